This is an optimization exercise on Yosys and OpenROAD, whose aim is small area and a short achievable clock period, not a production implementation.
At most, simulation tests tie the RTL to the original design; equivalence was not proved.
Runs are listed by start time; runs that overlapped did not see each other's results, and the first one shown may already differ from the original design.
The series may have gaps, and a smaller design here may also do less where the tests do not look.
The RTL of runs 2 to 4, 6, 8, 9, 11 to 16, 19 and 20 was laid out without a check of its function.

[flow/run.sh]
#!/bin/bash
# synth_recipe.tcl (not shown) runs the flow's synth.tcl, then flattens the netlist and writes it again
# the make line also repeats each setting of config.mk as NAME=value (left out here)
make -C /OpenROAD-flow-scripts/flow DESIGN_CONFIG=/design/flow/config.mk WORK_HOME=/design/flow/orfs CLKGATE_MAP_FILE= SYNTH_SCRIPT=/design/flow/synth_recipe.tcl finish
[flow/config.mk]
export PLATFORM = sky130hd
export DESIGN_NAME = apb_slave_mem_top
export DESIGN_NICKNAME = apb_slave_mem_top
export VERILOG_FILES = /design/flow/design.v
export SDC_FILE = /design/flow/constraint.sdc
export NUM_CORES = 4
export LEC_CHECK = 0
export CAP_MARGIN = 20
export CORE_MARGIN = 2
export CORE_UTILIZATION = 45
export SLEW_MARGIN = 20
[flow/constraint.sdc]
create_clock -name core_clock -period 5.0 [get_ports {PCLK}]
set_input_delay 1.0000 -clock core_clock [delete_from_list [all_inputs] [get_ports {PCLK}]]
set_output_delay 1.0000 -clock core_clock [all_outputs]
set_load 0.01 [all_outputs]
[flow/design.v]
package peripheral_apb4_verilog_pkg;
  typedef enum logic [1:0] {
    StIdle,
    StWait,
    StResp
  } apb_state_e;
  localparam logic [15:0] LfsrSeed = 16'hACE1;
  localparam logic [15:0] LfsrTaps = 16'hB400;
endpackage
module soc_riscv_apb_wait_gen
#(
  parameter int unsigned WAIT_MODE   = 0,
  parameter int unsigned WAIT_STATES = 0
) (
  input  logic       clk_i,
  input  logic       rst_i,
  input  logic       load_i,
  input  logic       clear_i,
  output logic [3:0] n_o,
  output logic       done_o
);
  localparam logic [15:0] Modulus = 16'(WAIT_STATES + 1);
  logic [15:0] lfsr_q, lfsr_d;
  logic [3:0]  cnt_q, cnt_d;
  assign lfsr_d = {lfsr_q[14:0], ^(lfsr_q & peripheral_apb4_verilog_pkg::LfsrTaps)};
  assign n_o    = (WAIT_MODE == 1) ? 4'(lfsr_q % Modulus) : 4'(WAIT_STATES);
  assign done_o = (cnt_q == 4'd1);
  always_comb begin
    cnt_d = cnt_q;
    if (clear_i) begin
      cnt_d = '0;
    end else if (load_i) begin
      cnt_d = n_o;
    end else if (cnt_q != '0) begin
      cnt_d = cnt_q - 4'd1;
    end
  end
  always_ff @(posedge clk_i or posedge rst_i) begin
    if (rst_i) begin
      cnt_q  <= '0;
      lfsr_q <= peripheral_apb4_verilog_pkg::LfsrSeed;
    end else begin
      cnt_q <= cnt_d;
      if (load_i) lfsr_q <= lfsr_d;
    end
  end
endmodule
module soc_riscv_apb_slave_mem
#(
  parameter int unsigned PADDR_SIZE   = 10,
  parameter int unsigned PDATA_SIZE   = 8,
  parameter int unsigned MEM_DEPTH    = 256,
  parameter int unsigned WAIT_MODE    = 0,
  parameter int unsigned WAIT_STATES  = 0,
  parameter int unsigned SECURE_UPPER = 0
) (
  input  logic                    PCLK,
  input  logic                    PRESET,
  input  logic                    PSEL,
  input  logic                    PENABLE,
  input  logic [2:0]              PPROT,
  input  logic                    PWRITE,
  input  logic [PDATA_SIZE/8-1:0] PSTRB,
  input  logic [PADDR_SIZE-1:0]   PADDR,
  input  logic [PDATA_SIZE-1:0]   PWDATA,
  output logic [PDATA_SIZE-1:0]   PRDATA,
  output logic                    PREADY,
  output logic                    PSLVERR
);
  localparam int unsigned StrbW   = PDATA_SIZE / 8;
  localparam int unsigned AddrLsb = $clog2(StrbW);
  localparam int unsigned MemAw   = $clog2(MEM_DEPTH);
  peripheral_apb4_verilog_pkg::apb_state_e state_q, state_d;
  logic [PADDR_SIZE-1:0] idx_q;
  logic                  write_q, err_q;
  logic [StrbW-1:0]      strb_q;
  logic [PDATA_SIZE-1:0] wdata_q;
  logic                  ready_q, slverr_q;
  logic [PDATA_SIZE-1:0] rdata_q;
  logic [PDATA_SIZE-1:0] mem_q [MEM_DEPTH];
  logic [PADDR_SIZE-1:0] bus_idx, cur_idx;
  logic                  bus_err, cur_err, cur_write;
  logic [StrbW-1:0]      cur_strb;
  logic [PDATA_SIZE-1:0] cur_wdata;
  logic [MemAw-1:0]      mem_addr;
  logic                  accept, abort, go_resp, mem_we, wait_done;
  logic [3:0]            wait_n;
  logic                  unused_pprot;
  assign unused_pprot = ^{PPROT[2], PPROT[0]};
  assign bus_idx = PADDR >> AddrLsb;
  assign bus_err = (32'(bus_idx) >= MEM_DEPTH) ||
                   ((SECURE_UPPER != 0) && (32'(bus_idx) >= MEM_DEPTH / 2) && PPROT[1]);
  assign cur_idx   = (state_q == peripheral_apb4_verilog_pkg::StWait) ? idx_q   : bus_idx;
  assign cur_err   = (state_q == peripheral_apb4_verilog_pkg::StWait) ? err_q   : bus_err;
  assign cur_write = (state_q == peripheral_apb4_verilog_pkg::StWait) ? write_q : PWRITE;
  assign cur_strb  = (state_q == peripheral_apb4_verilog_pkg::StWait) ? strb_q  : PSTRB;
  assign cur_wdata = (state_q == peripheral_apb4_verilog_pkg::StWait) ? wdata_q : PWDATA;
  assign mem_addr  = cur_idx[MemAw-1:0];
  assign accept  = (state_q != peripheral_apb4_verilog_pkg::StWait) && PSEL && !PENABLE;
  assign abort   = (state_q == peripheral_apb4_verilog_pkg::StWait) && !PSEL;
  assign go_resp = (accept && (wait_n == 4'd0)) || ((state_q == peripheral_apb4_verilog_pkg::StWait) && PSEL && wait_done);
  assign mem_we  = go_resp && cur_write && !cur_err && !PRESET;
  soc_riscv_apb_wait_gen #(
    .WAIT_MODE  (WAIT_MODE),
    .WAIT_STATES(WAIT_STATES)
  ) u_wait_gen (
    .clk_i  (PCLK),
    .rst_i  (PRESET),
    .load_i (accept),
    .clear_i(abort),
    .n_o    (wait_n),
    .done_o (wait_done)
  );
  always_comb begin
    state_d = state_q;
    unique case (state_q)
      peripheral_apb4_verilog_pkg::StIdle, peripheral_apb4_verilog_pkg::StResp: begin
        if (accept) state_d = (wait_n == 4'd0) ? peripheral_apb4_verilog_pkg::StResp : peripheral_apb4_verilog_pkg::StWait;
        else        state_d = peripheral_apb4_verilog_pkg::StIdle;
      end
      peripheral_apb4_verilog_pkg::StWait: begin
        if (!PSEL)          state_d = peripheral_apb4_verilog_pkg::StIdle;
        else if (wait_done) state_d = peripheral_apb4_verilog_pkg::StResp;
      end
      default: state_d = peripheral_apb4_verilog_pkg::StIdle;
    endcase
  end
  always_ff @(posedge PCLK or posedge PRESET) begin
    if (PRESET) begin
      state_q <= peripheral_apb4_verilog_pkg::StIdle;
      idx_q   <= '0;
      write_q <= 1'b0;
      err_q   <= 1'b0;
      strb_q  <= '0;
      wdata_q <= '0;
    end else begin
      state_q <= state_d;
      if (accept) begin
        idx_q   <= bus_idx;
        write_q <= PWRITE;
        err_q   <= bus_err;
        strb_q  <= PSTRB;
        wdata_q <= PWDATA;
      end
    end
  end
  always_ff @(posedge PCLK or posedge PRESET) begin
    if (PRESET) begin
      ready_q  <= 1'b0;
      slverr_q <= 1'b0;
      rdata_q  <= '0;
    end else begin
      ready_q  <= go_resp;
      slverr_q <= go_resp && cur_err;
      if (go_resp && !cur_write) rdata_q <= cur_err ? '0 : mem_q[mem_addr];
    end
  end
  always_ff @(posedge PCLK) begin
    if (mem_we) begin
      for (int i = 0; i < int'(StrbW); i++) begin
        if (cur_strb[i]) mem_q[mem_addr][8*i +: 8] <= cur_wdata[8*i +: 8];
      end
    end
  end
  assign PREADY  = ready_q;
  assign PSLVERR = slverr_q;
  assign PRDATA  = rdata_q;
endmodule
module apb_slave_mem_top (
  input  logic        PCLK,
  input  logic        PRESET,
  input  logic        PSEL,
  input  logic        PENABLE,
  input  logic [2:0]  PPROT,
  input  logic        PWRITE,
  input  logic [1:0]  PSTRB,
  input  logic [9:0]  PADDR,
  input  logic [15:0] PWDATA,
  output logic [15:0] PRDATA,
  output logic        PREADY,
  output logic        PSLVERR
);
  soc_riscv_apb_slave_mem #(
    .PADDR_SIZE  (10),
    .PDATA_SIZE  (16),
    .MEM_DEPTH   (256),
    .WAIT_MODE   (0),
    .WAIT_STATES (3),
    .SECURE_UPPER(1)
  ) u_mem (
    .PCLK   (PCLK),
    .PRESET (PRESET),
    .PSEL   (PSEL),
    .PENABLE(PENABLE),
    .PPROT  (PPROT),
    .PWRITE (PWRITE),
    .PSTRB  (PSTRB),
    .PADDR  (PADDR),
    .PWDATA (PWDATA),
    .PRDATA (PRDATA),
    .PREADY (PREADY),
    .PSLVERR(PSLVERR)
  );
endmodule
==> impl_metrics.json, run 1 <==
{
  "status": "complete, no violations",
  "cts_resized": 0,
  "route.detailed.drc": 0,
  "drtAntennaViolNets": 0,
  "grt_pass1_vias": 88918,
  "place.gp.congestion": 0.854,
  "first_pass_iters": 6,
  "clkLatencyLatePin_ps": 940,
  "die_y_um": 585,
  "syn_avg_cell_area_sq_um": 16.8,
  "crit_required_ps": 5830,
  "yosysMostFrequentCell": "edfxtp_1",
  "dp_hpwl_um": 269000,
  "crit_arrival_ps": 5340,
  "numClockSinks": 4148,
  "synth-main-ff-cell": "edfxtp_1",
  "vias": 91714,
  "period_share_pct": 90.2,
  "pre_cts_ws_ps": -109,
  "holdCritPathClass": "register to register",
  "synthesis.instances": 9062,
  "synth_area_sq_um": 152000,
  "path_common_cell": "buf_4",
  "cp.depth": 12,
  "routedWlPerCell_um": 30.4,
  "min_period_ps": 4510,
  "cts_root_buf": "clkbuf_16",
  "cp.buffers_inverters": 4,
  "yosysUniqueCellTypes": 49,
  "start_kind": "register",
  "fmax_ghz": 0.222,
  "cts_tree": "done",
  "layout_setup_ws_ps": 490,
  "path_delay_family": "simple AND/OR/NAND/NOR gates",
  "synth_seq_area_share_pct": 81.7,
  "synthTopCellsByArea": "edfxtp_1 (81%), o22ai_1 (8.0%), o21ai_0 (3.2%)",
  "grt_pass1_wl_um": 628000,
  "max_slew_margin_pct": 24.5,
  "synth_edf_count": 4096,
  "rsz0062_at_grt": "no",
  "worst_clock_skew_ps": 42.5,
  "synth_seq_cells": 4148,
  "nFillCells": 26738,
  "boundaryPins": 54,
  "synth_area_leader_cell": "edfxtp_1",
  "setup_violations": 0,
  "tightest_slew_ps": 1130,
  "viasPerCell": 6.30,
  "drt_wl_total_um": 442000,
  "die_w_um": 585,
  "portBuffers": 50,
  "post_dp_cell_area_sq_um": 164000,
  "drive_gt1_share_pct": 15.5,
  "crit_type": "register to register",
  "cts-hold-fix-buffers": 0,
  "synthArstFlopShare_pct": 1.25,
  "clkTransAtPathRegs_ps": 60,
  "nets": 9749,
  "drtIter0Drc": 12035,
  "final_design_area_no_fill_sq_um": 177000,
  "yosys_warnings": 2,
  "die-area_sq_um": 343000,
  "multiInputGateArea_sq_um": 25100,
  "area.growth.synth_to_final_pct": 16.2,
  "cts_buffer_depth": 4,
  "cts_buffers": 402,
  "max_cap_viol_count": 0,
  "final_hold_viol_count": 0,
  "synth_top_cells_by_count": "edfxtp_1 (4096), o22ai_1 (1938), o21ai_0 (958), nor2_1 (518), buf_2 (319)",
  "crit_fanout": 19,
  "hold_depth": 2,
  "antenna_found_initial": 14,
  "synth_top_cell_area_share_pct": 80.9,
  "cts.htree.levels": 5,
  "start_util_pct": 45.2,
  "post-cts-setup-buffers": 0,
  "fp-row-count": 213,
  "slew_violations": 0,
  "grt-ovfl-total": 0,
  "cp_slowest_stage_delay_ps": 680,
  "path_cells": "nand2b_2, buf_4, nor3b_1, a31oi_2, buf_4, nand2b_1, buf_4, a41oi_1, or4_1, nor4_1, buf_4, a32o_1",
  "endpoint_kind": "register",
  "coreArea_sq_um": 337000,
  "grt_use_total_pct": 25.1,
  "postLayoutCoreUtil_pct": 52.5,
  "grt_max_degree": 155,
  "rr_worst_depth": 12,
  "cpMaxStageDelayCell": "or4_1",
  "seq_area_sq_um": 124000,
  "synth_fp_nets": 9101
}
[tightest hold or removal path, cell delays in order, from the launching register on]
cell     delay, ps
dfrtp_1        340
nand2_1         40
o21ai_0         60
[cell families after synthesis]
family / share of synthesized area, %
compound gates: 13.8
buf+inv: 2.20
fa+ha+maj: 0.0247
flops: 81.7
simple gates: 2.07
xor+xnor: 0.0173
mux: 0.165
[cell usage in the layout (no fill, tap or decap), drive strengths merged, types with 3 or more instances in the layout]
cell type / n
nand2b: 19
or3: 4
clkinv: 171
clkinvlp: 13
a21oi: 70
a31oi: 7
ha: 3
a41oi: 242
nor3b: 4
edfxtp: 4096
xnor2: 3
diode: 7
or4: 5
nand2: 101
mux2: 21
nand4: 3
inv: 20
o31ai: 8
dfrtp: 52
a22oi: 128
o31a: 4
a31o: 5
nor3: 11
o21a: 4
o21ai: 987
nor2: 518
buf: 892
o41ai: 23
nor4: 46
or2: 4
o22ai: 1938
clkbuf: 488
bufinv: 47
clkdlybuf4s50: 50
nand3: 34
[flip-flops by register name (all words and copies together) (netlist names)]
signal,count
u_mem.strb_q,2
u_mem.rdata_q,16
u_mem.slverr_q,1
u_mem.wdata_q,16
u_mem.state_q,2
u_mem.ready_q,1
u_mem.mem_q,4096
u_mem.err_q,1
u_mem.write_q,1
u_mem.u_wait_gen.cnt_q,4
u_mem.idx_q,8
[through the flow]
step	hold slack [ps]	instances	setup TNS, ps
after detailed placement	470	13820	-224
after floorplan	445	9062	-166060
after global routing	515	14553	0
final	480	14555	0
after CTS	486	14547	0
after global placement	480	13820	-291
[path summary, 6_finish.rpt]
check,endpoint,startpoint,slack [ps]
max,u_mem.rdata_q[12],u_mem.state_q[1],490
min,u_mem.err_q,u_mem.err_q,480
max reg2reg,u_mem.rdata_q[12],u_mem.state_q[1],490
min reg2reg,u_mem.err_q,u_mem.err_q,480
max in group asynchronous,u_mem.rdata_q[3],PRESET,3430
min in group asynchronous,u_mem.state_q[0],PRESET,520
[final cells by class]
type / instances / area share [%]
clock inverter: 239 / 1.39
inverter: 12 / 0.0262
tap: 4515 / 3.20
clock buffer: 488 / 5.91
timing repair buffer: 942 / 4.93
sequential: 4148 / 70.3
multi-input combinational: 4204 / 14.2
antenna: 7 / 0.00991
[layer usage]
layer	wire length [um]	vias to the layer above	global-route usage [%]
met5	37	-	0
li1	-	38896	-
met3	38900	812	3.84
met1	173000	47153	34.2
met4	18600	6	9.72
met2	212000	4847	41.0
Power of run 1 is not shown: the default activity estimate is doubtful for this run.
==> run 2: changes to the inputs <==
==> flow/design.v (replaced) <==
module apb_slave_mem_top (
  input  logic        PCLK,
  input  logic        PRESET,
  input  logic        PSEL,
  input  logic        PENABLE,
  input  logic [2:0]  PPROT,
  input  logic        PWRITE,
  input  logic [1:0]  PSTRB,
  input  logic [9:0]  PADDR,
  input  logic [15:0] PWDATA,
  output logic [15:0] PRDATA,
  output logic        PREADY,
  output logic        PSLVERR
);
  logic ph1_q, ph2_q, ph3_q;
  logic ready_q, slverr_q;
  logic busy, accept, go_resp;
  logic [7:0]  idx_q;
  logic        err_q, write_q;
  logic [1:0]  strb_q;
  logic [15:0] wdata_q;
  logic        wpend_q;
  logic [15:0] mem_q [256];
  logic [15:0] cand_q [4];
  logic [15:0] rdata_q;
  logic unused_pprot;
  assign unused_pprot = ^{PPROT[2], PPROT[0], PADDR[0]};
  assign busy    = ph1_q | ph2_q | ph3_q;
  assign accept  = !busy && PSEL && !PENABLE;
  assign go_resp = ph3_q && PSEL;
  always_ff @(posedge PCLK or posedge PRESET) begin
    if (PRESET) begin
      ph1_q    <= 1'b0;
      ph2_q    <= 1'b0;
      ph3_q    <= 1'b0;
      ready_q  <= 1'b0;
      slverr_q <= 1'b0;
    end else begin
      ph1_q    <= accept;
      ph2_q    <= ph1_q && PSEL;
      ph3_q    <= ph2_q && PSEL;
      ready_q  <= go_resp;
      slverr_q <= go_resp && err_q;
    end
  end
  always_ff @(posedge PCLK) begin
    if (!busy) begin
      idx_q   <= PADDR[8:1];
      err_q   <= PADDR[9] || (PADDR[8] && PPROT[1]);
      write_q <= PWRITE;
      strb_q  <= PSTRB;
      wdata_q <= PWDATA;
    end
  end
  always_ff @(posedge PCLK) begin
    wpend_q <= go_resp && write_q && !err_q;
  end
  always_ff @(posedge PCLK) begin
    if (wpend_q) begin
      if (strb_q[0]) mem_q[idx_q][7:0]  <= wdata_q[7:0];
      if (strb_q[1]) mem_q[idx_q][15:8] <= wdata_q[15:8];
    end
  end
  always_ff @(posedge PCLK) begin
    for (int c = 0; c < 4; c++) begin
      cand_q[c] <= mem_q[{c[1:0], idx_q[5:0]}];
    end
  end
  always_ff @(posedge PCLK) begin
    rdata_q <= err_q ? 16'h0000 : cand_q[idx_q[7:6]];
  end
  assign PREADY  = ready_q;
  assign PSLVERR = slverr_q;
  assign PRDATA  = rdata_q;
endmodule
==> run 2 against run 1 <==
Compared with the run above:
- setup slack improved by 570 ps
- flip-flop and latch count grew 62
- largest cell class unchanged
- non-clock buffer count down 634
- core utilization fell by 1.5 points
- register-to-register slack improved by 570 ps
- still clean
- highest routed layer unchanged
- synthesized cell count down 21%
- clock skew up 16 ps
- cell area rose by 1.6%
- count of clock-buffer cells in the layout up 34
- die area up 4.5%
- final cell count down 14%
- maximum frequency rose by 15%
==> impl_metrics.json, run 2 <==
{
  "status": "complete, no violations",
  "drive_gt1_share_pct": 24.9,
  "crit_type": "register to register",
  "cts_resized": 0,
  "boundaryPins": 54,
  "synth_fp_nets": 7190,
  "period_share_pct": 78.7,
  "final_hold_viol_count": 0,
  "die-area_sq_um": 358000,
  "die_w_um": 598,
  "cts_tree": "done",
  "worst_clock_skew_ps": 58.3,
  "start_util_pct": 45.2,
  "syn_avg_cell_area_sq_um": 22.2,
  "cts_buffers": 410,
  "min_period_ps": 3930,
  "post-cts-setup-buffers": 0,
  "synth-main-ff-cell": "edfxtp_1",
  "yosysMostFrequentCell": "edfxtp_1",
  "grt_pass1_wl_um": 551000,
  "seq_area_sq_um": 126000,
  "synth_area_sq_um": 159000,
  "coreArea_sq_um": 352000,
  "cts-hold-fix-buffers": 0,
  "yosys_warnings": 2,
  "holdCritPathClass": "primary input to async pin",
  "die_y_um": 598,
  "path_cells": "and2_4, nand2_4, buf_4, nor2_1",
  "yosysUniqueCellTypes": 25,
  "synth_top_cell_area_share_pct": 77.9,
  "synthArstFlopShare_pct": 0.119,
  "multiInputGateArea_sq_um": 31700,
  "drtIter0Drc": 8771,
  "slew_violations": 0,
  "cts.htree.levels": 5,
  "reg.largest.list": "mem_q x4096, cand_q x64",
  "clkLatencyLatePin_ps": 950,
  "setup_violations": 0,
  "endpoint_kind": "register",
  "start_kind": "register",
  "crit_arrival_ps": 4470,
  "synth_edf_count": 4124,
  "grt_max_degree": 229,
  "clkTransAtPathRegs_ps": 60,
  "drt_wl_total_um": 384000,
  "final_cell_mix": "edfxtp_1 (4124), mux4_2 (1040), nor2_1 (513)",
  "grt-ovfl-total": 0,
  "synth_seq_cells": 4210,
  "nets": 7445,
  "cp_slowest_stage_delay_ps": 820,
  "antenna_found_initial": 26,
  "tightest_slew_ps": 1270,
  "cpMaxStageDelayCell": "and2_4",
  "synthTopCellsByArea": "edfxtp_1 (78%), mux4_2 (15%), a22oi_1 (2.4%)",
  "grt_pass1_vias": 76247,
  "numClockSinks": 4210,
  "synth_area_leader_cell": "edfxtp_1",
  "drtAntennaViolNets": 0,
  "setup_tns_ps": 0,
  "post_dp_cell_area_sq_um": 166000,
  "nFillCells": 27397,
  "routedWlPerCell_um": 30.7,
  "largest_reg_flops": 4096,
  "area.growth.synth_to_final_pct": 12.9,
  "dp_hpwl_um": 217000,
  "synth_top_cells_by_count": "edfxtp_1 (4124), mux4_2 (1040), nor2_1 (515), a22oi_1 (512), clkbuf_1 (313)",
  "fp-row-count": 218,
  "regMostFlops": "mem_q",
  "fmax_ghz": 0.254,
  "synthesis.instances": 7154,
  "route.detailed.drc": 0,
  "max_cap_viol_count": 0,
  "rsz0062_at_grt": "no",
  "first_pass_iters": 5,
  "cts_buffer_depth": 4,
  "final_design_area_no_fill_sq_um": 180000,
  "place.gp.congestion": 0.798,
  "synth_seq_area_share_pct": 79.0,
  "crit_fanout": 36,
  "portBuffers": 50,
  "cts_root_buf": "clkbuf_16",
  "max_slew_margin_pct": 15.3,
  "crit_required_ps": 5530,
  "vias": 74271,
  "viasPerCell": 5.95,
  "final_common_cell": "edfxtp_1",
  "grt_use_total_pct": 21.3
}
-- run 2: kinds of logic (layout without fill, tap and decap cells) --
kind of cell / count (synthesis) / after routing / synth area share (%)
AOI/OAI and AO/OA: 769 / 769 / 3.23
buffers and inverters: 466 / 1055 / 1.24
DFF: 4210 / 4210 / 79.0
muxes: 1040 / 1040 / 14.7
other: 0 / 4 / 0
and+or+nand+nor: 669 / 669 / 1.82
-- run 2: final timing paths --
check                          from            end  slack, ps  depth (start not counted)
max                        idx_q[2]  mem_q[254][0]       1070                          4
min reg2reg                 write_q        wpend_q        490                          1
max in group asynchronous    PRESET          ph3_q       4560                          2
max reg2reg                idx_q[2]  mem_q[254][0]       1070                          4
min in group core_clock     write_q        wpend_q        490                          1
min                          PRESET          ph1_q        270                          2
-- run 2: metrics by stage --
stage	worst slack [ps]	hold slack (ps)	util (%)	cells
CTS	1060	191	51.0	12471
finish	1070	266	51.0	12477
global route	941	238	51.0	12474
floorplan	954	454	-	7154
detailed placement	1100	478	47.2	11725
global placement	1080	476	47.2	11725
-- run 2: area by class of cell --
class,instances,area share [%]
antenna,4,0.00558
clock buffer,522,6.14
clock inverter,224,1.22
inverter,1,0.00209
multi-input combinational,2478,17.6
sequential,4210,70.0
tap,4730,3.30
timing repair buffer,308,1.74
-- run 2: metal layers --
| metal | part of all wire, % | vias to the layer above | global-route usage (%) | wire length, um |
|---|---|---|---|---|
| met5 | 0.0070 | - | 0 | 27 |
| met3 | 7.3 | 497 | 3.77 | 27900 |
| met2 | 49 | 2792 | 34.3 | 188000 |
| met4 | 2.7 | 4 | 6.08 | 10500 |
| met1 | 41 | 40166 | 30.1 | 157000 |
| li1 | - | 30812 | - | - |
-- run 2: worst max-delay path: cells and delay by family (launching register included) --
kind                   cells  cell delay (ps)
flip-flops                 1              740
AND/OR/NAND/NOR            3             2250
buffers and inverters      1              490
Power of run 2 is not shown: the default activity estimate is doubtful for this run.
==> run 3: changes to the inputs <==
--- a/flow/design.v
+++ b/flow/design.v
@@ -15,13 +15,12 @@
   logic ph1_q, ph2_q, ph3_q;
   logic ready_q, slverr_q;
-  logic busy, accept, go_resp;
-  logic [7:0]  idx_q;
+  logic busy, accept, go_resp, bus_err;
+  logic [15:0] lo_q, hi_q;    
   logic        err_q, write_q;
   logic [1:0]  strb_q;
   logic [15:0] wdata_q;
-  logic        wpend_q;
+  logic [1:0]  wbe_q;
   logic [15:0] mem_q [256];
-  logic [15:0] cand_q [4];
-  logic [15:0] rdata_q;
+  logic [15:0] rword, rdata_q;
   logic unused_pprot;
   assign unused_pprot = ^{PPROT[2], PPROT[0], PADDR[0]};
@@ -29,4 +28,5 @@
   assign accept  = !busy && PSEL && !PENABLE;
   assign go_resp = ph3_q && PSEL;
+  assign bus_err = PADDR[9] || (PADDR[8] && PPROT[1]);
   always_ff @(posedge PCLK or posedge PRESET) begin
     if (PRESET) begin
@@ -46,6 +46,9 @@
   always_ff @(posedge PCLK) begin
     if (!busy) begin
-      idx_q   <= PADDR[8:1];
-      err_q   <= PADDR[9] || (PADDR[8] && PPROT[1]);
+      for (int i = 0; i < 16; i++) begin
+        lo_q[i] <= (PADDR[4:1] == 4'(i));
+        hi_q[i] <= (PADDR[8:5] == 4'(i)) && !bus_err;
+      end
+      err_q   <= bus_err;
       write_q <= PWRITE;
       strb_q  <= PSTRB;
@@ -54,19 +57,22 @@
   end
   always_ff @(posedge PCLK) begin
-    wpend_q <= go_resp && write_q && !err_q;
+    wbe_q <= (go_resp && write_q) ? strb_q : 2'b00;
   end
   always_ff @(posedge PCLK) begin
-    if (wpend_q) begin
-      if (strb_q[0]) mem_q[idx_q][7:0]  <= wdata_q[7:0];
-      if (strb_q[1]) mem_q[idx_q][15:8] <= wdata_q[15:8];
+    for (int w = 0; w < 256; w++) begin
+      if (lo_q[w % 16] && hi_q[w / 16]) begin
+        if (wbe_q[0]) mem_q[w][7:0]  <= wdata_q[7:0];
+        if (wbe_q[1]) mem_q[w][15:8] <= wdata_q[15:8];
+      end
+    end
+  end
+  always_comb begin
+    rword = '0;
+    for (int w = 0; w < 256; w++) begin
+      rword = rword | (mem_q[w] & {16{lo_q[w % 16] && hi_q[w / 16]}});
     end
   end
   always_ff @(posedge PCLK) begin
-    for (int c = 0; c < 4; c++) begin
-      cand_q[c] <= mem_q[{c[1:0], idx_q[5:0]}];
-    end
-  end
-  always_ff @(posedge PCLK) begin
-    rdata_q <= err_q ? 16'h0000 : cand_q[idx_q[7:6]];
+    rdata_q <= rword;
   end
   assign PREADY  = ready_q;
==> run 3 against run 2 <==
Compared with the run above:
- worst hold slack worse by 39 ps
- clock skew is 50 ps higher
- setup slack worse by 32 ps
- final cell count increased by 8.5%
- wire length increased by 18%
- largest cell class unchanged
==> impl_metrics.json, run 3 <==
{
  "grt_max_degree": 179,
  "grt_pass1_wl_um": 634000,
  "synth_area_sq_um": 154000,
  "crit_required_ps": 5810,
  "coreArea_sq_um": 342000,
  "drtIter0Drc": 14177,
  "start_util_pct": 45.1,
  "drtAntennaViolNets": 0,
  "synthesis.instances": 8578,
  "drive_gt1_share_pct": 10.5,
  "max_slew_margin_pct": 14.9,
  "synth_area_leader_cell": "edfxtp_1",
  "yosysUniqueCellTypes": 42,
  "numClockSinks": 4171,
  "fmax_ghz": 0.252,
  "die-area_sq_um": 348000,
  "cts_buffers": 416,
  "reg2reg_to": "rdata_q[8]",
  "clkTransAtPathRegs_ps": 60,
  "routedWlPerCell_um": 33.4,
  "dp_hpwl_um": 287000,
  "final_design_area_no_fill_sq_um": 175000,
  "first_pass_iters": 13,
  "drt_wl_total_um": 452000,
  "syn_avg_cell_area_sq_um": 18.0,
  "rsz0062_at_grt": "no",
  "endpoint_kind": "register",
  "synthArstFlopShare_pct": 0.120,
  "portBuffers": 50,
  "synth_seq_area_share_pct": 81.0,
  "cts.htree.levels": 5,
  "area.growth.synth_to_final_pct": 13.0,
  "fp-row-count": 215,
  "yosysMostFrequentCell": "edfxtp_1",
  "post_dp_cell_area_sq_um": 161000,
  "synth_edf_count": 4148,
  "antenna_found_initial": 40,
  "crit_fanout": 10,
  "rr_worst_depth": 7,
  "grt-ovfl-total": 0,
  "cts-hold-fix-buffers": 0,
  "tightest_slew_ps": 1260,
  "setup_violations": 0,
  "vias": 88222,
  "grt_pass1_vias": 85308,
  "r2r_start": "hi_q[9]",
  "synth_top_cell_area_share_pct": 80.7,
  "cts_root_buf": "clkbuf_16",
  "pre_cts_ws_ps": 1220,
  "synthTopCellsByArea": "edfxtp_1 (81%), a22o_1 (3.2%), a22oi_1 (2.9%)",
  "final_hold_viol_count": 0,
  "largest_reg_flops": 4096,
  "cts_resized": 0,
  "die_y_um": 590,
  "boundaryPins": 54,
  "holdCritPathClass": "primary input to async pin",
  "start_kind": "register",
  "min_period_ps": 3970,
  "postLayoutCoreUtil_pct": 51.0,
  "status": "complete, no violations",
  "period_share_pct": 79.3,
  "clkLatencyLatePin_ps": 1000,
  "die_w_um": 590,
  "synth_fp_nets": 8614,
  "regMostFlops": "mem_q",
  "slew_violations": 0,
  "max_cap_viol_count": 0,
  "final_cell_mix": "edfxtp_1 (4148), a22oi_1 (604), a22o_1 (558)",
  "nets": 8649,
  "route.detailed.drc": 0,
  "layout_setup_ws_ps": 1030,
  "cts_buffer_depth": 4,
  "worst_clock_skew_ps": 108,
  "cts_tree": "done",
  "place.gp.congestion": 0.916,
  "synth_seq_cells": 4171,
  "grt_use_total_pct": 25.4,
  "crit_type": "register to register",
  "final_common_cell": "edfxtp_1",
  "r2r_slack_ps": 1030,
  "post-cts-setup-buffers": 0,
  "viasPerCell": 6.52,
  "setup_tns_ps": 0,
  "synth-main-ff-cell": "edfxtp_1",
  "synth_top_cells_by_count": "edfxtp_1 (4148), clkbuf_1 (638), a22oi_1 (604), a22o_1 (558), and3_1 (532)",
  "yosys_warnings": 2,
  "crit_arrival_ps": 4770
}
==> run 3: kinds of logic after synthesis <==
logic type             synth area share (%)
flip-flops                             81.0
AO/OA/AOI/OAI                          11.3
AND/OR/NAND/NOR                        5.73
buffers and inverters                  1.98
==> run 3: how the worst max path moves through the flow <==
stage	start	endpoint	slack [ps]	cells past startpoint
after floorplan	ph2_q	ph1_q	460	2
after global placement	lo_q[14]	rdata_q[0]	1160	7
after detailed placement	hi_q[9]	rdata_q[8]	1220	7
after CTS	hi_q[9]	rdata_q[8]	1200	7
after global routing	hi_q[9]	rdata_q[8]	1140	7
final	hi_q[9]	rdata_q[8]	1030	7
==> run 3: cell type report <==
type	instances	area, sq um
Antenna cell	14	35.0
Clock buffer	509	10900
Clock inverter	259	2520
Fill cell	27253	168000
Inverter	12	45.0
Multi-Input combinational cell	3627	26400
Sequential cell	4171	125000
Tap cell	4557	5700
Timing Repair Buffer	385	3840
==> run 3: layer usage <==
layer / vias to the layer above / track usage (%) / share of wire [%]
met5: - / 0 / 0.030
met1: 45819 / 34.7 / 39
li1: 36498 / - / -
met4: 12 / 9.36 / 4.1
met3: 785 / 5.01 / 10
met2: 5108 / 40.4 / 47
==> run 3: stage by stage <==
step	std cells	hold slack, ps
finish	13534	227
floorplan	8578	451
global route	13521	236
detailed placement	12750	461
CTS	13518	180
global placement	12749	456
==> run 3: worst max-delay path, cell delays in order, from the launching register on <==
cell and delay (ps):
edfxtp_1 870, buf_4 370, a222oi_1 340, nor2_1 110, nor4_1 720, nand2_1 190, nor4_1 1000, nand4_1 210
Power of run 3 is not shown: the default activity estimate is doubtful for this run.
==> run 4: changes to the inputs <==
--- a/flow/design.v
+++ b/flow/design.v
@@ -16,11 +16,18 @@
   logic ready_q, slverr_q;
   logic busy, accept, go_resp, bus_err;
-  logic [15:0] lo_q, hi_q;    
+  logic [7:0]  idx_q;
   logic        err_q, write_q;
   logic [1:0]  strb_q;
   logic [15:0] wdata_q;
-  logic [1:0]  wbe_q;
-  logic [15:0] mem_q [256];
-  logic [15:0] rword, rdata_q;
+  logic        wpend_q;
+  logic [7:0]  widx_q;
+  logic [1:0]  wstrb_q;
+  logic [15:0] wdat_q;
+  logic [1:0]  rot_q;
+  logic [15:0] s0_q [64], s1_q [64], s2_q [64], s3_q [64];
+  logic [7:0]  cur_idx;
+  logic        cur_err, rd_hit;
+  logic [15:0] rd_word, rdata_q;
+  logic        wr_fire;
   logic unused_pprot;
   assign unused_pprot = ^{PPROT[2], PPROT[0], PADDR[0]};
@@ -46,8 +53,5 @@
   always_ff @(posedge PCLK) begin
     if (!busy) begin
-      for (int i = 0; i < 16; i++) begin
-        lo_q[i] <= (PADDR[4:1] == 4'(i));
-        hi_q[i] <= (PADDR[8:5] == 4'(i)) && !bus_err;
-      end
+      idx_q   <= PADDR[8:1];
       err_q   <= bus_err;
       write_q <= PWRITE;
@@ -57,22 +61,44 @@
   end
   always_ff @(posedge PCLK) begin
-    wbe_q <= (go_resp && write_q) ? strb_q : 2'b00;
+    rot_q <= rot_q + 2'd1;
+  end
+  assign wr_fire = wpend_q && (rot_q + 2'd1 == widx_q[1:0]);
+  always_ff @(posedge PCLK) begin
+    if (go_resp && write_q && !err_q) begin
+      wpend_q <= 1'b1;
+    end else if (wr_fire) begin
+      wpend_q <= 1'b0;
+    end
   end
   always_ff @(posedge PCLK) begin
-    for (int w = 0; w < 256; w++) begin
-      if (lo_q[w % 16] && hi_q[w / 16]) begin
-        if (wbe_q[0]) mem_q[w][7:0]  <= wdata_q[7:0];
-        if (wbe_q[1]) mem_q[w][15:8] <= wdata_q[15:8];
+    if (go_resp) begin
+      widx_q  <= idx_q;
+      wstrb_q <= strb_q;
+      wdat_q  <= wdata_q;
+    end
+  end
+  always_ff @(posedge PCLK) begin
+    for (int r = 0; r < 64; r++) begin
+      s3_q[r] <= s0_q[r];
+      s2_q[r] <= s3_q[r];
+      s1_q[r] <= s2_q[r];
+      s0_q[r] <= s1_q[r];
+      if (wr_fire && widx_q[7:2] == 6'(r)) begin
+        if (wstrb_q[0]) s0_q[r][7:0]  <= wdat_q[7:0];
+        if (wstrb_q[1]) s0_q[r][15:8] <= wdat_q[15:8];
       end
     end
   end
+  assign cur_idx = busy ? idx_q : PADDR[8:1];
+  assign cur_err = busy ? err_q : bus_err;
+  assign rd_hit  = (rot_q == cur_idx[1:0]);
   always_comb begin
-    rword = '0;
-    for (int w = 0; w < 256; w++) begin
-      rword = rword | (mem_q[w] & {16{lo_q[w % 16] && hi_q[w / 16]}});
+    rd_word = '0;
+    for (int r = 0; r < 64; r++) begin
+      rd_word = rd_word | (s0_q[r] & {16{cur_idx[7:2] == 6'(r)}});
     end
   end
   always_ff @(posedge PCLK) begin
-    rdata_q <= rword;
+    if (rd_hit) rdata_q <= cur_err ? 16'h0000 : rd_word;
   end
   assign PREADY  = ready_q;
--- a/flow/config.mk
+++ b/flow/config.mk
@@ -8,4 +8,7 @@
 export CAP_MARGIN = 20
 export CORE_MARGIN = 2
-export CORE_UTILIZATION = 45
+export CORE_UTILIZATION = 50
+export CTS_CLUSTER_DIAMETER = 80
+export CTS_CLUSTER_SIZE = 30
+export SETUP_SLACK_MARGIN = 2.7
 export SLEW_MARGIN = 20
==> run 4 against run 3 <==
Compared with the run above:
- still clean
- setup slack better by 370 ps
- sequential share of layout area is 6.8 points lower
- worst hold slack better by 54 ps
- highest routed layer unchanged
==> impl_metrics.json, run 4 <==
{
  "crit_fanout": 6,
  "setup_tns_ps": 0,
  "crit_type": "register to register",
  "period_share_pct": 71.9,
  "vias": 60214,
  "final_common_cell": "dfxtp_1",
  "drive_gt1_share_pct": 31.9,
  "nFillCells": 15911,
  "busiest_layer": "met2",
  "status": "complete, no violations",
  "cts-hold-fix-buffers": 0,
  "first_pass_iters": 6,
  "synthArstFlopShare_pct": 0.120,
  "cts_buffer_depth": 3,
  "grt_util_met3_pct": 5.66,
  "die_w_um": 467,
  "grt_pass1_wl_um": 495000,
  "yosys_warnings": 5,
  "synthesis.instances": 7010,
  "viasPerCell": 5.66,
  "yosysMostFrequentCell": "dfxtp_1",
  "syn_avg_cell_area_sq_um": 15.3,
  "synth_area_sq_um": 107000,
  "cts_tree": "done",
  "drtIter0Drc": 7224,
  "synth_edf_count": 61,
  "nets": 7779,
  "synth_fp_nets": 7046,
  "synth_seq_cells": 4174,
  "crit_arrival_ps": 4220,
  "antenna_found_initial": 32,
  "final_hold_viol_count": 0,
  "synth_area_leader_cell": "dfxtp_1",
  "holdCritPathClass": "primary input to async pin",
  "min_period_ps": 3590,
  "die-area_sq_um": 218000,
  "drt_wl_total_um": 371000,
  "area.growth.synth_to_final_pct": 21.3,
  "start_util_pct": 50.4,
  "synth_top_cell_area_share_pct": 76.9,
  "clkTransAtPathRegs_ps": 110,
  "crit_required_ps": 5630,
  "grt-ovfl-total": 0,
  "endpoint_kind": "register",
  "grt_pass1_vias": 58520,
  "cts.htree.levels": 4,
  "synth_seq_area_share_pct": 78.7,
  "max_slew_margin_pct": 17.6,
  "fp-row-count": 169,
  "final_cell_mix": "dfxtp_1 (4101), mux2_4 (784), buf_4 (433)",
  "synth_top_cells_by_count": "dfxtp_1 (4108), mux2_2 (1029), a22oi_1 (298), clkbuf_1 (210), nand2_1 (163)",
  "max_cap_viol_count": 0,
  "grt_use_total_pct": 33.2,
  "start_kind": "register",
  "dp_hpwl_um": 254000,
  "cts_buffers": 163,
  "fmax_ghz": 0.278,
  "grt_max_degree": 65,
  "setup_violations": 0,
  "routedWlPerCell_um": 34.9,
  "die_y_um": 467,
  "tightest_slew_ps": 1240,
  "synth-main-ff-cell": "dfxtp_1",
  "place.gp.congestion": 1.01,
  "coreArea_sq_um": 212000,
  "route.detailed.drc": 0,
  "worst_clock_skew_ps": 40.3,
  "boundaryPins": 54,
  "portBuffers": 50,
  "synthTopCellsByArea": "dfxtp_1 (77%), mux2_2 (11%), a22oi_1 (2.1%)",
  "yosysUniqueCellTypes": 74,
  "rsz0062_at_grt": "yes",
  "slew_violations": 0,
  "met2_usage_pct": 50.2,
  "use_met1_pct": 45.2,
  "cts_root_buf": "clkbuf_16",
  "drtAntennaViolNets": 0,
  "clkLatencyLatePin_ps": 910,
  "numClockSinks": 4174
}
-- run 4: timing repair --
| action | CTS | global route |
|---|---|---|
| setup buffers | 283 | 42 |
| pin swaps | 183 | 137 |
| gates cloned | 9 | 1 |
| gates resized for setup | 1170 | 559 |
| endpoints found under the hold margin | 0 | 0 |
| endpoints found under the setup margin | 1074 | 1074 |
-- run 4: worst paths after layout --
| kind | cells after the start | startpoint | slack (ps) | to |
|---|---|---|---|---|
| setup / recovery | 12 | ph2_q | 1410 | rdata_q[1] |
| hold / removal | 2 | PRESET | 280 | ready_q |
| setup reg to reg | 12 | ph2_q | 1410 | rdata_q[1] |
| hold reg to reg | 0 | s3_q[52][11] | 300 | s2_q[52][11] |
| max in group asynchronous | 2 | PRESET | 4540 | ph1_q |
| min in group core_clock | 0 | s3_q[52][11] | 300 | s2_q[52][11] |
-- run 4: cell type report --
type	instances	area [sq um]	area share (%)
multi-input cells	2540	27500	21.2
diodes	10	25.0	0.0193
clock buffers	191	4340	3.35
well taps	2821	3530	2.72
flip-flops and latches	4174	84200	64.9
repair inverters	1	11.3	0.00868
repair buffers	855	9640	7.43
clock inverters	31	412	0.317
inverters	8	46.3	0.0357
-- run 4: routing by layer --
layer  wire length [um]  part of all wire (%)
met1             156000                    42
met2             161000                    43
met3              28300                   7.6
met4              25500                   6.9
met5                 45                 0.012
-- run 4: stage by stage --
stage	area (sq um)	utilization [%]	instances	worst slack (ps)	hold WS, ps
3_5_place_dp	115000	54.0	10064	35.6	312
6_report	130000	61.1	10631	1410	281
4_1_cts	127000	59.8	10578	1410	259
2_1_floorplan	108000	-	7010	1850	310
3_3_place_gp	115000	54.0	10064	-61.6	310
5_1_grt	130000	61.1	10626	1400	273
-- run 4: logic make-up (layout without fill, tap and decap cells) --
kind of cell	after synthesis	in the layout	synth area share (%)
and+or+nand+nor	809	809	4.24
buffers and inverters	298	1086	1.17
DFF	4174	4174	78.7
xor gates and xnor gates	3	3	0.0246
other	0	10	0
muxes	1037	1039	10.9
AOI/OAI and AO/OA	689	689	4.96
-- run 4: critical path: stages, from the launching register on --
cell and delay, ps:
dfrtp_1 410, or3_4 450, buf_12 170, inv_16 80
buf_4 110, buf_6 110, nor3_2 120, buf_6 190
or2_4 290, a222oi_1 840, buf_4 230, and4_1 200
a31oi_1 100
Power of run 4 is not shown: the default activity estimate is doubtful for this run.
==> run 5: changes to the inputs <==
==> flow/design.v (replaced) <==
module apb_slave_mem_top (
  input  logic        PCLK,
  input  logic        PRESET,
  input  logic        PSEL,
  input  logic        PENABLE,
  input  logic [2:0]  PPROT,
  input  logic        PWRITE,
  input  logic [1:0]  PSTRB,
  input  logic [9:0]  PADDR,
  input  logic [15:0] PWDATA,
  output logic [15:0] PRDATA,
  output logic        PREADY,
  output logic        PSLVERR
);
  logic ph1_q, ph2_q, ph3_q, busy_q;
  logic ready_q, slverr_q;
  logic accept, go_resp, bus_err;
  logic [7:0] bus_ra, bus_rb;
  logic [7:0]  ra_q, rb_q;    
  logic [1:0]  slot_q;
  logic        err_q, write_q;
  logic [1:0]  strb_q;
  logic [15:0] wdata_q;
  logic        wpend_q;
  logic [7:0]  wra_q, wrb_q;
  logic [1:0]  wslot_q, wstrb_q;
  logic [15:0] wdat_q;
  logic        wr_fire;
  logic [1:0]  rot_q;
  logic [15:0] s0_q [64], s1_q [64], s2_q [64], s3_q [64];
  logic [7:0]  cur_ra, cur_rb;
  logic [1:0]  cur_slot;
  logic        rd_hit;
  logic [15:0] rd_word, rdata_q;
  logic unused_pprot;
  assign unused_pprot = ^{PPROT[2], PPROT[0], PADDR[0]};
  assign accept  = !busy_q && PSEL && !PENABLE;
  assign go_resp = ph3_q && PSEL;
  assign bus_err = PADDR[9] || (PADDR[8] && PPROT[1]);
  always_comb begin
    for (int i = 0; i < 8; i++) begin
      bus_ra[i] = (PADDR[5:3] == 3'(i));
      bus_rb[i] = (PADDR[8:6] == 3'(i)) && !bus_err;
    end
  end
  always_ff @(posedge PCLK or posedge PRESET) begin
    if (PRESET) begin
      ph1_q    <= 1'b0;
      ph2_q    <= 1'b0;
      ph3_q    <= 1'b0;
      busy_q   <= 1'b0;
      ready_q  <= 1'b0;
      slverr_q <= 1'b0;
    end else begin
      ph1_q    <= accept;
      ph2_q    <= ph1_q && PSEL;
      ph3_q    <= ph2_q && PSEL;
      busy_q   <= accept || ((ph1_q || ph2_q) && PSEL);
      ready_q  <= go_resp;
      slverr_q <= go_resp && err_q;
    end
  end
  always_ff @(posedge PCLK) begin
    if (!busy_q) begin
      ra_q    <= bus_ra;
      rb_q    <= bus_rb;
      slot_q  <= PADDR[2:1];
      err_q   <= bus_err;
      write_q <= PWRITE;
      strb_q  <= PSTRB;
      wdata_q <= PWDATA;
    end
  end
  always_ff @(posedge PCLK) begin
    rot_q <= rot_q + 2'd1;
  end
  assign wr_fire = wpend_q && (rot_q + 2'd1 == wslot_q);
  always_ff @(posedge PCLK) begin
    if (go_resp && write_q && !err_q) begin
      wpend_q <= 1'b1;
    end else if (wr_fire) begin
      wpend_q <= 1'b0;
    end
  end
  always_ff @(posedge PCLK) begin
    if (go_resp) begin
      wra_q   <= ra_q;
      wrb_q   <= rb_q;
      wslot_q <= slot_q;
      wstrb_q <= strb_q;
      wdat_q  <= wdata_q;
    end
  end
  always_ff @(posedge PCLK) begin
    for (int r = 0; r < 64; r++) begin
      s3_q[r] <= s0_q[r];
      s2_q[r] <= s3_q[r];
      s1_q[r] <= s2_q[r];
      s0_q[r] <= s1_q[r];
      if (wr_fire && wra_q[r % 8] && wrb_q[r / 8]) begin
        if (wstrb_q[0]) s0_q[r][7:0]  <= wdat_q[7:0];
        if (wstrb_q[1]) s0_q[r][15:8] <= wdat_q[15:8];
      end
    end
  end
  assign cur_ra   = busy_q ? ra_q : bus_ra;
  assign cur_rb   = busy_q ? rb_q : bus_rb;
  assign cur_slot = busy_q ? slot_q : PADDR[2:1];
  assign rd_hit   = (rot_q == cur_slot);
  always_comb begin
    rd_word = '0;
    for (int r = 0; r < 64; r++) begin
      rd_word = rd_word | (s0_q[r] & {16{cur_ra[r % 8] && cur_rb[r / 8]}});
    end
  end
  always_ff @(posedge PCLK) begin
    if (rd_hit) rdata_q <= rd_word;
  end
  assign PREADY  = ready_q;
  assign PSLVERR = slverr_q;
  assign PRDATA  = rdata_q;
endmodule
==> run 5 against run 4 <==
Compared with the run above:
- maximum frequency up 7.7%
- flip-flop and latch count up 21
- final cell count decreased by 9.3%
- wire length shrank 35%
- register-to-register slack improved by 270 ps
- synthesized area decreased by 2.5%
- core utilization down 4.7 points
- count of clock-buffer cells in the layout grew 2
- sequential share of layout area increased by 7.6 points
- via count fell by 19%
- highest routed layer is now met4
==> impl_metrics.json, run 5 <==
{
  "die-area_sq_um": 212000,
  "area.growth.synth_to_final_pct": 12.1,
  "start_util_pct": 50.3,
  "synth_area_leader_cell": "dfxtp_1",
  "start_kind": "primary input",
  "die_w_um": 461,
  "synth_seq_area_share_pct": 81.3,
  "synth_area_sq_um": 104000,
  "synth_seq_cells": 4195,
  "max_slew_margin_pct": 24.7,
  "hold_start": "s2_q[62][1]",
  "final_common_cell": "dfxtp_1",
  "crit_start": "PADDR[5]",
  "grt-ovfl-total": 0,
  "setup_violations": 0,
  "crit_arrival_ps": 3950,
  "synth_top_cells_by_count": "dfxtp_1 (4117), mux2_2 (1026), a22oi_1 (194), nand2_1 (191), clkbuf_1 (162)",
  "yosys_warnings": 5,
  "cts_buffer_depth": 3,
  "route.detailed.drc": 0,
  "final_hold_viol_count": 0,
  "cp_slowest_stage_delay_ps": 550,
  "synth_top_cell_area_share_pct": 79.0,
  "routedWlPerCell_um": 24.9,
  "endpoint_kind": "register",
  "syn_avg_cell_area_sq_um": 16.1,
  "cts-hold-fix-buffers": 0,
  "synth_xor_area_share_pct": 0.0252,
  "synth_compound_area_share_pct": 4.53,
  "fmax_ghz": 0.300,
  "synthArstFlopShare_pct": 0.143,
  "postLayoutCoreUtil_pct": 56.4,
  "drtIter0Drc": 3701,
  "grt_pass1_vias": 49557,
  "clkLatencyLatePin_ps": 860,
  "die_y_um": 461,
  "clkTransAtPathRegs_ps": 110,
  "grt_max_degree": 65,
  "place.gp.congestion": 0.834,
  "drtAntennaViolNets": 0,
  "cpMaxStageDelayCell": "or4_1",
  "synthSimpleGateAreaFrac_pct": 2.01,
  "drive_gt1_share_pct": 27.7,
  "portBuffers": 50,
  "synthMuxAreaShare_pct": 11.1,
  "crit_type": "primary input to register",
  "vias": 48830,
  "holdCritPathClass": "register to register",
  "dp_hpwl_um": 158000,
  "path_delay_family": "simple AND/OR/NAND/NOR gates",
  "cts_root_buf": "clkbuf_16",
  "cts.htree.levels": 4,
  "synth_comb_area_leader": "multiplexers",
  "period_share_pct": 66.7,
  "slew_violations": 0,
  "crit_fanout": 8,
  "setup_tns_ps": 0,
  "status": "complete, no violations",
  "grt_use_total_pct": 22.5,
  "numClockSinks": 4195,
  "yosysMostFrequentCell": "dfxtp_1",
  "synthesis.instances": 6458,
  "cts_tree": "done",
  "crit_required_ps": 5610,
  "path_cells": "clkdlybuf4s50_1, buf_8, nor4b_2, a22o_4, buf_12, a22o_4, a221oi_2, buf_4, and4_4, nand4_1, or4_1",
  "yosysUniqueCellTypes": 66,
  "worst_clock_skew_ps": 46.2,
  "grt_pass1_wl_um": 349000,
  "min_period_ps": 3340,
  "synth_fp_nets": 6494,
  "synth_fa_ha_area_share_pct": 0,
  "cp.buffers_inverters": 4,
  "cts_buffers": 161,
  "path_common_cell": "a22o_4",
  "first_pass_iters": 8,
  "viasPerCell": 5.06,
  "nets": 6822,
  "boundaryPins": 54,
  "final_cell_mix": "dfxtp_1 (4116), mux2_2 (1023), buf_4 (287)",
  "synthTopCellsByArea": "dfxtp_1 (79%), mux2_2 (11%), edfxtp_1 (2.1%)",
  "nFillCells": 16397,
  "max_cap_viol_count": 0,
  "drt_wl_total_um": 240000,
  "tightest_slew_ps": 1130,
  "synth_edf_count": 72,
  "fp-row-count": 167,
  "rsz0062_at_grt": "yes",
  "coreArea_sq_um": 207000,
  "antenna_found_initial": 15,
  "synth-main-ff-cell": "dfxtp_1",
  "r2r_start": "busy_q"
}
-- run 5: cell types whose count changed after synthesis, sizes merged, moves of 28 or more --
cell | previous run | this run
clkbuf | 211 | 162
nand2 | 163 | 191
nand4 | 106 | 48
o21ai | 101 | 30
nor2 | 125 | 41
a221oi | 30 | 78
a22o | 57 | 123
or2 | 39 | 0
nand3 | 70 | 38
nor3 | 80 | 1
a22oi | 298 | 204
-- run 5: per-stage QoR --
stage / hold slack, ps / cell area [sq um] / worst slack, ps / std cells
after global placement: 310 / 109000 / 375 / 9320
after detailed placement: 312 / 109000 / 306 / 9320
after floorplan: 310 / 104000 / 1800 / 6458
after global routing: 311 / 117000 / 1570 / 9643
final: 294 / 117000 / 1660 / 9646
after CTS: 293 / 116000 / 1710 / 9611
-- run 5: layout make-up --
| class | count | area (sq um) | share of cell area [%] |
|---|---|---|---|
| Sequential cell | 4195 | 84700 | 72.5 |
| Multi-Input combinational cell | 2007 | 20300 | 17.4 |
| Clock buffer | 193 | 4260 | 3.65 |
| Timing Repair Buffer | 398 | 3600 | 3.08 |
| Tap cell | 2788 | 3490 | 2.98 |
| Clock inverter | 23 | 344 | 0.294 |
| Inverter | 23 | 109 | 0.0931 |
| Antenna cell | 19 | 47.5 | 0.0407 |
-- run 5: cell families after synthesis --
| family | after synthesis |
|---|---|
| DFF | 4195 |
| muxes | 1028 |
| AOI/OAI and AO/OA | 570 |
| and+or+nand+nor | 406 |
| buffers and inverters | 256 |
| xor gates and xnor gates | 3 |
-- run 5: path summary, 6_finish.rpt --
kind / end / slack [ps] / depth (start not counted)
max in group asynchronous: busy_q / 3780 / 2
hold reg to reg: s1_q[62][1] / 290 / 0
setup / recovery: rdata_q[3] / 1660 / 11
setup reg to reg: rdata_q[3] / 1680 / 10
min in group asynchronous: busy_q / 620 / 2
hold / removal: s1_q[62][1] / 290 / 0
-- run 5: per-layer routing --
layer  track usage, %  wire (um)  vias up
li1                 -          -    22825
met1             33.3     118000    24774
met2             35.2     108000      944
met3             2.69       8950      287
met4             5.84       5940        0
met5                0          0        -
-- run 5: timing repair --
item                                     CTS  global route
endpoints found under the setup margin  1070           969
resized for setup                        425           164
pin swaps                                 48            24
setup buffers                             74            15
cloned                                     1             1
Power of run 5 is not shown: the default activity estimate is doubtful for this run.
==> run 6: changes to the inputs <==
==> flow/design.v (replaced) <==
module apb_slave_mem_top (
  input  logic        PCLK,
  input  logic        PRESET,
  input  logic        PSEL,
  input  logic        PENABLE,
  input  logic [2:0]  PPROT,
  input  logic        PWRITE,
  input  logic [1:0]  PSTRB,
  input  logic [9:0]  PADDR,
  input  logic [15:0] PWDATA,
  output logic [15:0] PRDATA,
  output logic        PREADY,
  output logic        PSLVERR
);
  logic ph1_q, ph2_q, ph3_q, busy_q;
  logic ready_q, slverr_q;
  logic accept, go_resp, bus_err;
  logic [7:0] bus_ra, bus_rb;
  logic        wpend_q, wpend_d, wfire_q, wfire_d;
  logic [1:0]  wslot_q, wslot_d;
  logic [7:0]  wra_q, wra_d, wfa_q, wrb0_q, wrb1_q;
  logic [15:0] wdat_q;
  logic [1:0]  rot_q;
  logic [15:0] s0_q [64], s1_q [64], s2_q [64], s3_q [64];
  logic        rd_hit;
  logic [15:0] rd_word, rhold_q, rdata_q;
  logic unused_pprot;
  assign unused_pprot = ^{PPROT[2], PPROT[0], PADDR[0]};
  assign accept  = !busy_q && PSEL && !PENABLE;
  assign go_resp = ph3_q && PSEL;
  assign bus_err = PADDR[9] || (PADDR[8] && PPROT[1]);
  always_comb begin
    for (int i = 0; i < 8; i++) begin
      bus_ra[i] = (PADDR[5:3] == 3'(i));
      bus_rb[i] = (PADDR[8:6] == 3'(i)) && !bus_err;
    end
  end
  always_ff @(posedge PCLK or posedge PRESET) begin
    if (PRESET) begin
      ph1_q    <= 1'b0;
      ph2_q    <= 1'b0;
      ph3_q    <= 1'b0;
      busy_q   <= 1'b0;
      ready_q  <= 1'b0;
      slverr_q <= 1'b0;
    end else begin
      ph1_q    <= accept;
      ph2_q    <= ph1_q && PSEL;
      ph3_q    <= ph2_q && PSEL;
      busy_q   <= accept || ((ph1_q || ph2_q) && PSEL);
      ready_q  <= go_resp;
      slverr_q <= go_resp && bus_err;
    end
  end
  always_ff @(posedge PCLK) begin
    rot_q <= rot_q + 2'd1;
  end
  assign wpend_d = (go_resp && PWRITE && !bus_err) || (wpend_q && !wfire_q);
  assign wslot_d = go_resp ? PADDR[2:1] : wslot_q;
  assign wra_d   = go_resp ? bus_ra : wra_q;
  assign wfire_d = wpend_d && (rot_q + 2'd2 == wslot_d);
  always_ff @(posedge PCLK) begin
    wpend_q <= wpend_d;
    wfire_q <= wfire_d;
    wslot_q <= wslot_d;
    wra_q   <= wra_d;
    wfa_q   <= wra_d & {8{wfire_d}};
  end
  always_ff @(posedge PCLK) begin
    if (go_resp) begin
      wrb0_q <= bus_rb & {8{PSTRB[0]}};
      wrb1_q <= bus_rb & {8{PSTRB[1]}};
      wdat_q <= PWDATA;
    end
  end
  always_ff @(posedge PCLK) begin
    for (int r = 0; r < 64; r++) begin
      s3_q[r] <= s0_q[r];
      s2_q[r] <= s3_q[r];
      s1_q[r] <= s2_q[r];
      s0_q[r] <= s1_q[r];
      if (wfa_q[r % 8] && wrb0_q[r / 8]) s0_q[r][7:0]  <= wdat_q[7:0];
      if (wfa_q[r % 8] && wrb1_q[r / 8]) s0_q[r][15:8] <= wdat_q[15:8];
    end
  end
  assign rd_hit = (rot_q == PADDR[2:1]);
  always_comb begin
    rd_word = '0;
    for (int r = 0; r < 64; r++) begin
      rd_word = rd_word | (s0_q[r] & {16{bus_ra[r % 8] && bus_rb[r / 8]}});
    end
  end
  always_ff @(posedge PCLK) begin
    if (rd_hit) rhold_q <= rd_word;
  end
  always_ff @(posedge PCLK) begin
    rdata_q <= rd_hit ? rd_word : rhold_q;
  end
  assign PREADY  = ready_q;
  assign PSLVERR = slverr_q;
  assign PRDATA  = rdata_q;
endmodule
--- a/flow/config.mk
+++ b/flow/config.mk
@@ -11,4 +11,4 @@
 export CTS_CLUSTER_DIAMETER = 80
 export CTS_CLUSTER_SIZE = 30
-export SETUP_SLACK_MARGIN = 2.7
+export SETUP_SLACK_MARGIN = 2.5
 export SLEW_MARGIN = 20
==> run 6 against run 5 <==
Compared with the run above:
- via count is 6.5% higher
- global-route usage is 3.6 points higher
- wire length is 18% higher
- maximum frequency is 20% higher
- sequential share of layout area is 1.3 points lower
- critical path type unchanged
- final cell count is 2.6% higher
- register-to-register slack better by 800 ps
- die area is 0.60% higher
- count of clock-buffer cells in the layout is 1 lower
- still clean on timing, DRC and antenna
- non-clock buffer count is 40 higher
==> impl_metrics.json, run 6 <==
{
  "final_common_cell": "dfxtp_1",
  "crit_required_ps": 5620,
  "boundaryPins": 54,
  "worst_clock_skew_ps": 44.2,
  "synth_seq_cells": 4172,
  "final_cell_mix": "dfxtp_1 (4115), mux2_2 (1056), buf_4 (281)",
  "synth_edf_count": 48,
  "drt_wl_total_um": 285000,
  "final_hold_viol_count": 0,
  "grt_pass1_wl_um": 393000,
  "tightest_slew_ps": 1200,
  "cts_buffers": 160,
  "route.detailed.drc": 0,
  "grt_pass1_vias": 51033,
  "status": "complete, no violations",
  "crit_arrival_ps": 3390,
  "synthTopCellsByArea": "dfxtp_1 (79%), mux2_2 (11%), a22oi_1 (1.5%)",
  "crit_type": "primary input to register",
  "die-area_sq_um": 213000,
  "place.gp.congestion": 0.869,
  "drtAntennaViolNets": 0,
  "routedWlPerCell_um": 28.8,
  "yosysMostFrequentCell": "dfxtp_1",
  "synth_seq_area_share_pct": 80.1,
  "grt_use_total_pct": 26.2,
  "die_w_um": 462,
  "viasPerCell": 5.26,
  "synth_fp_nets": 6737,
  "dp_hpwl_um": 182000,
  "start_kind": "primary input",
  "cts-hold-fix-buffers": 0,
  "rsz0062_at_grt": "yes",
  "min_period_ps": 2770,
  "crit_fanout": 7,
  "nFillCells": 16351,
  "first_pass_iters": 8,
  "die_y_um": 462,
  "synthesis.instances": 6701,
  "syn_avg_cell_area_sq_um": 15.7,
  "cts_root_buf": "clkbuf_16",
  "cts.htree.levels": 4,
  "synth_top_cells_by_count": "dfxtp_1 (4118), mux2_2 (1058), nand2_1 (225), a22oi_1 (208), clkbuf_1 (195)",
  "drive_gt1_share_pct": 27.0,
  "area.growth.synth_to_final_pct": 12.6,
  "numClockSinks": 4172,
  "start_util_pct": 50.2,
  "drtIter0Drc": 4719,
  "period_share_pct": 55.4,
  "synthArstFlopShare_pct": 0.144,
  "synth_top_cell_area_share_pct": 78.6,
  "synth-main-ff-cell": "dfxtp_1",
  "endpoint_kind": "register",
  "max_cap_viol_count": 0,
  "fp-row-count": 168,
  "slew_violations": 0,
  "portBuffers": 50,
  "holdCritPathClass": "register to register",
  "clkLatencyLatePin_ps": 870,
  "vias": 52026,
  "yosysUniqueCellTypes": 69,
  "cts_buffer_depth": 3,
  "clkTransAtPathRegs_ps": 110,
  "max_slew_margin_pct": 20.0,
  "grt_max_degree": 65,
  "holdWs_ps": 303,
  "synth_area_sq_um": 105000,
  "cts_tree": "done",
  "fmax_ghz": 0.361,
  "antenna_found_initial": 12,
  "setup_violations": 0,
  "coreArea_sq_um": 209000,
  "yosys_warnings": 5,
  "synth_area_leader_cell": "dfxtp_1",
  "grt-ovfl-total": 0,
  "nets": 7077
}
[run 6: cell families (layout without fill, tap and decap cells)]
kind of cell	after synthesis	count (layout)	share of synthesized area (%)
AND/OR/NAND/NOR	610	612	2.97
flip-flops	4172	4172	80.1
buffers and inverters	271	655	1.07
other	0	5	0
XOR/XNOR	5	5	0.0418
multiplexers	1144	1144	12.2
AO/OA/AOI/OAI	499	499	3.65
[run 6: path summary, 6_finish.rpt]
check                        startpoint      endpoint  slack (ps)  cells past startpoint
setup / recovery               PADDR[5]    rhold_q[9]        2230                     11
hold / removal             s2_q[16][10]  s1_q[16][10]         300                      0
setup reg to reg            s0_q[22][1]    rhold_q[1]        2480                      5
hold reg to reg            s2_q[16][10]  s1_q[16][10]         300                      0
max in group asynchronous        PRESET         ph3_q        4470                      2
min in group asynchronous        PRESET       ready_q         340                      2
[run 6: critical path, stage by stage]
cell     delay [ps]
buf_16          140
buf_12          150
or3b_4          330
buf_4           150
nor2_2           30
buf_4           140
a22o_1          220
nor3_2          160
buf_4           170
nand4_1         270
or4_1           590
[run 6: stage by stage]
stage          util, %  TNS [ps]  worst slack, ps  cell area, sq um  instances
2_1_floorplan        -         0             1960            105000       6701
3_3_place_gp      52.6     -4.20            -4.20            110000       9517
3_5_place_dp      52.6     -62.7            -47.2            110000       9517
4_1_cts           55.9         0             2320            117000       9839
5_1_grt           56.5         0             2300            118000       9893
6_report          56.5         0             2230            118000       9897
[run 6: layout make-up]
| cell class | instances | area [sq um] | share of cell area [%] |
|---|---|---|---|
| Antenna cell | 5 | 12.5 | 0.0106 |
| Clock buffer | 192 | 4270 | 3.62 |
| Clock inverter | 16 | 201 | 0.171 |
| Sequential cell | 4172 | 84000 | 71.2 |
| Tap cell | 2805 | 3510 | 2.97 |
| Multi-Input combinational cell | 2260 | 21400 | 18.1 |
| Inverter | 9 | 37.5 | 0.0318 |
| Timing Repair Buffer | 438 | 4630 | 3.92 |
[run 6: timing repair]
| action | 4_1_cts | 5_1_grt |
|---|---|---|
| setup endpoints to repair | 34 | 32 |
| pin swaps | 50 | 65 |
| setup buffers | 102 | 46 |
| cloned | 12 | 7 |
| endpoints found under the hold margin | 0 | 0 |
| gates resized for setup | 377 | 118 |
[run 6: per-layer routing]
metal	part of all wire, %	GRT usage [%]	vias up	wire, um
met4	3.1	7.53	8	8940
met5	0.019	0	-	54
met1	46	37.8	26511	132000
li1	-	-	23507	-
met2	45	41.0	1599	128000
met3	5.6	3.56	401	15900
Power of run 6 is not shown: the default activity estimate is doubtful for this run.
==> run 7: changes to the inputs <==
--- a/flow/design.v
+++ b/flow/design.v
@@ -92,5 +92,5 @@
   end
   always_ff @(posedge PCLK) begin
-    if (rd_hit) rhold_q <= rd_word;
+    if (rd_hit && !ph3_q) rhold_q <= rd_word;
   end
   always_ff @(posedge PCLK) begin
==> run 7 against run 6 <==
Compared with the run above:
- count of clock-buffer cells in the layout is 5 higher
- global-route usage grew 0.25 points
- register-to-register slack got worse by 40 ps
- critical path type unchanged
- synthesized area grew 2.0%
==> impl_metrics.json, run 7 <==
{
  "max_slew_margin_pct": 23.4,
  "yosysMostFrequentCell": "dfxtp_1",
  "fmax_ghz": 0.378,
  "drt_wl_total_um": 292000,
  "final_cell_mix": "dfxtp_1 (4116), mux2_2 (1085), buf_4 (235)",
  "cpMaxStageDelayCell": "or4_4",
  "vias": 53855,
  "portBuffers": 50,
  "cts_buffer_depth": 3,
  "hold_depth": 0,
  "path_cells": "buf_12, buf_6, nor2b_4, buf_4, nand4_1, o2111ai_1, or4_4, nor4_4, buf_4, nand2_2",
  "drtIter0Drc": 5295,
  "max_cap_viol_count": 0,
  "synthesis.instances": 6911,
  "drtAntennaViolNets": 0,
  "synth_seq_area_share_pct": 78.8,
  "synth_edf_count": 48,
  "route.layer.met1.wl_um": 136000,
  "synthTopCellsByArea": "dfxtp_1 (77%), mux2_2 (11%), edfxtp_1 (1.3%)",
  "final_common_cell": "dfxtp_1",
  "tightest_slew_ps": 1150,
  "antenna_found_initial": 18,
  "final_hold_viol_count": 0,
  "cts_buffers": 161,
  "numClockSinks": 4188,
  "first_pass_iters": 5,
  "worst_clock_skew_ps": 59.9,
  "cts_root_buf": "clkbuf_16",
  "area.growth.synth_to_final_pct": 11.2,
  "start_kind": "primary input",
  "grt_use_total_pct": 26.4,
  "crit_fanout": 28,
  "rr_worst_depth": 3,
  "syn_avg_cell_area_sq_um": 15.5,
  "top_layer": "met5",
  "crit_arrival_ps": 3280,
  "yosys_warnings": 5,
  "cts-hold-fix-buffers": 0,
  "setup_violations": 0,
  "holdCritPathClass": "register to register",
  "drive_gt1_share_pct": 26.5,
  "clkLatencyLatePin_ps": 880,
  "synth_seq_cells": 4188,
  "cts.htree.levels": 4,
  "period_share_pct": 52.9,
  "die-area_sq_um": 218000,
  "synth_area_sq_um": 107000,
  "grt-ovfl-total": 0,
  "synth_top_cell_area_share_pct": 77.3,
  "path_common_cell": "buf_4",
  "slew_violations": 0,
  "rsz0062_at_grt": "yes",
  "viasPerCell": 5.38,
  "start_util_pct": 50.4,
  "dp.cells": 9687,
  "die_w_um": 467,
  "die_y_um": 467,
  "routedWlPerCell_um": 29.2,
  "place.gp.congestion": 0.895,
  "route.met3.wl_um": 19000,
  "r2r_slack_ps": 2440,
  "coreArea_sq_um": 213000,
  "synth_fp_nets": 6947,
  "synthArstFlopShare_pct": 0.143,
  "fp-row-count": 169,
  "dp_hpwl_um": 183000,
  "grt_pass1_wl_um": 409000,
  "grt_pass1_vias": 53753,
  "r2r_start": "wfa_q[0]",
  "crit_required_ps": 5640,
  "grt_max_degree": 65,
  "hold_start": "s3_q[14][12]",
  "endpoint_kind": "register",
  "status": "complete, no violations",
  "cp_slowest_stage_delay_ps": 510,
  "instances_no_fill": 10006,
  "synth_top_cells_by_count": "dfxtp_1 (4134), mux2_2 (1092), clkbuf_1 (231), nand2_1 (198), a22oi_1 (109)",
  "synth-main-ff-cell": "dfxtp_1",
  "route.met2.wl_um": 128000,
  "cts_tree": "done",
  "min_period_ps": 2640,
  "setup_tns_ps": 0,
  "nets": 7160,
  "route.detailed.drc": 0,
  "crit_type": "primary input to register",
  "crit_start": "PADDR[7]",
  "synth_area_leader_cell": "dfxtp_1",
  "yosysUniqueCellTypes": 87,
  "clkTransAtPathRegs_ps": 110,
  "boundaryPins": 54
}
## run 7: per-stage QoR
stage	hold WS (ps)	cell area, sq um	worst slack (ps)	util, %
6_report	300	119000	2360	56.0
3_5_place_dp	312	112000	310	52.7
5_1_grt	295	119000	2380	56.0
4_1_cts	260	118000	2400	55.7
2_1_floorplan	310	108000	2100	-
3_3_place_gp	310	112000	352	52.7
## run 7: final cells by class
class | count | area, sq um
Antenna cell | 3 | 7.51
Clock buffer | 197 | 4290
Clock inverter | 24 | 313
Fill cell | 16908 | 93500
Inverter | 15 | 68.8
Multi-Input combinational cell | 2382 | 22600
Sequential cell | 4188 | 84400
Tap cell | 2821 | 3530
Timing Repair Buffer | 376 | 3810
## run 7: layer usage
metal	track usage, %	vias up
li1	-	24086
met1	38.7	27570
met2	40.3	1798
met5	0	-
met3	4.25	393
met4	7.77	8
## run 7: final timing paths
| check | end |
|---|---|
| min in group asynchronous | ready_q |
| worst max-delay path | rhold_q[8] |
| worst min register to register | s2_q[14][12] |
| worst min-delay path | s2_q[14][12] |
| max in group asynchronous | slverr_q |
| worst max register to register | s0_q[56][0] |
## run 7: worst max-delay path: cells and delay by family
kind | cells | cell delay (ps)
buffers and inverters | 4 | 990
AND/OR/NAND/NOR | 5 | 1070
AO/OA/AOI/OAI | 1 | 160
## run 7: kinds of logic after synthesis
logic type / count (synthesis) / synth area share [%]
buffers and inverters: 341 / 1.36
AND/OR/NAND/NOR: 659 / 3.36
AO/OA/AOI/OAI: 505 / 3.60
XOR/XNOR: 5 / 0.0409
flip-flops: 4188 / 78.8
multiplexers: 1213 / 12.8
## run 7: timing repair
| item | CTS | global route |
|---|---|---|
| pin swaps | 45 | 35 |
| gates cloned | 11 | 2 |
| setup endpoints to repair | 113 | 31 |
| gates resized for setup | 338 | 90 |
| setup buffers | 58 | 23 |
Power of run 7 is not shown: the default activity estimate is doubtful for this run.
==> run 8: changes to the inputs <==
--- a/flow/design.v
+++ b/flow/design.v
@@ -17,4 +17,9 @@
   logic accept, go_resp, bus_err;
   logic [7:0] bus_ra, bus_rb;
+  logic [7:0]  ra_q, rb_q;    
+  logic [1:0]  slot_q;
+  logic        err_q, write_q;
+  logic [1:0]  strb_q;
+  logic [15:0] wdata_q;
   logic        wpend_q, wpend_d, wfire_q, wfire_d;
   logic [1:0]  wslot_q, wslot_d;
@@ -23,5 +28,9 @@
   logic [1:0]  rot_q;
   logic [15:0] s0_q [64], s1_q [64], s2_q [64], s3_q [64];
-  logic        rd_hit;
+  logic [7:0]  nxt_ra, nxt_rb;
+  logic [1:0]  nxt_slot;
+  logic        nxt_h0, nxt_h3;
+  logic [7:0]  ra0_q, ra3_q;   
+  logic        hit_q;
   logic [15:0] rd_word, rhold_q, rdata_q;
   logic unused_pprot;
@@ -50,13 +59,29 @@
       busy_q   <= accept || ((ph1_q || ph2_q) && PSEL);
       ready_q  <= go_resp;
-      slverr_q <= go_resp && bus_err;
+      slverr_q <= go_resp && err_q;
     end
+  end
+  assign nxt_ra   = busy_q ? ra_q : bus_ra;
+  assign nxt_rb   = busy_q ? rb_q : bus_rb;
+  assign nxt_slot = busy_q ? slot_q : PADDR[2:1];
+  always_ff @(posedge PCLK) begin
+    if (!busy_q) begin
+      err_q   <= bus_err;
+      write_q <= PWRITE;
+      strb_q  <= PSTRB;
+      wdata_q <= PWDATA;
+    end
+  end
+  always_ff @(posedge PCLK) begin
+    ra_q   <= nxt_ra;
+    rb_q   <= nxt_rb;
+    slot_q <= nxt_slot;
   end
   always_ff @(posedge PCLK) begin
     rot_q <= rot_q + 2'd1;
   end
-  assign wpend_d = (go_resp && PWRITE && !bus_err) || (wpend_q && !wfire_q);
-  assign wslot_d = go_resp ? PADDR[2:1] : wslot_q;
-  assign wra_d   = go_resp ? bus_ra : wra_q;
+  assign wpend_d = (go_resp && write_q && !err_q) || (wpend_q && !wfire_q);
+  assign wslot_d = go_resp ? slot_q : wslot_q;
+  assign wra_d   = go_resp ? ra_q : wra_q;
   assign wfire_d = wpend_d && (rot_q + 2'd2 == wslot_d);
   always_ff @(posedge PCLK) begin
@@ -69,7 +94,7 @@
   always_ff @(posedge PCLK) begin
     if (go_resp) begin
-      wrb0_q <= bus_rb & {8{PSTRB[0]}};
-      wrb1_q <= bus_rb & {8{PSTRB[1]}};
-      wdat_q <= PWDATA;
+      wrb0_q <= rb_q & {8{strb_q[0]}};
+      wrb1_q <= rb_q & {8{strb_q[1]}};
+      wdat_q <= wdata_q;
     end
   end
@@ -84,16 +109,23 @@
     end
   end
-  assign rd_hit = (rot_q == PADDR[2:1]);
+  assign nxt_h0 = (rot_q + 2'd1 == nxt_slot);
+  assign nxt_h3 = (rot_q == nxt_slot);
+  always_ff @(posedge PCLK) begin
+    ra0_q <= nxt_ra & {8{nxt_h0}};
+    ra3_q <= nxt_ra & {8{nxt_h3}};
+    hit_q <= nxt_h0 || nxt_h3;
+  end
   always_comb begin
     rd_word = '0;
     for (int r = 0; r < 64; r++) begin
-      rd_word = rd_word | (s0_q[r] & {16{bus_ra[r % 8] && bus_rb[r / 8]}});
+      rd_word = rd_word | (s0_q[r] & {16{ra0_q[r % 8] && rb_q[r / 8]}})
+                        | (s3_q[r] & {16{ra3_q[r % 8] && rb_q[r / 8]}});
     end
   end
   always_ff @(posedge PCLK) begin
-    if (rd_hit && !ph3_q) rhold_q <= rd_word;
+    if (hit_q && !ph3_q) rhold_q <= rd_word;
   end
   always_ff @(posedge PCLK) begin
-    rdata_q <= rd_hit ? rd_word : rhold_q;
+    rdata_q <= hit_q ? rd_word : rhold_q;
   end
   assign PREADY  = ready_q;
==> run 8 against run 7 <==
Compared with the run above:
- final cell count grew 7.2%
- die area is 5.0% higher
- clock skew decreased by 21 ps
- via count grew 13%
- worst hold slack better by 14 ps
- flip-flop and latch count increased by 55
- highest routed layer unchanged
==> impl_metrics.json, run 8 <==
{
  "status": "complete, no violations",
  "holdCritPathClass": "register to register",
  "cts_root_buf": "clkbuf_16",
  "cts-hold-fix-buffers": 0,
  "portBuffers": 50,
  "postLayoutCoreUtil_pct": 54.6,
  "grt_use_total_pct": 27.2,
  "clkTransAtPathRegs_ps": 110,
  "synth-main-ff-cell": "dfxtp_1",
  "synth_area_sq_um": 112000,
  "fmax_ghz": 0.306,
  "place.gp.congestion": 0.923,
  "crit_arrival_ps": 3900,
  "drive_gt1_share_pct": 20.5,
  "die_w_um": 478,
  "route.detailed.drc": 0,
  "min_period_ps": 3270,
  "period_share_pct": 65.4,
  "drtIter0Drc": 6054,
  "yosysMostFrequentCell": "dfxtp_1",
  "grt_pass1_wl_um": 449000,
  "path_cells": "buf_12, a222oi_1, o22ai_2, nor3_4, nand3_2, nand4b_1, buf_4, nand3b_1",
  "endpoint_kind": "register",
  "synth_area_leader_cell": "dfxtp_1",
  "yosysUniqueCellTypes": 51,
  "crit_fanout": 22,
  "antenna_found_initial": 12,
  "max_cap_viol_count": 0,
  "cpMaxStageDelayCell": "a222oi_1",
  "setup_tns_ps": 0,
  "coreArea_sq_um": 224000,
  "final_common_cell": "dfxtp_1",
  "setup_violations": 0,
  "die_y_um": 478,
  "dp.cells": 10442,
  "first_pass_iters": 6,
  "crit_type": "register to register",
  "instances_no_fill": 10725,
  "tightest_slew_ps": 1140,
  "grt_max_degree": 71,
  "clkLatencyLatePin_ps": 870,
  "holdWs_ps": 314,
  "start_kind": "register",
  "synth_top_cell_area_share_pct": 74.1,
  "final_cell_mix": "dfxtp_1 (4132), mux2_2 (1034), a22oi_1 (835)",
  "cts_tree": "done",
  "dp_hpwl_um": 200000,
  "routedWlPerCell_um": 30.2,
  "grt-ovfl-total": 0,
  "synth_edf_count": 76,
  "drt_wl_total_um": 324000,
  "final_hold_viol_count": 0,
  "grt_pass1_vias": 60833,
  "cts_buffers": 161,
  "synthesis.instances": 7722,
  "nets": 7709,
  "yosys_warnings": 5,
  "synth_seq_area_share_pct": 76.2,
  "drtAntennaViolNets": 0,
  "area.growth.synth_to_final_pct": 8.89,
  "synthTopCellsByArea": "dfxtp_1 (74%), mux2_2 (10%), a22oi_1 (5.7%)",
  "viasPerCell": 5.68,
  "synth_fp_nets": 7758,
  "synth_seq_cells": 4243,
  "die-area_sq_um": 229000,
  "cp_slowest_stage_delay_ps": 890,
  "fp-row-count": 174,
  "cts.htree.levels": 4,
  "rsz0062_at_grt": "yes",
  "start_util_pct": 50.2,
  "numClockSinks": 4243,
  "boundaryPins": 54,
  "max_slew_margin_pct": 23.9,
  "cts_buffer_depth": 3,
  "synthArstFlopShare_pct": 0.141,
  "syn_avg_cell_area_sq_um": 14.6,
  "slew_violations": 0,
  "vias": 60925,
  "worst_clock_skew_ps": 38.7,
  "crit_required_ps": 5630,
  "synth_top_cells_by_count": "dfxtp_1 (4161), mux2_2 (1034), a22oi_1 (850), clkbuf_1 (283), a21oi_1 (220)"
}
==> run 8: worst paths after layout <==
| path | startpoint | slack, ps | depth (start not counted) | to |
|---|---|---|---|---|
| worst min register to register | s2_q[13][10] | 310 | 0 | s1_q[13][10] |
| worst max-delay path | rb_q[6] | 1730 | 8 | rhold_q[11] |
| max in group asynchronous | PRESET | 4500 | 2 | busy_q |
| worst max register to register | rb_q[6] | 1730 | 8 | rhold_q[11] |
| worst min-delay path | s2_q[13][10] | 310 | 0 | s1_q[13][10] |
| min in group asynchronous | PRESET | 320 | 2 | slverr_q |
==> run 8: critical path: cells and delay by family (launching register included) <==
| family | cells | cell delay, ps |
|---|---|---|
| compound gates | 2 | 1220 |
| simple gates | 4 | 850 |
| flops | 1 | 510 |
| buf+inv | 2 | 430 |
==> run 8: layout make-up <==
type	count	area, sq um
Clock buffer	207	4480
Inverter	33	156
Antenna cell	7	17.5
Timing Repair Buffer	234	2620
Sequential cell	4243	85800
Clock inverter	9	109
Fill cell	18288	102000
Tap cell	2992	3740
Multi-Input combinational cell	3000	25500
==> run 8: repair_timing <==
action / CTS / global route
gates resized for setup: 240 / 52
setup buffers: 31 / 14
cloned: 9 / 6
endpoints found under the setup margin: 63 / 34
pin swaps: 51 / 39
==> run 8: cells by family after synthesis <==
family / Yosys count / share of synthesized area (%)
flip-flops: 4243 / 76.2
AO/OA/AOI/OAI: 1420 / 9.13
multiplexers: 1036 / 10.4
AND/OR/NAND/NOR: 539 / 2.38
buffers and inverters: 479 / 1.85
XOR/XNOR: 5 / 0.0389
==> run 8: routing by layer <==
layer	part of all wire [%]	GRT usage [%]	routed length [um]
met2	47	44.6	151000
met1	43	36.7	141000
met5	0.0031	0	10
met4	4.5	11.0	14600
met3	5.2	3.24	16900
==> run 8: through the flow <==
step / setup slack, ps / area (sq um)
after detailed placement: 1080 / 116000
after global placement: 1080 / 116000
final: 1730 / 122000
after floorplan: 2630 / 112000
after global routing: 1820 / 122000
after CTS: 1730 / 122000
Power of run 8 is not shown: the default activity estimate is doubtful for this run.
==> run 9: changes to the inputs <==
--- a/flow/design.v
+++ b/flow/design.v
@@ -15,5 +15,5 @@
   logic ph1_q, ph2_q, ph3_q, busy_q;
   logic ready_q, slverr_q;
-  logic accept, go_resp, bus_err;
+  logic accept, go_resp, bus_err, busy_d;
   logic [7:0] bus_ra, bus_rb;
   logic [7:0]  ra_q, rb_q;    
@@ -30,7 +30,7 @@
   logic [7:0]  nxt_ra, nxt_rb;
   logic [1:0]  nxt_slot;
-  logic        nxt_h0, nxt_h3;
-  logic [7:0]  ra0_q, ra3_q;   
-  logic        hit_q;
+  logic        nxt_hit, bus_hit;
+  logic [7:0]  ra0_q, bus_ra0;
+  logic        hit_q, rd_hit;
   logic [15:0] rd_word, rhold_q, rdata_q;
   logic unused_pprot;
@@ -38,4 +38,5 @@
   assign accept  = !busy_q && PSEL && !PENABLE;
   assign go_resp = ph3_q && PSEL;
+  assign busy_d  = accept || ((ph1_q || ph2_q) && PSEL);
   assign bus_err = PADDR[9] || (PADDR[8] && PPROT[1]);
   always_comb begin
@@ -57,5 +58,5 @@
       ph2_q    <= ph1_q && PSEL;
       ph3_q    <= ph2_q && PSEL;
-      busy_q   <= accept || ((ph1_q || ph2_q) && PSEL);
+      busy_q   <= busy_d;
       ready_q  <= go_resp;
       slverr_q <= go_resp && err_q;
@@ -109,23 +110,24 @@
     end
   end
-  assign nxt_h0 = (rot_q + 2'd1 == nxt_slot);
-  assign nxt_h3 = (rot_q == nxt_slot);
+  assign nxt_hit = (rot_q + 2'd1 == nxt_slot);
+  assign bus_hit = !busy_q && (rot_q == PADDR[2:1]);
+  assign bus_ra0 = bus_ra & {8{bus_hit}};
+  assign rd_hit  = hit_q || bus_hit;
   always_ff @(posedge PCLK) begin
-    ra0_q <= nxt_ra & {8{nxt_h0}};
-    ra3_q <= nxt_ra & {8{nxt_h3}};
-    hit_q <= nxt_h0 || nxt_h3;
+    ra0_q <= nxt_ra & {8{nxt_hit && busy_d}};
+    hit_q <= nxt_hit && busy_d;
   end
   always_comb begin
     rd_word = '0;
     for (int r = 0; r < 64; r++) begin
-      rd_word = rd_word | (s0_q[r] & {16{ra0_q[r % 8] && rb_q[r / 8]}})
-                        | (s3_q[r] & {16{ra3_q[r % 8] && rb_q[r / 8]}});
+      rd_word = rd_word | (s0_q[r] & {16{(ra0_q[r % 8] && rb_q[r / 8]) ||
+                                         (bus_ra0[r % 8] && bus_rb[r / 8])}});
     end
   end
   always_ff @(posedge PCLK) begin
-    if (hit_q && !ph3_q) rhold_q <= rd_word;
+    if (rd_hit && !ph3_q) rhold_q <= rd_word;
   end
   always_ff @(posedge PCLK) begin
-    rdata_q <= hit_q ? rd_word : rhold_q;
+    rdata_q <= rd_hit ? rd_word : rhold_q;
   end
   assign PREADY  = ready_q;
==> run 9 against run 8 <==
Compared with the run above:
- critical path depth grew 5
- sequential share of layout area shrank 1.8 points
- synthesized cell count fell by 4.5%
- core utilization grew 2.5 points
- clock skew fell by 1.1 ps
- flip-flop and latch count shrank 8
- largest cell class unchanged
==> impl_metrics.json, run 9 <==
{
  "synth_edf_count": 76,
  "setup_violations": 0,
  "route.met3.wl_um": 23800,
  "area.growth.synth_to_final_pct": 13.6,
  "fmax_ghz": 0.290,
  "yosysUniqueCellTypes": 80,
  "holdCritPathClass": "register to register",
  "fp-row-count": 172,
  "clkLatencyLatePin_ps": 870,
  "route.met2.wl_um": 152000,
  "grt_max_degree": 65,
  "route.layer.met1.wl_um": 161000,
  "yosysMostFrequentCell": "dfxtp_1",
  "grt_pass1_vias": 58891,
  "crit_arrival_ps": 4220,
  "vias": 60990,
  "postLayoutCoreUtil_pct": 57.1,
  "synthTopCellsByArea": "dfxtp_1 (75%), mux2_2 (11%), a22oi_1 (2.4%)",
  "route.detailed.drc": 0,
  "post_dp_cell_area_sq_um": 117000,
  "numClockSinks": 4235,
  "synth_fp_nets": 7413,
  "crit_fanout": 5,
  "crit_required_ps": 5770,
  "start_kind": "register",
  "dp.cells": 10308,
  "rsz0062_at_grt": "yes",
  "first_pass_iters": 8,
  "synth_seq_cells": 4235,
  "synth_seq_area_share_pct": 77.5,
  "cts-hold-fix-buffers": 0,
  "status": "complete, no violations",
  "cts_root_buf": "clkbuf_16",
  "final_cell_mix": "dfxtp_1 (4123), mux2_2 (1057), buf_4 (372)",
  "max_cap_viol_count": 0,
  "synth-main-ff-cell": "dfxtp_1",
  "final_hold_viol_count": 0,
  "portBuffers": 50,
  "die_w_um": 474,
  "viasPerCell": 5.68,
  "cts.htree.levels": 4,
  "period_share_pct": 69.0,
  "drt_wl_total_um": 353000,
  "final_common_cell": "dfxtp_1",
  "place.gp.congestion": 0.989,
  "coreArea_sq_um": 220000,
  "drtAntennaViolNets": 0,
  "cts_tree": "done",
  "die_y_um": 474,
  "grt-ovfl-total": 0,
  "syn_avg_cell_area_sq_um": 15.0,
  "synth_top_cells_by_count": "dfxtp_1 (4153), mux2_2 (1064), a22oi_1 (348), clkbuf_1 (299), nand2_1 (246)",
  "rr_worst_depth": 13,
  "tightest_slew_ps": 1200,
  "clkTransAtPathRegs_ps": 120,
  "synthArstFlopShare_pct": 0.142,
  "grt_pass1_wl_um": 482000,
  "cts_buffers": 170,
  "die-area_sq_um": 224000,
  "pre_cts_ws_ps": -111,
  "routedWlPerCell_um": 32.8,
  "boundaryPins": 54,
  "worst_clock_skew_ps": 37.6,
  "min_period_ps": 3450,
  "synth_area_sq_um": 110000,
  "cts_buffer_depth": 3,
  "synth_area_leader_cell": "dfxtp_1",
  "dp_hpwl_um": 243000,
  "slew_violations": 0,
  "antenna_found_initial": 25,
  "start_util_pct": 50.3,
  "synthesis.instances": 7377,
  "drtIter0Drc": 7037,
  "hold_depth": 0,
  "nets": 7818,
  "crit_type": "register to register",
  "final_design_area_no_fill_sq_um": 125000,
  "top_layer": "met5",
  "instances_no_fill": 10740,
  "yosys_warnings": 5,
  "synth_top_cell_area_share_pct": 75.3,
  "endpoint_kind": "register",
  "layout_setup_ws_ps": 1550,
  "max_slew_margin_pct": 20.0,
  "drive_gt1_share_pct": 26.9,
  "grt_use_total_pct": 30.9
}
==> run 9: changes by cell type after synthesis, sizes merged, moves of 22 or more <==
cell	previous run	this run
nand4	16	60
mux2i	2	50
buf	163	54
nand2	182	246
a21oi	220	56
nor4	66	44
nor2	83	50
nand3	50	156
mux2	1034	1064
a22oi	850	348
o21ai	2	62
a221oi	1	41
o41ai	0	24
o22ai	117	46
==> run 9: through the flow <==
stage               TNS (ps)  hold slack (ps)
finish                     0              297
global route               0              294
CTS                        0              299
detailed placement      -164              312
global placement           0              310
floorplan                  0              310
==> run 9: path summary, 6_finish.rpt <==
kind | from | end | slack [ps]
worst max-delay path | busy_q | rdata_q[15] | 1550
worst max register to register | busy_q | rdata_q[15] | 1550
worst min register to register | s3_q[15][3] | s2_q[15][3] | 300
worst min-delay path | s3_q[15][3] | s2_q[15][3] | 300
max in group asynchronous | PRESET | busy_q | 4150
min in group asynchronous | PRESET | ready_q | 450
==> run 9: layout make-up <==
class | count | area, sq um
Antenna cell | 20 | 50.0
Clock buffer | 205 | 4530
Clock inverter | 34 | 522
Fill cell | 17661 | 94100
Inverter | 34 | 139
Multi-Input combinational cell | 2755 | 25000
Sequential cell | 4235 | 85700
Tap cell | 2871 | 3590
Timing Repair Buffer | 586 | 5860
==> run 9: cells by family after synthesis <==
logic type / Yosys count / share of synthesized area [%]
DFF: 4235 / 77.5
buffers and inverters: 387 / 1.37
muxes: 1115 / 11.3
xor gates and xnor gates: 8 / 0.0873
AOI/OAI and AO/OA: 875 / 6.07
and+or+nand+nor: 757 / 3.59
==> run 9: repair_timing <==
item                       4_1_cts  5_1_grt
resized for setup              504       41
cloned                           4        0
setup endpoints to repair      129       56
pin swaps                      123       38
setup buffers                  154       14
==> run 9: routing by layer <==
metal | global-route usage, % | vias up
met5 | 0 | -
met4 | 12.3 | 8
met3 | 4.87 | 616
met2 | 46.3 | 2527
met1 | 44.8 | 31175
li1 | - | 26664
==> run 9: worst max-delay path, cell delays in order (launching register included) <==
cell      delay [ps]
dfrtp_4          500
buf_4            150
buf_6             90
or4b_4           190
buf_6            120
o41ai_4           70
buf_12           150
buf_12           130
buf_8            120
a222oi_1         920
a21boi_2         300
and3_4           190
nand4_1           90
mux2_4           290
Power of run 9 is not shown: the default activity estimate is doubtful for this run.
==> run 10: changes to the inputs <==
==> flow/design.v: back to that of run 7 <==
--- a/flow/config.mk
+++ b/flow/config.mk
@@ -8,7 +8,7 @@
 export CAP_MARGIN = 20
 export CORE_MARGIN = 2
-export CORE_UTILIZATION = 50
+export CORE_UTILIZATION = 65
 export CTS_CLUSTER_DIAMETER = 80
 export CTS_CLUSTER_SIZE = 30
-export SETUP_SLACK_MARGIN = 2.5
+export SETUP_SLACK_MARGIN = 2.6
 export SLEW_MARGIN = 20
==> run 10 against run 9 <==
Compared with the run above:
- die area down 25%
- sequential share of layout area up 2.0 points
- highest routed layer unchanged
- core utilization up 16 points
- global-route usage up 2.7 points
- largest cell class unchanged
- still clean
- critical path depth down 2
- critical endpoint is now rhold_q[5]
==> impl_metrics.json, run 10 <==
{
  "status": "complete, no violations",
  "numClockSinks": 4188,
  "rr_worst_depth": 3,
  "drtAntennaViolNets": 0,
  "start_kind": "primary input",
  "cts-hold-fix-buffers": 0,
  "endpoint_kind": "register",
  "max_cap_viol_count": 0,
  "coreArea_sq_um": 163000,
  "cp.buffers_inverters": 5,
  "drtIter0Drc": 6155,
  "crit_fanout": 11,
  "boundaryPins": 54,
  "synth_fp_nets": 6947,
  "area.growth.synth_to_final_pct": 12.1,
  "synth_area_leader_cell": "dfxtp_1",
  "cp_slowest_stage_delay_ps": 320,
  "synthArstFlopShare_pct": 0.143,
  "setup_violations": 0,
  "grt_util_met3_pct": 7.68,
  "synth_seq_cells": 4188,
  "die_y_um": 410,
  "yosysUniqueCellTypes": 87,
  "layout_setup_ws_ps": 2440,
  "vias": 55034,
  "busiest_layer": "met2",
  "synth_top_cell_area_share_pct": 77.3,
  "portBuffers": 50,
  "r2r_slack_ps": 2540,
  "seq_area_sq_um": 84400,
  "multiInputGateArea_sq_um": 23300,
  "path_common_cell": "buf_8",
  "grt_max_degree": 65,
  "viasPerCell": 5.83,
  "first_pass_iters": 6,
  "clkTransAtPathRegs_ps": 110,
  "synthTopCellsByArea": "dfxtp_1 (77%), mux2_2 (11%), edfxtp_1 (1.3%)",
  "crit_arrival_ps": 3160,
  "nFillCells": 10386,
  "cts_buffer_depth": 3,
  "grt_use_total_pct": 33.6,
  "nets": 7249,
  "grt-ovfl-total": 0,
  "min_period_ps": 2560,
  "setup_tns_ps": 0,
  "reg2reg_to": "s0_q[9][9]",
  "path_delay_family": "buffers and inverters",
  "clkLatencyLatePin_ps": 850,
  "cts_buffers": 158,
  "pre_cts_ws_ps": 617,
  "synth_seq_area_share_pct": 78.8,
  "start_util_pct": 65.6,
  "synthesis.instances": 6911,
  "slew_violations": 0,
  "worst_clock_skew_ps": 33.6,
  "dp_hpwl_um": 173000,
  "tightest_slew_ps": 1120,
  "path_cells": "clkbuf_16, buf_16, nand4bb_4, buf_8, buf_8, nor2_1, a32o_1, nand4b_1, a2111oi_2, buf_4, nand3_1",
  "synth-main-ff-cell": "dfxtp_1",
  "met2_usage_pct": 49.5,
  "crit_type": "primary input to register",
  "antenna_found_initial": 14,
  "yosysMostFrequentCell": "dfxtp_1",
  "final_hold_viol_count": 0,
  "drt_wl_total_um": 286000,
  "crit_start": "PADDR[5]",
  "synth_top_cells_by_count": "dfxtp_1 (4134), mux2_2 (1092), clkbuf_1 (231), nand2_1 (198), a22oi_1 (109)",
  "grt_pass1_vias": 53898,
  "drive_gt1_share_pct": 28.3,
  "r2r_start": "wfa_q[1]",
  "place.gp.congestion": 0.894,
  "holdCritPathClass": "register to register",
  "cts_root_buf": "clkbuf_16",
  "routedWlPerCell_um": 30.3,
  "synth_area_sq_um": 107000,
  "postLayoutCoreUtil_pct": 73.6,
  "die-area_sq_um": 168000,
  "cpMaxStageDelayCell": "a32o_1",
  "crit_required_ps": 5600,
  "route.detailed.drc": 0,
  "synth_edf_count": 48,
  "grt_pass1_wl_um": 400000,
  "syn_avg_cell_area_sq_um": 15.5,
  "die_w_um": 410,
  "fp-row-count": 148,
  "use_met1_pct": 49.5,
  "worstSetupEndpoint": "rhold_q[5]",
  "cp.depth": 11,
  "max_slew_margin_pct": 25.3,
  "final_cell_mix": "dfxtp_1 (4117), mux2_2 (1085), buf_4 (280)",
  "fmax_ghz": 0.390,
  "period_share_pct": 51.2,
  "rsz0062_at_grt": "yes",
  "cts.htree.levels": 4,
  "final_common_cell": "dfxtp_1",
  "cts_tree": "done",
  "yosys_warnings": 5
}
run 10: changes by cell type in the layout (fill, tap and decap cells not counted), sizes merged, moves of 28 or more:
| cell | previous run | this run |
|---|---|---|
| a22oi | 348 | 109 |
| nand2 | 246 | 198 |
| nand3 | 156 | 97 |
| mux2 | 1064 | 1092 |
| buf | 561 | 429 |
| mux2i | 50 | 102 |
| edfxtp | 76 | 48 |
| a222oi | 54 | 7 |
| a22o | 91 | 33 |
run 10: logic make-up after synthesis:
family	after synthesis	synth area share (%)
buffers and inverters	341	1.36
multiplexers	1213	12.8
XOR/XNOR	5	0.0409
AO/OA/AOI/OAI	505	3.60
AND/OR/NAND/NOR	659	3.36
flip-flops	4188	78.8
run 10: timing repair:
item,CTS,global route
cloned,24,3
endpoints found under the setup margin,91,72
setup buffers,140,45
pin swaps,84,72
resized for setup,492,145
run 10: stage by stage:
step / cell area [sq um] / std cells / hold WS (ps)
CTS: 119000 / 9384 / 320
global placement: 111000 / 9016 / 310
finish: 120000 / 9443 / 322
global route: 120000 / 9435 / 327
floorplan: 108000 / 6911 / 310
detailed placement: 111000 / 9016 / 312
run 10: worst min path at each step:
stage / from / end / slack (ps) / cells after the start
after global placement: s2_q[43][8] / s1_q[43][8] / 310 / 0
final: s3_q[26][12] / s2_q[26][12] / 320 / 0
after global routing: s3_q[14][14] / s2_q[14][14] / 330 / 0
after detailed placement: s2_q[31][7] / s1_q[31][7] / 310 / 0
after CTS: s3_q[47][3] / s2_q[47][3] / 320 / 0
after floorplan: s2_q[0][0] / s1_q[0][0] / 310 / 0
run 10: final cells by class:
class	instances	share of cell area (%)
tap	2175	2.27
timing repair buffer	466	4.30
sequential	4188	70.3
inverter	15	0.0542
clock inverter	8	0.0917
antenna	11	0.0229
clock buffer	196	3.59
multi-input combinational	2384	19.4
run 10: layer usage:
metal	vias to the layer above	routed length, um
li1	24251	-
met1	27890	128000
met2	2330	122000
met3	557	26400
met4	6	10100
met5	-	41
Power of run 10 is not shown: the default activity estimate is doubtful for this run.
==> run 11: changes to the inputs <==
--- a/flow/design.v
+++ b/flow/design.v
@@ -92,7 +92,5 @@
   end
   always_ff @(posedge PCLK) begin
-    if (rd_hit && !ph3_q) rhold_q <= rd_word;
-  end
-  always_ff @(posedge PCLK) begin
+    rhold_q <= rd_hit ? rd_word : rdata_q;
     rdata_q <= rd_hit ? rd_word : rhold_q;
   end
--- a/flow/config.mk
+++ b/flow/config.mk
@@ -11,4 +11,4 @@
 export CTS_CLUSTER_DIAMETER = 80
 export CTS_CLUSTER_SIZE = 30
-export SETUP_SLACK_MARGIN = 2.6
+export SETUP_SLACK_MARGIN = 2.7
 export SLEW_MARGIN = 20
==> run 11 against run 10 <==
Compared with the run above:
- maximum frequency is 5.4% lower
- global-route usage is 0.97 points higher
- non-clock buffer count is 14 higher
- final cell count is 0.32% higher
- die area hardly changed
- first-iteration DRC count is 6.0% higher
- cell area is 0.13% lower
- critical endpoint is now rhold_q[0]
==> impl_metrics.json, run 11 <==
{
  "cts_buffer_depth": 3,
  "first_pass_iters": 6,
  "final_common_cell": "dfxtp_1",
  "grt_pass1_vias": 53238,
  "drt_wl_total_um": 295000,
  "die_y_um": 410,
  "viasPerCell": 5.85,
  "clkLatencyLatePin_ps": 850,
  "rsz0062_at_grt": "yes",
  "crit_fanout": 6,
  "tightest_slew_ps": 1140,
  "fp-row-count": 148,
  "postLayoutCoreUtil_pct": 73.5,
  "cts_buffers": 158,
  "drive_gt1_share_pct": 28.1,
  "worstSetupEndpoint": "rhold_q[0]",
  "synth_area_sq_um": 107000,
  "syn_avg_cell_area_sq_um": 15.5,
  "synth_area_leader_cell": "dfxtp_1",
  "start_kind": "primary input",
  "worst_clock_skew_ps": 36.4,
  "start_util_pct": 65.5,
  "synth_top_cells_by_count": "dfxtp_1 (4150), mux2_2 (1077), nand2_1 (211), clkbuf_1 (194), mux2i_1 (133)",
  "boundaryPins": 54,
  "synth-main-ff-cell": "dfxtp_1",
  "cts_root_buf": "clkbuf_16",
  "cp.depth": 9,
  "synth_fp_nets": 6953,
  "nets": 7286,
  "grt_pass1_wl_um": 408000,
  "numClockSinks": 4188,
  "slew_violations": 0,
  "path_delay_family": "simple AND/OR/NAND/NOR gates",
  "r2r_start": "s0_q[3][0]",
  "min_period_ps": 2710,
  "path_common_cell": "buf_16",
  "cp_slowest_stage_delay_ps": 590,
  "fmax_ghz": 0.369,
  "endpoint_kind": "register",
  "routedWlPerCell_um": 31.2,
  "yosysMostFrequentCell": "dfxtp_1",
  "setup_violations": 0,
  "synth_top_cell_area_share_pct": 77.7,
  "holdCritPathClass": "register to register",
  "synth_edf_count": 32,
  "max_cap_viol_count": 0,
  "cts_tree": "done",
  "clkTransAtPathRegs_ps": 110,
  "crit_start": "PADDR[5]",
  "yosys_warnings": 5,
  "grt-ovfl-total": 0,
  "area.growth.synth_to_final_pct": 12.1,
  "crit_type": "primary input to register",
  "crit_arrival_ps": 3420,
  "portBuffers": 50,
  "cp.buffers_inverters": 3,
  "final_hold_viol_count": 0,
  "antenna_found_initial": 22,
  "cts.htree.levels": 4,
  "holdWs_ps": 314,
  "r2r_slack_ps": 2550,
  "final_cell_mix": "dfxtp_1 (4127), mux2_2 (1070), buf_4 (311)",
  "grt_max_degree": 65,
  "max_slew_margin_pct": 23.9,
  "die_w_um": 410,
  "route.detailed.drc": 0,
  "synth_seq_cells": 4188,
  "cpMaxStageDelayCell": "mux2i_1",
  "path_cells": "buf_16, buf_8, buf_16, mux2i_1, o32a_1, o221ai_1, nor4_4, and4_4, a21oi_1",
  "drtIter0Drc": 6527,
  "period_share_pct": 54.1,
  "synthArstFlopShare_pct": 0.143,
  "nFillCells": 10492,
  "drtAntennaViolNets": 0,
  "die-area_sq_um": 168000,
  "grt_use_total_pct": 34.5,
  "place.gp.congestion": 0.969,
  "rr_worst_depth": 6,
  "reg2reg_to": "rhold_q[0]",
  "setup_tns_ps": 0,
  "synth_seq_area_share_pct": 78.7,
  "status": "complete, no violations",
  "synthesis.instances": 6917,
  "synthTopCellsByArea": "dfxtp_1 (78%), mux2_2 (11%), mux2i_1 (1.2%)",
  "vias": 55374,
  "coreArea_sq_um": 163000,
  "dp_hpwl_um": 186000,
  "yosysUniqueCellTypes": 90,
  "crit_required_ps": 5710
}
## run 11: per-layer routing
layer,wire length (um),GRT usage [%]
met5,85,0
met3,27200,7.17
met2,125000,49.4
met1,133000,52.3
met4,10000,11.7
## run 11: what timing repair did
| action | CTS | global route |
|---|---|---|
| gates resized for setup | 486 | 136 |
| endpoints found under the hold margin | 0 | 0 |
| hold buffers | 0 | 0 |
| pin swaps | 77 | 65 |
| gates cloned | 20 | 2 |
| endpoints found under the setup margin | 146 | 50 |
| setup buffers | 135 | 42 |
## run 11: worst register-to-register path, cell delays in order (launching register included)
cell and delay (ps):
dfxtp_1 330, mux4_2 610, nor3b_4 210, a2111o_1 350
nor4_4 410, and4_4 330, a21oi_1 80
## run 11: cell type report
class | instances | area (sq um) | share of cell area [%]
clock buffer | 188 | 4250 | 3.54
inverter | 20 | 82.6 | 0.0689
antenna | 8 | 20.0 | 0.0167
timing repair buffer | 480 | 5180 | 4.32
tap | 2175 | 2720 | 2.27
sequential | 4188 | 84200 | 70.3
clock inverter | 12 | 126 | 0.105
multi-input combinational | 2402 | 23200 | 19.4
## run 11: cell families after synthesis
logic type      count (synthesis)  share of synthesized area (%)
simple gates                  654                           3.33
mux                          1219                           12.8
buf+inv                       328                           1.43
compound gates                523                           3.69
flops                        4188                           78.7
xor+xnor                        5                         0.0410
## run 11: through the flow
| stage | worst slack [ps] | cell area, sq um | std cells |
|---|---|---|---|
| final | 2290 | 120000 | 9473 |
| after global routing | 2380 | 120000 | 9465 |
| after CTS | 2330 | 119000 | 9421 |
| after detailed placement | 370 | 111000 | 9066 |
| after global placement | 343 | 111000 | 9066 |
| after floorplan | 2270 | 107000 | 6917 |
## run 11: worst min-delay path by stage
stage | to | slack [ps] | start | cells past startpoint
finish | s2_q[3][4] | 310 | s3_q[3][4] | 0
global route | s1_q[13][9] | 320 | s2_q[13][9] | 0
CTS | s2_q[53][11] | 310 | s3_q[53][11] | 0
detailed placement | s1_q[19][13] | 310 | s2_q[19][13] | 0
global placement | s2_q[23][10] | 310 | s3_q[23][10] | 0
floorplan | s1_q[0][0] | 310 | s2_q[0][0] | 0
Power of run 11 is not shown: the default activity estimate is doubtful for this run.
==> run 12: changes to the inputs <==
--- a/flow/design.v
+++ b/flow/design.v
@@ -1,2 +1,15 @@
+module soc_riscv_apb_slave_mem (
+  input  logic [7:0]        ra_i,     
+  input  logic [7:0]        rb_i,     
+  input  logic [64*16-1:0]  word_i,   
+  output logic [15:0]       word_o
+);
+  always_comb begin
+    word_o = '0;
+    for (int r = 0; r < 64; r++) begin
+      word_o = word_o | (word_i[16*r +: 16] & {16{ra_i[r % 8] && rb_i[r / 8]}});
+    end
+  end
+endmodule
 module apb_slave_mem_top (
   input  logic        PCLK,
@@ -85,10 +98,14 @@
   end
   assign rd_hit = (rot_q == PADDR[2:1]);
+  logic [64*16-1:0] s0_flat;
   always_comb begin
-    rd_word = '0;
-    for (int r = 0; r < 64; r++) begin
-      rd_word = rd_word | (s0_q[r] & {16{bus_ra[r % 8] && bus_rb[r / 8]}});
-    end
+    for (int r = 0; r < 64; r++) s0_flat[16*r +: 16] = s0_q[r];
   end
+  soc_riscv_apb_slave_mem u_rdmux (
+    .ra_i  (bus_ra),
+    .rb_i  (bus_rb),
+    .word_i(s0_flat),
+    .word_o(rd_word)
+  );
   always_ff @(posedge PCLK) begin
     rhold_q <= rd_hit ? rd_word : rdata_q;
--- a/flow/config.mk
+++ b/flow/config.mk
@@ -13,2 +13,3 @@
 export SETUP_SLACK_MARGIN = 2.7
 export SLEW_MARGIN = 20
+export SYNTH_HIERARCHICAL = 1
==> run 12 against run 11 <==
Compared with the run above:
- global-route usage is 8.1 points lower
- maximum frequency decreased by 7.4%
- via count shrank 12%
- synthesized cell count shrank 4.1%
- wire length shrank 26%
- cell area shrank 5.2%
- largest cell class unchanged
- final cell count fell by 5.8%
- core utilization down 2.5 points
- non-clock buffer count fell by 239
- register-to-register slack got worse by 120 ps
- sequential share of layout area increased by 3.8 points
- synthesized area shrank 2.2%
==> impl_metrics.json, run 12 <==
{
  "nets": 6767,
  "fp-row-count": 147,
  "die_y_um": 405,
  "clkTransAtPathRegs_ps": 100,
  "cts_buffers": 157,
  "grt_pass1_wl_um": 321000,
  "dp_hpwl_um": 125000,
  "yosysMostFrequentCell": "dfxtp_1",
  "first_pass_iters": 8,
  "holdWs_ps": 319,
  "synth_edf_count": 32,
  "drt_wl_total_um": 219000,
  "tightest_slew_ps": 1140,
  "holdCritPathClass": "register to register",
  "synthMuxAreaShare_pct": 11.1,
  "fmax_ghz": 0.342,
  "area.growth.synth_to_final_pct": 8.67,
  "synth_area_leader_cell": "dfxtp_1",
  "vias": 48841,
  "boundaryPins": 54,
  "worst_clock_skew_ps": 25.3,
  "start_kind": "primary input",
  "final_cell_mix": "dfxtp_1 (4132), mux2_2 (1030), a22o_1 (257)",
  "synthesis.instances": 6630,
  "synth_fp_nets": 6666,
  "antenna_found_initial": 15,
  "crit_required_ps": 5700,
  "drive_gt1_share_pct": 22.6,
  "endpoint_kind": "register",
  "setup_tns_ps": 0,
  "period_share_pct": 58.5,
  "max_slew_margin_pct": 24.2,
  "grt-ovfl-total": 0,
  "crit_fanout": 27,
  "synth_seq_cells": 4188,
  "syn_avg_cell_area_sq_um": 15.8,
  "grt_max_degree": 66,
  "status": "complete, no violations",
  "synth_compound_area_share_pct": 5.20,
  "numClockSinks": 4188,
  "clkLatencyLatePin_ps": 810,
  "slew_violations": 0,
  "pre_cts_ws_ps": 483,
  "drtAntennaViolNets": 0,
  "start_util_pct": 65.3,
  "synth_comb_area_leader": "multiplexers",
  "layout_setup_ws_ps": 2080,
  "max_cap_viol_count": 0,
  "nFillCells": 10683,
  "rr_worst_depth": 7,
  "routedWlPerCell_um": 24.5,
  "setup_violations": 0,
  "viasPerCell": 5.47,
  "cts_tree": "done",
  "final_hold_viol_count": 0,
  "final_common_cell": "dfxtp_1",
  "synth_seq_area_share_pct": 80.5,
  "yosys_warnings": 12,
  "portBuffers": 50,
  "grt_pass1_vias": 49505,
  "synth_area_sq_um": 105000,
  "synth_xor_area_share_pct": 0.0514,
  "synthTopCellsByArea": "dfxtp_1 (79%), mux2_2 (11%), a22o_1 (2.2%)",
  "drtIter0Drc": 3997,
  "min_period_ps": 2920,
  "synth_fa_ha_area_share_pct": 0,
  "cts.htree.levels": 4,
  "crit_arrival_ps": 3620,
  "crit_type": "primary input to register",
  "synthArstFlopShare_pct": 0.143,
  "coreArea_sq_um": 160000,
  "synth_top_cell_area_share_pct": 79.4,
  "rsz0062_at_grt": "yes",
  "synth_top_cells_by_count": "dfxtp_1 (4150), mux2_2 (1030), a22o_1 (257), nand2_1 (256), clkbuf_1 (221)",
  "grt_use_total_pct": 26.4,
  "cts_buffer_depth": 3,
  "synth-main-ff-cell": "dfxtp_1",
  "route.detailed.drc": 0,
  "yosysUniqueCellTypes": 43,
  "place.gp.congestion": 0.785,
  "cts_root_buf": "clkbuf_16",
  "die-area_sq_um": 164000,
  "hold_depth": 0,
  "die_w_um": 405,
  "synthSimpleGateAreaFrac_pct": 1.81
}
[run 12: changes by cell type after synthesis, sizes merged, moves of 55 or more]
cell    previous run  this run
a22oi            115       175
nand3             61         6
nor2              82         7
mux2i            133         0
a22o              61       257
nand2            212       267
a222oi             6       125
[run 12: routing by layer]
layer | vias to the layer above | GRT usage, % | routed length (um)
li1 | 22762 | - | -
met1 | 24747 | 40.2 | 108000
met2 | 1076 | 39.2 | 93900
met3 | 256 | 4.83 | 12700
met4 | 0 | 6.30 | 4610
met5 | - | 0 | 0
[run 12: layout make-up]
class	instances	area (sq um)	area share, %
flip-flops and latches	4188	84300	74.1
multi-input cells	2106	19500	17.1
clock buffers	185	4250	3.74
repair buffers	241	2760	2.43
well taps	2160	2700	2.38
inverters	37	165	0.145
clock inverters	7	63.8	0.0561
diodes	4	10.0	0.00881
[run 12: worst max-delay path, cell delays in order]
cell and delay (ps):
buf_12 120, nand2_8 90, buf_4 110, buf_4 110, nor2_4 110, buf_12 210, a22o_1 220, a222oi_1 780
nand4_1 310, or3_4 420, nand2_2 70, nand2_1 60
[run 12: cell families after synthesis]
kind of cell	after synthesis
flip-flops	4188
XOR/XNOR	4
multiplexers	1031
AND/OR/NAND/NOR	406
AO/OA/AOI/OAI	661
buffers and inverters	340
[run 12: stage by stage]
step                util [%]  cell area [sq um]  instances
global placement        67.2             108000       8646
detailed placement      67.2             108000       8647
CTS                     70.5             113000       8888
finish                  70.9             114000       8928
global route            70.9             114000       8924
floorplan                  -             105000       6630
[run 12: per-module statistics from Yosys (local to each module, per instance)]
module,cell area (sq um),cells
soc_riscv_apb_slave_mem,6880,977
apb_slave_mem_top,97700,5653
[run 12: path summary, 6_finish.rpt]
kind / startpoint / endpoint / slack, ps
setup / recovery: PADDR[8] / rhold_q[15] / 2080
hold / removal: s3_q[21][2] / s2_q[21][2] / 320
setup reg to reg: s0_q[29][4] / rhold_q[4] / 2430
hold reg to reg: s3_q[21][2] / s2_q[21][2] / 320
max in group asynchronous: PRESET / ph1_q / 4420
min in group asynchronous: PRESET / busy_q / 400
[run 12: timing repair]
| action | in CTS | in global routing |
|---|---|---|
| pin swaps | 83 | 55 |
| gates cloned | 9 | 3 |
| hold endpoints to repair | 0 | 0 |
| endpoints found under the setup margin | 77 | 60 |
| setup buffers | 40 | 32 |
| gates resized for setup | 248 | 64 |
| hold buffers | 0 | 0 |
Power of run 12 is not shown: the default activity estimate is doubtful for this run.
==> run 13: changes to the inputs <==
--- a/flow/design.v
+++ b/flow/design.v
@@ -1,5 +1,4 @@
 module soc_riscv_apb_slave_mem (
-  input  logic [7:0]        ra_i,     
-  input  logic [7:0]        rb_i,     
+  input  logic [63:0]       sel_i,    
   input  logic [64*16-1:0]  word_i,   
   output logic [15:0]       word_o
@@ -8,5 +7,5 @@
     word_o = '0;
     for (int r = 0; r < 64; r++) begin
-      word_o = word_o | (word_i[16*r +: 16] & {16{ra_i[r % 8] && rb_i[r / 8]}});
+      word_o = word_o | (word_i[16*r +: 16] & {16{sel_i[r]}});
     end
   end
@@ -28,6 +27,11 @@
   logic ph1_q, ph2_q, ph3_q, busy_q;
   logic ready_q, slverr_q;
-  logic accept, go_resp, bus_err;
+  logic accept, go_resp, bus_err, busy_d;
   logic [7:0] bus_ra, bus_rb;
+  logic [7:0]  ra_q, rb_q;    
+  logic [1:0]  slot_q;
+  logic        err_q, write_q;
+  logic [1:0]  strb_q;
+  logic [15:0] wdata_q;
   logic        wpend_q, wpend_d, wfire_q, wfire_d;
   logic [1:0]  wslot_q, wslot_d;
@@ -36,5 +40,9 @@
   logic [1:0]  rot_q;
   logic [15:0] s0_q [64], s1_q [64], s2_q [64], s3_q [64];
-  logic        rd_hit;
+  logic [7:0]  nxt_ra, nxt_rb;
+  logic [1:0]  nxt_slot;
+  logic        nxt_hit, bus_hit;
+  logic [7:0]  ra0_q, bus_ra0;
+  logic        hit_q, rd_hit;
   logic [15:0] rd_word, rhold_q, rdata_q;
   logic unused_pprot;
@@ -42,4 +50,5 @@
   assign accept  = !busy_q && PSEL && !PENABLE;
   assign go_resp = ph3_q && PSEL;
+  assign busy_d  = accept || ((ph1_q || ph2_q) && PSEL);
   assign bus_err = PADDR[9] || (PADDR[8] && PPROT[1]);
   always_comb begin
@@ -61,15 +70,31 @@
       ph2_q    <= ph1_q && PSEL;
       ph3_q    <= ph2_q && PSEL;
-      busy_q   <= accept || ((ph1_q || ph2_q) && PSEL);
+      busy_q   <= busy_d;
       ready_q  <= go_resp;
-      slverr_q <= go_resp && bus_err;
+      slverr_q <= go_resp && err_q;
     end
+  end
+  assign nxt_ra   = busy_q ? ra_q : bus_ra;
+  assign nxt_rb   = busy_q ? rb_q : bus_rb;
+  assign nxt_slot = busy_q ? slot_q : PADDR[2:1];
+  always_ff @(posedge PCLK) begin
+    if (!busy_q) begin
+      err_q   <= bus_err;
+      write_q <= PWRITE;
+      strb_q  <= PSTRB;
+      wdata_q <= PWDATA;
+    end
+  end
+  always_ff @(posedge PCLK) begin
+    ra_q   <= nxt_ra;
+    rb_q   <= nxt_rb;
+    slot_q <= nxt_slot;
   end
   always_ff @(posedge PCLK) begin
     rot_q <= rot_q + 2'd1;
   end
-  assign wpend_d = (go_resp && PWRITE && !bus_err) || (wpend_q && !wfire_q);
-  assign wslot_d = go_resp ? PADDR[2:1] : wslot_q;
-  assign wra_d   = go_resp ? bus_ra : wra_q;
+  assign wpend_d = (go_resp && write_q && !err_q) || (wpend_q && !wfire_q);
+  assign wslot_d = go_resp ? slot_q : wslot_q;
+  assign wra_d   = go_resp ? ra_q : wra_q;
   assign wfire_d = wpend_d && (rot_q + 2'd2 == wslot_d);
   always_ff @(posedge PCLK) begin
@@ -82,7 +107,7 @@
   always_ff @(posedge PCLK) begin
     if (go_resp) begin
-      wrb0_q <= bus_rb & {8{PSTRB[0]}};
-      wrb1_q <= bus_rb & {8{PSTRB[1]}};
-      wdat_q <= PWDATA;
+      wrb0_q <= rb_q & {8{strb_q[0]}};
+      wrb1_q <= rb_q & {8{strb_q[1]}};
+      wdat_q <= wdata_q;
     end
   end
@@ -97,12 +122,22 @@
     end
   end
-  assign rd_hit = (rot_q == PADDR[2:1]);
+  assign nxt_hit = (rot_q + 2'd1 == nxt_slot);
+  assign bus_hit = !busy_q && (rot_q == PADDR[2:1]);
+  assign bus_ra0 = bus_ra & {8{bus_hit}};
+  assign rd_hit  = hit_q || bus_hit;
+  always_ff @(posedge PCLK) begin
+    ra0_q <= nxt_ra & {8{nxt_hit && busy_d}};
+    hit_q <= nxt_hit && busy_d;
+  end
+  logic [63:0]      rd_sel;
   logic [64*16-1:0] s0_flat;
   always_comb begin
-    for (int r = 0; r < 64; r++) s0_flat[16*r +: 16] = s0_q[r];
+    for (int r = 0; r < 64; r++) begin
+      rd_sel[r]            = (ra0_q[r % 8] && rb_q[r / 8]) || (bus_ra0[r % 8] && bus_rb[r / 8]);
+      s0_flat[16*r +: 16] = s0_q[r];
+    end
   end
   soc_riscv_apb_slave_mem u_rdmux (
-    .ra_i  (bus_ra),
-    .rb_i  (bus_rb),
+    .sel_i (rd_sel),
     .word_i(s0_flat),
     .word_o(rd_word)
==> run 13 against run 12 <==
Compared with the run above:
- still clean on timing, DRC and antenna
- register-to-register slack got worse by 810 ps
- critical path depth is 2 higher
- clock skew hardly changed
- wire length is essentially flat
- via count is 1.1% lower
- first-iteration DRC count decreased by 18%
- synthesized area is 1.3% higher
- synthesized cell count decreased by 1.3%
- maximum frequency is 14% lower
==> impl_metrics.json, run 13 <==
{
  "status": "complete, no violations",
  "instances_no_fill": 8965,
  "route.met3.wl_um": 7460,
  "synth_seq_cells": 4235,
  "cts_root_buf": "clkbuf_16",
  "synth_top_cell_area_share_pct": 78.8,
  "route.layer.met1.wl_um": 108000,
  "final_hold_viol_count": 0,
  "synth_fa_ha_area_share_pct": 0,
  "synth_xor_area_share_pct": 0.0413,
  "crit_type": "primary input to register",
  "cts_tree": "done",
  "synth_comb_area_leader": "multiplexers",
  "route.detailed.drc": 0,
  "cts.htree.levels": 4,
  "drtIter0Drc": 3283,
  "start_kind": "primary input",
  "grt_max_degree": 65,
  "die_w_um": 408,
  "synth_area_leader_cell": "dfxtp_1",
  "grt_use_total_pct": 26.1,
  "route.met2.wl_um": 98800,
  "antenna_found_initial": 10,
  "synthMuxAreaShare_pct": 11.4,
  "yosys_warnings": 12,
  "endpoint_kind": "register",
  "area.growth.synth_to_final_pct": 9.79,
  "fp-row-count": 148,
  "coreArea_sq_um": 162000,
  "synth_seq_area_share_pct": 80.6,
  "dp.cells": 8715,
  "drtAntennaViolNets": 0,
  "drt_wl_total_um": 219000,
  "synthSimpleGateAreaFrac_pct": 1.58,
  "synth_fp_nets": 6577,
  "synth_area_sq_um": 106000,
  "period_share_pct": 68.4,
  "dp_hpwl_um": 136000,
  "clkTransAtPathRegs_ps": 110,
  "setup_violations": 0,
  "final_common_cell": "dfxtp_1",
  "synth_top_cells_by_count": "dfxtp_1 (4169), mux2_2 (1035), a22o_1 (288), a221oi_1 (249), clkbuf_1 (207)",
  "holdCritPathClass": "register to register",
  "final_cell_mix": "dfxtp_1 (4147), mux2_2 (1035), a22o_1 (266)",
  "start_util_pct": 65.3,
  "crit_fanout": 7,
  "syn_avg_cell_area_sq_um": 16.2,
  "first_pass_iters": 5,
  "yosysMostFrequentCell": "dfxtp_1",
  "cts_buffer_depth": 3,
  "fmax_ghz": 0.292,
  "max_slew_margin_pct": 27.2,
  "grt-ovfl-total": 0,
  "die-area_sq_um": 166000,
  "crit_arrival_ps": 4130,
  "drive_gt1_share_pct": 26.9,
  "worst_clock_skew_ps": 25.7,
  "crit_required_ps": 5710,
  "rsz0062_at_grt": "yes",
  "min_period_ps": 3420,
  "slew_violations": 0,
  "grt_pass1_vias": 49297,
  "max_cap_viol_count": 0,
  "yosysUniqueCellTypes": 54,
  "synth_edf_count": 60,
  "vias": 48293,
  "viasPerCell": 5.39,
  "synth-main-ff-cell": "dfxtp_1",
  "numClockSinks": 4235,
  "tightest_slew_ps": 1090,
  "clkLatencyLatePin_ps": 830,
  "synthArstFlopShare_pct": 0.142,
  "boundaryPins": 54,
  "synthesis.instances": 6541,
  "die_y_um": 408,
  "cts_buffers": 160,
  "synth_compound_area_share_pct": 4.84,
  "routedWlPerCell_um": 24.4,
  "portBuffers": 50,
  "top_layer": "met5",
  "synthTopCellsByArea": "dfxtp_1 (79%), mux2_2 (11%), a22o_1 (2.4%)",
  "grt_pass1_wl_um": 324000,
  "nets": 6787,
  "cts-hold-fix-buffers": 0,
  "place.gp.congestion": 0.872
}
[run 13: what timing repair did]
item / CTS / global route
cloned: 6 / 1
setup endpoints to repair: 91 / 73
pin swaps: 54 / 24
setup buffers: 34 / 7
endpoints found under the hold margin: 0 / 0
resized for setup: 328 / 51
[run 13: modules after synthesis, one instance, submodules excluded]
module	flip-flops and latches	area, sq um	cells inside
soc_riscv_apb_slave_mem	0	5880	720
apb_slave_mem_top	4235	100000	5821
[run 13: critical path, cell delays in order]
cell      delay (ps)
buf_2            120
buf_12           130
xor2_4           180
buf_6            150
nor2_4            70
nand4_1          120
buf_12           150
o21ai_4          140
a22o_1           300
a221oi_4         290
nand4_1          340
buf_4            260
or4_4            570
mux2_4           290
[run 13: layout make-up]
class,count,area (sq um)
Inverter,12,48.8
Clock inverter,18,215
Tap cell,2175,2720
Sequential cell,4235,85500
Timing Repair Buffer,345,3240
Timing Repair inverter,1,7.51
Antenna cell,6,15.0
Multi-Input combinational cell,1996,20400
Clock buffer,177,4130
Fill cell,10692,45900
[run 13: cells by family (layout without fill, tap and decap cells)]
logic type             Yosys count  in the layout
buffers and inverters          313            553
AO/OA/AOI/OAI                  592            594
AND/OR/NAND/NOR                330            331
XOR/XNOR                         5              5
other                            0              6
multiplexers                  1066           1066
flip-flops                    4235           4235
[run 13: metrics by stage]
stage | hold WS (ps) | worst slack, ps | cell area [sq um] | util (%) | setup TNS [ps]
4_1_cts | 315 | 1630 | 116000 | 71.4 | 0
3_3_place_gp | 310 | -136 | 110000 | 67.9 | -548
6_report | 313 | 1580 | 116000 | 71.7 | 0
3_5_place_dp | 312 | -141 | 110000 | 67.9 | -779
5_1_grt | 321 | 1620 | 116000 | 71.7 | 0
2_1_floorplan | 310 | 1690 | 106000 | - | 0
[run 13: final timing paths]
kind | slack [ps] | cells after the start | endpoint | start
setup / recovery | 1580 | 14 | rhold_q[4] | PADDR[1]
hold / removal | 310 | 0 | s1_q[36][14] | s2_q[36][14]
setup reg to reg | 1620 | 12 | rhold_q[4] | rot_q[0]
hold reg to reg | 310 | 0 | s1_q[36][14] | s2_q[36][14]
max in group asynchronous | 4260 | 2 | busy_q | PRESET
min in group asynchronous | 440 | 2 | ph3_q | PRESET
[run 13: per-layer routing]
metal / GRT usage (%) / vias to the layer above
met5: 0 / -
met3: 2.89 / 283
met4: 6.32 / 4
li1: - / 22803
met2: 41.1 / 758
met1: 38.9 / 24445
Power of run 13 is not shown: the default activity estimate is doubtful for this run.
==> run 14: changes to the inputs <==
==> flow/design.v (replaced) <==
module soc_riscv_apb_wait_gen (
  input  logic [32*16-1:0] w_i,
  output logic [15:0]      w_o
);
  always_comb begin
    w_o = '0;
    for (int i = 0; i < 32; i++) w_o = w_o | w_i[16*i +: 16];
  end
endmodule
module soc_riscv_apb_slave_mem (
  input  logic [1:0]  sel_i,
  input  logic [15:0] w0_i,
  input  logic [15:0] w1_i,
  output logic [15:0] w_o
);
  assign w_o = (w0_i & {16{sel_i[0]}}) | (w1_i & {16{sel_i[1]}});
endmodule
module apb_slave_mem_top (
  input  logic        PCLK,
  input  logic        PRESET,
  input  logic        PSEL,
  input  logic        PENABLE,
  input  logic [2:0]  PPROT,
  input  logic        PWRITE,
  input  logic [1:0]  PSTRB,
  input  logic [9:0]  PADDR,
  input  logic [15:0] PWDATA,
  output logic [15:0] PRDATA,
  output logic        PREADY,
  output logic        PSLVERR
);
  logic ph1_q, ph2_q, ph3_q, busy_q;
  logic ready_q, slverr_q;
  logic accept, go_resp, bus_err;
  logic [7:0] bus_ra, bus_rb;
  logic        wpend_q, wpend_d, wfire_q, wfire_d;
  logic [1:0]  wslot_q, wslot_d;
  logic [7:0]  wra_q, wra_d, wfa_q, wrb0_q, wrb1_q;
  logic [15:0] wdat_q;
  logic [1:0]  rot_q;
  logic [15:0] s0_q [64], s1_q [64], s2_q [64], s3_q [64];
  logic        rd_hit;
  logic [15:0] rd_word, rhold_q, rdata_q;
  logic unused_pprot;
  assign unused_pprot = ^{PPROT[2], PPROT[0], PADDR[0]};
  assign accept  = !busy_q && PSEL && !PENABLE;
  assign go_resp = ph3_q && PSEL;
  assign bus_err = PADDR[9] || (PADDR[8] && PPROT[1]);
  always_comb begin
    for (int i = 0; i < 8; i++) begin
      bus_ra[i] = (PADDR[5:3] == 3'(i));
      bus_rb[i] = (PADDR[8:6] == 3'(i)) && !bus_err;
    end
  end
  always_ff @(posedge PCLK or posedge PRESET) begin
    if (PRESET) begin
      ph1_q    <= 1'b0;
      ph2_q    <= 1'b0;
      ph3_q    <= 1'b0;
      busy_q   <= 1'b0;
      ready_q  <= 1'b0;
      slverr_q <= 1'b0;
    end else begin
      ph1_q    <= accept;
      ph2_q    <= ph1_q && PSEL;
      ph3_q    <= ph2_q && PSEL;
      busy_q   <= accept || ((ph1_q || ph2_q) && PSEL);
      ready_q  <= go_resp;
      slverr_q <= go_resp && bus_err;
    end
  end
  always_ff @(posedge PCLK) begin
    rot_q <= rot_q + 2'd1;
  end
  assign wpend_d = (go_resp && PWRITE && !bus_err) || (wpend_q && !wfire_q);
  assign wslot_d = go_resp ? PADDR[2:1] : wslot_q;
  assign wra_d   = go_resp ? bus_ra : wra_q;
  assign wfire_d = wpend_d && (rot_q + 2'd2 == wslot_d);
  always_ff @(posedge PCLK) begin
    wpend_q <= wpend_d;
    wfire_q <= wfire_d;
    wslot_q <= wslot_d;
    wra_q   <= wra_d;
    wfa_q   <= wra_d & {8{wfire_d}};
  end
  always_ff @(posedge PCLK) begin
    if (go_resp) begin
      wrb0_q <= bus_rb & {8{PSTRB[0]}};
      wrb1_q <= bus_rb & {8{PSTRB[1]}};
      wdat_q <= PWDATA;
    end
  end
  always_ff @(posedge PCLK) begin
    for (int r = 0; r < 64; r++) begin
      s3_q[r] <= s0_q[r];
      s2_q[r] <= s3_q[r];
      s1_q[r] <= s2_q[r];
      s0_q[r] <= s1_q[r];
      if (wfa_q[r % 8] && wrb0_q[r / 8]) s0_q[r][7:0]  <= wdat_q[7:0];
      if (wfa_q[r % 8] && wrb1_q[r / 8]) s0_q[r][15:8] <= wdat_q[15:8];
    end
  end
  assign rd_hit = (rot_q == PADDR[2:1]);
  logic [63:0]      rd_sel;
  logic [32*16-1:0] rd_pair;
  always_comb begin
    for (int r = 0; r < 64; r++) rd_sel[r] = bus_ra[r % 8] && bus_rb[r / 8];
  end
  for (genvar p = 0; p < 32; p++) begin : g_rd_pair
    soc_riscv_apb_slave_mem u_pair (
      .sel_i(rd_sel[2*p +: 2]),
      .w0_i (s0_q[2*p]),
      .w1_i (s0_q[2*p+1]),
      .w_o  (rd_pair[16*p +: 16])
    );
  end
  soc_riscv_apb_wait_gen u_rd_or (
    .w_i(rd_pair),
    .w_o(rd_word)
  );
  always_ff @(posedge PCLK) begin
    rhold_q <= rd_hit ? rd_word : rdata_q;
    rdata_q <= rd_hit ? rd_word : rhold_q;
  end
  assign PREADY  = ready_q;
  assign PSLVERR = slverr_q;
  assign PRDATA  = rdata_q;
endmodule
==> run 14 against run 13 <==
Compared with the run above:
- largest cell class unchanged
- register-to-register slack better by 1200 ps
- synthesized area is 0.44% lower
- global-route usage is 0.37 points higher
- final cell count is 0.16% higher
- cell area is 1.3% lower
==> impl_metrics.json, run 14 <==
{
  "status": "complete, no violations",
  "cp.buffers_inverters": 5,
  "yosysUniqueCellTypes": 41,
  "final_hold_viol_count": 0,
  "grt_pass1_vias": 48261,
  "slew_violations": 0,
  "cts_buffer_depth": 3,
  "path_cells": "buf_8, nor3b_4, buf_6, nand3_4, buf_12, nor2_4, buf_6, a22o_4, nor4_4, buf_6, nand4_1, or2_1, nand2_2, nand2_1",
  "crit_type": "primary input to register",
  "place.gp.congestion": 0.837,
  "endpoint_kind": "register",
  "crit_fanout": 5,
  "path_delay_family": "simple AND/OR/NAND/NOR gates",
  "cts_tree": "done",
  "final_cell_mix": "dfxtp_1 (4126), mux2_2 (1024), a22o_1 (305)",
  "path_common_cell": "buf_6",
  "synth_seq_area_share_pct": 79.8,
  "portBuffers": 50,
  "clkTransAtPathRegs_ps": 100,
  "dp_hpwl_um": 138000,
  "first_pass_iters": 6,
  "holdCritPathClass": "register to register",
  "nets": 6818,
  "synthArstFlopShare_pct": 0.143,
  "period_share_pct": 55.4,
  "synthTopCellsByArea": "dfxtp_1 (79%), mux2_2 (11%), a22o_1 (2.7%)",
  "syn_avg_cell_area_sq_um": 16.1,
  "synth_fp_nets": 6582,
  "fp-row-count": 147,
  "setup_violations": 0,
  "final_design_area_no_fill_sq_um": 115000,
  "yosys_warnings": 16,
  "routedWlPerCell_um": 24.5,
  "yosysMostFrequentCell": "dfxtp_1",
  "synth_top_cell_area_share_pct": 78.8,
  "synth_edf_count": 32,
  "drtAntennaViolNets": 0,
  "fmax_ghz": 0.361,
  "synth_area_leader_cell": "dfxtp_1",
  "grt-ovfl-total": 0,
  "grt_max_degree": 65,
  "antenna_found_initial": 6,
  "max_slew_margin_pct": 21.0,
  "tightest_slew_ps": 1180,
  "die-area_sq_um": 165000,
  "grt_pass1_wl_um": 321000,
  "drtIter0Drc": 3250,
  "area.growth.synth_to_final_pct": 8.87,
  "viasPerCell": 5.31,
  "route.detailed.drc": 0,
  "start_kind": "primary input",
  "crit_required_ps": 5700,
  "setup_tns_ps": 0,
  "cts.htree.levels": 4,
  "drt_wl_total_um": 220000,
  "cts_root_buf": "clkbuf_16",
  "final_common_cell": "dfxtp_1",
  "boundaryPins": 54,
  "coreArea_sq_um": 161000,
  "cp_slowest_stage_delay_ps": 340,
  "cts_buffers": 158,
  "cpMaxStageDelayCell": "or2_1",
  "die_y_um": 407,
  "synth-main-ff-cell": "dfxtp_1",
  "worst_clock_skew_ps": 27.8,
  "synth_area_sq_um": 105000,
  "grt_use_total_pct": 26.5,
  "max_cap_viol_count": 0,
  "nFillCells": 10846,
  "start_util_pct": 65.6,
  "seq_area_sq_um": 84300,
  "rsz0062_at_grt": "yes",
  "multiInputGateArea_sq_um": 20200,
  "cts-hold-fix-buffers": 0,
  "min_period_ps": 2770,
  "drive_gt1_share_pct": 28.0,
  "post_dp_cell_area_sq_um": 108000,
  "crit_arrival_ps": 3470,
  "synthesis.instances": 6546,
  "die_w_um": 407,
  "synth_top_cells_by_count": "dfxtp_1 (4150), mux2_2 (1024), a22o_1 (320), nand2_1 (215), a22o_2 (192)",
  "numClockSinks": 4188,
  "synth_seq_cells": 4188,
  "vias": 47699,
  "clkLatencyLatePin_ps": 810
}
-- run 14: final cells by class --
type,instances,area share [%]
timing repair buffer,358,2.91
tap,2160,2.35
antenna,6,0.0131
clock inverter,10,0.0905
clock buffer,181,3.66
inverter,6,0.0207
sequential,4188,73.4
multi-input combinational,2070,17.6
-- run 14: final timing paths --
| check | from | endpoint | slack, ps | cells after the start |
|---|---|---|---|---|
| setup / recovery | PADDR[8] | rdata_q[6] | 2230 | 14 |
| hold / removal | s2_q[61][4] | s1_q[61][4] | 310 | 0 |
| setup reg to reg | wfa_q[4] | s0_q[28][10] | 2850 | 3 |
| hold reg to reg | s2_q[61][4] | s1_q[61][4] | 310 | 0 |
| max in group asynchronous | PRESET | ph3_q | 4430 | 2 |
| min in group asynchronous | PRESET | ready_q | 390 | 2 |
-- run 14: timing repair --
item	CTS	global route
setup endpoints to repair	50	50
setup buffers	62	12
pin swaps	59	33
endpoints found under the hold margin	0	0
resized for setup	383	71
gates cloned	11	1
-- run 14: routing by layer --
layer	part of all wire [%]	track usage (%)	vias up
li1	-	-	22591
met1	48	38.3	24035
met2	46	42.6	792
met3	3.7	3.13	279
met4	2.6	6.61	2
met5	0.0059	0	-
-- run 14: worst reg2reg max path, delay by kind of cell, from the launching register on --
family / cells / cell delay, ps
flops: 1 / 680
simple gates: 1 / 460
buf+inv: 1 / 490
mux: 1 / 420
-- run 14: kinds of logic (layout without fill, tap and decap cells) --
group	after synthesis	count (layout)	share of synthesized area, %
compound gates	525	525	4.57
xor+xnor	4	4	0.0510
buf+inv	290	555	2.12
flops	4188	4188	79.8
mux	1025	1025	10.9
other cells	0	6	0
simple gates	514	516	2.48
-- run 14: through the flow --
step	util (%)	hold slack, ps	instances	setup WS, ps
after floorplan	-	310	6546	2350
after global placement	67.3	309	8696	411
after detailed placement	67.3	312	8696	396
after CTS	71.1	314	8960	2320
after global routing	71.4	309	8974	2240
final	71.4	310	8979	2230
-- run 14: modules after synthesis (local to each module, per instance) --
module                   flops+latches  cells  times used
apb_slave_mem_top                 4188   5730           1
soc_riscv_apb_slave_mem              0     20          32
soc_riscv_apb_wait_gen               0    176           1
Power of run 14 is not shown: the default activity estimate is doubtful for this run.
==> run 15: changes to the inputs <==
--- a/flow/design.v
+++ b/flow/design.v
@@ -32,6 +32,11 @@
   logic ph1_q, ph2_q, ph3_q, busy_q;
   logic ready_q, slverr_q;
-  logic accept, go_resp, bus_err;
+  logic accept, go_resp, bus_err, busy_d;
   logic [7:0] bus_ra, bus_rb;
+  logic [7:0]  ra_q, rb_q;    
+  logic [1:0]  slot_q;
+  logic        err_q, write_q;
+  logic [1:0]  strb_q;
+  logic [15:0] wdata_q;
   logic        wpend_q, wpend_d, wfire_q, wfire_d;
   logic [1:0]  wslot_q, wslot_d;
@@ -40,5 +45,9 @@
   logic [1:0]  rot_q;
   logic [15:0] s0_q [64], s1_q [64], s2_q [64], s3_q [64];
-  logic        rd_hit;
+  logic [7:0]  nxt_ra, nxt_rb;
+  logic [1:0]  nxt_slot;
+  logic        nxt_hit, bus_hit;
+  logic [7:0]  ra0_q, bus_ra0;
+  logic        hit_q, rd_hit;
   logic [15:0] rd_word, rhold_q, rdata_q;
   logic unused_pprot;
@@ -46,4 +55,5 @@
   assign accept  = !busy_q && PSEL && !PENABLE;
   assign go_resp = ph3_q && PSEL;
+  assign busy_d  = accept || ((ph1_q || ph2_q) && PSEL);
   assign bus_err = PADDR[9] || (PADDR[8] && PPROT[1]);
   always_comb begin
@@ -65,15 +75,31 @@
       ph2_q    <= ph1_q && PSEL;
       ph3_q    <= ph2_q && PSEL;
-      busy_q   <= accept || ((ph1_q || ph2_q) && PSEL);
+      busy_q   <= busy_d;
       ready_q  <= go_resp;
-      slverr_q <= go_resp && bus_err;
+      slverr_q <= go_resp && err_q;
     end
+  end
+  assign nxt_ra   = busy_q ? ra_q : bus_ra;
+  assign nxt_rb   = busy_q ? rb_q : bus_rb;
+  assign nxt_slot = busy_q ? slot_q : PADDR[2:1];
+  always_ff @(posedge PCLK) begin
+    if (!busy_q) begin
+      err_q   <= bus_err;
+      write_q <= PWRITE;
+      strb_q  <= PSTRB;
+      wdata_q <= PWDATA;
+    end
+  end
+  always_ff @(posedge PCLK) begin
+    ra_q   <= nxt_ra;
+    rb_q   <= nxt_rb;
+    slot_q <= nxt_slot;
   end
   always_ff @(posedge PCLK) begin
     rot_q <= rot_q + 2'd1;
   end
-  assign wpend_d = (go_resp && PWRITE && !bus_err) || (wpend_q && !wfire_q);
-  assign wslot_d = go_resp ? PADDR[2:1] : wslot_q;
-  assign wra_d   = go_resp ? bus_ra : wra_q;
+  assign wpend_d = (go_resp && write_q && !err_q) || (wpend_q && !wfire_q);
+  assign wslot_d = go_resp ? slot_q : wslot_q;
+  assign wra_d   = go_resp ? ra_q : wra_q;
   assign wfire_d = wpend_d && (rot_q + 2'd2 == wslot_d);
   always_ff @(posedge PCLK) begin
@@ -86,7 +112,7 @@
   always_ff @(posedge PCLK) begin
     if (go_resp) begin
-      wrb0_q <= bus_rb & {8{PSTRB[0]}};
-      wrb1_q <= bus_rb & {8{PSTRB[1]}};
-      wdat_q <= PWDATA;
+      wrb0_q <= rb_q & {8{strb_q[0]}};
+      wrb1_q <= rb_q & {8{strb_q[1]}};
+      wdat_q <= wdata_q;
     end
   end
@@ -101,9 +127,18 @@
     end
   end
-  assign rd_hit = (rot_q == PADDR[2:1]);
+  assign nxt_hit = (rot_q + 2'd1 == nxt_slot);
+  assign bus_hit = !busy_q && (rot_q == PADDR[2:1]);
+  assign bus_ra0 = bus_ra & {8{!busy_q}};
+  assign rd_hit  = hit_q || bus_hit;
+  always_ff @(posedge PCLK) begin
+    ra0_q <= nxt_ra & {8{busy_d}};
+    hit_q <= nxt_hit && busy_d;
+  end
   logic [63:0]      rd_sel;
   logic [32*16-1:0] rd_pair;
   always_comb begin
-    for (int r = 0; r < 64; r++) rd_sel[r] = bus_ra[r % 8] && bus_rb[r / 8];
+    for (int r = 0; r < 64; r++) begin
+      rd_sel[r] = (ra0_q[r % 8] && rb_q[r / 8]) || (bus_ra0[r % 8] && bus_rb[r / 8]);
+    end
   end
   for (genvar p = 0; p < 32; p++) begin : g_rd_pair
==> run 15 against run 14 <==
Compared with the run above:
- wire length fell by 0.42%
- synthesized area rose by 1.9%
- cell area rose by 1.1%
- via count rose by 0.42%
- global-route usage fell by 0.77 points
- flip-flop and latch count rose by 47
- first-iteration DRC count fell by 7.4%
- critical path type is now register to register
- critical endpoint is now rdata_q[15]
- worst hold slack improved by 14 ps
- register-to-register slack got worse by 1200 ps
==> impl_metrics.json, run 15 <==
{
  "status": "complete, no violations",
  "hold_start": "s3_q[42][5]",
  "cts_buffers": 159,
  "start_kind": "register",
  "synth_seq_area_share_pct": 79.5,
  "route.met3.wl_um": 7740,
  "rsz0062_at_grt": "yes",
  "drtAntennaViolNets": 0,
  "cp_slowest_stage_delay_ps": 800,
  "yosys_warnings": 16,
  "synthesis.instances": 6589,
  "portBuffers": 50,
  "cpMaxStageDelayCell": "nor4_4",
  "dp_hpwl_um": 138000,
  "instances_no_fill": 8979,
  "synthTopCellsByArea": "dfxtp_1 (78%), mux2_2 (11%), a22o_1 (3.1%)",
  "seq_area_sq_um": 85500,
  "path_delay_family": "simple AND/OR/NAND/NOR gates",
  "setup_violations": 0,
  "endpoint_kind": "register",
  "crit_fanout": 16,
  "synth_area_sq_um": 107000,
  "antenna_found_initial": 10,
  "vias": 47900,
  "nets": 6792,
  "cts_buffer_depth": 3,
  "fp-row-count": 149,
  "dp.cells": 8715,
  "min_period_ps": 3300,
  "start_util_pct": 65.3,
  "cp.buffers_inverters": 3,
  "drtIter0Drc": 3008,
  "synth_top_cells_by_count": "dfxtp_1 (4169), mux2_2 (1055), a22o_1 (384), a22o_2 (192), nand2_1 (139)",
  "final_common_cell": "dfxtp_1",
  "route.layer.met1.wl_um": 104000,
  "crit_arrival_ps": 4080,
  "synthArstFlopShare_pct": 0.142,
  "drive_gt1_share_pct": 27.8,
  "cts.htree.levels": 4,
  "final_hold_viol_count": 0,
  "area.growth.synth_to_final_pct": 8.00,
  "place.gp.congestion": 0.805,
  "grt-ovfl-total": 0,
  "cts-hold-fix-buffers": 0,
  "multiInputGateArea_sq_um": 20800,
  "route.detailed.drc": 0,
  "path_cells": "buf_4, nor4_4, a22o_2, a22o_2, nor4_1, buf_4, nand4_1, buf_4, or2_1, mux2_2",
  "synth_edf_count": 60,
  "coreArea_sq_um": 165000,
  "worst_clock_skew_ps": 26.9,
  "clkTransAtPathRegs_ps": 110,
  "cts_root_buf": "clkbuf_16",
  "yosysUniqueCellTypes": 48,
  "viasPerCell": 5.33,
  "crit_start": "busy_q",
  "first_pass_iters": 5,
  "grt_pass1_vias": 48560,
  "numClockSinks": 4235,
  "max_cap_viol_count": 0,
  "top_layer": "met5",
  "grt_pass1_wl_um": 320000,
  "routedWlPerCell_um": 24.4,
  "synth_top_cell_area_share_pct": 77.7,
  "grt_max_degree": 65,
  "crit_required_ps": 5770,
  "synth_fp_nets": 6625,
  "die_y_um": 411,
  "path_common_cell": "buf_4",
  "max_slew_margin_pct": 24.6,
  "die-area_sq_um": 169000,
  "route.met2.wl_um": 101000,
  "synth_area_leader_cell": "dfxtp_1",
  "cts_tree": "done",
  "synth_seq_cells": 4235,
  "clkLatencyLatePin_ps": 830,
  "period_share_pct": 66.1,
  "tightest_slew_ps": 1130,
  "crit_type": "register to register",
  "die_w_um": 411,
  "r2r_start": "busy_q",
  "holdCritPathClass": "register to register",
  "final_cell_mix": "dfxtp_1 (4146), mux2_2 (1053), a22o_1 (323)",
  "drt_wl_total_um": 219000,
  "boundaryPins": 54,
  "fmax_ghz": 0.303,
  "yosysMostFrequentCell": "dfxtp_1",
  "synth-main-ff-cell": "dfxtp_1",
  "grt_use_total_pct": 25.7,
  "nFillCells": 11091,
  "slew_violations": 0,
  "syn_avg_cell_area_sq_um": 16.3
}
==> run 15: cell types whose count changed after synthesis, sizes merged, moves of 8 or more <==
cell,previous run,this run
nand2,226,140
mux2,1025,1065
a21o,0,10
edfxtp,32,60
nor3b,10,0
and2,3,26
clkbuf,128,136
a22o,512,576
dfxtp,4150,4169
o21ai,9,1
nor2,85,14
buf,156,164
==> run 15: final cells by class <==
class,count,share of cell area (%)
inverters,8,0.0302
well taps,2189,2.36
multi-input cells,2047,17.9
clock inverters,4,0.0270
repair buffers,305,2.45
flip-flops and latches,4235,73.7
diodes,6,0.0129
clock buffers,185,3.55
==> run 15: Yosys stat by module, one instance, submodules excluded <==
module                   flops+latches  copies in the design
soc_riscv_apb_wait_gen               0                     1
soc_riscv_apb_slave_mem              0                    32
apb_slave_mem_top                 4235                     1
==> run 15: timing repair <==
| action | CTS | global route |
|---|---|---|
| endpoints found under the setup margin | 66 | 66 |
| gates resized for setup | 297 | 117 |
| pin swaps | 21 | 57 |
| setup buffers | 23 | 41 |
| gates cloned | 0 | 4 |
==> run 15: stage by stage <==
stage	hold WS (ps)	setup TNS, ps	setup slack, ps	area (sq um)	util (%)
3_5_place_dp	312	-499	-224	110000	66.8
3_3_place_gp	309	-384	-192	110000	66.8
6_report	324	0	1700	116000	70.5
4_1_cts	323	0	1760	115000	69.9
5_1_grt	327	0	1730	116000	70.5
2_1_floorplan	310	0	2030	108000	-
==> run 15: path summary, 6_finish.rpt <==
path | to | slack, ps | cells past startpoint
hold reg to reg | s2_q[42][5] | 320 | 0
setup reg to reg | rdata_q[15] | 1700 | 10
max in group asynchronous | busy_q | 4360 | 2
hold / removal | s2_q[42][5] | 320 | 0
setup / recovery | rdata_q[15] | 1700 | 10
min in group asynchronous | busy_q | 400 | 2
==> run 15: routing by layer <==
metal / vias to the layer above / track usage, %
met5: - / 0
met4: 8 / 8.65
met3: 281 / 3.79
met2: 683 / 40.9
met1: 24138 / 36.3
li1: 22790 / -
==> run 15: worst register-to-register path, cell delays in order, from the launching register on <==
cell     delay, ps
dfrtp_2        450
buf_4          150
nor4_4         800
a22o_2         610
a22o_2         280
nor4_1          50
buf_4          140
nand4_1        330
buf_4          190
or2_1          110
mux2_2         150
==> run 15: logic make-up (layout without fill, tap and decap cells) <==
kind of cell              after synthesis  count (layout)  share of synthesized area (%)
DFF                                  4235            4235                           79.5
muxes                                1066            1066                           11.2
AOI/OAI and AO/OA                     594             594                           5.07
and+or+nand+nor                       382             383                           2.04
buffers and inverters                 308             502                           2.14
xor gates and xnor gates                4               4                         0.0326
other                                   0               6                              0
Power of run 15 is not shown: the default activity estimate is doubtful for this run.
==> run 16: changes to the inputs <==
==> flow/design.v (replaced) <==
module apb_slave_mem_top (
  input  logic        PCLK,
  input  logic        PRESET,
  input  logic        PSEL,
  input  logic        PENABLE,
  input  logic [2:0]  PPROT,
  input  logic        PWRITE,
  input  logic [1:0]  PSTRB,
  input  logic [9:0]  PADDR,
  input  logic [15:0] PWDATA,
  output logic [15:0] PRDATA,
  output logic        PREADY,
  output logic        PSLVERR
);
  logic ph1_q, ph2_q, ph3_q, busy_q;
  logic ready_q, slverr_q;
  logic accept, go_resp, bus_err;
  logic [7:0] bus_ra, bus_rb;
  logic        wpend_q, wpend_d, wfire_q, wfire_d;
  logic [1:0]  wslot_q, wslot_d;
  logic [7:0]  wra_q, wra_d, wfa_q, wrb0_q, wrb1_q;
  logic [15:0] wdat_q;
  logic [1:0]  rot_q;
  logic [15:0] s0_q [64], s1_q [64], s2_q [64], s3_q [64];
  logic        rd_hit;
  logic [15:0] rd_word, rhold_q, rdata_q;
  logic unused_pprot;
  assign unused_pprot = ^{PPROT[2], PPROT[0], PADDR[0]};
  assign accept  = !busy_q && PSEL && !PENABLE;
  assign go_resp = ph3_q && PSEL;
  assign bus_err = PADDR[9] || (PADDR[8] && PPROT[1]);
  always_comb begin
    for (int i = 0; i < 8; i++) begin
      bus_ra[i] = (PADDR[5:3] == 3'(i));
      bus_rb[i] = (PADDR[8:6] == 3'(i));
    end
  end
  always_ff @(posedge PCLK or posedge PRESET) begin
    if (PRESET) begin
      ph1_q    <= 1'b0;
      ph2_q    <= 1'b0;
      ph3_q    <= 1'b0;
      busy_q   <= 1'b0;
      ready_q  <= 1'b0;
      slverr_q <= 1'b0;
    end else begin
      ph1_q    <= accept;
      ph2_q    <= ph1_q && PSEL;
      ph3_q    <= ph2_q && PSEL;
      busy_q   <= accept || ((ph1_q || ph2_q) && PSEL);
      ready_q  <= go_resp;
      slverr_q <= go_resp && bus_err;
    end
  end
  always_ff @(posedge PCLK) begin
    rot_q <= rot_q + 2'd1;
  end
  assign wpend_d = (go_resp && PWRITE && !bus_err) || (wpend_q && !wfire_q);
  assign wslot_d = go_resp ? PADDR[2:1] : wslot_q;
  assign wra_d   = go_resp ? bus_ra : wra_q;
  assign wfire_d = wpend_d && (rot_q + 2'd2 == wslot_d);
  always_ff @(posedge PCLK) begin
    wpend_q <= wpend_d;
    wfire_q <= wfire_d;
    wslot_q <= wslot_d;
    wra_q   <= wra_d;
    wfa_q   <= wra_d & {8{wfire_d}};
  end
  always_ff @(posedge PCLK) begin
    if (go_resp) begin
      wrb0_q <= bus_rb & {8{PSTRB[0]}};
      wrb1_q <= bus_rb & {8{PSTRB[1]}};
      wdat_q <= PWDATA;
    end
  end
  always_ff @(posedge PCLK) begin
    for (int r = 0; r < 64; r++) begin
      s3_q[r] <= s0_q[r];
      s2_q[r] <= s3_q[r];
      s1_q[r] <= s2_q[r];
      s0_q[r] <= s1_q[r];
      if (wfa_q[r % 8] && wrb0_q[r / 8]) s0_q[r][7:0]  <= wdat_q[7:0];
      if (wfa_q[r % 8] && wrb1_q[r / 8]) s0_q[r][15:8] <= wdat_q[15:8];
    end
  end
  assign rd_hit = (rot_q == PADDR[2:1]);
  always_comb begin
    rd_word = '0;
    for (int r = 0; r < 64; r++) begin
      rd_word = rd_word | (s0_q[r] & {16{bus_ra[r % 8] && bus_rb[r / 8]}});
    end
  end
  always_ff @(posedge PCLK) begin
    rhold_q <= rd_hit ? (bus_err ? 16'h0000 : rd_word) : rdata_q;
    rdata_q <= rd_hit ? (bus_err ? 16'h0000 : rd_word) : rhold_q;
  end
  assign PREADY  = ready_q;
  assign PSLVERR = slverr_q;
  assign PRDATA  = rdata_q;
endmodule
--- a/flow/config.mk
+++ b/flow/config.mk
@@ -13,3 +13,2 @@
 export SETUP_SLACK_MARGIN = 2.7
 export SLEW_MARGIN = 20
-export SYNTH_HIERARCHICAL = 1
==> run 16 against run 15 <==
Compared with the run above:
- cell area is 2.8% higher
- clock skew rose by 7.8 ps
- register-to-register slack better by 860 ps
- highest routed layer unchanged
- worst hold slack worse by 6.7 ps
- critical endpoint is now rhold_q[14]
- synthesized area fell by 2.1%
==> impl_metrics.json, run 16 <==
{
  "status": "complete, no violations",
  "fp-row-count": 147,
  "yosys_warnings": 5,
  "yosysMostFrequentCell": "dfxtp_1",
  "fmax_ghz": 0.384,
  "boundaryPins": 54,
  "grt_max_degree": 65,
  "antenna_found_initial": 21,
  "period_share_pct": 52.1,
  "drt_wl_total_um": 308000,
  "synth_edf_count": 32,
  "final_common_cell": "dfxtp_1",
  "synth_area_leader_cell": "dfxtp_1",
  "drtIter0Drc": 6659,
  "yosysUniqueCellTypes": 75,
  "r2r_slack_ps": 2560,
  "crit_arrival_ps": 3320,
  "layout_setup_ws_ps": 2390,
  "slew_violations": 0,
  "start_kind": "primary input",
  "viasPerCell": 5.92,
  "cts_root_buf": "clkbuf_16",
  "cts_buffers": 158,
  "routedWlPerCell_um": 33.0,
  "synth_xor_area_share_pct": 0.0416,
  "synth_seq_area_share_pct": 80.0,
  "grt-ovfl-total": 0,
  "min_period_ps": 2610,
  "rsz0062_at_grt": "yes",
  "max_cap_viol_count": 0,
  "dp_hpwl_um": 192000,
  "setup_tns_ps": 0,
  "drtAntennaViolNets": 0,
  "die_w_um": 406,
  "synthMuxAreaShare_pct": 11.3,
  "synth_top_cells_by_count": "dfxtp_1 (4150), mux2_2 (1039), a22oi_1 (285), clkbuf_1 (212), nand2_1 (193)",
  "cts.htree.levels": 4,
  "place.gp.congestion": 0.894,
  "crit_fanout": 6,
  "synthesis.instances": 6751,
  "rr_worst_depth": 6,
  "area.growth.synth_to_final_pct": 13.4,
  "route.detailed.drc": 0,
  "synth_top_cell_area_share_pct": 79.0,
  "synthSimpleGateAreaFrac_pct": 3.82,
  "reg2reg_to": "rdata_q[14]",
  "synth_fp_nets": 6787,
  "r2r_start": "s0_q[58][14]",
  "crit_type": "primary input to register",
  "cts_tree": "done",
  "setup_violations": 0,
  "clkLatencyLatePin_ps": 830,
  "clkTransAtPathRegs_ps": 120,
  "syn_avg_cell_area_sq_um": 15.6,
  "vias": 55277,
  "drive_gt1_share_pct": 28.9,
  "min_to": "s1_q[3][7]",
  "crit_start": "PADDR[4]",
  "cts_buffer_depth": 3,
  "grt_pass1_wl_um": 414000,
  "hold_start": "s2_q[3][7]",
  "cts-hold-fix-buffers": 0,
  "numClockSinks": 4188,
  "first_pass_iters": 8,
  "synthArstFlopShare_pct": 0.143,
  "portBuffers": 50,
  "die_y_um": 406,
  "synth_comb_area_leader": "multiplexers",
  "hold_depth": 0,
  "synth_fa_ha_area_share_pct": 0,
  "synth_seq_cells": 4188,
  "synth-main-ff-cell": "dfxtp_1",
  "synth_compound_area_share_pct": 3.55,
  "synthTopCellsByArea": "dfxtp_1 (79%), mux2_2 (11%), a22oi_1 (2.0%)",
  "nets": 7179,
  "die-area_sq_um": 165000,
  "crit_required_ps": 5710,
  "start_util_pct": 65.5,
  "coreArea_sq_um": 161000,
  "tightest_slew_ps": 1250,
  "grt_use_total_pct": 36.5,
  "grt_pass1_vias": 52184,
  "synth_area_sq_um": 105000,
  "worst_clock_skew_ps": 34.7,
  "max_slew_margin_pct": 16.4,
  "final_hold_viol_count": 0,
  "endpoint_kind": "register",
  "final_cell_mix": "dfxtp_1 (4131), mux2_2 (1036), buf_4 (298)",
  "pre_cts_ws_ps": 433,
  "holdCritPathClass": "register to register",
  "nFillCells": 10166
}
## run 16: what timing repair did
action                     CTS  global route
gates resized for setup    521           115
setup buffers              180            61
setup endpoints to repair  261            50
gates cloned                22             5
pin swaps                  133            88
## run 16: through the flow
| stage | cells | area (sq um) | utilization, % | hold slack (ps) |
|---|---|---|---|---|
| 2_1_floorplan | 6751 | 106000 | - | 310 |
| 3_3_place_gp | 8875 | 109000 | 68.1 | 310 |
| 3_5_place_dp | 8875 | 109000 | 68.1 | 312 |
| 4_1_cts | 9269 | 118000 | 73.5 | 315 |
| 5_1_grt | 9335 | 119000 | 74.3 | 318 |
| 6_report | 9339 | 119000 | 74.3 | 317 |
## run 16: worst max-delay path, stage by stage
cell,delay (ps)
buf_16,130
buf_8,140
nand2b_4,120
buf_6,120
nor2_4,30
buf_12,130
a222oi_1,920
nand4_1,320
a211oi_2,280
a21oi_1,80
## run 16: metal layers
layer / track usage (%) / wire (um)
met5: 0.565 / 12
met2: 50.0 / 124000
met4: 13.3 / 12700
met3: 9.64 / 33400
met1: 55.4 / 138000
## run 16: area by class of cell
class	count	area (sq um)	area share, %
flip-flops and latches	4188	84200	70.6
multi-input cells	2278	22400	18.8
repair buffers	510	5630	4.72
clock buffers	179	4160	3.49
well taps	2160	2700	2.27
clock inverters	13	113	0.0944
inverters	7	30.0	0.0252
diodes	4	10.0	0.00839
## run 16: cell families after synthesis
logic type,count (synthesis)
and+or+nand+nor,728
xor gates and xnor gates,5
buffers and inverters,292
muxes,1061
DFF,4188
AOI/OAI and AO/OA,477
## run 16: worst max-delay path by stage
| stage | slack, ps | end |
|---|---|---|
| final | 2390 | rhold_q[14] |
| after global routing | 2420 | rhold_q[14] |
| after CTS | 2550 | rhold_q[6] |
| after detailed placement | 430 | rdata_q[6] |
| after global placement | 490 | rdata_q[5] |
| after floorplan | 2250 | rdata_q[9] |
Power of run 16 is not shown: the default activity estimate is doubtful for this run.
==> run 17: changes to the inputs <==
--- a/flow/design.v
+++ b/flow/design.v
@@ -17,4 +17,9 @@
   logic accept, go_resp, bus_err;
   logic [7:0] bus_ra, bus_rb;
+  logic [7:0]  ra_q, rb_q;    
+  logic [1:0]  slot_q;
+  logic        err_q, write_q;
+  logic [1:0]  strb_q;
+  logic [15:0] wdata_q;
   logic        wpend_q, wpend_d, wfire_q, wfire_d;
   logic [1:0]  wslot_q, wslot_d;
@@ -23,5 +28,9 @@
   logic [1:0]  rot_q;
   logic [15:0] s0_q [64], s1_q [64], s2_q [64], s3_q [64];
-  logic        rd_hit;
+  logic [7:0]  nxt_ra, nxt_rb;
+  logic [1:0]  nxt_slot;
+  logic        nxt_h0, nxt_h3;
+  logic [7:0]  ra0_q, ra3_q;   
+  logic        hit_q;
   logic [15:0] rd_word, rhold_q, rdata_q;
   logic unused_pprot;
@@ -33,5 +42,5 @@
     for (int i = 0; i < 8; i++) begin
       bus_ra[i] = (PADDR[5:3] == 3'(i));
-      bus_rb[i] = (PADDR[8:6] == 3'(i));
+      bus_rb[i] = (PADDR[8:6] == 3'(i)) && !bus_err;
     end
   end
@@ -50,13 +59,29 @@
       busy_q   <= accept || ((ph1_q || ph2_q) && PSEL);
       ready_q  <= go_resp;
-      slverr_q <= go_resp && bus_err;
+      slverr_q <= go_resp && err_q;
     end
+  end
+  assign nxt_ra   = busy_q ? ra_q : bus_ra;
+  assign nxt_rb   = busy_q ? rb_q : bus_rb;
+  assign nxt_slot = busy_q ? slot_q : PADDR[2:1];
+  always_ff @(posedge PCLK) begin
+    if (!busy_q) begin
+      err_q   <= bus_err;
+      write_q <= PWRITE;
+      strb_q  <= PSTRB;
+      wdata_q <= PWDATA;
+    end
+  end
+  always_ff @(posedge PCLK) begin
+    ra_q   <= nxt_ra;
+    rb_q   <= nxt_rb;
+    slot_q <= nxt_slot;
   end
   always_ff @(posedge PCLK) begin
     rot_q <= rot_q + 2'd1;
   end
-  assign wpend_d = (go_resp && PWRITE && !bus_err) || (wpend_q && !wfire_q);
-  assign wslot_d = go_resp ? PADDR[2:1] : wslot_q;
-  assign wra_d   = go_resp ? bus_ra : wra_q;
+  assign wpend_d = (go_resp && write_q && !err_q) || (wpend_q && !wfire_q);
+  assign wslot_d = go_resp ? slot_q : wslot_q;
+  assign wra_d   = go_resp ? ra_q : wra_q;
   assign wfire_d = wpend_d && (rot_q + 2'd2 == wslot_d);
   always_ff @(posedge PCLK) begin
@@ -69,7 +94,7 @@
   always_ff @(posedge PCLK) begin
     if (go_resp) begin
-      wrb0_q <= bus_rb & {8{PSTRB[0]}};
-      wrb1_q <= bus_rb & {8{PSTRB[1]}};
-      wdat_q <= PWDATA;
+      wrb0_q <= rb_q & {8{strb_q[0]}};
+      wrb1_q <= rb_q & {8{strb_q[1]}};
+      wdat_q <= wdata_q;
     end
   end
@@ -84,14 +109,23 @@
     end
   end
-  assign rd_hit = (rot_q == PADDR[2:1]);
+  assign nxt_h0 = (rot_q + 2'd1 == nxt_slot);
+  assign nxt_h3 = (rot_q == nxt_slot);
+  always_ff @(posedge PCLK) begin
+    ra0_q <= nxt_ra & {8{nxt_h0}};
+    ra3_q <= nxt_ra & {8{nxt_h3}};
+    hit_q <= nxt_h0 || nxt_h3;
+  end
   always_comb begin
     rd_word = '0;
     for (int r = 0; r < 64; r++) begin
-      rd_word = rd_word | (s0_q[r] & {16{bus_ra[r % 8] && bus_rb[r / 8]}});
+      rd_word = rd_word | (s0_q[r] & {16{ra0_q[r % 8] && rb_q[r / 8]}})
+                        | (s3_q[r] & {16{ra3_q[r % 8] && rb_q[r / 8]}});
     end
   end
   always_ff @(posedge PCLK) begin
-    rhold_q <= rd_hit ? (bus_err ? 16'h0000 : rd_word) : rdata_q;
-    rdata_q <= rd_hit ? (bus_err ? 16'h0000 : rd_word) : rhold_q;
+    if (hit_q) rhold_q <= rd_word;
+  end
+  always_ff @(posedge PCLK) begin
+    rdata_q <= hit_q ? rd_word : rhold_q;
   end
   assign PREADY  = ready_q;
--- a/flow/config.mk
+++ b/flow/config.mk
@@ -8,7 +8,7 @@
 export CAP_MARGIN = 20
 export CORE_MARGIN = 2
-export CORE_UTILIZATION = 65
+export CORE_UTILIZATION = 50
 export CTS_CLUSTER_DIAMETER = 80
 export CTS_CLUSTER_SIZE = 30
-export SETUP_SLACK_MARGIN = 2.7
+export SETUP_SLACK_MARGIN = 2.5
 export SLEW_MARGIN = 20
==> run 17 against run 16 <==
Compared with the run above:
- maximum frequency shrank 5.6%
- still clean on timing, DRC and antenna
- highest routed layer unchanged
- critical path type is now register to register
- count of clock-buffer cells in the layout grew 19
- via count grew 8.5%
- wire length grew 2.9%
- critical endpoint is now rhold_q[1]
- setup slack lost 150 ps
==> impl_metrics.json, run 17 <==
{
  "status": "complete, no violations",
  "drtIter0Drc": 6042,
  "nets": 7567,
  "tightest_slew_ps": 1160,
  "final_hold_viol_count": 0,
  "fp-row-count": 173,
  "die_y_um": 476,
  "crit_fanout": 24,
  "start_util_pct": 50.3,
  "max_cap_viol_count": 0,
  "final_cell_mix": "dfxtp_1 (4127), mux2_2 (1034), a22oi_1 (621)",
  "reg2reg_to": "rhold_q[1]",
  "synth_top_cell_area_share_pct": 74.4,
  "final_common_cell": "dfxtp_1",
  "area.growth.synth_to_final_pct": 9.80,
  "r2r_slack_ps": 2240,
  "synth_top_cells_by_count": "dfxtp_1 (4145), mux2_2 (1034), a22oi_1 (657), clkbuf_1 (345), nand2_1 (307)",
  "setup_violations": 0,
  "cts.htree.levels": 4,
  "clkTransAtPathRegs_ps": 110,
  "drtAntennaViolNets": 0,
  "dp_hpwl_um": 190000,
  "setup_tns_ps": 0,
  "vias": 59968,
  "die_w_um": 476,
  "synth_seq_area_share_pct": 76.6,
  "period_share_pct": 55.2,
  "min_to": "s1_q[27][1]",
  "grt_max_degree": 65,
  "endpoint_kind": "register",
  "viasPerCell": 5.68,
  "hold_start": "s2_q[27][1]",
  "hold_depth": 0,
  "numClockSinks": 4227,
  "max_slew_margin_pct": 23.0,
  "synth_edf_count": 76,
  "rsz0062_at_grt": "yes",
  "drt_wl_total_um": 317000,
  "cts_tree": "done",
  "synthTopCellsByArea": "dfxtp_1 (74%), mux2_2 (10%), a22oi_1 (4.4%)",
  "holdWs_ps": 313,
  "start_kind": "register",
  "synth-main-ff-cell": "dfxtp_1",
  "fmax_ghz": 0.362,
  "route.detailed.drc": 0,
  "grt_pass1_vias": 59698,
  "synth_area_sq_um": 111000,
  "yosysUniqueCellTypes": 51,
  "pre_cts_ws_ps": 1500,
  "portBuffers": 50,
  "routedWlPerCell_um": 30.0,
  "synth_seq_cells": 4227,
  "cts_root_buf": "clkbuf_16",
  "synth_fp_nets": 7557,
  "cts_buffer_depth": 3,
  "synth_area_leader_cell": "dfxtp_1",
  "layout_setup_ws_ps": 2240,
  "holdCritPathClass": "register to register",
  "boundaryPins": 54,
  "grt-ovfl-total": 0,
  "coreArea_sq_um": 222000,
  "min_period_ps": 2760,
  "crit_arrival_ps": 3340,
  "yosys_warnings": 5,
  "r2r_start": "ra3_q[0]",
  "synthArstFlopShare_pct": 0.142,
  "cts-hold-fix-buffers": 0,
  "grt_use_total_pct": 27.0,
  "drive_gt1_share_pct": 22.0,
  "cts_buffers": 162,
  "slew_violations": 0,
  "yosysMostFrequentCell": "dfxtp_1",
  "clkLatencyLatePin_ps": 850,
  "synthesis.instances": 7521,
  "die-area_sq_um": 227000,
  "syn_avg_cell_area_sq_um": 14.8,
  "crit_required_ps": 5580,
  "crit_type": "register to register",
  "grt_pass1_wl_um": 444000,
  "worst_clock_skew_ps": 48.2,
  "rr_worst_depth": 6,
  "antenna_found_initial": 15,
  "place.gp.congestion": 0.865,
  "first_pass_iters": 6,
  "postLayoutCoreUtil_pct": 55.2
}
## run 17: cell count changes after synthesis, sizes merged, moves of 20 or more
cell and delta:
nor2 -49, nand3 -35, a22o +225, and3 -175
mux2i -20, and2 +29, edfxtp +44, nand2 +114
a222oi +97, nor2b +24, a22oi +372, clkbuf +131
a2111oi -22, a221oi +94
## run 17: cell families after synthesis
family	after synthesis	share of synthesized area [%]
flip-flops	4227	76.6
multiplexers	1036	10.5
buffers and inverters	457	1.60
AO/OA/AOI/OAI	1244	9.00
AND/OR/NAND/NOR	552	2.30
XOR/XNOR	5	0.0393
## run 17: what timing repair did
item / in CTS / in global routing
pin swaps: 55 / 60
resized for setup: 296 / 84
gates cloned: 19 / 3
endpoints found under the setup margin: 35 / 33
setup buffers: 66 / 14
## run 17: per-layer routing
layer,track usage [%],routed length (um),vias up
met4,10.1,12900,4
met2,43.6,147000,2022
li1,-,-,26659
met1,37.1,138000,30818
met3,3.55,18500,465
met5,0,18,-
## run 17: how the worst max path moves through the flow
| stage | startpoint | to | slack, ps | cells after the start |
|---|---|---|---|---|
| 4_1_cts | rhold_q[15] | PRDATA[15] | 2240 | 1 |
| 3_5_place_dp | rb_q[0] | rhold_q[12] | 1500 | 9 |
| 3_3_place_gp | rb_q[0] | rhold_q[12] | 1480 | 9 |
| 6_report | ra3_q[0] | rhold_q[1] | 2240 | 6 |
| 5_1_grt | rb_q[0] | rhold_q[12] | 2210 | 8 |
| 2_1_floorplan | PSEL | wdat_q[0] | 2630 | 3 |
## run 17: metrics by stage
stage          instances  area [sq um]
5_1_grt            10559        122000
3_3_place_gp       10239        115000
2_1_floorplan       7521        111000
6_report           10562        122000
3_5_place_dp       10239        115000
4_1_cts            10538        122000
## run 17: cell type report
class	instances	area [sq um]
antenna	6	15.0
clock buffer	198	4260
clock inverter	16	204
fill	17956	99500
inverter	26	114
multi-input combinational	2841	25400
sequential	4227	85500
tap	2975	3720
timing repair buffer	273	3190
## run 17: worst max-delay path: stages, from the launching register on
cell	delay, ps
dfxtp_4	480
buf_4	400
a22oi_1	250
nand4_1	230
a22o_1	360
a221oi_1	480
nand4_1	170
Power of run 17 is not shown: the default activity estimate is doubtful for this run.
==> run 18: changes to the inputs <==
==> flow/design.v (replaced) <==
module soc_riscv_apb_wait_gen (
  input  logic [32*16-1:0] w_i,
  output logic [15:0]      w_o
);
  always_comb begin
    w_o = '0;
    for (int i = 0; i < 32; i++) w_o = w_o | w_i[16*i +: 16];
  end
endmodule
module soc_riscv_apb_slave_mem (
  input  logic [1:0]  sel_i,
  input  logic [15:0] w0_i,
  input  logic [15:0] w1_i,
  output logic [15:0] w_o
);
  assign w_o = (w0_i & {16{sel_i[0]}}) | (w1_i & {16{sel_i[1]}});
endmodule
module apb_slave_mem_top (
  input  logic        PCLK,
  input  logic        PRESET,
  input  logic        PSEL,
  input  logic        PENABLE,
  input  logic [2:0]  PPROT,
  input  logic        PWRITE,
  input  logic [1:0]  PSTRB,
  input  logic [9:0]  PADDR,
  input  logic [15:0] PWDATA,
  output logic [15:0] PRDATA,
  output logic        PREADY,
  output logic        PSLVERR
);
  logic ph1_q, ph2_q, ph3_q, busy_q;
  logic ready_q, slverr_q;
  logic accept, go_resp, bus_err;
  logic [7:0] bus_ra, bus_rb;
  logic        wpend_q, wpend_d, wfire_q, wfire_d;
  logic [1:0]  wslot_q, wslot_d;
  logic [7:0]  wra_q, wra_d, wfa_q, wrb0_q, wrb1_q;
  logic [15:0] wdat_q;
  logic [1:0]  rot_q;
  logic [15:0] s0_q [64], s1_q [64], s2_q [64], s3_q [64];
  logic        rd_hit;
  logic [15:0] rd_word, rhold_q, rdata_q;
  logic unused_pprot;
  assign unused_pprot = ^{PPROT[2], PPROT[0], PADDR[0]};
  assign accept  = !busy_q && PSEL && !PENABLE;
  assign go_resp = ph3_q && PSEL;
  assign bus_err = PADDR[9] || (PADDR[8] && PPROT[1]);
  always_comb begin
    for (int i = 0; i < 8; i++) begin
      bus_ra[i] = (PADDR[5:3] == 3'(i));
      bus_rb[i] = (PADDR[8:6] == 3'(i));
    end
  end
  always_ff @(posedge PCLK or posedge PRESET) begin
    if (PRESET) begin
      ph1_q    <= 1'b0;
      ph2_q    <= 1'b0;
      ph3_q    <= 1'b0;
      busy_q   <= 1'b0;
      ready_q  <= 1'b0;
      slverr_q <= 1'b0;
    end else begin
      ph1_q    <= accept;
      ph2_q    <= ph1_q && PSEL;
      ph3_q    <= ph2_q && PSEL;
      busy_q   <= accept || ((ph1_q || ph2_q) && PSEL);
      ready_q  <= go_resp;
      slverr_q <= go_resp && bus_err;
    end
  end
  always_ff @(posedge PCLK) begin
    rot_q <= rot_q + 2'd1;
  end
  assign wpend_d = (go_resp && PWRITE && !bus_err) || (wpend_q && !wfire_q);
  assign wslot_d = go_resp ? PADDR[2:1] : wslot_q;
  assign wra_d   = go_resp ? bus_ra : wra_q;
  assign wfire_d = wpend_d && (rot_q + 2'd2 == wslot_d);
  always_ff @(posedge PCLK) begin
    wpend_q <= wpend_d;
    wfire_q <= wfire_d;
    wslot_q <= wslot_d;
    wra_q   <= wra_d;
    wfa_q   <= wra_d & {8{wfire_d}};
  end
  always_ff @(posedge PCLK) begin
    if (go_resp) begin
      wrb0_q <= bus_rb & {8{PSTRB[0]}};
      wrb1_q <= bus_rb & {8{PSTRB[1]}};
      wdat_q <= PWDATA;
    end
  end
  always_ff @(posedge PCLK) begin
    for (int r = 0; r < 64; r++) begin
      s3_q[r] <= s0_q[r];
      s2_q[r] <= s3_q[r];
      s1_q[r] <= s2_q[r];
      s0_q[r] <= s1_q[r];
      if (wfa_q[r % 8] && wrb0_q[r / 8]) s0_q[r][7:0]  <= wdat_q[7:0];
      if (wfa_q[r % 8] && wrb1_q[r / 8]) s0_q[r][15:8] <= wdat_q[15:8];
    end
  end
  assign rd_hit = (rot_q == PADDR[2:1]);
  logic [63:0]      rd_sel;
  logic [32*16-1:0] rd_pair;
  always_comb begin
    for (int r = 0; r < 64; r++) rd_sel[r] = bus_ra[r % 8] && bus_rb[r / 8];
  end
  for (genvar p = 0; p < 32; p++) begin : g_rd_pair
    soc_riscv_apb_slave_mem u_pair (
      .sel_i(rd_sel[2*p +: 2]),
      .w0_i (s0_q[2*p]),
      .w1_i (s0_q[2*p+1]),
      .w_o  (rd_pair[16*p +: 16])
    );
  end
  soc_riscv_apb_wait_gen u_rd_or (
    .w_i(rd_pair),
    .w_o(rd_word)
  );
  always_ff @(posedge PCLK) begin
    rhold_q <= rd_hit ? (bus_err ? 16'h0000 : rd_word) : rdata_q;
    rdata_q <= rd_hit ? (bus_err ? 16'h0000 : rd_word) : rhold_q;
  end
  assign PREADY  = ready_q;
  assign PSLVERR = slverr_q;
  assign PRDATA  = rdata_q;
endmodule
--- a/flow/config.mk
+++ b/flow/config.mk
@@ -8,7 +8,8 @@
 export CAP_MARGIN = 20
 export CORE_MARGIN = 2
-export CORE_UTILIZATION = 50
+export CORE_UTILIZATION = 65
 export CTS_CLUSTER_DIAMETER = 80
 export CTS_CLUSTER_SIZE = 30
-export SETUP_SLACK_MARGIN = 2.5
+export SETUP_SLACK_MARGIN = 2.7
 export SLEW_MARGIN = 20
+export SYNTH_HIERARCHICAL = 1
==> run 18 against run 17 <==
Compared with the run above:
- critical endpoint is now rdata_q[7]
- maximum frequency down 3.6%
- sequential share of layout area is 3.7 points higher
- die area fell by 27%
- flip-flop and latch count shrank 39
- core utilization increased by 16 points
- cell area decreased by 6.4%
- non-clock buffer count is 88 higher
- worst hold slack better by 8.7 ps
- setup slack worse by 100 ps
- synthesized cell count down 14%
- via count shrank 21%
- count of clock-buffer cells in the layout decreased by 14
==> impl_metrics.json, run 18 <==
{
  "crit_fanout": 8,
  "drtAntennaViolNets": 0,
  "status": "complete, no violations",
  "cts_root_buf": "clkbuf_16",
  "first_pass_iters": 5,
  "routedWlPerCell_um": 23.6,
  "drt_wl_total_um": 210000,
  "synth_fp_nets": 6538,
  "vias": 47143,
  "yosysMostFrequentCell": "dfxtp_1",
  "synth_area_sq_um": 105000,
  "cts_tree": "done",
  "drive_gt1_share_pct": 27.9,
  "synthArstFlopShare_pct": 0.143,
  "place.gp.congestion": 0.835,
  "synth_edf_count": 32,
  "cts_buffers": 157,
  "clkTransAtPathRegs_ps": 110,
  "synth_compound_area_share_pct": 4.83,
  "layout_setup_ws_ps": 2140,
  "reg2reg_to": "s0_q[33][6]",
  "die_y_um": 407,
  "synth_seq_area_share_pct": 79.9,
  "grt-ovfl-total": 0,
  "synthTopCellsByArea": "dfxtp_1 (79%), mux2_2 (11%), a22o_1 (2.9%)",
  "post_dp_cell_area_sq_um": 108000,
  "numClockSinks": 4188,
  "synthMuxAreaShare_pct": 11.0,
  "pre_cts_ws_ps": 280,
  "synth_top_cells_by_count": "dfxtp_1 (4150), mux2_2 (1024), a22o_1 (352), a22o_2 (192), nand2_1 (141)",
  "min_period_ps": 2860,
  "grt_use_total_pct": 25.1,
  "crit_arrival_ps": 3560,
  "crit_required_ps": 5690,
  "final_hold_viol_count": 0,
  "max_cap_viol_count": 0,
  "cts-hold-fix-buffers": 0,
  "synth-main-ff-cell": "dfxtp_1",
  "slew_violations": 0,
  "viasPerCell": 5.28,
  "cts_buffer_depth": 3,
  "route.detailed.drc": 0,
  "nets": 6769,
  "cts.htree.levels": 4,
  "syn_avg_cell_area_sq_um": 16.2,
  "final_cell_mix": "dfxtp_1 (4126), mux2_2 (1024), a22o_1 (347)",
  "synth_top_cell_area_share_pct": 78.8,
  "period_share_pct": 57.3,
  "portBuffers": 50,
  "synth_comb_area_leader": "multiplexers",
  "holdCritPathClass": "register to register",
  "antenna_found_initial": 10,
  "die-area_sq_um": 165000,
  "rsz0062_at_grt": "yes",
  "crit_type": "primary input to register",
  "r2r_slack_ps": 2650,
  "dp_hpwl_um": 129000,
  "synth_fa_ha_area_share_pct": 0,
  "worst_clock_skew_ps": 20.9,
  "die_w_um": 407,
  "grt_max_degree": 65,
  "synth_seq_cells": 4188,
  "synthSimpleGateAreaFrac_pct": 2.15,
  "endpoint_kind": "register",
  "start_kind": "primary input",
  "nFillCells": 10748,
  "boundaryPins": 54,
  "fmax_ghz": 0.349,
  "yosys_warnings": 16,
  "setup_violations": 0,
  "yosysUniqueCellTypes": 36,
  "worstSetupEndpoint": "rdata_q[7]",
  "clkLatencyLatePin_ps": 800,
  "setup_tns_ps": 0,
  "final_common_cell": "dfxtp_1",
  "fp-row-count": 147,
  "r2r_start": "wfa_q[1]",
  "synth_xor_area_share_pct": 0.0510,
  "coreArea_sq_um": 161000,
  "start_util_pct": 65.6,
  "tightest_slew_ps": 1140,
  "grt_pass1_vias": 47436,
  "max_slew_margin_pct": 24.0,
  "area.growth.synth_to_final_pct": 8.74,
  "crit_start": "PADDR[4]",
  "synthesis.instances": 6502,
  "final_design_area_no_fill_sq_um": 115000,
  "grt_pass1_wl_um": 307000,
  "drtIter0Drc": 2985,
  "rr_worst_depth": 2,
  "synth_area_leader_cell": "dfxtp_1"
}
[run 18: per-module statistics from Yosys, one instance, submodules excluded]
module	flops+latches	cells	area (sq um)
apb_slave_mem_top	4188	5686	97900
soc_riscv_apb_slave_mem	0	20	196
soc_riscv_apb_wait_gen	0	176	1200
[run 18: kinds of logic after synthesis]
kind of cell	after synthesis
AOI/OAI and AO/OA	557
xor gates and xnor gates	4
buffers and inverters	297
DFF	4188
muxes	1025
and+or+nand+nor	431
[run 18: area by class of cell]
cell class / count / area (sq um) / area share, %
Antenna cell: 5 / 12.5 / 0.0109
Clock buffer: 184 / 4210 / 3.67
Clock inverter: 7 / 67.6 / 0.0589
Inverter: 6 / 26.3 / 0.0229
Multi-Input combinational cell: 2019 / 19900 / 17.4
Sequential cell: 4188 / 84200 / 73.5
Tap cell: 2160 / 2700 / 2.36
Timing Repair Buffer: 361 / 3430 / 3.00
[run 18: stage by stage]
step                      util [%]  std cells  hold slack [ps]
after floorplan                  -       6502              310
after global placement        67.2       8631              310
after detailed placement      67.2       8631              312
after CTS                     70.9       8897              320
after global routing          71.3       8925              328
final                         71.3       8930              321
[run 18: per-layer routing]
layer	up-vias	global-route usage, %	part of all wire, %
met5	-	0	0
met4	0	6.92	2.7
met3	247	3.55	4.3
met2	749	40.0	46
met1	23620	36.1	47
li1	22527	-	-
[run 18: how the worst min path moves through the flow]
stage,startpoint,to,slack (ps),cells past startpoint
3_5_place_dp,s2_q[42][1],s1_q[42][1],310,0
3_3_place_gp,s3_q[11][14],s2_q[11][14],310,0
6_report,s2_q[20][8],s1_q[20][8],320,0
4_1_cts,s3_q[18][14],s2_q[18][14],320,0
5_1_grt,s2_q[48][0],s1_q[48][0],330,0
2_1_floorplan,s2_q[0][0],s1_q[0][0],310,0
[run 18: worst max-delay path, stage by stage]
cell and delay (ps):
buf_12 110, or3b_4 280, buf_8 150, buf_6 110, nor2_4 30, buf_6 130, a22o_4 260, nor4_4 290
buf_4 210, nand4_1 380, or2_1 380, a22o_1 190
[run 18: repair_timing]
| action | 4_1_cts | 5_1_grt |
|---|---|---|
| setup buffers | 70 | 24 |
| pin swaps | 75 | 62 |
| cloned | 5 | 3 |
| setup endpoints to repair | 50 | 60 |
| gates resized for setup | 333 | 87 |
Power of run 18 is not shown: the default activity estimate is doubtful for this run.
==> run 19: changes to the inputs <==
--- a/flow/design.v
+++ b/flow/design.v
@@ -1,19 +1,2 @@
-module soc_riscv_apb_wait_gen (
-  input  logic [32*16-1:0] w_i,
-  output logic [15:0]      w_o
-);
-  always_comb begin
-    w_o = '0;
-    for (int i = 0; i < 32; i++) w_o = w_o | w_i[16*i +: 16];
-  end
-endmodule
-module soc_riscv_apb_slave_mem (
-  input  logic [1:0]  sel_i,
-  input  logic [15:0] w0_i,
-  input  logic [15:0] w1_i,
-  output logic [15:0] w_o
-);
-  assign w_o = (w0_i & {16{sel_i[0]}}) | (w1_i & {16{sel_i[1]}});
-endmodule
 module apb_slave_mem_top (
   input  logic        PCLK,
@@ -102,21 +85,10 @@
   end
   assign rd_hit = (rot_q == PADDR[2:1]);
-  logic [63:0]      rd_sel;
-  logic [32*16-1:0] rd_pair;
   always_comb begin
-    for (int r = 0; r < 64; r++) rd_sel[r] = bus_ra[r % 8] && bus_rb[r / 8];
+    rd_word = '0;
+    for (int r = 0; r < 64; r++) begin
+      rd_word = rd_word | (s0_q[r] & {16{bus_ra[r % 8] && bus_rb[r / 8]}});
+    end
   end
-  for (genvar p = 0; p < 32; p++) begin : g_rd_pair
-    soc_riscv_apb_slave_mem u_pair (
-      .sel_i(rd_sel[2*p +: 2]),
-      .w0_i (s0_q[2*p]),
-      .w1_i (s0_q[2*p+1]),
-      .w_o  (rd_pair[16*p +: 16])
-    );
-  end
-  soc_riscv_apb_wait_gen u_rd_or (
-    .w_i(rd_pair),
-    .w_o(rd_word)
-  );
   always_ff @(posedge PCLK) begin
     rhold_q <= rd_hit ? (bus_err ? 16'h0000 : rd_word) : rdata_q;
==> flow/flow/run.sh (new file) <==
#!/bin/bash
# Own layout flow: the standard layout (standard.sh), with some slow
# complex cells (three-high stacks and 4:1 muxes) also marked don't-use, so
# synthesis and timing repair build the read multiplexer from faster cells.
# Make's full output goes to make_finish.log in the work folder; ORFS keeps
# each step's log under orfs/logs.
set -euo pipefail
DONT_USE=" sky130_fd_sc_hd__probe_p_8 sky130_fd_sc_hd__probec_p_8 sky130_fd_sc_hd__lpflow_bleeder_1 sky130_fd_sc_hd__lpflow_clkbufkapwr_1 sky130_fd_sc_hd__lpflow_clkbufkapwr_16 sky130_fd_sc_hd__lpflow_clkbufkapwr_2 sky130_fd_sc_hd__lpflow_clkbufkapwr_4 sky130_fd_sc_hd__lpflow_clkbufkapwr_8 sky130_fd_sc_hd__lpflow_clkinvkapwr_1 sky130_fd_sc_hd__lpflow_clkinvkapwr_16 sky130_fd_sc_hd__lpflow_clkinvkapwr_2 sky130_fd_sc_hd__lpflow_clkinvkapwr_4 sky130_fd_sc_hd__lpflow_clkinvkapwr_8 sky130_fd_sc_hd__lpflow_decapkapwr_12 sky130_fd_sc_hd__lpflow_decapkapwr_3 sky130_fd_sc_hd__lpflow_decapkapwr_4 sky130_fd_sc_hd__lpflow_decapkapwr_6 sky130_fd_sc_hd__lpflow_decapkapwr_8 sky130_fd_sc_hd__lpflow_inputiso0n_1 sky130_fd_sc_hd__lpflow_inputiso0p_1 sky130_fd_sc_hd__lpflow_inputiso1n_1 sky130_fd_sc_hd__lpflow_inputiso1p_1 sky130_fd_sc_hd__lpflow_inputisolatch_1 sky130_fd_sc_hd__lpflow_isobufsrc_1 sky130_fd_sc_hd__lpflow_isobufsrc_16 sky130_fd_sc_hd__lpflow_isobufsrc_2 sky130_fd_sc_hd__lpflow_isobufsrc_4 sky130_fd_sc_hd__lpflow_isobufsrc_8 sky130_fd_sc_hd__lpflow_isobufsrckapwr_16 sky130_fd_sc_hd__lpflow_lsbuf_lh_hl_isowell_tap_1 sky130_fd_sc_hd__lpflow_lsbuf_lh_hl_isowell_tap_2 sky130_fd_sc_hd__lpflow_lsbuf_lh_hl_isowell_tap_4 sky130_fd_sc_hd__lpflow_lsbuf_lh_isowell_4 sky130_fd_sc_hd__lpflow_lsbuf_lh_isowell_tap_1 sky130_fd_sc_hd__lpflow_lsbuf_lh_isowell_tap_2 sky130_fd_sc_hd__lpflow_lsbuf_lh_isowell_tap_4  sky130_fd_sc_hd__a222oi_1 sky130_fd_sc_hd__a2111oi_0 sky130_fd_sc_hd__mux4_1 sky130_fd_sc_hd__mux4_2 sky130_fd_sc_hd__mux4_4"
bash standard.sh "DONT_USE_CELLS=$DONT_USE" finish > make_finish.log 2>&1
==> flow/standard.sh (new file) <==
#!/bin/bash
# synth_recipe.tcl (not shown) runs the flow's synth.tcl, then flattens the netlist and writes it again
# the make line also repeats each setting of config.mk as NAME=value (left out here)
make -C /OpenROAD-flow-scripts/flow DESIGN_CONFIG=/design/flow/config.mk WORK_HOME=/design/flow/orfs CLKGATE_MAP_FILE= SYNTH_SCRIPT=/design/flow/synth_recipe.tcl "${@:-finish}"
--- a/flow/config.mk
+++ b/flow/config.mk
@@ -13,3 +13,2 @@
 export SETUP_SLACK_MARGIN = 2.7
 export SLEW_MARGIN = 20
-export SYNTH_HIERARCHICAL = 1
removed: flow/run.sh
==> run 19 against run 18 <==
Compared with the run above:
- via count rose by 18%
- maximum frequency rose by 9.2%
- largest cell class unchanged
- critical endpoint is now rhold_q[12]
- still clean on timing, DRC and antenna
- cell area rose by 3.7%
- synthesized cell count rose by 4.2%
- final cell count rose by 4.7%
- critical path type unchanged
==> impl_metrics.json, run 19 <==
{
  "start_util_pct": 65.4,
  "max_cap_viol_count": 0,
  "coreArea_sq_um": 160000,
  "slew_violations": 0,
  "drive_gt1_share_pct": 28.3,
  "drtIter0Drc": 7793,
  "die_y_um": 406,
  "drt_wl_total_um": 307000,
  "synthArstFlopShare_pct": 0.143,
  "portBuffers": 50,
  "setup_tns_ps": 0,
  "grt_max_degree": 65,
  "die-area_sq_um": 165000,
  "grt-ovfl-total": 0,
  "synth-main-ff-cell": "dfxtp_1",
  "setup_violations": 0,
  "synth_edf_count": 32,
  "max_slew_margin_pct": 11.5,
  "cts_root_buf": "clkbuf_16",
  "cts_buffers": 158,
  "status": "complete, no violations",
  "final_cell_mix": "dfxtp_1 (4129), mux2_2 (1039), buf_4 (268)",
  "drtAntennaViolNets": 0,
  "cts_tree": "done",
  "first_pass_iters": 6,
  "grt_pass1_vias": 51613,
  "synth_seq_area_share_pct": 80.2,
  "synth_seq_cells": 4188,
  "cts-hold-fix-buffers": 0,
  "place.gp.congestion": 0.925,
  "rsz0062_at_grt": "yes",
  "start_kind": "primary input",
  "worst_clock_skew_ps": 29.5,
  "vias": 55556,
  "boundaryPins": 54,
  "crit_type": "primary input to register",
  "dp_hpwl_um": 189000,
  "syn_avg_cell_area_sq_um": 15.5,
  "area.growth.synth_to_final_pct": 13.2,
  "die_w_um": 406,
  "route.detailed.drc": 0,
  "period_share_pct": 52.4,
  "synth_top_cells_by_count": "dfxtp_1 (4150), mux2_2 (1041), a22oi_1 (286), clkbuf_1 (242), nand2_1 (194)",
  "final_hold_viol_count": 0,
  "antenna_found_initial": 32,
  "synth_top_cell_area_share_pct": 79.1,
  "yosys_warnings": 5,
  "synthTopCellsByArea": "dfxtp_1 (79%), mux2_2 (11%), a22oi_1 (2.0%)",
  "endpoint_kind": "register",
  "crit_required_ps": 5730,
  "yosysMostFrequentCell": "dfxtp_1",
  "routedWlPerCell_um": 32.9,
  "min_period_ps": 2620,
  "crit_fanout": 8,
  "clkLatencyLatePin_ps": 850,
  "cts_buffer_depth": 3,
  "yosysUniqueCellTypes": 62,
  "nets": 7188,
  "synth_area_sq_um": 105000,
  "cts.htree.levels": 4,
  "synth_area_leader_cell": "dfxtp_1",
  "fp-row-count": 147,
  "fmax_ghz": 0.381,
  "clkTransAtPathRegs_ps": 110,
  "numClockSinks": 4188,
  "grt_use_total_pct": 36.5,
  "final_common_cell": "dfxtp_1",
  "grt_pass1_wl_um": 412000,
  "holdCritPathClass": "register to register",
  "nFillCells": 10237,
  "tightest_slew_ps": 1320,
  "viasPerCell": 5.94,
  "crit_arrival_ps": 3350,
  "synthesis.instances": 6777,
  "synth_fp_nets": 6813
}
-- run 19: cell types whose count changed in the layout (fill, tap and decap cells not counted), moves of 51 or more --
cell	before	now
a22o_1	347	5
a22o_2	179	0
a22oi_1	0	218
a22oi_2	0	68
and3_1	2	91
nand3_1	1	152
nand4_1	32	90
nor4_1	55	4
-- run 19: cell families (layout without fill, tap and decap cells) --
kind of cell,Yosys count,in the layout,share of synthesized area [%]
other,0,10,0
flip-flops,4188,4188,80.2
AND/OR/NAND/NOR,772,778,3.92
AO/OA/AOI/OAI,456,456,3.34
multiplexers,1061,1061,11.4
buffers and inverters,295,692,1.13
XOR/XNOR,5,5,0.0417
-- run 19: per-layer routing --
| metal | vias to the layer above | wire length (um) | GRT usage, % |
|---|---|---|---|
| met1 | 28135 | 136000 | 55.4 |
| met4 | 20 | 12100 | 12.6 |
| met5 | - | 170 | 0 |
| li1 | 23840 | - | - |
| met3 | 586 | 35500 | 10.3 |
| met2 | 2975 | 124000 | 49.9 |
-- run 19: layout make-up --
type | instances | area [sq um] | area share [%]
Antenna cell | 10 | 25.0 | 0.0211
Clock buffer | 171 | 4070 | 3.42
Clock inverter | 17 | 210 | 0.177
Inverter | 7 | 30.0 | 0.0253
Multi-Input combinational cell | 2300 | 21800 | 18.4
Sequential cell | 4188 | 84200 | 70.9
Tap cell | 2160 | 2700 | 2.27
Timing Repair Buffer | 497 | 5700 | 4.80
-- run 19: worst max-delay path, cell delays in order --
cell and delay, ps:
buf_16 130, buf_12 140, buf_6 120, buf_8 130, and2_4 180, buf_12 160
and3_4 150, nor4_4 240, buf_4 180, nand4_1 320, o31ai_4 440, nand3_1 110
-- run 19: what timing repair did --
item	CTS	global route
setup buffers	176	77
hold endpoints to repair	0	0
endpoints found under the setup margin	376	149
gates cloned	22	5
gates resized for setup	507	121
pin swaps	135	114
-- run 19: stage by stage --
step	hold slack (ps)	instance area, sq um	utilization [%]	setup slack, ps	cells
2_1_floorplan	310	105000	-	2160	6777
3_3_place_gp	309	109000	67.9	615	8871
3_5_place_dp	312	109000	67.9	626	8871
4_1_cts	315	117000	73.1	2530	9257
5_1_grt	316	119000	74.1	2430	9340
6_report	319	119000	74.1	2380	9350
-- run 19: final timing paths --
check	slack (ps)	start	cells past startpoint	to
worst max-delay path	2380	PADDR[3]	12	rhold_q[12]
worst min-delay path	320	s2_q[24][1]	0	s1_q[24][1]
worst max register to register	2520	wfa_q[7]	2	s0_q[7][13]
worst min register to register	320	s2_q[24][1]	0	s1_q[24][1]
max in group asynchronous	4450	PRESET	2	ph3_q
min in group asynchronous	370	PRESET	2	ready_q
Power of run 19 is not shown: the default activity estimate is doubtful for this run.
==> run 20: changes to the inputs <==
==> flow/flow/run.sh (replaced) <==
#!/bin/bash
# Own layout flow: the standard layout (standard.sh), with the slow
# complex cells (three- and four-high transistor stacks, 4:1 muxes, 4-input
# OR/NOR) also marked don't-use, so synthesis and timing repair build the
# read multiplexer from faster cells. Make's full output goes to
# make_finish.log in the work folder; ORFS keeps each step's log under
# orfs/logs.
set -euo pipefail
DONT_USE=" sky130_fd_sc_hd__probe_p_8 sky130_fd_sc_hd__probec_p_8 sky130_fd_sc_hd__lpflow_bleeder_1 sky130_fd_sc_hd__lpflow_clkbufkapwr_1 sky130_fd_sc_hd__lpflow_clkbufkapwr_16 sky130_fd_sc_hd__lpflow_clkbufkapwr_2 sky130_fd_sc_hd__lpflow_clkbufkapwr_4 sky130_fd_sc_hd__lpflow_clkbufkapwr_8 sky130_fd_sc_hd__lpflow_clkinvkapwr_1 sky130_fd_sc_hd__lpflow_clkinvkapwr_16 sky130_fd_sc_hd__lpflow_clkinvkapwr_2 sky130_fd_sc_hd__lpflow_clkinvkapwr_4 sky130_fd_sc_hd__lpflow_clkinvkapwr_8 sky130_fd_sc_hd__lpflow_decapkapwr_12 sky130_fd_sc_hd__lpflow_decapkapwr_3 sky130_fd_sc_hd__lpflow_decapkapwr_4 sky130_fd_sc_hd__lpflow_decapkapwr_6 sky130_fd_sc_hd__lpflow_decapkapwr_8 sky130_fd_sc_hd__lpflow_inputiso0n_1 sky130_fd_sc_hd__lpflow_inputiso0p_1 sky130_fd_sc_hd__lpflow_inputiso1n_1 sky130_fd_sc_hd__lpflow_inputiso1p_1 sky130_fd_sc_hd__lpflow_inputisolatch_1 sky130_fd_sc_hd__lpflow_isobufsrc_1 sky130_fd_sc_hd__lpflow_isobufsrc_16 sky130_fd_sc_hd__lpflow_isobufsrc_2 sky130_fd_sc_hd__lpflow_isobufsrc_4 sky130_fd_sc_hd__lpflow_isobufsrc_8 sky130_fd_sc_hd__lpflow_isobufsrckapwr_16 sky130_fd_sc_hd__lpflow_lsbuf_lh_hl_isowell_tap_1 sky130_fd_sc_hd__lpflow_lsbuf_lh_hl_isowell_tap_2 sky130_fd_sc_hd__lpflow_lsbuf_lh_hl_isowell_tap_4 sky130_fd_sc_hd__lpflow_lsbuf_lh_isowell_4 sky130_fd_sc_hd__lpflow_lsbuf_lh_isowell_tap_1 sky130_fd_sc_hd__lpflow_lsbuf_lh_isowell_tap_2 sky130_fd_sc_hd__lpflow_lsbuf_lh_isowell_tap_4  sky130_fd_sc_hd__a2111o_1 sky130_fd_sc_hd__a2111o_2 sky130_fd_sc_hd__a2111o_4 sky130_fd_sc_hd__a2111oi_0 sky130_fd_sc_hd__a2111oi_1 sky130_fd_sc_hd__a2111oi_2 sky130_fd_sc_hd__a2111oi_4 sky130_fd_sc_hd__a221o_1 sky130_fd_sc_hd__a221o_2 sky130_fd_sc_hd__a221o_4 sky130_fd_sc_hd__a221oi_1 sky130_fd_sc_hd__a221oi_2 sky130_fd_sc_hd__a221oi_4 sky130_fd_sc_hd__a222oi_1 sky130_fd_sc_hd__a2bb2o_1 sky130_fd_sc_hd__a2bb2o_2 sky130_fd_sc_hd__a2bb2o_4 sky130_fd_sc_hd__a311o_1 sky130_fd_sc_hd__a311o_2 sky130_fd_sc_hd__a311o_4 sky130_fd_sc_hd__a311oi_1 sky130_fd_sc_hd__a311oi_2 sky130_fd_sc_hd__a311oi_4 sky130_fd_sc_hd__a31o_1 sky130_fd_sc_hd__a31o_2 sky130_fd_sc_hd__a31o_4 sky130_fd_sc_hd__a31oi_1 sky130_fd_sc_hd__a31oi_2 sky130_fd_sc_hd__a31oi_4 sky130_fd_sc_hd__a32o_1 sky130_fd_sc_hd__a32o_2 sky130_fd_sc_hd__a32o_4 sky130_fd_sc_hd__a32oi_1 sky130_fd_sc_hd__a32oi_2 sky130_fd_sc_hd__a32oi_4 sky130_fd_sc_hd__a41o_1 sky130_fd_sc_hd__a41o_2 sky130_fd_sc_hd__a41o_4 sky130_fd_sc_hd__a41oi_1 sky130_fd_sc_hd__a41oi_2 sky130_fd_sc_hd__a41oi_4 sky130_fd_sc_hd__mux4_1 sky130_fd_sc_hd__mux4_2 sky130_fd_sc_hd__mux4_4 sky130_fd_sc_hd__nor4_1 sky130_fd_sc_hd__nor4_2 sky130_fd_sc_hd__nor4_4 sky130_fd_sc_hd__o2111a_1 sky130_fd_sc_hd__o2111a_2 sky130_fd_sc_hd__o2111a_4 sky130_fd_sc_hd__o2111ai_1 sky130_fd_sc_hd__o2111ai_2 sky130_fd_sc_hd__o2111ai_4 sky130_fd_sc_hd__o221a_1 sky130_fd_sc_hd__o221a_2 sky130_fd_sc_hd__o221a_4 sky130_fd_sc_hd__o221ai_1 sky130_fd_sc_hd__o221ai_2 sky130_fd_sc_hd__o221ai_4 sky130_fd_sc_hd__o2bb2a_1 sky130_fd_sc_hd__o2bb2a_2 sky130_fd_sc_hd__o2bb2a_4 sky130_fd_sc_hd__o311a_1 sky130_fd_sc_hd__o311a_2 sky130_fd_sc_hd__o311a_4 sky130_fd_sc_hd__o311ai_0 sky130_fd_sc_hd__o311ai_1 sky130_fd_sc_hd__o311ai_2 sky130_fd_sc_hd__o311ai_4 sky130_fd_sc_hd__o31a_1 sky130_fd_sc_hd__o31a_2 sky130_fd_sc_hd__o31a_4 sky130_fd_sc_hd__o31ai_1 sky130_fd_sc_hd__o31ai_2 sky130_fd_sc_hd__o31ai_4 sky130_fd_sc_hd__o32a_1 sky130_fd_sc_hd__o32a_2 sky130_fd_sc_hd__o32a_4 sky130_fd_sc_hd__o32ai_1 sky130_fd_sc_hd__o32ai_2 sky130_fd_sc_hd__o32ai_4 sky130_fd_sc_hd__o41a_1 sky130_fd_sc_hd__o41a_2 sky130_fd_sc_hd__o41a_4 sky130_fd_sc_hd__o41ai_1 sky130_fd_sc_hd__o41ai_2 sky130_fd_sc_hd__o41ai_4 sky130_fd_sc_hd__or4_1 sky130_fd_sc_hd__or4_2 sky130_fd_sc_hd__or4_4 "
bash standard.sh "DONT_USE_CELLS=$DONT_USE" finish > make_finish.log 2>&1
==> run 20 against run 19 <==
Compared with the run above:
- still clean
- flip-flop and latch count is the same
- clock skew rose by 16 ps
- core utilization increased by 0.48 points
- highest routed layer unchanged
- count of clock-buffer cells in the layout grew 9
- wire length grew 5.4%
- first-iteration DRC count is 0.54% higher
- synthesized cell count grew 4.2%
==> impl_metrics.json, run 20 <==
{
  "drt_wl_total_um": 324000,
  "drtIter0Drc": 7835,
  "numClockSinks": 4188,
  "final_cell_mix": "dfxtp_1 (4129), mux2_2 (1038), nand3_1 (367)",
  "cts_tree": "done",
  "portBuffers": 50,
  "cpMaxStageDelayCell": "nor4b_4",
  "crit_arrival_ps": 3330,
  "endpoint_kind": "register",
  "synth_edf_count": 32,
  "crit_start": "PADDR[8]",
  "antenna_found_initial": 27,
  "period_share_pct": 51.3,
  "crit_fanout": 5,
  "tightest_slew_ps": 1190,
  "crit_required_ps": 5760,
  "worstSetupEndpoint": "rdata_q[11]",
  "cp_slowest_stage_delay_ps": 450,
  "r2r_start": "wfa_q[5]",
  "r2r_slack_ps": 2610,
  "synth_top_cell_area_share_pct": 77.9,
  "synth_top_cells_by_count": "dfxtp_1 (4150), mux2_2 (1041), nand3_1 (410), clkbuf_1 (247), and3_1 (169)",
  "routedWlPerCell_um": 33.5,
  "synth_seq_area_share_pct": 79.0,
  "max_cap_viol_count": 0,
  "grt_use_total_pct": 37.0,
  "slew_violations": 0,
  "start_kind": "primary input",
  "crit_type": "primary input to register",
  "synth_fp_nets": 7101,
  "max_slew_margin_pct": 20.5,
  "cts-hold-fix-buffers": 0,
  "setup_tns_ps": 0,
  "status": "complete, no violations",
  "synthesis.instances": 7065,
  "rr_worst_depth": 4,
  "rsz0062_at_grt": "yes",
  "holdCritPathClass": "register to register",
  "grt_max_degree": 65,
  "final_hold_viol_count": 0,
  "drive_gt1_share_pct": 28.8,
  "grt-ovfl-total": 0,
  "cts_buffers": 157,
  "clkTransAtPathRegs_ps": 110,
  "worst_clock_skew_ps": 45.2,
  "grt_pass1_vias": 54812,
  "cts_root_buf": "clkbuf_16",
  "final_common_cell": "dfxtp_1",
  "route.detailed.drc": 0,
  "grt_pass1_wl_um": 431000,
  "synthTopCellsByArea": "dfxtp_1 (78%), mux2_2 (11%), nand3_1 (1.9%)",
  "area.growth.synth_to_final_pct": 13.8,
  "reg2reg_to": "s0_q[5][14]",
  "yosysMostFrequentCell": "dfxtp_1",
  "place.gp.congestion": 0.874,
  "cts.htree.levels": 4,
  "synth-main-ff-cell": "dfxtp_1",
  "boundaryPins": 54,
  "die_w_um": 409,
  "first_pass_iters": 6,
  "drtAntennaViolNets": 0,
  "start_util_pct": 65.5,
  "clkLatencyLatePin_ps": 860,
  "cts_buffer_depth": 3,
  "die_y_um": 409,
  "synthArstFlopShare_pct": 0.143,
  "path_cells": "buf_16, buf_12, buf_12, buf_6, nor4b_4, clkbuf_16, buf_16, buf_4, nand3_1, and4b_1, nand4_1, buf_6, a211oi_2, a21oi_1",
  "setup_violations": 0,
  "yosysUniqueCellTypes": 57,
  "syn_avg_cell_area_sq_um": 15.1,
  "synth_seq_cells": 4188,
  "viasPerCell": 6.04,
  "fmax_ghz": 0.390,
  "nets": 7492,
  "yosys_warnings": 5,
  "dp_hpwl_um": 186000,
  "coreArea_sq_um": 163000,
  "vias": 58403,
  "die-area_sq_um": 167000,
  "synth_area_sq_um": 107000,
  "fp-row-count": 148,
  "min_period_ps": 2570,
  "synth_area_leader_cell": "dfxtp_1"
}
-- run 20: changes by cell type in the layout (fill, tap and decap cells not counted), sizes merged, moves of 31 or more --
cell and change:
a211oi +31, a22oi -128, and3 +56, and4 +42, buf +39, nand3 +236
nand4 +34, nor4b +56
-- run 20: final cells by class --
type | instances | area, sq um
clock buffers | 180 | 4240
well taps | 2175 | 2720
multi-input cells | 2557 | 23400
diodes | 7 | 17.5
repair buffers | 547 | 6640
clock inverters | 7 | 55.1
flip-flops and latches | 4188 | 84300
inverters | 5 | 22.5
fillers | 10187 | 41400
-- run 20: what timing repair did --
action / in CTS / in global routing
pin swaps: 105 / 137
gates cloned: 40 / 12
endpoints found under the setup margin: 563 / 164
setup buffers: 184 / 105
resized for setup: 521 / 208
-- run 20: kinds of logic (layout without fill, tap and decap cells) --
logic type,Yosys count,in the layout,share of synthesized area [%]
AO/OA/AOI/OAI,288,288,1.94
buffers and inverters,333,739,1.32
flip-flops,4188,4188,79.0
XOR/XNOR,5,5,0.0411
AND/OR/NAND/NOR,1190,1203,6.54
other,0,7,0
multiplexers,1061,1061,11.2
-- run 20: metal layers --
layer	global-route usage [%]	vias up	wire (um)
met5	0.747	-	241
met4	13.4	12	14600
met3	10.2	693	36400
met2	51.7	3185	133000
met1	55.0	29641	140000
li1	-	24872	-
-- run 20: metrics by stage --
step	setup WS, ps	cells	hold slack (ps)	area (sq um)	utilization [%]
floorplan	2230	7065	310	107000	-
global placement	588	9127	309	110000	67.8
detailed placement	533	9131	312	110000	67.9
CTS	2450	9542	319	119000	73.2
global route	2460	9659	330	121000	74.6
finish	2430	9666	314	121000	74.6
-- run 20: worst min-delay path by stage --
stage,start,to,slack [ps],cells past startpoint
after global placement,s3_q[53][10],s2_q[53][10],310,0
after CTS,s2_q[24][1],s1_q[24][1],320,0
after floorplan,s2_q[0][0],s1_q[0][0],310,0
after detailed placement,s2_q[2][9],s1_q[2][9],310,0
final,s2_q[42][11],s1_q[42][11],310,0
after global routing,s2_q[24][1],s1_q[24][1],330,0
-- run 20: worst max-delay path: cells and delay by family --
family	cells	cell delay (ps)
buffers and inverters	8	1260
AND/OR/NAND/NOR	4	820
AO/OA/AOI/OAI	2	230
Power of run 20 is not shown: the default activity estimate is doubtful for this run.
==> run 21: changes to the inputs <==
--- a/flow/design.v
+++ b/flow/design.v
@@ -1,2 +1,19 @@
+module soc_riscv_apb_wait_gen (
+  input  logic [32*16-1:0] w_i,
+  output logic [15:0]      w_o
+);
+  always_comb begin
+    w_o = '0;
+    for (int i = 0; i < 32; i++) w_o = w_o | w_i[16*i +: 16];
+  end
+endmodule
+module soc_riscv_apb_slave_mem (
+  input  logic [1:0]  sel_i,
+  input  logic [15:0] w0_i,
+  input  logic [15:0] w1_i,
+  output logic [15:0] w_o
+);
+  assign w_o = (w0_i & {16{sel_i[0]}}) | (w1_i & {16{sel_i[1]}});
+endmodule
 module apb_slave_mem_top (
   input  logic        PCLK,
@@ -85,10 +102,21 @@
   end
   assign rd_hit = (rot_q == PADDR[2:1]);
+  logic [63:0]      rd_sel;
+  logic [32*16-1:0] rd_pair;
   always_comb begin
-    rd_word = '0;
-    for (int r = 0; r < 64; r++) begin
-      rd_word = rd_word | (s0_q[r] & {16{bus_ra[r % 8] && bus_rb[r / 8]}});
-    end
+    for (int r = 0; r < 64; r++) rd_sel[r] = bus_ra[r % 8] && bus_rb[r / 8];
   end
+  for (genvar p = 0; p < 32; p++) begin : g_rd_pair
+    soc_riscv_apb_slave_mem u_pair (
+      .sel_i(rd_sel[2*p +: 2]),
+      .w0_i (s0_q[2*p]),
+      .w1_i (s0_q[2*p+1]),
+      .w_o  (rd_pair[16*p +: 16])
+    );
+  end
+  soc_riscv_apb_wait_gen u_rd_or (
+    .w_i(rd_pair),
+    .w_o(rd_word)
+  );
   always_ff @(posedge PCLK) begin
     rhold_q <= rd_hit ? (bus_err ? 16'h0000 : rd_word) : rdata_q;
--- a/flow/config.mk
+++ b/flow/config.mk
@@ -13,2 +13,3 @@
 export SETUP_SLACK_MARGIN = 2.7
 export SLEW_MARGIN = 20
+export SYNTH_HIERARCHICAL = 1
==> run 21 against run 20 <==
Compared with the run above:
- count of clock-buffer cells in the layout increased by 3
- synthesized area decreased by 0.72%
- non-clock buffer count decreased by 302
- final cell count decreased by 7.0%
- via count decreased by 19%
- maximum frequency decreased by 3.9%
==> impl_metrics.json, run 21 <==
{
  "instances_no_fill": 8989,
  "synth_top_cell_area_share_pct": 78.5,
  "endpoint_kind": "register",
  "synth_fp_nets": 6698,
  "grt_pass1_wl_um": 317000,
  "synth_seq_cells": 4188,
  "start_kind": "primary input",
  "route.detailed.drc": 0,
  "dp.cells": 8729,
  "holdCritPathClass": "register to register",
  "layout_setup_ws_ps": 2330,
  "grt_pass1_vias": 47993,
  "synth_seq_area_share_pct": 79.5,
  "final_common_cell": "dfxtp_1",
  "grt_max_degree": 65,
  "cts_buffer_depth": 3,
  "setup_violations": 0,
  "first_pass_iters": 7,
  "clkLatencyLatePin_ps": 820,
  "grt_use_total_pct": 25.6,
  "final_cell_mix": "dfxtp_1 (4126), mux2_2 (1024), a22o_1 (341)",
  "cts_tree": "done",
  "synthTopCellsByArea": "dfxtp_1 (78%), mux2_2 (11%), a22o_1 (2.9%)",
  "cts_buffers": 157,
  "vias": 47514,
  "place.gp.congestion": 0.801,
  "drt_wl_total_um": 217000,
  "syn_avg_cell_area_sq_um": 15.9,
  "synthArstFlopShare_pct": 0.143,
  "nets": 6813,
  "crit_required_ps": 5730,
  "synth_edf_count": 32,
  "routedWlPerCell_um": 24.1,
  "dp_hpwl_um": 132000,
  "max_slew_margin_pct": 26.4,
  "cts_root_buf": "clkbuf_16",
  "crit_arrival_ps": 3400,
  "yosysUniqueCellTypes": 39,
  "fp-row-count": 148,
  "pre_cts_ws_ps": 429,
  "clkTransAtPathRegs_ps": 110,
  "die-area_sq_um": 166000,
  "grt-ovfl-total": 0,
  "synthesis.instances": 6662,
  "fmax_ghz": 0.375,
  "slew_violations": 0,
  "status": "complete, no violations",
  "yosys_warnings": 16,
  "drive_gt1_share_pct": 27.5,
  "setup_tns_ps": 0,
  "yosysMostFrequentCell": "dfxtp_1",
  "die_w_um": 408,
  "cts.htree.levels": 4,
  "hold_depth": 0,
  "final_hold_viol_count": 0,
  "boundaryPins": 54,
  "period_share_pct": 53.4,
  "worst_clock_skew_ps": 24.8,
  "antenna_found_initial": 13,
  "synth-main-ff-cell": "dfxtp_1",
  "numClockSinks": 4188,
  "tightest_slew_ps": 1100,
  "drtAntennaViolNets": 0,
  "synth_top_cells_by_count": "dfxtp_1 (4150), mux2_2 (1024), a22o_1 (352), nor2_1 (308), a22o_2 (192)",
  "area.growth.synth_to_final_pct": 8.03,
  "die_y_um": 408,
  "drtIter0Drc": 3227,
  "coreArea_sq_um": 162000,
  "synth_area_sq_um": 106000,
  "max_cap_viol_count": 0,
  "crit_fanout": 8,
  "rsz0062_at_grt": "yes",
  "crit_type": "primary input to register",
  "min_period_ps": 2670,
  "viasPerCell": 5.29,
  "portBuffers": 50,
  "start_util_pct": 65.2,
  "synth_area_leader_cell": "dfxtp_1",
  "rr_worst_depth": 3
}
## run 21: layer usage
metal | GRT usage, % | up-vias | part of all wire, %
met5 | 0 | - | 0.018
met4 | 5.52 | 6 | 2.0
met3 | 3.43 | 249 | 4.1
met2 | 40.2 | 804 | 45
met1 | 38.3 | 23810 | 49
li1 | - | 22645 | -
## run 21: cell type report
class / instances / area [sq um]
fill: 10996 / 47900
inverter: 6 / 22.5
timing repair buffer: 245 / 2560
antenna: 6 / 15.0
tap: 2175 / 2720
clock buffer: 183 / 4200
sequential: 4188 / 84300
clock inverter: 7 / 66.3
multi-input combinational: 2179 / 20500
## run 21: metrics by stage
stage / instance area (sq um) / utilization, % / hold WS [ps]
final: 114000 / 70.5 / 318
after global routing: 114000 / 70.5 / 320
after CTS: 114000 / 70.1 / 314
after detailed placement: 108000 / 66.5 / 312
after global placement: 108000 / 66.5 / 310
after floorplan: 106000 / - / 310
## run 21: cells by family after synthesis
group / Yosys count / synth area share [%]
compound gates: 557 / 4.82
xor+xnor: 4 / 0.0508
buf+inv: 296 / 2.11
flops: 4188 / 79.5
mux: 1025 / 10.9
simple gates: 592 / 2.57
## run 21: worst max-delay path: stages
cell and delay, ps:
buf_8 100, nand3b_1 200, buf_6 180, nor2_4 70
buf_8 150, a22o_4 230, nor2_4 200, nand4_1 420
or4b_4 640, a22o_1 200
## run 21: repair_timing
action,4_1_cts,5_1_grt
setup endpoints to repair,66,71
hold endpoints to repair,0,0
gates resized for setup,459,117
gates cloned,15,5
hold buffers,0,0
pin swaps,90,70
setup buffers,31,12
## run 21: modules after synthesis, one instance, submodules excluded
module | area (sq um) | times used | flip-flops and latches
apb_slave_mem_top | 97900 | 1 | 4188
soc_riscv_apb_slave_mem | 196 | 32 | 0
soc_riscv_apb_wait_gen | 1640 | 1 | 0
## run 21: worst paths after layout
kind	to	from	slack (ps)
max	rhold_q[15]	PADDR[4]	2330
min	s1_q[45][15]	s2_q[45][15]	320
max reg2reg	wdat_q[12]	ph3_q	2800
min reg2reg	s1_q[45][15]	s2_q[45][15]	320
max in group asynchronous	ph2_q	PRESET	4430
min in group asynchronous	ready_q	PRESET	390
Power of run 21 is not shown: the default activity estimate is doubtful for this run.
==> run 22: changes to the inputs <==
--- a/flow/design.v
+++ b/flow/design.v
@@ -1,9 +1,9 @@
 module soc_riscv_apb_wait_gen (
-  input  logic [32*16-1:0] w_i,
+  input  logic [32*16-1:0] w_n_i,
   output logic [15:0]      w_o
 );
   always_comb begin
     w_o = '0;
-    for (int i = 0; i < 32; i++) w_o = w_o | w_i[16*i +: 16];
+    for (int i = 0; i < 32; i++) w_o = w_o | ~w_n_i[16*i +: 16];
   end
 endmodule
@@ -12,7 +12,7 @@
   input  logic [15:0] w0_i,
   input  logic [15:0] w1_i,
-  output logic [15:0] w_o
+  output logic [15:0] w_n_o
 );
-  assign w_o = (w0_i & {16{sel_i[0]}}) | (w1_i & {16{sel_i[1]}});
+  assign w_n_o = ~((w0_i & {16{sel_i[0]}}) | (w1_i & {16{sel_i[1]}}));
 endmodule
 module apb_slave_mem_top (
@@ -103,5 +103,5 @@
   assign rd_hit = (rot_q == PADDR[2:1]);
   logic [63:0]      rd_sel;
-  logic [32*16-1:0] rd_pair;
+  logic [32*16-1:0] rd_pair_n;
   always_comb begin
     for (int r = 0; r < 64; r++) rd_sel[r] = bus_ra[r % 8] && bus_rb[r / 8];
@@ -112,9 +112,9 @@
       .w0_i (s0_q[2*p]),
       .w1_i (s0_q[2*p+1]),
-      .w_o  (rd_pair[16*p +: 16])
+      .w_n_o(rd_pair_n[16*p +: 16])
     );
   end
   soc_riscv_apb_wait_gen u_rd_or (
-    .w_i(rd_pair),
+    .w_n_i(rd_pair_n),
     .w_o(rd_word)
   );
==> flow/flow/run.sh (replaced) <==
#!/bin/bash
# Own layout flow: the standard layout (standard.sh), with the slow
# complex cells (three- and four-high transistor stacks, 4:1 muxes, 4-input
# OR/NOR) also marked don't-use, so synthesis and timing repair build the
# read multiplexer from faster cells. Make's full output goes to
# make_finish.log in the work folder; ORFS keeps each step's log under
# orfs/logs.
set -euo pipefail
DONT_USE=" sky130_fd_sc_hd__probe_p_8 sky130_fd_sc_hd__probec_p_8 sky130_fd_sc_hd__lpflow_bleeder_1 sky130_fd_sc_hd__lpflow_clkbufkapwr_1 sky130_fd_sc_hd__lpflow_clkbufkapwr_16 sky130_fd_sc_hd__lpflow_clkbufkapwr_2 sky130_fd_sc_hd__lpflow_clkbufkapwr_4 sky130_fd_sc_hd__lpflow_clkbufkapwr_8 sky130_fd_sc_hd__lpflow_clkinvkapwr_1 sky130_fd_sc_hd__lpflow_clkinvkapwr_16 sky130_fd_sc_hd__lpflow_clkinvkapwr_2 sky130_fd_sc_hd__lpflow_clkinvkapwr_4 sky130_fd_sc_hd__lpflow_clkinvkapwr_8 sky130_fd_sc_hd__lpflow_decapkapwr_12 sky130_fd_sc_hd__lpflow_decapkapwr_3 sky130_fd_sc_hd__lpflow_decapkapwr_4 sky130_fd_sc_hd__lpflow_decapkapwr_6 sky130_fd_sc_hd__lpflow_decapkapwr_8 sky130_fd_sc_hd__lpflow_inputiso0n_1 sky130_fd_sc_hd__lpflow_inputiso0p_1 sky130_fd_sc_hd__lpflow_inputiso1n_1 sky130_fd_sc_hd__lpflow_inputiso1p_1 sky130_fd_sc_hd__lpflow_inputisolatch_1 sky130_fd_sc_hd__lpflow_isobufsrc_1 sky130_fd_sc_hd__lpflow_isobufsrc_16 sky130_fd_sc_hd__lpflow_isobufsrc_2 sky130_fd_sc_hd__lpflow_isobufsrc_4 sky130_fd_sc_hd__lpflow_isobufsrc_8 sky130_fd_sc_hd__lpflow_isobufsrckapwr_16 sky130_fd_sc_hd__lpflow_lsbuf_lh_hl_isowell_tap_1 sky130_fd_sc_hd__lpflow_lsbuf_lh_hl_isowell_tap_2 sky130_fd_sc_hd__lpflow_lsbuf_lh_hl_isowell_tap_4 sky130_fd_sc_hd__lpflow_lsbuf_lh_isowell_4 sky130_fd_sc_hd__lpflow_lsbuf_lh_isowell_tap_1 sky130_fd_sc_hd__lpflow_lsbuf_lh_isowell_tap_2 sky130_fd_sc_hd__lpflow_lsbuf_lh_isowell_tap_4  sky130_fd_sc_hd__a2111o_1 sky130_fd_sc_hd__a2111o_2 sky130_fd_sc_hd__a2111o_4 sky130_fd_sc_hd__a2111oi_0 sky130_fd_sc_hd__a2111oi_1 sky130_fd_sc_hd__a2111oi_2 sky130_fd_sc_hd__a2111oi_4 sky130_fd_sc_hd__a221o_1 sky130_fd_sc_hd__a221o_2 sky130_fd_sc_hd__a221o_4 sky130_fd_sc_hd__a221oi_1 sky130_fd_sc_hd__a221oi_2 sky130_fd_sc_hd__a221oi_4 sky130_fd_sc_hd__a222oi_1 sky130_fd_sc_hd__a2bb2o_1 sky130_fd_sc_hd__a2bb2o_2 sky130_fd_sc_hd__a2bb2o_4 sky130_fd_sc_hd__a311o_1 sky130_fd_sc_hd__a311o_2 sky130_fd_sc_hd__a311o_4 sky130_fd_sc_hd__a311oi_1 sky130_fd_sc_hd__a311oi_2 sky130_fd_sc_hd__a311oi_4 sky130_fd_sc_hd__a31o_1 sky130_fd_sc_hd__a31o_2 sky130_fd_sc_hd__a31o_4 sky130_fd_sc_hd__a31oi_1 sky130_fd_sc_hd__a31oi_2 sky130_fd_sc_hd__a31oi_4 sky130_fd_sc_hd__a32o_1 sky130_fd_sc_hd__a32o_2 sky130_fd_sc_hd__a32o_4 sky130_fd_sc_hd__a32oi_1 sky130_fd_sc_hd__a32oi_2 sky130_fd_sc_hd__a32oi_4 sky130_fd_sc_hd__a41o_1 sky130_fd_sc_hd__a41o_2 sky130_fd_sc_hd__a41o_4 sky130_fd_sc_hd__a41oi_1 sky130_fd_sc_hd__a41oi_2 sky130_fd_sc_hd__a41oi_4 sky130_fd_sc_hd__mux4_1 sky130_fd_sc_hd__mux4_2 sky130_fd_sc_hd__mux4_4 sky130_fd_sc_hd__nor4_1 sky130_fd_sc_hd__nor4_2 sky130_fd_sc_hd__nor4_4 sky130_fd_sc_hd__o2111a_1 sky130_fd_sc_hd__o2111a_2 sky130_fd_sc_hd__o2111a_4 sky130_fd_sc_hd__o2111ai_1 sky130_fd_sc_hd__o2111ai_2 sky130_fd_sc_hd__o2111ai_4 sky130_fd_sc_hd__o221a_1 sky130_fd_sc_hd__o221a_2 sky130_fd_sc_hd__o221a_4 sky130_fd_sc_hd__o221ai_1 sky130_fd_sc_hd__o221ai_2 sky130_fd_sc_hd__o221ai_4 sky130_fd_sc_hd__o2bb2a_1 sky130_fd_sc_hd__o2bb2a_2 sky130_fd_sc_hd__o2bb2a_4 sky130_fd_sc_hd__o311a_1 sky130_fd_sc_hd__o311a_2 sky130_fd_sc_hd__o311a_4 sky130_fd_sc_hd__o311ai_0 sky130_fd_sc_hd__o311ai_1 sky130_fd_sc_hd__o311ai_2 sky130_fd_sc_hd__o311ai_4 sky130_fd_sc_hd__o31a_1 sky130_fd_sc_hd__o31a_2 sky130_fd_sc_hd__o31a_4 sky130_fd_sc_hd__o31ai_1 sky130_fd_sc_hd__o31ai_2 sky130_fd_sc_hd__o31ai_4 sky130_fd_sc_hd__o32a_1 sky130_fd_sc_hd__o32a_2 sky130_fd_sc_hd__o32a_4 sky130_fd_sc_hd__o32ai_1 sky130_fd_sc_hd__o32ai_2 sky130_fd_sc_hd__o32ai_4 sky130_fd_sc_hd__o41a_1 sky130_fd_sc_hd__o41a_2 sky130_fd_sc_hd__o41a_4 sky130_fd_sc_hd__o41ai_1 sky130_fd_sc_hd__o41ai_2 sky130_fd_sc_hd__o41ai_4 sky130_fd_sc_hd__or4_1 sky130_fd_sc_hd__or4_2 sky130_fd_sc_hd__or4_4  sky130_fd_sc_hd__nor4b_1 sky130_fd_sc_hd__nor4b_2 sky130_fd_sc_hd__nor4b_4 sky130_fd_sc_hd__nor4bb_1 sky130_fd_sc_hd__nor4bb_2 sky130_fd_sc_hd__nor4bb_4 sky130_fd_sc_hd__or4b_1 sky130_fd_sc_hd__or4b_2 sky130_fd_sc_hd__or4b_4 sky130_fd_sc_hd__or4bb_1 sky130_fd_sc_hd__or4bb_2 sky130_fd_sc_hd__or4bb_4 "
bash standard.sh "DONT_USE_CELLS=$DONT_USE" finish > make_finish.log 2>&1
==> run 22 against run 21 <==
Compared with the run above:
- count of clock-buffer cells in the layout increased by 2
- synthesized cell count decreased by 1.9%
- global-route usage increased by 0.24 points
- sequential share of layout area decreased by 0.54 points
- maximum frequency increased by 8.1%
- die area increased by 0.62%
- setup slack improved by 200 ps
- synthesized area increased by 0.62%
- critical path type unchanged
- largest cell class unchanged
==> impl_metrics.json, run 22 <==
{
  "slew_violations": 0,
  "worst_clock_skew_ps": 23.6,
  "boundaryPins": 54,
  "crit_arrival_ps": 3190,
  "drtAntennaViolNets": 0,
  "viasPerCell": 5.30,
  "die_y_um": 409,
  "synthTopCellsByArea": "dfxtp_1 (78%), mux2_2 (11%), a22oi_2 (3.4%)",
  "synth_edf_count": 32,
  "nets": 6747,
  "yosysMostFrequentCell": "dfxtp_1",
  "grt_use_total_pct": 25.9,
  "rsz0062_at_grt": "yes",
  "synth_area_sq_um": 107000,
  "synth_seq_cells": 4188,
  "antenna_found_initial": 13,
  "cts_root_buf": "clkbuf_16",
  "start_kind": "primary input",
  "r2r_slack_ps": 2710,
  "final_common_cell": "dfxtp_1",
  "crit_type": "primary input to register",
  "cp_slowest_stage_delay_ps": 430,
  "holdCritPathClass": "register to register",
  "synth-main-ff-cell": "dfxtp_1",
  "max_cap_viol_count": 0,
  "cts_buffer_depth": 3,
  "reg2reg_to": "s0_q[48][7]",
  "first_pass_iters": 7,
  "drt_wl_total_um": 218000,
  "start_util_pct": 65.4,
  "worstSetupEndpoint": "rdata_q[7]",
  "drtIter0Drc": 3312,
  "path_delay_family": "simple AND/OR/NAND/NOR gates",
  "synth_fp_nets": 6570,
  "cp.buffers_inverters": 5,
  "final_cell_mix": "dfxtp_1 (4126), mux2_2 (1024), a22oi_2 (319)",
  "grt-ovfl-total": 0,
  "dp_hpwl_um": 133000,
  "crit_start": "PADDR[8]",
  "yosysUniqueCellTypes": 39,
  "cp.depth": 12,
  "rr_worst_depth": 2,
  "min_period_ps": 2470,
  "portBuffers": 50,
  "fp-row-count": 148,
  "grt_pass1_vias": 47659,
  "synth_top_cells_by_count": "dfxtp_1 (4150), mux2_2 (1024), a22oi_2 (288), a22oi_1 (192), nor2_1 (148)",
  "setup_tns_ps": 0,
  "numClockSinks": 4188,
  "place.gp.congestion": 0.793,
  "cpMaxStageDelayCell": "nand4_1",
  "cts.htree.levels": 4,
  "synth_top_cell_area_share_pct": 78.0,
  "syn_avg_cell_area_sq_um": 16.3,
  "die-area_sq_um": 167000,
  "r2r_start": "wfa_q[0]",
  "die_w_um": 409,
  "vias": 47283,
  "nFillCells": 10880,
  "tightest_slew_ps": 1130,
  "route.detailed.drc": 0,
  "final_hold_viol_count": 0,
  "crit_required_ps": 5720,
  "cts_tree": "done",
  "area.growth.synth_to_final_pct": 8.17,
  "status": "complete, no violations",
  "routedWlPerCell_um": 24.5,
  "coreArea_sq_um": 163000,
  "setup_violations": 0,
  "synth_area_leader_cell": "dfxtp_1",
  "grt_max_degree": 65,
  "hold_depth": 0,
  "drive_gt1_share_pct": 29.3,
  "synth_seq_area_share_pct": 79.0,
  "grt_pass1_wl_um": 317000,
  "fmax_ghz": 0.405,
  "synthesis.instances": 6534,
  "period_share_pct": 49.4,
  "synthArstFlopShare_pct": 0.143,
  "cts-hold-fix-buffers": 0,
  "max_slew_margin_pct": 24.6,
  "endpoint_kind": "register",
  "yosys_warnings": 16,
  "path_cells": "buf_8, buf_8, nand3_4, buf_6, nor2_4, buf_12, buf_4, a22oi_2, nand4_1, nor2_4, nand4_1, a22o_1",
  "clkLatencyLatePin_ps": 840,
  "crit_fanout": 8,
  "cts_buffers": 157,
  "clkTransAtPathRegs_ps": 110
}
## run 22: layer usage
layer  share of wire [%]  track usage [%]  vias up
met5               0.018                0        -
met4                 2.9             7.69        6
met3                 5.3             5.34      275
met2                  43             38.9      834
met1                  48             37.9    23720
li1                    -                -    22448
## run 22: modules after synthesis, one instance, submodules excluded
module / copies in the design / flops+latches
apb_slave_mem_top: 1 / 4188
soc_riscv_apb_slave_mem: 32 / 0
soc_riscv_apb_wait_gen: 1 / 0
## run 22: stage by stage
stage                     setup WS, ps  cells  area [sq um]  hold slack (ps)  util, %
after floorplan                   2490   6534        107000              310        -
after global placement             507   8609        109000              310     66.8
after detailed placement           460   8609        109000              312     66.8
after CTS                         2530   8876        115000              304     70.5
after global routing              2530   8920        115000              327     70.8
final                             2530   8924        115000              321     70.8
## run 22: logic make-up after synthesis
logic type	count (synthesis)	share of synthesized area, %
buffers and inverters	296	2.24
flip-flops	4188	79.0
AO/OA/AOI/OAI	557	5.73
multiplexers	1025	10.8
XOR/XNOR	4	0.0505
AND/OR/NAND/NOR	464	2.09
## run 22: final cells by class
cell class	count	area, sq um	share of cell area [%]
Clock buffer	185	4220	3.67
Clock inverter	8	87.6	0.0760
Sequential cell	4188	84300	73.2
Timing Repair Buffer	308	3240	2.81
Inverter	6	25.0	0.0217
Multi-Input combinational cell	2050	20600	17.9
Tap cell	2175	2720	2.36
Antenna cell	4	10.0	0.00869
## run 22: how the worst min path moves through the flow
stage	startpoint	endpoint	slack (ps)
global placement	s2_q[33][7]	s1_q[33][7]	310
CTS	PRESET	ph3_q	300
floorplan	s2_q[0][0]	s1_q[0][0]	310
finish	s2_q[9][7]	s1_q[9][7]	320
global route	s3_q[30][7]	s2_q[30][7]	330
detailed placement	s2_q[27][15]	s1_q[27][15]	310
## run 22: repair_timing
item                       in CTS  in global routing
setup buffers                  71                 43
setup endpoints to repair     258                 50
gates cloned                    3                  1
resized for setup             344                 32
pin swaps                      90                 67
Power of run 22 is not shown: the default activity estimate is doubtful for this run.
==> run 23: changes to the inputs <==
==> flow/flow/run.sh (replaced) <==
#!/bin/bash
# Own layout flow: the standard layout (standard.sh), with the slow
# complex cells (three- and four-high transistor stacks, 4:1 muxes, 4-input
# OR/NOR) also marked don't-use, so synthesis and timing repair build the
# read multiplexer from faster cells, and with timing repair free to resize a
# cell to one of another width (MATCH_CELL_FOOTPRINT 0, which the platform
# sets to 1). Make's full output goes to
# make_finish.log in the work folder; ORFS keeps each step's log under
# orfs/logs.
set -euo pipefail
DONT_USE=" sky130_fd_sc_hd__probe_p_8 sky130_fd_sc_hd__probec_p_8 sky130_fd_sc_hd__lpflow_bleeder_1 sky130_fd_sc_hd__lpflow_clkbufkapwr_1 sky130_fd_sc_hd__lpflow_clkbufkapwr_16 sky130_fd_sc_hd__lpflow_clkbufkapwr_2 sky130_fd_sc_hd__lpflow_clkbufkapwr_4 sky130_fd_sc_hd__lpflow_clkbufkapwr_8 sky130_fd_sc_hd__lpflow_clkinvkapwr_1 sky130_fd_sc_hd__lpflow_clkinvkapwr_16 sky130_fd_sc_hd__lpflow_clkinvkapwr_2 sky130_fd_sc_hd__lpflow_clkinvkapwr_4 sky130_fd_sc_hd__lpflow_clkinvkapwr_8 sky130_fd_sc_hd__lpflow_decapkapwr_12 sky130_fd_sc_hd__lpflow_decapkapwr_3 sky130_fd_sc_hd__lpflow_decapkapwr_4 sky130_fd_sc_hd__lpflow_decapkapwr_6 sky130_fd_sc_hd__lpflow_decapkapwr_8 sky130_fd_sc_hd__lpflow_inputiso0n_1 sky130_fd_sc_hd__lpflow_inputiso0p_1 sky130_fd_sc_hd__lpflow_inputiso1n_1 sky130_fd_sc_hd__lpflow_inputiso1p_1 sky130_fd_sc_hd__lpflow_inputisolatch_1 sky130_fd_sc_hd__lpflow_isobufsrc_1 sky130_fd_sc_hd__lpflow_isobufsrc_16 sky130_fd_sc_hd__lpflow_isobufsrc_2 sky130_fd_sc_hd__lpflow_isobufsrc_4 sky130_fd_sc_hd__lpflow_isobufsrc_8 sky130_fd_sc_hd__lpflow_isobufsrckapwr_16 sky130_fd_sc_hd__lpflow_lsbuf_lh_hl_isowell_tap_1 sky130_fd_sc_hd__lpflow_lsbuf_lh_hl_isowell_tap_2 sky130_fd_sc_hd__lpflow_lsbuf_lh_hl_isowell_tap_4 sky130_fd_sc_hd__lpflow_lsbuf_lh_isowell_4 sky130_fd_sc_hd__lpflow_lsbuf_lh_isowell_tap_1 sky130_fd_sc_hd__lpflow_lsbuf_lh_isowell_tap_2 sky130_fd_sc_hd__lpflow_lsbuf_lh_isowell_tap_4  sky130_fd_sc_hd__a2111o_1 sky130_fd_sc_hd__a2111o_2 sky130_fd_sc_hd__a2111o_4 sky130_fd_sc_hd__a2111oi_0 sky130_fd_sc_hd__a2111oi_1 sky130_fd_sc_hd__a2111oi_2 sky130_fd_sc_hd__a2111oi_4 sky130_fd_sc_hd__a221o_1 sky130_fd_sc_hd__a221o_2 sky130_fd_sc_hd__a221o_4 sky130_fd_sc_hd__a221oi_1 sky130_fd_sc_hd__a221oi_2 sky130_fd_sc_hd__a221oi_4 sky130_fd_sc_hd__a222oi_1 sky130_fd_sc_hd__a2bb2o_1 sky130_fd_sc_hd__a2bb2o_2 sky130_fd_sc_hd__a2bb2o_4 sky130_fd_sc_hd__a311o_1 sky130_fd_sc_hd__a311o_2 sky130_fd_sc_hd__a311o_4 sky130_fd_sc_hd__a311oi_1 sky130_fd_sc_hd__a311oi_2 sky130_fd_sc_hd__a311oi_4 sky130_fd_sc_hd__a31o_1 sky130_fd_sc_hd__a31o_2 sky130_fd_sc_hd__a31o_4 sky130_fd_sc_hd__a31oi_1 sky130_fd_sc_hd__a31oi_2 sky130_fd_sc_hd__a31oi_4 sky130_fd_sc_hd__a32o_1 sky130_fd_sc_hd__a32o_2 sky130_fd_sc_hd__a32o_4 sky130_fd_sc_hd__a32oi_1 sky130_fd_sc_hd__a32oi_2 sky130_fd_sc_hd__a32oi_4 sky130_fd_sc_hd__a41o_1 sky130_fd_sc_hd__a41o_2 sky130_fd_sc_hd__a41o_4 sky130_fd_sc_hd__a41oi_1 sky130_fd_sc_hd__a41oi_2 sky130_fd_sc_hd__a41oi_4 sky130_fd_sc_hd__mux4_1 sky130_fd_sc_hd__mux4_2 sky130_fd_sc_hd__mux4_4 sky130_fd_sc_hd__nor4_1 sky130_fd_sc_hd__nor4_2 sky130_fd_sc_hd__nor4_4 sky130_fd_sc_hd__o2111a_1 sky130_fd_sc_hd__o2111a_2 sky130_fd_sc_hd__o2111a_4 sky130_fd_sc_hd__o2111ai_1 sky130_fd_sc_hd__o2111ai_2 sky130_fd_sc_hd__o2111ai_4 sky130_fd_sc_hd__o221a_1 sky130_fd_sc_hd__o221a_2 sky130_fd_sc_hd__o221a_4 sky130_fd_sc_hd__o221ai_1 sky130_fd_sc_hd__o221ai_2 sky130_fd_sc_hd__o221ai_4 sky130_fd_sc_hd__o2bb2a_1 sky130_fd_sc_hd__o2bb2a_2 sky130_fd_sc_hd__o2bb2a_4 sky130_fd_sc_hd__o311a_1 sky130_fd_sc_hd__o311a_2 sky130_fd_sc_hd__o311a_4 sky130_fd_sc_hd__o311ai_0 sky130_fd_sc_hd__o311ai_1 sky130_fd_sc_hd__o311ai_2 sky130_fd_sc_hd__o311ai_4 sky130_fd_sc_hd__o31a_1 sky130_fd_sc_hd__o31a_2 sky130_fd_sc_hd__o31a_4 sky130_fd_sc_hd__o31ai_1 sky130_fd_sc_hd__o31ai_2 sky130_fd_sc_hd__o31ai_4 sky130_fd_sc_hd__o32a_1 sky130_fd_sc_hd__o32a_2 sky130_fd_sc_hd__o32a_4 sky130_fd_sc_hd__o32ai_1 sky130_fd_sc_hd__o32ai_2 sky130_fd_sc_hd__o32ai_4 sky130_fd_sc_hd__o41a_1 sky130_fd_sc_hd__o41a_2 sky130_fd_sc_hd__o41a_4 sky130_fd_sc_hd__o41ai_1 sky130_fd_sc_hd__o41ai_2 sky130_fd_sc_hd__o41ai_4 sky130_fd_sc_hd__or4_1 sky130_fd_sc_hd__or4_2 sky130_fd_sc_hd__or4_4  sky130_fd_sc_hd__nor4b_1 sky130_fd_sc_hd__nor4b_2 sky130_fd_sc_hd__nor4b_4 sky130_fd_sc_hd__nor4bb_1 sky130_fd_sc_hd__nor4bb_2 sky130_fd_sc_hd__nor4bb_4 sky130_fd_sc_hd__or4b_1 sky130_fd_sc_hd__or4b_2 sky130_fd_sc_hd__or4b_4 sky130_fd_sc_hd__or4bb_1 sky130_fd_sc_hd__or4bb_2 sky130_fd_sc_hd__or4bb_4 "
bash standard.sh "DONT_USE_CELLS=$DONT_USE" MATCH_CELL_FOOTPRINT=0 finish > make_finish.log 2>&1
==> run 23 against run 22 <==
Compared with the run above:
- global-route usage fell by 0.19 points
- synthesized area did not move
- final cell count fell by 0.10%
- flip-flop and latch count did not move
- wire length fell by 1.3%
- setup slack got worse by 57 ps
- maximum frequency fell by 2.3%
- die area did not move
- register-to-register slack improved by 30 ps
==> impl_metrics.json, run 23 <==
{
  "crit_fanout": 6,
  "synth_top_cells_by_count": "dfxtp_1 (4150), mux2_2 (1024), a22oi_2 (288), a22oi_1 (192), nor2_1 (148)",
  "crit_arrival_ps": 3240,
  "rsz0062_at_grt": "yes",
  "period_share_pct": 50.5,
  "max_slew_margin_pct": 22.3,
  "cts_buffer_depth": 3,
  "synth-main-ff-cell": "dfxtp_1",
  "endpoint_kind": "register",
  "cts_root_buf": "clkbuf_16",
  "start_util_pct": 65.4,
  "fp-row-count": 148,
  "hold_depth": 0,
  "clkLatencyLatePin_ps": 830,
  "holdCritPathClass": "register to register",
  "final_common_cell": "dfxtp_1",
  "cts_buffers": 157,
  "drt_wl_total_um": 215000,
  "min_period_ps": 2530,
  "drtIter0Drc": 3326,
  "start_kind": "primary input",
  "place.gp.congestion": 0.797,
  "yosysMostFrequentCell": "dfxtp_1",
  "final_cell_mix": "dfxtp_1 (4126), mux2_2 (1024), a22oi_2 (323)",
  "r2r_slack_ps": 2740,
  "dp_hpwl_um": 130000,
  "coreArea_sq_um": 163000,
  "synthTopCellsByArea": "dfxtp_1 (78%), mux2_2 (11%), a22oi_2 (3.4%)",
  "cts-hold-fix-buffers": 0,
  "synthesis.instances": 6534,
  "synth_area_sq_um": 107000,
  "fmax_ghz": 0.396,
  "final_hold_viol_count": 0,
  "grt_pass1_vias": 48454,
  "die_y_um": 409,
  "synth_top_cell_area_share_pct": 78.0,
  "synth_area_leader_cell": "dfxtp_1",
  "cts_tree": "done",
  "first_pass_iters": 5,
  "boundaryPins": 54,
  "tightest_slew_ps": 1170,
  "yosys_warnings": 16,
  "min_to": "s1_q[3][9]",
  "grt-ovfl-total": 0,
  "numClockSinks": 4188,
  "die-area_sq_um": 167000,
  "slew_violations": 0,
  "grt_pass1_wl_um": 319000,
  "synth_seq_cells": 4188,
  "cts.htree.levels": 4,
  "grt_max_degree": 65,
  "hold_start": "s2_q[3][9]",
  "portBuffers": 50,
  "syn_avg_cell_area_sq_um": 16.3,
  "synthArstFlopShare_pct": 0.143,
  "status": "complete, no violations",
  "synth_edf_count": 32,
  "die_w_um": 409,
  "setup_violations": 0,
  "crit_type": "primary input to register",
  "synth_seq_area_share_pct": 79.0,
  "max_cap_viol_count": 0,
  "rr_worst_depth": 2,
  "drtAntennaViolNets": 0,
  "vias": 47249,
  "grt_use_total_pct": 25.7,
  "viasPerCell": 5.30,
  "nets": 6736,
  "synth_fp_nets": 6570,
  "antenna_found_initial": 15,
  "route.detailed.drc": 0,
  "reg2reg_to": "s0_q[16][9]",
  "r2r_start": "wfa_q[0]",
  "area.growth.synth_to_final_pct": 8.29,
  "worst_clock_skew_ps": 34.9,
  "clkTransAtPathRegs_ps": 110,
  "setup_tns_ps": 0,
  "drive_gt1_share_pct": 29.4,
  "routedWlPerCell_um": 24.2,
  "yosysUniqueCellTypes": 39,
  "crit_required_ps": 5710
}
-- run 23: cell types whose count changed in the layout (fill, tap and decap cells not counted), moves of 6 or more --
cell / delta
buf_4: -21
nor2_4: +16
clkbuf_16: +9
dfxtp_2: +7
dfxtp_4: -7
nor2_1: -7
nor2_2: -6
-- run 23: metrics by stage --
| step | cell area (sq um) | instances | setup WS [ps] | hold slack (ps) | utilization [%] |
|---|---|---|---|---|---|
| 6_report | 115000 | 8915 | 2470 | 320 | 70.9 |
| 3_3_place_gp | 109000 | 8614 | 367 | 310 | 66.8 |
| 4_1_cts | 115000 | 8906 | 2560 | 324 | 70.8 |
| 3_5_place_dp | 109000 | 8614 | 355 | 312 | 66.8 |
| 2_1_floorplan | 107000 | 6534 | 2500 | 310 | - |
| 5_1_grt | 115000 | 8911 | 2510 | 325 | 70.9 |
-- run 23: critical path, stage by stage --
cell and delay, ps:
buf_16 120, buf_6 110, or3b_4 250, buf_6 140
nor2_4 30, buf_12 140, buf_12 130, buf_4 130
a22oi_2 100, nand4_1 330, nor2_4 340, nand4_1 160
a22o_1 220
-- run 23: what timing repair did --
| action | in CTS | in global routing |
|---|---|---|
| endpoints found under the setup margin | 65 | 50 |
| setup buffers | 86 | 4 |
| resized for setup | 351 | 16 |
| pin swaps | 106 | 65 |
| cloned | 11 | 1 |
-- run 23: metal layers --
metal | wire, um | vias to the layer above | track usage (%)
met5 | 8 | - | 0
met4 | 4340 | 2 | 5.73
met3 | 8260 | 218 | 3.04
met2 | 95000 | 818 | 39.4
met1 | 108000 | 23737 | 39.2
li1 | - | 22474 | -
-- run 23: per-module statistics from Yosys, one instance, submodules excluded --
module	flip-flops and latches	cells	times used
soc_riscv_apb_slave_mem	0	20	32
apb_slave_mem_top	4188	5686	1
soc_riscv_apb_wait_gen	0	208	1
-- run 23: layout make-up --
cell class	count	area (sq um)
diodes	4	10.0
repair buffers	292	3200
fillers	10732	47400
multi-input cells	2055	20800
inverters	6	25.0
well taps	2175	2720
flip-flops and latches	4188	84300
clock buffers	190	4320
clock inverters	5	51.3
-- run 23: worst max-delay path by stage --
stage | cells after the start | slack [ps] | start | endpoint
4_1_cts | 1 | 2560 | rdata_q[11] | PRDATA[11]
3_3_place_gp | 10 | 370 | PADDR[8] | rdata_q[1]
5_1_grt | 14 | 2510 | PADDR[3] | rhold_q[10]
3_5_place_dp | 10 | 350 | PADDR[8] | rhold_q[1]
2_1_floorplan | 11 | 2500 | PADDR[7] | rdata_q[5]
6_report | 13 | 2470 | PADDR[8] | rhold_q[6]
-- run 23: kinds of logic after synthesis --
family / share of synthesized area, %
buf+inv: 2.24
mux: 10.8
flops: 79.0
xor+xnor: 0.0505
compound gates: 5.73
simple gates: 2.09
Power of run 23 is not shown: the default activity estimate is doubtful for this run.
==> run 24: changes to the inputs <==
==> flow/flow/run.sh: back to that of run 22 <==
--- a/flow/config.mk
+++ b/flow/config.mk
@@ -6,5 +6,5 @@
 export NUM_CORES = 4
 export LEC_CHECK = 0
-export CAP_MARGIN = 20
+export CAP_MARGIN = 5
 export CORE_MARGIN = 2
 export CORE_UTILIZATION = 65
@@ -12,4 +12,4 @@
 export CTS_CLUSTER_SIZE = 30
 export SETUP_SLACK_MARGIN = 2.7
-export SLEW_MARGIN = 20
+export SLEW_MARGIN = 5
 export SYNTH_HIERARCHICAL = 1
==> run 24 against run 23 <==
Compared with the run above:
- final cell count increased by 0.33%
- via count increased by 0.72%
- cell area increased by 0.22%
- die area unchanged
- clock skew decreased by 3.6 ps
- synthesized cell count unchanged
- still clean on timing, DRC and antenna
- non-clock buffer count increased by 34
- maximum frequency increased by 2.7%
- core utilization increased by 0.16 points
- worst hold slack improved by 1.0 ps
- first-iteration DRC count increased by 0.96%
- wire length increased by 1.7%
==> impl_metrics.json, run 24 <==
{
  "use_met1_pct": 38.8,
  "yosysMostFrequentCell": "dfxtp_1",
  "routedWlPerCell_um": 24.5,
  "drt_wl_total_um": 219000,
  "final_cell_mix": "dfxtp_1 (4126), mux2_2 (1024), a22oi_2 (342)",
  "synth_edf_count": 32,
  "cts.htree.levels": 4,
  "setup_violations": 0,
  "seq_area_sq_um": 84300,
  "pre_cts_ws_ps": 472,
  "grt_max_degree": 65,
  "layout_setup_ws_ps": 2540,
  "numClockSinks": 4188,
  "synth_area_leader_cell": "dfxtp_1",
  "nFillCells": 10775,
  "synth-main-ff-cell": "dfxtp_1",
  "postLayoutCoreUtil_pct": 71.0,
  "drtIter0Drc": 3358,
  "endpoint_kind": "register",
  "cts_buffers": 157,
  "vias": 47587,
  "cts-hold-fix-buffers": 0,
  "max_cap_viol_count": 0,
  "first_pass_iters": 5,
  "place.gp.congestion": 0.793,
  "syn_avg_cell_area_sq_um": 16.3,
  "synth_top_cells_by_count": "dfxtp_1 (4150), mux2_2 (1024), a22oi_2 (288), a22oi_1 (192), nor2_1 (148)",
  "setup_tns_ps": 0,
  "min_period_ps": 2460,
  "synthesis.instances": 6534,
  "grt_pass1_vias": 47841,
  "status": "complete, no violations",
  "nets": 6765,
  "coreArea_sq_um": 163000,
  "slew_violations": 0,
  "die_y_um": 409,
  "final_common_cell": "dfxtp_1",
  "boundaryPins": 54,
  "synthTopCellsByArea": "dfxtp_1 (78%), mux2_2 (11%), a22oi_2 (3.4%)",
  "synthArstFlopShare_pct": 0.143,
  "busiest_layer": "met2",
  "cts_buffer_depth": 3,
  "crit_arrival_ps": 3190,
  "start_util_pct": 65.4,
  "final_hold_viol_count": 0,
  "synth_top_cell_area_share_pct": 78.0,
  "rsz0062_at_grt": "yes",
  "drtAntennaViolNets": 0,
  "start_kind": "primary input",
  "yosysUniqueCellTypes": 39,
  "synth_area_sq_um": 107000,
  "crit_type": "primary input to register",
  "area.growth.synth_to_final_pct": 8.53,
  "worst_clock_skew_ps": 31.2,
  "antenna_found_initial": 11,
  "fmax_ghz": 0.407,
  "cts_root_buf": "clkbuf_16",
  "met2_usage_pct": 39.0,
  "cts_tree": "done",
  "portBuffers": 50,
  "viasPerCell": 5.32,
  "route.detailed.drc": 0,
  "grt_use_total_pct": 25.9,
  "grt-ovfl-total": 0,
  "grt_pass1_wl_um": 318000,
  "synth_seq_cells": 4188,
  "synth_seq_area_share_pct": 79.0,
  "synth_fp_nets": 6570,
  "period_share_pct": 49.2,
  "crit_required_ps": 5730,
  "yosys_warnings": 16,
  "clkLatencyLatePin_ps": 840,
  "drive_gt1_share_pct": 29.9,
  "dp_hpwl_um": 133000,
  "multiInputGateArea_sq_um": 20700,
  "grt_util_met3_pct": 4.23,
  "max_slew_margin_pct": 28.0,
  "die-area_sq_um": 167000,
  "clkTransAtPathRegs_ps": 110,
  "crit_fanout": 9,
  "die_w_um": 409,
  "tightest_slew_ps": 1080,
  "fp-row-count": 148,
  "holdCritPathClass": "register to register"
}
run 24: cell counts after synthesis:
No cell type changed its count.
run 24: through the flow:
step	hold slack (ps)	cells	area [sq um]
finish	321	8944	116000
global route	333	8934	116000
CTS	313	8877	115000
detailed placement	312	8609	109000
global placement	310	8609	109000
floorplan	310	6534	107000
run 24: cell type report:
| class | instances | area share, % |
|---|---|---|
| tap | 2175 | 2.35 |
| clock buffer | 182 | 3.65 |
| antenna | 10 | 0.0216 |
| timing repair buffer | 326 | 3.05 |
| inverter | 6 | 0.0216 |
| multi-input combinational | 2050 | 17.9 |
| clock inverter | 7 | 0.0498 |
| sequential | 4188 | 72.9 |
run 24: critical path, stage by stage:
cell,delay [ps]
buf_12,120
or3b_4,250
buf_12,170
nor2_4,60
buf_12,150
buf_12,150
a22oi_2,150
nand4_1,410
nor2_1,220
buf_4,170
nand4_1,110
a22o_1,200
run 24: timing repair:
item,in CTS,in global routing
pin swaps,75,114
setup buffers,78,55
setup endpoints to repair,168,63
gates cloned,1,2
gates resized for setup,324,98
run 24: final timing paths:
| kind | from | cells past startpoint | slack, ps | end |
|---|---|---|---|---|
| max in group asynchronous | PRESET | 2 | 4450 | ready_q |
| setup / recovery | PADDR[4] | 12 | 2540 | rdata_q[6] |
| hold reg to reg | s2_q[55][6] | 0 | 320 | s1_q[55][6] |
| setup reg to reg | wdat_q[14] | 2 | 2840 | s0_q[28][14] |
| hold / removal | s2_q[55][6] | 0 | 320 | s1_q[55][6] |
| min in group asynchronous | PRESET | 2 | 370 | ph3_q |
run 24: per-module statistics from Yosys (local to each module, per instance):
module                   cell area (sq um)  cells inside  copies in the design
apb_slave_mem_top                    97900          5686                     1
soc_riscv_apb_slave_mem                233            20                    32
soc_riscv_apb_wait_gen                1140           208                     1
run 24: logic make-up (layout without fill, tap and decap cells):
| group | after synthesis | after routing | share of synthesized area, % |
|---|---|---|---|
| and+or+nand+nor | 464 | 464 | 2.09 |
| other | 0 | 10 | 0 |
| muxes | 1025 | 1025 | 10.8 |
| xor gates and xnor gates | 4 | 4 | 0.0505 |
| DFF | 4188 | 4188 | 79.0 |
| buffers and inverters | 296 | 521 | 2.24 |
| AOI/OAI and AO/OA | 557 | 557 | 5.73 |
run 24: metal layers:
metal	wire [um]	vias up
li1	-	22524
met1	106000	23904
met2	96400	911
met3	11000	244
met4	5220	4
met5	86	-
Power of run 24 is not shown: the default activity estimate is doubtful for this run.
==> run 25: changes to the inputs <==
--- a/flow/config.mk
+++ b/flow/config.mk
@@ -6,10 +6,10 @@
 export NUM_CORES = 4
 export LEC_CHECK = 0
-export CAP_MARGIN = 5
+export CAP_MARGIN = 20
 export CORE_MARGIN = 2
-export CORE_UTILIZATION = 65
+export CORE_UTILIZATION = 75
 export CTS_CLUSTER_DIAMETER = 80
 export CTS_CLUSTER_SIZE = 30
 export SETUP_SLACK_MARGIN = 2.7
-export SLEW_MARGIN = 5
+export SLEW_MARGIN = 20
 export SYNTH_HIERARCHICAL = 1
==> run 25 against run 24 <==
Compared with the run above:
- die area decreased by 13%
- maximum frequency decreased by 0.29%
- worst hold slack worse by 0.98 ps
- critical path type unchanged
==> impl_metrics.json, run 25 <==
{
  "status": "complete, no violations",
  "instances_no_fill": 8639,
  "drt_wl_total_um": 213000,
  "endpoint_kind": "register",
  "rsz0062_at_grt": "yes",
  "synth_area_leader_cell": "dfxtp_1",
  "synth-main-ff-cell": "dfxtp_1",
  "syn_avg_cell_area_sq_um": 16.3,
  "grt-ovfl-total": 0,
  "route.met2.wl_um": 98500,
  "holdWs_ps": 320,
  "cpMaxStageDelayCell": "nor2_4",
  "synthArstFlopShare_pct": 0.143,
  "final_hold_viol_count": 0,
  "antenna_found_initial": 9,
  "synth_edf_count": 32,
  "yosysMostFrequentCell": "dfxtp_1",
  "cts-hold-fix-buffers": 0,
  "holdCritPathClass": "register to register",
  "place.gp.congestion": 0.800,
  "max_cap_viol_count": 0,
  "clkLatencyLatePin_ps": 830,
  "crit_type": "primary input to register",
  "cts_buffers": 157,
  "synth_area_sq_um": 107000,
  "max_slew_margin_pct": 19.7,
  "fmax_ghz": 0.405,
  "cts_root_buf": "clkbuf_16",
  "route.detailed.drc": 0,
  "crit_arrival_ps": 3190,
  "area.growth.synth_to_final_pct": 7.93,
  "worst_clock_skew_ps": 23.1,
  "grt_pass1_vias": 49541,
  "layout_setup_ws_ps": 2530,
  "route.met3.wl_um": 9780,
  "pre_cts_ws_ps": 400,
  "die_w_um": 381,
  "coreArea_sq_um": 141000,
  "slew_violations": 0,
  "grt_pass1_wl_um": 315000,
  "min_period_ps": 2470,
  "dp.cells": 8318,
  "start_kind": "primary input",
  "synth_seq_cells": 4188,
  "routedWlPerCell_um": 24.7,
  "route.layer.met1.wl_um": 100000,
  "drtAntennaViolNets": 0,
  "top_layer": "met5",
  "synth_top_cell_area_share_pct": 78.0,
  "setup_violations": 0,
  "rr_worst_depth": 2,
  "final_cell_mix": "dfxtp_1 (4127), mux2_2 (1024), a22oi_2 (334)",
  "tightest_slew_ps": 1210,
  "first_pass_iters": 6,
  "drive_gt1_share_pct": 29.5,
  "die-area_sq_um": 145000,
  "start_util_pct": 75.4,
  "nets": 6752,
  "path_delay_family": "simple AND/OR/NAND/NOR gates",
  "cts.htree.levels": 4,
  "synthesis.instances": 6534,
  "die_y_um": 381,
  "grt_max_degree": 65,
  "synth_fp_nets": 6570,
  "synth_top_cells_by_count": "dfxtp_1 (4150), mux2_2 (1024), a22oi_2 (288), a22oi_1 (192), nor2_1 (148)",
  "synth_seq_area_share_pct": 79.0,
  "cts_tree": "done",
  "crit_required_ps": 5720,
  "yosysUniqueCellTypes": 39,
  "grt_use_total_pct": 29.0,
  "numClockSinks": 4188,
  "portBuffers": 50,
  "boundaryPins": 54,
  "dp_hpwl_um": 129000,
  "path_common_cell": "buf_6",
  "yosys_warnings": 16,
  "period_share_pct": 49.3,
  "cp.depth": 14,
  "vias": 48119,
  "hold_depth": 0,
  "cp.buffers_inverters": 7,
  "viasPerCell": 5.57,
  "cp_slowest_stage_delay_ps": 320,
  "cts_buffer_depth": 3,
  "synthTopCellsByArea": "dfxtp_1 (78%), mux2_2 (11%), a22oi_2 (3.4%)",
  "path_cells": "buf_8, buf_6, buf_4, buf_6, nand2_8, buf_12, nor2_4, buf_12, a22oi_2, nand4_1, nor2_4, buf_6, nand4_1, a22o_1",
  "setup_tns_ps": 0,
  "fp-row-count": 138,
  "clkTransAtPathRegs_ps": 100,
  "drtIter0Drc": 3256,
  "final_common_cell": "dfxtp_1",
  "crit_fanout": 6
}
==> run 25: layer usage <==
| metal | GRT usage, % | vias up |
|---|---|---|
| met5 | 0 | - |
| met4 | 7.77 | 4 |
| met3 | 4.13 | 289 |
| met2 | 46.0 | 987 |
| met1 | 42.4 | 24375 |
| li1 | - | 22464 |
==> run 25: logic make-up (layout without fill, tap and decap cells) <==
group           count (synthesis)  count (layout)  share of synthesized area [%]
simple gates                  464             466                           2.09
other cells                     0               1                              0
mux                          1025            1025                           10.8
flops                        4188            4188                           79.0
compound gates                557             557                           5.73
buf+inv                       296             508                           2.24
xor+xnor                        4               4                         0.0505
==> run 25: final cells by class <==
type,count,area [sq um]
Inverter,6,25.0
Antenna cell,1,2.50
Fill cell,7588,26300
Tap cell,1890,2360
Timing Repair Buffer,311,3290
Clock buffer,184,4200
Sequential cell,4188,84200
Multi-Input combinational cell,2052,20800
Clock inverter,7,68.8
==> run 25: path summary, 6_finish.rpt <==
kind	start	end	slack, ps
min reg2reg	s2_q[28][15]	s1_q[28][15]	320
min	s2_q[28][15]	s1_q[28][15]	320
max in group asynchronous	PRESET	ready_q	4450
min in group asynchronous	PRESET	slverr_q	380
max	PADDR[8]	rhold_q[0]	2530
max reg2reg	wfa_q[3]	s0_q[11][11]	2630
==> run 25: through the flow <==
step / area, sq um / utilization, %
after CTS: 114000 / 80.9
after global routing: 115000 / 81.4
after detailed placement: 108000 / 76.6
after global placement: 108000 / 76.6
after floorplan: 107000 / -
final: 115000 / 81.4
==> run 25: Yosys stat by module, one instance, submodules excluded <==
module                   cell area, sq um  cells inside
apb_slave_mem_top                   97900          5686
soc_riscv_apb_slave_mem               233            20
soc_riscv_apb_wait_gen               1140           208
==> run 25: timing repair <==
item                       4_1_cts  5_1_grt
setup buffers                   96       25
cloned                           3        5
pin swaps                       84       69
setup endpoints to repair      100       50
resized for setup              320       67
Power of run 25 is not shown: the default activity estimate is doubtful for this run.
==> run 26: changes to the inputs <==
==> flow/flow/run.sh (replaced) <==
#!/bin/bash
# Own layout flow: the standard layout (standard.sh), with the slow
# complex cells (three- and four-high transistor stacks, 4:1 muxes, 4-input
# OR/NOR) also marked don't-use, so synthesis and timing repair build the
# read multiplexer from faster cells; the larger 2-2 AOIs are don't-use too,
# so the read multiplexer's first level stays at the smallest size. Make's full output goes to
# make_finish.log in the work folder; ORFS keeps each step's log under
# orfs/logs.
set -euo pipefail
DONT_USE=" sky130_fd_sc_hd__probe_p_8 sky130_fd_sc_hd__probec_p_8 sky130_fd_sc_hd__lpflow_bleeder_1 sky130_fd_sc_hd__lpflow_clkbufkapwr_1 sky130_fd_sc_hd__lpflow_clkbufkapwr_16 sky130_fd_sc_hd__lpflow_clkbufkapwr_2 sky130_fd_sc_hd__lpflow_clkbufkapwr_4 sky130_fd_sc_hd__lpflow_clkbufkapwr_8 sky130_fd_sc_hd__lpflow_clkinvkapwr_1 sky130_fd_sc_hd__lpflow_clkinvkapwr_16 sky130_fd_sc_hd__lpflow_clkinvkapwr_2 sky130_fd_sc_hd__lpflow_clkinvkapwr_4 sky130_fd_sc_hd__lpflow_clkinvkapwr_8 sky130_fd_sc_hd__lpflow_decapkapwr_12 sky130_fd_sc_hd__lpflow_decapkapwr_3 sky130_fd_sc_hd__lpflow_decapkapwr_4 sky130_fd_sc_hd__lpflow_decapkapwr_6 sky130_fd_sc_hd__lpflow_decapkapwr_8 sky130_fd_sc_hd__lpflow_inputiso0n_1 sky130_fd_sc_hd__lpflow_inputiso0p_1 sky130_fd_sc_hd__lpflow_inputiso1n_1 sky130_fd_sc_hd__lpflow_inputiso1p_1 sky130_fd_sc_hd__lpflow_inputisolatch_1 sky130_fd_sc_hd__lpflow_isobufsrc_1 sky130_fd_sc_hd__lpflow_isobufsrc_16 sky130_fd_sc_hd__lpflow_isobufsrc_2 sky130_fd_sc_hd__lpflow_isobufsrc_4 sky130_fd_sc_hd__lpflow_isobufsrc_8 sky130_fd_sc_hd__lpflow_isobufsrckapwr_16 sky130_fd_sc_hd__lpflow_lsbuf_lh_hl_isowell_tap_1 sky130_fd_sc_hd__lpflow_lsbuf_lh_hl_isowell_tap_2 sky130_fd_sc_hd__lpflow_lsbuf_lh_hl_isowell_tap_4 sky130_fd_sc_hd__lpflow_lsbuf_lh_isowell_4 sky130_fd_sc_hd__lpflow_lsbuf_lh_isowell_tap_1 sky130_fd_sc_hd__lpflow_lsbuf_lh_isowell_tap_2 sky130_fd_sc_hd__lpflow_lsbuf_lh_isowell_tap_4  sky130_fd_sc_hd__a2111o_1 sky130_fd_sc_hd__a2111o_2 sky130_fd_sc_hd__a2111o_4 sky130_fd_sc_hd__a2111oi_0 sky130_fd_sc_hd__a2111oi_1 sky130_fd_sc_hd__a2111oi_2 sky130_fd_sc_hd__a2111oi_4 sky130_fd_sc_hd__a221o_1 sky130_fd_sc_hd__a221o_2 sky130_fd_sc_hd__a221o_4 sky130_fd_sc_hd__a221oi_1 sky130_fd_sc_hd__a221oi_2 sky130_fd_sc_hd__a221oi_4 sky130_fd_sc_hd__a222oi_1 sky130_fd_sc_hd__a2bb2o_1 sky130_fd_sc_hd__a2bb2o_2 sky130_fd_sc_hd__a2bb2o_4 sky130_fd_sc_hd__a311o_1 sky130_fd_sc_hd__a311o_2 sky130_fd_sc_hd__a311o_4 sky130_fd_sc_hd__a311oi_1 sky130_fd_sc_hd__a311oi_2 sky130_fd_sc_hd__a311oi_4 sky130_fd_sc_hd__a31o_1 sky130_fd_sc_hd__a31o_2 sky130_fd_sc_hd__a31o_4 sky130_fd_sc_hd__a31oi_1 sky130_fd_sc_hd__a31oi_2 sky130_fd_sc_hd__a31oi_4 sky130_fd_sc_hd__a32o_1 sky130_fd_sc_hd__a32o_2 sky130_fd_sc_hd__a32o_4 sky130_fd_sc_hd__a32oi_1 sky130_fd_sc_hd__a32oi_2 sky130_fd_sc_hd__a32oi_4 sky130_fd_sc_hd__a41o_1 sky130_fd_sc_hd__a41o_2 sky130_fd_sc_hd__a41o_4 sky130_fd_sc_hd__a41oi_1 sky130_fd_sc_hd__a41oi_2 sky130_fd_sc_hd__a41oi_4 sky130_fd_sc_hd__mux4_1 sky130_fd_sc_hd__mux4_2 sky130_fd_sc_hd__mux4_4 sky130_fd_sc_hd__nor4_1 sky130_fd_sc_hd__nor4_2 sky130_fd_sc_hd__nor4_4 sky130_fd_sc_hd__o2111a_1 sky130_fd_sc_hd__o2111a_2 sky130_fd_sc_hd__o2111a_4 sky130_fd_sc_hd__o2111ai_1 sky130_fd_sc_hd__o2111ai_2 sky130_fd_sc_hd__o2111ai_4 sky130_fd_sc_hd__o221a_1 sky130_fd_sc_hd__o221a_2 sky130_fd_sc_hd__o221a_4 sky130_fd_sc_hd__o221ai_1 sky130_fd_sc_hd__o221ai_2 sky130_fd_sc_hd__o221ai_4 sky130_fd_sc_hd__o2bb2a_1 sky130_fd_sc_hd__o2bb2a_2 sky130_fd_sc_hd__o2bb2a_4 sky130_fd_sc_hd__o311a_1 sky130_fd_sc_hd__o311a_2 sky130_fd_sc_hd__o311a_4 sky130_fd_sc_hd__o311ai_0 sky130_fd_sc_hd__o311ai_1 sky130_fd_sc_hd__o311ai_2 sky130_fd_sc_hd__o311ai_4 sky130_fd_sc_hd__o31a_1 sky130_fd_sc_hd__o31a_2 sky130_fd_sc_hd__o31a_4 sky130_fd_sc_hd__o31ai_1 sky130_fd_sc_hd__o31ai_2 sky130_fd_sc_hd__o31ai_4 sky130_fd_sc_hd__o32a_1 sky130_fd_sc_hd__o32a_2 sky130_fd_sc_hd__o32a_4 sky130_fd_sc_hd__o32ai_1 sky130_fd_sc_hd__o32ai_2 sky130_fd_sc_hd__o32ai_4 sky130_fd_sc_hd__o41a_1 sky130_fd_sc_hd__o41a_2 sky130_fd_sc_hd__o41a_4 sky130_fd_sc_hd__o41ai_1 sky130_fd_sc_hd__o41ai_2 sky130_fd_sc_hd__o41ai_4 sky130_fd_sc_hd__or4_1 sky130_fd_sc_hd__or4_2 sky130_fd_sc_hd__or4_4  sky130_fd_sc_hd__nor4b_1 sky130_fd_sc_hd__nor4b_2 sky130_fd_sc_hd__nor4b_4 sky130_fd_sc_hd__nor4bb_1 sky130_fd_sc_hd__nor4bb_2 sky130_fd_sc_hd__nor4bb_4 sky130_fd_sc_hd__or4b_1 sky130_fd_sc_hd__or4b_2 sky130_fd_sc_hd__or4b_4 sky130_fd_sc_hd__or4bb_1 sky130_fd_sc_hd__or4bb_2 sky130_fd_sc_hd__or4bb_4 sky130_fd_sc_hd__a22oi_2 sky130_fd_sc_hd__a22oi_4"
bash standard.sh "DONT_USE_CELLS=$DONT_USE" finish > make_finish.log 2>&1
--- a/flow/config.mk
+++ b/flow/config.mk
@@ -8,5 +8,5 @@
 export CAP_MARGIN = 20
 export CORE_MARGIN = 2
-export CORE_UTILIZATION = 75
+export CORE_UTILIZATION = 65
 export CTS_CLUSTER_DIAMETER = 80
 export CTS_CLUSTER_SIZE = 30
==> run 26 against run 25 <==
Compared with the run above:
- still clean
- count of clock-buffer cells in the layout up 4
- global-route usage fell by 2.7 points
- synthesized cell count unchanged
- final cell count increased by 2.2%
- worst hold slack lost 2.6 ps
- setup slack worse by 110 ps
- non-clock buffer count down 5
- core utilization decreased by 10 points
- via count down 0.53%
- wire length is 1.6% higher
- synthesized area shrank 2.4%
- first-iteration DRC count is 14% higher
==> impl_metrics.json, run 26 <==
{
  "status": "complete, no violations",
  "post_dp_cell_area_sq_um": 106000,
  "place.gp.congestion": 0.801,
  "boundaryPins": 54,
  "drt_wl_total_um": 217000,
  "route.met3.wl_um": 10900,
  "first_pass_iters": 5,
  "cts_buffer_depth": 3,
  "synth_seq_cells": 4188,
  "viasPerCell": 5.42,
  "setup_tns_ps": 0,
  "r2r_start": "wfa_q[0]",
  "synth_area_leader_cell": "dfxtp_1",
  "grt-ovfl-total": 0,
  "crit_start": "PADDR[4]",
  "slew_violations": 0,
  "crit_fanout": 8,
  "synth_seq_area_share_pct": 81.0,
  "synth_top_cells_by_count": "dfxtp_1 (4150), mux2_2 (1024), a22oi_1 (512), nor2_1 (148), nand4_1 (144)",
  "crit_type": "primary input to register",
  "numClockSinks": 4188,
  "yosysUniqueCellTypes": 37,
  "die-area_sq_um": 163000,
  "period_share_pct": 51.6,
  "dp_hpwl_um": 128000,
  "yosys_warnings": 16,
  "final_hold_viol_count": 0,
  "nets": 6748,
  "fp-row-count": 146,
  "coreArea_sq_um": 159000,
  "grt_pass1_wl_um": 316000,
  "area.growth.synth_to_final_pct": 8.68,
  "start_kind": "primary input",
  "grt_pass1_vias": 47907,
  "cts_root_buf": "clkbuf_16",
  "routedWlPerCell_um": 24.6,
  "drtAntennaViolNets": 0,
  "synth_top_cell_area_share_pct": 79.9,
  "route.met2.wl_um": 93900,
  "min_period_ps": 2580,
  "yosysMostFrequentCell": "dfxtp_1",
  "nFillCells": 10594,
  "drtIter0Drc": 3696,
  "route.detailed.drc": 0,
  "drive_gt1_share_pct": 23.8,
  "reg2reg_to": "s0_q[40][1]",
  "tightest_slew_ps": 1120,
  "max_cap_viol_count": 0,
  "rr_worst_depth": 2,
  "die_w_um": 404,
  "rsz0062_at_grt": "yes",
  "antenna_found_initial": 14,
  "synth_fp_nets": 6570,
  "crit_arrival_ps": 3280,
  "synth-main-ff-cell": "dfxtp_1",
  "cts.htree.levels": 4,
  "synthesis.instances": 6534,
  "layout_setup_ws_ps": 2420,
  "clkLatencyLatePin_ps": 820,
  "grt_max_degree": 65,
  "cts_tree": "done",
  "worstSetupEndpoint": "rdata_q[0]",
  "grt_use_total_pct": 26.3,
  "portBuffers": 50,
  "holdCritPathClass": "register to register",
  "crit_required_ps": 5700,
  "fmax_ghz": 0.388,
  "final_design_area_no_fill_sq_um": 113000,
  "max_slew_margin_pct": 25.1,
  "setup_violations": 0,
  "synthTopCellsByArea": "dfxtp_1 (80%), mux2_2 (11%), a22oi_1 (3.7%)",
  "synth_edf_count": 32,
  "r2r_slack_ps": 2650,
  "route.layer.met1.wl_um": 106000,
  "final_cell_mix": "dfxtp_1 (4126), mux2_2 (1024), a22oi_1 (512)",
  "final_common_cell": "dfxtp_1",
  "top_layer": "met4",
  "die_y_um": 404,
  "pre_cts_ws_ps": 460,
  "endpoint_kind": "register",
  "cts_buffers": 157,
  "syn_avg_cell_area_sq_um": 15.9,
  "worst_clock_skew_ps": 28.1,
  "start_util_pct": 65.6,
  "synth_area_sq_um": 104000,
  "vias": 47862,
  "clkTransAtPathRegs_ps": 110,
  "synthArstFlopShare_pct": 0.143,
  "holdWs_ps": 318
}
run 26: stage by stage:
stage,cells,util (%)
4_1_cts,8807,71.1
5_1_grt,8820,71.2
3_5_place_dp,8491,67.0
2_1_floorplan,6534,-
3_3_place_gp,8491,67.0
6_report,8825,71.2
run 26: area by class of cell:
cell class | instances | area, sq um | share of cell area (%)
Antenna cell | 5 | 12.5 | 0.0111
Inverter | 6 | 25.0 | 0.0222
Timing Repair Buffer | 306 | 3250 | 2.88
Clock buffer | 188 | 4190 | 3.71
Clock inverter | 7 | 76.3 | 0.0676
Multi-Input combinational cell | 2053 | 18500 | 16.4
Sequential cell | 4188 | 84300 | 74.6
Tap cell | 2072 | 2590 | 2.30
run 26: worst min-delay path by stage:
stage	from	end	slack, ps	cells past startpoint
floorplan	s2_q[0][0]	s1_q[0][0]	310	0
global placement	s2_q[9][4]	s1_q[9][4]	310	0
detailed placement	s2_q[53][15]	s1_q[53][15]	310	0
CTS	s2_q[4][1]	s1_q[4][1]	320	0
global route	s2_q[44][9]	s1_q[44][9]	320	0
finish	s3_q[22][6]	s2_q[22][6]	320	0
run 26: per-layer routing:
layer,vias up,track usage (%)
met2,969,39.5
li1,22474,-
met3,280,3.85
met5,-,0
met1,24139,40.1
met4,0,7.02
run 26: worst max-delay path: stages:
cell      delay (ps)
buf_12           110
nand3b_1         190
buf_12           170
buf_12           120
nor2_4            50
buf_8            160
buf_12           150
a22oi_1          250
nand4_1          390
nor2_2           310
nand4_1          160
a22o_1           200
run 26: kinds of logic (layout without fill, tap and decap cells):
family	after synthesis	in the layout	share of synthesized area, %
buf+inv	296	507	1.64
mux	1025	1025	11.1
compound gates	557	557	4.06
flops	4188	4188	81.0
other cells	0	5	0
xor+xnor	4	4	0.0518
simple gates	464	467	2.14
run 26: what timing repair did:
item | in CTS | in global routing
endpoints found under the setup margin | 81 | 70
setup buffers | 102 | 13
hold buffers | 0 | 0
resized for setup | 406 | 27
gates cloned | 19 | 0
pin swaps | 148 | 76
hold endpoints to repair | 0 | 0
run 26: Yosys stat by module, one instance, submodules excluded:
module,times used,area [sq um]
soc_riscv_apb_wait_gen,1,1140
apb_slave_mem_top,1,97900
soc_riscv_apb_slave_mem,32,153
Power of run 26 is not shown: the default activity estimate is doubtful for this run.
==> run 27: changes to the inputs <==
==> flow/flow/run.sh: back to that of run 22 <==
--- a/flow/config.mk
+++ b/flow/config.mk
@@ -8,8 +8,8 @@
 export CAP_MARGIN = 20
 export CORE_MARGIN = 2
-export CORE_UTILIZATION = 65
-export CTS_CLUSTER_DIAMETER = 80
-export CTS_CLUSTER_SIZE = 30
-export SETUP_SLACK_MARGIN = 2.7
+export CORE_UTILIZATION = 70
+export CTS_CLUSTER_DIAMETER = 90
+export CTS_CLUSTER_SIZE = 34
+export SETUP_SLACK_MARGIN = 2.55
 export SLEW_MARGIN = 20
 export SYNTH_HIERARCHICAL = 1
==> run 27 against run 26 <==
Compared with the run above:
- clock skew shrank 5.4 ps
- maximum frequency up 1.2%
- first-iteration DRC count fell by 19%
- flip-flop and latch count stayed put
- synthesized cell count is the same
- critical endpoint is now rdata_q[8]
==> impl_metrics.json, run 27 <==
{
  "pre_cts_ws_ps": 368,
  "grt_use_total_pct": 27.1,
  "nets": 6698,
  "final_cell_mix": "dfxtp_1 (4129), mux2_2 (1024), a22oi_2 (307)",
  "grt-ovfl-total": 0,
  "route.detailed.drc": 0,
  "die_y_um": 394,
  "syn_avg_cell_area_sq_um": 16.3,
  "max_cap_viol_count": 0,
  "fp-row-count": 143,
  "drt_wl_total_um": 213000,
  "cts.htree.levels": 4,
  "die-area_sq_um": 155000,
  "routedWlPerCell_um": 24.4,
  "cts_buffers": 141,
  "holdCritPathClass": "register to register",
  "portBuffers": 50,
  "yosysMostFrequentCell": "dfxtp_1",
  "numClockSinks": 4188,
  "status": "complete, no violations",
  "synthArstFlopShare_pct": 0.143,
  "synth_area_leader_cell": "dfxtp_1",
  "grt_pass1_wl_um": 312000,
  "rsz0062_at_grt": "yes",
  "final_hold_viol_count": 0,
  "drtIter0Drc": 3003,
  "endpoint_kind": "register",
  "cp_slowest_stage_delay_ps": 400,
  "grt_pass1_vias": 47570,
  "synth_edf_count": 32,
  "area.growth.synth_to_final_pct": 7.07,
  "crit_required_ps": 5740,
  "viasPerCell": 5.41,
  "cts_buffer_depth": 3,
  "hold_start": "s2_q[27][2]",
  "crit_start": "PADDR[7]",
  "clkTransAtPathRegs_ps": 120,
  "crit_fanout": 9,
  "tightest_slew_ps": 1200,
  "final_common_cell": "dfxtp_1",
  "synth_seq_cells": 4188,
  "setup_tns_ps": 0,
  "min_period_ps": 2550,
  "start_util_pct": 70.3,
  "layout_setup_ws_ps": 2450,
  "vias": 47244,
  "synth_fp_nets": 6570,
  "fmax_ghz": 0.392,
  "antenna_found_initial": 16,
  "drtAntennaViolNets": 0,
  "postLayoutCoreUtil_pct": 75.2,
  "slew_violations": 0,
  "synth_top_cells_by_count": "dfxtp_1 (4150), mux2_2 (1024), a22oi_2 (288), a22oi_1 (192), nor2_1 (148)",
  "synth_top_cell_area_share_pct": 78.0,
  "worst_clock_skew_ps": 22.7,
  "crit_type": "primary input to register",
  "start_kind": "primary input",
  "clkLatencyLatePin_ps": 830,
  "grt_max_degree": 65,
  "boundaryPins": 54,
  "period_share_pct": 51.0,
  "synth-main-ff-cell": "dfxtp_1",
  "coreArea_sq_um": 152000,
  "setup_violations": 0,
  "yosysUniqueCellTypes": 39,
  "synth_seq_area_share_pct": 79.0,
  "crit_arrival_ps": 3290,
  "cts_root_buf": "clkbuf_16",
  "synthTopCellsByArea": "dfxtp_1 (78%), mux2_2 (11%), a22oi_2 (3.4%)",
  "place.gp.congestion": 0.802,
  "dp_hpwl_um": 131000,
  "path_cells": "buf_6, or3b_4, buf_4, nor2_4, buf_12, a22oi_2, nand4_1, nor2_4, nand4_1, a22o_1",
  "max_slew_margin_pct": 19.8,
  "die_w_um": 394,
  "yosys_warnings": 16,
  "drive_gt1_share_pct": 28.7,
  "synth_area_sq_um": 107000,
  "first_pass_iters": 5,
  "cts_tree": "done",
  "synthesis.instances": 6534,
  "cpMaxStageDelayCell": "nand4_1",
  "cts-hold-fix-buffers": 0,
  "r2r_start": "wfa_q[2]"
}
==> run 27: final timing paths <==
kind,to,slack (ps),cells after the start
setup / recovery,rdata_q[8],2450,10
hold / removal,s1_q[27][2],330,0
setup reg to reg,s0_q[58][6],2590,2
hold reg to reg,s1_q[27][2],330,0
max in group asynchronous,ready_q,4440,2
min in group asynchronous,slverr_q,360,2
==> run 27: modules after synthesis, one instance, submodules excluded <==
module / area [sq um] / flops+latches / copies in the design / cells
apb_slave_mem_top: 97900 / 4188 / 1 / 5686
soc_riscv_apb_slave_mem: 233 / 0 / 32 / 20
soc_riscv_apb_wait_gen: 1140 / 0 / 1 / 208
==> run 27: cells by family (layout without fill, tap and decap cells) <==
kind of cell | Yosys count | in the layout | share of synthesized area (%)
AOI/OAI and AO/OA | 557 | 557 | 5.73
and+or+nand+nor | 464 | 466 | 2.09
xor gates and xnor gates | 4 | 4 | 0.0505
buffers and inverters | 296 | 455 | 2.24
muxes | 1025 | 1025 | 10.8
other | 0 | 7 | 0
DFF | 4188 | 4188 | 79.0
==> run 27: layer usage <==
metal / vias to the layer above / GRT usage, % / wire length (um)
met1: 23798 / 41.1 / 104000
li1: 22373 / - / -
met4: 0 / 6.44 / 4310
met2: 860 / 41.4 / 94300
met3: 213 / 3.79 / 9690
met5: - / 0 / 0
==> run 27: repair_timing <==
item	CTS	global route
resized for setup	265	54
gates cloned	3	2
endpoints found under the setup margin	69	33
pin swaps	54	31
setup buffers	66	31
==> run 27: critical path, delay by kind of cell <==
family                 cells  cell delay (ps)
AND/OR/NAND/NOR            5             1420
buffers and inverters      3              450
AO/OA/AOI/OAI              2              380
==> run 27: stage by stage <==
stage	cell area (sq um)	hold WS (ps)	instances
floorplan	107000	310	6534
global placement	108000	309	8447
detailed placement	108000	312	8447
CTS	113000	310	8692
global route	114000	326	8725
finish	114000	327	8732
==> run 27: cell type report <==
class                           count  area [sq um]
Tap cell                         2030          2540
Sequential cell                  4188         84200
Clock inverter                      7          81.3
Antenna cell                        7          17.5
Multi-Input combinational cell   2052         20700
Inverter                            6          25.0
Fill cell                        9297         37500
Clock buffer                      169          3850
Timing Repair Buffer              273          2620
Power of run 27 is not shown: the default activity estimate is doubtful for this run.
==> run 28: changes to the inputs <==
--- a/flow/design.v
+++ b/flow/design.v
@@ -32,6 +32,11 @@
   logic ph1_q, ph2_q, ph3_q, busy_q;
   logic ready_q, slverr_q;
-  logic accept, go_resp, bus_err;
+  logic accept, go_resp, bus_err, busy_d;
   logic [7:0] bus_ra, bus_rb;
+  logic [7:0]  ra_q, rb_q;    
+  logic [1:0]  slot_q;
+  logic        err_q, write_q;
+  logic [1:0]  strb_q;
+  logic [15:0] wdata_q;
   logic        wpend_q, wpend_d, wfire_q, wfire_d;
   logic [1:0]  wslot_q, wslot_d;
@@ -40,5 +45,9 @@
   logic [1:0]  rot_q;
   logic [15:0] s0_q [64], s1_q [64], s2_q [64], s3_q [64];
-  logic        rd_hit;
+  logic [7:0]  nxt_ra, nxt_rb;
+  logic [1:0]  nxt_slot;
+  logic        nxt_hit, bus_hit;
+  logic [7:0]  ra0_q, bus_ra0;
+  logic        hit_q, rd_hit, rd_err;
   logic [15:0] rd_word, rhold_q, rdata_q;
   logic unused_pprot;
@@ -46,4 +55,5 @@
   assign accept  = !busy_q && PSEL && !PENABLE;
   assign go_resp = ph3_q && PSEL;
+  assign busy_d  = accept || ((ph1_q || ph2_q) && PSEL);
   assign bus_err = PADDR[9] || (PADDR[8] && PPROT[1]);
   always_comb begin
@@ -65,15 +75,31 @@
       ph2_q    <= ph1_q && PSEL;
       ph3_q    <= ph2_q && PSEL;
-      busy_q   <= accept || ((ph1_q || ph2_q) && PSEL);
+      busy_q   <= busy_d;
       ready_q  <= go_resp;
-      slverr_q <= go_resp && bus_err;
+      slverr_q <= go_resp && err_q;
     end
+  end
+  assign nxt_ra   = busy_q ? ra_q : bus_ra;
+  assign nxt_rb   = busy_q ? rb_q : bus_rb;
+  assign nxt_slot = busy_q ? slot_q : PADDR[2:1];
+  always_ff @(posedge PCLK) begin
+    if (!busy_q) begin
+      err_q   <= bus_err;
+      write_q <= PWRITE;
+      strb_q  <= PSTRB;
+      wdata_q <= PWDATA;
+    end
+  end
+  always_ff @(posedge PCLK) begin
+    ra_q   <= nxt_ra;
+    rb_q   <= nxt_rb;
+    slot_q <= nxt_slot;
   end
   always_ff @(posedge PCLK) begin
     rot_q <= rot_q + 2'd1;
   end
-  assign wpend_d = (go_resp && PWRITE && !bus_err) || (wpend_q && !wfire_q);
-  assign wslot_d = go_resp ? PADDR[2:1] : wslot_q;
-  assign wra_d   = go_resp ? bus_ra : wra_q;
+  assign wpend_d = (go_resp && write_q && !err_q) || (wpend_q && !wfire_q);
+  assign wslot_d = go_resp ? slot_q : wslot_q;
+  assign wra_d   = go_resp ? ra_q : wra_q;
   assign wfire_d = wpend_d && (rot_q + 2'd2 == wslot_d);
   always_ff @(posedge PCLK) begin
@@ -86,7 +112,7 @@
   always_ff @(posedge PCLK) begin
     if (go_resp) begin
-      wrb0_q <= bus_rb & {8{PSTRB[0]}};
-      wrb1_q <= bus_rb & {8{PSTRB[1]}};
-      wdat_q <= PWDATA;
+      wrb0_q <= rb_q & {8{strb_q[0]}};
+      wrb1_q <= rb_q & {8{strb_q[1]}};
+      wdat_q <= wdata_q;
     end
   end
@@ -101,9 +127,19 @@
     end
   end
-  assign rd_hit = (rot_q == PADDR[2:1]);
+  assign nxt_hit = (rot_q + 2'd1 == nxt_slot);
+  assign bus_hit = !busy_q && (rot_q == PADDR[2:1]);
+  assign bus_ra0 = bus_ra & {8{!busy_q}};
+  assign rd_hit  = hit_q || bus_hit;
+  assign rd_err  = busy_q ? err_q : bus_err;
+  always_ff @(posedge PCLK) begin
+    ra0_q <= nxt_ra & {8{busy_d}};
+    hit_q <= nxt_hit && busy_d;
+  end
   logic [63:0]      rd_sel;
   logic [32*16-1:0] rd_pair_n;
   always_comb begin
-    for (int r = 0; r < 64; r++) rd_sel[r] = bus_ra[r % 8] && bus_rb[r / 8];
+    for (int r = 0; r < 64; r++) begin
+      rd_sel[r] = (ra0_q[r % 8] && rb_q[r / 8]) || (bus_ra0[r % 8] && bus_rb[r / 8]);
+    end
   end
   for (genvar p = 0; p < 32; p++) begin : g_rd_pair
@@ -120,6 +156,6 @@
   );
   always_ff @(posedge PCLK) begin
-    rhold_q <= rd_hit ? (bus_err ? 16'h0000 : rd_word) : rdata_q;
-    rdata_q <= rd_hit ? (bus_err ? 16'h0000 : rd_word) : rhold_q;
+    rhold_q <= rd_hit ? (rd_err ? 16'h0000 : rd_word) : rdata_q;
+    rdata_q <= rd_hit ? (rd_err ? 16'h0000 : rd_word) : rhold_q;
   end
   assign PREADY  = ready_q;
--- a/flow/config.mk
+++ b/flow/config.mk
@@ -8,8 +8,8 @@
 export CAP_MARGIN = 20
 export CORE_MARGIN = 2
-export CORE_UTILIZATION = 70
-export CTS_CLUSTER_DIAMETER = 90
-export CTS_CLUSTER_SIZE = 34
-export SETUP_SLACK_MARGIN = 2.55
+export CORE_UTILIZATION = 65
+export CTS_CLUSTER_DIAMETER = 80
+export CTS_CLUSTER_SIZE = 30
+export SETUP_SLACK_MARGIN = 2.7
 export SLEW_MARGIN = 20
 export SYNTH_HIERARCHICAL = 1
==> run 28 against run 27 <==
Compared with the run above:
- non-clock buffer count up 81
- flip-flop and latch count up 47
- final cell count up 4.7%
- setup slack worse by 150 ps
- largest cell class unchanged
- synthesized area up 1.7%
- global-route usage down 1.3 points
- critical path type unchanged
- count of clock-buffer cells in the layout up 18
- register-to-register slack worse by 270 ps
- sequential share of layout area down 1.4 points
- synthesized cell count up 2.7%
- critical endpoint is now rhold_q[1]
- critical path depth up 3
- core utilization down 3.9 points
==> impl_metrics.json, run 28 <==
{
  "cts_buffer_depth": 3,
  "clkLatencyLatePin_ps": 840,
  "grt_max_degree": 65,
  "crit_type": "primary input to register",
  "synth_area_leader_cell": "dfxtp_1",
  "layout_setup_ws_ps": 2300,
  "tightest_slew_ps": 1150,
  "final_hold_viol_count": 0,
  "cts_tree": "done",
  "endpoint_kind": "register",
  "numClockSinks": 4235,
  "cts_root_buf": "clkbuf_16",
  "rsz0062_at_grt": "yes",
  "min_period_ps": 2700,
  "nets": 6958,
  "synthArstFlopShare_pct": 0.142,
  "die_y_um": 412,
  "synth_top_cells_by_count": "dfxtp_1 (4170), mux2_2 (1032), a22oi_2 (288), nand2_1 (226), a22oi_1 (192)",
  "antenna_found_initial": 5,
  "area.growth.synth_to_final_pct": 8.84,
  "status": "complete, no violations",
  "synth_top_cell_area_share_pct": 77.1,
  "yosysUniqueCellTypes": 40,
  "synthesis.instances": 6709,
  "grt-ovfl-total": 0,
  "synth_seq_area_share_pct": 78.8,
  "crit_arrival_ps": 3430,
  "cts_buffers": 159,
  "place.gp.congestion": 0.805,
  "die-area_sq_um": 170000,
  "dp_hpwl_um": 136000,
  "cts.htree.levels": 4,
  "drtAntennaViolNets": 0,
  "clkTransAtPathRegs_ps": 110,
  "start_kind": "primary input",
  "slew_violations": 0,
  "start_util_pct": 65.6,
  "crit_required_ps": 5730,
  "drtIter0Drc": 3408,
  "dp.cells": 8784,
  "setup_tns_ps": 0,
  "synth_area_sq_um": 108000,
  "viasPerCell": 5.34,
  "drive_gt1_share_pct": 29.6,
  "max_cap_viol_count": 0,
  "grt_pass1_vias": 49302,
  "worst_clock_skew_ps": 25.5,
  "portBuffers": 50,
  "synth-main-ff-cell": "dfxtp_1",
  "route.detailed.drc": 0,
  "holdCritPathClass": "register to register",
  "syn_avg_cell_area_sq_um": 16.1,
  "final_common_cell": "dfxtp_1",
  "final_cell_mix": "dfxtp_1 (4146), mux2_2 (1032), a22oi_2 (337)",
  "synth_fp_nets": 6745,
  "routedWlPerCell_um": 24.1,
  "vias": 48791,
  "synth_edf_count": 59,
  "coreArea_sq_um": 165000,
  "max_slew_margin_pct": 23.5,
  "fp-row-count": 149,
  "die_w_um": 412,
  "drt_wl_total_um": 220000,
  "instances_no_fill": 9142,
  "synthTopCellsByArea": "dfxtp_1 (77%), mux2_2 (11%), a22oi_2 (3.3%)",
  "postLayoutCoreUtil_pct": 71.4,
  "crit_fanout": 8,
  "fmax_ghz": 0.370,
  "boundaryPins": 54,
  "yosysMostFrequentCell": "dfxtp_1",
  "grt_use_total_pct": 25.8,
  "setup_violations": 0,
  "pre_cts_ws_ps": 322,
  "period_share_pct": 54.0,
  "grt_pass1_wl_um": 323000,
  "synth_seq_cells": 4235,
  "first_pass_iters": 5,
  "yosys_warnings": 16
}
-- run 28: cell types whose count changed after synthesis, moves of 9 or more --
cell and change:
nand2_1 +86, nor2_1 -71, o21ai_0 +61, edfxtp_1 +27, dfxtp_1 +20, and2_1 +17, inv_1 +11, a21oi_1 +9
-- run 28: worst paths after layout --
kind,from,to,slack (ps),cells past startpoint
worst max register to register,busy_q,rdata_q[8],2320,11
min in group asynchronous,PRESET,ph1_q,350,2
worst max-delay path,PADDR[4],rhold_q[1],2300,13
worst min register to register,s2_q[4][2],s1_q[4][2],320,0
max in group asynchronous,PRESET,busy_q,4450,2
worst min-delay path,s2_q[4][2],s1_q[4][2],320,0
-- run 28: modules after synthesis (local to each module, per instance) --
module / times used / area, sq um / cells / flops+latches
soc_riscv_apb_wait_gen: 1 / 1140 / 208 / 0
apb_slave_mem_top: 1 / 99700 / 5861 / 4235
soc_riscv_apb_slave_mem: 32 / 233 / 20 / 0
-- run 28: cells by family (layout without fill, tap and decap cells) --
logic type,count (synthesis),count (layout),share of synthesized area [%]
buf+inv,320,560,2.29
xor+xnor,4,4,0.0323
other cells,0,3,0
simple gates,489,490,2.13
compound gates,627,627,5.96
mux,1034,1034,10.8
flops,4235,4235,78.8
-- run 28: critical path: stages --
cell and delay [ps]:
clkdlybuf4s15_2 280, nor2b_2 230, nand2_4 110, buf_12 120, buf_6 90, o21ai_4 100
buf_12 180, buf_6 120, a22oi_2 140, nand4_1 270, nor2_4 370, nand4_1 180
a22o_1 220
-- run 28: through the flow --
step	cell area, sq um	hold slack, ps
floorplan	109000	310
global placement	111000	310
detailed placement	111000	312
CTS	117000	311
global route	118000	323
finish	118000	316
-- run 28: layout make-up --
type,count,area (sq um)
Tap cell,2189,2740
Multi-Input combinational cell,2155,21600
Antenna cell,3,7.51
Sequential cell,4235,85500
Clock inverter,2,21.3
Inverter,17,72.6
Timing Repair Buffer,354,3800
Fill cell,10935,47300
Clock buffer,187,4150
-- run 28: layer usage --
layer / global-route usage, % / routed length [um] / part of all wire, % / vias up
li1: - / - / - / 23151
met5: 0 / 46 / 0.021 / -
met4: 6.82 / 5650 / 2.6 / 6
met1: 38.0 / 106000 / 48 / 24529
met3: 3.69 / 9370 / 4.3 / 280
met2: 40.1 / 98600 / 45 / 825
-- run 28: repair_timing --
| item | in CTS | in global routing |
|---|---|---|
| resized for setup | 360 | 39 |
| hold buffers | 0 | 0 |
| pin swaps | 128 | 77 |
| setup buffers | 93 | 70 |
| endpoints found under the setup margin | 118 | 54 |
| cloned | 2 | 0 |
Power of run 28 is not shown: the default activity estimate is doubtful for this run.
==> run 29: changes to the inputs <==
==> flow/flow/run.sh: back to that of run 23 <==
==> run 29 against run 28 <==
Compared with the run above:
- still clean on timing, DRC and antenna
- synthesized area stayed put
- first-iteration DRC count is 9.1% lower
- non-clock buffer count decreased by 35
- count of clock-buffer cells in the layout up 13
- register-to-register slack worse by 140 ps
- sequential share of layout area is essentially flat
- critical path type is now register to register
- critical endpoint is now rdata_q[9]
==> impl_metrics.json, run 29 <==
{
  "yosys_warnings": 16,
  "grt_use_total_pct": 26.2,
  "crit_required_ps": 5750,
  "grt_pass1_vias": 49377,
  "start_util_pct": 65.6,
  "layout_setup_ws_ps": 2180,
  "setup_tns_ps": 0,
  "fmax_ghz": 0.354,
  "postLayoutCoreUtil_pct": 71.4,
  "synthArstFlopShare_pct": 0.142,
  "synth-main-ff-cell": "dfxtp_1",
  "drt_wl_total_um": 223000,
  "area.growth.synth_to_final_pct": 8.91,
  "portBuffers": 50,
  "fp-row-count": 149,
  "worst_clock_skew_ps": 29.1,
  "synthesis.instances": 6709,
  "drive_gt1_share_pct": 29.3,
  "route.detailed.drc": 0,
  "grt_max_degree": 65,
  "nets": 6925,
  "drtAntennaViolNets": 0,
  "pre_cts_ws_ps": 378,
  "routedWlPerCell_um": 24.5,
  "place.gp.congestion": 0.814,
  "dp_hpwl_um": 136000,
  "min_period_ps": 2820,
  "final_common_cell": "dfxtp_1",
  "cts_buffers": 159,
  "synth_fp_nets": 6745,
  "period_share_pct": 56.5,
  "boundaryPins": 54,
  "rr_worst_depth": 13,
  "first_pass_iters": 5,
  "max_cap_viol_count": 0,
  "reg2reg_to": "rdata_q[9]",
  "drtIter0Drc": 3098,
  "rsz0062_at_grt": "yes",
  "synth_seq_area_share_pct": 78.8,
  "clkTransAtPathRegs_ps": 120,
  "path_common_cell": "buf_12",
  "synthTopCellsByArea": "dfxtp_1 (77%), mux2_2 (11%), a22oi_2 (3.3%)",
  "numClockSinks": 4235,
  "die_y_um": 412,
  "yosysMostFrequentCell": "dfxtp_1",
  "status": "complete, no violations",
  "setup_violations": 0,
  "crit_fanout": 8,
  "grt_pass1_wl_um": 327000,
  "synth_seq_cells": 4235,
  "path_delay_family": "simple AND/OR/NAND/NOR gates",
  "hold_depth": 0,
  "die-area_sq_um": 170000,
  "syn_avg_cell_area_sq_um": 16.1,
  "cts.htree.levels": 4,
  "crit_type": "register to register",
  "r2r_start": "busy_q",
  "synth_area_leader_cell": "dfxtp_1",
  "max_slew_margin_pct": 26.6,
  "final_hold_viol_count": 0,
  "clkLatencyLatePin_ps": 860,
  "start_kind": "register",
  "vias": 48952,
  "cts_buffer_depth": 3,
  "cpMaxStageDelayCell": "nand4_1",
  "synth_area_sq_um": 108000,
  "cts-hold-fix-buffers": 0,
  "crit_arrival_ps": 3570,
  "hold_start": "s2_q[9][11]",
  "cp.buffers_inverters": 5,
  "final_cell_mix": "dfxtp_1 (4146), mux2_2 (1032), a22oi_2 (326)",
  "endpoint_kind": "register",
  "path_cells": "buf_12, nor2b_4, buf_12, nand3_4, buf_6, o21ai_4, buf_12, buf_12, a22oi_2, nand4_1, nor2_4, nand4_1, a22o_1",
  "yosysUniqueCellTypes": 40,
  "antenna_found_initial": 12,
  "cp_slowest_stage_delay_ps": 450,
  "synth_top_cells_by_count": "dfxtp_1 (4170), mux2_2 (1032), a22oi_2 (288), nand2_1 (226), a22oi_1 (192)",
  "r2r_slack_ps": 2180,
  "grt-ovfl-total": 0,
  "viasPerCell": 5.36,
  "slew_violations": 0,
  "min_to": "s1_q[9][11]",
  "cts_root_buf": "clkbuf_16",
  "synth_top_cell_area_share_pct": 77.1,
  "synth_edf_count": 59,
  "die_w_um": 412,
  "coreArea_sq_um": 165000,
  "holdCritPathClass": "register to register",
  "tightest_slew_ps": 1100,
  "cts_tree": "done"
}
-- run 29: cell types whose count changed in the layout (fill, tap and decap cells not counted), sizes merged, moves of 2 or more --
cell	before	now
clkdlybuf4s15	5	0
clkbuf	188	211
buf	322	280
inv	17	19
diode	3	7
dlymetal6s2s	0	2
-- run 29: logic make-up (layout without fill, tap and decap cells) --
| family | Yosys count | in the layout | synth area share [%] |
|---|---|---|---|
| simple gates | 489 | 490 | 2.13 |
| other cells | 0 | 7 | 0 |
| flops | 4235 | 4235 | 78.8 |
| buf+inv | 320 | 541 | 2.29 |
| xor+xnor | 4 | 4 | 0.0323 |
| compound gates | 627 | 629 | 5.96 |
| mux | 1034 | 1034 | 10.8 |
-- run 29: worst max-delay path by stage --
| stage | start | end | slack [ps] | depth (start not counted) |
|---|---|---|---|---|
| after floorplan | PADDR[8] | rdata_q[14] | 2470 | 11 |
| after global placement | PADDR[3] | rdata_q[6] | 420 | 11 |
| after detailed placement | PADDR[3] | rhold_q[6] | 380 | 11 |
| after CTS | busy_q | rhold_q[5] | 2290 | 12 |
| after global routing | busy_q | rhold_q[9] | 2190 | 13 |
| final | busy_q | rdata_q[9] | 2180 | 13 |
-- run 29: final cells by class --
| cell class | instances | area [sq um] |
|---|---|---|
| diodes | 7 | 17.5 |
| clock buffers | 200 | 4420 |
| clock inverters | 5 | 50.0 |
| fillers | 10959 | 47200 |
| inverters | 17 | 67.6 |
| multi-input cells | 2157 | 21700 |
| flip-flops and latches | 4235 | 85500 |
| well taps | 2189 | 2740 |
| repair buffers | 319 | 3480 |
-- run 29: metal layers --
layer	wire, um	GRT usage, %
met1	108000	38.6
met2	99300	40.3
met3	8660	3.38
met4	7090	8.39
met5	13	0
-- run 29: modules after synthesis (local to each module, per instance) --
| module | cells inside | cell area (sq um) | flip-flops and latches | copies in the design |
|---|---|---|---|---|
| apb_slave_mem_top | 5861 | 99700 | 4235 | 1 |
| soc_riscv_apb_wait_gen | 208 | 1140 | 0 | 1 |
| soc_riscv_apb_slave_mem | 20 | 233 | 0 | 32 |
-- run 29: repair_timing --
item / CTS / global route
setup buffers: 109 / 20
setup endpoints to repair: 218 / 71
pin swaps: 124 / 62
gates resized for setup: 331 / 24
cloned: 6 / 2
-- run 29: worst reg2reg max path, cell delays in order, from the launching register on --
cell and delay, ps:
dfrtp_2 430, buf_12 130, nor2b_4 40, buf_12 140
nand3_4 200, buf_6 150, o21ai_4 60, buf_12 150
buf_12 140, a22oi_2 120, nand4_1 450, nor2_4 340
nand4_1 160, a22o_1 210
-- run 29: metrics by stage --
stage                     hold slack (ps)  instance area (sq um)  cells
after global routing                  308                 118000   9122
after floorplan                       310                 109000   6709
after CTS                             304                 118000   9100
final                                 313                 118000   9129
after global placement                310                 111000   8780
after detailed placement              312                 111000   8780
Power of run 29 is not shown: the default activity estimate is doubtful for this run.
==> run 30: changes to the inputs <==
==> flow/design.v: back to that of run 22 <==
==> flow/flow/run.sh: back to that of run 22 <==
--- a/flow/config.mk
+++ b/flow/config.mk
@@ -11,5 +11,5 @@
 export CTS_CLUSTER_DIAMETER = 80
 export CTS_CLUSTER_SIZE = 30
-export SETUP_SLACK_MARGIN = 2.7
+export SETUP_SLACK_MARGIN = 3.0
 export SLEW_MARGIN = 20
 export SYNTH_HIERARCHICAL = 1
==> run 30 against run 29 <==
Compared with the run above:
- synthesized area shrank 1.7%
- non-clock buffer count up 62
- first-iteration DRC count down 1.4%
- still clean on timing, DRC and antenna
- die area is 1.7% lower
- largest cell class unchanged
- critical endpoint is now PRDATA[7]
- clock skew increased by 3.9 ps
- wire length down 3.6%
==> impl_metrics.json, run 30 <==
{
  "place.gp.congestion": 0.794,
  "cts-hold-fix-buffers": 0,
  "synth_compound_area_share_pct": 5.73,
  "clkLatencyLatePin_ps": 840,
  "synth-main-ff-cell": "dfxtp_1",
  "synthArstFlopShare_pct": 0.143,
  "fmax_ghz": 0.415,
  "boundaryPins": 54,
  "cp.buffers_inverters": 1,
  "grt_max_degree": 64,
  "grt_pass1_vias": 48569,
  "crit_required_ps": 4000,
  "cts_buffers": 157,
  "nets": 6824,
  "cts.htree.levels": 4,
  "max_cap_viol_count": 0,
  "drtAntennaViolNets": 0,
  "fp-row-count": 148,
  "endpoint_kind": "output port",
  "final_cell_mix": "dfxtp_1 (4126), mux2_2 (1024), a22oi_2 (331)",
  "synth_xor_area_share_pct": 0.0505,
  "synthSimpleGateAreaFrac_pct": 2.09,
  "dp_hpwl_um": 132000,
  "drt_wl_total_um": 215000,
  "synth_comb_area_leader": "multiplexers",
  "synth_seq_area_share_pct": 79.0,
  "synth_area_leader_cell": "dfxtp_1",
  "min_period_ps": 2410,
  "routedWlPerCell_um": 23.9,
  "status": "complete, no violations",
  "setup_tns_ps": 0,
  "crit_fanout": 2,
  "coreArea_sq_um": 163000,
  "path_cells": "buf_6",
  "cts_root_buf": "clkbuf_16",
  "grt_use_total_pct": 25.6,
  "yosysUniqueCellTypes": 39,
  "yosysMostFrequentCell": "dfxtp_1",
  "tightest_slew_ps": 1060,
  "area.growth.synth_to_final_pct": 8.97,
  "final_common_cell": "dfxtp_1",
  "grt-ovfl-total": 0,
  "dp.cells": 8608,
  "viasPerCell": 5.28,
  "clkTransAtPathRegs_ps": 120,
  "start_util_pct": 65.4,
  "die_y_um": 409,
  "synth_edf_count": 32,
  "crit_type": "register to output port",
  "slew_violations": 0,
  "period_share_pct": 48.2,
  "die-area_sq_um": 167000,
  "synthMuxAreaShare_pct": 10.8,
  "path_delay_family": "flip-flops",
  "cpMaxStageDelayCell": "dfxtp_4",
  "syn_avg_cell_area_sq_um": 16.3,
  "synthTopCellsByArea": "dfxtp_1 (78%), mux2_2 (11%), a22oi_2 (3.4%)",
  "holdCritPathClass": "register to register",
  "synth_area_sq_um": 107000,
  "cts_buffer_depth": 3,
  "die_w_um": 409,
  "cp_slowest_stage_delay_ps": 450,
  "vias": 47549,
  "synth_fa_ha_area_share_pct": 0,
  "cts_tree": "done",
  "antenna_found_initial": 8,
  "numClockSinks": 4188,
  "synth_top_cell_area_share_pct": 78.0,
  "synth_seq_cells": 4188,
  "route.detailed.drc": 0,
  "worst_clock_skew_ps": 32.9,
  "instances_no_fill": 9001,
  "start_kind": "register",
  "setup_violations": 0,
  "synth_top_cells_by_count": "dfxtp_1 (4150), mux2_2 (1024), a22oi_2 (288), a22oi_1 (192), nor2_1 (148)",
  "crit_arrival_ps": 1410,
  "drive_gt1_share_pct": 30.3,
  "rsz0062_at_grt": "yes",
  "portBuffers": 50,
  "synth_fp_nets": 6570,
  "grt_pass1_wl_um": 319000,
  "yosys_warnings": 16,
  "first_pass_iters": 5,
  "drtIter0Drc": 3055,
  "max_slew_margin_pct": 29.1,
  "final_hold_viol_count": 0,
  "synthesis.instances": 6534
}
==> run 30: worst reg2reg max path, stage by stage, from the launching register on <==
cell and delay (ps):
dfxtp_1 480, xnor2_1 210, nand2_4 320, nor2_2 210, buf_4 410, a22o_1 280
==> run 30: worst paths after layout <==
kind,to,slack [ps],cells past startpoint,startpoint
max,PRDATA[7],2590,1,rdata_q[7]
min,s1_q[18][13],320,0,s2_q[18][13]
max reg2reg,rdata_q[8],3030,5,rot_q[1]
min reg2reg,s1_q[18][13],320,0,s2_q[18][13]
max in group asynchronous,busy_q,4440,2,PRESET
min in group asynchronous,ready_q,370,2,PRESET
==> run 30: cells by family after synthesis <==
| kind of cell | Yosys count |
|---|---|
| AOI/OAI and AO/OA | 557 |
| and+or+nand+nor | 464 |
| buffers and inverters | 296 |
| muxes | 1025 |
| DFF | 4188 |
| xor gates and xnor gates | 4 |
==> run 30: per-module statistics from Yosys, one instance, submodules excluded <==
| module | copies in the design | cell area (sq um) |
|---|---|---|
| soc_riscv_apb_slave_mem | 32 | 233 |
| soc_riscv_apb_wait_gen | 1 | 1140 |
| apb_slave_mem_top | 1 | 97900 |
==> run 30: area by class of cell <==
cell class	instances	area (sq um)
sequential	4188	84300
inverter	6	26.3
multi-input combinational	2054	20800
antenna	4	10.0
tap	2175	2720
timing repair buffer	381	3940
fill	10717	46700
clock buffer	186	4210
clock inverter	7	68.8
==> run 30: per-stage QoR <==
step                      cell area (sq um)  util [%]  setup slack [ps]  hold slack, ps
after floorplan                      107000         -              2490             310
after global placement               109000      66.7               454             310
after detailed placement             109000      66.8               405             312
after CTS                            115000      70.9              2560             325
after global routing                 116000      71.3              2550             330
final                                116000      71.3              2590             320
==> run 30: routing by layer <==
metal	track usage, %	part of all wire [%]
met5	0	0.017
met3	3.98	4.3
met2	40.2	45
met1	37.8	49
met4	5.61	2.2
==> run 30: repair_timing <==
| action | 4_1_cts | 5_1_grt |
|---|---|---|
| resized for setup | 357 | 42 |
| setup buffers | 132 | 57 |
| setup endpoints to repair | 781 | 56 |
| gates cloned | 6 | 1 |
| pin swaps | 125 | 64 |
Power of run 30 is not shown: the default activity estimate is doubtful for this run.
==> run 31: changes to the inputs <==
--- a/flow/config.mk
+++ b/flow/config.mk
@@ -11,5 +11,5 @@
 export CTS_CLUSTER_DIAMETER = 80
 export CTS_CLUSTER_SIZE = 30
-export SETUP_SLACK_MARGIN = 3.0
+export SETUP_SLACK_MARGIN = 3.5
 export SLEW_MARGIN = 20
 export SYNTH_HIERARCHICAL = 1
==> run 31 against run 30 <==
Compared with the run above:
- critical path depth increased by 11
- register-to-register slack gained 40 ps
- count of clock-buffer cells in the layout down 4
- flip-flop and latch count stayed put
- highest routed layer is now met4
- clock skew is essentially flat
==> impl_metrics.json, run 31 <==
{
  "max_cap_viol_count": 0,
  "area.growth.synth_to_final_pct": 10.1,
  "hold_depth": 0,
  "final_common_cell": "dfxtp_1",
  "drtAntennaViolNets": 0,
  "crit_required_ps": 5700,
  "status": "complete, no violations",
  "cts.htree.levels": 4,
  "slew_violations": 0,
  "synth-main-ff-cell": "dfxtp_1",
  "grt_pass1_wl_um": 319000,
  "synth_seq_area_share_pct": 79.0,
  "place.gp.congestion": 0.790,
  "path_cells": "buf_12, buf_8, nand3b_1, buf_12, buf_8, buf_6, nor2_4, a22oi_2, nand4_1, nor2_4, nand4_1, a22o_1",
  "setup_violations": 0,
  "rsz0062_at_grt": "yes",
  "routedWlPerCell_um": 24.1,
  "worstSetupEndpoint": "rdata_q[0]",
  "portBuffers": 50,
  "grt_max_degree": 65,
  "die_y_um": 409,
  "dp_hpwl_um": 132000,
  "drt_wl_total_um": 217000,
  "synth_seq_cells": 4188,
  "cts-hold-fix-buffers": 0,
  "synth_area_sq_um": 107000,
  "route.detailed.drc": 0,
  "r2r_start": "rot_q[1]",
  "synthesis.instances": 6534,
  "die-area_sq_um": 167000,
  "dp.cells": 8586,
  "fmax_ghz": 0.413,
  "grt-ovfl-total": 0,
  "nets": 6837,
  "yosys_warnings": 16,
  "endpoint_kind": "register",
  "max_slew_margin_pct": 47.4,
  "cts_buffer_depth": 3,
  "rr_worst_depth": 5,
  "synthTopCellsByArea": "dfxtp_1 (78%), mux2_2 (11%), a22oi_2 (3.4%)",
  "instances_no_fill": 9019,
  "drtIter0Drc": 3009,
  "postLayoutCoreUtil_pct": 72.0,
  "antenna_found_initial": 3,
  "min_period_ps": 2420,
  "synth_top_cell_area_share_pct": 78.0,
  "syn_avg_cell_area_sq_um": 16.3,
  "cpMaxStageDelayCell": "nand4_1",
  "synth_top_cells_by_count": "dfxtp_1 (4150), mux2_2 (1024), a22oi_2 (288), a22oi_1 (192), nor2_1 (148)",
  "start_util_pct": 65.4,
  "synth_area_leader_cell": "dfxtp_1",
  "reg2reg_to": "rdata_q[8]",
  "yosysMostFrequentCell": "dfxtp_1",
  "period_share_pct": 48.5,
  "synthArstFlopShare_pct": 0.143,
  "holdCritPathClass": "register to register",
  "crit_type": "primary input to register",
  "setup_tns_ps": 0,
  "r2r_slack_ps": 3070,
  "crit_arrival_ps": 3130,
  "die_w_um": 409,
  "start_kind": "primary input",
  "worst_clock_skew_ps": 32.9,
  "synth_fp_nets": 6570,
  "fp-row-count": 148,
  "clkTransAtPathRegs_ps": 110,
  "cp_slowest_stage_delay_ps": 410,
  "grt_use_total_pct": 25.7,
  "final_cell_mix": "dfxtp_1 (4126), mux2_2 (1024), a22oi_2 (333)",
  "drive_gt1_share_pct": 32.5,
  "cts_buffers": 157,
  "synth_edf_count": 32,
  "yosysUniqueCellTypes": 39,
  "coreArea_sq_um": 163000,
  "vias": 47669,
  "viasPerCell": 5.29,
  "tightest_slew_ps": 788,
  "cts_tree": "done",
  "first_pass_iters": 5,
  "final_hold_viol_count": 0,
  "crit_start": "PADDR[8]",
  "crit_fanout": 6,
  "grt_pass1_vias": 48529,
  "clkLatencyLatePin_ps": 830,
  "boundaryPins": 54,
  "numClockSinks": 4188,
  "cts_root_buf": "clkbuf_16"
}
run 31: changes by cell type in the layout (fill, tap and decap cells not counted), moves of 12 or more:
cell,previous run,this run
buf_12,59,90
buf_8,3,15
nor2_4,63,78
nand2_1,138,29
buf_6,53,77
buf_4,235,178
nand2_2,0,103
run 31: how the worst min path moves through the flow:
| stage | from | end | slack [ps] |
|---|---|---|---|
| finish | s2_q[27][0] | s1_q[27][0] | 320 |
| global route | s2_q[26][4] | s1_q[26][4] | 330 |
| CTS | s2_q[24][1] | s1_q[24][1] | 320 |
| detailed placement | s2_q[15][13] | s1_q[15][13] | 310 |
| global placement | s3_q[24][7] | s2_q[24][7] | 310 |
| floorplan | s2_q[0][0] | s1_q[0][0] | 310 |
run 31: critical path, delay by kind of cell:
family	cells	cell delay, ps
AND/OR/NAND/NOR	5	1090
buffers and inverters	5	590
AO/OA/AOI/OAI	2	430
run 31: repair_timing:
| item | CTS | global route |
|---|---|---|
| pin swaps | 139 | 90 |
| endpoints found under the setup margin | 1140 | 506 |
| setup buffers | 171 | 50 |
| resized for setup | 532 | 108 |
| gates cloned | 9 | 1 |
run 31: layout make-up:
class | count | area [sq um]
repair buffers | 391 | 4580
diodes | 5 | 12.5
multi-input cells | 2057 | 21300
well taps | 2175 | 2720
clock buffers | 182 | 4080
clock inverters | 15 | 179
inverters | 6 | 33.8
fillers | 10535 | 45600
flip-flops and latches | 4188 | 84300
run 31: stage by stage:
stage          hold slack, ps  cell area (sq um)  worst slack [ps]
2_1_floorplan             310             107000              2490
3_3_place_gp              310             108000               173
3_5_place_dp              312             109000               165
4_1_cts                   321             116000              2540
5_1_grt                   326             117000              2530
6_report                  318             117000              2580
run 31: routing by layer:
metal / part of all wire (%) / up-vias / track usage [%]
met3: 3.6 / 265 / 3.34
met1: 50 / 24016 / 39.4
li1: - / 22687 / -
met2: 44 / 701 / 38.8
met4: 2.3 / 0 / 6.34
met5: 0 / - / 0
run 31: cells by family after synthesis:
| logic type | Yosys count | synth area share [%] |
|---|---|---|
| AND/OR/NAND/NOR | 464 | 2.09 |
| buffers and inverters | 296 | 2.24 |
| multiplexers | 1025 | 10.8 |
| XOR/XNOR | 4 | 0.0505 |
| AO/OA/AOI/OAI | 557 | 5.73 |
| flip-flops | 4188 | 79.0 |
run 31: Yosys stat by module (local to each module, per instance):
module                   times used  cell area, sq um  flip-flops and latches  cells
soc_riscv_apb_slave_mem          32               233                       0     20
apb_slave_mem_top                 1             97900                    4188   5686
soc_riscv_apb_wait_gen            1              1140                       0    208
Power of run 31 is not shown: the default activity estimate is doubtful for this run.
==> run 32: changes to the inputs <==
--- a/flow/config.mk
+++ b/flow/config.mk
@@ -8,8 +8,8 @@
 export CAP_MARGIN = 20
 export CORE_MARGIN = 2
-export CORE_UTILIZATION = 65
+export CORE_UTILIZATION = 72
 export CTS_CLUSTER_DIAMETER = 80
 export CTS_CLUSTER_SIZE = 30
-export SETUP_SLACK_MARGIN = 3.5
+export SETUP_SLACK_MARGIN = 3.0
 export SLEW_MARGIN = 20
 export SYNTH_HIERARCHICAL = 1
==> run 32 against run 31 <==
Compared with the run above:
- critical path type unchanged
- die area shrank 9.6%
- wire length about the same
- highest routed layer is now met5
- synthesized area is the same
- setup slack got worse by 140 ps
- synthesized cell count is the same
- critical endpoint is now rdata_q[5]
==> impl_metrics.json, run 32 <==
{
  "synthArstFlopShare_pct": 0.143,
  "nets": 6727,
  "cts_buffer_depth": 3,
  "met2_usage_pct": 44.2,
  "route.detailed.drc": 0,
  "tightest_slew_ps": 1120,
  "cp_slowest_stage_delay_ps": 360,
  "yosys_warnings": 16,
  "place.gp.congestion": 0.813,
  "synth_fa_ha_area_share_pct": 0,
  "synth_top_cells_by_count": "dfxtp_1 (4150), mux2_2 (1024), a22oi_2 (288), a22oi_1 (192), nor2_1 (148)",
  "path_delay_family": "simple AND/OR/NAND/NOR gates",
  "synth_top_cell_area_share_pct": 78.0,
  "synth_fp_nets": 6570,
  "synthTopCellsByArea": "dfxtp_1 (78%), mux2_2 (11%), a22oi_2 (3.4%)",
  "synthSimpleGateAreaFrac_pct": 2.09,
  "start_kind": "primary input",
  "final_hold_viol_count": 0,
  "fmax_ghz": 0.390,
  "slew_violations": 0,
  "drtAntennaViolNets": 0,
  "syn_avg_cell_area_sq_um": 16.3,
  "setup_tns_ps": 0,
  "area.growth.synth_to_final_pct": 7.74,
  "yosysMostFrequentCell": "dfxtp_1",
  "synth_edf_count": 32,
  "use_met1_pct": 42.3,
  "synth_compound_area_share_pct": 5.73,
  "max_cap_viol_count": 0,
  "clkTransAtPathRegs_ps": 110,
  "cts.htree.levels": 4,
  "grt_pass1_wl_um": 318000,
  "synth_comb_area_leader": "multiplexers",
  "synth_area_leader_cell": "dfxtp_1",
  "grt-ovfl-total": 0,
  "coreArea_sq_um": 147000,
  "synth_area_sq_um": 107000,
  "synth_xor_area_share_pct": 0.0505,
  "path_cells": "buf_8, or3b_4, buf_12, nor2_4, buf_12, buf_4, a22oi_4, nand4_1, nor2_2, buf_6, nand4_1, a22o_1",
  "max_slew_margin_pct": 25.1,
  "rsz0062_at_grt": "yes",
  "period_share_pct": 51.3,
  "numClockSinks": 4188,
  "grt_use_total_pct": 28.5,
  "routedWlPerCell_um": 25.1,
  "antenna_found_initial": 11,
  "die-area_sq_um": 151000,
  "final_cell_mix": "dfxtp_1 (4126), mux2_2 (1024), a22oi_2 (316)",
  "crit_arrival_ps": 3270,
  "setup_violations": 0,
  "busiest_layer": "met2",
  "drt_wl_total_um": 217000,
  "crit_fanout": 5,
  "start_util_pct": 72.3,
  "cpMaxStageDelayCell": "or3b_4",
  "grt_pass1_vias": 48547,
  "final_common_cell": "dfxtp_1",
  "yosysUniqueCellTypes": 39,
  "synthesis.instances": 6534,
  "drive_gt1_share_pct": 29.2,
  "status": "complete, no violations",
  "first_pass_iters": 7,
  "crit_required_ps": 5700,
  "cts_root_buf": "clkbuf_16",
  "worst_clock_skew_ps": 21.8,
  "cp.buffers_inverters": 5,
  "synthMuxAreaShare_pct": 10.8,
  "synth_seq_cells": 4188,
  "endpoint_kind": "register",
  "die_w_um": 389,
  "cts-hold-fix-buffers": 0,
  "synth-main-ff-cell": "dfxtp_1",
  "boundaryPins": 54,
  "drtIter0Drc": 2989,
  "synth_seq_area_share_pct": 79.0,
  "cts_tree": "done",
  "vias": 47877,
  "dp_hpwl_um": 131000,
  "portBuffers": 50,
  "min_period_ps": 2560,
  "crit_type": "primary input to register",
  "die_y_um": 389,
  "grt_max_degree": 65,
  "viasPerCell": 5.53,
  "fp-row-count": 141,
  "grt_util_met3_pct": 4.05,
  "holdCritPathClass": "register to register",
  "cts_buffers": 157,
  "clkLatencyLatePin_ps": 820
}
## run 32: cell types whose count changed in the layout (fill, tap and decap cells not counted), moves of 6 or more
cell	previous run	this run
nor2_4	78	60
buf_12	90	44
nand2_2	103	3
a22oi_1	147	164
a22oi_2	333	316
nor2_1	35	42
buf_8	15	9
nor2_2	41	50
nand2_1	29	134
buf_4	178	151
buf_6	77	47
## run 32: worst register-to-register path, cell delays in order (launching register included)
cell	delay (ps)
dfxtp_2	600
buf_4	460
nand2_1	430
mux2_2	400
## run 32: logic make-up (layout without fill, tap and decap cells)
kind of cell	after synthesis	count (layout)
buffers and inverters	296	481
DFF	4188	4188
other	0	5
and+or+nand+nor	464	468
muxes	1025	1025
xor gates and xnor gates	4	4
AOI/OAI and AO/OA	557	557
## run 32: timing repair
item / CTS / global route
gates cloned: 7 / 2
resized for setup: 386 / 31
setup buffers: 94 / 21
pin swaps: 92 / 60
setup endpoints to repair: 769 / 50
## run 32: per-layer routing
metal | up-vias | wire length [um]
li1 | 22444 | -
met1 | 24134 | 103000
met2 | 1011 | 97500
met3 | 278 | 10500
met4 | 10 | 5870
met5 | - | 63
## run 32: worst paths after layout
check / startpoint / endpoint / slack [ps] / depth (start not counted)
max: PADDR[4] / rdata_q[5] / 2440 / 12
min: s2_q[41][1] / s1_q[41][1] / 320 / 0
max reg2reg: wfa_q[7] / s0_q[23][9] / 3010 / 3
min reg2reg: s2_q[41][1] / s1_q[41][1] / 320 / 0
max in group asynchronous: PRESET / ready_q / 4420 / 2
min in group asynchronous: PRESET / busy_q / 390 / 2
## run 32: Yosys stat by module, one instance, submodules excluded
module | cells inside | times used | cell area, sq um
soc_riscv_apb_wait_gen | 208 | 1 | 1140
soc_riscv_apb_slave_mem | 20 | 32 | 233
apb_slave_mem_top | 5686 | 1 | 97900
## run 32: through the flow
step                cells  worst slack [ps]  cell area, sq um  utilization [%]  hold WS, ps
floorplan            6534              2490            107000                -          310
global placement     8338               531            108000             73.4          310
CTS                  8630              2540            114000             77.6          319
finish               8658              2440            115000             77.9          320
global route         8653              2480            115000             77.9          333
detailed placement   8338               468            108000             73.4          312
## run 32: cell type report
type,instances,area [sq um]
antenna,5,12.5
clock buffer,183,4130
clock inverter,8,80.1
fill,8542,32600
inverter,6,26.3
multi-input combinational,2054,20700
sequential,4188,84300
tap,1930,2410
timing repair buffer,283,3070
timing repair inverter,1,7.51
Power of run 32 is not shown: the default activity estimate is doubtful for this run.
==> run 33: changes to the inputs <==
==> flow/design.v: back to that of run 28 <==
--- a/flow/config.mk
+++ b/flow/config.mk
@@ -8,5 +8,5 @@
 export CAP_MARGIN = 20
 export CORE_MARGIN = 2
-export CORE_UTILIZATION = 72
+export CORE_UTILIZATION = 65
 export CTS_CLUSTER_DIAMETER = 80
 export CTS_CLUSTER_SIZE = 30
==> run 33 against run 32 <==
Compared with the run above:
- first-iteration DRC count is 5.8% higher
- synthesized cell count is 2.7% higher
- critical endpoint is now rhold_q[13]
- count of clock-buffer cells in the layout is 13 higher
- non-clock buffer count is 9 higher
- final cell count is 5.0% higher
- via count is 1.1% higher
- clock skew hardly changed
==> impl_metrics.json, run 33 <==
{
  "tightest_slew_ps": 1100,
  "crit_fanout": 16,
  "yosysUniqueCellTypes": 40,
  "status": "complete, no violations",
  "numClockSinks": 4235,
  "synthesis.instances": 6709,
  "synthArstFlopShare_pct": 0.142,
  "fp-row-count": 149,
  "dp_hpwl_um": 134000,
  "holdCritPathClass": "register to register",
  "grt_pass1_vias": 49329,
  "start_kind": "primary input",
  "drt_wl_total_um": 217000,
  "die-area_sq_um": 170000,
  "rsz0062_at_grt": "yes",
  "coreArea_sq_um": 165000,
  "dp.cells": 8767,
  "drtIter0Drc": 3163,
  "synth_seq_cells": 4235,
  "cts-hold-fix-buffers": 0,
  "boundaryPins": 54,
  "synth_fp_nets": 6745,
  "viasPerCell": 5.33,
  "nets": 6895,
  "fmax_ghz": 0.379,
  "setup_tns_ps": 0,
  "crit_required_ps": 5740,
  "cts.htree.levels": 4,
  "min_to": "s1_q[35][14]",
  "clkLatencyLatePin_ps": 840,
  "drive_gt1_share_pct": 29.2,
  "synth_top_cell_area_share_pct": 77.1,
  "synth_edf_count": 59,
  "die_y_um": 412,
  "synth_area_sq_um": 108000,
  "layout_setup_ws_ps": 2360,
  "cts_root_buf": "clkbuf_16",
  "synth-main-ff-cell": "dfxtp_1",
  "hold_start": "s2_q[35][14]",
  "min_period_ps": 2640,
  "max_slew_margin_pct": 26.6,
  "cts_buffers": 159,
  "synth_area_leader_cell": "dfxtp_1",
  "portBuffers": 50,
  "drtAntennaViolNets": 0,
  "seq_area_sq_um": 85500,
  "endpoint_kind": "register",
  "yosys_warnings": 16,
  "yosysMostFrequentCell": "dfxtp_1",
  "cts_tree": "done",
  "r2r_slack_ps": 2370,
  "grt-ovfl-total": 0,
  "hold_depth": 0,
  "synthTopCellsByArea": "dfxtp_1 (77%), mux2_2 (11%), a22oi_2 (3.3%)",
  "clkTransAtPathRegs_ps": 110,
  "grt_use_total_pct": 25.4,
  "worst_clock_skew_ps": 21.5,
  "max_cap_viol_count": 0,
  "first_pass_iters": 5,
  "setup_violations": 0,
  "final_hold_viol_count": 0,
  "r2r_start": "busy_q",
  "crit_arrival_ps": 3380,
  "route.detailed.drc": 0,
  "grt_max_degree": 65,
  "grt_pass1_wl_um": 320000,
  "die_w_um": 412,
  "crit_type": "primary input to register",
  "multiInputGateArea_sq_um": 21600,
  "antenna_found_initial": 13,
  "vias": 48416,
  "rr_worst_depth": 11,
  "nFillCells": 11068,
  "pre_cts_ws_ps": 379,
  "period_share_pct": 52.8,
  "final_common_cell": "dfxtp_1",
  "routedWlPerCell_um": 23.8,
  "area.growth.synth_to_final_pct": 8.40,
  "synth_top_cells_by_count": "dfxtp_1 (4170), mux2_2 (1032), a22oi_2 (288), nand2_1 (226), a22oi_1 (192)",
  "syn_avg_cell_area_sq_um": 16.1,
  "synth_seq_area_share_pct": 78.8,
  "place.gp.congestion": 0.831,
  "final_cell_mix": "dfxtp_1 (4143), mux2_2 (1032), a22oi_2 (333)",
  "reg2reg_to": "rhold_q[3]",
  "start_util_pct": 65.6,
  "instances_no_fill": 9092,
  "slew_violations": 0,
  "cts_buffer_depth": 3
}
## run 33: layout make-up
type	instances	area share, %
Tap cell	2189	2.33
Inverter	17	0.0575
Sequential cell	4235	72.8
Antenna cell	4	0.00852
Timing Repair Buffer	292	2.66
Clock inverter	5	0.0426
Clock buffer	196	3.74
Multi-Input combinational cell	2154	18.4
## run 33: worst max path at each step
stage	from	to	slack [ps]	cells after the start
CTS	busy_q	rdata_q[8]	2450	10
global route	busy_q	rdata_q[11]	2330	10
detailed placement	PADDR[8]	rdata_q[12]	380	10
finish	PADDR[3]	rhold_q[13]	2360	11
floorplan	PADDR[8]	rdata_q[14]	2460	11
global placement	PADDR[8]	rhold_q[13]	440	10
## run 33: worst max-delay path: stages
cell and delay [ps]:
clkdlybuf4s15_2 250, nor2b_4 200, nand3_4 150, buf_12 150
o21ai_4 70, buf_8 190, a22oi_2 160, nand4_1 390
nor2_4 410, nand4_1 160, a22o_1 220
## run 33: timing repair
item                       4_1_cts  5_1_grt
pin swaps                      104       69
setup buffers                   78       36
gates resized for setup        359       46
cloned                           5        1
setup endpoints to repair      546       96
## run 33: cells by family (layout without fill, tap and decap cells)
family	count (synthesis)	after routing	share of synthesized area, %
muxes	1034	1034	10.8
AOI/OAI and AO/OA	627	627	5.96
xor gates and xnor gates	4	4	0.0323
other	0	4	0
buffers and inverters	320	510	2.29
and+or+nand+nor	489	489	2.13
DFF	4235	4235	78.8
## run 33: stage by stage
stage          utilization (%)  hold WS (ps)  area (sq um)
2_1_floorplan                -           310        109000
3_3_place_gp              66.9           309        111000
3_5_place_dp              66.9           312        111000
4_1_cts                   70.8           300        117000
5_1_grt                   71.1           321        117000
6_report                  71.1           319        117000
## run 33: metal layers
metal | GRT usage (%) | part of all wire [%]
met4 | 7.93 | 2.8
met5 | 0 | 0.0055
met2 | 39.2 | 45
met3 | 3.84 | 4.3
met1 | 37.3 | 48
## run 33: per-module statistics from Yosys, one instance, submodules excluded
module,cells inside,times used,area [sq um],flip-flops and latches
apb_slave_mem_top,5861,1,99700,4235
soc_riscv_apb_wait_gen,208,1,1140,0
soc_riscv_apb_slave_mem,20,32,233,0
Power of run 33 is not shown: the default activity estimate is doubtful for this run.
==> run 34: changes to the inputs <==
==> flow/design.v: back to that of run 22 <==
--- a/flow/config.mk
+++ b/flow/config.mk
@@ -9,6 +9,6 @@
 export CORE_MARGIN = 2
 export CORE_UTILIZATION = 65
-export CTS_CLUSTER_DIAMETER = 80
-export CTS_CLUSTER_SIZE = 30
+export CTS_CLUSTER_DIAMETER = 60
+export CTS_CLUSTER_SIZE = 36
 export SETUP_SLACK_MARGIN = 3.0
 export SLEW_MARGIN = 20
==> run 34 against run 33 <==
Compared with the run above:
- still clean on timing, DRC and antenna
- setup slack better by 170 ps
- sequential share of layout area down 2.0 points
- flip-flop and latch count down 47
- register-to-register slack better by 660 ps
- die area down 1.7%
- maximum frequency is 7.1% higher
- largest cell class unchanged
- critical path type unchanged
- cell area is 1.4% higher
- worst hold slack worse by 7.6 ps
==> impl_metrics.json, run 34 <==
{
  "crit_fanout": 8,
  "holdCritPathClass": "register to register",
  "nets": 6886,
  "min_to": "s1_q[14][1]",
  "max_cap_viol_count": 0,
  "final_cell_mix": "dfxtp_1 (4126), mux2_2 (1024), a22oi_2 (373)",
  "synthesis.instances": 6534,
  "cp.buffers_inverters": 5,
  "r2r_start": "wfa_q[2]",
  "start_kind": "primary input",
  "dp.cells": 8608,
  "die-area_sq_um": 167000,
  "fmax_ghz": 0.406,
  "viasPerCell": 5.24,
  "yosysMostFrequentCell": "dfxtp_1",
  "pre_cts_ws_ps": 405,
  "path_delay_family": "simple AND/OR/NAND/NOR gates",
  "seq_area_sq_um": 84300,
  "status": "complete, no violations",
  "tightest_slew_ps": 1050,
  "final_common_cell": "dfxtp_1",
  "max_slew_margin_pct": 29.8,
  "synth_area_sq_um": 107000,
  "path_common_cell": "buf_4",
  "grt_pass1_wl_um": 322000,
  "synthArstFlopShare_pct": 0.143,
  "drtAntennaViolNets": 0,
  "cts_tree": "done",
  "crit_required_ps": 5760,
  "synth_seq_cells": 4188,
  "start_util_pct": 65.4,
  "place.gp.congestion": 0.794,
  "synth_edf_count": 32,
  "synth-main-ff-cell": "dfxtp_1",
  "fp-row-count": 148,
  "cts_buffers": 169,
  "setup_violations": 0,
  "cts_buffer_depth": 3,
  "synth_seq_area_share_pct": 79.0,
  "r2r_slack_ps": 3030,
  "path_cells": "buf_12, buf_4, nand3_4, buf_4, nor2_4, buf_4, buf_4, a22oi_2, nand4_1, nor2_1, nand4_1, a22o_1",
  "hold_start": "s2_q[14][1]",
  "grt_max_degree": 64,
  "route.detailed.drc": 0,
  "numClockSinks": 4188,
  "clkTransAtPathRegs_ps": 120,
  "yosysUniqueCellTypes": 39,
  "worst_clock_skew_ps": 36.2,
  "postLayoutCoreUtil_pct": 73.2,
  "synth_fp_nets": 6570,
  "final_hold_viol_count": 0,
  "synthTopCellsByArea": "dfxtp_1 (78%), mux2_2 (11%), a22oi_2 (3.4%)",
  "syn_avg_cell_area_sq_um": 16.3,
  "rr_worst_depth": 3,
  "slew_violations": 0,
  "instances_no_fill": 9172,
  "cts_root_buf": "clkbuf_16",
  "crit_type": "primary input to register",
  "rsz0062_at_grt": "yes",
  "portBuffers": 50,
  "antenna_found_initial": 6,
  "multiInputGateArea_sq_um": 21200,
  "grt-ovfl-total": 0,
  "vias": 48051,
  "routedWlPerCell_um": 23.9,
  "grt_use_total_pct": 25.9,
  "period_share_pct": 49.3,
  "grt_pass1_vias": 48984,
  "synth_top_cells_by_count": "dfxtp_1 (4150), mux2_2 (1024), a22oi_2 (288), a22oi_1 (192), nor2_1 (148)",
  "min_period_ps": 2460,
  "reg2reg_to": "s0_q[2][13]",
  "crit_arrival_ps": 3230,
  "die_w_um": 409,
  "cp_slowest_stage_delay_ps": 430,
  "dp_hpwl_um": 132000,
  "synth_top_cell_area_share_pct": 78.0,
  "coreArea_sq_um": 163000,
  "drtIter0Drc": 3180,
  "nFillCells": 10341,
  "endpoint_kind": "register",
  "cts.htree.levels": 4,
  "area.growth.synth_to_final_pct": 11.8,
  "layout_setup_ws_ps": 2540,
  "synth_area_leader_cell": "dfxtp_1",
  "die_y_um": 409,
  "clkLatencyLatePin_ps": 870,
  "drive_gt1_share_pct": 32.8,
  "drt_wl_total_um": 220000,
  "first_pass_iters": 5,
  "boundaryPins": 54,
  "yosys_warnings": 16,
  "cpMaxStageDelayCell": "nand4_1",
  "setup_tns_ps": 0,
  "hold_depth": 0
}
[run 34: cell count changes after synthesis, sizes merged, moves of 4 or more]
cell | previous run | this run
clkbuf | 141 | 132
nor2 | 77 | 149
nand2 | 226 | 142
a21oi | 12 | 1
o21ai | 66 | 9
and2 | 19 | 2
edfxtp | 59 | 32
mux2 | 1033 | 1025
nor3b | 1 | 9
buf | 162 | 158
dfxtp | 4170 | 4150
inv | 17 | 6
[run 34: cell families after synthesis]
family | share of synthesized area, %
flip-flops | 79.0
multiplexers | 10.8
AO/OA/AOI/OAI | 5.73
AND/OR/NAND/NOR | 2.09
buffers and inverters | 2.24
XOR/XNOR | 0.0505
[run 34: final cells by class]
cell class / count / area share, %
antenna: 2 / 0.00420
timing repair buffer: 424 / 4.02
multi-input combinational: 2061 / 17.8
clock inverter: 124 / 1.37
inverter: 6 / 0.0221
clock buffer: 192 / 3.79
tap: 2175 / 2.28
sequential: 4188 / 70.7
[run 34: worst register-to-register path: stages (launching register included)]
cell	delay, ps
dfxtp_4	560
buf_4	410
nand2_1	470
mux2_2	420
[run 34: repair_timing]
action	4_1_cts	5_1_grt
gates cloned	15	7
gates resized for setup	430	99
pin swaps	169	137
hold buffers	0	0
setup buffers	160	64
setup endpoints to repair	796	59
[run 34: per-layer routing]
layer	vias to the layer above	routed length (um)	GRT usage [%]
met5	-	0	0
met4	0	5040	6.34
met3	272	8560	3.81
met2	762	98700	40.3
met1	24115	107000	38.4
li1	22902	-	-
[run 34: through the flow]
step                area (sq um)  hold slack [ps]
detailed placement        109000              312
floorplan                 107000              310
CTS                       118000              290
global route              119000              319
global placement          109000              310
finish                    119000              312
[run 34: Yosys stat by module, one instance, submodules excluded]
module	cells inside	times used	cell area, sq um	flip-flops and latches
soc_riscv_apb_wait_gen	208	1	1140	0
soc_riscv_apb_slave_mem	20	32	233	0
apb_slave_mem_top	5686	1	97900	4188
[run 34: how the worst max path moves through the flow]
| stage | startpoint | endpoint | slack [ps] | cells past startpoint |
|---|---|---|---|---|
| floorplan | PADDR[7] | rdata_q[5] | 2490 | 11 |
| global placement | PADDR[6] | rhold_q[1] | 450 | 10 |
| detailed placement | PADDR[4] | rdata_q[14] | 410 | 10 |
| CTS | rdata_q[9] | PRDATA[9] | 2530 | 1 |
| global route | rdata_q[9] | PRDATA[9] | 2530 | 1 |
| finish | PADDR[3] | rdata_q[6] | 2540 | 12 |
Power of run 34 is not shown: the default activity estimate is doubtful for this run.
==> run 35: changes to the inputs <==
--- a/flow/config.mk
+++ b/flow/config.mk
@@ -9,7 +9,8 @@
 export CORE_MARGIN = 2
 export CORE_UTILIZATION = 65
-export CTS_CLUSTER_DIAMETER = 60
-export CTS_CLUSTER_SIZE = 36
+export CTS_CLUSTER_DIAMETER = 80
+export CTS_CLUSTER_SIZE = 30
 export SETUP_SLACK_MARGIN = 3.0
 export SLEW_MARGIN = 20
 export SYNTH_HIERARCHICAL = 1
+export TNS_END_PERCENT = 20
==> run 35 against run 34 <==
Compared with the run above:
- critical endpoint is now rdata_q[10]
- final cell count is 2.8% lower
- worst hold slack better by 3.6 ps
- cell area is 3.1% lower
- synthesized cell count stayed put
- non-clock buffer count is 129 lower
- still clean on timing, DRC and antenna
==> impl_metrics.json, run 35 <==
{
  "routedWlPerCell_um": 23.9,
  "status": "complete, no violations",
  "clkTransAtPathRegs_ps": 110,
  "cts_root_buf": "clkbuf_16",
  "yosysMostFrequentCell": "dfxtp_1",
  "cts_buffer_depth": 3,
  "vias": 47188,
  "cts.htree.levels": 4,
  "synth_area_leader_cell": "dfxtp_1",
  "numClockSinks": 4188,
  "synth_edf_count": 32,
  "cts_tree": "done",
  "grt_pass1_vias": 48113,
  "die-area_sq_um": 167000,
  "drtIter0Drc": 3123,
  "synth-main-ff-cell": "dfxtp_1",
  "min_period_ps": 2480,
  "holdCritPathClass": "register to register",
  "grt_use_total_pct": 25.3,
  "syn_avg_cell_area_sq_um": 16.3,
  "synth_top_cells_by_count": "dfxtp_1 (4150), mux2_2 (1024), a22oi_2 (288), a22oi_1 (192), nor2_1 (148)",
  "route.detailed.drc": 0,
  "coreArea_sq_um": 163000,
  "holdWs_ps": 315,
  "fp-row-count": 148,
  "die_w_um": 409,
  "max_cap_viol_count": 0,
  "crit_required_ps": 5740,
  "setup_violations": 0,
  "yosys_warnings": 16,
  "synth_seq_cells": 4188,
  "crit_type": "primary input to register",
  "nFillCells": 10835,
  "synthArstFlopShare_pct": 0.143,
  "portBuffers": 50,
  "postLayoutCoreUtil_pct": 70.9,
  "final_hold_viol_count": 0,
  "synth_fp_nets": 6570,
  "crit_arrival_ps": 3220,
  "hold_depth": 0,
  "drt_wl_total_um": 213000,
  "final_common_cell": "dfxtp_1",
  "start_util_pct": 65.4,
  "die_y_um": 409,
  "cts_buffers": 157,
  "crit_fanout": 8,
  "dp_hpwl_um": 130000,
  "yosysUniqueCellTypes": 39,
  "antenna_found_initial": 13,
  "worst_clock_skew_ps": 25.1,
  "r2r_slack_ps": 2870,
  "hold_start": "s3_q[18][12]",
  "boundaryPins": 54,
  "synthesis.instances": 6534,
  "clkLatencyLatePin_ps": 830,
  "grt-ovfl-total": 0,
  "grt_pass1_wl_um": 313000,
  "setup_tns_ps": 0,
  "synth_top_cell_area_share_pct": 78.0,
  "rsz0062_at_grt": "yes",
  "place.gp.congestion": 0.784,
  "max_slew_margin_pct": 23.2,
  "crit_start": "PADDR[4]",
  "fmax_ghz": 0.402,
  "synth_seq_area_share_pct": 79.0,
  "final_cell_mix": "dfxtp_1 (4126), mux2_2 (1024), a22oi_2 (328)",
  "synthTopCellsByArea": "dfxtp_1 (78%), mux2_2 (11%), a22oi_2 (3.4%)",
  "area.growth.synth_to_final_pct": 8.33,
  "first_pass_iters": 7,
  "layout_setup_ws_ps": 2520,
  "r2r_start": "wfa_q[5]",
  "slew_violations": 0,
  "endpoint_kind": "register",
  "tightest_slew_ps": 1150,
  "pre_cts_ws_ps": 242,
  "drtAntennaViolNets": 0,
  "start_kind": "primary input",
  "rr_worst_depth": 3,
  "drive_gt1_share_pct": 29.3,
  "period_share_pct": 49.7,
  "synth_area_sq_um": 107000,
  "grt_max_degree": 65,
  "viasPerCell": 5.29,
  "nets": 6734
}
==> run 35: through the flow <==
stage                     area [sq um]  instances
final                           115000       8912
after global routing            115000       8908
after global placement          109000       8615
after floorplan                 107000       6534
after detailed placement        109000       8615
after CTS                       115000       8886
==> run 35: kinds of logic after synthesis <==
kind of cell	synth area share (%)
buffers and inverters	2.24
muxes	10.8
AOI/OAI and AO/OA	5.73
DFF	79.0
and+or+nand+nor	2.09
xor gates and xnor gates	0.0505
==> run 35: final cells by class <==
class | count | area (sq um) | area share, %
diodes | 4 | 10.0 | 0.00868
clock buffers | 187 | 4240 | 3.68
clock inverters | 7 | 62.6 | 0.0542
inverters | 6 | 30.0 | 0.0260
multi-input cells | 2050 | 20700 | 18.0
flip-flops and latches | 4188 | 84300 | 73.0
well taps | 2175 | 2720 | 2.36
repair buffers | 295 | 3320 | 2.88
==> run 35: path summary, 6_finish.rpt <==
check | end
max | rdata_q[10]
min | s2_q[18][12]
max reg2reg | s0_q[37][7]
min reg2reg | s2_q[18][12]
max in group asynchronous | ph3_q
min in group asynchronous | ready_q
==> run 35: critical path, cell delays in order <==
cell	delay, ps
buf_8	110
or3b_4	330
buf_6	150
nor2_4	40
buf_12	150
buf_12	160
a22oi_2	190
nand4_1	280
nor2_4	350
buf_6	150
nand4_1	110
a22o_1	190
==> run 35: what timing repair did <==
item                                    4_1_cts  5_1_grt
hold buffers                                  0        0
resized for setup                           396       42
pin swaps                                   116       69
endpoints found under the setup margin      809      348
setup buffers                                72       21
gates cloned                                  5        1
==> run 35: Yosys stat by module (local to each module, per instance) <==
module,area (sq um),cells inside,copies in the design
soc_riscv_apb_slave_mem,233,20,32
soc_riscv_apb_wait_gen,1140,208,1
apb_slave_mem_top,97900,5686,1
==> run 35: metal layers <==
metal | routed length (um) | vias up | GRT usage, %
li1 | - | 22439 | -
met1 | 103000 | 23682 | 37.1
met2 | 93700 | 784 | 38.5
met3 | 10300 | 273 | 4.61
met4 | 5790 | 10 | 7.39
met5 | 62 | - | 0
Power of run 35 is not shown: the default activity estimate is doubtful for this run.
==> run 36: changes to the inputs <==
--- a/flow/config.mk
+++ b/flow/config.mk
@@ -11,6 +11,5 @@
 export CTS_CLUSTER_DIAMETER = 80
 export CTS_CLUSTER_SIZE = 30
-export SETUP_SLACK_MARGIN = 3.0
+export SETUP_SLACK_MARGIN = 3.2
 export SLEW_MARGIN = 20
 export SYNTH_HIERARCHICAL = 1
-export TNS_END_PERCENT = 20
==> run 36 against run 35 <==
Compared with the run above:
- flip-flop and latch count unchanged
- sequential share of layout area decreased by 0.55 points
- still clean
- first-iteration DRC count decreased by 1.5%
- final cell count increased by 0.48%
- worst hold slack improved by 5.0 ps
- synthesized cell count unchanged
==> impl_metrics.json, run 36 <==
{
  "status": "complete, no violations",
  "routedWlPerCell_um": 24.2,
  "synthArstFlopShare_pct": 0.143,
  "synth_seq_cells": 4188,
  "synth_area_leader_cell": "dfxtp_1",
  "yosysUniqueCellTypes": 39,
  "die-area_sq_um": 167000,
  "synthesis.instances": 6534,
  "setup_tns_ps": 0,
  "worst_clock_skew_ps": 27.5,
  "nets": 6781,
  "crit_arrival_ps": 3190,
  "yosysMostFrequentCell": "dfxtp_1",
  "grt-ovfl-total": 0,
  "boundaryPins": 54,
  "viasPerCell": 5.31,
  "start_util_pct": 65.4,
  "synth_fp_nets": 6570,
  "clkTransAtPathRegs_ps": 110,
  "drtAntennaViolNets": 0,
  "layout_setup_ws_ps": 2530,
  "min_period_ps": 2470,
  "route.detailed.drc": 0,
  "yosys_warnings": 16,
  "crit_fanout": 8,
  "start_kind": "primary input",
  "synth_edf_count": 32,
  "cts_tree": "done",
  "grt_max_degree": 54,
  "die_y_um": 409,
  "slew_violations": 0,
  "crit_required_ps": 5710,
  "drt_wl_total_um": 217000,
  "clkLatencyLatePin_ps": 820,
  "grt_use_total_pct": 25.6,
  "cts_root_buf": "clkbuf_16",
  "period_share_pct": 49.5,
  "max_slew_margin_pct": 32.8,
  "synth_seq_area_share_pct": 79.0,
  "grt_pass1_vias": 48318,
  "syn_avg_cell_area_sq_um": 16.3,
  "final_cell_mix": "dfxtp_1 (4126), mux2_2 (1024), a22oi_2 (357)",
  "antenna_found_initial": 3,
  "synthTopCellsByArea": "dfxtp_1 (78%), mux2_2 (11%), a22oi_2 (3.4%)",
  "fmax_ghz": 0.404,
  "endpoint_kind": "register",
  "grt_pass1_wl_um": 318000,
  "setup_violations": 0,
  "synth-main-ff-cell": "dfxtp_1",
  "numClockSinks": 4188,
  "nFillCells": 10743,
  "drtIter0Drc": 3076,
  "cts.htree.levels": 4,
  "max_cap_viol_count": 0,
  "cts_buffers": 157,
  "rsz0062_at_grt": "yes",
  "portBuffers": 50,
  "coreArea_sq_um": 163000,
  "tightest_slew_ps": 1010,
  "vias": 47520,
  "seq_area_sq_um": 84300,
  "fp-row-count": 148,
  "die_w_um": 409,
  "synth_top_cell_area_share_pct": 78.0,
  "final_hold_viol_count": 0,
  "place.gp.congestion": 0.785,
  "area.growth.synth_to_final_pct": 9.15,
  "synth_area_sq_um": 107000,
  "dp_hpwl_um": 132000,
  "drive_gt1_share_pct": 30.7,
  "multiInputGateArea_sq_um": 21000,
  "final_common_cell": "dfxtp_1",
  "crit_type": "primary input to register",
  "holdWs_ps": 320,
  "cts_buffer_depth": 3,
  "pre_cts_ws_ps": 202,
  "holdCritPathClass": "register to register",
  "first_pass_iters": 5,
  "synth_top_cells_by_count": "dfxtp_1 (4150), mux2_2 (1024), a22oi_2 (288), a22oi_1 (192), nor2_1 (148)"
}
-- run 36: changes by cell type in the layout (fill, tap and decap cells not counted), moves of 7 or more --
| cell | before | now |
|---|---|---|
| a22oi_1 | 152 | 123 |
| a22oi_2 | 328 | 357 |
| buf_12 | 50 | 71 |
| buf_4 | 137 | 157 |
| clkinv_8 | 1 | 9 |
| nand2_1 | 138 | 113 |
| nand2_2 | 1 | 24 |
| nor2_2 | 47 | 54 |
-- run 36: worst paths after layout --
check | from | to | slack [ps] | cells after the start
worst min register to register | s2_q[48][15] | s1_q[48][15] | 320 | 0
worst max register to register | s0_q[38][7] | rhold_q[7] | 3180 | 6
max in group asynchronous | PRESET | ph3_q | 4420 | 2
min in group asynchronous | PRESET | slverr_q | 400 | 2
worst min-delay path | s2_q[48][15] | s1_q[48][15] | 320 | 0
worst max-delay path | PADDR[8] | rhold_q[13] | 2530 | 14
-- run 36: layer usage --
layer / vias up / global-route usage, % / wire, um
li1: 22557 / - / -
met1: 24027 / 38.1 / 106000
met5: - / 0 / 12
met2: 717 / 40.7 / 99100
met4: 2 / 4.66 / 3660
met3: 217 / 3.25 / 7960
-- run 36: final cells by class --
cell class                      instances  share of cell area, %
Sequential cell                      4188                   72.5
Multi-Input combinational cell       2051                   18.0
Clock buffer                          178                   3.48
Timing Repair Buffer                  341                   3.45
Tap cell                             2175                   2.34
Clock inverter                         13                  0.166
Inverter                                6                 0.0226
Antenna cell                            3                0.00646
-- run 36: repair_timing --
item | 4_1_cts | 5_1_grt
gates cloned | 7 | 4
hold endpoints to repair | 0 | 0
pin swaps | 103 | 85
setup buffers | 90 | 46
hold buffers | 0 | 0
gates resized for setup | 442 | 87
endpoints found under the setup margin | 1132 | 176
-- run 36: kinds of logic after synthesis --
logic type	after synthesis	share of synthesized area (%)
AND/OR/NAND/NOR	464	2.09
XOR/XNOR	4	0.0505
multiplexers	1025	10.8
flip-flops	4188	79.0
buffers and inverters	296	2.24
AO/OA/AOI/OAI	557	5.73
-- run 36: metrics by stage --
stage | instances | util, % | cell area, sq um
floorplan | 6534 | - | 107000
global placement | 8613 | 66.8 | 109000
detailed placement | 8614 | 66.8 | 109000
CTS | 8902 | 70.9 | 115000
global route | 8952 | 71.4 | 116000
finish | 8955 | 71.4 | 116000
-- run 36: per-module statistics from Yosys (local to each module, per instance) --
module                   times used  cell area, sq um  flip-flops and latches
soc_riscv_apb_slave_mem          32               233                       0
apb_slave_mem_top                 1             97900                    4188
soc_riscv_apb_wait_gen            1              1140                       0
-- run 36: worst max-delay path, stage by stage --
cell,delay [ps]
buf_12,110
buf_8,100
nand3b_1,130
buf_4,130
buf_12,110
buf_6,100
nor2_4,30
buf_12,150
buf_8,150
a22oi_2,220
nand4_1,320
nor2_4,260
nand4_1,140
a22o_1,210
Power of run 36 is not shown: the default activity estimate is doubtful for this run.
==> run 37: changes to the inputs <==
--- a/flow/config.mk
+++ b/flow/config.mk
@@ -8,8 +8,8 @@
 export CAP_MARGIN = 20
 export CORE_MARGIN = 2
-export CORE_UTILIZATION = 65
+export CORE_UTILIZATION = 58
 export CTS_CLUSTER_DIAMETER = 80
 export CTS_CLUSTER_SIZE = 30
-export SETUP_SLACK_MARGIN = 3.2
+export SETUP_SLACK_MARGIN = 3.0
 export SLEW_MARGIN = 20
 export SYNTH_HIERARCHICAL = 1
==> run 37 against run 36 <==
Compared with the run above:
- wire length increased by 1.2%
- flip-flop and latch count did not move
- first-iteration DRC count shrank 4.8%
- non-clock buffer count shrank 67
- critical path type unchanged
- cell area is 0.51% lower
- critical path depth is 2 lower
- synthesized area is the same
- die area rose by 12%
- register-to-register slack got worse by 190 ps
- synthesized cell count stayed put
==> impl_metrics.json, run 37 <==
{
  "hold_start": "s3_q[2][1]",
  "cts-hold-fix-buffers": 0,
  "min_period_ps": 2450,
  "postLayoutCoreUtil_pct": 63.3,
  "cts_root_buf": "clkbuf_16",
  "drive_gt1_share_pct": 29.8,
  "coreArea_sq_um": 183000,
  "slew_violations": 0,
  "viasPerCell": 5.15,
  "synthTopCellsByArea": "dfxtp_1 (78%), mux2_2 (11%), a22oi_2 (3.4%)",
  "dp.cells": 8805,
  "synth_area_leader_cell": "dfxtp_1",
  "synth_top_cell_area_share_pct": 78.0,
  "crit_fanout": 8,
  "area.growth.synth_to_final_pct": 8.59,
  "path_cells": "buf_12, nand3b_1, buf_6, buf_12, nor2_4, buf_12, a22oi_2, nand4_1, nor2_2, buf_6, nand4_1, a22o_1",
  "first_pass_iters": 5,
  "nFillCells": 13523,
  "routedWlPerCell_um": 24.1,
  "r2r_slack_ps": 2990,
  "rsz0062_at_grt": "yes",
  "die_w_um": 433,
  "crit_arrival_ps": 3190,
  "worst_clock_skew_ps": 36.3,
  "clkLatencyLatePin_ps": 850,
  "start_util_pct": 58.3,
  "crit_required_ps": 5740,
  "r2r_start": "wfa_q[5]",
  "route.layer.met1.wl_um": 109000,
  "cp_slowest_stage_delay_ps": 470,
  "synth_fp_nets": 6570,
  "synthSimpleGateAreaFrac_pct": 2.09,
  "seq_area_sq_um": 84300,
  "status": "complete, no violations",
  "numClockSinks": 4188,
  "crit_type": "primary input to register",
  "cts_buffer_depth": 3,
  "synth_comb_area_leader": "multiplexers",
  "top_layer": "met4",
  "synthesis.instances": 6534,
  "synth_top_cells_by_count": "dfxtp_1 (4150), mux2_2 (1024), a22oi_2 (288), a22oi_1 (192), nor2_1 (148)",
  "setup_violations": 0,
  "path_delay_family": "simple AND/OR/NAND/NOR gates",
  "yosys_warnings": 16,
  "route.met2.wl_um": 98200,
  "rr_worst_depth": 3,
  "die_y_um": 433,
  "yosysMostFrequentCell": "dfxtp_1",
  "cts_buffers": 158,
  "fp-row-count": 157,
  "endpoint_kind": "register",
  "path_common_cell": "buf_12",
  "hold_depth": 0,
  "max_cap_viol_count": 0,
  "num_antenna_cells": 0,
  "start_kind": "primary input",
  "route.detailed.drc": 0,
  "grt-ovfl-total": 0,
  "cp.buffers_inverters": 5,
  "synthMuxAreaShare_pct": 10.8,
  "synth_compound_area_share_pct": 5.73,
  "yosysUniqueCellTypes": 39,
  "min_to": "s2_q[2][1]",
  "drtAntennaViolNets": 0,
  "reg2reg_to": "s0_q[29][9]",
  "die-area_sq_um": 187000,
  "max_slew_margin_pct": 34.2,
  "antenna_found_initial": 10,
  "fmax_ghz": 0.409,
  "boundaryPins": 54,
  "period_share_pct": 48.9,
  "drt_wl_total_um": 220000,
  "tightest_slew_ps": 986,
  "synth_seq_cells": 4188,
  "final_cell_mix": "dfxtp_1 (4126), mux2_2 (1024), a22oi_2 (344)",
  "route.met3.wl_um": 6170,
  "instances_no_fill": 9112,
  "synth_seq_area_share_pct": 79.0,
  "place.gp.congestion": 0.787,
  "cpMaxStageDelayCell": "nand4_1",
  "grt_pass1_wl_um": 322000,
  "grt_use_total_pct": 23.4,
  "cts.htree.levels": 4,
  "nets": 6719,
  "setup_tns_ps": 0,
  "synth-main-ff-cell": "dfxtp_1",
  "synth_fa_ha_area_share_pct": 0,
  "portBuffers": 50,
  "clkTransAtPathRegs_ps": 110,
  "grt_max_degree": 55,
  "synth_xor_area_share_pct": 0.0505,
  "syn_avg_cell_area_sq_um": 16.3,
  "dp_hpwl_um": 137000,
  "holdCritPathClass": "register to register",
  "final_hold_viol_count": 0,
  "multiInputGateArea_sq_um": 21000,
  "synth_edf_count": 32,
  "grt_pass1_vias": 48055,
  "final_common_cell": "dfxtp_1",
  "drtIter0Drc": 2927,
  "vias": 46920,
  "cts_tree": "done",
  "synthArstFlopShare_pct": 0.143,
  "synth_area_sq_um": 107000
}
-- run 37: cell counts after synthesis --
Identical to the previous run, type by type.
-- run 37: logic make-up (layout without fill, tap and decap cells) --
| kind of cell | after synthesis | in the layout |
|---|---|---|
| AO/OA/AOI/OAI | 557 | 557 |
| buffers and inverters | 296 | 484 |
| XOR/XNOR | 4 | 4 |
| flip-flops | 4188 | 4188 |
| AND/OR/NAND/NOR | 464 | 469 |
| multiplexers | 1025 | 1025 |
-- run 37: final cells by class --
type	instances	area share, %
clock buffer	194	3.76
clock inverter	10	0.0703
inverter	6	0.0227
multi-input combinational	2055	18.1
sequential	4188	72.9
tap	2385	2.58
timing repair buffer	274	2.59
-- run 37: modules after synthesis (local to each module, per instance) --
module	flip-flops and latches	cells
soc_riscv_apb_wait_gen	0	208
soc_riscv_apb_slave_mem	0	20
apb_slave_mem_top	4188	5686
-- run 37: worst max-delay path by stage --
stage          depth (start not counted)   startpoint          end  slack (ps)
2_1_floorplan                         11     PADDR[7]   rdata_q[5]        2490
3_3_place_gp                           9     PADDR[5]  rhold_q[15]         600
3_5_place_dp                           9     PADDR[7]   rhold_q[1]         560
4_1_cts                                1  rdata_q[15]   PRDATA[15]        2500
5_1_grt                                1  rdata_q[15]   PRDATA[15]        2530
6_report                              12     PADDR[3]   rhold_q[9]        2550
-- run 37: per-layer routing --
layer,global-route usage (%),vias to the layer above
li1,-,22430
met5,0,-
met4,6.90,0
met3,2.70,249
met2,36.7,541
met1,34.4,23700
-- run 37: through the flow --
| step | hold WS (ps) | worst slack (ps) | instance area, sq um |
|---|---|---|---|
| 6_report | 319 | 2550 | 116000 |
| 5_1_grt | 323 | 2530 | 116000 |
| 4_1_cts | 285 | 2500 | 115000 |
| 3_5_place_dp | 312 | 561 | 109000 |
| 3_3_place_gp | 310 | 602 | 109000 |
| 2_1_floorplan | 310 | 2490 | 107000 |
-- run 37: what timing repair did --
| action | CTS | global route |
|---|---|---|
| resized for setup | 410 | 62 |
| setup endpoints to repair | 641 | 106 |
| cloned | 8 | 3 |
| pin swaps | 121 | 95 |
| setup buffers | 74 | 18 |
Power of run 37 is not shown: the default activity estimate is doubtful for this run.

separate check: timing with driven ports:
How much do the figures lean on ideal ports? The routed layouts below were timed once more, with nothing changed but the port constraints. Step 1 sets driving cells, clkbuf_16 on the clock port and buf_2 on the other inputs (assumed; they add their load-dependent delay and slew). Step 2 adds t to the input delays and takes it off the output delays; t is the mean of the earliest and latest rising clock arrival at the registers after step 1. Input paths then give back, and output paths get back, about the clock's delay inside the block. Three values: ideal ports, drivers, drivers and shift; two values: the first two.
| run | t (ns) | setup slack, ns | worst hold slack (ns) | worst setup path after step 2 |
|---|---|---|---|---|
| run 1 | 1.034 | 0.490 / 0.490 / -0.283 | 0.480 / 0.424 / 0.480 | input to register |
| run 2 | 1.018 | 1.065 / 1.065 / 1.065 | 0.266 / 0.195 / 0.495 | register to register |
| run 3 | 1.048 | 1.033 / 1.033 / 1.033 | 0.227 / 0.149 / 0.471 | register to register |
| run 4 | 0.964 | 1.407 / 1.407 / 0.523 | 0.281 / 0.219 / 0.299 | input to register |
| run 5 | 0.923 | 1.665 / 1.676 / 0.774 | 0.294 / 0.294 / 0.294 | input to register |
| run 6 | 0.937 | 2.229 / 2.090 / 1.153 | 0.303 / 0.283 / 0.303 | input to register |
| run 7 | 0.940 | 2.355 / 2.127 / 1.187 | 0.300 / 0.256 / 0.300 | input to register |
| run 8 | 0.958 | 1.731 / 1.731 / 1.702 | 0.314 / 0.240 / 0.314 | input to register |
| run 9 | 0.954 | 1.552 / 1.552 / 0.780 | 0.297 / 0.297 / 0.297 | input to register |
| run 10 | 0.927 | 2.439 / 2.118 / 1.191 | 0.322 / 0.302 / 0.322 | input to register |
| run 11 | 0.924 | 2.293 / 2.032 / 1.108 | 0.314 / 0.295 / 0.314 | input to register |
| run 12 | 0.873 | 2.076 / 2.096 / 1.224 | 0.319 / 0.319 / 0.319 | input to register |
| run 13 | 0.895 | 1.581 / 1.569 / 0.674 | 0.313 / 0.313 / 0.313 | input to register |
| run 14 | 0.885 | 2.228 / 2.273 / 1.388 | 0.310 / 0.310 / 0.310 | input to register |
| run 15 | 0.903 | 1.696 / 1.696 / 0.933 | 0.324 / 0.324 / 0.324 | input to register |
| run 16 | 0.893 | 2.393 / 2.160 / 1.268 | 0.317 / 0.303 / 0.317 | input to register |
| run 17 | 0.923 | 2.239 / 2.239 / 1.832 | 0.313 / 0.283 / 0.313 | input to register |
| run 18 | 0.873 | 2.137 / 2.128 / 1.255 | 0.321 / 0.321 / 0.321 | input to register |
| run 19 | 0.914 | 2.378 / 2.152 / 1.238 | 0.319 / 0.318 / 0.319 | input to register |
| run 20 | 0.928 | 2.434 / 2.217 / 1.288 | 0.314 / 0.285 / 0.314 | input to register |
| run 21 | 0.898 | 2.331 / 2.288 / 1.390 | 0.318 / 0.318 / 0.318 | input to register |
| run 22 | 0.913 | 2.531 / 2.485 / 1.601 | 0.321 / 0.307 / 0.321 | input to register |
| run 23 | 0.907 | 2.474 / 2.430 / 1.524 | 0.320 / 0.320 / 0.320 | input to register |
| run 24 | 0.907 | 2.540 / 2.489 / 1.617 | 0.321 / 0.309 / 0.321 | input to register |
| run 25 | 0.905 | 2.533 / 2.498 / 1.604 | 0.320 / 0.313 / 0.320 | input to register |
| run 26 | 0.893 | 2.422 / 2.282 / 1.389 | 0.318 / 0.318 / 0.318 | input to register |
| run 27 | 0.907 | 2.452 / 2.469 / 1.562 | 0.327 / 0.288 / 0.327 | input to register |
| run 28 | 0.911 | 2.298 / 2.301 / 1.389 | 0.316 / 0.290 / 0.316 | input to register |
| run 29 | 0.936 | 2.176 / 2.176 / 1.333 | 0.313 / 0.277 / 0.313 | input to register |
| run 30 | 0.895 | 2.588 / 2.513 / 1.622 | 0.320 / 0.320 / 0.320 | input to register |
| run 31 | 0.897 | 2.577 / 2.457 / 1.559 | 0.318 / 0.318 / 0.318 | input to register |
| run 32 | 0.883 | 2.437 / 2.429 / 1.546 | 0.320 / 0.320 / 0.320 | input to register |
| run 33 | 0.907 | 2.362 / 2.314 / 1.407 | 0.319 / 0.305 / 0.319 | input to register |
| run 34 | 0.934 | 2.537 / 2.448 / 1.514 | 0.312 / 0.282 / 0.312 | input to register |
| run 35 | 0.899 | 2.515 / 2.437 / 1.537 | 0.315 / 0.315 / 0.315 | input to register |
| run 36 | 0.893 | 2.527 / 2.460 / 1.566 | 0.320 / 0.320 / 0.320 | input to register |
| run 37 | 0.913 | 2.553 / 2.429 / 1.516 | 0.319 / 0.287 / 0.319 | input to register |
Met with ideal ports but missed after step 2: setup timing in run 1. The setup slack of run 10, which loses most, moves by -0.321 ns with the drivers and by -1.248 ns with both steps.
